What follows belongs to an exercise in optimizing a design on an open flow for small area, a short achievable clock period and few clock cycles; a production flow would make more cautious choices.
At most, simulation tests tie the RTL to the original design; equivalence was not proved.
Runs are listed by start time; runs that overlapped did not see each other's results, and the first one shown may already differ from the original design.
The series may have gaps, and a smaller design here may also do less where the tests do not look.
Function not checked in runs 5 to 10, 14, 16, 23, 24, 27 and 31: the RTL went through the layout flow alone.

==> design.v <==
module cache_ctrl #(
   parameter int ADDR_W      = 10,
   parameter int NUM_BLOCKS  = 4,
   parameter int BLOCK_WORDS = 4,
   parameter int CNT_W       = 16
) (
   input  logic                      clk,
   input  logic                      rst_n,
   input  logic                      cpu_req_valid,
   output logic                      cpu_req_ready,
   input  logic                      cpu_we,
   input  logic [ADDR_W-1:0]         cpu_addr,
   input  logic [31:0]               cpu_wdata,
   output logic                      cpu_resp_valid,
   output logic [31:0]               cpu_rdata,
   output logic                      mem_req,
   output logic                      mem_we,
   output logic [ADDR_W-1:0]         mem_addr,
   output logic [32*BLOCK_WORDS-1:0] mem_wdata,
   input  logic [32*BLOCK_WORDS-1:0] mem_rdata,
   input  logic                      mem_done,
   output logic [CNT_W-1:0]          hit_cnt,
   output logic [CNT_W-1:0]          miss_cnt
);
   localparam int TAG_W  = ADDR_W - 6;
   localparam int LINE_W = 32 * BLOCK_WORDS;
   typedef enum logic [1:0] {
      IDLE,
      COMPARE,
      WRITE_BACK,
      ALLOCATE
   } state_t;
   state_t state;
   logic [TAG_W-1:0] req_tag;
   logic [1:0]       req_idx;
   logic [1:0]       req_word;
   logic             req_we;
   logic [31:0]      req_wdata;
   logic             refill_done;
   logic [NUM_BLOCKS-1:0] valid_arr;
   logic [NUM_BLOCKS-1:0] dirty_arr;
   logic [TAG_W-1:0]      tag_arr  [NUM_BLOCKS];
   logic [LINE_W-1:0]     data_arr [NUM_BLOCKS];
   logic hit;
   logic mem_ack;
   logic unused_addr_bits;
   assign unused_addr_bits = ^cpu_addr[1:0];
   assign hit = valid_arr[req_idx] && (tag_arr[req_idx] == req_tag);
   assign mem_ack = mem_done && mem_req;
   always_ff @(posedge clk or negedge rst_n) begin
      if (!rst_n) begin
         state          <= IDLE;
         req_tag        <= '0;
         req_idx        <= '0;
         req_word       <= '0;
         req_we         <= 1'b0;
         req_wdata      <= '0;
         refill_done    <= 1'b0;
         valid_arr      <= '0;
         dirty_arr      <= '0;
         for (int i = 0; i < NUM_BLOCKS; i++) begin
            tag_arr[i]  <= '0;
            data_arr[i] <= '0;
         end
         cpu_req_ready  <= 1'b1;
         cpu_resp_valid <= 1'b0;
         cpu_rdata      <= '0;
         mem_req        <= 1'b0;
         mem_we         <= 1'b0;
         mem_addr       <= '0;
         mem_wdata      <= '0;
         hit_cnt        <= '0;
         miss_cnt       <= '0;
      end else begin
         cpu_resp_valid <= 1'b0;
         case (state)
            IDLE: begin
               if (cpu_req_valid) begin
                  req_tag       <= cpu_addr[ADDR_W-1:6];
                  req_idx       <= cpu_addr[5:4];
                  req_word      <= cpu_addr[3:2];
                  req_we        <= cpu_we;
                  req_wdata     <= cpu_wdata;
                  refill_done   <= 1'b0;
                  cpu_req_ready <= 1'b0;
                  state         <= COMPARE;
               end
            end
            COMPARE: begin
               if (hit) begin
                  if (req_we) begin
                     data_arr[req_idx][{req_word, 5'd0} +: 32] <= req_wdata;
                     dirty_arr[req_idx] <= 1'b1;
                  end else begin
                     cpu_rdata <= data_arr[req_idx][{req_word, 5'd0} +: 32];
                  end
                  if (!refill_done && (hit_cnt != {CNT_W{1'b1}})) begin
                     hit_cnt <= hit_cnt + CNT_W'(1);
                  end
                  cpu_resp_valid <= 1'b1;
                  cpu_req_ready  <= 1'b1;
                  state          <= IDLE;
               end else begin
                  if (miss_cnt != {CNT_W{1'b1}}) begin
                     miss_cnt <= miss_cnt + CNT_W'(1);
                  end
                  mem_req <= 1'b1;
                  if (valid_arr[req_idx] && dirty_arr[req_idx]) begin
                     mem_we    <= 1'b1;
                     mem_addr  <= {tag_arr[req_idx], req_idx, 4'h0};
                     mem_wdata <= data_arr[req_idx];
                     state     <= WRITE_BACK;
                  end else begin
                     mem_we    <= 1'b0;
                     mem_addr  <= {req_tag, req_idx, 4'h0};
                     state     <= ALLOCATE;
                  end
               end
            end
            WRITE_BACK: begin
               if (mem_ack) begin
                  dirty_arr[req_idx] <= 1'b0;
                  mem_we             <= 1'b0;
                  mem_addr           <= {req_tag, req_idx, 4'h0};
                  state              <= ALLOCATE;
               end
            end
            ALLOCATE: begin
               if (mem_ack) begin
                  data_arr[req_idx]  <= mem_rdata;
                  tag_arr[req_idx]   <= req_tag;
                  valid_arr[req_idx] <= 1'b1;
                  dirty_arr[req_idx] <= 1'b0;
                  refill_done        <= 1'b1;
                  mem_req            <= 1'b0;
                  state              <= COMPARE;
               end
            end
            default: begin
               mem_req       <= 1'b0;
               cpu_req_ready <= 1'b1;
               state         <= IDLE;
            end
         endcase
      end
   end
endmodule
==> run.sh <==
#!/bin/bash
# synth_recipe.tcl (not shown) runs the flow's synth.tcl, then flattens the netlist and writes it again
# the make line also repeats each setting of config.mk as NAME=value (left out here)
make -C /OpenROAD-flow-scripts/flow DESIGN_CONFIG=/design/flow/config.mk WORK_HOME=/design/flow/orfs CLKGATE_MAP_FILE= SYNTH_SCRIPT=/design/flow/synth_recipe.tcl finish
==> config.mk <==
export PLATFORM = sky130hd
export DESIGN_NAME = cache_ctrl
export DESIGN_NICKNAME = cache_ctrl
export VERILOG_FILES = /design/flow/design.v
export SDC_FILE = /design/flow/constraint.sdc
export NUM_CORES = 4
export LEC_CHECK = 0
export CAP_MARGIN = 20
export CORE_MARGIN = 2
export CORE_UTILIZATION = 40
export SLEW_MARGIN = 20
==> constraint.sdc <==
create_clock -name core_clock -period 4.0 [get_ports {clk}]
set_input_delay 0.8000 -clock core_clock [delete_from_list [all_inputs] [get_ports {clk}]]
set_output_delay 0.8000 -clock core_clock [all_outputs]
set_load 0.01 [all_outputs]
==> results of run 1 <==
worst register-to-register path: cells and delay by family, from the launching register on:
family                 cells  cell delay [ns]
buffers and inverters      2             0.60
AND/OR/NAND/NOR            1             0.35
AO/OA/AOI/OAI              1             0.43
XOR/XNOR                   1             0.25
flip-flops                 1             0.64
multiplexers               2             1.02
routing by layer:
layer / share of wire (%) / up-vias / GRT usage (%)
met5: 0.079 / - / 0
met4: 4.3 / 20 / 12.7
met3: 11 / 326 / 7.93
met2: 44 / 2187 / 43.7
met1: 40 / 18190 / 41.9
li1: - / 15286 / -
cell families after synthesis:
kind of cell / Yosys count
other cells: 1
xor+xnor: 34
buf+inv: 523
simple gates: 671
mux: 401
compound gates: 1458
flops: 782
fa+ha+maj: 10
cell usage in the layout, fill, tap and decap left out, types with 5 or more instances in the layout:
cell,count
sky130_fd_sc_hd__a21oi_1,132
sky130_fd_sc_hd__a22oi_1,128
sky130_fd_sc_hd__and3_1,10
sky130_fd_sc_hd__and4_1,5
sky130_fd_sc_hd__buf_12,49
sky130_fd_sc_hd__buf_4,64
sky130_fd_sc_hd__bufinv_16,6
sky130_fd_sc_hd__clkbuf_1,21
sky130_fd_sc_hd__clkbuf_16,92
sky130_fd_sc_hd__clkbuf_8,25
sky130_fd_sc_hd__clkdlybuf4s50_1,373
sky130_fd_sc_hd__clkinv_2,11
sky130_fd_sc_hd__dfrtp_1,779
sky130_fd_sc_hd__diode_2,8
sky130_fd_sc_hd__ha_1,6
sky130_fd_sc_hd__inv_1,133
sky130_fd_sc_hd__mux2_2,113
sky130_fd_sc_hd__mux2_4,120
sky130_fd_sc_hd__mux4_2,166
sky130_fd_sc_hd__nand2_1,24
sky130_fd_sc_hd__nand2b_1,132
sky130_fd_sc_hd__nand3_1,16
sky130_fd_sc_hd__nand4_1,6
sky130_fd_sc_hd__nor2_1,16
sky130_fd_sc_hd__nor2b_1,35
sky130_fd_sc_hd__nor3_1,387
sky130_fd_sc_hd__nor4_1,6
sky130_fd_sc_hd__nor4_2,9
sky130_fd_sc_hd__o211ai_1,263
sky130_fd_sc_hd__o21ai_0,509
sky130_fd_sc_hd__o21ai_1,11
sky130_fd_sc_hd__o22ai_1,385
sky130_fd_sc_hd__xnor2_1,15
sky130_fd_sc_hd__xor2_1,15
worst max-delay path by stage:
stage / slack (ns) / cells after the start / startpoint / end
2_1_floorplan: 1.31 / 8 / req_word[0]$_DFFE_PN0P_ / data_arr[2][29]$_DFFE_PN0P_
3_3_place_gp: 0.64 / 7 / req_idx[1]$_DFFE_PN0P_ / mem_wdata[6]$_DFFE_PN0P_
3_5_place_dp: 0.62 / 7 / req_idx[1]$_DFFE_PN0P_ / mem_wdata[6]$_DFFE_PN0P_
4_1_cts: 0.60 / 7 / req_idx[1]$_DFFE_PN0P_ / mem_wdata[6]$_DFFE_PN0P_
5_1_grt: 0.52 / 7 / req_idx[1]$_DFFE_PN0P_ / mem_wdata[6]$_DFFE_PN0P_
6_report: 0.60 / 7 / req_idx[1]$_DFFE_PN0P_ / mem_wdata[6]$_DFFE_PN0P_
final cells by class:
class                           instances  area [µm²]
Antenna cell                            8        20.0
Clock buffer                          138        2730
Clock inverter                         24         314
Fill cell                            9347       53600
Inverter                              135         507
Multi-Input combinational cell       2578       20000
Sequential cell                       782       19600
Tap cell                             1380        1730
Timing Repair Buffer                  487        5210
through the flow:
stage               hold WS, ns  instances  instance area (µm²)  worst slack [ns]
finish                    0.177       5532                50100             0.596
global route              0.236       5529                50100             0.517
CTS                       0.240       5524                50100             0.600
detailed placement        0.454       5362                47000             0.620
global placement          0.447       5362                47000             0.636
floorplan                 0.434       3883                41800              1.31
state kept, by name, indices dropped and copies added, names as in the netlist, named ones only:
| register | cells |
|---|---|
| mem_wdata | 128 |
| req_idx | 2 |
| req_tag | 4 |
| mem_req | 1 |
| mem_addr | 6 |
| valid_arr | 4 |
| refill_done | 1 |
| tag_arr | 16 |
| cpu_rdata | 32 |
| req_wdata | 32 |
| hit_cnt | 16 |
| req_we | 1 |
| data_arr | 512 |
| mem_we | 1 |
| req_word | 2 |
| cpu_req_ready | 1 |
| miss_cnt | 16 |
| state | 2 |
| cpu_resp_valid | 1 |
==> flow_summary.yaml, run 1 <==
floorplan:
  core_area_um2: 104000
  die-area_um2: 107000
  effective_utilization_at_floorplan_pct: 40.3
  ioPinCount: 381
  dieHeight_um: 327
  die_x_extent_um: 327
  fp-row-count: 118
yosys:
  synth-adder-area-share_pct: 0.299
  synth_enable_flop_cells: 0
  synth_commonest_cells: "sky130_fd_sc_hd__dfrtp_1 (781), sky130_fd_sc_hd__o21ai_0 (509), sky130_fd_sc_hd__nor3_1 (388), sky130_fd_sc_hd__o22ai_1 (385), sky130_fd_sc_hd__o211ai_1 (263)"
  main_combinational_cell_family_by_area_after_synthesis: "compound AO/OA/AOI/OAI gates"
  dominantRegCellSynth: "sky130_fd_sc_hd__dfrtp_1"
  synthDistinctLibCells: 65
  netlist_instances: 3880
  yosysWarnings: 3
  synth_area_leaders: "sky130_fd_sc_hd__dfrtp_1 (47%), sky130_fd_sc_hd__mux4_2 (8.9%), sky130_fd_sc_hd__o21ai_0 (6.1%)"
  netlist.area_leader.share_pct: 46.8
  synthesized_area_fraction_occupied_by_ao_oa_aoi_and_oai_cells_pct: 21.2
  synth.area.mux_share_pct: 16.4
  synth_seq_area_share_pct: 46.8
  synth.ff_latch_count: 782
  synth-xor-area-share_pct: 0.784
  post_synthesis_cell_type_with_the_largest_combined_area: "sky130_fd_sc_hd__dfrtp_1"
  ys_async_sr_fraction_pct: 100
  yosysMostFrequentCell: "sky130_fd_sc_hd__dfrtp_1"
  post_synth.cell_area_avg_um2: 10.8
  synth_simple_gate_area_share_pct: 8.80
  netlist_area_um2: 41800
global_route:
  grt_remaining_overflow: 0
  global_routing_usage_summed_across_all_routing_layers_pct: 29.9
  first_pass_grt_wire_length_mm: 241
  antenna_found_initial: 25
  via_count_of_the_first_global_routing_pass: 34927
  maximum_number_of_pins_on_one_net_before_global_route_repair: 164
layout:
  final_layout_size_suffix_gt1_share_pct: 16.9
  layout.nets: 4260
  post_layout_util_pct: 48.3
  area_growth_pct: 19.9
sta:
  timing.final.crit_period_ns: 3.40
  timing_max_transition_violations_final: 0
  period_share_pct: 85.1
  rsz0062_at_grt: "no"
  worst_slew_margin_rel_pct: 13.8
  skew_ns: 0.0333
  fmax_mhz: 294
  setup_total_negative_slack_ns: 0
  timing_worst_slew_pin_value_ns: 1.29
  timing.final.hold_violations: 0
  setup_violations: 0
critical_path:
  cp_slowest_cell: "sky130_fd_sc_hd__dfrtp_4"
  worst_ep_arrival_time_ns: 3.95
  worst_r2r_startpoint: "req_idx[1]$_DFFE_PN0P_"
  cp-start-kind: "register"
  worstPathCellList: "mux4_2, xnor2_2, and2_1, a211oi_4, buf_12, buf_4, mux2_2"
  worst_r2r_path_depth: 7
  timing.critical_path.to_type: "register"
  worstSetupPathType: "reg -> reg"
  timing.critical_path.required_ns: 4.55
  timing.critical_path.slowest_cell_delay_ns: 0.64
  destination_of_the_worst_register_to_register_timing_path: "mem_wdata[6]$_DFFE_PN0P_"
  crit_path_max_fanout: 20
  ff2ff_setup_slack_ns: 0.60
  worstPathBufferInverterCount: 2
  timing.critical_path.max_delay_family: "multiplexers"
clock_tree:
  post_cts.resized_instances: 0
  post_cts.repair.setup_buffers: 0
  cts.sink_count: 782
  htree_num_levels: 3
  cts_tree: "done"
  postCtsHoldBufs: 0
  clk_transition_reported_paths_ns: 0.06
  cts.root.buffer_cell: "sky130_fd_sc_hd__clkbuf_16"
  worstSkewPairLatency_ns: 0.69
  cts-buffers-inserted: 91
  clock_path_buffers: 3
drt:
  routed-via-count: 36009
  drt_pass1_iterations: 6
  drt-vias-per-instance: 6.51
  postRouteAntennaNets: 0
  drc: 0
  initialDrtViolationCount: 4171
  post_drt_wl_per_cell_um: 29.7
  routed_wirelength_mm: 164
placed_design:
  dpl.hpwl_mm: 101
  portBuffers: 374
  gp_routability_congestion: 0.853
run:
  maxCapViolCount: 0
min_path:
  hold_class: "in -> async"
status:
  status: "timing/DRC/antenna clean"
Testbench counts, summed over its fixed seeds: cycles 55,823.
Power of run 1 is not shown: the default activity estimate is doubtful for this run.
==> run 2: changes to the inputs <==
==> design.v (replaced) <==
module cache_ctrl #(
   parameter int ADDR_W      = 10,
   parameter int NUM_BLOCKS  = 4,
   parameter int BLOCK_WORDS = 4,
   parameter int CNT_W       = 16
) (
   input  logic                      clk,
   input  logic                      rst_n,
   input  logic                      cpu_req_valid,
   output logic                      cpu_req_ready,
   input  logic                      cpu_we,
   input  logic [ADDR_W-1:0]         cpu_addr,
   input  logic [31:0]               cpu_wdata,
   output logic                      cpu_resp_valid,
   output logic [31:0]               cpu_rdata,
   output logic                      mem_req,
   output logic                      mem_we,
   output logic [ADDR_W-1:0]         mem_addr,
   output logic [32*BLOCK_WORDS-1:0] mem_wdata,
   input  logic [32*BLOCK_WORDS-1:0] mem_rdata,
   input  logic                      mem_done,
   output logic [CNT_W-1:0]          hit_cnt,
   output logic [CNT_W-1:0]          miss_cnt
);
   localparam int TAG_W  = ADDR_W - 6;
   localparam int LINE_W = 32 * BLOCK_WORDS;
   logic [NUM_BLOCKS-1:0] valid_arr;
   logic [NUM_BLOCKS-1:0] dirty_arr;
   logic [TAG_W-1:0]      tag_arr  [NUM_BLOCKS];
   logic [LINE_W-1:0]     data_arr [NUM_BLOCKS];
   logic             r_v;
   logic             r_hit;
   logic [TAG_W-1:0] r_tag;
   logic [1:0]       r_idx;
   logic [1:0]       r_word;
   logic             r_we;
   logic [31:0]      r_wdata;
   logic             rdy;
   logic [TAG_W-1:0] mem_tag;
   logic [TAG_W-1:0] in_tag;
   logic [1:0]       in_idx;
   logic             in_hit;
   logic             in_victim_dirty;
   logic             rd_open;
   logic             rd_done;
   logic             wb_done;
   logic             accept;
   logic             unused_addr_bits;
   assign unused_addr_bits = ^cpu_addr[1:0];
   assign in_tag = cpu_addr[ADDR_W-1:6];
   assign in_idx = cpu_addr[5:4];
   assign in_hit          = valid_arr[in_idx] && (tag_arr[in_idx] == in_tag);
   assign in_victim_dirty = valid_arr[in_idx] && dirty_arr[in_idx];
   assign rd_open = mem_req && !mem_we;
   assign rd_done = rd_open && mem_done;
   assign wb_done = mem_req && mem_we && mem_done;
   assign cpu_req_ready = rdy || rd_done;
   assign accept        = cpu_req_valid && cpu_req_ready;
   assign mem_addr = {mem_tag, r_idx, 4'h0};
   assign mem_wdata = data_arr[r_idx];
   always_ff @(posedge clk or negedge rst_n) begin
      if (!rst_n) begin
         rdy            <= 1'b1;
         r_v            <= 1'b0;
         mem_req        <= 1'b0;
         mem_we         <= 1'b0;
         cpu_resp_valid <= 1'b0;
         valid_arr      <= '0;
         dirty_arr      <= '0;
         hit_cnt        <= '0;
         miss_cnt       <= '0;
      end else begin
         r_v            <= accept;
         cpu_resp_valid <= (r_v && r_hit) || rd_done;
         if (wb_done) mem_we <= 1'b0;
         if (rd_done) begin
            mem_req <= 1'b0;
            rdy     <= 1'b1;
         end
         if (accept) begin
            if (in_hit) begin
               if (cpu_we) dirty_arr[in_idx] <= 1'b1;
            end else begin
               valid_arr[in_idx] <= 1'b1;
               dirty_arr[in_idx] <= cpu_we;
               mem_req           <= 1'b1;
               mem_we            <= in_victim_dirty;
               rdy               <= 1'b0;
            end
         end
         if (r_v) begin
            if (r_hit) begin
               if (hit_cnt != {CNT_W{1'b1}}) hit_cnt <= hit_cnt + CNT_W'(1);
            end else begin
               if (miss_cnt != {CNT_W{1'b1}}) miss_cnt <= miss_cnt + CNT_W'(1);
            end
         end
      end
   end
   always_ff @(posedge clk) begin
      if (accept) begin
         r_hit   <= in_hit;
         r_tag   <= in_tag;
         r_idx   <= in_idx;
         r_word  <= cpu_addr[3:2];
         r_we    <= cpu_we;
         r_wdata <= cpu_wdata;
         if (!in_hit) begin
            tag_arr[in_idx] <= in_tag;
            mem_tag         <= in_victim_dirty ? tag_arr[in_idx] : in_tag;
         end
      end else if (wb_done) begin
         mem_tag <= r_tag;
      end
   end
   logic [31:0] wsrc [BLOCK_WORDS];
   logic [BLOCK_WORDS-1:0] wsel_mem;
   logic [BLOCK_WORDS-1:0] wen;
   always_comb begin
      for (int w = 0; w < BLOCK_WORDS; w++) begin
         wsel_mem[w] = rd_open && !(r_we && r_word == 2'(w));
         wsrc[w]     = wsel_mem[w] ? mem_rdata[32*w +: 32] : r_wdata;
         wen[w]      = rd_open || (r_v && r_hit && r_we && r_word == 2'(w));
      end
   end
   always_ff @(posedge clk) begin
      for (int l = 0; l < NUM_BLOCKS; l++) begin
         for (int w = 0; w < BLOCK_WORDS; w++) begin
            if (r_idx == 2'(l) && wen[w]) data_arr[l][32*w +: 32] <= wsrc[w];
         end
      end
   end
   always_ff @(posedge clk) begin
      if (rd_open) cpu_rdata <= mem_rdata[{r_word, 5'd0} +: 32];
      else         cpu_rdata <= data_arr[r_idx][{r_word, 5'd0} +: 32];
   end
endmodule
==> run 2 against run 1 <==
Final area is 31% lower. Routed wire length decreased by 52%. Critical path depth is 4 lower. Worst setup slack lost 0.32 ns. Die area fell by 35%. Final cell count decreased by 52%.
==> flow_summary.yaml, run 2 <==
sta:
  timing.final.crit_period_ns: 3.72
  fmax_mhz: 269
  rsz0062_at_grt: "no"
  timing_worst_slew_pin_value_ns: 0.996
  setup_violations: 0
  timing_max_transition_violations_final: 0
  period_share_pct: 93.0
  skew_ns: 0.0202
  timing.final.hold_violations: 0
  worst_slew_margin_rel_pct: 33.4
  setup_total_negative_slack_ns: 0
critical_path:
  worstSetupPathType: "reg -> out"
  timing.critical_path.to_type: "output port"
  worst_r2r_path_depth: 4
  ff2ff_setup_slack_ns: 0.88
  timing.critical_path.required_ns: 3.20
  worst_r2r_startpoint: "mem_req$_DFF_PN0_"
  crit_path_max_fanout: 36
  cp-start-kind: "register"
  worst_ep_arrival_time_ns: 2.92
  destination_of_the_worst_register_to_register_timing_path: "data_arr[0][97]$_DFFE_PP_"
layout:
  count_of_fill_cells_added_during_filler_insertion: 5360
  post_layout_util_pct: 51.3
  highest_count_cells_in_the_layout_ignoring_fill_and_taps: "sky130_fd_sc_hd__edfxtp_1 (574), sky130_fd_sc_hd__clkdlybuf4s50_1 (373), sky130_fd_sc_hd__mux4_2 (198), sky130_fd_sc_hd__nand2_1 (101), sky130_fd_sc_hd__mux2_1 (93)"
  final_layout_size_suffix_gt1_share_pct: 22.9
  final_design_area_no_fill_um2: 34300
  largest_register_ff_count: 512
  area_used_by_multi_input_combinational_logic_um2: 7730
  area_growth_pct: 27.4
  top_register: "data_arr"
  reg_top3: "data_arr: 512 flops, cpu_rdata: 32 flops, r_wdata: 32 flops"
  layout.nets: 1939
  mostFrequentLayoutCell: "sky130_fd_sc_hd__edfxtp_1"
  sequential_cell_area_um2: 19000
yosys:
  synth_seq_area_share_pct: 70.5
  netlist_instances: 1333
  netlist_area_um2: 27000
  synth.ff_latch_count: 651
  post_synth.cell_area_avg_um2: 20.2
  netlist.area_leader.share_pct: 63.9
  yosysMostFrequentCell: "sky130_fd_sc_hd__edfxtp_1"
  synth_area_leaders: "sky130_fd_sc_hd__edfxtp_1 (64%), sky130_fd_sc_hd__mux4_2 (17%), sky130_fd_sc_hd__dfrtp_1 (4.1%)"
  dominantRegCellSynth: "sky130_fd_sc_hd__edfxtp_1"
  synth_commonest_cells: "sky130_fd_sc_hd__edfxtp_1 (574), sky130_fd_sc_hd__mux4_2 (198), sky130_fd_sc_hd__nand2_1 (102), sky130_fd_sc_hd__mux2_1 (93), sky130_fd_sc_hd__mux2_2 (46)"
  post_synthesis_cell_type_with_the_largest_combined_area: "sky130_fd_sc_hd__edfxtp_1"
  synthDistinctLibCells: 50
  ys_async_sr_fraction_pct: 6.91
  synth_enable_flop_cells: 574
  yosysWarnings: 3
placed_design:
  portBuffers: 374
  placed_area_um2: 32200
  dpl.hpwl_mm: 52.0
  gp_routability_congestion: 0.800
drt:
  routed_wirelength_mm: 78.2
  post_drt_wl_per_cell_um: 29.2
  initialDrtViolationCount: 1357
  drt_pass1_iterations: 5
  drt-vias-per-instance: 5.60
  postRouteAntennaNets: 0
  drc: 0
  routed-via-count: 14995
clock_tree:
  clk_transition_reported_paths_ns: 0.06
  htree_num_levels: 3
  worstSkewPairLatency_ns: 0.60
  post_cts.repair.setup_buffers: 0
  postCtsHoldBufs: 0
  cts-buffers-inserted: 71
  clock_path_buffers: 3
  post_cts.resized_instances: 0
  cts.root.buffer_cell: "sky130_fd_sc_hd__clkbuf_16"
  cts_tree: "done"
  cts.sink_count: 651
floorplan:
  die-area_um2: 69500
  effective_utilization_at_floorplan_pct: 40.3
  ioPinCount: 381
  dieHeight_um: 264
  die_x_extent_um: 264
  fp-row-count: 95
  core_area_um2: 66900
global_route:
  antenna_found_initial: 11
  global_routing_usage_summed_across_all_routing_layers_pct: 22.5
  grt_remaining_overflow: 0
  via_count_of_the_first_global_routing_pass: 15708
  global_route_hottest_layer: "met2"
  maximum_number_of_pins_on_one_net_before_global_route_repair: 95
  global_route.usage.met3_pct: 5.15
  first_pass_grt_wire_length_mm: 111
  gr_util_met2_pct: 38.4
  grt_use_met1_pct: 29.1
min_path:
  hold_class: "in -> async"
run:
  maxCapViolCount: 0
status:
  status: "timing/DRC/antenna clean"
==> run 2: worst max path at each step <==
stage / from / endpoint / slack (ns) / depth (start not counted)
3_5_place_dp: cpu_addr[4] / tag_arr[3][0]$_DFFE_PP_ / 0.59 / 6
6_report: r_idx[0]$_DFFE_PP_ / mem_wdata[70] / 0.28 / 3
2_1_floorplan: r_idx[1]$_DFFE_PP_ / data_arr[0][0]$_DFFE_PP_ / 0.26 / 4
4_1_cts: r_idx[0]$_DFFE_PP_ / mem_wdata[70] / 0.20 / 3
3_3_place_gp: cpu_addr[4] / tag_arr[3][0]$_DFFE_PP_ / 0.59 / 6
5_1_grt: r_idx[0]$_DFFE_PP_ / mem_wdata[70] / 0.16 / 3
==> run 2: cell type report <==
type                    instances  share of cell area [%]
diodes                          1                 0.00729
clock inverters                33                   0.809
flip-flops and latches        651                    55.3
repair buffers                420                    12.6
inverters                       6                  0.0692
well taps                     873                    3.18
multi-input cells             607                    22.5
clock buffers                  89                    5.52
==> run 2: cells by family (layout without fill, tap and decap cells) <==
| family | Yosys count | after routing | synth area share, % |
|---|---|---|---|
| flops | 651 | 651 | 70.5 |
| mux | 343 | 343 | 22.6 |
| xor+xnor | 30 | 30 | 0.974 |
| fa+ha+maj | 7 | 7 | 0.325 |
| compound gates | 37 | 37 | 0.965 |
| buf+inv | 78 | 548 | 1.50 |
| other cells | 1 | 5 | 0.0139 |
| simple gates | 186 | 186 | 3.18 |
==> run 2: layer usage <==
metal / vias to the layer above / wire length, µm
li1: 6306 / -
met1: 8014 / 31200
met2: 551 / 39700
met3: 106 / 5610
met4: 18 / 1570
met5: - / 103
==> run 2: stage by stage <==
stage | cells | setup WS [ns] | hold slack [ns]
5_1_grt | 2680 | 0.157 | 0.252
2_1_floorplan | 1336 | 0.262 | 0.423
6_report | 2680 | 0.280 | 0.221
4_1_cts | 2679 | 0.199 | 0.390
3_5_place_dp | 2557 | 0.593 | 0.464
3_3_place_gp | 2557 | 0.586 | 0.443
==> run 2: critical path, stage by stage, from the launching register on <==
cell and delay [ns]:
sky130_fd_sc_hd__edfxtp_1 0.72, sky130_fd_sc_hd__buf_12 0.35, sky130_fd_sc_hd__mux4_2 0.60, sky130_fd_sc_hd__clkdlybuf4s50_1 0.61
Testbench counts for the RTL of run 2, summed over its fixed seeds: cycles 33,730.
Power of run 2 is not shown: the default activity estimate is doubtful for this run.
==> run 3: changes to the inputs <==
--- a/config.mk
+++ b/config.mk
@@ -7,2 +7,3 @@
 export LEC_CHECK = 0
+export ABC_CLOCK_PERIOD_IN_PS = 2000
 export CAP_MARGIN = 20
@@ -10,2 +11,3 @@
 export CORE_UTILIZATION = 40
+export SETUP_SLACK_MARGIN = 2.0
 export SLEW_MARGIN = 20
==> run 3 against run 2 <==
Largest cell class unchanged. Critical endpoint is now mem_wdata[59]. Highest routed layer unchanged. Non-clock buffer count increased by 277. Via count increased by 15%. Die area is the same. Clock skew grew 0.011 ns. Synthesized area did not move.
==> flow_summary.yaml, run 3 <==
layout:
  highest_count_cells_in_the_layout_ignoring_fill_and_taps: "sky130_fd_sc_hd__edfxtp_1 (574), sky130_fd_sc_hd__buf_6 (216), sky130_fd_sc_hd__mux4_2 (198), sky130_fd_sc_hd__clkdlybuf4s50_1 (168), sky130_fd_sc_hd__mux2_4 (124)"
  area_used_by_multi_input_combinational_logic_um2: 8590
  largest_register_ff_count: 512
  layout.nets: 2221
  reg_top3: "data_arr: 512 flops, cpu_rdata: 32 flops, r_wdata: 32 flops"
  area_growth_pct: 47.8
  top_register: "data_arr"
  final_layout_size_suffix_gt1_share_pct: 49.6
  sequential_cell_area_um2: 19000
  count_of_fill_cells_added_during_filler_insertion: 4804
  mostFrequentLayoutCell: "sky130_fd_sc_hd__edfxtp_1"
yosys:
  netlist.area_leader.share_pct: 63.9
  post_synth.cell_area_avg_um2: 20.2
  post_synthesis_cell_type_with_the_largest_combined_area: "sky130_fd_sc_hd__edfxtp_1"
  dominantRegCellSynth: "sky130_fd_sc_hd__edfxtp_1"
  synth.ff_latch_count: 651
  synth_area_leaders: "sky130_fd_sc_hd__edfxtp_1 (64%), sky130_fd_sc_hd__mux4_2 (17%), sky130_fd_sc_hd__dfrtp_1 (4.1%)"
  netlist_instances: 1333
  synth_enable_flop_cells: 574
  yosysMostFrequentCell: "sky130_fd_sc_hd__edfxtp_1"
  netlist_area_um2: 27000
  ys_async_sr_fraction_pct: 6.91
  yosysWarnings: 3
  synthDistinctLibCells: 50
  synth_seq_area_share_pct: 70.5
  synth_commonest_cells: "sky130_fd_sc_hd__edfxtp_1 (574), sky130_fd_sc_hd__mux4_2 (198), sky130_fd_sc_hd__nand2_1 (102), sky130_fd_sc_hd__mux2_1 (93), sky130_fd_sc_hd__mux2_2 (46)"
clock_tree:
  cts_tree: "done"
  clock_path_buffers: 3
  clk_transition_reported_paths_ns: 0.06
  postCtsHoldBufs: 0
  htree_num_levels: 3
  cts.root.buffer_cell: "sky130_fd_sc_hd__clkbuf_16"
  cts-buffers-inserted: 71
  worstSkewPairLatency_ns: 0.62
  cts.sink_count: 651
drt:
  initialDrtViolationCount: 1869
  drt_pass1_iterations: 7
  post_drt_wl_per_cell_um: 32.3
  routed-via-count: 17207
  postRouteAntennaNets: 0
  drc: 0
  routed_wirelength_mm: 95.9
  drt-vias-per-instance: 5.79
sta:
  worst_slew_margin_rel_pct: 51.5
  timing_worst_slew_pin_value_ns: 0.727
  skew_ns: 0.0312
  timing.final.crit_period_ns: 3.18
  rsz0062_at_grt: "yes"
  period_share_pct: 79.4
  setup_total_negative_slack_ns: 0
  setup_violations: 0
  timing_max_transition_violations_final: 0
  timing.final.hold_violations: 0
  fmax_mhz: 315
global_route:
  maximum_number_of_pins_on_one_net_before_global_route_repair: 62
  global_routing_usage_summed_across_all_routing_layers_pct: 25.9
  via_count_of_the_first_global_routing_pass: 17363
  first_pass_grt_wire_length_mm: 126
  antenna_found_initial: 8
  grt_remaining_overflow: 0
floorplan:
  ioPinCount: 381
  die-area_um2: 69500
  dieHeight_um: 264
  effective_utilization_at_floorplan_pct: 40.3
  die_x_extent_um: 264
  fp-row-count: 95
  core_area_um2: 66900
placed_design:
  portBuffers: 374
  dpl.hpwl_mm: 51.9
  gp_routability_congestion: 0.882
critical_path:
  worst_r2r_startpoint: "r_idx[0]$_DFFE_PP_"
  worstPathCellList: "buf_6, buf_16, buf_12, buf_16, buf_4, mux4_2, buf_6"
  worstSetupPathType: "reg -> out"
  worst_ep_arrival_time_ns: 2.38
  timing.critical_path.slowest_cell_delay_ns: 0.46
  worstPathBufferInverterCount: 6
  cp_slowest_cell: "sky130_fd_sc_hd__mux4_2"
  crit_path_max_fanout: 8
  destination_of_the_worst_register_to_register_timing_path: "cpu_rdata[10]$_DFF_P_"
  worst_r2r_path_depth: 9
  timing.critical_path.required_ns: 3.20
  cp-start-kind: "register"
  ff2ff_setup_slack_ns: 1.41
  timing.critical_path.to_type: "output port"
  timing.critical_path.max_delay_family: "buffers and inverters"
min_path:
  hold_class: "in -> async"
run:
  maxCapViolCount: 0
status:
  status: "timing/DRC/antenna clean"
[run 3: per-layer routing]
metal / vias to the layer above / GRT usage [%] / wire length (µm)
met3: 177 / 5.62 / 8310
met5: - / 0 / 94
met2: 995 / 42.9 / 46500
met4: 14 / 9.47 / 3960
met1: 9105 / 33.7 / 37000
li1: 6916 / - / -
[run 3: logic make-up (layout without fill, tap and decap cells)]
family | after synthesis | after routing | synth area share (%)
buffers and inverters | 78 | 833 | 1.50
AOI/OAI and AO/OA | 37 | 37 | 0.965
other | 1 | 5 | 0.0139
DFF | 651 | 651 | 70.5
xor gates and xnor gates | 30 | 30 | 0.974
muxes | 343 | 343 | 22.6
adders and majority gates | 7 | 7 | 0.325
and+or+nand+nor | 186 | 191 | 3.18
[run 3: cell type report]
cell class	instances	area share, %
Multi-Input combinational cell	612	21.6
Timing Repair Buffer	697	22.1
Clock inverter	34	0.895
Tap cell	873	2.74
Inverter	6	0.0628
Clock buffer	96	4.95
Sequential cell	651	47.7
Antenna cell	1	0.00628
[run 3: what timing repair did]
action	in CTS	in global routing
resized for setup	1149	327
setup buffers	175	41
endpoints found under the setup margin	1305	1167
pin swaps	36	25
gates cloned	46	23
[run 3: worst register-to-register path, stage by stage, from the launching register on]
cell	delay [ns]
sky130_fd_sc_hd__edfxtp_1	0.39
sky130_fd_sc_hd__buf_6	0.12
sky130_fd_sc_hd__buf_12	0.14
sky130_fd_sc_hd__buf_12	0.16
sky130_fd_sc_hd__buf_16	0.15
sky130_fd_sc_hd__mux4_2	0.55
sky130_fd_sc_hd__buf_6	0.14
sky130_fd_sc_hd__buf_6	0.10
sky130_fd_sc_hd__mux4_2	0.46
sky130_fd_sc_hd__mux2_4	0.27
[run 3: metrics by stage]
step                setup slack (ns)  std cells  hold WS [ns]  instance area, µm²  utilization [%]
global route                   0.757       2969         0.238               39900             59.6
floorplan                       1.37       1336         0.423               27500                -
finish                         0.824       2970         0.203               39900             59.6
CTS                            0.803       2905         0.391               38100             56.9
global placement               0.581       2554         0.442               32100             48.0
detailed placement             0.544       2554         0.447               32100             48.0
[run 3: how the worst max path moves through the flow]
stage | startpoint | to | slack, ns | cells after the start
after detailed placement | cpu_addr[4] | tag_arr[0][0]$_DFFE_PP_ | 0.54 | 6
after CTS | r_idx[0]$_DFFE_PP_ | mem_wdata[63] | 0.80 | 6
after global routing | r_idx[0]$_DFFE_PP_ | mem_wdata[55] | 0.76 | 7
final | r_idx[0]$_DFFE_PP_ | mem_wdata[59] | 0.82 | 7
after floorplan | cpu_addr[4] | mem_tag[0]$_DFFE_PP_ | 1.37 | 6
after global placement | cpu_addr[4] | tag_arr[3][2]$_DFFE_PP_ | 0.58 | 6
Power of run 3 is not shown: the default activity estimate is doubtful for this run.
==> run 4: changes to the inputs <==
--- a/config.mk
+++ b/config.mk
@@ -7,3 +7,2 @@
 export LEC_CHECK = 0
-export ABC_CLOCK_PERIOD_IN_PS = 2000
 export CAP_MARGIN = 20
@@ -11,3 +10,3 @@
 export CORE_UTILIZATION = 40
-export SETUP_SLACK_MARGIN = 2.0
+export SETUP_SLACK_MARGIN = 1.5
 export SLEW_MARGIN = 20
==> run 4 against run 3 <==
Register-to-register slack improved by 0.14 ns. Fmax decreased by 0.55%. Clock skew decreased by 0.0028 ns. Synthesized cell count unchanged. Critical endpoint is now mem_wdata[63]. First-iteration DRC count decreased by 29%. Synthesized area unchanged. Flip-flop and latch count unchanged. Critical path depth decreased by 2. Final area decreased by 12%.
==> flow_summary.yaml, run 4 <==
floorplan:
  dieHeight_um: 264
  core_area_um2: 66900
  ioPinCount: 381
  fp-row-count: 95
  die-area_um2: 69500
  effective_utilization_at_floorplan_pct: 40.3
  die_x_extent_um: 264
layout:
  reg_top3: "data_arr: 512 flops, cpu_rdata: 32 flops, r_wdata: 32 flops"
  layout.nets: 2025
  top_register: "data_arr"
  count_of_fill_cells_added_during_filler_insertion: 5334
  highest_count_cells_in_the_layout_ignoring_fill_and_taps: "sky130_fd_sc_hd__edfxtp_1 (574), sky130_fd_sc_hd__clkdlybuf4s50_1 (235), sky130_fd_sc_hd__mux4_2 (198), sky130_fd_sc_hd__nand2_1 (101), sky130_fd_sc_hd__mux2_1 (93)"
  final_layout_size_suffix_gt1_share_pct: 29.5
  final_design_area_no_fill_um2: 35200
  largest_register_ff_count: 512
  mostFrequentLayoutCell: "sky130_fd_sc_hd__edfxtp_1"
  area_growth_pct: 30.5
yosys:
  netlist.area_leader.share_pct: 63.9
  synth.ff_latch_count: 651
  netlist_area_um2: 27000
  post_synth.cell_area_avg_um2: 20.2
  dominantRegCellSynth: "sky130_fd_sc_hd__edfxtp_1"
  yosysMostFrequentCell: "sky130_fd_sc_hd__edfxtp_1"
  synthDistinctLibCells: 50
  synth_commonest_cells: "sky130_fd_sc_hd__edfxtp_1 (574), sky130_fd_sc_hd__mux4_2 (198), sky130_fd_sc_hd__nand2_1 (102), sky130_fd_sc_hd__mux2_1 (93), sky130_fd_sc_hd__mux2_2 (46)"
  ys_async_sr_fraction_pct: 6.91
  synth_seq_area_share_pct: 70.5
  post_synthesis_cell_type_with_the_largest_combined_area: "sky130_fd_sc_hd__edfxtp_1"
  netlist_instances: 1333
  synth_enable_flop_cells: 574
  synth_area_leaders: "sky130_fd_sc_hd__edfxtp_1 (64%), sky130_fd_sc_hd__mux4_2 (17%), sky130_fd_sc_hd__dfrtp_1 (4.1%)"
  yosysWarnings: 3
global_route:
  antenna_found_initial: 12
  first_pass_grt_wire_length_mm: 116
  global_routing_usage_summed_across_all_routing_layers_pct: 23.5
  grt_remaining_overflow: 0
  via_count_of_the_first_global_routing_pass: 16044
  maximum_number_of_pins_on_one_net_before_global_route_repair: 57
sta:
  rsz0062_at_grt: "yes"
  timing.final.crit_period_ns: 3.19
  timing_max_transition_violations_final: 0
  skew_ns: 0.0284
  worst_slew_margin_rel_pct: 32.8
  timing_worst_slew_pin_value_ns: 1.00
  setup_violations: 0
  timing.final.hold_violations: 0
  setup_total_negative_slack_ns: 0
  period_share_pct: 79.8
  fmax_mhz: 313
run:
  maxCapViolCount: 0
critical_path:
  worstSetupPathType: "reg -> out"
  crit_path_max_fanout: 9
  worst_r2r_path_depth: 7
  worst_ep_arrival_time_ns: 2.39
  cp-start-kind: "register"
  timing.critical_path.required_ns: 3.20
  timing.critical_path.to_type: "output port"
drt:
  post_drt_wl_per_cell_um: 29.7
  routed-via-count: 15516
  postRouteAntennaNets: 0
  drt_pass1_iterations: 7
  drc: 0
  drt-vias-per-instance: 5.59
  routed_wirelength_mm: 82.5
  initialDrtViolationCount: 1334
clock_tree:
  htree_num_levels: 3
  cts-buffers-inserted: 71
  worstSkewPairLatency_ns: 0.61
  cts_tree: "done"
  clk_transition_reported_paths_ns: 0.06
  cts.sink_count: 651
  cts.root.buffer_cell: "sky130_fd_sc_hd__clkbuf_16"
  clock_path_buffers: 3
  postCtsHoldBufs: 0
placed_design:
  gp_routability_congestion: 0.784
  dpl.hpwl_mm: 52.8
  portBuffers: 374
  placed_area_um2: 32100
min_path:
  hold_class: "in -> async"
status:
  status: "timing/DRC/antenna clean"
-- run 4: cell counts after synthesis --
Identical to the previous run, type by type.
-- run 4: cell type report --
type	count	area [µm²]	area share, %
Clock buffer	102	1980	5.61
Inverter	6	28.8	0.0818
Clock inverter	27	263	0.746
Sequential cell	651	19000	54.0
Timing Repair Buffer	504	5000	14.2
Multi-Input combinational cell	609	7820	22.2
Tap cell	873	1090	3.10
Antenna cell	4	10.0	0.0284
-- run 4: repair_timing --
| item | CTS | global route |
|---|---|---|
| gates resized for setup | 213 | 100 |
| cloned | 10 | 3 |
| setup endpoints to repair | 1124 | 326 |
| setup buffers | 44 | 31 |
| hold endpoints to repair | 0 | 0 |
| pin swaps | 11 | 1 |
-- run 4: stage by stage --
stage	hold WS (ns)	setup WS, ns	utilization, %	std cells
floorplan	0.423	0.867	-	1336
global placement	0.436	0.603	47.9	2555
detailed placement	0.448	0.573	47.9	2555
CTS	0.398	0.707	52.2	2738
global route	0.243	0.753	52.6	2776
finish	0.208	0.806	52.6	2776
-- run 4: metal layers --
metal / up-vias / share of wire [%] / track usage [%]
met3: 122 / 7.4 / 4.29
met4: 12 / 2.8 / 7.89
li1: 6498 / - / -
met2: 632 / 50 / 39.1
met5: - / 0.084 / 0
met1: 8252 / 40 / 31.3
-- run 4: worst max-delay path: stages (launching register included) --
cell and delay (ns):
sky130_fd_sc_hd__edfxtp_1 0.37, sky130_fd_sc_hd__buf_12 0.17, sky130_fd_sc_hd__buf_6 0.17, sky130_fd_sc_hd__buf_4 0.18, sky130_fd_sc_hd__mux4_2 0.57, sky130_fd_sc_hd__dlygate4sd2_1 0.32
-- run 4: cell families after synthesis --
logic type	Yosys count	synth area share (%)
multiplexers	343	22.6
XOR/XNOR	30	0.974
AND/OR/NAND/NOR	186	3.18
AO/OA/AOI/OAI	37	0.965
buffers and inverters	78	1.50
adder cells (fa/ha/maj)	7	0.325
other	1	0.0139
flip-flops	651	70.5
-- run 4: path summary, 6_finish.rpt --
| path | start | slack [ns] | end |
|---|---|---|---|
| hold / removal | rst_n | 0.21 | miss_cnt[5]$_DFFE_PN0P_ |
| setup / recovery | r_idx[0]$_DFFE_PP_ | 0.81 | mem_wdata[63] |
| min in group core_clock | valid_arr[0]$_DFFE_PN0P_ | 0.46 | valid_arr[0]$_DFFE_PN0P_ |
| hold reg to reg | valid_arr[0]$_DFFE_PN0P_ | 0.46 | valid_arr[0]$_DFFE_PN0P_ |
| max in group asynchronous | rst_n | 3.37 | mem_req$_DFF_PN0_ |
| setup reg to reg | r_idx[0]$_DFFE_PP_ | 1.55 | cpu_rdata[8]$_DFF_P_ |
Power of run 4 is not shown: the default activity estimate is doubtful for this run.
==> run 5: changes to the inputs <==
--- a/design.v
+++ b/design.v
@@ -38,2 +38,3 @@
    logic             rdy;
+   logic [LINE_W-1:0] line_buf;
    logic [TAG_W-1:0] mem_tag;
@@ -59,3 +60,3 @@
    assign mem_addr = {mem_tag, r_idx, 4'h0};
-   assign mem_wdata = data_arr[r_idx];
+   assign mem_wdata = line_buf;
    always_ff @(posedge clk or negedge rst_n) begin
@@ -132,5 +133,23 @@
    end
+   logic             wb_open;
+   logic [1:0]       lb_idx;
+   logic [LINE_W-1:0] lb_line;
+   logic [BLOCK_WORDS-1:0] lb_byp;
+   assign wb_open = mem_req && mem_we;
+   assign lb_idx  = wb_open ? r_idx : in_idx;
+   assign lb_line = data_arr[lb_idx];
+   always_comb begin
+      for (int w = 0; w < BLOCK_WORDS; w++) begin
+         lb_byp[w] = (lb_idx == r_idx) &&
+                     (rd_open || (r_v && r_hit && r_we && r_word == 2'(w)));
+      end
+   end
+   always_ff @(posedge clk) begin
+      for (int w = 0; w < BLOCK_WORDS; w++) begin
+         line_buf[32*w +: 32] <= lb_byp[w] ? wsrc[w] : lb_line[32*w +: 32];
+      end
+   end
    always_ff @(posedge clk) begin
       if (rd_open) cpu_rdata <= mem_rdata[{r_word, 5'd0} +: 32];
-      else         cpu_rdata <= data_arr[r_idx][{r_word, 5'd0} +: 32];
+      else         cpu_rdata <= line_buf[{r_word, 5'd0} +: 32];
    end
--- a/config.mk
+++ b/config.mk
@@ -10,3 +10,2 @@
 export CORE_UTILIZATION = 40
-export SETUP_SLACK_MARGIN = 1.5
 export SLEW_MARGIN = 20
==> run 5 against run 4 <==
Still clean. Final area rose by 12%. Utilization fell by 1.7 points. Clock-buffer cell count rose by 3. Fmax rose by 1.5%. Worst hold slack got worse by 0.035 ns. Critical path depth rose by 1. Sequential share of layout area rose by 0.82 points. First-iteration DRC count fell by 8.1%. Synthesized area rose by 16%. Non-clock buffer count fell by 74. Register-to-register slack got worse by 0.36 ns. Critical path type is now in -> reg. Largest cell class unchanged. Highest routed layer unchanged.
==> flow_summary.yaml, run 5 <==
yosys:
  synth_enable_flop_cells: 574
  yosysWarnings: 3
  synth_seq_area_share_pct: 69.1
  netlist_instances: 1572
  netlist.area_leader.share_pct: 55.2
  synth.ff_latch_count: 779
  post_synthesis_cell_type_with_the_largest_combined_area: "sky130_fd_sc_hd__edfxtp_1"
  synth_commonest_cells: "sky130_fd_sc_hd__edfxtp_1 (574), sky130_fd_sc_hd__mux2_2 (290), sky130_fd_sc_hd__mux4_2 (197), sky130_fd_sc_hd__dfxtp_1 (160), sky130_fd_sc_hd__dfrtp_1 (44)"
  yosysMostFrequentCell: "sky130_fd_sc_hd__edfxtp_1"
  synth_area_leaders: "sky130_fd_sc_hd__edfxtp_1 (55%), sky130_fd_sc_hd__mux4_2 (14%), sky130_fd_sc_hd__mux2_2 (10%)"
  ys_async_sr_fraction_pct: 5.78
  dominantRegCellSynth: "sky130_fd_sc_hd__edfxtp_1"
  netlist_area_um2: 31200
  post_synth.cell_area_avg_um2: 19.9
  synthDistinctLibCells: 56
critical_path:
  timing.critical_path.max_delay_family: "buffers and inverters"
  timing.critical_path.to_type: "register"
  destination_of_the_worst_register_to_register_timing_path: "cpu_rdata[23]$_DFF_P_"
  ff2ff_setup_slack_ns: 1.19
  crit_path_max_fanout: 17
  timing.critical_path.slowest_cell_delay_ns: 0.81
  cp_slowest_cell: "sky130_fd_sc_hd__clkdlybuf4s50_1"
  worstPathCellList: "clkdlybuf4s50_1, xor2_1, o21ai_1, o21ai_4, buf_12, mux2_2"
  timing.critical_path.required_ns: 4.51
  worstPathBufferInverterCount: 2
  worst_r2r_startpoint: "r_word[1]$_DFFE_PP_"
  worstSetupPathType: "in -> reg"
  worst_ep_arrival_time_ns: 3.66
  worst_r2r_path_depth: 4
  cp-start-kind: "primary input"
floorplan:
  die_x_extent_um: 283
  dieHeight_um: 283
  die-area_um2: 80300
  ioPinCount: 381
  core_area_um2: 77300
  fp-row-count: 102
  effective_utilization_at_floorplan_pct: 40.4
clock_tree:
  post_cts.resized_instances: 0
  cts-buffers-inserted: 85
  htree_num_levels: 3
  worstSkewPairLatency_ns: 0.63
  cts.root.buffer_cell: "sky130_fd_sc_hd__clkbuf_16"
  clock_path_buffers: 3
  postCtsHoldBufs: 0
  cts.sink_count: 779
  clk_transition_reported_paths_ns: 0.06
  post_cts.repair.setup_buffers: 0
  cts_tree: "done"
sta:
  setup_total_negative_slack_ns: 0
  timing_worst_slew_pin_value_ns: 0.917
  setup_violations: 0
  worst_slew_margin_rel_pct: 38.5
  timing.final.crit_period_ns: 3.15
  fmax_mhz: 318
  timing_max_transition_violations_final: 0
  rsz0062_at_grt: "no"
  period_share_pct: 78.7
  timing.final.hold_violations: 0
  skew_ns: 0.0218
layout:
  final_layout_size_suffix_gt1_share_pct: 34.2
  top_register: "data_arr"
  layout.cells.non_filler: 3123
  largest_register_ff_count: 512
  highest_count_cells_in_the_layout_ignoring_fill_and_taps: "sky130_fd_sc_hd__edfxtp_1 (574), sky130_fd_sc_hd__clkdlybuf4s50_1 (373), sky130_fd_sc_hd__mux2_2 (290), sky130_fd_sc_hd__mux4_2 (197), sky130_fd_sc_hd__dfxtp_1 (160)"
  final_design_area_no_fill_um2: 39300
  post_layout_util_pct: 50.9
  area_growth_pct: 26.1
  reg_top3: "data_arr: 512 flops, line_buf: 128 flops"
  layout.nets: 2191
  mostFrequentLayoutCell: "sky130_fd_sc_hd__edfxtp_1"
global_route:
  antenna_found_initial: 9
  maximum_number_of_pins_on_one_net_before_global_route_repair: 46
  global_routing_usage_summed_across_all_routing_layers_pct: 21.7
  grt_remaining_overflow: 0
  first_pass_grt_wire_length_mm: 125
  via_count_of_the_first_global_routing_pass: 17743
drt:
  routed_wirelength_mm: 87.6
  drt_pass1_iterations: 5
  routed-via-count: 16689
  met1_length_mm: 33.8
  initialDrtViolationCount: 1226
  met3RoutedLength_mm: 6.16
  topRoutingLayerUsed: "met5"
  drc: 0
  wl_met2_mm: 44.4
  postRouteAntennaNets: 0
  drt-vias-per-instance: 5.34
  post_drt_wl_per_cell_um: 28.0
min_path:
  hold_class: "in -> async"
placed_design:
  placed_area_um2: 36500
  portBuffers: 374
  gp_routability_congestion: 0.824
  placed_cells_incl_taps: 2962
  dpl.hpwl_mm: 58.6
run:
  maxCapViolCount: 0
status:
  status: "timing/DRC/antenna clean"
run 5: worst max path at each step:
| stage | start | end | depth (start not counted) |
|---|---|---|---|
| after CTS | cpu_addr[5] | line_buf[7]$_DFF_P_ | 6 |
| after global placement | cpu_addr[5] | line_buf[0]$_DFF_P_ | 6 |
| after global routing | cpu_addr[5] | line_buf[86]$_DFF_P_ | 6 |
| final | cpu_addr[5] | line_buf[68]$_DFF_P_ | 6 |
| after floorplan | mem_req$_DFF_PN0_ | data_arr[0][0]$_DFFE_PP_ | 5 |
| after detailed placement | cpu_addr[5] | line_buf[23]$_DFF_P_ | 6 |
run 5: cell families after synthesis:
logic type,after synthesis,synth area share [%]
mux,495,25.0
buf+inv,93,1.74
fa+ha+maj,7,0.281
other cells,1,0.0120
compound gates,37,0.890
flops,779,69.1
xor+xnor,35,1.01
simple gates,125,1.98
run 5: cell type report:
class	count	area (µm²)
clock buffer	105	2250
sequential	779	21600
antenna	2	5.00
fill	6313	38000
clock inverter	54	553
tap	1040	1300
timing repair buffer	430	4320
inverter	10	37.5
multi-input combinational	703	9310
run 5: stage by stage:
stage	hold WS [ns]	setup WS (ns)
2_1_floorplan	0.423	0.113
3_3_place_gp	0.435	0.270
3_5_place_dp	0.445	0.198
4_1_cts	0.348	0.863
5_1_grt	0.194	0.816
6_report	0.173	0.853
run 5: metal layers:
metal	vias up	global-route usage [%]
met1	8736	25.9
li1	7239	-
met5	-	0
met3	130	5.93
met4	14	7.35
met2	570	37.8
Power of run 5 is not shown: the default activity estimate is doubtful for this run.
==> run 6: changes to the inputs <==
--- a/config.mk
+++ b/config.mk
@@ -10,2 +10,3 @@
 export CORE_UTILIZATION = 40
+export SETUP_SLACK_MARGIN = 2.0
 export SLEW_MARGIN = 20
==> run 6 against run 5 <==
Clock-buffer cell count increased by 1. First-iteration DRC count increased by 36%. Final area increased by 10%. Flip-flop and latch count unchanged. Synthesized cell count unchanged. Sequential share of layout area decreased by 4.8 points. Critical endpoint is now line_buf[3]$_DFF_P_.
==> flow_summary.yaml, run 6 <==
sta:
  setup_slack_ns: 1.65
  rsz0062_at_grt: "yes"
  fmax_mhz: 425
  worst_slew_margin_rel_pct: 60.1
  setup_violations: 0
  timing.final.crit_period_ns: 2.35
  setup_total_negative_slack_ns: 0
  timing.final.hold_violations: 0
  skew_ns: 0.0298
  timing_max_transition_violations_final: 0
  period_share_pct: 58.8
  hold_ws_ns: 0.169
  timing_worst_slew_pin_value_ns: 0.599
min_path:
  hold_class: "in -> async"
yosys:
  post_synthesis_cell_type_with_the_largest_combined_area: "sky130_fd_sc_hd__edfxtp_1"
  synthDistinctLibCells: 56
  yosysWarnings: 3
  main_combinational_cell_family_by_area_after_synthesis: "multiplexers"
  ys_async_sr_fraction_pct: 5.78
  synth.ff_latch_count: 779
  synth_area_leaders: "sky130_fd_sc_hd__edfxtp_1 (55%), sky130_fd_sc_hd__mux4_2 (14%), sky130_fd_sc_hd__mux2_2 (10%)"
  synthesized_area_fraction_occupied_by_ao_oa_aoi_and_oai_cells_pct: 0.890
  synth-xor-area-share_pct: 1.01
  synth_enable_flop_cells: 574
  yosysMostFrequentCell: "sky130_fd_sc_hd__edfxtp_1"
  dominantRegCellSynth: "sky130_fd_sc_hd__edfxtp_1"
  netlist.area_leader.share_pct: 55.2
  synth_seq_area_share_pct: 69.1
  netlist_area_um2: 31200
  post_synth.cell_area_avg_um2: 19.9
  netlist_instances: 1572
  synth_commonest_cells: "sky130_fd_sc_hd__edfxtp_1 (574), sky130_fd_sc_hd__mux2_2 (290), sky130_fd_sc_hd__mux4_2 (197), sky130_fd_sc_hd__dfxtp_1 (160), sky130_fd_sc_hd__dfrtp_1 (44)"
  synth_simple_gate_area_share_pct: 1.98
  synth.area.mux_share_pct: 25.0
  synth-adder-area-share_pct: 0.281
clock_tree:
  cts-buffers-inserted: 83
  cts.root.buffer_cell: "sky130_fd_sc_hd__clkbuf_16"
  worstSkewPairLatency_ns: 0.64
  cts_tree: "done"
  cts.sink_count: 779
  clock_path_buffers: 3
  htree_num_levels: 3
  postCtsHoldBufs: 0
  clk_transition_reported_paths_ns: 0.06
layout:
  top_register: "data_arr"
  area_used_by_multi_input_combinational_logic_um2: 10000
  reg_top3: "data_arr: 512 flops, line_buf: 128 flops"
  area_growth_pct: 39.1
  largest_register_ff_count: 512
  mostFrequentLayoutCell: "sky130_fd_sc_hd__edfxtp_1"
  count_of_fill_cells_added_during_filler_insertion: 5944
  highest_count_cells_in_the_layout_ignoring_fill_and_taps: "sky130_fd_sc_hd__edfxtp_1 (574), sky130_fd_sc_hd__mux4_2 (198), sky130_fd_sc_hd__clkdlybuf4s50_1 (168), sky130_fd_sc_hd__buf_2 (168), sky130_fd_sc_hd__mux2_2 (158)"
  final_layout_size_suffix_gt1_share_pct: 53.8
  sequential_cell_area_um2: 21700
  layout.nets: 2405
floorplan:
  core_area_um2: 77300
  ioPinCount: 381
  fp-row-count: 102
  die_x_extent_um: 283
  effective_utilization_at_floorplan_pct: 40.4
  dieHeight_um: 283
  die-area_um2: 80300
global_route:
  via_count_of_the_first_global_routing_pass: 18707
  grt_remaining_overflow: 0
  global_routing_usage_summed_across_all_routing_layers_pct: 24.8
  maximum_number_of_pins_on_one_net_before_global_route_repair: 46
  antenna_found_initial: 12
  first_pass_grt_wire_length_mm: 140
critical_path:
  crit_path_max_fanout: 6
  ff2ff_setup_slack_ns: 1.65
  cp-start-kind: "register"
  timing.critical_path.required_ns: 4.51
  worst_ep_arrival_time_ns: 2.87
  timing.critical_path.to_type: "register"
  worst_r2r_path_depth: 9
  worstSetupPathType: "reg -> reg"
  destination_of_the_worst_register_to_register_timing_path: "line_buf[3]$_DFF_P_"
  worst_r2r_startpoint: "r_idx[0]$_DFFE_PP_"
drt:
  routed-via-count: 18515
  drc: 0
  drt-vias-per-instance: 5.55
  initialDrtViolationCount: 1662
  routed_wirelength_mm: 106
  post_drt_wl_per_cell_um: 31.9
  drt_pass1_iterations: 5
  postRouteAntennaNets: 0
placed_design:
  dpl.hpwl_mm: 58.8
  gp_routability_congestion: 0.844
  portBuffers: 374
  preCtsSetupSlack_ns: 0.353
status:
  status: "timing/DRC/antenna clean"
run:
  maxCapViolCount: 0
## run 6: changes by cell type in the layout (fill, tap and decap cells not counted), sizes merged
| cell | before | now |
|---|---|---|
| clkinvlp | 10 | 5 |
| clkinv | 32 | 35 |
| inv | 14 | 13 |
| buf | 57 | 428 |
| clkdlybuf4s50 | 373 | 168 |
| bufbuf | 0 | 3 |
| clkdlybuf4s15 | 0 | 17 |
| diode | 2 | 4 |
| clkbuf | 105 | 134 |
| dlygate4sd2 | 0 | 1 |
## run 6: layer usage
metal / GRT usage, % / up-vias / wire (µm)
met1: 31.4 / 9763 / 42200
met2: 40.0 / 849 / 50300
met5: 0 / - / 114
met4: 11.6 / 18 / 4840
li1: - / 7717 / -
met3: 6.71 / 168 / 9080
## run 6: metrics by stage
step | cell area [µm²] | utilization, % | cells
after floorplan | 31500 | - | 1575
after global placement | 36500 | 47.2 | 2956
after detailed placement | 36500 | 47.2 | 2956
after CTS | 41800 | 54.0 | 3264
after global routing | 43400 | 56.1 | 3335
final | 43400 | 56.1 | 3338
## run 6: logic make-up after synthesis
kind of cell    Yosys count
compound gates           37
other cells               1
flops                   779
buf+inv                  93
mux                     495
simple gates            125
xor+xnor                 35
fa+ha+maj                 7
## run 6: worst max-delay path: stages (launching register included)
cell	delay, ns
sky130_fd_sc_hd__edfxtp_1	0.40
sky130_fd_sc_hd__buf_6	0.14
sky130_fd_sc_hd__buf_8	0.11
sky130_fd_sc_hd__mux2i_4	0.15
sky130_fd_sc_hd__buf_12	0.13
sky130_fd_sc_hd__buf_16	0.14
sky130_fd_sc_hd__buf_6	0.12
sky130_fd_sc_hd__bufbuf_16	0.26
sky130_fd_sc_hd__mux4_2	0.49
sky130_fd_sc_hd__mux2_2	0.28
## run 6: timing repair
item	CTS	global route
gates resized for setup	1161	155
setup buffers	107	39
pin swaps	21	9
setup endpoints to repair	1443	1223
cloned	45	31
endpoints found under the hold margin	0	0
## run 6: layout make-up
| type | instances | area share, % |
|---|---|---|
| clock buffer | 106 | 5.08 |
| multi-input combinational | 703 | 23.0 |
| timing repair inverter | 1 | 0.0202 |
| antenna | 4 | 0.0231 |
| clock inverter | 50 | 1.25 |
| sequential | 779 | 50.0 |
| tap | 1040 | 3.00 |
| inverter | 10 | 0.115 |
| timing repair buffer | 645 | 17.5 |
## run 6: worst max-delay path by stage
| stage | startpoint | endpoint | slack [ns] | depth (start not counted) |
|---|---|---|---|---|
| after floorplan | cpu_addr[4] | mem_tag[0]$_DFFE_PP_ | 1.42 | 7 |
| after global placement | cpu_addr[4] | tag_arr[2][2]$_DFFE_PP_ | 0.38 | 6 |
| after detailed placement | cpu_addr[4] | line_buf[9]$_DFF_P_ | 0.35 | 6 |
| after CTS | r_idx[0]$_DFFE_PP_ | line_buf[66]$_DFF_P_ | 1.67 | 10 |
| after global routing | r_idx[0]$_DFFE_PP_ | line_buf[3]$_DFF_P_ | 1.59 | 9 |
| final | r_idx[0]$_DFFE_PP_ | line_buf[3]$_DFF_P_ | 1.65 | 9 |
Power of run 6 is not shown: the default activity estimate is doubtful for this run.
==> run 7: changes to the inputs <==
==> flow/run.sh (new file) <==
#!/bin/bash
# Standard ORFS layout, but let the resizer swap cells across footprints
# (so the port buffers and other cells can be sized for speed).
set -euo pipefail
bash standard.sh MATCH_CELL_FOOTPRINT=0 finish > flow_make.log 2>&1
==> standard.sh (new file) <==
#!/bin/bash
# synth_recipe.tcl (not shown) runs the flow's synth.tcl, then flattens the netlist and writes it again
# the make line also repeats each setting of config.mk as NAME=value (left out here)
make -C /OpenROAD-flow-scripts/flow DESIGN_CONFIG=/design/flow/config.mk WORK_HOME=/design/flow/orfs CLKGATE_MAP_FILE= SYNTH_SCRIPT=/design/flow/synth_recipe.tcl "${@:-finish}"
removed: run.sh
==> run 7 against run 6 <==
Critical path depth fell by 1. Worst hold slack better by 0.016 ns. Largest cell class unchanged. Synthesized cell count unchanged. Critical endpoint is now line_buf[85]$_DFF_P_. Utilization down 0.43 points.
==> flow_summary.yaml, run 7 <==
yosys:
  netlist_instances: 1572
  post_synthesis_cell_type_with_the_largest_combined_area: "sky130_fd_sc_hd__edfxtp_1"
  synthDistinctLibCells: 56
  synth.ff_latch_count: 779
  ys_async_sr_fraction_pct: 5.78
  dominantRegCellSynth: "sky130_fd_sc_hd__edfxtp_1"
  synth_seq_area_share_pct: 69.1
  post_synth.cell_area_avg_um2: 19.9
  synth_area_leaders: "sky130_fd_sc_hd__edfxtp_1 (55%), sky130_fd_sc_hd__mux4_2 (14%), sky130_fd_sc_hd__mux2_2 (10%)"
  netlist.area_leader.share_pct: 55.2
  netlist_area_um2: 31200
  yosysMostFrequentCell: "sky130_fd_sc_hd__edfxtp_1"
  yosysWarnings: 3
  synth_commonest_cells: "sky130_fd_sc_hd__edfxtp_1 (574), sky130_fd_sc_hd__mux2_2 (290), sky130_fd_sc_hd__mux4_2 (197), sky130_fd_sc_hd__dfxtp_1 (160), sky130_fd_sc_hd__dfrtp_1 (44)"
  synth_enable_flop_cells: 574
global_route:
  via_count_of_the_first_global_routing_pass: 18667
  antenna_found_initial: 11
  first_pass_grt_wire_length_mm: 138
  global_routing_usage_summed_across_all_routing_layers_pct: 24.3
  grt_remaining_overflow: 0
  maximum_number_of_pins_on_one_net_before_global_route_repair: 46
sta:
  timing_worst_slew_pin_value_ns: 0.583
  worst_slew_margin_rel_pct: 61.1
  period_share_pct: 57.9
  setup_slack_ns: 1.69
  skew_ns: 0.0188
  timing_max_transition_violations_final: 0
  fmax_mhz: 432
  timing.final.hold_violations: 0
  setup_total_negative_slack_ns: 0
  rsz0062_at_grt: "yes"
  setup_violations: 0
  timing.final.crit_period_ns: 2.31
clock_tree:
  cts_tree: "done"
  cts.sink_count: 779
  cts-buffers-inserted: 85
  postCtsHoldBufs: 0
  htree_num_levels: 3
  clock_path_buffers: 3
  worstSkewPairLatency_ns: 0.64
  cts.root.buffer_cell: "sky130_fd_sc_hd__clkbuf_16"
  clk_transition_reported_paths_ns: 0.06
placed_design:
  dpl.hpwl_mm: 58.2
  gp_routability_congestion: 0.807
  preCtsSetupSlack_ns: 0.347
  portBuffers: 374
layout:
  largest_register_ff_count: 512
  reg_top3: "data_arr: 512 flops, line_buf: 128 flops"
  highest_count_cells_in_the_layout_ignoring_fill_and_taps: "sky130_fd_sc_hd__edfxtp_1 (574), sky130_fd_sc_hd__mux4_2 (198), sky130_fd_sc_hd__clkdlybuf4s50_1 (168), sky130_fd_sc_hd__mux2_4 (162), sky130_fd_sc_hd__dfxtp_1 (137)"
  count_of_fill_cells_added_during_filler_insertion: 5992
  top_register: "data_arr"
  post_layout_util_pct: 55.7
  area_growth_pct: 38.0
  final_layout_size_suffix_gt1_share_pct: 47.2
  mostFrequentLayoutCell: "sky130_fd_sc_hd__edfxtp_1"
  layout.nets: 2381
  area_used_by_multi_input_combinational_logic_um2: 10100
  sequential_cell_area_um2: 21600
floorplan:
  effective_utilization_at_floorplan_pct: 40.4
  core_area_um2: 77300
  die_x_extent_um: 283
  die-area_um2: 80300
  dieHeight_um: 283
  fp-row-count: 102
  ioPinCount: 381
critical_path:
  worst_ep_arrival_time_ns: 2.82
  timing.critical_path.to_type: "register"
  timing.critical_path.max_delay_family: "multiplexers"
  worstSetupPathType: "reg -> reg"
  worstPathCellList: "nand2_4, mux2i_4, buf_12, buf_12, buf_6, buf_12, mux4_2, mux2_2"
  worstPathBufferInverterCount: 4
  crit_path_max_fanout: 8
  cp-start-kind: "register"
  cp_slowest_cell: "sky130_fd_sc_hd__mux4_2"
  timing.critical_path.slowest_cell_delay_ns: 0.50
  crit_path_frequent_cell: "sky130_fd_sc_hd__buf_12"
  timing.critical_path.required_ns: 4.51
drt:
  initialDrtViolationCount: 1490
  routed-via-count: 18094
  drt-vias-per-instance: 5.46
  routed_wirelength_mm: 105
  drc: 0
  post_drt_wl_per_cell_um: 31.6
  drt_pass1_iterations: 5
  postRouteAntennaNets: 0
min_path:
  hold_class: "in -> async"
run:
  maxCapViolCount: 0
status:
  status: "timing/DRC/antenna clean"
==> run 7: path summary, 6_finish.rpt <==
path | start | cells after the start | endpoint | slack, ns
max reg2reg | mem_we$_DFF_PN0_ | 8 | line_buf[85]$_DFF_P_ | 1.69
min | rst_n | 1 | hit_cnt[10]$_DFFE_PN0P_ | 0.18
max | mem_we$_DFF_PN0_ | 8 | line_buf[85]$_DFF_P_ | 1.69
min in group core_clock | cpu_addr[4] | 1 | r_idx[0]$_DFFE_PP_ | 0.45
min reg2reg | valid_arr[3]$_DFFE_PN0P_ | 1 | valid_arr[3]$_DFFE_PN0P_ | 0.46
max in group asynchronous | rst_n | 1 | mem_we$_DFF_PN0_ | 3.39
==> run 7: logic make-up (layout without fill, tap and decap cells) <==
| kind of cell | after synthesis | in the layout | synth area share (%) |
|---|---|---|---|
| adders and majority gates | 7 | 7 | 0.281 |
| buffers and inverters | 93 | 788 | 1.74 |
| AOI/OAI and AO/OA | 37 | 37 | 0.890 |
| muxes | 495 | 495 | 25.0 |
| and+or+nand+nor | 125 | 125 | 1.98 |
| xor gates and xnor gates | 35 | 35 | 1.01 |
| DFF | 779 | 779 | 69.1 |
| other | 1 | 6 | 0.0120 |
==> run 7: layout make-up <==
| class | count | share of cell area [%] |
|---|---|---|
| Timing Repair Buffer | 620 | 16.9 |
| Antenna cell | 2 | 0.0116 |
| Multi-Input combinational cell | 703 | 23.5 |
| Clock buffer | 121 | 5.68 |
| Sequential cell | 779 | 50.2 |
| Tap cell | 1040 | 3.02 |
| Clock inverter | 37 | 0.636 |
| Inverter | 10 | 0.0959 |
==> run 7: timing repair <==
action / CTS / global route
gates resized for setup: 571 / 194
gates cloned: 34 / 36
setup endpoints to repair: 1459 / 1104
setup buffers: 92 / 33
pin swaps: 11 / 11
==> run 7: layer usage <==
layer | GRT usage (%) | vias up | wire, µm
met5 | 0 | - | 121
met3 | 6.29 | 154 | 7720
met2 | 40.4 | 746 | 51400
met1 | 30.2 | 9544 | 41500
met4 | 10.2 | 18 | 3960
li1 | - | 7632 | -
==> run 7: per-stage QoR <==
step           cells  hold WS (ns)  cell area [µm²]
4_1_cts         3241         0.361            41500
2_1_floorplan   1575         0.423            31400
3_5_place_dp    2957         0.444            36500
6_report        3312         0.185            43100
5_1_grt         3310         0.205            43100
3_3_place_gp    2957         0.447            36500
Power of run 7 is not shown: the default activity estimate is doubtful for this run.
==> run 8: changes to the inputs <==
--- a/design.v
+++ b/design.v
@@ -138,3 +138,3 @@
    assign wb_open = mem_req && mem_we;
-   assign lb_idx  = wb_open ? r_idx : in_idx;
+   assign lb_idx  = in_idx;
    assign lb_line = data_arr[lb_idx];
@@ -147,4 +147,6 @@
    always_ff @(posedge clk) begin
-      for (int w = 0; w < BLOCK_WORDS; w++) begin
-         line_buf[32*w +: 32] <= lb_byp[w] ? wsrc[w] : lb_line[32*w +: 32];
+      if (!wb_open) begin
+         for (int w = 0; w < BLOCK_WORDS; w++) begin
+            line_buf[32*w +: 32] <= lb_byp[w] ? wsrc[w] : lb_line[32*w +: 32];
+         end
       end
==> flow/run.sh (replaced) <==
#!/bin/bash
# Standard ORFS layout with two changes to how it is made:
#  * the resizer may swap cells across footprints (MATCH_CELL_FOOTPRINT=0);
#  * while the ports are buffered (global placement), delay cells are
#    don't-use, so the port buffers are plain buffers.
set -euo pipefail
here=$(pwd)
bash standard.sh synth > synth.log 2>&1
bash standard.sh PRE_GLOBAL_PLACE_TCL="$here/flow/gp_pre.tcl" MATCH_CELL_FOOTPRINT=0 finish > layout.log 2>&1
==> flow/gp_pre.tcl (new file) <==
# Keep delay cells out of the port buffers inserted in this step.
set_dont_use [get_lib_cells {sky130_fd_sc_hd__clkdlybuf4s* sky130_fd_sc_hd__dlygate* sky130_fd_sc_hd__dlymetal*}]
==> run 8 against run 7 <==
Still clean. Flip-flop and latch count is the same. Non-clock buffer count grew 194. Utilization shrank 0.22 points. Sequential share of layout area grew 2.2 points. Worst setup slack gained 0.026 ns. Routed wire length grew 8.8%. Worst hold slack gained 0.14 ns. Via count grew 25%. First-iteration DRC count grew 110%. Synthesized cell count grew 27%. Final cell count grew 17%. Clock skew grew 0.022 ns.
==> flow_summary.yaml, run 8 <==
placed_design:
  dpl.hpwl_mm: 63.1
  portBuffers: 374
  placed_cells_incl_taps: 3351
  gp_routability_congestion: 0.929
floorplan:
  ioPinCount: 381
  die-area_um2: 81500
  fp-row-count: 103
  die_x_extent_um: 285
  core_area_um2: 78700
  effective_utilization_at_floorplan_pct: 40.2
  dieHeight_um: 285
layout:
  reg_top3: "data_arr: 512 flops, line_buf: 128 flops"
  mostFrequentLayoutCell: "sky130_fd_sc_hd__edfxtp_1"
  top_register: "data_arr"
  layout.nets: 2952
  final_layout_size_suffix_gt1_share_pct: 41.6
  area_growth_pct: 37.9
  highest_count_cells_in_the_layout_ignoring_fill_and_taps: "sky130_fd_sc_hd__edfxtp_1 (702), sky130_fd_sc_hd__buf_1 (218), sky130_fd_sc_hd__buf_4 (208), sky130_fd_sc_hd__nand2_1 (162), sky130_fd_sc_hd__buf_6 (136)"
  layout.cells.non_filler: 3890
  largest_register_ff_count: 512
clock_tree:
  clock_path_buffers: 3
  cts.root.buffer_cell: "sky130_fd_sc_hd__clkbuf_16"
  cts-buffers-inserted: 84
  cts_tree: "done"
  worstSkewPairLatency_ns: 0.65
  cts.sink_count: 779
  postCtsHoldBufs: 0
  clk_transition_reported_paths_ns: 0.06
  htree_num_levels: 3
min_path:
  hold_class: "in -> async"
drt:
  drc: 0
  drt_pass1_iterations: 9
  initialDrtViolationCount: 3077
  drt-vias-per-instance: 5.84
  postRouteAntennaNets: 0
  post_drt_wl_per_cell_um: 29.3
  routed_wirelength_mm: 114
  routed-via-count: 22701
critical_path:
  timing.critical_path.slowest_cell_delay_ns: 0.43
  crit_path_max_fanout: 3
  worstPathBufferInverterCount: 1
  worst_r2r_path_depth: 8
  worstPathCellList: "nor2b_4, a21o_1, buf_2"
  worst_r2r_startpoint: "mem_we$_DFF_PN0_"
  timing.critical_path.max_delay_family: "flip-flops"
  worst_ep_arrival_time_ns: 1.49
  ff2ff_setup_slack_ns: 1.71
  cp_slowest_cell: "sky130_fd_sc_hd__dfrtp_2"
  cp-start-kind: "register"
  timing.critical_path.required_ns: 3.20
  worstSetupPathType: "reg -> out"
  destination_of_the_worst_register_to_register_timing_path: "cpu_rdata[4]$_DFF_P_"
  timing.critical_path.to_type: "output port"
yosys:
  post_synth.cell_area_avg_um2: 15.8
  yosysMostFrequentCell: "sky130_fd_sc_hd__edfxtp_1"
  ys_async_sr_fraction_pct: 5.78
  netlist_instances: 1999
  netlist.area_leader.share_pct: 66.5
  post_synthesis_cell_type_with_the_largest_combined_area: "sky130_fd_sc_hd__edfxtp_1"
  dominantRegCellSynth: "sky130_fd_sc_hd__edfxtp_1"
  synth_commonest_cells: "sky130_fd_sc_hd__edfxtp_1 (702), sky130_fd_sc_hd__nand2_1 (189), sky130_fd_sc_hd__o21ai_0 (165), sky130_fd_sc_hd__mux2_2 (162), sky130_fd_sc_hd__nor2_1 (131)"
  synth_area_leaders: "sky130_fd_sc_hd__edfxtp_1 (67%), sky130_fd_sc_hd__mux2_2 (5.8%), sky130_fd_sc_hd__mux4_2 (4.9%)"
  synth_seq_area_share_pct: 72.1
  synth_enable_flop_cells: 702
  yosysWarnings: 3
  netlist_area_um2: 31700
  synth.ff_latch_count: 779
  synthDistinctLibCells: 50
sta:
  worst_slew_margin_rel_pct: 33.2
  timing_worst_slew_pin_value_ns: 1.00
  skew_ns: 0.0404
  setup_violations: 0
  timing.final.hold_violations: 0
  timing_max_transition_violations_final: 0
  setup_total_negative_slack_ns: 0
  period_share_pct: 57.2
  fmax_mhz: 437
  timing.final.crit_period_ns: 2.29
  rsz0062_at_grt: "yes"
global_route:
  first_pass_grt_wire_length_mm: 156
  global_routing_usage_summed_across_all_routing_layers_pct: 26.6
  antenna_found_initial: 8
  grt_remaining_overflow: 0
  maximum_number_of_pins_on_one_net_before_global_route_repair: 94
  via_count_of_the_first_global_routing_pass: 21787
status:
  status: "timing/DRC/antenna clean"
run:
  maxCapViolCount: 0
run 8: cell types whose count changed after synthesis, sizes merged, moves of 4 or more:
cell    change
dfxtp     -128
mux4      -128
mux2      -128
a21oi      +96
and3        -4
o21ai     +159
nand3       +4
a222oi    +128
edfxtp    +128
buf        -22
nor2      +105
nand2     +150
clkbuf     +76
run 8: kinds of logic after synthesis:
kind of cell	share of synthesized area [%]
fa+ha+maj	0.355
simple gates	5.00
buf+inv	1.92
other cells	0.0118
flops	72.1
mux	10.9
compound gates	8.79
xor+xnor	0.912
run 8: metrics by stage:
step | hold slack [ns] | utilization [%] | setup WS, ns | area [µm²]
2_1_floorplan | 0.428 | - | 1.52 | 31900
5_1_grt | 0.324 | 55.5 | 1.66 | 43700
3_3_place_gp | 0.448 | 44.0 | 0.647 | 34700
3_5_place_dp | 0.454 | 44.0 | 0.596 | 34700
4_1_cts | 0.305 | 53.3 | 1.67 | 42000
6_report | 0.325 | 55.5 | 1.71 | 43700
run 8: worst max path at each step:
stage	slack (ns)	cells after the start	end	from
global route	1.66	3	cpu_req_ready	mem_we$_DFF_PN0_
floorplan	1.52	7	mem_tag[0]$_DFFE_PP_	cpu_addr[4]
CTS	1.67	3	cpu_req_ready	mem_we$_DFF_PN0_
detailed placement	0.60	6	tag_arr[3][3]$_DFFE_PP_	cpu_addr[4]
finish	1.71	3	cpu_req_ready	mem_we$_DFF_PN0_
global placement	0.65	6	tag_arr[1][0]$_DFFE_PP_	cpu_addr[4]
run 8: metal layers:
| metal | vias to the layer above | track usage (%) | wire length (µm) |
|---|---|---|---|
| met1 | 11590 | 35.3 | 43200 |
| met4 | 8 | 9.14 | 3460 |
| met3 | 205 | 6.48 | 12400 |
| met5 | - | 0 | 82 |
| li1 | 9497 | - | - |
| met2 | 1401 | 42.8 | 54800 |
run 8: timing repair:
item	in CTS	in global routing
gates cloned	33	6
gates resized for setup	556	283
setup endpoints to repair	1438	1124
pin swaps	74	48
setup buffers	251	91
run 8: final cells by class:
type / instances / area [µm²]
timing repair buffer: 814 / 6900
sequential: 779 / 22900
timing repair inverter: 1 / 8.76
inverter: 6 / 52.6
antenna: 3 / 7.51
multi-input combinational: 1082 / 9800
clock inverter: 44 / 472
tap: 1050 / 1310
fill: 6116 / 35100
clock buffer: 111 / 2260
Power of run 8 is not shown: the default activity estimate is doubtful for this run.
==> run 9: changes to the inputs <==
==> run.sh (new file) <==
#!/bin/bash
# synth_recipe.tcl (not shown) runs the flow's synth.tcl, then flattens the netlist and writes it again
# the make line also repeats each setting of config.mk as NAME=value (left out here)
make -C /OpenROAD-flow-scripts/flow DESIGN_CONFIG=/design/flow/config.mk WORK_HOME=/design/flow/orfs CLKGATE_MAP_FILE= SYNTH_SCRIPT=/design/flow/synth_recipe.tcl finish
removed: flow/run.sh
removed: flow/gp_pre.tcl
removed: standard.sh
==> run 9 against run 8 <==
Final area up 4.0%. Final cell count down 0.72%. Routed wire length up 11%. Clock skew down 0.021 ns. First-iteration DRC count up 18%. Synthesized area unchanged. Sequential share of layout area down 2.0 points.
==> flow_summary.yaml, run 9 <==
yosys:
  dominantRegCellSynth: "sky130_fd_sc_hd__edfxtp_1"
  netlist_instances: 1999
  post_synthesis_cell_type_with_the_largest_combined_area: "sky130_fd_sc_hd__edfxtp_1"
  netlist.area_leader.share_pct: 66.5
  synth_enable_flop_cells: 702
  synth_commonest_cells: "sky130_fd_sc_hd__edfxtp_1 (702), sky130_fd_sc_hd__nand2_1 (189), sky130_fd_sc_hd__o21ai_0 (165), sky130_fd_sc_hd__mux2_2 (162), sky130_fd_sc_hd__nor2_1 (131)"
  synthDistinctLibCells: 50
  netlist_area_um2: 31700
  synth.ff_latch_count: 779
  yosysMostFrequentCell: "sky130_fd_sc_hd__edfxtp_1"
  post_synth.cell_area_avg_um2: 15.8
  ys_async_sr_fraction_pct: 5.78
  synth_area_leaders: "sky130_fd_sc_hd__edfxtp_1 (67%), sky130_fd_sc_hd__mux2_2 (5.8%), sky130_fd_sc_hd__mux4_2 (4.9%)"
  yosysWarnings: 3
  synth_seq_area_share_pct: 72.1
critical_path:
  endpoint_of_the_most_critical_setup_path: "line_buf[76]$_DFFE_PP_"
  worst-path-stages: 10
  worst_setup_path_startpoint: "mem_req$_DFF_PN0_"
  worst_r2r_startpoint: "mem_req$_DFF_PN0_"
  worst_r2r_path_depth: 10
  cp_slowest_cell: "sky130_fd_sc_hd__dfrtp_2"
  timing.critical_path.to_type: "register"
  worstPathBufferInverterCount: 7
  worstSetupPathType: "reg -> reg"
  timing.critical_path.max_delay_family: "buffers and inverters"
  destination_of_the_worst_register_to_register_timing_path: "line_buf[76]$_DFFE_PP_"
  ff2ff_setup_slack_ns: 1.72
  timing.critical_path.slowest_cell_delay_ns: 0.40
  crit_path_max_fanout: 7
  worstPathCellList: "nor2b_4, buf_4, buf_12, buf_12, buf_12, buf_16, o21ai_4, buf_12, clkbuf_16, a21oi_1"
  worst_ep_arrival_time_ns: 2.65
  cp-start-kind: "register"
  crit_path_frequent_cell: "sky130_fd_sc_hd__buf_12"
  timing.critical_path.required_ns: 4.37
sta:
  timing.final.hold_violations: 0
  timing_max_transition_violations_final: 0
  fmax_mhz: 439
  timing_worst_slew_pin_value_ns: 0.680
  worst_slew_margin_rel_pct: 54.6
  rsz0062_at_grt: "yes"
  skew_ns: 0.0192
  setup_violations: 0
  timing.final.crit_period_ns: 2.28
  setup_total_negative_slack_ns: 0
  period_share_pct: 56.9
global_route:
  global_routing_usage_summed_across_all_routing_layers_pct: 28.4
  antenna_found_initial: 13
  first_pass_grt_wire_length_mm: 164
  maximum_number_of_pins_on_one_net_before_global_route_repair: 78
  grt_remaining_overflow: 0
  via_count_of_the_first_global_routing_pass: 21662
clock_tree:
  clock_path_buffers: 3
  cts_tree: "done"
  worstSkewPairLatency_ns: 0.64
  htree_num_levels: 3
  cts.root.buffer_cell: "sky130_fd_sc_hd__clkbuf_16"
  clk_transition_reported_paths_ns: 0.06
  cts.sink_count: 779
  cts-buffers-inserted: 83
  postCtsHoldBufs: 0
layout:
  area_growth_pct: 43.4
  layout.cells.non_filler: 3862
  top_register: "data_arr"
  sequential_cell_area_um2: 22900
  final_layout_size_suffix_gt1_share_pct: 42.4
  area_used_by_multi_input_combinational_logic_um2: 9780
  post_layout_util_pct: 57.7
  count_of_fill_cells_added_during_filler_insertion: 5952
  reg_top3: "data_arr: 512 flops, line_buf: 128 flops"
  mostFrequentLayoutCell: "sky130_fd_sc_hd__edfxtp_1"
  largest_register_ff_count: 512
  highest_count_cells_in_the_layout_ignoring_fill_and_taps: "sky130_fd_sc_hd__edfxtp_1 (702), sky130_fd_sc_hd__buf_4 (175), sky130_fd_sc_hd__clkdlybuf4s50_1 (168), sky130_fd_sc_hd__nand2_1 (162), sky130_fd_sc_hd__buf_2 (138)"
  layout.nets: 2916
run:
  maxCapViolCount: 0
drt:
  postRouteAntennaNets: 0
  drt_pass1_iterations: 9
  post_drt_wl_per_cell_um: 32.7
  drc: 0
  routed-via-count: 23349
  drt-vias-per-instance: 6.05
  initialDrtViolationCount: 3635
  routed_wirelength_mm: 126
floorplan:
  dieHeight_um: 285
  die_x_extent_um: 285
  core_area_um2: 78700
  effective_utilization_at_floorplan_pct: 40.2
  fp-row-count: 103
  die-area_um2: 81500
  ioPinCount: 381
placed_design:
  gp_routability_congestion: 0.888
  placed_cells_incl_taps: 3344
  dpl.hpwl_mm: 64.1
  portBuffers: 374
min_path:
  hold_class: "in -> async"
status:
  status: "timing/DRC/antenna clean"
## run 9: worst min path at each step
stage | end | slack, ns | cells after the start
floorplan | valid_arr[2]$_DFFE_PN0P_ | 0.43 | 1
global placement | valid_arr[0]$_DFFE_PN0P_ | 0.44 | 1
detailed placement | valid_arr[1]$_DFFE_PN0P_ | 0.46 | 1
CTS | hit_cnt[14]$_DFFE_PN0P_ | 0.28 | 2
global route | hit_cnt[14]$_DFFE_PN0P_ | 0.33 | 2
finish | valid_arr[2]$_DFFE_PN0P_ | 0.29 | 2
## run 9: through the flow
| stage | worst slack, ns | hold slack (ns) | cell area (µm²) |
|---|---|---|---|
| floorplan | 1.52 | 0.428 | 31900 |
| global placement | 0.347 | 0.444 | 37100 |
| detailed placement | 0.256 | 0.455 | 37100 |
| CTS | 1.73 | 0.284 | 42900 |
| global route | 1.68 | 0.330 | 45400 |
| finish | 1.72 | 0.290 | 45400 |
## run 9: layer usage
layer  up-vias  part of all wire, %  global-route usage [%]
met5         -                0.036                       0
li1       9455                    -                       -
met4         6                  5.1                    11.2
met1     11951                   37                    38.4
met2      1664                   46                    44.8
met3       273                   12                    6.52
## run 9: area by class of cell
cell class	count	share of cell area (%)
Multi-Input combinational cell	1082	21.5
Clock buffer	100	4.83
Sequential cell	779	50.3
Timing Repair inverter	1	0.0193
Antenna cell	11	0.0606
Tap cell	1050	2.89
Timing Repair Buffer	779	19.1
Clock inverter	54	1.13
Inverter	6	0.124
## run 9: cell families after synthesis
kind of cell / count (synthesis) / share of synthesized area (%)
mux: 237 / 10.9
flops: 779 / 72.1
other cells: 1 / 0.0118
fa+ha+maj: 9 / 0.355
compound gates: 416 / 8.79
buf+inv: 143 / 1.92
simple gates: 381 / 5.00
xor+xnor: 33 / 0.912
## run 9: worst reg2reg max path: cells and delay by family (launching register included)
family | cells | cell delay (ns)
AO/OA/AOI/OAI | 2 | 0.40
buffers and inverters | 7 | 1.09
AND/OR/NAND/NOR | 1 | 0.13
flip-flops | 1 | 0.40
## run 9: what timing repair did
item | in CTS | in global routing
setup buffers | 176 | 115
pin swaps | 36 | 39
cloned | 37 | 25
endpoints found under the hold margin | 0 | 0
resized for setup | 1172 | 302
setup endpoints to repair | 1472 | 1420
Power of run 9 is not shown: the default activity estimate is doubtful for this run.
==> run 10: changes to the inputs <==
==> flow/run.sh (new file) <==
#!/bin/bash
# Standard ORFS layout with two changes to how it is made:
#  * the resizer may swap cells across footprints (MATCH_CELL_FOOTPRINT=0);
#  * while the ports are buffered (global placement), delay cells are
#    don't-use, so the port buffers are plain buffers.
set -euo pipefail
here=$(pwd)
bash standard.sh synth > synth.log 2>&1
bash standard.sh PRE_GLOBAL_PLACE_TCL="$here/flow/gp_pre.tcl" MATCH_CELL_FOOTPRINT=0 finish > layout.log 2>&1
==> flow/gp_pre.tcl (new file) <==
# Keep delay cells out of the port buffers inserted in this step.
set_dont_use [get_lib_cells {sky130_fd_sc_hd__clkdlybuf4s* sky130_fd_sc_hd__dlygate* sky130_fd_sc_hd__dlymetal*}]
==> standard.sh (new file) <==
#!/bin/bash
# synth_recipe.tcl (not shown) runs the flow's synth.tcl, then flattens the netlist and writes it again
# the make line also repeats each setting of config.mk as NAME=value (left out here)
make -C /OpenROAD-flow-scripts/flow DESIGN_CONFIG=/design/flow/config.mk WORK_HOME=/design/flow/orfs CLKGATE_MAP_FILE= SYNTH_SCRIPT=/design/flow/synth_recipe.tcl "${@:-finish}"
--- a/config.mk
+++ b/config.mk
@@ -9,4 +9,4 @@
 export CORE_MARGIN = 2
-export CORE_UTILIZATION = 40
-export SETUP_SLACK_MARGIN = 2.0
+export CORE_UTILIZATION = 60
+export SETUP_SLACK_MARGIN = 1.75
 export SLEW_MARGIN = 20
removed: run.sh
==> run 10 against run 9 <==
Still clean on timing, DRC and antenna. Non-clock buffer count is 268 lower. Global-route usage is 5.4 points higher. Worst hold slack better by 0.0097 ns. Sequential share of layout area up 9.7 points. Largest cell class unchanged.
==> flow_summary.yaml, run 10 <==
clock_tree:
  cts.root.buffer_cell: "sky130_fd_sc_hd__clkbuf_16"
  clk_transition_reported_paths_ns: 0.06
  cts_tree: "done"
  worstSkewPairLatency_ns: 0.63
  htree_num_levels: 3
  clock_path_buffers: 3
  cts.sink_count: 779
  cts-buffers-inserted: 81
layout:
  reg_top3: "data_arr: 512 flops, line_buf: 128 flops"
  mostFrequentLayoutCell: "sky130_fd_sc_hd__edfxtp_1"
  count_of_fill_cells_added_during_filler_insertion: 3398
  post_layout_util_pct: 72.7
  largest_register_ff_count: 512
  top_register: "data_arr"
  final_layout_size_suffix_gt1_share_pct: 21.4
  sequential_cell_area_um2: 22900
  area_growth_pct: 20.2
  layout.cells.non_filler: 3223
  area_used_by_multi_input_combinational_logic_um2: 8840
  highest_count_cells_in_the_layout_ignoring_fill_and_taps: "sky130_fd_sc_hd__edfxtp_1 (702), sky130_fd_sc_hd__buf_1 (372), sky130_fd_sc_hd__nand2_1 (186), sky130_fd_sc_hd__o21ai_0 (163), sky130_fd_sc_hd__a222oi_1 (128)"
  layout.nets: 2647
yosys:
  yosysWarnings: 3
  netlist_instances: 1999
  dominantRegCellSynth: "sky130_fd_sc_hd__edfxtp_1"
  ys_async_sr_fraction_pct: 5.78
  netlist_area_um2: 31700
  synth_commonest_cells: "sky130_fd_sc_hd__edfxtp_1 (702), sky130_fd_sc_hd__nand2_1 (189), sky130_fd_sc_hd__o21ai_0 (165), sky130_fd_sc_hd__mux2_2 (162), sky130_fd_sc_hd__nor2_1 (131)"
  synth_area_leaders: "sky130_fd_sc_hd__edfxtp_1 (67%), sky130_fd_sc_hd__mux2_2 (5.8%), sky130_fd_sc_hd__mux4_2 (4.9%)"
  post_synthesis_cell_type_with_the_largest_combined_area: "sky130_fd_sc_hd__edfxtp_1"
  netlist.area_leader.share_pct: 66.5
  synth.ff_latch_count: 779
  synthDistinctLibCells: 50
  synth_seq_area_share_pct: 72.1
  synth_enable_flop_cells: 702
  yosysMostFrequentCell: "sky130_fd_sc_hd__edfxtp_1"
  post_synth.cell_area_avg_um2: 15.8
placed_design:
  dpl.hpwl_mm: 60.2
  placed_cells_incl_taps: 3001
  portBuffers: 374
  preCtsSetupSlack_ns: 0.710
  gp_routability_congestion: 0.932
critical_path:
  timing.critical_path.to_type: "register"
  crit_path_max_fanout: 11
  worstSetupPathType: "reg -> reg"
  crit_path_frequent_cell: "sky130_fd_sc_hd__buf_4"
  worstPathCellList: "nand2_2, nor2_1, a21oi_4, buf_4, nor2_4, buf_4"
  timing.critical_path.slowest_cell_delay_ns: 0.48
  worstPathBufferInverterCount: 2
  worst_r2r_path_depth: 6
  timing.critical_path.required_ns: 4.30
  worst-path-stages: 6
  cp_slowest_cell: "sky130_fd_sc_hd__edfxtp_1"
  cp-start-kind: "register"
  worst_ep_arrival_time_ns: 2.63
  timing.critical_path.max_delay_family: "simple AND/OR/NAND/NOR gates"
sta:
  rsz0062_at_grt: "yes"
  setup_slack_ns: 1.68
  setup_total_negative_slack_ns: 0
  timing_max_transition_violations_final: 0
  skew_ns: 0.0253
  period_share_pct: 58.1
  timing_worst_slew_pin_value_ns: 1.00
  timing.final.crit_period_ns: 2.32
  fmax_mhz: 430
  timing.final.hold_violations: 0
  worst_slew_margin_rel_pct: 33.0
  setup_violations: 0
run:
  maxCapViolCount: 0
drt:
  routed_wirelength_mm: 95.9
  postRouteAntennaNets: 0
  routed-via-count: 20979
  drt-vias-per-instance: 6.51
  drc: 0
  post_drt_wl_per_cell_um: 29.8
  drt_pass1_iterations: 10
  initialDrtViolationCount: 3240
global_route:
  grt_remaining_overflow: 0
  antenna_found_initial: 12
  maximum_number_of_pins_on_one_net_before_global_route_repair: 93
  first_pass_grt_wire_length_mm: 131
  via_count_of_the_first_global_routing_pass: 19356
  global_routing_usage_summed_across_all_routing_layers_pct: 33.8
min_path:
  hold_class: "in -> async"
floorplan:
  die-area_um2: 54700
  fp-row-count: 84
  die_x_extent_um: 234
  ioPinCount: 381
  dieHeight_um: 234
  core_area_um2: 52300
  effective_utilization_at_floorplan_pct: 60.5
status:
  status: "timing/DRC/antenna clean"
## run 10: cell types whose count changed in the layout (fill, tap and decap cells not counted), moves of 64 or more
cell                              previous run  this run
sky130_fd_sc_hd__nor2_1                     48       112
sky130_fd_sc_hd__clkdlybuf4s50_1           168         0
sky130_fd_sc_hd__mux2_2                     30       117
sky130_fd_sc_hd__buf_1                       0       372
sky130_fd_sc_hd__buf_2                     138        12
sky130_fd_sc_hd__buf_6                     131        19
sky130_fd_sc_hd__mux2_4                    132        45
sky130_fd_sc_hd__buf_4                     175        54
## run 10: final timing paths
path	startpoint	endpoint	slack, ns
worst max-delay path	r_we$_DFFE_PP_	data_arr[1][113]$_DFFE_PP_	1.68
worst min-delay path	rst_n	cpu_resp_valid$_DFF_PN0_	0.30
worst max register to register	r_we$_DFFE_PP_	data_arr[1][113]$_DFFE_PP_	1.68
worst min register to register	valid_arr[1]$_DFFE_PN0P_	valid_arr[1]$_DFFE_PN0P_	0.47
max in group asynchronous	rst_n	hit_cnt[11]$_DFFE_PN0P_	2.87
min in group core_clock	cpu_wdata[5]	r_wdata[5]$_DFFE_PP_	0.33
## run 10: worst reg2reg max path, stage by stage, from the launching register on
cell	delay (ns)
sky130_fd_sc_hd__edfxtp_1	0.48
sky130_fd_sc_hd__nand2_2	0.17
sky130_fd_sc_hd__nor2_1	0.23
sky130_fd_sc_hd__a21oi_4	0.17
sky130_fd_sc_hd__buf_4	0.19
sky130_fd_sc_hd__nor2_4	0.43
sky130_fd_sc_hd__buf_4	0.33
## run 10: layout make-up
class                           instances  share of cell area (%)
Clock inverter                         39                   0.900
Multi-Input combinational cell       1084                    23.2
Tap cell                              688                    2.26
Timing Repair Buffer                  511                    7.62
Clock buffer                          106                    5.76
Sequential cell                       779                    60.0
Antenna cell                           10                  0.0657
Inverter                                6                   0.141
## run 10: metal layers
metal  wire, µm  track usage [%]  up-vias
met1      37200             48.6    10603
met4       3430             13.0        6
met3      11100             9.14      212
met2      44100             49.9     1273
li1           -                -     8885
met5         67             1.25        -
## run 10: timing repair
item                                     CTS  global route
setup buffers                             36            20
gates resized for setup                   80            85
endpoints found under the setup margin  1248           369
cloned                                     4             7
hold buffers                               0             0
pin swaps                                 17             3
endpoints found under the hold margin      0             0
## run 10: logic make-up after synthesis
kind of cell	Yosys count	share of synthesized area [%]
xor+xnor	33	0.912
flops	779	72.1
compound gates	416	8.79
other cells	1	0.0118
simple gates	381	5.00
mux	237	10.9
fa+ha+maj	9	0.355
buf+inv	143	1.92
## run 10: stage by stage
stage	cell area, µm²	hold WS, ns
after global routing	38100	0.321
final	38100	0.300
after global placement	34200	0.448
after floorplan	31900	0.428
after CTS	37300	0.284
after detailed placement	34200	0.450
Power of run 10 is not shown: the default activity estimate is doubtful for this run.
==> run 11: changes to the inputs <==
--- a/design.v
+++ b/design.v
@@ -38,2 +38,3 @@
    logic             rdy;
+   logic             rd_q;
    logic [LINE_W-1:0] line_buf;
@@ -54,5 +55,5 @@
    assign in_victim_dirty = valid_arr[in_idx] && dirty_arr[in_idx];
-   assign rd_open = mem_req && !mem_we;
-   assign rd_done = rd_open && mem_done;
-   assign wb_done = mem_req && mem_we && mem_done;
+   assign rd_open = rd_q;
+   assign rd_done = rd_q && mem_done;
+   assign wb_done = mem_we && mem_done;
    assign cpu_req_ready = rdy || rd_done;
@@ -67,2 +68,3 @@
          mem_we         <= 1'b0;
+         rd_q           <= 1'b0;
          cpu_resp_valid <= 1'b0;
@@ -75,5 +77,9 @@
          cpu_resp_valid <= (r_v && r_hit) || rd_done;
-         if (wb_done) mem_we <= 1'b0;
+         if (wb_done) begin
+            mem_we <= 1'b0;
+            rd_q   <= 1'b1;
+         end
          if (rd_done) begin
             mem_req <= 1'b0;
+            rd_q    <= 1'b0;
             rdy     <= 1'b1;
@@ -88,2 +94,3 @@
                mem_we            <= in_victim_dirty;
+               rd_q              <= !in_victim_dirty;
                rdy               <= 1'b0;
@@ -137,3 +144,3 @@
    logic [BLOCK_WORDS-1:0] lb_byp;
-   assign wb_open = mem_req && mem_we;
+   assign wb_open = mem_we;
    assign lb_idx  = in_idx;
--- a/config.mk
+++ b/config.mk
@@ -7,2 +7,3 @@
 export LEC_CHECK = 0
+export ABC_AREA = 1
 export CAP_MARGIN = 20
@@ -10,2 +11,4 @@
 export CORE_UTILIZATION = 60
+export CTS_CLUSTER_DIAMETER = 100
+export CTS_CLUSTER_SIZE = 24
 export SETUP_SLACK_MARGIN = 1.75
==> run 11 against run 10 <==
Final area fell by 3.7%. Clock skew fell by 0.0023 ns. Critical endpoint is now cpu_rdata[18]$_DFF_P_. Routed wire length rose by 8.6%. Fmax fell by 1.3%. Critical path depth fell by 1. Flip-flop and latch count rose by 1.
==> flow_summary.yaml, run 11 <==
layout:
  mostFrequentLayoutCell: "sky130_fd_sc_hd__edfxtp_1"
  layout.nets: 3220
  reg_top3: "data_arr: 512 flops, line_buf: 128 flops"
  count_of_fill_cells_added_during_filler_insertion: 3971
  area_used_by_multi_input_combinational_logic_um2: 8700
  top_register: "data_arr"
  highest_count_cells_in_the_layout_ignoring_fill_and_taps: "sky130_fd_sc_hd__edfxtp_1 (702), sky130_fd_sc_hd__nand2_1 (611), sky130_fd_sc_hd__buf_1 (374), sky130_fd_sc_hd__o21ai_0 (232), sky130_fd_sc_hd__inv_1 (141)"
  largest_register_ff_count: 512
  sequential_cell_area_um2: 22900
  area_growth_pct: 12.6
  final_layout_size_suffix_gt1_share_pct: 8.38
sta:
  timing.final.hold_violations: 0
  timing_worst_slew_pin_value_ns: 1.24
  setup_violations: 0
  rsz0062_at_grt: "yes"
  fmax_mhz: 425
  setup_total_negative_slack_ns: 0
  timing.final.crit_period_ns: 2.35
  skew_ns: 0.0229
  timing_max_transition_violations_final: 0
  period_share_pct: 58.9
  worst_slew_margin_rel_pct: 16.6
placed_design:
  gp_routability_congestion: 0.941
  portBuffers: 374
  dpl.hpwl_mm: 68.0
critical_path:
  worst_r2r_startpoint: "rd_q$_DFF_PN0_"
  timing.critical_path.max_delay_family: "compound AO/OA/AOI/OAI gates"
  destination_of_the_worst_register_to_register_timing_path: "cpu_rdata[18]$_DFF_P_"
  cp-start-kind: "register"
  timing.critical_path.slowest_cell_delay_ns: 0.94
  worst_ep_arrival_time_ns: 2.78
  worstPathBufferInverterCount: 3
  cp_slowest_cell: "sky130_fd_sc_hd__o21ai_0"
  worstSetupPathType: "reg -> reg"
  crit_path_max_fanout: 11
  timing.critical_path.to_type: "register"
  worst_r2r_path_depth: 5
  ff2ff_setup_slack_ns: 1.65
  worstPathCellList: "buf_12, buf_4, buf_6, o21ai_0, o2111ai_1"
  timing.critical_path.required_ns: 4.43
clock_tree:
  clk_transition_reported_paths_ns: 0.09
  cts.sink_count: 780
  cts-buffers-inserted: 38
  postCtsHoldBufs: 0
  clock_path_buffers: 3
  cts_tree: "done"
  htree_num_levels: 2
  cts.root.buffer_cell: "sky130_fd_sc_hd__clkbuf_16"
  worstSkewPairLatency_ns: 0.61
global_route:
  grt_remaining_overflow: 0
  antenna_found_initial: 6
  via_count_of_the_first_global_routing_pass: 21556
  global_routing_usage_summed_across_all_routing_layers_pct: 35.8
  first_pass_grt_wire_length_mm: 145
  maximum_number_of_pins_on_one_net_before_global_route_repair: 74
yosys:
  yosysWarnings: 3
  synth.area.mux_share_pct: 1.11
  synth_seq_area_share_pct: 70.3
  post_synth.cell_area_avg_um2: 12.1
  netlist_area_um2: 32500
  post_synthesis_cell_type_with_the_largest_combined_area: "sky130_fd_sc_hd__edfxtp_1"
  synthesized_area_fraction_occupied_by_ao_oa_aoi_and_oai_cells_pct: 14.1
  synthDistinctLibCells: 47
  synth.ff_latch_count: 780
  main_combinational_cell_family_by_area_after_synthesis: "compound AO/OA/AOI/OAI gates"
  synth-adder-area-share_pct: 0.346
  netlist.area_leader.share_pct: 64.8
  synth-xor-area-share_pct: 0.838
  synth_area_leaders: "sky130_fd_sc_hd__edfxtp_1 (65%), sky130_fd_sc_hd__nand2_1 (7.1%), sky130_fd_sc_hd__o21ai_0 (4.2%)"
  netlist_instances: 2681
  yosysMostFrequentCell: "sky130_fd_sc_hd__edfxtp_1"
  synth_commonest_cells: "sky130_fd_sc_hd__edfxtp_1 (702), sky130_fd_sc_hd__nand2_1 (615), sky130_fd_sc_hd__o21ai_0 (272), sky130_fd_sc_hd__inv_1 (144), sky130_fd_sc_hd__o22ai_1 (126)"
  dominantRegCellSynth: "sky130_fd_sc_hd__edfxtp_1"
  synth_simple_gate_area_share_pct: 9.36
  ys_async_sr_fraction_pct: 5.90
  synth_enable_flop_cells: 702
drt:
  drt_pass1_iterations: 8
  routed-via-count: 23994
  postRouteAntennaNets: 0
  initialDrtViolationCount: 3172
  post_drt_wl_per_cell_um: 27.7
  drt-vias-per-instance: 6.37
  drc: 0
  routed_wirelength_mm: 104
floorplan:
  effective_utilization_at_floorplan_pct: 60.6
  die-area_um2: 56100
  dieHeight_um: 237
  core_area_um2: 53700
  fp-row-count: 85
  ioPinCount: 381
  die_x_extent_um: 237
run:
  maxCapViolCount: 0
status:
  status: "timing/DRC/antenna clean"
min_path:
  hold_class: "in -> async"
==> run 11: cell types whose count changed in the layout (fill, tap and decap cells not counted), moves of 45 or more <==
| cell | delta |
|---|---|
| sky130_fd_sc_hd__nand2_1 | +425 |
| sky130_fd_sc_hd__inv_1 | +138 |
| sky130_fd_sc_hd__a222oi_1 | -128 |
| sky130_fd_sc_hd__o22ai_1 | +126 |
| sky130_fd_sc_hd__a22o_1 | +125 |
| sky130_fd_sc_hd__o21ai_1 | +90 |
| sky130_fd_sc_hd__mux2_2 | -87 |
| sky130_fd_sc_hd__mux4_2 | -69 |
| sky130_fd_sc_hd__o21ai_0 | +69 |
| sky130_fd_sc_hd__nor2_1 | -54 |
| sky130_fd_sc_hd__clkbuf_16 | -48 |
| sky130_fd_sc_hd__mux2_4 | -45 |
==> run 11: area by class of cell <==
class                           instances  share of cell area, %
Antenna cell                            3                 0.0205
Tap cell                              696                   2.38
Timing Repair inverter                  2                 0.0376
Multi-Input combinational cell       1585                   23.7
Clock buffer                           66                   2.94
Timing Repair Buffer                  474                   6.61
Sequential cell                       780                   62.4
Clock inverter                          3                 0.0683
Inverter                              155                   1.78
==> run 11: cells by family after synthesis <==
group,Yosys count
AO/OA/AOI/OAI,743
XOR/XNOR,29
adder cells (fa/ha/maj),9
buffers and inverters,320
flip-flops,780
multiplexers,32
other,1
AND/OR/NAND/NOR,767
==> run 11: through the flow <==
step	setup slack [ns]	util (%)	hold slack, ns	cell area (µm²)	std cells
after global routing	1.66	68.2	0.352	36600	3761
after floorplan	1.25	-	0.428	32700	2684
after global placement	0.789	64.9	0.446	34900	3658
after detailed placement	0.709	64.9	0.448	34900	3658
after CTS	1.63	67.5	0.339	36300	3740
final	1.65	68.2	0.306	36600	3764
==> run 11: worst max-delay path by stage <==
stage,start,endpoint,slack (ns),cells after the start
finish,rd_q$_DFF_PN0_,cpu_rdata[18]$_DFF_P_,1.65,5
global route,rd_q$_DFF_PN0_,cpu_req_ready,1.66,5
CTS,cpu_addr[4],line_buf[86]$_DFFE_PN_,1.63,7
detailed placement,cpu_addr[5],line_buf[10]$_DFFE_PN_,0.71,8
global placement,cpu_addr[5],line_buf[86]$_DFFE_PN_,0.79,8
floorplan,mem_we$_DFF_PN0_,line_buf[0]$_DFFE_PN_,1.25,1
==> run 11: what timing repair did <==
item,4_1_cts,5_1_grt
resized for setup,60,72
setup endpoints to repair,1091,577
pin swaps,4,6
setup buffers,12,14
gates cloned,1,7
==> run 11: layer usage <==
metal	wire [µm]	vias up	global-route usage [%]	share of wire (%)
li1	-	10441	-	-
met1	39700	11779	52.4	38
met2	45500	1553	51.5	44
met3	14200	217	8.73	14
met4	4750	4	15.6	4.6
met5	27	-	0	0.026
Testbench counts for the RTL of run 11, summed over its fixed seeds: cycles 33,730.
Power of run 11 is not shown: the default activity estimate is doubtful for this run.
==> run 12: changes to the inputs <==
--- a/config.mk
+++ b/config.mk
@@ -7,3 +7,2 @@
 export LEC_CHECK = 0
-export ABC_AREA = 1
 export CAP_MARGIN = 20
==> run 12 against run 11 <==
Global-route usage shrank 3.7 points. Sequential share of layout area up 0.60 points. Flip-flop and latch count is the same. Fmax increased by 3.3%. Final area down 0.95%. Worst setup slack better by 0.074 ns. Utilization increased by 0.84 points.
==> flow_summary.yaml, run 12 <==
status:
  status: "timing/DRC/antenna clean"
drt:
  drt-vias-per-instance: 6.49
  routed-via-count: 20015
  post_drt_wl_per_cell_um: 28.9
  drt_pass1_iterations: 9
  drc: 0
  postRouteAntennaNets: 0
  routed_wirelength_mm: 89.1
  initialDrtViolationCount: 2632
critical_path:
  worstSetupPathType: "reg -> reg"
  timing.critical_path.slowest_cell_delay_ns: 0.64
  worst_r2r_path_depth: 3
  worst_ep_arrival_time_ns: 2.77
  crit_path_max_fanout: 39
  worst_r2r_startpoint: "r_word[0]$_DFFE_PP_"
  worstPathCellList: "buf_4, mux4_2, mux2_2"
  timing.critical_path.to_type: "register"
  cp_slowest_cell: "sky130_fd_sc_hd__buf_4"
  worstPathBufferInverterCount: 1
  timing.critical_path.required_ns: 4.49
  ff2ff_setup_slack_ns: 1.72
  destination_of_the_worst_register_to_register_timing_path: "cpu_rdata[31]$_DFF_P_"
  cp-start-kind: "register"
  timing.critical_path.max_delay_family: "multiplexers"
clock_tree:
  htree_num_levels: 2
  cts_tree: "done"
  clk_transition_reported_paths_ns: 0.10
  cts-buffers-inserted: 38
  worstSkewPairLatency_ns: 0.60
  cts.sink_count: 780
  cts.root.buffer_cell: "sky130_fd_sc_hd__clkbuf_16"
  postCtsHoldBufs: 0
  clock_path_buffers: 3
floorplan:
  die_x_extent_um: 234
  die-area_um2: 54900
  ioPinCount: 381
  core_area_um2: 52600
  effective_utilization_at_floorplan_pct: 60.6
  fp-row-count: 84
  dieHeight_um: 234
yosys:
  netlist.area_leader.share_pct: 66.2
  post_synth.cell_area_avg_um2: 16.2
  ys_async_sr_fraction_pct: 5.90
  synth.ff_latch_count: 780
  netlist_instances: 1969
  yosysWarnings: 3
  synth_commonest_cells: "sky130_fd_sc_hd__edfxtp_1 (702), sky130_fd_sc_hd__nand2_1 (218), sky130_fd_sc_hd__mux2_2 (196), sky130_fd_sc_hd__o21ai_0 (193), sky130_fd_sc_hd__a222oi_1 (128)"
  yosysMostFrequentCell: "sky130_fd_sc_hd__edfxtp_1"
  synth_area_leaders: "sky130_fd_sc_hd__edfxtp_1 (66%), sky130_fd_sc_hd__mux2_2 (6.9%), sky130_fd_sc_hd__mux4_2 (4.7%)"
  synthDistinctLibCells: 53
  post_synthesis_cell_type_with_the_largest_combined_area: "sky130_fd_sc_hd__edfxtp_1"
  synth_seq_area_share_pct: 71.9
  dominantRegCellSynth: "sky130_fd_sc_hd__edfxtp_1"
  netlist_area_um2: 31800
  synth_enable_flop_cells: 702
sta:
  timing.final.hold_violations: 0
  skew_ns: 0.0248
  setup_total_negative_slack_ns: 0
  timing_worst_slew_pin_value_ns: 0.987
  setup_violations: 0
  period_share_pct: 57.0
  timing_max_transition_violations_final: 0
  fmax_mhz: 439
  setup_slack_ns: 1.72
  rsz0062_at_grt: "yes"
  worst_slew_margin_rel_pct: 34.2
  timing.final.crit_period_ns: 2.28
run:
  maxCapViolCount: 0
global_route:
  maximum_number_of_pins_on_one_net_before_global_route_repair: 57
  global_routing_usage_summed_across_all_routing_layers_pct: 32.1
  first_pass_grt_wire_length_mm: 127
  antenna_found_initial: 7
  via_count_of_the_first_global_routing_pass: 18924
  grt_remaining_overflow: 0
min_path:
  hold_class: "in -> async"
layout:
  post_layout_util_pct: 69.1
  highest_count_cells_in_the_layout_ignoring_fill_and_taps: "sky130_fd_sc_hd__edfxtp_1 (702), sky130_fd_sc_hd__buf_1 (376), sky130_fd_sc_hd__nand2_1 (214), sky130_fd_sc_hd__o21ai_0 (193), sky130_fd_sc_hd__mux2_2 (179)"
  reg_top3: "data_arr: 512 flops, line_buf: 128 flops"
  largest_register_ff_count: 512
  final_layout_size_suffix_gt1_share_pct: 19.8
  layout.nets: 2548
  area_growth_pct: 14.1
  mostFrequentLayoutCell: "sky130_fd_sc_hd__edfxtp_1"
  top_register: "data_arr"
placed_design:
  dpl.hpwl_mm: 56.5
  gp_routability_congestion: 0.860
  portBuffers: 374
  preCtsSetupSlack_ns: 0.626
[run 12: cell families after synthesis]
kind of cell	Yosys count	share of synthesized area, %
compound gates	393	8.43
xor+xnor	31	0.853
fa+ha+maj	9	0.354
buf+inv	141	1.75
flops	780	71.9
mux	272	12.1
other cells	1	0.0118
simple gates	342	4.60
[run 12: timing repair]
| action | CTS | global route |
|---|---|---|
| setup buffers | 39 | 2 |
| gates cloned | 1 | 1 |
| setup endpoints to repair | 1181 | 331 |
| resized for setup | 44 | 63 |
| pin swaps | 14 | 6 |
[run 12: worst reg2reg max path: cells and delay by family, from the launching register on]
| kind | cells | cell delay (ns) |
|---|---|---|
| buffers and inverters | 1 | 0.64 |
| DFF | 1 | 0.61 |
| muxes | 2 | 0.93 |
[run 12: worst max path at each step]
stage	endpoint	startpoint	slack, ns	depth (start not counted)
floorplan	line_buf[0]$_DFFE_PN_	mem_we$_DFF_PN0_	1.28	1
global placement	tag_arr[3][0]$_DFFE_PP_	cpu_addr[4]	0.68	5
detailed placement	tag_arr[3][0]$_DFFE_PP_	cpu_addr[4]	0.63	5
CTS	line_buf[54]$_DFFE_PN_	r_word[1]$_DFFE_PP_	1.72	8
global route	cpu_req_ready	rd_q$_DFF_PN0_	1.70	2
finish	cpu_rdata[31]$_DFF_P_	r_word[0]$_DFFE_PP_	1.72	3
[run 12: final cells by class]
cell class | instances | area, µm²
Antenna cell | 1 | 2.50
Clock buffer | 67 | 1080
Clock inverter | 2 | 25.0
Fill cell | 3604 | 16300
Inverter | 8 | 43.8
Multi-Input combinational cell | 1052 | 8820
Sequential cell | 780 | 22900
Tap cell | 688 | 861
Timing Repair Buffer | 484 | 2590
[run 12: routing by layer]
layer  track usage [%]  part of all wire (%)
met5                 0                 0.071
met4              13.0                   4.4
met3              5.16                   9.6
met2              51.2                    47
met1              44.8                    39
[run 12: metrics by stage]
step                      instance area (µm²)  cells  hold slack (ns)
after floorplan                         32000   1972            0.424
after global placement                  34400   2969            0.452
after detailed placement                34400   2969            0.453
after CTS                               36000   3078            0.287
after global routing                    36300   3081            0.332
final                                   36300   3082            0.287
Power of run 12 is not shown: the default activity estimate is doubtful for this run.
==> run 13: changes to the inputs <==
--- a/design.v
+++ b/design.v
@@ -37,11 +37,13 @@
    logic [31:0]      r_wdata;
+   logic             rd_q;
    logic             rdy;
-   logic             rd_q;
+   logic [TAG_W-1:0] mem_tag;
    logic [LINE_W-1:0] line_buf;
-   logic [TAG_W-1:0] mem_tag;
+   logic [BLOCK_WORDS-1:0] wen_q  [NUM_BLOCKS];   
+   logic [BLOCK_WORDS-1:0] wsel_q;                 
    logic [TAG_W-1:0] in_tag;
    logic [1:0]       in_idx;
+   logic [1:0]       in_word;
    logic             in_hit;
    logic             in_victim_dirty;
-   logic             rd_open;
    logic             rd_done;
@@ -49,9 +51,10 @@
    logic             accept;
+   logic             acc_miss;
    logic             unused_addr_bits;
    assign unused_addr_bits = ^cpu_addr[1:0];
-   assign in_tag = cpu_addr[ADDR_W-1:6];
-   assign in_idx = cpu_addr[5:4];
+   assign in_tag  = cpu_addr[ADDR_W-1:6];
+   assign in_idx  = cpu_addr[5:4];
+   assign in_word = cpu_addr[3:2];
    assign in_hit          = valid_arr[in_idx] && (tag_arr[in_idx] == in_tag);
    assign in_victim_dirty = valid_arr[in_idx] && dirty_arr[in_idx];
-   assign rd_open = rd_q;
    assign rd_done = rd_q && mem_done;
@@ -60,4 +63,20 @@
    assign accept        = cpu_req_valid && cpu_req_ready;
-   assign mem_addr = {mem_tag, r_idx, 4'h0};
+   assign acc_miss      = accept && !in_hit;
+   assign mem_addr  = {mem_tag, r_idx, 4'h0};
    assign mem_wdata = line_buf;
+   logic       n_rd;
+   logic [1:0] n_idx;
+   logic [1:0] n_word;
+   logic       n_we;
+   logic       n_commit;
+   always_comb begin
+      n_rd = rd_q;
+      if (wb_done) n_rd = 1'b1;
+      if (rd_done) n_rd = 1'b0;
+      if (acc_miss) n_rd = !in_victim_dirty;
+      n_idx    = accept ? in_idx  : r_idx;
+      n_word   = accept ? in_word : r_word;
+      n_we     = accept ? cpu_we  : r_we;
+      n_commit = accept && in_hit && cpu_we;
+   end
    always_ff @(posedge clk or negedge rst_n) begin
@@ -74,2 +93,4 @@
          miss_cnt       <= '0;
+         wsel_q         <= '0;
+         for (int l = 0; l < NUM_BLOCKS; l++) wen_q[l] <= '0;
       end else begin
@@ -77,9 +98,6 @@
          cpu_resp_valid <= (r_v && r_hit) || rd_done;
-         if (wb_done) begin
-            mem_we <= 1'b0;
-            rd_q   <= 1'b1;
-         end
+         rd_q           <= n_rd;
+         if (wb_done) mem_we <= 1'b0;
          if (rd_done) begin
             mem_req <= 1'b0;
-            rd_q    <= 1'b0;
             rdy     <= 1'b1;
@@ -87,11 +105,14 @@
          if (accept) begin
-            if (in_hit) begin
-               if (cpu_we) dirty_arr[in_idx] <= 1'b1;
-            end else begin
-               valid_arr[in_idx] <= 1'b1;
-               dirty_arr[in_idx] <= cpu_we;
-               mem_req           <= 1'b1;
-               mem_we            <= in_victim_dirty;
-               rd_q              <= !in_victim_dirty;
-               rdy               <= 1'b0;
+            valid_arr[in_idx] <= 1'b1;
+            dirty_arr[in_idx] <= cpu_we || (in_hit && dirty_arr[in_idx]);
+            if (!in_hit) begin
+               mem_req <= 1'b1;
+               mem_we  <= in_victim_dirty;
+               rdy     <= 1'b0;
+            end
+         end
+         for (int w = 0; w < BLOCK_WORDS; w++) begin
+            wsel_q[w] <= n_rd && !(n_we && n_word == 2'(w));
+            for (int l = 0; l < NUM_BLOCKS; l++) begin
+               wen_q[l][w] <= (n_idx == 2'(l)) && (n_rd || (n_commit && in_word == 2'(w)));
             end
@@ -109,12 +130,10 @@
       if (accept) begin
-         r_hit   <= in_hit;
-         r_tag   <= in_tag;
-         r_idx   <= in_idx;
-         r_word  <= cpu_addr[3:2];
-         r_we    <= cpu_we;
-         r_wdata <= cpu_wdata;
-         if (!in_hit) begin
-            tag_arr[in_idx] <= in_tag;
-            mem_tag         <= in_victim_dirty ? tag_arr[in_idx] : in_tag;
-         end
+         r_hit           <= in_hit;
+         r_tag           <= in_tag;
+         r_idx           <= in_idx;
+         r_word          <= in_word;
+         r_we            <= cpu_we;
+         r_wdata         <= cpu_wdata;
+         tag_arr[in_idx] <= in_tag;
+         mem_tag         <= in_victim_dirty ? tag_arr[in_idx] : in_tag;
       end else if (wb_done) begin
@@ -124,9 +143,5 @@
    logic [31:0] wsrc [BLOCK_WORDS];
-   logic [BLOCK_WORDS-1:0] wsel_mem;
-   logic [BLOCK_WORDS-1:0] wen;
    always_comb begin
       for (int w = 0; w < BLOCK_WORDS; w++) begin
-         wsel_mem[w] = rd_open && !(r_we && r_word == 2'(w));
-         wsrc[w]     = wsel_mem[w] ? mem_rdata[32*w +: 32] : r_wdata;
-         wen[w]      = rd_open || (r_v && r_hit && r_we && r_word == 2'(w));
+         wsrc[w] = wsel_q[w] ? mem_rdata[32*w +: 32] : r_wdata;
       end
@@ -136,3 +151,3 @@
          for (int w = 0; w < BLOCK_WORDS; w++) begin
-            if (r_idx == 2'(l) && wen[w]) data_arr[l][32*w +: 32] <= wsrc[w];
+            if (wen_q[l][w]) data_arr[l][32*w +: 32] <= wsrc[w];
          end
@@ -140,17 +155,8 @@
    end
-   logic             wb_open;
-   logic [1:0]       lb_idx;
-   logic [LINE_W-1:0] lb_line;
+   logic [LINE_W-1:0]      lb_line;
    logic [BLOCK_WORDS-1:0] lb_byp;
-   assign wb_open = mem_we;
-   assign lb_idx  = in_idx;
-   assign lb_line = data_arr[lb_idx];
-   always_comb begin
-      for (int w = 0; w < BLOCK_WORDS; w++) begin
-         lb_byp[w] = (lb_idx == r_idx) &&
-                     (rd_open || (r_v && r_hit && r_we && r_word == 2'(w)));
-      end
-   end
+   assign lb_line = data_arr[in_idx];
+   assign lb_byp  = wen_q[in_idx];
    always_ff @(posedge clk) begin
-      if (!wb_open) begin
+      if (!mem_we) begin
          for (int w = 0; w < BLOCK_WORDS; w++) begin
@@ -161,4 +167,4 @@
    always_ff @(posedge clk) begin
-      if (rd_open) cpu_rdata <= mem_rdata[{r_word, 5'd0} +: 32];
-      else         cpu_rdata <= line_buf[{r_word, 5'd0} +: 32];
+      if (rd_q) cpu_rdata <= mem_rdata[{r_word, 5'd0} +: 32];
+      else      cpu_rdata <= line_buf[{r_word, 5'd0} +: 32];
    end
==> run 13 against run 12 <==
Still clean on timing, DRC and antenna. Die area rose by 1.4%. Clock skew fell by 0.0065 ns. Worst hold slack improved by 0.050 ns. Clock-buffer cell count rose by 2. Critical endpoint is now cpu_req_ready.
==> flow_summary.yaml, run 13 <==
global_route:
  global_routing_usage_summed_across_all_routing_layers_pct: 31.6
  grt_remaining_overflow: 0
  antenna_found_initial: 5
  via_count_of_the_first_global_routing_pass: 19367
  first_pass_grt_wire_length_mm: 128
  maximum_number_of_pins_on_one_net_before_global_route_repair: 73
yosys:
  synth_commonest_cells: "sky130_fd_sc_hd__edfxtp_1 (697), sky130_fd_sc_hd__nand2_1 (288), sky130_fd_sc_hd__o21ai_0 (263), sky130_fd_sc_hd__mux2_2 (162), sky130_fd_sc_hd__a222oi_1 (132)"
  synth_area_leaders: "sky130_fd_sc_hd__edfxtp_1 (65%), sky130_fd_sc_hd__mux2_2 (5.7%), sky130_fd_sc_hd__dfrtp_1 (5.0%)"
  netlist_area_um2: 32300
  netlist_instances: 2038
  netlist.area_leader.share_pct: 64.9
  synthDistinctLibCells: 47
  ys_async_sr_fraction_pct: 8.25
  synth_seq_area_share_pct: 72.3
  dominantRegCellSynth: "sky130_fd_sc_hd__edfxtp_1"
  post_synth.cell_area_avg_um2: 15.8
  synth.ff_latch_count: 800
  yosysMostFrequentCell: "sky130_fd_sc_hd__edfxtp_1"
  post_synthesis_cell_type_with_the_largest_combined_area: "sky130_fd_sc_hd__edfxtp_1"
  yosysWarnings: 4
  synth_enable_flop_cells: 697
clock_tree:
  cts.root.buffer_cell: "sky130_fd_sc_hd__clkbuf_16"
  htree_num_levels: 2
  cts.sink_count: 800
  worstSkewPairLatency_ns: 0.59
  clock_path_buffers: 3
  cts_tree: "done"
  clk_transition_reported_paths_ns: 0.10
  cts-buffers-inserted: 39
  postCtsHoldBufs: 0
layout:
  final_layout_size_suffix_gt1_share_pct: 16.7
  count_of_fill_cells_added_during_filler_insertion: 3741
  reg_top3: "data_arr: 512 flops, line_buf: 128 flops"
  area_growth_pct: 12.3
  layout.cells.non_filler: 3119
  layout.nets: 2582
  highest_count_cells_in_the_layout_ignoring_fill_and_taps: "sky130_fd_sc_hd__edfxtp_1 (697), sky130_fd_sc_hd__buf_1 (374), sky130_fd_sc_hd__nand2_1 (285), sky130_fd_sc_hd__o21ai_0 (171), sky130_fd_sc_hd__mux2_2 (162)"
  top_register: "data_arr"
  mostFrequentLayoutCell: "sky130_fd_sc_hd__edfxtp_1"
  largest_register_ff_count: 512
  final_design_area_no_fill_um2: 36200
floorplan:
  fp-row-count: 84
  die_x_extent_um: 236
  die-area_um2: 55600
  ioPinCount: 381
  core_area_um2: 52900
  dieHeight_um: 236
  effective_utilization_at_floorplan_pct: 61.0
sta:
  hold_ws_ns: 0.337
  fmax_mhz: 441
  worst_slew_margin_rel_pct: 24.2
  timing_worst_slew_pin_value_ns: 1.14
  setup_total_negative_slack_ns: 0
  setup_violations: 0
  period_share_pct: 56.7
  timing.final.crit_period_ns: 2.27
  timing_max_transition_violations_final: 0
  timing.final.hold_violations: 0
  rsz0062_at_grt: "yes"
  skew_ns: 0.0183
placed_design:
  placed_cells_incl_taps: 3009
  gp_routability_congestion: 0.856
  dpl.hpwl_mm: 54.8
  portBuffers: 374
  placed_area_um2: 34600
drt:
  postRouteAntennaNets: 0
  routed-via-count: 20142
  post_drt_wl_per_cell_um: 28.9
  initialDrtViolationCount: 2384
  routed_wirelength_mm: 90.2
  drc: 0
  drt_pass1_iterations: 9
  drt-vias-per-instance: 6.46
run:
  maxCapViolCount: 0
critical_path:
  worstPathCellList: "a21o_4, buf_6"
  cp_slowest_cell: "sky130_fd_sc_hd__dfrtp_4"
  timing.critical_path.slowest_cell_delay_ns: 0.51
  timing.critical_path.to_type: "output port"
  crit_path_max_fanout: 6
  worst_ep_arrival_time_ns: 1.47
  worstSetupPathType: "reg -> out"
  cp-start-kind: "register"
  timing.critical_path.required_ns: 3.20
min_path:
  hold_class: "in -> async"
status:
  status: "timing/DRC/antenna clean"
## run 13: changes by cell type in the layout (fill, tap and decap cells not counted), sizes merged, moves of 6 or more
| cell | change |
|---|---|
| nand3 | +6 |
| nor3 | -7 |
| nor2 | -30 |
| buf | -20 |
| nand2 | +70 |
| dfrtp | +20 |
| xor2 | -9 |
| o21ai | +68 |
| a21oi | -35 |
| and3 | +7 |
| mux2 | -35 |
| xnor2 | +10 |
## run 13: layout make-up
type	count	area (µm²)	area share [%]
Tap cell	688	861	2.38
Multi-Input combinational cell	1086	8550	23.6
Sequential cell	800	23300	64.4
Timing Repair Buffer	458	2250	6.21
Antenna cell	4	10.0	0.0276
Inverter	12	72.6	0.200
Clock inverter	2	21.3	0.0587
Clock buffer	69	1130	3.12
## run 13: stage by stage
step / utilization (%) / worst slack, ns
after floorplan: - / 1.30
after global placement: 65.3 / 0.495
after detailed placement: 65.4 / 0.415
after CTS: 68.2 / 1.69
after global routing: 68.5 / 1.69
final: 68.6 / 1.73
## run 13: final timing paths
kind | to | depth (start not counted) | from | slack, ns
setup reg to reg | cpu_rdata[10]$_DFF_P_ | 5 | rd_q$_DFF_PN0_ | 1.81
hold reg to reg | valid_arr[3]$_DFFE_PN0N_ | 1 | valid_arr[3]$_DFFE_PN0N_ | 0.48
min in group core_clock | r_wdata[28]$_DFFE_PN_ | 1 | cpu_wdata[28] | 0.36
hold / removal | miss_cnt[4]$_DFFE_PN0P_ | 1 | rst_n | 0.34
setup / recovery | cpu_req_ready | 2 | rd_q$_DFF_PN0_ | 1.73
max in group asynchronous | cpu_resp_valid$_DFF_PN0_ | 2 | rst_n | 2.83
## run 13: critical path: cells and delay by family, from the launching register on
family	cells	cell delay, ns
DFF	1	0.51
AOI/OAI and AO/OA	1	0.24
buffers and inverters	1	0.12
## run 13: logic make-up (layout without fill, tap and decap cells)
| kind of cell | count (synthesis) | in the layout | share of synthesized area (%) |
|---|---|---|---|
| buffers and inverters | 155 | 541 | 1.90 |
| flip-flops | 800 | 800 | 72.3 |
| AO/OA/AOI/OAI | 428 | 428 | 8.92 |
| AND/OR/NAND/NOR | 372 | 372 | 4.77 |
| adder cells (fa/ha/maj) | 10 | 10 | 0.388 |
| multiplexers | 240 | 240 | 10.8 |
| XOR/XNOR | 32 | 32 | 0.915 |
| other | 1 | 8 | 0.0116 |
## run 13: per-layer routing
layer | up-vias | track usage [%] | share of wire [%]
met2 | 1025 | 52.5 | 49
met3 | 166 | 5.32 | 8.5
li1 | 8754 | - | -
met1 | 10191 | 41.8 | 38
met4 | 6 | 13.1 | 4.4
met5 | - | 0 | 0.038
## run 13: what timing repair did
item                       4_1_cts  5_1_grt
gates cloned                     0        5
pin swaps                       10        6
resized for setup               33       15
setup endpoints to repair      242      132
setup buffers                   25        5
Testbench counts for the RTL of run 13, summed over its fixed seeds: cycles 33,730.
Power of run 13 is not shown: the default activity estimate is doubtful for this run.
==> run 14: changes to the inputs <==
--- a/design.v
+++ b/design.v
@@ -104,5 +104,6 @@
          end
+         if (r_v && !r_hit) dirty_arr[r_idx] <= r_we;
          if (accept) begin
             valid_arr[in_idx] <= 1'b1;
-            dirty_arr[in_idx] <= cpu_we || (in_hit && dirty_arr[in_idx]);
+            if (cpu_we) dirty_arr[in_idx] <= 1'b1;
             if (!in_hit) begin
@@ -166,5 +167,20 @@
    end
+   logic [BLOCK_WORDS-1:0] rsel_lb_q;
+   logic [BLOCK_WORDS-1:0] rsel_mem_q;
+   logic [31:0]            rd_word;
    always_ff @(posedge clk) begin
-      if (rd_q) cpu_rdata <= mem_rdata[{r_word, 5'd0} +: 32];
-      else      cpu_rdata <= line_buf[{r_word, 5'd0} +: 32];
+      for (int w = 0; w < BLOCK_WORDS; w++) begin
+         rsel_lb_q[w]  <= !n_rd && n_word == 2'(w);
+         rsel_mem_q[w] <= n_rd && n_word == 2'(w);
+      end
+   end
+   always_comb begin
+      rd_word = '0;
+      for (int w = 0; w < BLOCK_WORDS; w++) begin
+         rd_word = rd_word | ({32{rsel_lb_q[w]}}  & line_buf[32*w +: 32])
+                           | ({32{rsel_mem_q[w]}} & mem_rdata[32*w +: 32]);
+      end
+   end
+   always_ff @(posedge clk) begin
+      cpu_rdata <= rd_word;
    end
==> run 14 against run 13 <==
Fmax up 0.93%. Critical path depth did not move. Flip-flop and latch count up 8. Non-clock buffer count down 20. Synthesized area increased by 0.67%. Global-route usage is 1.5 points higher. Sequential share of layout area increased by 0.49 points. Final area barely moved. Critical endpoint is now line_buf[21]$_DFFE_PN_. Clock-buffer cell count increased by 1. Worst hold slack lost 0.054 ns. First-iteration DRC count shrank 8.0%.
==> flow_summary.yaml, run 14 <==
status:
  status: "timing/DRC/antenna clean"
yosys:
  dominantRegCellSynth: "sky130_fd_sc_hd__edfxtp_1"
  synth_seq_area_share_pct: 72.3
  synth_area_leaders: "sky130_fd_sc_hd__edfxtp_1 (64%), sky130_fd_sc_hd__mux4_2 (9.5%), sky130_fd_sc_hd__mux2_2 (9.0%)"
  synthDistinctLibCells: 49
  post_synthesis_cell_type_with_the_largest_combined_area: "sky130_fd_sc_hd__edfxtp_1"
  post_synth.cell_area_avg_um2: 19.2
  synth.ff_latch_count: 808
  netlist_area_um2: 32500
  yosysWarnings: 4
  netlist.area_leader.share_pct: 64.4
  yosysMostFrequentCell: "sky130_fd_sc_hd__edfxtp_1"
  netlist_instances: 1694
  synth_commonest_cells: "sky130_fd_sc_hd__edfxtp_1 (697), sky130_fd_sc_hd__mux2_2 (259), sky130_fd_sc_hd__mux4_2 (137), sky130_fd_sc_hd__a22oi_1 (130), sky130_fd_sc_hd__dfrtp_1 (65)"
  synth_enable_flop_cells: 697
  ys_async_sr_fraction_pct: 8.17
clock_tree:
  cts-buffers-inserted: 39
  clock_path_buffers: 3
  cts.root.buffer_cell: "sky130_fd_sc_hd__clkbuf_16"
  worstSkewPairLatency_ns: 0.59
  cts_tree: "done"
  clk_transition_reported_paths_ns: 0.09
  htree_num_levels: 2
  cts.sink_count: 808
global_route:
  grt_remaining_overflow: 0
  via_count_of_the_first_global_routing_pass: 18541
  antenna_found_initial: 5
  global_routing_usage_summed_across_all_routing_layers_pct: 33.0
  first_pass_grt_wire_length_mm: 131
  maximum_number_of_pins_on_one_net_before_global_route_repair: 75
sta:
  timing_max_transition_violations_final: 0
  worst_slew_margin_rel_pct: 18.3
  timing.final.hold_violations: 0
  setup_total_negative_slack_ns: 0
  setup_violations: 0
  skew_ns: 0.0166
  rsz0062_at_grt: "no"
  fmax_mhz: 445
  period_share_pct: 56.1
  timing.final.crit_period_ns: 2.25
  setup_slack_ns: 1.75
  timing_worst_slew_pin_value_ns: 1.23
drt:
  routed-via-count: 18841
  drt-vias-per-instance: 6.69
  routed_wirelength_mm: 92.6
  initialDrtViolationCount: 2194
  drc: 0
  drt_pass1_iterations: 7
  post_drt_wl_per_cell_um: 32.9
  postRouteAntennaNets: 0
critical_path:
  timing.critical_path.required_ns: 4.35
  worst_r2r_path_depth: 2
  cp-start-kind: "register"
  ff2ff_setup_slack_ns: 1.75
  destination_of_the_worst_register_to_register_timing_path: "line_buf[21]$_DFFE_PN_"
  worst_r2r_startpoint: "wsel_q[0]$_DFF_PN0_"
  worstSetupPathType: "reg -> reg"
  timing.critical_path.to_type: "register"
  worst_ep_arrival_time_ns: 2.59
  crit_path_max_fanout: 32
run:
  maxCapViolCount: 0
layout:
  layout.cells.non_filler: 2817
  highest_count_cells_in_the_layout_ignoring_fill_and_taps: "sky130_fd_sc_hd__edfxtp_1 (697), sky130_fd_sc_hd__buf_1 (387), sky130_fd_sc_hd__mux2_2 (259), sky130_fd_sc_hd__mux4_2 (138), sky130_fd_sc_hd__a22oi_1 (130)"
  count_of_fill_cells_added_during_filler_insertion: 3641
  largest_register_ff_count: 512
  area_growth_pct: 11.6
  mostFrequentLayoutCell: "sky130_fd_sc_hd__edfxtp_1"
  reg_top3: "data_arr: 512 flops, line_buf: 128 flops"
  top_register: "data_arr"
  final_layout_size_suffix_gt1_share_pct: 25.2
  layout.nets: 2267
floorplan:
  core_area_um2: 53700
  ioPinCount: 381
  effective_utilization_at_floorplan_pct: 60.5
  dieHeight_um: 237
  die-area_um2: 56000
  fp-row-count: 85
  die_x_extent_um: 237
placed_design:
  placed_cells_incl_taps: 2724
  dpl.hpwl_mm: 60.7
  portBuffers: 374
  gp_routability_congestion: 0.999
  preCtsSetupSlack_ns: 0.594
min_path:
  hold_class: "in -> async"
==> run 14: critical path, stage by stage (launching register included) <==
cell	delay [ns]
sky130_fd_sc_hd__dfrtp_2	1.19
sky130_fd_sc_hd__mux2_2	0.52
sky130_fd_sc_hd__mux2_2	0.28
==> run 14: cell type report <==
class                   instances  area, µm²  area share, %
clock inverters                 1       8.76         0.0242
well taps                     696        871           2.40
clock buffers                  70       1130           3.13
repair buffers                438       1940           5.34
multi-input cells             782       8690           24.0
inverters                      16       70.1          0.193
flip-flops and latches        808      23500           64.9
diodes                          6       15.0         0.0414
==> run 14: worst max-delay path by stage <==
stage / startpoint / endpoint / slack, ns / cells past startpoint
2_1_floorplan: cpu_addr[4] / wsel_q[0]$_DFF_PN0_ / 1.21 / 7
3_3_place_gp: cpu_addr[4] / rsel_lb_q[0]$_DFF_P_ / 0.62 / 7
3_5_place_dp: cpu_addr[4] / rsel_lb_q[1]$_DFF_P_ / 0.59 / 7
4_1_cts: rd_q$_DFF_PN0_ / cpu_req_ready / 1.75 / 3
5_1_grt: mem_done / cpu_req_ready / 1.75 / 4
6_report: wsel_q[0]$_DFF_PN0_ / line_buf[21]$_DFFE_PN_ / 1.75 / 2
==> run 14: kinds of logic (layout without fill, tap and decap cells) <==
family | after synthesis | in the layout | synth area share (%)
xor gates and xnor gates | 32 | 32 | 0.863
AOI/OAI and AO/OA | 164 | 164 | 3.67
adders and majority gates | 7 | 7 | 0.270
other | 1 | 10 | 0.0115
buffers and inverters | 107 | 525 | 1.35
muxes | 408 | 408 | 18.9
DFF | 808 | 808 | 72.3
and+or+nand+nor | 167 | 167 | 2.63
==> run 14: per-stage QoR <==
| step | utilization (%) | cell area (µm²) | hold WS (ns) |
|---|---|---|---|
| CTS | 67.2 | 36100 | 0.286 |
| floorplan | - | 32700 | 0.434 |
| global route | 67.5 | 36200 | 0.330 |
| detailed placement | 64.8 | 34800 | 0.459 |
| finish | 67.5 | 36200 | 0.283 |
| global placement | 64.8 | 34800 | 0.447 |
==> run 14: layer usage <==
layer | GRT usage, % | up-vias | routed length, µm
li1 | - | 7655 | -
met1 | 48.5 | 9978 | 37200
met2 | 50.5 | 1068 | 43000
met3 | 7.44 | 140 | 9640
met4 | 9.65 | 0 | 2690
met5 | 0 | - | 0
==> run 14: timing repair <==
action,CTS,global route
gates cloned,0,1
endpoints found under the hold margin,0,0
setup buffers,10,4
pin swaps,1,1
hold buffers,0,0
setup endpoints to repair,157,94
resized for setup,16,15
Power of run 14 is not shown: the default activity estimate is doubtful for this run.
==> run 15: changes to the inputs <==
--- a/design.v
+++ b/design.v
@@ -104,6 +104,5 @@
          end
-         if (r_v && !r_hit) dirty_arr[r_idx] <= r_we;
          if (accept) begin
             valid_arr[in_idx] <= 1'b1;
-            if (cpu_we) dirty_arr[in_idx] <= 1'b1;
+            dirty_arr[in_idx] <= cpu_we || (in_hit && dirty_arr[in_idx]);
             if (!in_hit) begin
==> run 15 against run 14 <==
Clock skew grew 0.0017 ns. Critical endpoint is now line_buf[45]$_DFFE_PN_. Final area down 1.6%. Register-to-register slack improved by 0.02 ns. Sequential share of layout area up 1.1 points. Routed wire length is 12% higher. First-iteration DRC count grew 62%. Critical path depth up 2. Non-clock buffer count up 8. Worst setup slack better by 0.022 ns. Worst hold slack got worse by 0.015 ns. Flip-flop and latch count stayed put.
==> flow_summary.yaml, run 15 <==
sta:
  rsz0062_at_grt: "no"
  timing_max_transition_violations_final: 0
  fmax_mhz: 450
  setup_total_negative_slack_ns: 0
  worst_slew_margin_rel_pct: 15.2
  setup_violations: 0
  timing_worst_slew_pin_value_ns: 1.27
  skew_ns: 0.0183
  period_share_pct: 55.6
  timing.final.crit_period_ns: 2.22
  timing.final.hold_violations: 0
layout:
  area_growth_pct: 11.6
  final_layout_size_suffix_gt1_share_pct: 12.5
  final_design_area_no_fill_um2: 35700
  layout.cells.non_filler: 3205
  top_register: "data_arr"
  largest_register_ff_count: 512
  post_layout_util_pct: 67.7
  layout.nets: 2670
  highest_count_cells_in_the_layout_ignoring_fill_and_taps: "sky130_fd_sc_hd__edfxtp_1 (697), sky130_fd_sc_hd__buf_1 (379), sky130_fd_sc_hd__nand2_1 (290), sky130_fd_sc_hd__o21ai_0 (196), sky130_fd_sc_hd__a222oi_1 (132)"
  mostFrequentLayoutCell: "sky130_fd_sc_hd__edfxtp_1"
  reg_top3: "data_arr: 512 flops, line_buf: 128 flops"
yosys:
  post_synthesis_cell_type_with_the_largest_combined_area: "sky130_fd_sc_hd__edfxtp_1"
  netlist_instances: 2144
  ys_async_sr_fraction_pct: 8.17
  dominantRegCellSynth: "sky130_fd_sc_hd__edfxtp_1"
  yosysMostFrequentCell: "sky130_fd_sc_hd__edfxtp_1"
  synth.ff_latch_count: 808
  netlist_area_um2: 32000
  post_synth.cell_area_avg_um2: 14.9
  synth_enable_flop_cells: 697
  synth_commonest_cells: "sky130_fd_sc_hd__edfxtp_1 (697), sky130_fd_sc_hd__nand2_1 (292), sky130_fd_sc_hd__o21ai_0 (268), sky130_fd_sc_hd__a222oi_1 (132), sky130_fd_sc_hd__mux2_2 (130)"
  synth_seq_area_share_pct: 73.5
  synthDistinctLibCells: 57
  synth_area_leaders: "sky130_fd_sc_hd__edfxtp_1 (65%), sky130_fd_sc_hd__dfrtp_1 (5.1%), sky130_fd_sc_hd__mux2_2 (4.6%)"
  yosysWarnings: 4
  netlist.area_leader.share_pct: 65.5
drt:
  routed_wirelength_mm: 104
  initialDrtViolationCount: 3548
  drc: 0
  drt_pass1_iterations: 8
  postRouteAntennaNets: 0
  routed-via-count: 21832
  post_drt_wl_per_cell_um: 32.4
  drt-vias-per-instance: 6.81
critical_path:
  cp-start-kind: "register"
  timing.critical_path.required_ns: 4.32
  worstSetupPathType: "reg -> reg"
  timing.critical_path.to_type: "register"
  worst_ep_arrival_time_ns: 2.55
  crit_path_max_fanout: 42
floorplan:
  die-area_um2: 55100
  core_area_um2: 52700
  effective_utilization_at_floorplan_pct: 60.7
  die_x_extent_um: 235
  dieHeight_um: 235
  fp-row-count: 84
  ioPinCount: 381
clock_tree:
  cts.sink_count: 808
  htree_num_levels: 2
  cts-buffers-inserted: 39
  cts.root.buffer_cell: "sky130_fd_sc_hd__clkbuf_16"
  cts_tree: "done"
  clk_transition_reported_paths_ns: 0.10
  worstSkewPairLatency_ns: 0.59
  clock_path_buffers: 3
run:
  maxCapViolCount: 0
global_route:
  via_count_of_the_first_global_routing_pass: 20757
  first_pass_grt_wire_length_mm: 148
  global_routing_usage_summed_across_all_routing_layers_pct: 37.2
  grt_remaining_overflow: 0
  antenna_found_initial: 6
  maximum_number_of_pins_on_one_net_before_global_route_repair: 82
status:
  status: "timing/DRC/antenna clean"
min_path:
  hold_class: "in -> async"
placed_design:
  placed_area_um2: 34200
  portBuffers: 374
  dpl.hpwl_mm: 68.5
  placed_cells_incl_taps: 3116
  gp_routability_congestion: 0.857
==> run 15: cell families (layout without fill, tap and decap cells) <==
| family | Yosys count | in the layout | share of synthesized area, % |
|---|---|---|---|
| flip-flops | 808 | 808 | 73.5 |
| AO/OA/AOI/OAI | 561 | 561 | 12.2 |
| AND/OR/NAND/NOR | 426 | 426 | 5.76 |
| buffers and inverters | 164 | 529 | 2.05 |
| multiplexers | 140 | 140 | 5.17 |
| XOR/XNOR | 34 | 34 | 0.979 |
| adder cells (fa/ha/maj) | 10 | 10 | 0.391 |
| other | 1 | 9 | 0.0117 |
==> run 15: what timing repair did <==
action                                 in CTS  in global routing
pin swaps                                   4                  6
hold buffers                                0                  0
setup endpoints to repair                 178                 82
setup buffers                              13                  3
cloned                                      0                  0
gates resized for setup                    37                 20
endpoints found under the hold margin       0                  0
==> run 15: worst paths after layout <==
kind,from,end,slack (ns),depth (start not counted)
setup / recovery,wen_q[3][1]$_DFF_PN0_,line_buf[45]$_DFFE_PN_,1.78,4
hold / removal,rst_n,rd_q$_DFF_PN0_,0.27,1
setup reg to reg,wen_q[3][1]$_DFF_PN0_,line_buf[45]$_DFFE_PN_,1.78,4
hold reg to reg,dirty_arr[0]$_DFFE_PN0P_,dirty_arr[0]$_DFFE_PN0P_,0.48,2
max in group asynchronous,rst_n,hit_cnt[15]$_DFFE_PN0P_,2.76,2
min in group core_clock,cpu_wdata[8],r_wdata[8]$_DFFE_PP_,0.37,1
==> run 15: area by class of cell <==
| cell class | instances | area (µm²) |
|---|---|---|
| inverters | 15 | 76.3 |
| diodes | 5 | 12.5 |
| flip-flops and latches | 808 | 23500 |
| fillers | 3814 | 17000 |
| clock inverters | 1 | 8.76 |
| multi-input cells | 1175 | 8050 |
| well taps | 688 | 861 |
| repair buffers | 446 | 2000 |
| clock buffers | 67 | 1120 |
==> run 15: stage by stage <==
step / hold slack, ns / worst slack, ns
after global placement: 0.444 / 0.634
after detailed placement: 0.455 / 0.617
after floorplan: 0.425 / 1.30
after CTS: 0.267 / 1.76
after global routing: 0.311 / 1.75
final: 0.269 / 1.78
==> run 15: per-layer routing <==
metal,GRT usage (%),vias up,wire length [µm]
met5,0,-,26
met4,15.1,4,4690
met3,8.65,208,13000
met2,56.6,1536,47100
met1,52.6,10967,38900
li1,-,9117,-
==> run 15: critical path: stages (launching register included) <==
cell,delay [ns]
sky130_fd_sc_hd__dfrtp_2,0.89
sky130_fd_sc_hd__a222oi_1,0.33
sky130_fd_sc_hd__a21oi_4,0.22
sky130_fd_sc_hd__buf_8,0.29
sky130_fd_sc_hd__o21ai_1,0.15
Testbench counts for the RTL of run 15, summed over its fixed seeds: cycles 33,730.
Power of run 15 is not shown: the default activity estimate is doubtful for this run.
==> run 16: changes to the inputs <==
--- a/design.v
+++ b/design.v
@@ -40,3 +40,3 @@
    logic [TAG_W-1:0] mem_tag;
-   logic [LINE_W-1:0] line_buf;
+   logic [LINE_W-1:0] cur_line;
    logic [BLOCK_WORDS-1:0] wen_q  [NUM_BLOCKS];   
@@ -65,3 +65,3 @@
    assign mem_addr  = {mem_tag, r_idx, 4'h0};
-   assign mem_wdata = line_buf;
+   assign mem_wdata = cur_line;
    logic       n_rd;
@@ -104,5 +104,6 @@
          end
+         if (r_v && !r_hit) dirty_arr[r_idx] <= r_we;
          if (accept) begin
             valid_arr[in_idx] <= 1'b1;
-            dirty_arr[in_idx] <= cpu_we || (in_hit && dirty_arr[in_idx]);
+            if (cpu_we) dirty_arr[in_idx] <= 1'b1;
             if (!in_hit) begin
@@ -155,11 +156,10 @@
    end
-   logic [LINE_W-1:0]      lb_line;
-   logic [BLOCK_WORDS-1:0] lb_byp;
-   assign lb_line = data_arr[in_idx];
-   assign lb_byp  = wen_q[in_idx];
+   logic [NUM_BLOCKS-1:0] lsel_q;
    always_ff @(posedge clk) begin
-      if (!mem_we) begin
-         for (int w = 0; w < BLOCK_WORDS; w++) begin
-            line_buf[32*w +: 32] <= lb_byp[w] ? wsrc[w] : lb_line[32*w +: 32];
-         end
+      for (int l = 0; l < NUM_BLOCKS; l++) lsel_q[l] <= (n_idx == 2'(l));
+   end
+   always_comb begin
+      cur_line = '0;
+      for (int l = 0; l < NUM_BLOCKS; l++) begin
+         cur_line = cur_line | ({LINE_W{lsel_q[l]}} & data_arr[l]);
       end
@@ -178,3 +178,3 @@
       for (int w = 0; w < BLOCK_WORDS; w++) begin
-         rd_word = rd_word | ({32{rsel_lb_q[w]}}  & line_buf[32*w +: 32])
+         rd_word = rd_word | ({32{rsel_lb_q[w]}}  & cur_line[32*w +: 32])
                            | ({32{rsel_mem_q[w]}} & mem_rdata[32*w +: 32]);
--- a/config.mk
+++ b/config.mk
@@ -12,3 +12,3 @@
 export CTS_CLUSTER_SIZE = 24
-export SETUP_SLACK_MARGIN = 1.75
+export SETUP_SLACK_MARGIN = 1.5
 export SLEW_MARGIN = 20
==> run 16 against run 15 <==
Routed wire length decreased by 17%. Still clean. Highest routed layer unchanged. Worst setup slack got worse by 0.41 ns. Final cell count shrank 9.2%.
==> flow_summary.yaml, run 16 <==
sta:
  timing.final.hold_violations: 0
  setup_violations: 0
  timing_worst_slew_pin_value_ns: 1.27
  fmax_mhz: 380
  worst_slew_margin_rel_pct: 15.4
  rsz0062_at_grt: "yes"
  timing.final.crit_period_ns: 2.63
  skew_ns: 0.0169
  timing_max_transition_violations_final: 0
  period_share_pct: 65.8
  setup_slack_ns: 1.37
  setup_total_negative_slack_ns: 0
drt:
  initialDrtViolationCount: 2809
  drt-vias-per-instance: 6.54
  post_drt_wl_per_cell_um: 29.4
  postRouteAntennaNets: 0
  routed-via-count: 19044
  drc: 0
  drt_pass1_iterations: 8
  routed_wirelength_mm: 85.7
global_route:
  grt_remaining_overflow: 0
  antenna_found_initial: 4
  global_routing_usage_summed_across_all_routing_layers_pct: 35.6
  maximum_number_of_pins_on_one_net_before_global_route_repair: 37
  via_count_of_the_first_global_routing_pass: 18311
  first_pass_grt_wire_length_mm: 119
layout:
  area_growth_pct: 27.6
  final_design_area_no_fill_um2: 34300
  sequential_cell_area_um2: 19800
  area_used_by_multi_input_combinational_logic_um2: 8040
  mostFrequentLayoutCell: "sky130_fd_sc_hd__edfxtp_1"
  final_layout_size_suffix_gt1_share_pct: 38.0
  largest_register_ff_count: 512
  layout.nets: 2475
  highest_count_cells_in_the_layout_ignoring_fill_and_taps: "sky130_fd_sc_hd__edfxtp_1 (569), sky130_fd_sc_hd__buf_1 (256), sky130_fd_sc_hd__a22oi_2 (223), sky130_fd_sc_hd__nand2_1 (149), sky130_fd_sc_hd__mux2_2 (130)"
  reg_top3: "data_arr: 512 flops, cpu_rdata: 32 flops, r_wdata: 32 flops"
  top_register: "data_arr"
  count_of_fill_cells_added_during_filler_insertion: 2656
placed_design:
  preCtsSetupSlack_ns: 0.622
  dpl.hpwl_mm: 43.6
  portBuffers: 374
  placed_area_um2: 28900
  gp_routability_congestion: 0.841
critical_path:
  cp_slowest_cell: "sky130_fd_sc_hd__dfxtp_4"
  timing.critical_path.required_ns: 3.20
  worstPathBufferInverterCount: 4
  timing.critical_path.max_delay_family: "buffers and inverters"
  worst_ep_arrival_time_ns: 1.83
  worstSetupPathType: "reg -> out"
  timing.critical_path.to_type: "output port"
  cp-start-kind: "register"
  timing.critical_path.slowest_cell_delay_ns: 0.42
  crit_path_max_fanout: 6
  worstPathCellList: "buf_8, buf_12, a22oi_2, nand2_2, buf_6, buf_6"
  crit_path_frequent_cell: "sky130_fd_sc_hd__buf_6"
yosys:
  synth-xor-area-share_pct: 0.946
  yosysMostFrequentCell: "sky130_fd_sc_hd__edfxtp_1"
  netlist_instances: 1755
  post_synthesis_cell_type_with_the_largest_combined_area: "sky130_fd_sc_hd__edfxtp_1"
  post_synth.cell_area_avg_um2: 15.3
  synth_enable_flop_cells: 569
  synth-adder-area-share_pct: 0.326
  synth_area_leaders: "sky130_fd_sc_hd__edfxtp_1 (64%), sky130_fd_sc_hd__a22oi_1 (9.0%), sky130_fd_sc_hd__dfrtp_1 (6.1%)"
  synthesized_area_fraction_occupied_by_ao_oa_aoi_and_oai_cells_pct: 11.9
  synth_commonest_cells: "sky130_fd_sc_hd__edfxtp_1 (569), sky130_fd_sc_hd__a22oi_1 (321), sky130_fd_sc_hd__nand2_1 (234), sky130_fd_sc_hd__mux2_2 (130), sky130_fd_sc_hd__clkbuf_1 (84)"
  dominantRegCellSynth: "sky130_fd_sc_hd__edfxtp_1"
  synth_seq_area_share_pct: 73.4
  netlist_area_um2: 26900
  ys_async_sr_fraction_pct: 9.65
  synthDistinctLibCells: 50
  synth.area.mux_share_pct: 6.35
  main_combinational_cell_family_by_area_after_synthesis: "compound AO/OA/AOI/OAI gates"
  netlist.area_leader.share_pct: 63.6
  synth_simple_gate_area_share_pct: 5.22
  yosysWarnings: 4
  synth.ff_latch_count: 684
status:
  status: "timing/DRC/antenna clean"
clock_tree:
  htree_num_levels: 2
  cts_tree: "done"
  postCtsHoldBufs: 0
  cts-buffers-inserted: 34
  clk_transition_reported_paths_ns: 0.09
  clock_path_buffers: 3
  cts.root.buffer_cell: "sky130_fd_sc_hd__clkbuf_16"
  worstSkewPairLatency_ns: 0.59
  cts.sink_count: 684
run:
  maxCapViolCount: 0
floorplan:
  die_x_extent_um: 216
  effective_utilization_at_floorplan_pct: 60.7
  core_area_um2: 44200
  dieHeight_um: 216
  ioPinCount: 381
  fp-row-count: 77
  die-area_um2: 46500
min_path:
  hold_class: "in -> async"
[run 16: changes by cell type in the layout (fill, tap and decap cells not counted), sizes merged, moves of 29 or more]
cell / before / now
a21oi: 13 / 42
buf: 430 / 561
o21ai: 269 / 16
a222oi: 132 / 32
edfxtp: 697 / 569
nand2: 294 / 234
a22oi: 129 / 321
nand4: 41 / 11
[run 16: metrics by stage]
| stage | util [%] | hold slack, ns | cells |
|---|---|---|---|
| floorplan | - | 0.429 | 1758 |
| global placement | 65.3 | 0.446 | 2646 |
| detailed placement | 65.3 | 0.461 | 2646 |
| CTS | 75.2 | 0.338 | 2888 |
| global route | 77.5 | 0.362 | 2909 |
| finish | 77.5 | 0.330 | 2910 |
[run 16: cell type report]
class                           instances  area share [%]
Antenna cell                            1         0.00730
Clock buffer                           59            2.94
Clock inverter                          1          0.0475
Inverter                               16           0.175
Multi-Input combinational cell        951            23.5
Sequential cell                       684            57.7
Tap cell                              592            2.16
Timing Repair Buffer                  606            13.5
[run 16: path summary, 6_finish.rpt]
kind | from | endpoint | slack [ns] | cells past startpoint
max in group asynchronous | rst_n | rdy$_DFF_PN1_ | 2.84 | 2
max | lsel_q[0]$_DFF_P_ | mem_wdata[127] | 1.37 | 6
min | rst_n | hit_cnt[4]$_DFFE_PN0P_ | 0.33 | 1
min in group core_clock | cpu_wdata[11] | r_wdata[11]$_DFFE_PN_ | 0.37 | 1
min reg2reg | valid_arr[2]$_DFFE_PN0N_ | valid_arr[2]$_DFFE_PN0N_ | 0.49 | 1
max reg2reg | lsel_q[2]$_DFF_P_ | cpu_rdata[26]$_DFF_P_ | 1.42 | 16
[run 16: worst register-to-register path, cell delays in order, from the launching register on]
cell,delay (ns)
sky130_fd_sc_hd__dfxtp_4,0.41
sky130_fd_sc_hd__buf_12,0.17
sky130_fd_sc_hd__buf_16,0.18
sky130_fd_sc_hd__a22oi_2,0.16
sky130_fd_sc_hd__nand2_1,0.09
sky130_fd_sc_hd__buf_4,0.13
sky130_fd_sc_hd__buf_4,0.12
sky130_fd_sc_hd__buf_4,0.12
sky130_fd_sc_hd__buf_4,0.12
sky130_fd_sc_hd__buf_4,0.12
sky130_fd_sc_hd__buf_4,0.12
sky130_fd_sc_hd__buf_4,0.12
sky130_fd_sc_hd__buf_4,0.12
sky130_fd_sc_hd__buf_4,0.12
sky130_fd_sc_hd__buf_4,0.13
sky130_fd_sc_hd__a21oi_2,0.12
sky130_fd_sc_hd__nand2_1,0.09
[run 16: timing repair]
item,in CTS,in global routing
setup buffers,151,15
gates resized for setup,528,200
setup endpoints to repair,157,161
pin swaps,99,74
gates cloned,31,6
[run 16: per-layer routing]
metal / up-vias / share of wire (%) / global-route usage, %
met5: - / 0.064 / 0
met4: 8 / 3.5 / 12.0
met3: 224 / 11 / 8.87
met2: 1301 / 48 / 57.7
met1: 9544 / 37 / 47.7
li1: 7967 / - / -
[run 16: kinds of logic after synthesis]
logic type / Yosys count
AOI/OAI and AO/OA: 435
xor gates and xnor gates: 29
adders and majority gates: 7
buffers and inverters: 123
DFF: 684
muxes: 146
other: 1
and+or+nand+nor: 330
Power of run 16 is not shown: the default activity estimate is doubtful for this run.
==> run 17: changes to the inputs <==
--- a/design.v
+++ b/design.v
@@ -40,3 +40,3 @@
    logic [TAG_W-1:0] mem_tag;
-   logic [LINE_W-1:0] cur_line;
+   logic [LINE_W-1:0] line_buf;
    logic [BLOCK_WORDS-1:0] wen_q  [NUM_BLOCKS];   
@@ -65,3 +65,3 @@
    assign mem_addr  = {mem_tag, r_idx, 4'h0};
-   assign mem_wdata = cur_line;
+   assign mem_wdata = line_buf;
    logic       n_rd;
@@ -104,6 +104,5 @@
          end
-         if (r_v && !r_hit) dirty_arr[r_idx] <= r_we;
          if (accept) begin
             valid_arr[in_idx] <= 1'b1;
-            if (cpu_we) dirty_arr[in_idx] <= 1'b1;
+            dirty_arr[in_idx] <= cpu_we || (in_hit && dirty_arr[in_idx]);
             if (!in_hit) begin
@@ -156,10 +155,11 @@
    end
-   logic [NUM_BLOCKS-1:0] lsel_q;
+   logic [LINE_W-1:0]      lb_line;
+   logic [BLOCK_WORDS-1:0] lb_byp;
+   assign lb_line = data_arr[in_idx];
+   assign lb_byp  = wen_q[in_idx];
    always_ff @(posedge clk) begin
-      for (int l = 0; l < NUM_BLOCKS; l++) lsel_q[l] <= (n_idx == 2'(l));
-   end
-   always_comb begin
-      cur_line = '0;
-      for (int l = 0; l < NUM_BLOCKS; l++) begin
-         cur_line = cur_line | ({LINE_W{lsel_q[l]}} & data_arr[l]);
+      if (!mem_we) begin
+         for (int w = 0; w < BLOCK_WORDS; w++) begin
+            line_buf[32*w +: 32] <= lb_byp[w] ? wsrc[w] : lb_line[32*w +: 32];
+         end
       end
@@ -178,3 +178,3 @@
       for (int w = 0; w < BLOCK_WORDS; w++) begin
-         rd_word = rd_word | ({32{rsel_lb_q[w]}}  & cur_line[32*w +: 32])
+         rd_word = rd_word | ({32{rsel_lb_q[w]}}  & line_buf[32*w +: 32])
                            | ({32{rsel_mem_q[w]}} & mem_rdata[32*w +: 32]);
--- a/config.mk
+++ b/config.mk
@@ -9,6 +9,6 @@
 export CORE_MARGIN = 2
-export CORE_UTILIZATION = 60
+export CORE_UTILIZATION = 70
 export CTS_CLUSTER_DIAMETER = 100
 export CTS_CLUSTER_SIZE = 24
-export SETUP_SLACK_MARGIN = 1.5
+export SETUP_SLACK_MARGIN = 1.75
 export SLEW_MARGIN = 20
==> run 17 against run 16 <==
Sequential share of layout area grew 8.3 points. Via count grew 19%. Worst setup slack gained 0.27 ns. Non-clock buffer count shrank 149. Utilization grew 1.4 points. Critical path type is now reg -> reg. Synthesized area grew 19%. First-iteration DRC count grew 60%. Critical path depth shrank 5. Clock skew grew 0.0040 ns. Die area grew 2.0%. Still clean on timing, DRC and antenna. Global-route usage grew 6.9 points.
==> flow_summary.yaml, run 17 <==
clock_tree:
  clk_transition_reported_paths_ns: 0.10
  postCtsHoldBufs: 0
  cts_tree: "done"
  cts.root.buffer_cell: "sky130_fd_sc_hd__clkbuf_16"
  cts-buffers-inserted: 39
  clock_path_buffers: 3
  worstSkewPairLatency_ns: 0.60
  htree_num_levels: 2
  cts.sink_count: 808
drt:
  drt-vias-per-instance: 7.27
  initialDrtViolationCount: 4482
  topRoutingLayerUsed: "met5"
  postRouteAntennaNets: 0
  met1_length_mm: 33.9
  drc: 0
  drt_pass1_iterations: 10
  post_drt_wl_per_cell_um: 33.4
  met3RoutedLength_mm: 17.6
  wl_met2_mm: 46.0
  routed-via-count: 22748
  routed_wirelength_mm: 105
sta:
  setup_violations: 0
  skew_ns: 0.0209
  worst_slew_margin_rel_pct: 12.8
  timing.final.hold_violations: 0
  period_share_pct: 59.0
  rsz0062_at_grt: "yes"
  timing_max_transition_violations_final: 0
  timing_worst_slew_pin_value_ns: 1.31
  timing.final.crit_period_ns: 2.36
  setup_total_negative_slack_ns: 0
  fmax_mhz: 424
yosys:
  yosysMostFrequentCell: "sky130_fd_sc_hd__edfxtp_1"
  synth_enable_flop_cells: 697
  post_synthesis_cell_type_with_the_largest_combined_area: "sky130_fd_sc_hd__edfxtp_1"
  netlist.area_leader.share_pct: 65.5
  synth_commonest_cells: "sky130_fd_sc_hd__edfxtp_1 (697), sky130_fd_sc_hd__nand2_1 (292), sky130_fd_sc_hd__o21ai_0 (268), sky130_fd_sc_hd__a222oi_1 (132), sky130_fd_sc_hd__mux2_2 (130)"
  yosysWarnings: 4
  netlist_area_um2: 32000
  post_synth.cell_area_avg_um2: 14.9
  synth_seq_area_share_pct: 73.5
  synthDistinctLibCells: 57
  synth.ff_latch_count: 808
  synth_area_leaders: "sky130_fd_sc_hd__edfxtp_1 (65%), sky130_fd_sc_hd__dfrtp_1 (5.1%), sky130_fd_sc_hd__mux2_2 (4.6%)"
  dominantRegCellSynth: "sky130_fd_sc_hd__edfxtp_1"
  netlist_instances: 2144
  ys_async_sr_fraction_pct: 8.17
placed_design:
  portBuffers: 374
  placed_cells_incl_taps: 3024
  dpl.hpwl_mm: 65.4
  gp_routability_congestion: 0.948
min_path:
  hold_class: "in -> async"
critical_path:
  timing.critical_path.required_ns: 4.21
  timing.critical_path.slowest_cell_delay_ns: 1.01
  worstPathCellList: "buf_1"
  crit_path_max_fanout: 22
  worst_ep_arrival_time_ns: 2.57
  cp_slowest_cell: "sky130_fd_sc_hd__dfrtp_2"
  worstSetupPathType: "reg -> reg"
  timing.critical_path.max_delay_family: "flip-flops"
  timing.critical_path.to_type: "register"
  worstPathBufferInverterCount: 1
  cp-start-kind: "register"
layout:
  final_layout_size_suffix_gt1_share_pct: 12.3
  layout.nets: 2682
  area_growth_pct: 11.5
  count_of_fill_cells_added_during_filler_insertion: 2658
  layout.cells.non_filler: 3127
  reg_top3: "data_arr: 512 flops, line_buf: 128 flops"
  top_register: "data_arr"
  largest_register_ff_count: 512
  highest_count_cells_in_the_layout_ignoring_fill_and_taps: "sky130_fd_sc_hd__edfxtp_1 (697), sky130_fd_sc_hd__buf_1 (389), sky130_fd_sc_hd__nand2_1 (291), sky130_fd_sc_hd__o21ai_0 (196), sky130_fd_sc_hd__a222oi_1 (132)"
  area_used_by_multi_input_combinational_logic_um2: 7980
  sequential_cell_area_um2: 23500
  mostFrequentLayoutCell: "sky130_fd_sc_hd__edfxtp_1"
status:
  status: "timing/DRC/antenna clean"
global_route:
  maximum_number_of_pins_on_one_net_before_global_route_repair: 93
  first_pass_grt_wire_length_mm: 142
  antenna_found_initial: 2
  global_routing_usage_summed_across_all_routing_layers_pct: 42.6
  grt_remaining_overflow: 0
  via_count_of_the_first_global_routing_pass: 21006
floorplan:
  effective_utilization_at_floorplan_pct: 70.7
  ioPinCount: 381
  core_area_um2: 45200
  dieHeight_um: 218
  die-area_um2: 47400
  die_x_extent_um: 218
  fp-row-count: 78
run:
  maxCapViolCount: 0
-- run 17: cell count changes after synthesis, sizes merged, moves of 9 or more --
| cell | delta |
|---|---|
| o21ai | +253 |
| a22oi | -192 |
| edfxtp | +128 |
| a222oi | +100 |
| nand2 | +60 |
| clkbuf | +34 |
| nand4 | +30 |
| a21oi | -29 |
| o21a | -12 |
| nor2 | +9 |
-- run 17: cells by family after synthesis --
family	after synthesis	share of synthesized area, %
adders and majority gates	10	0.391
other	1	0.0117
DFF	808	73.5
muxes	140	5.17
AOI/OAI and AO/OA	561	12.2
buffers and inverters	164	2.05
and+or+nand+nor	426	5.76
xor gates and xnor gates	34	0.979
-- run 17: what timing repair did --
action	CTS	global route
pin swaps	5	6
endpoints found under the hold margin	0	0
cloned	1	6
gates resized for setup	23	37
endpoints found under the setup margin	172	174
setup buffers	6	18
-- run 17: final cells by class --
class,count,share of cell area (%)
Sequential cell,808,66.1
Inverter,15,0.207
Timing Repair Buffer,457,6.03
Tap cell,600,2.11
Antenna cell,1,0.00702
Clock inverter,1,0.0246
Clock buffer,69,3.17
Multi-Input combinational cell,1176,22.4
-- run 17: per-layer routing --
| layer | global-route usage [%] | vias up |
|---|---|---|
| met4 | 22.9 | 2 |
| met1 | 57.5 | 11009 |
| met3 | 13.0 | 375 |
| li1 | - | 9147 |
| met5 | 0 | - |
| met2 | 62.9 | 2215 |
-- run 17: worst paths after layout --
path                                              to                      from  slack (ns)  cells after the start
setup / recovery           data_arr[0][54]$_DFFE_PP_     wen_q[0][1]$_DFF_PN0_        1.64                      1
hold / removal              dirty_arr[3]$_DFFE_PN0P_                     rst_n        0.20                      1
setup reg to reg           data_arr[0][54]$_DFFE_PP_     wen_q[0][1]$_DFF_PN0_        1.64                      1
hold reg to reg             valid_arr[3]$_DFFE_PN0P_  valid_arr[3]$_DFFE_PN0P_        0.49                      1
max in group asynchronous     hit_cnt[9]$_DFFE_PN0P_                     rst_n        3.16                      2
min in group core_clock        r_wdata[30]$_DFFE_PP_             cpu_wdata[30]        0.36                      1
-- run 17: per-stage QoR --
stage               instance area [µm²]  hold WS [ns]  setup slack, ns  util, %
finish                            35600         0.201             1.64     78.9
global route                      35600         0.239             1.72     78.9
CTS                               35300         0.344             1.75     78.1
detailed placement                34000         0.445            0.584     75.3
global placement                  34000         0.443            0.662     75.3
floorplan                         32300         0.425             1.30        -
Testbench counts for the RTL of run 17, summed over its fixed seeds: cycles 33,730.
Power of run 17 is not shown: the default activity estimate is doubtful for this run.
==> run 18: changes to the inputs <==
--- a/config.mk
+++ b/config.mk
@@ -9,6 +9,6 @@
 export CORE_MARGIN = 2
-export CORE_UTILIZATION = 70
+export CORE_UTILIZATION = 60
 export CTS_CLUSTER_DIAMETER = 100
 export CTS_CLUSTER_SIZE = 24
-export SETUP_SLACK_MARGIN = 1.75
+export SETUP_SLACK_MARGIN = 1.6
 export SLEW_MARGIN = 20
==> run 18 against run 17 <==
Flip-flop and latch count stayed put. Worst hold slack better by 0.12 ns. Critical path depth is 6 higher. Final cell count increased by 2.6%. Worst setup slack lost 0.0052 ns. Fmax fell by 0.22%. Synthesized cell count did not move. Via count is 2.8% lower. Non-clock buffer count is 12 lower. First-iteration DRC count decreased by 24%. Critical path type is now in -> reg.
==> flow_summary.yaml, run 18 <==
status:
  status: "timing/DRC/antenna clean"
drt:
  routed-via-count: 22122
  drc: 0
  post_drt_wl_per_cell_um: 33.4
  postRouteAntennaNets: 0
  drt_pass1_iterations: 8
  drt-vias-per-instance: 6.90
  routed_wirelength_mm: 107
  initialDrtViolationCount: 3417
sta:
  timing.final.hold_violations: 0
  timing.final.crit_period_ns: 2.36
  period_share_pct: 59.1
  setup_total_negative_slack_ns: 0
  timing_worst_slew_pin_value_ns: 1.20
  timing_max_transition_violations_final: 0
  rsz0062_at_grt: "yes"
  worst_slew_margin_rel_pct: 19.9
  fmax_mhz: 423
  skew_ns: 0.0229
  setup_violations: 0
yosys:
  post_synth.cell_area_avg_um2: 14.9
  netlist_area_um2: 32000
  yosysMostFrequentCell: "sky130_fd_sc_hd__edfxtp_1"
  synth_seq_area_share_pct: 73.5
  synth.ff_latch_count: 808
  netlist.area_leader.share_pct: 65.5
  dominantRegCellSynth: "sky130_fd_sc_hd__edfxtp_1"
  synthDistinctLibCells: 57
  synth_area_leaders: "sky130_fd_sc_hd__edfxtp_1 (65%), sky130_fd_sc_hd__dfrtp_1 (5.1%), sky130_fd_sc_hd__mux2_2 (4.6%)"
  netlist_instances: 2144
  yosysWarnings: 4
  synth_enable_flop_cells: 697
  synth_commonest_cells: "sky130_fd_sc_hd__edfxtp_1 (697), sky130_fd_sc_hd__nand2_1 (292), sky130_fd_sc_hd__o21ai_0 (268), sky130_fd_sc_hd__a222oi_1 (132), sky130_fd_sc_hd__mux2_2 (130)"
  ys_async_sr_fraction_pct: 8.17
  post_synthesis_cell_type_with_the_largest_combined_area: "sky130_fd_sc_hd__edfxtp_1"
floorplan:
  ioPinCount: 381
  die-area_um2: 55100
  core_area_um2: 52700
  die_x_extent_um: 235
  dieHeight_um: 235
  fp-row-count: 84
  effective_utilization_at_floorplan_pct: 60.7
global_route:
  global_routing_usage_summed_across_all_routing_layers_pct: 38.3
  via_count_of_the_first_global_routing_pass: 20612
  global_route_hottest_layer: "met2"
  antenna_found_initial: 6
  maximum_number_of_pins_on_one_net_before_global_route_repair: 67
  grt_use_met1_pct: 51.6
  global_route.usage.met3_pct: 7.97
  first_pass_grt_wire_length_mm: 151
  grt_remaining_overflow: 0
  gr_util_met2_pct: 59.0
critical_path:
  cp_slowest_cell: "sky130_fd_sc_hd__a21oi_4"
  cp-start-kind: "primary input"
  worstPathBufferInverterCount: 3
  worst_ep_arrival_time_ns: 2.69
  ff2ff_setup_slack_ns: 1.64
  worstSetupPathType: "in -> reg"
  timing.critical_path.to_type: "register"
  timing.critical_path.required_ns: 4.33
  destination_of_the_worst_register_to_register_timing_path: "line_buf[90]$_DFFE_PN_"
  timing.critical_path.slowest_cell_delay_ns: 0.44
  worst_r2r_startpoint: "wen_q[2][2]$_DFF_PN0_"
  worstPathCellList: "clkbuf_2, buf_4, ha_4, a222oi_1, a21oi_4, buf_12, o21ai_0"
  crit_path_max_fanout: 32
  worst_r2r_path_depth: 4
  timing.critical_path.max_delay_family: "compound AO/OA/AOI/OAI gates"
clock_tree:
  cts_tree: "done"
  cts.root.buffer_cell: "sky130_fd_sc_hd__clkbuf_16"
  htree_num_levels: 2
  clk_transition_reported_paths_ns: 0.09
  cts.sink_count: 808
  cts-buffers-inserted: 39
  worstSkewPairLatency_ns: 0.60
  clock_path_buffers: 3
layout:
  final_design_area_no_fill_um2: 35500
  count_of_fill_cells_added_during_filler_insertion: 3800
  layout.cells.non_filler: 3207
  highest_count_cells_in_the_layout_ignoring_fill_and_taps: "sky130_fd_sc_hd__edfxtp_1 (697), sky130_fd_sc_hd__buf_1 (390), sky130_fd_sc_hd__nand2_1 (291), sky130_fd_sc_hd__o21ai_0 (268), sky130_fd_sc_hd__a222oi_1 (132)"
  final_layout_size_suffix_gt1_share_pct: 11.7
  top_register: "data_arr"
  layout.nets: 2669
  mostFrequentLayoutCell: "sky130_fd_sc_hd__edfxtp_1"
  area_growth_pct: 11.1
  reg_top3: "data_arr: 512 flops, line_buf: 128 flops"
  largest_register_ff_count: 512
run:
  maxCapViolCount: 0
placed_design:
  portBuffers: 374
  gp_routability_congestion: 1.02
  placed_area_um2: 34200
  placed_cells_incl_taps: 3121
  dpl.hpwl_mm: 72.0
min_path:
  hold_class: "in -> async"
## run 18: cell counts after synthesis
No cell type changed its count.
## run 18: timing repair
| action | 4_1_cts | 5_1_grt |
|---|---|---|
| pin swaps | 1 | 2 |
| hold buffers | 0 | 0 |
| setup endpoints to repair | 170 | 167 |
| gates resized for setup | 12 | 18 |
| setup buffers | 6 | 4 |
## run 18: logic make-up (layout without fill, tap and decap cells)
kind of cell | after synthesis | after routing | synth area share (%)
flops | 808 | 808 | 73.5
compound gates | 561 | 561 | 12.2
simple gates | 426 | 426 | 5.76
buf+inv | 164 | 531 | 2.05
mux | 140 | 140 | 5.17
xor+xnor | 34 | 34 | 0.979
fa+ha+maj | 10 | 10 | 0.391
other cells | 1 | 9 | 0.0117
## run 18: how the worst max path moves through the flow
stage	end	slack, ns	from	cells past startpoint
after global routing	line_buf[75]$_DFFE_PN_	1.59	cpu_addr[4]	8
after detailed placement	line_buf[39]$_DFFE_PN_	0.49	cpu_addr[4]	8
after floorplan	line_buf[0]$_DFFE_PN_	1.30	mem_we$_DFF_PN0_	1
after CTS	line_buf[90]$_DFFE_PN_	1.59	cpu_addr[4]	8
after global placement	line_buf[115]$_DFFE_PN_	0.54	cpu_addr[4]	8
final	line_buf[90]$_DFFE_PN_	1.64	cpu_addr[4]	7
## run 18: metrics by stage
stage                     hold WS, ns  util, %  setup slack, ns
after global routing            0.340     67.4             1.59
after floorplan                 0.425        -             1.30
final                           0.317     67.4             1.64
after global placement          0.443     64.9            0.544
after CTS                       0.326     67.3             1.59
after detailed placement        0.453     64.9            0.494
## run 18: area by class of cell
cell class | instances | area, µm² | share of cell area (%)
timing repair buffer | 445 | 1950 | 5.49
sequential | 808 | 23500 | 66.2
clock inverter | 1 | 8.76 | 0.0247
clock buffer | 70 | 1140 | 3.22
antenna | 5 | 12.5 | 0.0352
inverter | 15 | 76.3 | 0.215
tap | 688 | 861 | 2.42
multi-input combinational | 1175 | 7930 | 22.3
## run 18: routing by layer
metal | wire [µm] | share of wire (%)
met1 | 38500 | 36
met2 | 49700 | 46
met3 | 12400 | 12
met4 | 6630 | 6.2
met5 | 51 | 0.048
Power of run 18 is not shown: the default activity estimate is doubtful for this run.
==> run 19: changes to the inputs <==
--- a/config.mk
+++ b/config.mk
@@ -12,3 +12,3 @@
 export CTS_CLUSTER_SIZE = 24
-export SETUP_SLACK_MARGIN = 1.6
+export SETUP_SLACK_MARGIN = 1.9
 export SLEW_MARGIN = 20
==> run 19 against run 18 <==
Still clean. Clock skew is 0.0017 ns higher. Sequential share of layout area is 2.8 points lower. Worst setup slack improved by 0.16 ns. Critical path depth fell by 5. Non-clock buffer count rose by 88. Routed wire length grew 4.1%. Fmax increased by 7.5%. Via count up 2.5%. Utilization rose by 3.1 points. Global-route usage down 0.11 points. Final cell count up 2.6%. Worst hold slack lost 0.12 ns. Critical endpoint is now cpu_req_ready.
==> flow_summary.yaml, run 19 <==
status:
  status: "timing/DRC/antenna clean"
sta:
  timing_worst_slew_pin_value_ns: 1.23
  rsz0062_at_grt: "yes"
  timing.final.crit_period_ns: 2.20
  skew_ns: 0.0246
  worst_slew_margin_rel_pct: 18.0
  setup_total_negative_slack_ns: 0
  period_share_pct: 55.0
  timing.final.hold_violations: 0
  fmax_mhz: 455
  setup_violations: 0
  timing_max_transition_violations_final: 0
clock_tree:
  cts.sink_count: 808
  cts_tree: "done"
  clock_path_buffers: 3
  htree_num_levels: 2
  cts-buffers-inserted: 39
  worstSkewPairLatency_ns: 0.62
  clk_transition_reported_paths_ns: 0.10
  cts.root.buffer_cell: "sky130_fd_sc_hd__clkbuf_16"
yosys:
  post_synthesis_cell_type_with_the_largest_combined_area: "sky130_fd_sc_hd__edfxtp_1"
  yosysMostFrequentCell: "sky130_fd_sc_hd__edfxtp_1"
  synth_seq_area_share_pct: 73.5
  synth_commonest_cells: "sky130_fd_sc_hd__edfxtp_1 (697), sky130_fd_sc_hd__nand2_1 (292), sky130_fd_sc_hd__o21ai_0 (268), sky130_fd_sc_hd__a222oi_1 (132), sky130_fd_sc_hd__mux2_2 (130)"
  netlist_area_um2: 32000
  synth.ff_latch_count: 808
  synthesized_area_fraction_occupied_by_ao_oa_aoi_and_oai_cells_pct: 12.2
  synth-xor-area-share_pct: 0.979
  synth.area.mux_share_pct: 5.17
  synth_enable_flop_cells: 697
  synth-adder-area-share_pct: 0.391
  main_combinational_cell_family_by_area_after_synthesis: "compound AO/OA/AOI/OAI gates"
  netlist_instances: 2144
  synth_area_leaders: "sky130_fd_sc_hd__edfxtp_1 (65%), sky130_fd_sc_hd__dfrtp_1 (5.1%), sky130_fd_sc_hd__mux2_2 (4.6%)"
  yosysWarnings: 4
  netlist.area_leader.share_pct: 65.5
  synthDistinctLibCells: 57
  post_synth.cell_area_avg_um2: 14.9
  ys_async_sr_fraction_pct: 8.17
  synth_simple_gate_area_share_pct: 5.76
  dominantRegCellSynth: "sky130_fd_sc_hd__edfxtp_1"
critical_path:
  crit_path_max_fanout: 6
  worstPathBufferInverterCount: 1
  timing.critical_path.to_type: "output port"
  worstSetupPathType: "reg -> out"
  worstPathCellList: "a21o_4, buf_6"
  timing.critical_path.slowest_cell_delay_ns: 0.43
  worst_setup_path_startpoint: "rd_q$_DFF_PN0_"
  timing.critical_path.required_ns: 3.20
  timing.critical_path.max_delay_family: "flip-flops"
  cp-start-kind: "register"
  cp_slowest_cell: "sky130_fd_sc_hd__dfrtp_1"
  worst_r2r_startpoint: "wen_q[0][3]$_DFF_PN0_"
  worst_ep_arrival_time_ns: 1.40
layout:
  top_register: "data_arr"
  highest_count_cells_in_the_layout_ignoring_fill_and_taps: "sky130_fd_sc_hd__edfxtp_1 (697), sky130_fd_sc_hd__buf_1 (342), sky130_fd_sc_hd__nand2_1 (271), sky130_fd_sc_hd__o21ai_0 (194), sky130_fd_sc_hd__a222oi_1 (132)"
  area_used_by_multi_input_combinational_logic_um2: 8260
  antenna_cells: 0
  largest_register_ff_count: 512
  reg_top3: "data_arr: 512 flops, line_buf: 128 flops"
  count_of_fill_cells_added_during_filler_insertion: 3624
  area_growth_pct: 16.2
  final_layout_size_suffix_gt1_share_pct: 18.6
  mostFrequentLayoutCell: "sky130_fd_sc_hd__edfxtp_1"
  layout.nets: 2758
  sequential_cell_area_um2: 23600
floorplan:
  effective_utilization_at_floorplan_pct: 60.7
  fp-row-count: 84
  core_area_um2: 52700
  ioPinCount: 381
  die-area_um2: 55100
  dieHeight_um: 235
  die_x_extent_um: 235
global_route:
  grt_remaining_overflow: 0
  maximum_number_of_pins_on_one_net_before_global_route_repair: 111
  global_routing_usage_summed_across_all_routing_layers_pct: 38.1
  via_count_of_the_first_global_routing_pass: 20977
  first_pass_grt_wire_length_mm: 150
  antenna_found_initial: 7
drt:
  routed-via-count: 22669
  post_drt_wl_per_cell_um: 33.9
  routed_wirelength_mm: 112
  drt_pass1_iterations: 9
  postRouteAntennaNets: 0
  initialDrtViolationCount: 3883
  drt-vias-per-instance: 6.89
  drc: 0
placed_design:
  gp_routability_congestion: 0.900
  dpl.hpwl_mm: 69.4
  portBuffers: 374
run:
  maxCapViolCount: 0
min_path:
  hold_class: "in -> async"
## run 19: changes by cell type in the layout (fill, tap and decap cells not counted), moves of 9 or more
| cell | delta |
|---|---|
| sky130_fd_sc_hd__buf_1 | -48 |
| sky130_fd_sc_hd__buf_4 | +54 |
| sky130_fd_sc_hd__buf_6 | +31 |
| sky130_fd_sc_hd__clkbuf_16 | +10 |
| sky130_fd_sc_hd__clkbuf_2 | +24 |
| sky130_fd_sc_hd__dfrtp_2 | -12 |
| sky130_fd_sc_hd__dfrtp_4 | +13 |
| sky130_fd_sc_hd__nand2_1 | -20 |
| sky130_fd_sc_hd__nand2_4 | +13 |
| sky130_fd_sc_hd__o21ai_0 | -74 |
| sky130_fd_sc_hd__o21ai_1 | +65 |
| sky130_fd_sc_hd__o21ai_2 | +9 |
## run 19: what timing repair did
action | CTS | global route
setup buffers | 58 | 31
pin swaps | 18 | 23
hold buffers | 0 | 0
setup endpoints to repair | 283 | 269
gates cloned | 2 | 13
endpoints found under the hold margin | 0 | 0
gates resized for setup | 116 | 128
## run 19: final timing paths
| path | cells after the start | endpoint | slack (ns) |
|---|---|---|---|
| max in group asynchronous | 2 | hit_cnt[3]$_DFFE_PN0P_ | 2.74 |
| worst min-delay path | 1 | wen_q[1][0]$_DFF_PN0_ | 0.20 |
| worst max-delay path | 2 | cpu_req_ready | 1.80 |
| worst min register to register | 1 | valid_arr[1]$_DFFE_PN0P_ | 0.48 |
| worst max register to register | 1 | data_arr[0][113]$_DFFE_PP_ | 1.90 |
| min in group core_clock | 1 | r_wdata[5]$_DFFE_PP_ | 0.35 |
## run 19: cell type report
| class | count | area share [%] |
|---|---|---|
| Clock inverter | 2 | 0.0337 |
| Sequential cell | 808 | 63.4 |
| Multi-Input combinational cell | 1175 | 22.2 |
| Inverter | 15 | 0.239 |
| Timing Repair Buffer | 533 | 8.71 |
| Tap cell | 688 | 2.32 |
| Timing Repair inverter | 1 | 0.0135 |
| Clock buffer | 69 | 3.04 |
## run 19: cell families after synthesis
kind of cell | after synthesis
buf+inv | 164
compound gates | 561
other cells | 1
xor+xnor | 34
simple gates | 426
fa+ha+maj | 10
mux | 140
flops | 808
## run 19: through the flow
step	util (%)	setup WS, ns	area (µm²)	std cells	hold slack (ns)
after floorplan	-	1.30	32300	2147	0.429
after global placement	65.0	0.793	34200	3116	0.448
after detailed placement	65.0	0.762	34200	3116	0.457
after CTS	68.7	1.72	36200	3247	0.205
after global routing	70.6	1.77	37200	3291	0.236
final	70.6	1.80	37200	3291	0.201
## run 19: routing by layer
metal / up-vias / GRT usage [%] / wire, µm
met2: 1822 / 58.0 / 50500
met1: 11271 / 53.3 / 39300
met4: 10 / 14.9 / 5130
li1: 9311 / - / -
met5: - / 0 / 61
met3: 255 / 10.0 / 16600
Power of run 19 is not shown: the default activity estimate is doubtful for this run.
==> run 20: changes to the inputs <==
--- a/design.v
+++ b/design.v
@@ -43,2 +43,4 @@
    logic [BLOCK_WORDS-1:0] wsel_q;                 
+   logic [BLOCK_WORDS-1:0] commit_q;               
+   logic [NUM_BLOCKS-1:0]  ridx_q;                 
    logic [TAG_W-1:0] in_tag;
@@ -93,4 +95,2 @@
          miss_cnt       <= '0;
-         wsel_q         <= '0;
-         for (int l = 0; l < NUM_BLOCKS; l++) wen_q[l] <= '0;
       end else begin
@@ -104,5 +104,6 @@
          end
+         if (r_v && !r_hit) dirty_arr[r_idx] <= r_we;
          if (accept) begin
             valid_arr[in_idx] <= 1'b1;
-            dirty_arr[in_idx] <= cpu_we || (in_hit && dirty_arr[in_idx]);
+            if (cpu_we) dirty_arr[in_idx] <= 1'b1;
             if (!in_hit) begin
@@ -111,8 +112,2 @@
                rdy     <= 1'b0;
-            end
-         end
-         for (int w = 0; w < BLOCK_WORDS; w++) begin
-            wsel_q[w] <= n_rd && !(n_we && n_word == 2'(w));
-            for (int l = 0; l < NUM_BLOCKS; l++) begin
-               wen_q[l][w] <= (n_idx == 2'(l)) && (n_rd || (n_commit && in_word == 2'(w)));
             end
@@ -127,2 +122,12 @@
       end
+   end
+   always_ff @(posedge clk) begin
+      for (int w = 0; w < BLOCK_WORDS; w++) begin
+         wsel_q[w]   <= n_rd && !(n_we && n_word == 2'(w));
+         commit_q[w] <= n_commit && in_word == 2'(w);
+         for (int l = 0; l < NUM_BLOCKS; l++) begin
+            wen_q[l][w] <= (n_idx == 2'(l)) && (n_rd || (n_commit && in_word == 2'(w)));
+         end
+      end
+      for (int l = 0; l < NUM_BLOCKS; l++) ridx_q[l] <= (n_idx == 2'(l));
    end
@@ -155,11 +160,18 @@
    end
+   logic [NUM_BLOCKS-1:0]  lb_sel;
    logic [LINE_W-1:0]      lb_line;
    logic [BLOCK_WORDS-1:0] lb_byp;
-   assign lb_line = data_arr[in_idx];
-   assign lb_byp  = wen_q[in_idx];
+   always_comb begin
+      lb_line = '0;
+      for (int l = 0; l < NUM_BLOCKS; l++) begin
+         lb_sel[l] = mem_we ? ridx_q[l] : (in_idx == 2'(l));
+         lb_line   = lb_line | ({LINE_W{lb_sel[l]}} & data_arr[l]);
+      end
+      for (int w = 0; w < BLOCK_WORDS; w++) begin
+         lb_byp[w] = ridx_q[in_idx] && (rd_q || commit_q[w]);
+      end
+   end
    always_ff @(posedge clk) begin
-      if (!mem_we) begin
-         for (int w = 0; w < BLOCK_WORDS; w++) begin
-            line_buf[32*w +: 32] <= lb_byp[w] ? wsrc[w] : lb_line[32*w +: 32];
-         end
+      for (int w = 0; w < BLOCK_WORDS; w++) begin
+         line_buf[32*w +: 32] <= lb_byp[w] ? wsrc[w] : lb_line[32*w +: 32];
       end
--- a/config.mk
+++ b/config.mk
@@ -12,3 +12,3 @@
 export CTS_CLUSTER_SIZE = 24
-export SETUP_SLACK_MARGIN = 1.9
+export SETUP_SLACK_MARGIN = 1.65
 export SLEW_MARGIN = 20
==> run 20 against run 19 <==
Still clean. Flip-flop and latch count is 8 higher. Final cell count shrank 6.5%. Clock skew shrank 0.0020 ns. Critical path depth rose by 6. Synthesized area down 4.9%. Synthesized cell count down 5.1%. Register-to-register slack got worse by 0.13 ns. Utilization down 3.0 points. Die area shrank 4.9%. Sequential share of layout area up 2.5 points. Critical path type is now in -> reg. Largest cell class unchanged. Highest routed layer unchanged.
==> flow_summary.yaml, run 20 <==
clock_tree:
  cts.sink_count: 816
  worstSkewPairLatency_ns: 0.60
  cts_tree: "done"
  cts-buffers-inserted: 39
  htree_num_levels: 2
  clk_transition_reported_paths_ns: 0.10
  cts.root.buffer_cell: "sky130_fd_sc_hd__clkbuf_16"
  clock_path_buffers: 3
floorplan:
  dieHeight_um: 229
  fp-row-count: 82
  die-area_um2: 52500
  core_area_um2: 50100
  die_x_extent_um: 229
  ioPinCount: 381
  effective_utilization_at_floorplan_pct: 60.7
yosys:
  dominantRegCellSynth: "sky130_fd_sc_hd__edfxtp_1"
  synth_area_leaders: "sky130_fd_sc_hd__edfxtp_1 (56%), sky130_fd_sc_hd__dfxtp_1 (13%), sky130_fd_sc_hd__a22oi_1 (9.5%)"
  synth_enable_flop_cells: 569
  post_synthesis_cell_type_with_the_largest_combined_area: "sky130_fd_sc_hd__edfxtp_1"
  synthDistinctLibCells: 45
  yosysWarnings: 4
  post_synth.cell_area_avg_um2: 14.9
  yosysMostFrequentCell: "sky130_fd_sc_hd__edfxtp_1"
  ys_async_sr_fraction_pct: 5.64
  netlist.area_leader.share_pct: 56.2
  synth_commonest_cells: "sky130_fd_sc_hd__edfxtp_1 (569), sky130_fd_sc_hd__a22oi_1 (384), sky130_fd_sc_hd__dfxtp_1 (201), sky130_fd_sc_hd__nor2_1 (164), sky130_fd_sc_hd__a31oi_1 (133)"
  netlist_area_um2: 30400
  synth.ff_latch_count: 816
  netlist_instances: 2035
  synth_seq_area_share_pct: 73.3
sta:
  timing_worst_slew_pin_value_ns: 1.26
  skew_ns: 0.0226
  setup_slack_ns: 1.74
  fmax_mhz: 442
  period_share_pct: 56.5
  setup_total_negative_slack_ns: 0
  timing_max_transition_violations_final: 0
  timing.final.hold_violations: 0
  setup_violations: 0
  timing.final.crit_period_ns: 2.26
  rsz0062_at_grt: "no"
  worst_slew_margin_rel_pct: 16.2
status:
  status: "timing/DRC/antenna clean"
run:
  maxCapViolCount: 0
layout:
  reg_top3: "data_arr: 512 flops, line_buf: 128 flops"
  top_register: "data_arr"
  layout.cells.non_filler: 3077
  area_growth_pct: 11.3
  highest_count_cells_in_the_layout_ignoring_fill_and_taps: "sky130_fd_sc_hd__edfxtp_1 (569), sky130_fd_sc_hd__a22oi_1 (384), sky130_fd_sc_hd__buf_1 (382), sky130_fd_sc_hd__dfxtp_1 (192), sky130_fd_sc_hd__nor2_1 (164)"
  layout.nets: 2558
  final_layout_size_suffix_gt1_share_pct: 10.9
  largest_register_ff_count: 512
  mostFrequentLayoutCell: "sky130_fd_sc_hd__edfxtp_1"
  count_of_fill_cells_added_during_filler_insertion: 3601
critical_path:
  ff2ff_setup_slack_ns: 1.77
  cp-start-kind: "primary input"
  timing.critical_path.max_delay_family: "multiplexers"
  worst_ep_arrival_time_ns: 2.79
  worstPathCellList: "buf_6, mux4_2, xor2_1, nor4_4, buf_6, mux2i_4, inv_2, nor2_1"
  worstPathBufferInverterCount: 3
  crit_path_frequent_cell: "sky130_fd_sc_hd__buf_6"
  crit_path_max_fanout: 10
  timing.critical_path.slowest_cell_delay_ns: 0.54
  timing.critical_path.required_ns: 4.53
  timing.critical_path.to_type: "register"
  cp_slowest_cell: "sky130_fd_sc_hd__mux4_2"
  worstSetupPathType: "in -> reg"
placed_design:
  portBuffers: 374
  preCtsSetupSlack_ns: 0.443
  placed_cells_incl_taps: 3004
  dpl.hpwl_mm: 66.0
  gp_routability_congestion: 0.931
global_route:
  global_routing_usage_summed_across_all_routing_layers_pct: 36.9
  via_count_of_the_first_global_routing_pass: 19544
  antenna_found_initial: 3
  first_pass_grt_wire_length_mm: 139
  grt_remaining_overflow: 0
  maximum_number_of_pins_on_one_net_before_global_route_repair: 99
drt:
  postRouteAntennaNets: 0
  routed_wirelength_mm: 97.7
  routed-via-count: 20756
  drt_pass1_iterations: 6
  post_drt_wl_per_cell_um: 31.8
  drc: 0
  drt-vias-per-instance: 6.75
  initialDrtViolationCount: 2830
min_path:
  hold_class: "in -> async"
## run 20: cell count changes after synthesis, sizes merged, moves of 120 or more
cell / change
a222oi: -132
edfxtp: -128
nor2: +120
a22oi: +255
dfxtp: +156
o21ai: -245
a31oi: +126
nand2: -239
## run 20: path summary, 6_finish.rpt
kind	from	to	cells past startpoint
max	cpu_addr[4]	rsel_lb_q[0]$_DFF_P_	8
max reg2reg	tag_arr[3][1]$_DFFE_PP_	rsel_lb_q[0]$_DFF_P_	7
min in group core_clock	cpu_wdata[18]	r_wdata[18]$_DFFE_PP_	1
min reg2reg	valid_arr[2]$_DFFE_PN0P_	valid_arr[2]$_DFFE_PN0P_	1
min	rst_n	valid_arr[0]$_DFFE_PN0P_	1
max in group asynchronous	rst_n	miss_cnt[9]$_DFFE_PN0P_	2
## run 20: cell families (layout without fill, tap and decap cells)
| logic type | after synthesis | after routing | synth area share [%] |
|---|---|---|---|
| AOI/OAI and AO/OA | 570 | 570 | 13.3 |
| xor gates and xnor gates | 33 | 33 | 0.951 |
| adders and majority gates | 7 | 7 | 0.288 |
| buffers and inverters | 146 | 511 | 1.86 |
| DFF | 816 | 816 | 73.3 |
| muxes | 146 | 147 | 5.63 |
| other | 1 | 5 | 0.0123 |
| and+or+nand+nor | 316 | 316 | 4.72 |
## run 20: layout make-up
cell class,count,area (µm²),area share [%]
Sequential cell,816,22300,65.9
Antenna cell,1,2.50,0.00740
Timing Repair Buffer,433,1830,5.40
Tap cell,672,841,2.49
Clock buffer,69,1130,3.34
Multi-Input combinational cell,1077,7710,22.8
Inverter,9,33.8,0.0999
## run 20: repair_timing
item                                    in CTS  in global routing
pin swaps                                    0                  1
setup buffers                                1                  1
resized for setup                           13                  5
hold buffers                                 0                  0
endpoints found under the setup margin     187                 29
gates cloned                                 1                  0
## run 20: per-stage QoR
step	instance area (µm²)	hold WS [ns]	utilization [%]
detailed placement	32600	0.447	65.2
CTS	33800	0.341	67.5
global placement	32600	0.446	65.2
global route	33800	0.353	67.5
floorplan	30500	0.434	-
finish	33800	0.323	67.6
## run 20: per-layer routing
metal,vias to the layer above,GRT usage [%],share of wire [%]
met1,10427,50.6,37
li1,8692,-,-
met4,2,18.9,5.7
met3,200,7.54,11
met5,-,0,0.0092
met2,1435,56.7,46
Testbench counts for the RTL of run 20, summed over its fixed seeds: cycles 33,730.
Power of run 20 is not shown: the default activity estimate is doubtful for this run.
==> run 21: changes to the inputs <==
--- a/config.mk
+++ b/config.mk
@@ -12,3 +12,3 @@
 export CTS_CLUSTER_SIZE = 24
-export SETUP_SLACK_MARGIN = 1.65
+export SETUP_SLACK_MARGIN = 1.75
 export SLEW_MARGIN = 20
==> run 21 against run 20 <==
Global-route usage decreased by 0.54 points. Clock skew decreased by 0.0063 ns. Synthesized area unchanged. Fmax increased by 1.9%. Non-clock buffer count increased by 28. Via count decreased by 1.0%. Routed wire length decreased by 1.4%. Final cell count increased by 1.2%. First-iteration DRC count decreased by 12%. Critical endpoint is now cpu_req_ready.
==> flow_summary.yaml, run 21 <==
clock_tree:
  clock_path_buffers: 3
  worstSkewPairLatency_ns: 0.60
  cts.sink_count: 816
  cts_tree: "done"
  cts-buffers-inserted: 39
  htree_num_levels: 2
  cts.root.buffer_cell: "sky130_fd_sc_hd__clkbuf_16"
  clk_transition_reported_paths_ns: 0.09
sta:
  timing_worst_slew_pin_value_ns: 1.22
  setup_violations: 0
  setup_total_negative_slack_ns: 0
  timing_max_transition_violations_final: 0
  rsz0062_at_grt: "yes"
  worst_slew_margin_rel_pct: 18.5
  skew_ns: 0.0163
  timing.final.hold_violations: 0
  fmax_mhz: 450
  period_share_pct: 55.5
  timing.final.crit_period_ns: 2.22
floorplan:
  core_area_um2: 50100
  ioPinCount: 381
  dieHeight_um: 229
  effective_utilization_at_floorplan_pct: 60.7
  die_x_extent_um: 229
  die-area_um2: 52500
  fp-row-count: 82
layout:
  top_register: "data_arr"
  layout.nets: 2588
  largest_register_ff_count: 512
  count_of_fill_cells_added_during_filler_insertion: 3650
  reg_top3: "data_arr: 512 flops, line_buf: 128 flops"
  mostFrequentLayoutCell: "sky130_fd_sc_hd__edfxtp_1"
  final_layout_size_suffix_gt1_share_pct: 12.2
  highest_count_cells_in_the_layout_ignoring_fill_and_taps: "sky130_fd_sc_hd__edfxtp_1 (569), sky130_fd_sc_hd__a22oi_1 (384), sky130_fd_sc_hd__buf_1 (381), sky130_fd_sc_hd__dfxtp_1 (191), sky130_fd_sc_hd__nor2_1 (164)"
  area_growth_pct: 12.5
yosys:
  yosysMostFrequentCell: "sky130_fd_sc_hd__edfxtp_1"
  synth_enable_flop_cells: 569
  synthesized_area_fraction_occupied_by_ao_oa_aoi_and_oai_cells_pct: 13.3
  netlist_instances: 2035
  main_combinational_cell_family_by_area_after_synthesis: "compound AO/OA/AOI/OAI gates"
  synth_simple_gate_area_share_pct: 4.72
  synth.area.mux_share_pct: 5.63
  yosysWarnings: 4
  synth_commonest_cells: "sky130_fd_sc_hd__edfxtp_1 (569), sky130_fd_sc_hd__a22oi_1 (384), sky130_fd_sc_hd__dfxtp_1 (201), sky130_fd_sc_hd__nor2_1 (164), sky130_fd_sc_hd__a31oi_1 (133)"
  synth-xor-area-share_pct: 0.951
  ys_async_sr_fraction_pct: 5.64
  dominantRegCellSynth: "sky130_fd_sc_hd__edfxtp_1"
  post_synthesis_cell_type_with_the_largest_combined_area: "sky130_fd_sc_hd__edfxtp_1"
  netlist.area_leader.share_pct: 56.2
  synth_seq_area_share_pct: 73.3
  netlist_area_um2: 30400
  synthDistinctLibCells: 45
  synth_area_leaders: "sky130_fd_sc_hd__edfxtp_1 (56%), sky130_fd_sc_hd__dfxtp_1 (13%), sky130_fd_sc_hd__a22oi_1 (9.5%)"
  synth-adder-area-share_pct: 0.288
  synth.ff_latch_count: 816
  post_synth.cell_area_avg_um2: 14.9
critical_path:
  crit_path_max_fanout: 4
  timing.critical_path.required_ns: 3.20
  timing.critical_path.slowest_cell_delay_ns: 0.50
  cp_slowest_cell: "sky130_fd_sc_hd__dfrtp_4"
  worstPathCellList: "a21o_1, clkbuf_2"
  worstSetupPathType: "reg -> out"
  cp-start-kind: "register"
  worstPathBufferInverterCount: 1
  timing.critical_path.to_type: "output port"
  timing.critical_path.max_delay_family: "flip-flops"
  worst_ep_arrival_time_ns: 1.42
  worst-path-stages: 2
  worst_r2r_path_depth: 8
placed_design:
  portBuffers: 374
  gp_routability_congestion: 1.01
  dpl.hpwl_mm: 63.9
drt:
  drt_pass1_iterations: 5
  routed-via-count: 20547
  drt-vias-per-instance: 6.60
  drc: 0
  post_drt_wl_per_cell_um: 31.0
  initialDrtViolationCount: 2493
  routed_wirelength_mm: 96.4
  postRouteAntennaNets: 0
global_route:
  via_count_of_the_first_global_routing_pass: 19620
  antenna_found_initial: 6
  grt_remaining_overflow: 0
  maximum_number_of_pins_on_one_net_before_global_route_repair: 69
  global_routing_usage_summed_across_all_routing_layers_pct: 36.4
  first_pass_grt_wire_length_mm: 137
run:
  maxCapViolCount: 0
status:
  status: "timing/DRC/antenna clean"
min_path:
  hold_class: "in -> async"
## run 21: cell counts after synthesis
Identical to the previous run, type by type.
## run 21: cell families (layout without fill, tap and decap cells)
kind of cell    after synthesis  in the layout
compound gates              570            573
xor+xnor                     33             33
fa+ha+maj                     7              7
buf+inv                     146            541
flops                       816            816
mux                         146            146
other cells                   1              9
simple gates                316            316
## run 21: what timing repair did
action,4_1_cts,5_1_grt
endpoints found under the setup margin,200,88
setup buffers,18,0
hold buffers,0,0
gates cloned,3,0
pin swaps,3,0
gates resized for setup,12,23
## run 21: area by class of cell
class                   instances  area, µm²  share of cell area, %
flip-flops and latches        816      22300                   65.2
multi-input cells            1079       7780                   22.8
repair buffers                461       2080                   6.09
clock buffers                  71       1140                   3.33
well taps                     672        841                   2.46
inverters                       9       33.8                 0.0988
diodes                          5       12.5                 0.0366
## run 21: path summary, 6_finish.rpt
path	start	slack, ns	endpoint
setup / recovery	rd_q$_DFF_PN0_	1.78	cpu_req_ready
hold / removal	rst_n	0.32	dirty_arr[1]$_DFF_PN0_
setup reg to reg	tag_arr[2][1]$_DFFE_PP_	1.82	rsel_lb_q[2]$_DFF_P_
hold reg to reg	valid_arr[3]$_DFFE_PN0P_	0.47	valid_arr[3]$_DFFE_PN0P_
max in group asynchronous	rst_n	2.92	miss_cnt[8]$_DFFE_PN0P_
min in group core_clock	cpu_wdata[10]	0.36	r_wdata[10]$_DFFE_PP_
## run 21: layer usage
metal | GRT usage, % | vias up | wire length [µm] | part of all wire, %
li1 | - | 8761 | - | -
met1 | 48.7 | 10309 | 35500 | 37
met2 | 56.8 | 1283 | 45200 | 47
met3 | 7.87 | 194 | 10100 | 10
met4 | 18.4 | 0 | 5510 | 5.7
met5 | 0 | - | 0 | 0
## run 21: per-stage QoR
stage | hold slack [ns] | utilization, % | setup WS [ns] | cell area [µm²] | cells
3_5_place_dp | 0.451 | 65.3 | 0.481 | 32700 | 3015
6_report | 0.319 | 68.3 | 1.78 | 34200 | 3113
4_1_cts | 0.343 | 68.0 | 1.74 | 34100 | 3107
2_1_floorplan | 0.434 | - | 1.14 | 30600 | 2038
5_1_grt | 0.340 | 68.3 | 1.74 | 34200 | 3112
3_3_place_gp | 0.445 | 65.3 | 0.532 | 32700 | 3015
Power of run 21 is not shown: the default activity estimate is doubtful for this run.
==> run 22: changes to the inputs <==
--- a/config.mk
+++ b/config.mk
@@ -12,3 +12,3 @@
 export CTS_CLUSTER_SIZE = 24
-export SETUP_SLACK_MARGIN = 1.75
+export SETUP_SLACK_MARGIN = 1.85
 export SLEW_MARGIN = 20
==> run 22 against run 21 <==
Global-route usage increased by 0.31 points. Die area did not move. Worst hold slack lost 0.023 ns. Final area rose by 1.1%. Non-clock buffer count up 8. Synthesized area is the same. First-iteration DRC count increased by 8.5%. Critical path type unchanged. Largest cell class unchanged.
==> flow_summary.yaml, run 22 <==
yosys:
  ys_async_sr_fraction_pct: 5.64
  netlist_area_um2: 30400
  synthesized_area_fraction_occupied_by_ao_oa_aoi_and_oai_cells_pct: 13.3
  post_synth.cell_area_avg_um2: 14.9
  yosysWarnings: 4
  main_combinational_cell_family_by_area_after_synthesis: "compound AO/OA/AOI/OAI gates"
  netlist_instances: 2035
  synth-adder-area-share_pct: 0.288
  synth_simple_gate_area_share_pct: 4.72
  synth-xor-area-share_pct: 0.951
  synth.ff_latch_count: 816
  post_synthesis_cell_type_with_the_largest_combined_area: "sky130_fd_sc_hd__edfxtp_1"
  synthDistinctLibCells: 45
  dominantRegCellSynth: "sky130_fd_sc_hd__edfxtp_1"
  synth_commonest_cells: "sky130_fd_sc_hd__edfxtp_1 (569), sky130_fd_sc_hd__a22oi_1 (384), sky130_fd_sc_hd__dfxtp_1 (201), sky130_fd_sc_hd__nor2_1 (164), sky130_fd_sc_hd__a31oi_1 (133)"
  yosysMostFrequentCell: "sky130_fd_sc_hd__edfxtp_1"
  synth_seq_area_share_pct: 73.3
  netlist.area_leader.share_pct: 56.2
  synth.area.mux_share_pct: 5.63
  synth_enable_flop_cells: 569
  synth_area_leaders: "sky130_fd_sc_hd__edfxtp_1 (56%), sky130_fd_sc_hd__dfxtp_1 (13%), sky130_fd_sc_hd__a22oi_1 (9.5%)"
critical_path:
  timing.critical_path.to_type: "output port"
  cp_slowest_cell: "sky130_fd_sc_hd__dfstp_2"
  worst_r2r_path_depth: 7
  worstPathCellList: "a21o_1, buf_2"
  worst_setup_path_startpoint: "rdy$_DFF_PN1_"
  worstPathBufferInverterCount: 1
  crit_path_max_fanout: 4
  timing.critical_path.max_delay_family: "flip-flops"
  worst-path-stages: 2
  worst_ep_arrival_time_ns: 1.43
  timing.critical_path.slowest_cell_delay_ns: 0.53
  worst_r2r_startpoint: "tag_arr[3][1]$_DFFE_PP_"
  timing.critical_path.required_ns: 3.20
  cp-start-kind: "register"
  worstSetupPathType: "reg -> out"
global_route:
  via_count_of_the_first_global_routing_pass: 19597
  first_pass_grt_wire_length_mm: 138
  antenna_found_initial: 4
  maximum_number_of_pins_on_one_net_before_global_route_repair: 51
  grt_remaining_overflow: 0
  global_routing_usage_summed_across_all_routing_layers_pct: 36.7
layout:
  highest_count_cells_in_the_layout_ignoring_fill_and_taps: "sky130_fd_sc_hd__edfxtp_1 (569), sky130_fd_sc_hd__a22oi_1 (384), sky130_fd_sc_hd__buf_1 (378), sky130_fd_sc_hd__dfxtp_1 (169), sky130_fd_sc_hd__nor2_1 (158)"
  post_layout_util_pct: 69.0
  mostFrequentLayoutCell: "sky130_fd_sc_hd__edfxtp_1"
  layout.cells.non_filler: 3118
  largest_register_ff_count: 512
  layout.nets: 2595
  area_growth_pct: 13.7
  top_register: "data_arr"
  reg_top3: "data_arr: 512 flops, line_buf: 128 flops"
  final_layout_size_suffix_gt1_share_pct: 14.0
sta:
  timing_max_transition_violations_final: 0
  setup_slack_ns: 1.77
  timing.final.crit_period_ns: 2.23
  timing.final.hold_violations: 0
  timing_worst_slew_pin_value_ns: 1.23
  setup_violations: 0
  rsz0062_at_grt: "yes"
  worst_slew_margin_rel_pct: 18.1
  skew_ns: 0.0246
  period_share_pct: 55.9
  setup_total_negative_slack_ns: 0
  fmax_mhz: 448
floorplan:
  effective_utilization_at_floorplan_pct: 60.7
  dieHeight_um: 229
  die-area_um2: 52500
  fp-row-count: 82
  core_area_um2: 50100
  die_x_extent_um: 229
  ioPinCount: 381
clock_tree:
  cts-buffers-inserted: 39
  cts_tree: "done"
  postCtsHoldBufs: 0
  htree_num_levels: 2
  cts.sink_count: 816
  worstSkewPairLatency_ns: 0.60
  clk_transition_reported_paths_ns: 0.10
  cts.root.buffer_cell: "sky130_fd_sc_hd__clkbuf_16"
  clock_path_buffers: 3
run:
  maxCapViolCount: 0
drt:
  drt_pass1_iterations: 7
  routed-via-count: 20716
  post_drt_wl_per_cell_um: 31.7
  routed_wirelength_mm: 98.7
  postRouteAntennaNets: 0
  drc: 0
  initialDrtViolationCount: 2705
  drt-vias-per-instance: 6.64
placed_design:
  dpl.hpwl_mm: 64.0
  gp_routability_congestion: 0.980
  preCtsSetupSlack_ns: 0.345
  portBuffers: 374
  placed_cells_incl_taps: 3008
status:
  status: "timing/DRC/antenna clean"
min_path:
  hold_class: "in -> async"
-- run 22: cell counts after synthesis --
No cell type changed its count.
-- run 22: final timing paths --
path                                       endpoint  slack, ns
hold / removal             valid_arr[0]$_DFFE_PN0P_       0.30
setup / recovery                      cpu_req_ready       1.77
setup reg to reg              rsel_mem_q[2]$_DFF_P_       1.81
hold reg to reg            valid_arr[3]$_DFFE_PN0P_       0.48
min in group core_clock       r_wdata[27]$_DFFE_PP_       0.35
max in group asynchronous  miss_cnt[15]$_DFFE_PN0P_       2.92
-- run 22: repair_timing --
item | CTS | global route
hold endpoints to repair | 0 | 0
cloned | 1 | 4
pin swaps | 2 | 6
gates resized for setup | 41 | 30
setup buffers | 20 | 9
endpoints found under the setup margin | 255 | 198
-- run 22: cells by family after synthesis --
kind of cell / after synthesis
and+or+nand+nor: 316
xor gates and xnor gates: 33
buffers and inverters: 146
DFF: 816
AOI/OAI and AO/OA: 570
muxes: 146
other: 1
adders and majority gates: 7
-- run 22: final cells by class --
class	count	area, µm²
inverter	9	36.3
antenna	3	7.51
multi-input combinational	1078	7840
tap	672	841
fill	3615	15500
clock buffer	71	1140
sequential	816	22300
timing repair buffer	469	2370
-- run 22: per-layer routing --
layer / vias up / share of wire [%] / global-route usage, %
met2: 1353 / 47 / 57.4
met3: 232 / 10 / 7.36
li1: 8770 / - / -
met4: 2 / 5.8 / 18.3
met1: 10359 / 37 / 49.5
met5: - / 0.012 / 0
-- run 22: metrics by stage --
stage	hold slack, ns	instance area, µm²
floorplan	0.434	30600
global placement	0.446	32700
detailed placement	0.448	32800
CTS	0.336	34200
global route	0.342	34600
finish	0.296	34600
-- run 22: worst reg2reg max path, delay by kind of cell, from the launching register on --
kind                   cells  cell delay (ns)
multiplexers               2             0.85
flip-flops                 1             0.37
buffers and inverters      2             0.33
AND/OR/NAND/NOR            2             0.33
XOR/XNOR                   1             0.19
Power of run 22 is not shown: the default activity estimate is doubtful for this run.
==> run 23: changes to the inputs <==
--- a/design.v
+++ b/design.v
@@ -40,2 +40,3 @@
    logic [TAG_W-1:0] mem_tag;
+   logic [1:0]       mem_idx;
    logic [LINE_W-1:0] line_buf;
@@ -66,3 +67,3 @@
    assign acc_miss      = accept && !in_hit;
-   assign mem_addr  = {mem_tag, r_idx, 4'h0};
+   assign mem_addr  = {mem_tag, mem_idx, 4'h0};
    assign mem_wdata = line_buf;
@@ -143,2 +144,3 @@
          mem_tag         <= in_victim_dirty ? tag_arr[in_idx] : in_tag;
+         if (!in_hit) mem_idx <= in_idx;
       end else if (wb_done) begin
@@ -178,10 +180,6 @@
    end
-   logic [BLOCK_WORDS-1:0] rsel_lb_q;
-   logic [BLOCK_WORDS-1:0] rsel_mem_q;
+   logic [BLOCK_WORDS-1:0] rword_q;
    logic [31:0]            rd_word;
    always_ff @(posedge clk) begin
-      for (int w = 0; w < BLOCK_WORDS; w++) begin
-         rsel_lb_q[w]  <= !n_rd && n_word == 2'(w);
-         rsel_mem_q[w] <= n_rd && n_word == 2'(w);
-      end
+      for (int w = 0; w < BLOCK_WORDS; w++) rword_q[w] <= (n_word == 2'(w));
    end
@@ -190,4 +188,4 @@
       for (int w = 0; w < BLOCK_WORDS; w++) begin
-         rd_word = rd_word | ({32{rsel_lb_q[w]}}  & line_buf[32*w +: 32])
-                           | ({32{rsel_mem_q[w]}} & mem_rdata[32*w +: 32]);
+         rd_word = rd_word | ({32{rword_q[w] && !rd_q}} & line_buf[32*w +: 32])
+                           | ({32{rword_q[w] &&  rd_q}} & mem_rdata[32*w +: 32]);
       end
--- a/config.mk
+++ b/config.mk
@@ -12,3 +12,3 @@
 export CTS_CLUSTER_SIZE = 24
-export SETUP_SLACK_MARGIN = 1.85
+export SETUP_SLACK_MARGIN = 1.75
 export SLEW_MARGIN = 20
==> run 23 against run 22 <==
Synthesized area grew 0.16%. Critical path type unchanged. Via count grew 1.7%. Non-clock buffer count shrank 14. Largest cell class unchanged. Worst setup slack worse by 0.049 ns. Flip-flop and latch count decreased by 2. Final area decreased by 0.78%.
==> flow_summary.yaml, run 23 <==
status:
  status: "timing/DRC/antenna clean"
global_route:
  maximum_number_of_pins_on_one_net_before_global_route_repair: 129
  via_count_of_the_first_global_routing_pass: 19594
  first_pass_grt_wire_length_mm: 140
  global_routing_usage_summed_across_all_routing_layers_pct: 37.4
  grt_remaining_overflow: 0
  antenna_found_initial: 15
floorplan:
  dieHeight_um: 229
  die-area_um2: 52500
  core_area_um2: 50100
  effective_utilization_at_floorplan_pct: 60.8
  ioPinCount: 381
  fp-row-count: 82
  die_x_extent_um: 229
yosys:
  synth_commonest_cells: "sky130_fd_sc_hd__edfxtp_1 (571), sky130_fd_sc_hd__a22oi_1 (346), sky130_fd_sc_hd__dfxtp_1 (197), sky130_fd_sc_hd__nor2_1 (170), sky130_fd_sc_hd__mux2_2 (143)"
  yosysMostFrequentCell: "sky130_fd_sc_hd__edfxtp_1"
  synth.ff_latch_count: 814
  netlist.area_leader.share_pct: 56.3
  synth.area.mux_share_pct: 6.15
  post_synthesis_cell_type_with_the_largest_combined_area: "sky130_fd_sc_hd__edfxtp_1"
  synth_simple_gate_area_share_pct: 4.58
  synth_enable_flop_cells: 571
  post_synth.cell_area_avg_um2: 15.0
  synthesized_area_fraction_occupied_by_ao_oa_aoi_and_oai_cells_pct: 12.9
  netlist_area_um2: 30400
  netlist_instances: 2033
  synth-adder-area-share_pct: 0.288
  yosysWarnings: 4
  synth_seq_area_share_pct: 73.1
  synthDistinctLibCells: 51
  ys_async_sr_fraction_pct: 5.65
  synth_area_leaders: "sky130_fd_sc_hd__edfxtp_1 (56%), sky130_fd_sc_hd__dfxtp_1 (13%), sky130_fd_sc_hd__a22oi_1 (8.5%)"
  main_combinational_cell_family_by_area_after_synthesis: "compound AO/OA/AOI/OAI gates"
  dominantRegCellSynth: "sky130_fd_sc_hd__edfxtp_1"
  synth-xor-area-share_pct: 0.892
critical_path:
  cp_slowest_cell: "sky130_fd_sc_hd__dfrtp_4"
  timing.critical_path.slowest_cell_delay_ns: 0.53
  worst_ep_arrival_time_ns: 1.48
  worstSetupPathType: "reg -> out"
  cp-start-kind: "register"
  timing.critical_path.to_type: "output port"
  timing.critical_path.required_ns: 3.20
  worstPathBufferInverterCount: 2
  worstPathCellList: "a21oi_4, inv_4, buf_6"
  timing.critical_path.max_delay_family: "flip-flops"
  crit_path_max_fanout: 3
drt:
  initialDrtViolationCount: 3113
  drt-vias-per-instance: 6.80
  routed-via-count: 21070
  drc: 0
  post_drt_wl_per_cell_um: 32.4
  drt_pass1_iterations: 8
  postRouteAntennaNets: 0
  routed_wirelength_mm: 100
sta:
  fmax_mhz: 438
  setup_violations: 0
  period_share_pct: 57.1
  timing.final.hold_violations: 0
  rsz0062_at_grt: "yes"
  skew_ns: 0.0227
  timing_max_transition_violations_final: 0
  timing_worst_slew_pin_value_ns: 1.27
  worst_slew_margin_rel_pct: 15.0
  setup_total_negative_slack_ns: 0
  timing.final.crit_period_ns: 2.28
layout:
  count_of_fill_cells_added_during_filler_insertion: 3629
  final_layout_size_suffix_gt1_share_pct: 13.8
  reg_top3: "data_arr: 512 flops, line_buf: 128 flops"
  mostFrequentLayoutCell: "sky130_fd_sc_hd__edfxtp_1"
  largest_register_ff_count: 512
  area_growth_pct: 12.7
  top_register: "data_arr"
  layout.nets: 2577
  highest_count_cells_in_the_layout_ignoring_fill_and_taps: "sky130_fd_sc_hd__edfxtp_1 (571), sky130_fd_sc_hd__buf_1 (374), sky130_fd_sc_hd__a22oi_1 (346), sky130_fd_sc_hd__dfxtp_1 (179), sky130_fd_sc_hd__nor2_1 (170)"
clock_tree:
  cts.sink_count: 814
  postCtsHoldBufs: 0
  htree_num_levels: 2
  clk_transition_reported_paths_ns: 0.10
  worstSkewPairLatency_ns: 0.61
  clock_path_buffers: 3
  cts_tree: "done"
  cts.root.buffer_cell: "sky130_fd_sc_hd__clkbuf_16"
  cts-buffers-inserted: 39
min_path:
  hold_class: "in -> async"
run:
  maxCapViolCount: 0
placed_design:
  portBuffers: 374
  gp_routability_congestion: 0.978
  dpl.hpwl_mm: 65.4
## run 23: cell count changes in the layout (fill, tap and decap cells not counted), sizes merged, moves of 8 or more
| cell | before | now |
|---|---|---|
| a221oi | 0 | 10 |
| a222oi | 0 | 14 |
| a22oi | 384 | 346 |
| buf | 462 | 450 |
| inv | 9 | 22 |
| mux2 | 129 | 143 |
| nand2 | 55 | 41 |
| nand3 | 17 | 39 |
| nand4 | 41 | 19 |
| o21ai | 26 | 15 |
| xnor2 | 24 | 16 |
## run 23: per-layer routing
layer	part of all wire, %	track usage (%)	vias to the layer above
met5	0.13	0	-
met4	5.3	16.7	22
met3	12	9.24	263
met2	46	58.7	1565
met1	36	49.9	10501
li1	-	-	8719
## run 23: cells by family (layout without fill, tap and decap cells)
logic type,count (synthesis),after routing
xor gates and xnor gates,31,31
and+or+nand+nor,312,312
adders and majority gates,7,7
muxes,160,160
AOI/OAI and AO/OA,546,548
buffers and inverters,162,549
DFF,814,814
other,1,7
## run 23: final cells by class
type	count	area, µm²	share of cell area, %
sequential	814	22300	65.0
clock inverter	1	3.75	0.0109
antenna	3	7.51	0.0219
multi-input combinational	1062	7820	22.8
inverter	23	92.6	0.270
clock buffer	70	1130	3.31
timing repair buffer	455	2100	6.13
tap	672	841	2.45
## run 23: timing repair
item                                    4_1_cts  5_1_grt
pin swaps                                     4        3
gates resized for setup                      21       21
endpoints found under the setup margin      248      145
cloned                                        0        2
setup buffers                                20        5
## run 23: final timing paths
path                                           from                  endpoint  slack [ns]  cells past startpoint
hold reg to reg            valid_arr[1]$_DFFE_PN0P_  valid_arr[1]$_DFFE_PN0P_        0.48                      1
min in group core_clock               cpu_wdata[20]     r_wdata[20]$_DFFE_PP_        0.36                      1
setup reg to reg                     rd_q$_DFF_PN0_      cpu_rdata[6]$_DFF_P_        1.72                      6
setup / recovery                     rd_q$_DFF_PN0_             cpu_req_ready        1.72                      3
hold / removal                                rst_n         mem_req$_DFF_PN0_        0.33                      1
max in group asynchronous                     rst_n          mem_we$_DFF_PN0_        2.88                      2
## run 23: stage by stage
stage / instances / hold WS [ns] / util [%] / setup WS (ns) / cell area (µm²)
after global placement: 2998 / 0.446 / 65.4 / 0.597 / 32700
after CTS: 3089 / 0.336 / 68.1 / 1.69 / 34100
after detailed placement: 2998 / 0.453 / 65.4 / 0.574 / 32700
final: 3100 / 0.327 / 68.5 / 1.72 / 34300
after global routing: 3097 / 0.338 / 68.5 / 1.69 / 34300
after floorplan: 2036 / 0.434 / - / 1.33 / 30600
Power of run 23 is not shown: the default activity estimate is doubtful for this run.
==> run 24: changes to the inputs <==
--- a/design.v
+++ b/design.v
@@ -39,2 +39,3 @@
    logic             rdy;
+   logic             resp_hit;
    logic [TAG_W-1:0] mem_tag;
@@ -91,3 +92,3 @@
          rd_q           <= 1'b0;
-         cpu_resp_valid <= 1'b0;
+         resp_hit       <= 1'b0;
          valid_arr      <= '0;
@@ -98,3 +99,3 @@
          r_v            <= accept;
-         cpu_resp_valid <= (r_v && r_hit) || rd_done;
+         resp_hit       <= accept && in_hit;
          rd_q           <= n_rd;
@@ -115,9 +116,4 @@
          end
-         if (r_v) begin
-            if (r_hit) begin
-               if (hit_cnt != {CNT_W{1'b1}}) hit_cnt <= hit_cnt + CNT_W'(1);
-            end else begin
-               if (miss_cnt != {CNT_W{1'b1}}) miss_cnt <= miss_cnt + CNT_W'(1);
-            end
-         end
+         if (accept && in_hit && hit_cnt != {CNT_W{1'b1}}) hit_cnt <= hit_cnt + CNT_W'(1);
+         if (r_v && !r_hit && miss_cnt != {CNT_W{1'b1}}) miss_cnt <= miss_cnt + CNT_W'(1);
       end
@@ -192,5 +188,4 @@
    end
-   always_ff @(posedge clk) begin
-      cpu_rdata <= rd_word;
-   end
+   assign cpu_rdata      = rd_word;
+   assign cpu_resp_valid = resp_hit || rd_done;
 endmodule
==> run 24 against run 23 <==
Still clean. Fmax fell by 30%. Clock skew rose by 0.0020 ns. Via count shrank 1.2%. Routed wire length increased by 0.38%. Synthesized area shrank 2.6%. Final cell count shrank 1.2%. Worst hold slack better by 0.024 ns. Die area down 2.5%.
==> flow_summary.yaml, run 24 <==
sta:
  setup_slack_ns: 0.743
  timing.final.hold_violations: 0
  setup_violations: 0
  skew_ns: 0.0247
  period_share_pct: 81.4
  timing.final.crit_period_ns: 3.26
  timing_max_transition_violations_final: 0
  fmax_mhz: 307
  timing_worst_slew_pin_value_ns: 1.25
  setup_total_negative_slack_ns: 0
  rsz0062_at_grt: "yes"
  worst_slew_margin_rel_pct: 16.8
critical_path:
  cp-start-kind: "register"
  worstSetupPathType: "reg -> out"
  worstPathCellList: "buf_4, nor2b_4, buf_4, a22oi_1, nand4_1, buf_1"
  timing.critical_path.max_delay_family: "buffers and inverters"
  worst_ep_arrival_time_ns: 2.46
  crit_path_frequent_cell: "sky130_fd_sc_hd__buf_4"
  timing.critical_path.to_type: "output port"
  cp_slowest_cell: "sky130_fd_sc_hd__dfrtp_4"
  worstPathBufferInverterCount: 3
  crit_path_max_fanout: 5
  timing.critical_path.slowest_cell_delay_ns: 0.47
  timing.critical_path.required_ns: 3.20
layout:
  area_growth_pct: 16.0
  sequential_cell_area_um2: 21700
  layout.cells.non_filler: 3063
  final_layout_size_suffix_gt1_share_pct: 17.9
  mostFrequentLayoutCell: "sky130_fd_sc_hd__edfxtp_1"
  final_design_area_no_fill_um2: 34400
  largest_register_ff_count: 512
  layout.nets: 2548
  reg_top3: "data_arr: 512 flops, line_buf: 128 flops, r_wdata: 32 flops"
  highest_count_cells_in_the_layout_ignoring_fill_and_taps: "sky130_fd_sc_hd__edfxtp_1 (571), sky130_fd_sc_hd__a22oi_1 (356), sky130_fd_sc_hd__buf_1 (345), sky130_fd_sc_hd__dfxtp_1 (144), sky130_fd_sc_hd__nor2_1 (141)"
  top_register: "data_arr"
  count_of_fill_cells_added_during_filler_insertion: 3400
  area_used_by_multi_input_combinational_logic_um2: 7910
floorplan:
  core_area_um2: 48800
  fp-row-count: 81
  ioPinCount: 381
  dieHeight_um: 226
  effective_utilization_at_floorplan_pct: 60.7
  die-area_um2: 51200
  die_x_extent_um: 226
drt:
  met1_length_mm: 37.7
  post_drt_wl_per_cell_um: 32.9
  postRouteAntennaNets: 0
  met3RoutedLength_mm: 12.3
  drc: 0
  routed_wirelength_mm: 101
  initialDrtViolationCount: 3166
  routed-via-count: 20808
  drt-vias-per-instance: 6.79
  topRoutingLayerUsed: "met5"
  wl_met2_mm: 45.9
  drt_pass1_iterations: 6
placed_design:
  gp_routability_congestion: 0.909
  dpl.hpwl_mm: 62.0
  placed_area_um2: 31900
  portBuffers: 374
  preCtsSetupSlack_ns: 0.784
  placed_cells_incl_taps: 2926
status:
  status: "timing/DRC/antenna clean"
yosys:
  synth_commonest_cells: "sky130_fd_sc_hd__edfxtp_1 (571), sky130_fd_sc_hd__a22oi_1 (380), sky130_fd_sc_hd__dfxtp_1 (165), sky130_fd_sc_hd__nor2_1 (142)"
  dominantRegCellSynth: "sky130_fd_sc_hd__edfxtp_1"
  ys_async_sr_fraction_pct: 5.88
  netlist.area_leader.share_pct: 57.8
  yosysMostFrequentCell: "sky130_fd_sc_hd__edfxtp_1"
  synthDistinctLibCells: 51
  synth.ff_latch_count: 782
  post_synth.cell_area_avg_um2: 15.0
  post_synthesis_cell_type_with_the_largest_combined_area: "sky130_fd_sc_hd__edfxtp_1"
  yosysWarnings: 4
  synth_area_leaders: "sky130_fd_sc_hd__edfxtp_1 (58%), sky130_fd_sc_hd__dfxtp_1 (11%), sky130_fd_sc_hd__a22oi_1 (9.6%)"
  synth_seq_area_share_pct: 72.9
  netlist_instances: 1976
  netlist_area_um2: 29700
  synth_enable_flop_cells: 571
clock_tree:
  cts-buffers-inserted: 38
  cts.root.buffer_cell: "sky130_fd_sc_hd__clkbuf_16"
  worstSkewPairLatency_ns: 0.60
  cts_tree: "done"
  cts.sink_count: 782
  htree_num_levels: 2
  clock_path_buffers: 3
  clk_transition_reported_paths_ns: 0.10
min_path:
  hold_class: "in -> async"
global_route:
  antenna_found_initial: 8
  first_pass_grt_wire_length_mm: 135
  global_routing_usage_summed_across_all_routing_layers_pct: 37.6
  via_count_of_the_first_global_routing_pass: 18899
  maximum_number_of_pins_on_one_net_before_global_route_repair: 74
  grt_remaining_overflow: 0
run:
  maxCapViolCount: 0
run 24: what timing repair did:
action,CTS,global route
setup buffers,29,20
cloned,7,8
endpoints found under the hold margin,0,0
setup endpoints to repair,287,199
hold buffers,0,0
resized for setup,133,81
pin swaps,19,28
run 24: kinds of logic (layout without fill, tap and decap cells):
family / count (synthesis) / count (layout) / synth area share [%]
compound gates: 565 / 566 / 13.5
fa+ha+maj: 7 / 7 / 0.295
mux: 146 / 146 / 5.83
simple gates: 280 / 282 / 4.36
flops: 782 / 782 / 72.9
other cells: 1 / 8 / 0.0126
xor+xnor: 33 / 33 / 0.975
buf+inv: 162 / 575 / 2.21
run 24: final cells by class:
type,instances,share of cell area (%)
Sequential cell,782,62.9
Clock inverter,2,0.0400
Timing Repair Buffer,484,8.07
Multi-Input combinational cell,1038,23.0
Clock buffer,67,3.27
Inverter,22,0.262
Tap cell,664,2.41
Antenna cell,4,0.0291
run 24: path summary, 6_finish.rpt:
kind | start | endpoint | slack (ns) | depth (start not counted)
setup / recovery | rd_q$_DFF_PN0_ | cpu_rdata[10] | 0.74 | 6
hold / removal | rst_n | miss_cnt[11]$_DFFE_PN0P_ | 0.35 | 1
setup reg to reg | wsel_q[1]$_DFF_P_ | line_buf[46]$_DFF_P_ | 1.74 | 4
hold reg to reg | valid_arr[3]$_DFFE_PN0P_ | valid_arr[3]$_DFFE_PN0P_ | 0.47 | 1
max in group asynchronous | rst_n | hit_cnt[7]$_DFFE_PN0P_ | 2.83 | 2
min in group core_clock | cpu_wdata[22] | r_wdata[22]$_DFFE_PP_ | 0.36 | 1
run 24: metrics by stage:
step / utilization [%] / hold slack, ns
finish: 70.4 / 0.351
global route: 70.4 / 0.347
CTS: 69.2 / 0.339
detailed placement: 65.4 / 0.448
global placement: 65.4 / 0.446
floorplan: - / 0.434
run 24: worst reg2reg max path, cell delays in order (launching register included):
cell,delay (ns)
sky130_fd_sc_hd__dfxtp_2,1.17
sky130_fd_sc_hd__buf_2,0.40
sky130_fd_sc_hd__mux2_2,0.41
sky130_fd_sc_hd__nor2_1,0.11
sky130_fd_sc_hd__a31oi_1,0.05
run 24: per-layer routing:
metal	global-route usage (%)	vias up
li1	-	8600
met1	53.0	10431
met2	58.2	1539
met3	7.40	228
met4	15.2	10
met5	0	-
Power of run 24 is not shown: the default activity estimate is doubtful for this run.
==> run 25: changes to the inputs <==
--- a/design.v
+++ b/design.v
@@ -39,5 +39,3 @@
    logic             rdy;
-   logic             resp_hit;
    logic [TAG_W-1:0] mem_tag;
-   logic [1:0]       mem_idx;
    logic [LINE_W-1:0] line_buf;
@@ -68,3 +66,3 @@
    assign acc_miss      = accept && !in_hit;
-   assign mem_addr  = {mem_tag, mem_idx, 4'h0};
+   assign mem_addr  = {mem_tag, r_idx, 4'h0};
    assign mem_wdata = line_buf;
@@ -92,3 +90,3 @@
          rd_q           <= 1'b0;
-         resp_hit       <= 1'b0;
+         cpu_resp_valid <= 1'b0;
          valid_arr      <= '0;
@@ -99,3 +97,3 @@
          r_v            <= accept;
-         resp_hit       <= accept && in_hit;
+         cpu_resp_valid <= (r_v && r_hit) || rd_done;
          rd_q           <= n_rd;
@@ -116,4 +114,9 @@
          end
-         if (accept && in_hit && hit_cnt != {CNT_W{1'b1}}) hit_cnt <= hit_cnt + CNT_W'(1);
-         if (r_v && !r_hit && miss_cnt != {CNT_W{1'b1}}) miss_cnt <= miss_cnt + CNT_W'(1);
+         if (r_v) begin
+            if (r_hit) begin
+               if (hit_cnt != {CNT_W{1'b1}}) hit_cnt <= hit_cnt + CNT_W'(1);
+            end else begin
+               if (miss_cnt != {CNT_W{1'b1}}) miss_cnt <= miss_cnt + CNT_W'(1);
+            end
+         end
       end
@@ -140,3 +143,2 @@
          mem_tag         <= in_victim_dirty ? tag_arr[in_idx] : in_tag;
-         if (!in_hit) mem_idx <= in_idx;
       end else if (wb_done) begin
@@ -176,6 +178,10 @@
    end
-   logic [BLOCK_WORDS-1:0] rword_q;
+   logic [BLOCK_WORDS-1:0] rsel_lb_q;
+   logic [BLOCK_WORDS-1:0] rsel_mem_q;
    logic [31:0]            rd_word;
    always_ff @(posedge clk) begin
-      for (int w = 0; w < BLOCK_WORDS; w++) rword_q[w] <= (n_word == 2'(w));
+      for (int w = 0; w < BLOCK_WORDS; w++) begin
+         rsel_lb_q[w]  <= !n_rd && n_word == 2'(w);
+         rsel_mem_q[w] <= n_rd && n_word == 2'(w);
+      end
    end
@@ -184,8 +190,9 @@
       for (int w = 0; w < BLOCK_WORDS; w++) begin
-         rd_word = rd_word | ({32{rword_q[w] && !rd_q}} & line_buf[32*w +: 32])
-                           | ({32{rword_q[w] &&  rd_q}} & mem_rdata[32*w +: 32]);
+         rd_word = rd_word | ({32{rsel_lb_q[w]}}  & line_buf[32*w +: 32])
+                           | ({32{rsel_mem_q[w]}} & mem_rdata[32*w +: 32]);
       end
    end
-   assign cpu_rdata      = rd_word;
-   assign cpu_resp_valid = resp_hit || rd_done;
+   always_ff @(posedge clk) begin
+      cpu_rdata <= rd_word;
+   end
 endmodule
--- a/config.mk
+++ b/config.mk
@@ -9,3 +9,3 @@
 export CORE_MARGIN = 2
-export CORE_UTILIZATION = 60
+export CORE_UTILIZATION = 65
 export CTS_CLUSTER_DIAMETER = 100
==> run 25 against run 24 <==
Still clean on timing, DRC and antenna. Die area shrank 5.3%. Final cell count is 1.5% lower. Non-clock buffer count down 49. Register-to-register slack improved by 0.04 ns. Critical path type is now in -> reg. Critical endpoint is now rsel_mem_q[2]$_DFF_P_.
==> flow_summary.yaml, run 25 <==
critical_path:
  worstPathBufferInverterCount: 3
  worst_ep_arrival_time_ns: 2.72
  worstSetupPathType: "in -> reg"
  crit_path_max_fanout: 9
  timing.critical_path.to_type: "register"
  crit_path_frequent_cell: "sky130_fd_sc_hd__buf_6"
  cp-start-kind: "primary input"
  worstPathCellList: "buf_8, mux4_2, xor2_2, nor4_4, buf_6, mux2i_4, buf_6, nor2_2"
  cp_slowest_cell: "sky130_fd_sc_hd__mux4_2"
  timing.critical_path.required_ns: 4.49
  timing.critical_path.max_delay_family: "multiplexers"
  timing.critical_path.slowest_cell_delay_ns: 0.56
sta:
  skew_ns: 0.0160
  timing.final.crit_period_ns: 2.23
  timing_worst_slew_pin_value_ns: 1.26
  setup_violations: 0
  rsz0062_at_grt: "yes"
  worst_slew_margin_rel_pct: 15.8
  timing.final.hold_violations: 0
  period_share_pct: 55.8
  timing_max_transition_violations_final: 0
  fmax_mhz: 448
  setup_total_negative_slack_ns: 0
drt:
  routed-via-count: 20808
  routed_wirelength_mm: 94.9
  post_drt_wl_per_cell_um: 31.5
  initialDrtViolationCount: 2973
  postRouteAntennaNets: 0
  drt_pass1_iterations: 6
  drt-vias-per-instance: 6.90
  drc: 0
yosys:
  synth_enable_flop_cells: 569
  synth_seq_area_share_pct: 73.3
  yosysMostFrequentCell: "sky130_fd_sc_hd__edfxtp_1"
  synth.ff_latch_count: 816
  netlist_area_um2: 30400
  synth_area_leaders: "sky130_fd_sc_hd__edfxtp_1 (56%), sky130_fd_sc_hd__dfxtp_1 (13%), sky130_fd_sc_hd__a22oi_1 (9.5%)"
  ys_async_sr_fraction_pct: 5.64
  post_synthesis_cell_type_with_the_largest_combined_area: "sky130_fd_sc_hd__edfxtp_1"
  yosysWarnings: 4
  synthDistinctLibCells: 45
  dominantRegCellSynth: "sky130_fd_sc_hd__edfxtp_1"
  netlist.area_leader.share_pct: 56.2
  netlist_instances: 2035
  synth_commonest_cells: "sky130_fd_sc_hd__edfxtp_1 (569), sky130_fd_sc_hd__a22oi_1 (384), sky130_fd_sc_hd__dfxtp_1 (201), sky130_fd_sc_hd__nor2_1 (164), sky130_fd_sc_hd__a31oi_1 (133)"
  post_synth.cell_area_avg_um2: 14.9
global_route:
  antenna_found_initial: 2
  grt_remaining_overflow: 0
  maximum_number_of_pins_on_one_net_before_global_route_repair: 85
  global_routing_usage_summed_across_all_routing_layers_pct: 38.4
  first_pass_grt_wire_length_mm: 131
  via_count_of_the_first_global_routing_pass: 19381
floorplan:
  ioPinCount: 381
  dieHeight_um: 220
  die-area_um2: 48500
  die_x_extent_um: 220
  effective_utilization_at_floorplan_pct: 65.5
  core_area_um2: 46400
  fp-row-count: 79
layout:
  final_layout_size_suffix_gt1_share_pct: 11.6
  top_register: "data_arr"
  highest_count_cells_in_the_layout_ignoring_fill_and_taps: "sky130_fd_sc_hd__edfxtp_1 (569), sky130_fd_sc_hd__a22oi_1 (384), sky130_fd_sc_hd__buf_1 (384), sky130_fd_sc_hd__dfxtp_1 (188), sky130_fd_sc_hd__nor2_1 (161)"
  mostFrequentLayoutCell: "sky130_fd_sc_hd__edfxtp_1"
  reg_top3: "data_arr: 512 flops, line_buf: 128 flops"
  largest_register_ff_count: 512
  layout.nets: 2560
  area_growth_pct: 11.5
clock_tree:
  postCtsHoldBufs: 0
  cts_tree: "done"
  clock_path_buffers: 3
  cts-buffers-inserted: 39
  cts.sink_count: 816
  worstSkewPairLatency_ns: 0.60
  htree_num_levels: 2
  clk_transition_reported_paths_ns: 0.10
  cts.root.buffer_cell: "sky130_fd_sc_hd__clkbuf_16"
placed_design:
  portBuffers: 374
  gp_routability_congestion: 0.944
  dpl.hpwl_mm: 61.9
status:
  status: "timing/DRC/antenna clean"
min_path:
  hold_class: "in -> async"
run:
  maxCapViolCount: 0
-- run 25: cell count changes after synthesis, moves of 5 or more --
cell / previous run / this run
sky130_fd_sc_hd__dfxtp_1: 165 / 201
sky130_fd_sc_hd__nor2_1: 142 / 164
sky130_fd_sc_hd__a21oi_1: 24 / 10
sky130_fd_sc_hd__nand2_1: 41 / 55
sky130_fd_sc_hd__inv_1: 21 / 8
sky130_fd_sc_hd__o21ai_0: 12 / 20
sky130_fd_sc_hd__xnor2_1: 30 / 24
sky130_fd_sc_hd__xor2_1: 3 / 9
sky130_fd_sc_hd__a21boi_0: 1 / 6
sky130_fd_sc_hd__nand3_1: 12 / 17
-- run 25: worst paths after layout --
check	depth (start not counted)	to	startpoint	slack (ns)
max	8	rsel_mem_q[2]$_DFF_P_	cpu_addr[4]	1.77
min	1	valid_arr[2]$_DFFE_PN0P_	rst_n	0.34
max reg2reg	7	rsel_mem_q[2]$_DFF_P_	tag_arr[3][1]$_DFFE_PP_	1.78
min reg2reg	1	valid_arr[2]$_DFFE_PN0P_	valid_arr[2]$_DFFE_PN0P_	0.48
max in group asynchronous	2	miss_cnt[15]$_DFFE_PN0P_	rst_n	2.82
min in group core_clock	1	r_wdata[15]$_DFFE_PP_	cpu_wdata[15]	0.36
-- run 25: timing repair --
item | 4_1_cts | 5_1_grt
setup buffers | 6 | 1
gates cloned | 0 | 1
pin swaps | 0 | 4
setup endpoints to repair | 208 | 98
gates resized for setup | 13 | 25
-- run 25: logic make-up (layout without fill, tap and decap cells) --
| group | Yosys count | after routing | share of synthesized area (%) |
|---|---|---|---|
| adders and majority gates | 7 | 7 | 0.288 |
| and+or+nand+nor | 316 | 316 | 4.72 |
| buffers and inverters | 146 | 515 | 1.86 |
| other | 1 | 6 | 0.0123 |
| DFF | 816 | 816 | 73.3 |
| muxes | 146 | 146 | 5.63 |
| xor gates and xnor gates | 33 | 33 | 0.951 |
| AOI/OAI and AO/OA | 570 | 571 | 13.3 |
-- run 25: metal layers --
| metal | vias up | part of all wire (%) | GRT usage (%) |
|---|---|---|---|
| li1 | 8696 | - | - |
| met1 | 10348 | 36 | 50.8 |
| met2 | 1506 | 46 | 59.7 |
| met3 | 258 | 12 | 8.37 |
| met4 | 0 | 6.7 | 21.9 |
| met5 | - | 0 | 0 |
-- run 25: metrics by stage --
| stage | hold WS, ns | util [%] | worst slack, ns | cell area, µm² | std cells |
|---|---|---|---|---|---|
| final | 0.338 | 73.1 | 1.77 | 33900 | 3017 |
| after global routing | 0.348 | 73.0 | 1.70 | 33900 | 3015 |
| after CTS | 0.346 | 72.8 | 1.76 | 33700 | 3013 |
| after detailed placement | 0.456 | 70.2 | 0.474 | 32500 | 2936 |
| after global placement | 0.449 | 70.2 | 0.529 | 32500 | 2936 |
| after floorplan | 0.434 | - | 1.14 | 30600 | 2038 |
-- run 25: worst register-to-register path, stage by stage (launching register included) --
cell and delay (ns):
sky130_fd_sc_hd__edfxtp_1 0.37, sky130_fd_sc_hd__mux4_2 0.53, sky130_fd_sc_hd__xor2_2 0.19, sky130_fd_sc_hd__nor4_4 0.31, sky130_fd_sc_hd__buf_6 0.20, sky130_fd_sc_hd__mux2i_4 0.31, sky130_fd_sc_hd__buf_6 0.17, sky130_fd_sc_hd__nor2_2 0.04
-- run 25: area by class of cell --
class                   count  area [µm²]
flip-flops and latches    816       22300
fillers                  3050       12500
multi-input cells        1077        7750
repair buffers            435        1880
clock buffers              71        1140
well taps                 607         759
inverters                   9        36.3
diodes                      2        5.00
Testbench counts for the RTL of run 25, summed over its fixed seeds: cycles 33,730.
Power of run 25 is not shown: the default activity estimate is doubtful for this run.
==> run 26: changes to the inputs <==
--- a/config.mk
+++ b/config.mk
@@ -9,3 +9,3 @@
 export CORE_MARGIN = 2
-export CORE_UTILIZATION = 65
+export CORE_UTILIZATION = 50
 export CTS_CLUSTER_DIAMETER = 100
==> run 26 against run 25 <==
Routed wire length is 6.7% higher. Synthesized cell count stayed put. Synthesized area stayed put. Clock skew is 0.0026 ns higher. Clock-buffer cell count is 1 lower. Global-route usage is 6.7 points lower.
==> flow_summary.yaml, run 26 <==
yosys:
  synth_area_leaders: "sky130_fd_sc_hd__edfxtp_1 (56%), sky130_fd_sc_hd__dfxtp_1 (13%), sky130_fd_sc_hd__a22oi_1 (9.5%)"
  synth_commonest_cells: "sky130_fd_sc_hd__edfxtp_1 (569), sky130_fd_sc_hd__a22oi_1 (384), sky130_fd_sc_hd__dfxtp_1 (201), sky130_fd_sc_hd__nor2_1 (164), sky130_fd_sc_hd__a31oi_1 (133)"
  ys_async_sr_fraction_pct: 5.64
  netlist.area_leader.share_pct: 56.2
  yosysMostFrequentCell: "sky130_fd_sc_hd__edfxtp_1"
  synthDistinctLibCells: 45
  netlist_area_um2: 30400
  synth_seq_area_share_pct: 73.3
  netlist_instances: 2035
  synth_enable_flop_cells: 569
  synth.ff_latch_count: 816
  yosysWarnings: 4
  post_synth.cell_area_avg_um2: 14.9
  post_synthesis_cell_type_with_the_largest_combined_area: "sky130_fd_sc_hd__edfxtp_1"
  dominantRegCellSynth: "sky130_fd_sc_hd__edfxtp_1"
critical_path:
  timing.critical_path.required_ns: 3.20
  worstPathCellList: "a21o_1, clkbuf_2"
  destination_of_the_worst_register_to_register_timing_path: "rsel_lb_q[3]$_DFF_P_"
  worst_r2r_path_depth: 7
  ff2ff_setup_slack_ns: 1.81
  cp-start-kind: "register"
  worst_r2r_startpoint: "tag_arr[3][1]$_DFFE_PP_"
  crit_path_max_fanout: 2
  timing.critical_path.max_delay_family: "flip-flops"
  worstSetupPathType: "reg -> out"
  cp_slowest_cell: "sky130_fd_sc_hd__dfrtp_4"
  timing.critical_path.slowest_cell_delay_ns: 0.51
  timing.critical_path.to_type: "output port"
  worst_ep_arrival_time_ns: 1.42
  worstPathBufferInverterCount: 1
placed_design:
  gp_routability_congestion: 0.845
  portBuffers: 374
  dpl.hpwl_mm: 65.3
floorplan:
  core_area_um2: 60200
  dieHeight_um: 251
  effective_utilization_at_floorplan_pct: 50.4
  die-area_um2: 62800
  ioPinCount: 381
  die_x_extent_um: 251
  fp-row-count: 90
clock_tree:
  clock_path_buffers: 3
  worstSkewPairLatency_ns: 0.61
  htree_num_levels: 2
  cts-buffers-inserted: 39
  postCtsHoldBufs: 0
  cts.root.buffer_cell: "sky130_fd_sc_hd__clkbuf_16"
  clk_transition_reported_paths_ns: 0.10
  cts_tree: "done"
  cts.sink_count: 816
drt:
  drt-vias-per-instance: 6.41
  routed-via-count: 20589
  drt_pass1_iterations: 5
  drc: 0
  postRouteAntennaNets: 0
  routed_wirelength_mm: 101
  initialDrtViolationCount: 2159
  post_drt_wl_per_cell_um: 31.5
layout:
  area_growth_pct: 12.8
  count_of_fill_cells_added_during_filler_insertion: 4949
  mostFrequentLayoutCell: "sky130_fd_sc_hd__edfxtp_1"
  final_layout_size_suffix_gt1_share_pct: 12.6
  layout.nets: 2581
  largest_register_ff_count: 512
  top_register: "data_arr"
  highest_count_cells_in_the_layout_ignoring_fill_and_taps: "sky130_fd_sc_hd__edfxtp_1 (569), sky130_fd_sc_hd__buf_1 (385), sky130_fd_sc_hd__a22oi_1 (384), sky130_fd_sc_hd__dfxtp_1 (173), sky130_fd_sc_hd__nor2_1 (164)"
  area_used_by_multi_input_combinational_logic_um2: 7770
  sequential_cell_area_um2: 22300
  reg_top3: "data_arr: 512 flops, line_buf: 128 flops"
sta:
  timing_max_transition_violations_final: 0
  rsz0062_at_grt: "yes"
  period_share_pct: 55.4
  setup_total_negative_slack_ns: 0
  timing_worst_slew_pin_value_ns: 1.18
  worst_slew_margin_rel_pct: 21.2
  fmax_mhz: 451
  skew_ns: 0.0186
  timing.final.crit_period_ns: 2.22
  timing.final.hold_violations: 0
  setup_violations: 0
global_route:
  maximum_number_of_pins_on_one_net_before_global_route_repair: 73
  grt_remaining_overflow: 0
  via_count_of_the_first_global_routing_pass: 20071
  global_routing_usage_summed_across_all_routing_layers_pct: 31.7
  antenna_found_initial: 8
  first_pass_grt_wire_length_mm: 142
min_path:
  hold_class: "in -> async"
status:
  status: "timing/DRC/antenna clean"
run:
  maxCapViolCount: 0
run 26: cell types whose count changed in the layout (fill, tap and decap cells not counted), moves of 4 or more:
cell	change
sky130_fd_sc_hd__dfxtp_2	+15
sky130_fd_sc_hd__dfxtp_1	-15
sky130_fd_sc_hd__a21oi_1	+4
sky130_fd_sc_hd__a21oi_2	-5
sky130_fd_sc_hd__buf_4	+11
run 26: layer usage:
metal  global-route usage, %  wire (µm)  up-vias
met3                    7.64       9700      216
li1                        -          -     8740
met5                       0         62        -
met2                    52.0      48300     1155
met1                    40.5      38500    10468
met4                    13.4       4800       10
run 26: metrics by stage:
stage | instance area [µm²] | setup slack (ns) | hold slack (ns) | util [%] | std cells
floorplan | 30600 | 1.14 | 0.434 | - | 2038
global placement | 32800 | 0.645 | 0.446 | 54.4 | 3117
detailed placement | 32800 | 0.622 | 0.451 | 54.5 | 3117
CTS | 34200 | 1.74 | 0.337 | 56.7 | 3207
global route | 34300 | 1.75 | 0.336 | 56.9 | 3212
finish | 34300 | 1.78 | 0.318 | 56.9 | 3213
run 26: cell families (layout without fill, tap and decap cells):
family / after synthesis / in the layout / share of synthesized area [%]
muxes: 146 / 147 / 5.63
AOI/OAI and AO/OA: 570 / 573 / 13.3
and+or+nand+nor: 316 / 316 / 4.72
adders and majority gates: 7 / 7 / 0.288
DFF: 816 / 816 / 73.3
buffers and inverters: 146 / 532 / 1.86
other: 1 / 7 / 0.0123
xor gates and xnor gates: 33 / 33 / 0.951
run 26: repair_timing:
action | 4_1_cts | 5_1_grt
endpoints found under the hold margin | 0 | 0
pin swaps | 4 | 2
setup buffers | 16 | 3
gates resized for setup | 22 | 20
cloned | 4 | 0
setup endpoints to repair | 205 | 187
run 26: area by class of cell:
class,count,share of cell area (%)
diodes,3,0.0219
clock buffers,70,3.31
inverters,9,0.106
multi-input cells,1080,22.7
flip-flops and latches,816,65.1
well taps,782,2.86
repair buffers,453,5.93
run 26: worst max path at each step:
stage / start / endpoint / depth (start not counted) / slack, ns
final: rd_q$_DFF_PN0_ / cpu_req_ready / 2 / 1.78
after detailed placement: cpu_addr[4] / rsel_lb_q[3]$_DFF_P_ / 7 / 0.62
after CTS: rd_q$_DFF_PN0_ / cpu_req_ready / 2 / 1.74
after global placement: cpu_addr[4] / rsel_lb_q[3]$_DFF_P_ / 7 / 0.64
after floorplan: cpu_addr[4] / rsel_lb_q[1]$_DFF_P_ / 7 / 1.14
after global routing: tag_arr[3][0]$_DFFE_PP_ / rsel_lb_q[3]$_DFF_P_ / 7 / 1.75
Power of run 26 is not shown: the default activity estimate is doubtful for this run.
==> run 27: changes to the inputs <==
--- a/design.v
+++ b/design.v
@@ -38,4 +38,4 @@
    logic             rd_q;
-   logic             rdy;
    logic [TAG_W-1:0] mem_tag;
+   logic [1:0]       mem_idx;
    logic [LINE_W-1:0] line_buf;
@@ -63,6 +63,6 @@
    assign wb_done = mem_we && mem_done;
-   assign cpu_req_ready = rdy || rd_done;
+   assign cpu_req_ready = !mem_req || rd_done;
    assign accept        = cpu_req_valid && cpu_req_ready;
    assign acc_miss      = accept && !in_hit;
-   assign mem_addr  = {mem_tag, r_idx, 4'h0};
+   assign mem_addr  = {mem_tag, mem_idx, 4'h0};
    assign mem_wdata = line_buf;
@@ -85,3 +85,2 @@
       if (!rst_n) begin
-         rdy            <= 1'b1;
          r_v            <= 1'b0;
@@ -102,3 +101,2 @@
             mem_req <= 1'b0;
-            rdy     <= 1'b1;
          end
@@ -111,3 +109,2 @@
                mem_we  <= in_victim_dirty;
-               rdy     <= 1'b0;
             end
@@ -143,2 +140,3 @@
          mem_tag         <= in_victim_dirty ? tag_arr[in_idx] : in_tag;
+         if (!in_hit) mem_idx <= in_idx;
       end else if (wb_done) begin
--- a/config.mk
+++ b/config.mk
@@ -9,3 +9,3 @@
 export CORE_MARGIN = 2
-export CORE_UTILIZATION = 50
+export CORE_UTILIZATION = 60
 export CTS_CLUSTER_DIAMETER = 100
==> run 27 against run 26 <==
Worst hold slack gained 0.025 ns. Synthesized area grew 0.16%. Die area fell by 16%. Still clean on timing, DRC and antenna.
==> flow_summary.yaml, run 27 <==
run:
  maxCapViolCount: 0
critical_path:
  worstPathBufferInverterCount: 1
  timing.critical_path.required_ns: 3.20
  crit_path_max_fanout: 4
  cp_slowest_cell: "sky130_fd_sc_hd__dfrtp_4"
  cp-start-kind: "register"
  timing.critical_path.to_type: "output port"
  worstSetupPathType: "reg -> out"
  timing.critical_path.slowest_cell_delay_ns: 0.49
  timing.critical_path.max_delay_family: "flip-flops"
  worstPathCellList: "a21bo_4, buf_6"
  worst_ep_arrival_time_ns: 1.44
drt:
  drt-vias-per-instance: 6.67
  post_drt_wl_per_cell_um: 31.5
  initialDrtViolationCount: 3099
  routed-via-count: 20859
  drc: 0
  routed_wirelength_mm: 98.4
  postRouteAntennaNets: 0
  drt_pass1_iterations: 6
global_route:
  grt_remaining_overflow: 0
  maximum_number_of_pins_on_one_net_before_global_route_repair: 66
  antenna_found_initial: 14
  first_pass_grt_wire_length_mm: 138
  global_routing_usage_summed_across_all_routing_layers_pct: 37.1
  via_count_of_the_first_global_routing_pass: 19371
sta:
  rsz0062_at_grt: "yes"
  period_share_pct: 56.0
  setup_violations: 0
  skew_ns: 0.0339
  fmax_mhz: 447
  worst_slew_margin_rel_pct: 16.5
  timing_max_transition_violations_final: 0
  timing_worst_slew_pin_value_ns: 1.25
  timing.final.hold_violations: 0
  timing.final.crit_period_ns: 2.24
  setup_total_negative_slack_ns: 0
layout:
  top_register: "data_arr"
  area_growth_pct: 13.0
  final_design_area_no_fill_um2: 34400
  final_layout_size_suffix_gt1_share_pct: 12.9
  reg_top3: "data_arr: 512 flops, line_buf: 128 flops"
  largest_register_ff_count: 512
  layout.nets: 2595
  mostFrequentLayoutCell: "sky130_fd_sc_hd__edfxtp_1"
  highest_count_cells_in_the_layout_ignoring_fill_and_taps: "sky130_fd_sc_hd__edfxtp_1 (571), sky130_fd_sc_hd__a22oi_1 (385), sky130_fd_sc_hd__buf_1 (384), sky130_fd_sc_hd__dfxtp_1 (180), sky130_fd_sc_hd__nor2_1 (178)"
clock_tree:
  clock_path_buffers: 3
  clk_transition_reported_paths_ns: 0.09
  cts_tree: "done"
  htree_num_levels: 2
  worstSkewPairLatency_ns: 0.59
  cts.sink_count: 817
  cts.root.buffer_cell: "sky130_fd_sc_hd__clkbuf_16"
  cts-buffers-inserted: 40
  postCtsHoldBufs: 0
yosys:
  netlist_area_um2: 30400
  synth_area_leaders: "sky130_fd_sc_hd__edfxtp_1 (56%), sky130_fd_sc_hd__dfxtp_1 (13%), sky130_fd_sc_hd__a22oi_1 (9.5%)"
  yosysMostFrequentCell: "sky130_fd_sc_hd__edfxtp_1"
  synth_enable_flop_cells: 571
  synth_seq_area_share_pct: 73.3
  synth_commonest_cells: "sky130_fd_sc_hd__edfxtp_1 (571), sky130_fd_sc_hd__a22oi_1 (385), sky130_fd_sc_hd__dfxtp_1 (201), sky130_fd_sc_hd__nor2_1 (178), sky130_fd_sc_hd__a31oi_1 (132)"
  yosysWarnings: 4
  ys_async_sr_fraction_pct: 5.51
  post_synth.cell_area_avg_um2: 14.9
  netlist.area_leader.share_pct: 56.3
  synth.ff_latch_count: 817
  netlist_instances: 2039
  post_synthesis_cell_type_with_the_largest_combined_area: "sky130_fd_sc_hd__edfxtp_1"
  dominantRegCellSynth: "sky130_fd_sc_hd__edfxtp_1"
  synthDistinctLibCells: 44
placed_design:
  gp_routability_congestion: 1.00
  placed_area_um2: 32800
  portBuffers: 374
  dpl.hpwl_mm: 64.4
floorplan:
  fp-row-count: 82
  core_area_um2: 50100
  effective_utilization_at_floorplan_pct: 60.8
  dieHeight_um: 229
  ioPinCount: 381
  die_x_extent_um: 229
  die-area_um2: 52500
min_path:
  hold_class: "in -> async"
status:
  status: "timing/DRC/antenna clean"
-- run 27: final cells by class --
cell class                 instances  area, µm²
clock buffer                      71       1140
fill                            3679      15700
tap                              672        841
sequential                       817      22300
inverter                          14       55.1
timing repair buffer             460       2140
antenna                           10       25.0
clock inverter                     1       30.0
multi-input combinational       1080       7810
-- run 27: cell families after synthesis --
group	synth area share [%]
other	0.0123
and+or+nand+nor	4.71
muxes	5.66
buffers and inverters	1.92
adders and majority gates	0.288
AOI/OAI and AO/OA	13.2
DFF	73.3
xor gates and xnor gates	0.978
-- run 27: worst paths after layout --
check	from	to	slack (ns)	cells after the start
worst max-delay path	rd_q$_DFF_PN0_	cpu_req_ready	1.76	2
worst min-delay path	rst_n	miss_cnt[6]$_DFFE_PN0P_	0.34	1
worst max register to register	tag_arr[3][3]$_DFFE_PP_	rsel_lb_q[3]$_DFF_P_	1.81	7
worst min register to register	valid_arr[3]$_DFFE_PN0P_	valid_arr[3]$_DFFE_PN0P_	0.47	1
max in group asynchronous	rst_n	miss_cnt[8]$_DFFE_PN0P_	2.91	2
min in group core_clock	cpu_wdata[21]	r_wdata[21]$_DFFE_PP_	0.36	1
-- run 27: repair_timing --
action,CTS,global route
endpoints found under the setup margin,229,75
gates cloned,7,0
pin swaps,4,8
setup buffers,15,7
gates resized for setup,34,9
-- run 27: layer usage --
metal	vias up	part of all wire, %	global-route usage, %
met5	-	0.023	0
met2	1406	44	53.3
li1	8784	-	-
met3	216	15	14.4
met4	4	3.9	14.0
met1	10449	37	51.4
-- run 27: metrics by stage --
| step | worst slack [ns] | hold slack (ns) | cells | util (%) |
|---|---|---|---|---|
| CTS | 1.73 | 0.340 | 3108 | 68.4 |
| global placement | 0.584 | 0.447 | 3014 | 65.5 |
| global route | 1.69 | 0.352 | 3123 | 68.7 |
| detailed placement | 0.559 | 0.450 | 3014 | 65.5 |
| finish | 1.76 | 0.343 | 3125 | 68.7 |
| floorplan | 1.18 | 0.434 | 2042 | - |
Power of run 27 is not shown: the default activity estimate is doubtful for this run.
==> run 28: changes to the inputs <==
--- a/design.v
+++ b/design.v
@@ -38,6 +38,6 @@
    logic             rd_q;
+   logic             rdy;
    logic [TAG_W-1:0] mem_tag;
-   logic [1:0]       mem_idx;
    logic [LINE_W-1:0] line_buf;
-   logic [BLOCK_WORDS-1:0] wen_q  [NUM_BLOCKS];   
+   logic [NUM_BLOCKS-1:0]  fill_q;                 
    logic [BLOCK_WORDS-1:0] wsel_q;                 
@@ -63,6 +63,6 @@
    assign wb_done = mem_we && mem_done;
-   assign cpu_req_ready = !mem_req || rd_done;
+   assign cpu_req_ready = rdy || rd_done;
    assign accept        = cpu_req_valid && cpu_req_ready;
    assign acc_miss      = accept && !in_hit;
-   assign mem_addr  = {mem_tag, mem_idx, 4'h0};
+   assign mem_addr  = {mem_tag, r_idx, 4'h0};
    assign mem_wdata = line_buf;
@@ -73,2 +73,3 @@
    logic       n_commit;
+   logic       n_fill;
    always_comb begin
@@ -82,2 +83,3 @@
       n_commit = accept && in_hit && cpu_we;
+      n_fill   = rd_q && !rd_done;
    end
@@ -85,2 +87,3 @@
       if (!rst_n) begin
+         rdy            <= 1'b1;
          r_v            <= 1'b0;
@@ -101,2 +104,3 @@
             mem_req <= 1'b0;
+            rdy     <= 1'b1;
          end
@@ -109,2 +113,3 @@
                mem_we  <= in_victim_dirty;
+               rdy     <= 1'b0;
             end
@@ -122,9 +127,17 @@
       for (int w = 0; w < BLOCK_WORDS; w++) begin
-         wsel_q[w]   <= n_rd && !(n_we && n_word == 2'(w));
+         wsel_q[w]   <= n_fill && !(r_we && r_word == 2'(w));
          commit_q[w] <= n_commit && in_word == 2'(w);
-         for (int l = 0; l < NUM_BLOCKS; l++) begin
-            wen_q[l][w] <= (n_idx == 2'(l)) && (n_rd || (n_commit && in_word == 2'(w)));
-         end
-      end
-      for (int l = 0; l < NUM_BLOCKS; l++) ridx_q[l] <= (n_idx == 2'(l));
+      end
+      for (int l = 0; l < NUM_BLOCKS; l++) begin
+         ridx_q[l] <= (n_idx == 2'(l));
+         fill_q[l] <= n_fill && r_idx == 2'(l);
+      end
+   end
+   logic [BLOCK_WORDS-1:0] wen [NUM_BLOCKS];
+   always_comb begin
+      for (int l = 0; l < NUM_BLOCKS; l++) begin
+         for (int w = 0; w < BLOCK_WORDS; w++) begin
+            wen[l][w] = fill_q[l] || (ridx_q[l] && commit_q[w]);
+         end
+      end
    end
@@ -140,3 +153,2 @@
          mem_tag         <= in_victim_dirty ? tag_arr[in_idx] : in_tag;
-         if (!in_hit) mem_idx <= in_idx;
       end else if (wb_done) begin
@@ -154,3 +166,3 @@
          for (int w = 0; w < BLOCK_WORDS; w++) begin
-            if (wen_q[l][w]) data_arr[l][32*w +: 32] <= wsrc[w];
+            if (wen[l][w]) data_arr[l][32*w +: 32] <= wsrc[w];
          end
@@ -168,3 +180,3 @@
       for (int w = 0; w < BLOCK_WORDS; w++) begin
-         lb_byp[w] = ridx_q[in_idx] && (rd_q || commit_q[w]);
+         lb_byp[w] = wen[in_idx][w];
       end
@@ -181,4 +193,4 @@
       for (int w = 0; w < BLOCK_WORDS; w++) begin
-         rsel_lb_q[w]  <= !n_rd && n_word == 2'(w);
-         rsel_mem_q[w] <= n_rd && n_word == 2'(w);
+         rsel_lb_q[w]  <= !n_fill && n_word == 2'(w);
+         rsel_mem_q[w] <= n_fill && n_word == 2'(w);
       end
==> run 28 against run 27 <==
Still clean on timing, DRC and antenna. Final cell count decreased by 2.9%. Worst setup slack better by 0.0033 ns. Register-to-register slack worse by 0.05 ns. Clock-buffer cell count is 1 lower. Worst hold slack worse by 0.15 ns. Via count fell by 4.0%. Die area increased by 1.2%. Synthesized cell count decreased by 3.6%. Global-route usage decreased by 1.7 points. First-iteration DRC count shrank 17%.
==> flow_summary.yaml, run 28 <==
sta:
  rsz0062_at_grt: "yes"
  timing_worst_slew_pin_value_ns: 1.30
  timing.final.hold_violations: 0
  hold_ws_ns: 0.195
  period_share_pct: 55.9
  worst_slew_margin_rel_pct: 13.4
  timing_max_transition_violations_final: 0
  skew_ns: 0.0256
  timing.final.crit_period_ns: 2.24
  setup_total_negative_slack_ns: 0
  setup_violations: 0
  fmax_mhz: 447
floorplan:
  effective_utilization_at_floorplan_pct: 60.4
  core_area_um2: 51000
  ioPinCount: 381
  die_x_extent_um: 231
  dieHeight_um: 231
  fp-row-count: 83
  die-area_um2: 53200
global_route:
  antenna_found_initial: 8
  maximum_number_of_pins_on_one_net_before_global_route_repair: 129
  via_count_of_the_first_global_routing_pass: 19242
  first_pass_grt_wire_length_mm: 134
  global_routing_usage_summed_across_all_routing_layers_pct: 35.4
  grt_remaining_overflow: 0
layout:
  layout.nets: 2500
  reg_top3: "data_arr: 512 flops, line_buf: 128 flops"
  largest_register_ff_count: 512
  final_layout_size_suffix_gt1_share_pct: 17.1
  layout.cells.non_filler: 3034
  post_layout_util_pct: 67.3
  sequential_cell_area_um2: 22100
  area_growth_pct: 11.4
  area_used_by_multi_input_combinational_logic_um2: 8300
  highest_count_cells_in_the_layout_ignoring_fill_and_taps: "sky130_fd_sc_hd__edfxtp_1 (570), sky130_fd_sc_hd__a22oi_1 (384), sky130_fd_sc_hd__buf_1 (378), sky130_fd_sc_hd__mux2_2 (244), sky130_fd_sc_hd__dfxtp_1 (175)"
  mostFrequentLayoutCell: "sky130_fd_sc_hd__edfxtp_1"
  count_of_fill_cells_added_during_filler_insertion: 3700
  top_register: "data_arr"
clock_tree:
  cts-buffers-inserted: 39
  worstSkewPairLatency_ns: 0.61
  htree_num_levels: 2
  clock_path_buffers: 3
  clk_transition_reported_paths_ns: 0.10
  cts_tree: "done"
  cts.root.buffer_cell: "sky130_fd_sc_hd__clkbuf_16"
  cts.sink_count: 804
critical_path:
  timing.critical_path.slowest_cell_delay_ns: 1.05
  crit_path_max_fanout: 25
  timing.critical_path.to_type: "register"
  cp-start-kind: "register"
  worstSetupPathType: "reg -> reg"
  worst_ep_arrival_time_ns: 2.72
  cp_slowest_cell: "sky130_fd_sc_hd__dfxtp_2"
  timing.critical_path.required_ns: 4.48
  worstPathCellList: "buf_4, mux2_2, mux2_1"
  worstPathBufferInverterCount: 1
  timing.critical_path.max_delay_family: "flip-flops"
yosys:
  ys_async_sr_fraction_pct: 5.72
  synth.ff_latch_count: 804
  synth_commonest_cells: "sky130_fd_sc_hd__edfxtp_1 (570), sky130_fd_sc_hd__a22oi_1 (384), sky130_fd_sc_hd__mux2_2 (244), sky130_fd_sc_hd__dfxtp_1 (188), sky130_fd_sc_hd__nand2_1 (166)"
  synthDistinctLibCells: 58
  synth_area_leaders: "sky130_fd_sc_hd__edfxtp_1 (56%), sky130_fd_sc_hd__dfxtp_1 (12%), sky130_fd_sc_hd__a22oi_1 (9.4%)"
  netlist_instances: 1965
  post_synthesis_cell_type_with_the_largest_combined_area: "sky130_fd_sc_hd__edfxtp_1"
  netlist.area_leader.share_pct: 55.6
  post_synth.cell_area_avg_um2: 15.7
  netlist_area_um2: 30800
  yosysWarnings: 4
  dominantRegCellSynth: "sky130_fd_sc_hd__edfxtp_1"
  synth_enable_flop_cells: 570
  synth_seq_area_share_pct: 71.5
  yosysMostFrequentCell: "sky130_fd_sc_hd__edfxtp_1"
placed_design:
  dpl.hpwl_mm: 60.5
  portBuffers: 374
  placed_cells_incl_taps: 2949
  gp_routability_congestion: 0.956
status:
  status: "timing/DRC/antenna clean"
drt:
  post_drt_wl_per_cell_um: 31.3
  initialDrtViolationCount: 2576
  postRouteAntennaNets: 0
  routed-via-count: 20029
  drt-vias-per-instance: 6.60
  drt_pass1_iterations: 5
  drc: 0
  routed_wirelength_mm: 94.9
run:
  maxCapViolCount: 0
min_path:
  hold_class: "in -> async"
run 28: through the flow:
step                      worst slack, ns  cell area, µm²
final                                1.76           34300
after global routing                 1.71           34300
after CTS                            1.69           34200
after detailed placement            0.674           33000
after global placement              0.671           33000
after floorplan                      1.67           30800
run 28: per-layer routing:
layer	part of all wire [%]	vias to the layer above	GRT usage, %
li1	-	8406	-
met1	39	10143	49.0
met2	46	1245	54.4
met3	11	229	8.92
met4	4.3	6	14.0
met5	0.037	-	0
run 28: timing repair:
action	CTS	global route
setup buffers	6	2
cloned	0	0
resized for setup	13	10
hold buffers	0	0
setup endpoints to repair	141	113
pin swaps	1	1
run 28: cell type report:
cell class / instances / share of cell area (%)
antenna: 6 / 0.0438
clock buffer: 70 / 3.31
multi-input combinational: 1034 / 24.2
clock inverter: 1 / 0.0474
sequential: 804 / 64.3
inverter: 10 / 0.117
tap: 680 / 2.48
timing repair buffer: 429 / 5.55
run 28: cells by family (layout without fill, tap and decap cells):
kind of cell	after synthesis	in the layout	share of synthesized area, %
xor+xnor	32	32	0.983
mux	274	274	10.4
buf+inv	130	510	1.90
fa+ha+maj	7	7	0.284
compound gates	432	432	10.6
simple gates	285	285	4.32
flops	804	804	71.5
other cells	1	10	0.0122
run 28: worst paths after layout:
check | slack (ns) | endpoint | depth (start not counted) | from
min | 0.20 | miss_cnt[8]$_DFFE_PN0P_ | 1 | rst_n
max in group asynchronous | 3.28 | mem_req$_DFF_PN0_ | 2 | rst_n
max reg2reg | 1.76 | line_buf[125]$_DFF_P_ | 3 | wsel_q[3]$_DFF_P_
max | 1.76 | line_buf[125]$_DFF_P_ | 3 | wsel_q[3]$_DFF_P_
min reg2reg | 0.47 | valid_arr[3]$_DFFE_PN0P_ | 1 | valid_arr[3]$_DFFE_PN0P_
min in group core_clock | 0.36 | r_wdata[0]$_DFFE_PP_ | 1 | cpu_wdata[0]
run 28: worst reg2reg max path, cell delays in order, from the launching register on:
cell and delay (ns):
sky130_fd_sc_hd__dfxtp_2 1.05, sky130_fd_sc_hd__buf_4 0.38, sky130_fd_sc_hd__mux2_2 0.41, sky130_fd_sc_hd__mux2_1 0.30
Testbench counts for the RTL of run 28, summed over its fixed seeds: cycles 33,730.
Power of run 28 is not shown: the default activity estimate is doubtful for this run.
==> run 29: changes to the inputs <==
--- a/config.mk
+++ b/config.mk
@@ -12,3 +12,3 @@
 export CTS_CLUSTER_SIZE = 24
-export SETUP_SLACK_MARGIN = 1.75
+export SETUP_SLACK_MARGIN = 2.05
 export SLEW_MARGIN = 20
==> run 29 against run 28 <==
Still clean. Final cell count up 2.9%. Via count rose by 3.5%. Routed wire length increased by 5.1%. Final area rose by 5.6%.
==> flow_summary.yaml, run 29 <==
placed_design:
  portBuffers: 374
  gp_routability_congestion: 0.974
  placed_area_um2: 33400
  dpl.hpwl_mm: 61.8
  placed_cells_incl_taps: 2960
layout:
  final_layout_size_suffix_gt1_share_pct: 34.4
  top_register: "data_arr"
  largest_register_ff_count: 512
  reg_top3: "data_arr: 512 flops, line_buf: 128 flops"
  layout.nets: 2592
  area_growth_pct: 17.6
  highest_count_cells_in_the_layout_ignoring_fill_and_taps: "sky130_fd_sc_hd__edfxtp_1 (570), sky130_fd_sc_hd__a22oi_1 (322), sky130_fd_sc_hd__mux2_2 (244), sky130_fd_sc_hd__buf_1 (230), sky130_fd_sc_hd__nand2_1 (162)"
  final_design_area_no_fill_um2: 36200
  layout.cells.non_filler: 3122
  mostFrequentLayoutCell: "sky130_fd_sc_hd__edfxtp_1"
yosys:
  netlist_area_um2: 30800
  post_synth.cell_area_avg_um2: 15.7
  synth_commonest_cells: "sky130_fd_sc_hd__edfxtp_1 (570), sky130_fd_sc_hd__a22oi_1 (384), sky130_fd_sc_hd__mux2_2 (244), sky130_fd_sc_hd__dfxtp_1 (188), sky130_fd_sc_hd__nand2_1 (166)"
  synthDistinctLibCells: 58
  netlist.area_leader.share_pct: 55.6
  post_synthesis_cell_type_with_the_largest_combined_area: "sky130_fd_sc_hd__edfxtp_1"
  yosysMostFrequentCell: "sky130_fd_sc_hd__edfxtp_1"
  synth_seq_area_share_pct: 71.5
  dominantRegCellSynth: "sky130_fd_sc_hd__edfxtp_1"
  synth_area_leaders: "sky130_fd_sc_hd__edfxtp_1 (56%), sky130_fd_sc_hd__dfxtp_1 (12%), sky130_fd_sc_hd__a22oi_1 (9.4%)"
  netlist_instances: 1965
  synth.ff_latch_count: 804
  synth_enable_flop_cells: 570
  yosysWarnings: 4
  ys_async_sr_fraction_pct: 5.72
floorplan:
  ioPinCount: 381
  effective_utilization_at_floorplan_pct: 60.4
  die_x_extent_um: 231
  dieHeight_um: 231
  die-area_um2: 53200
  core_area_um2: 51000
  fp-row-count: 83
sta:
  timing.final.hold_violations: 0
  hold_ws_ns: 0.347
  worst_slew_margin_rel_pct: 21.9
  setup_total_negative_slack_ns: 0
  setup_violations: 0
  timing.final.crit_period_ns: 2.14
  timing_max_transition_violations_final: 0
  skew_ns: 0.0213
  fmax_mhz: 468
  period_share_pct: 53.4
  rsz0062_at_grt: "yes"
  timing_worst_slew_pin_value_ns: 1.17
drt:
  postRouteAntennaNets: 0
  drt-vias-per-instance: 6.64
  routed-via-count: 20730
  initialDrtViolationCount: 2557
  post_drt_wl_per_cell_um: 31.9
  drt_pass1_iterations: 5
  drc: 0
  routed_wirelength_mm: 99.7
global_route:
  maximum_number_of_pins_on_one_net_before_global_route_repair: 72
  via_count_of_the_first_global_routing_pass: 19860
  antenna_found_initial: 5
  global_routing_usage_summed_across_all_routing_layers_pct: 37.0
  grt_remaining_overflow: 0
  first_pass_grt_wire_length_mm: 139
clock_tree:
  cts_tree: "done"
  htree_num_levels: 2
  clock_path_buffers: 3
  worstSkewPairLatency_ns: 0.60
  clk_transition_reported_paths_ns: 0.10
  cts-buffers-inserted: 39
  cts.sink_count: 804
  postCtsHoldBufs: 0
  cts.root.buffer_cell: "sky130_fd_sc_hd__clkbuf_16"
critical_path:
  worstSetupPathType: "reg -> out"
  worstPathBufferInverterCount: 1
  timing.critical_path.slowest_cell_delay_ns: 0.53
  timing.critical_path.required_ns: 3.20
  timing.critical_path.to_type: "output port"
  cp_slowest_cell: "sky130_fd_sc_hd__dfstp_2"
  timing.critical_path.max_delay_family: "flip-flops"
  crit_path_max_fanout: 3
  worst_ep_arrival_time_ns: 1.34
  cp-start-kind: "register"
  worstPathCellList: "nand2b_4, buf_6"
status:
  status: "timing/DRC/antenna clean"
min_path:
  hold_class: "in -> async"
run:
  maxCapViolCount: 0
## run 29: cell counts after synthesis
No cell type changed its count.
## run 29: worst register-to-register path, stage by stage, from the launching register on
cell and delay, ns:
sky130_fd_sc_hd__dfxtp_4 0.68, sky130_fd_sc_hd__buf_4 0.45, sky130_fd_sc_hd__mux2_2 0.46, sky130_fd_sc_hd__mux2_2 0.28
## run 29: kinds of logic (layout without fill, tap and decap cells)
kind of cell               Yosys count  in the layout  synth area share [%]
adders and majority gates            7              7                 0.284
xor gates and xnor gates            32             32                 0.983
and+or+nand+nor                    285            285                  4.32
buffers and inverters              130            599                  1.90
DFF                                804            804                  71.5
other                                1              6                0.0122
muxes                              274            274                  10.4
AOI/OAI and AO/OA                  432            435                  10.6
## run 29: timing repair
action	in CTS	in global routing
endpoints found under the hold margin	0	0
gates cloned	4	2
resized for setup	357	99
setup buffers	66	17
setup endpoints to repair	608	299
pin swaps	10	3
## run 29: metrics by stage
stage	worst slack, ns	utilization [%]
finish	1.86	71.0
global route	1.83	71.0
CTS	1.83	70.2
detailed placement	0.580	65.5
global placement	0.580	65.5
floorplan	1.69	-
## run 29: final timing paths
check	from	endpoint	slack [ns]	depth (start not counted)
setup / recovery	rdy$_DFF_PN1_	cpu_req_ready	1.86	2
hold / removal	rst_n	rd_q$_DFFE_PN0P_	0.35	1
setup reg to reg	wsel_q[0]$_DFF_P_	line_buf[26]$_DFF_P_	2.03	3
hold reg to reg	valid_arr[1]$_DFFE_PN0P_	valid_arr[1]$_DFFE_PN0P_	0.47	1
max in group asynchronous	rst_n	hit_cnt[14]$_DFFE_PN0P_	2.77	2
min in group core_clock	cpu_wdata[30]	r_wdata[30]$_DFFE_PP_	0.37	1
## run 29: routing by layer
| layer | track usage [%] | part of all wire, % | vias to the layer above |
|---|---|---|---|
| met5 | 0 | 0.049 | - |
| met4 | 14.1 | 4.4 | 8 |
| met3 | 6.73 | 10 | 233 |
| met2 | 58.5 | 47 | 1403 |
| met1 | 51.6 | 39 | 10479 |
| li1 | - | - | 8607 |
## run 29: cell type report
cell class | count | area [µm²]
antenna | 2 | 5.00
clock buffer | 70 | 1130
clock inverter | 1 | 16.3
fill | 3455 | 14800
inverter | 10 | 42.5
multi-input combinational | 1037 | 8790
sequential | 804 | 22300
tap | 680 | 851
timing repair buffer | 518 | 3050
Power of run 29 is not shown: the default activity estimate is doubtful for this run.
==> run 30: changes to the inputs <==
--- a/config.mk
+++ b/config.mk
@@ -12,3 +12,3 @@
 export CTS_CLUSTER_SIZE = 24
-export SETUP_SLACK_MARGIN = 2.05
+export SETUP_SLACK_MARGIN = 1.9
 export SLEW_MARGIN = 20
==> run 30 against run 29 <==
Fmax down 1.3%. Sequential share of layout area up 2.1 points. Clock skew up 0.0041 ns.
==> flow_summary.yaml, run 30 <==
floorplan:
  fp-row-count: 83
  ioPinCount: 381
  dieHeight_um: 231
  die-area_um2: 53200
  die_x_extent_um: 231
  core_area_um2: 51000
  effective_utilization_at_floorplan_pct: 60.4
layout:
  reg_top3: "data_arr: 512 flops, line_buf: 128 flops"
  final_layout_size_suffix_gt1_share_pct: 20.6
  area_growth_pct: 12.7
  layout.nets: 2526
  top_register: "data_arr"
  count_of_fill_cells_added_during_filler_insertion: 3745
  highest_count_cells_in_the_layout_ignoring_fill_and_taps: "sky130_fd_sc_hd__edfxtp_1 (570), sky130_fd_sc_hd__a22oi_1 (383), sky130_fd_sc_hd__buf_1 (371), sky130_fd_sc_hd__mux2_2 (244), sky130_fd_sc_hd__nand2_1 (163)"
  largest_register_ff_count: 512
  mostFrequentLayoutCell: "sky130_fd_sc_hd__edfxtp_1"
drt:
  drt_pass1_iterations: 5
  initialDrtViolationCount: 2462
  met1_length_mm: 38.4
  postRouteAntennaNets: 0
  wl_met2_mm: 45.9
  routed-via-count: 20461
  topRoutingLayerUsed: "met5"
  post_drt_wl_per_cell_um: 32.6
  met3RoutedLength_mm: 11.0
  routed_wirelength_mm: 99.7
  drt-vias-per-instance: 6.69
  drc: 0
clock_tree:
  cts-buffers-inserted: 39
  worstSkewPairLatency_ns: 0.60
  cts_tree: "done"
  clock_path_buffers: 3
  htree_num_levels: 2
  postCtsHoldBufs: 0
  clk_transition_reported_paths_ns: 0.10
  cts.root.buffer_cell: "sky130_fd_sc_hd__clkbuf_16"
  cts.sink_count: 804
sta:
  rsz0062_at_grt: "yes"
  timing.final.hold_violations: 0
  timing_worst_slew_pin_value_ns: 1.30
  timing.final.crit_period_ns: 2.17
  timing_max_transition_violations_final: 0
  skew_ns: 0.0254
  period_share_pct: 54.1
  setup_total_negative_slack_ns: 0
  worst_slew_margin_rel_pct: 13.7
  fmax_mhz: 462
  setup_violations: 0
yosys:
  synth_seq_area_share_pct: 71.5
  netlist_instances: 1965
  yosysWarnings: 4
  netlist_area_um2: 30800
  post_synth.cell_area_avg_um2: 15.7
  dominantRegCellSynth: "sky130_fd_sc_hd__edfxtp_1"
  yosysMostFrequentCell: "sky130_fd_sc_hd__edfxtp_1"
  ys_async_sr_fraction_pct: 5.72
  post_synthesis_cell_type_with_the_largest_combined_area: "sky130_fd_sc_hd__edfxtp_1"
  synth_commonest_cells: "sky130_fd_sc_hd__edfxtp_1 (570), sky130_fd_sc_hd__a22oi_1 (384), sky130_fd_sc_hd__mux2_2 (244), sky130_fd_sc_hd__dfxtp_1 (188), sky130_fd_sc_hd__nand2_1 (166)"
  synth.ff_latch_count: 804
  synthDistinctLibCells: 58
  synth_area_leaders: "sky130_fd_sc_hd__edfxtp_1 (56%), sky130_fd_sc_hd__dfxtp_1 (12%), sky130_fd_sc_hd__a22oi_1 (9.4%)"
  netlist.area_leader.share_pct: 55.6
  synth_enable_flop_cells: 570
global_route:
  global_routing_usage_summed_across_all_routing_layers_pct: 36.6
  via_count_of_the_first_global_routing_pass: 19557
  antenna_found_initial: 10
  first_pass_grt_wire_length_mm: 138
  maximum_number_of_pins_on_one_net_before_global_route_repair: 110
  grt_remaining_overflow: 0
run:
  maxCapViolCount: 0
min_path:
  hold_class: "in -> reg"
  hold_path.startpoint: "cpu_wdata[9]"
  hold_path_end: "r_wdata[9]$_DFFE_PP_"
  timing.hold.worst_path_depth: 1
critical_path:
  worstPathCellList: "nand2b_4, buf_6"
  worst_ep_arrival_time_ns: 1.37
  ff2ff_setup_slack_ns: 1.89
  worstSetupPathType: "reg -> out"
  timing.critical_path.required_ns: 3.20
  cp_slowest_cell: "sky130_fd_sc_hd__dfstp_2"
  worst_r2r_startpoint: "ridx_q[0]$_DFF_P_"
  cp-start-kind: "register"
  destination_of_the_worst_register_to_register_timing_path: "data_arr[0][9]$_DFFE_PP_"
  timing.critical_path.slowest_cell_delay_ns: 0.53
  crit_path_max_fanout: 3
  timing.critical_path.to_type: "output port"
  worst_r2r_path_depth: 2
placed_design:
  dpl.hpwl_mm: 63.5
  portBuffers: 374
  gp_routability_congestion: 0.940
status:
  status: "timing/DRC/antenna clean"
[run 30: cell counts after synthesis]
No cell type changed its count.
[run 30: how the worst max path moves through the flow]
stage                  start                    end  slack (ns)  cells after the start
4_1_cts        rdy$_DFF_PN1_          cpu_req_ready        1.82                      2
3_3_place_gp     cpu_addr[4]  line_buf[106]$_DFF_P_        0.74                      7
3_5_place_dp     cpu_addr[4]   line_buf[42]$_DFF_P_        0.75                      7
2_1_floorplan    cpu_addr[4]       rd_q$_DFFE_PN0P_        1.69                      6
5_1_grt        rdy$_DFF_PN1_          cpu_req_ready        1.80                      2
6_report       rdy$_DFF_PN1_          cpu_req_ready        1.83                      2
[run 30: critical path: cells and delay by family (launching register included)]
kind / cells / cell delay, ns
flops: 1 / 0.53
simple gates: 1 / 0.13
buf+inv: 1 / 0.10
[run 30: per-stage QoR]
stage | utilization [%] | hold slack (ns) | cells | worst slack, ns | instance area (µm²)
finish | 68.0 | 0.346 | 3059 | 1.83 | 34700
CTS | 67.6 | 0.326 | 3045 | 1.82 | 34500
global route | 68.0 | 0.341 | 3059 | 1.80 | 34700
floorplan | - | 0.430 | 1968 | 1.69 | 31000
detailed placement | 64.8 | 0.449 | 2957 | 0.753 | 33000
global placement | 64.8 | 0.442 | 2957 | 0.744 | 33000
[run 30: layer usage]
metal | vias to the layer above | global-route usage, %
met1 | 10446 | 51.5
met2 | 1319 | 56.7
met3 | 226 | 6.68
met4 | 4 | 15.4
li1 | 8466 | -
met5 | - | 0
[run 30: final cells by class]
cell class                      count  area [µm²]  share of cell area [%]
Tap cell                          680         851                    2.45
Clock buffer                       69        1130                    3.26
Timing Repair Buffer              454        2140                    6.16
Multi-Input combinational cell   1035        8390                    24.2
Clock inverter                      1        16.3                  0.0469
Sequential cell                   804       22100                    63.7
Inverter                           10        40.0                   0.115
Antenna cell                        6        15.0                  0.0433
[run 30: repair_timing]
| action | 4_1_cts | 5_1_grt |
|---|---|---|
| cloned | 2 | 2 |
| setup buffers | 16 | 5 |
| gates resized for setup | 67 | 36 |
| setup endpoints to repair | 258 | 213 |
| pin swaps | 2 | 3 |
[run 30: kinds of logic after synthesis]
group                      Yosys count  synth area share, %
other                                1               0.0122
muxes                              274                 10.4
buffers and inverters              130                 1.90
DFF                                804                 71.5
and+or+nand+nor                    285                 4.32
adders and majority gates            7                0.284
AOI/OAI and AO/OA                  432                 10.6
xor gates and xnor gates            32                0.983
Power of run 30 is not shown: the default activity estimate is doubtful for this run.
==> run 31: changes to the inputs <==
--- a/design.v
+++ b/design.v
@@ -38,6 +38,6 @@
    logic             rd_q;
-   logic             rdy;
    logic [TAG_W-1:0] mem_tag;
    logic [LINE_W-1:0] line_buf;
-   logic [NUM_BLOCKS-1:0]  fill_q;                 
+   logic [BLOCK_WORDS-1:0] wen_q  [NUM_BLOCKS];   
+   logic                   fill_q;                 
    logic [BLOCK_WORDS-1:0] wsel_q;                 
@@ -63,3 +63,3 @@
    assign wb_done = mem_we && mem_done;
-   assign cpu_req_ready = rdy || rd_done;
+   assign cpu_req_ready = !mem_req || rd_done;
    assign accept        = cpu_req_valid && cpu_req_ready;
@@ -87,3 +87,2 @@
       if (!rst_n) begin
-         rdy            <= 1'b1;
          r_v            <= 1'b0;
@@ -104,3 +103,2 @@
             mem_req <= 1'b0;
-            rdy     <= 1'b1;
          end
@@ -113,3 +111,2 @@
                mem_we  <= in_victim_dirty;
-               rdy     <= 1'b0;
             end
@@ -130,12 +127,7 @@
       end
+      fill_q <= n_fill;
       for (int l = 0; l < NUM_BLOCKS; l++) begin
          ridx_q[l] <= (n_idx == 2'(l));
-         fill_q[l] <= n_fill && r_idx == 2'(l);
-      end
-   end
-   logic [BLOCK_WORDS-1:0] wen [NUM_BLOCKS];
-   always_comb begin
-      for (int l = 0; l < NUM_BLOCKS; l++) begin
          for (int w = 0; w < BLOCK_WORDS; w++) begin
-            wen[l][w] = fill_q[l] || (ridx_q[l] && commit_q[w]);
+            wen_q[l][w] <= (n_idx == 2'(l)) && (n_fill || (n_commit && in_word == 2'(w)));
          end
@@ -166,3 +158,3 @@
          for (int w = 0; w < BLOCK_WORDS; w++) begin
-            if (wen[l][w]) data_arr[l][32*w +: 32] <= wsrc[w];
+            if (wen_q[l][w]) data_arr[l][32*w +: 32] <= wsrc[w];
          end
@@ -180,3 +172,3 @@
       for (int w = 0; w < BLOCK_WORDS; w++) begin
-         lb_byp[w] = wen[in_idx][w];
+         lb_byp[w] = ridx_q[in_idx] && (fill_q || commit_q[w]);
       end
==> run 31 against run 30 <==
Still clean. Final area is 1.7% lower. Worst hold slack worse by 0.33 ns. Flip-flop and latch count is 12 higher. Routed wire length decreased by 2.1%. First-iteration DRC count up 4.1%. Critical path depth unchanged. Via count about the same. Critical path type unchanged.
==> flow_summary.yaml, run 31 <==
critical_path:
  destination_of_the_worst_register_to_register_timing_path: "cpu_rdata[10]$_DFF_P_"
  cp-start-kind: "register"
  ff2ff_setup_slack_ns: 1.85
  timing.critical_path.required_ns: 3.20
  worst_r2r_path_depth: 3
  worstPathCellList: "a21bo_4, buf_6"
  timing.critical_path.slowest_cell_delay_ns: 0.43
  crit_path_max_fanout: 2
  timing.critical_path.to_type: "output port"
  worst_ep_arrival_time_ns: 1.37
  worst_r2r_startpoint: "rsel_lb_q[1]$_DFF_P_"
  cp_slowest_cell: "sky130_fd_sc_hd__dfrtp_1"
  worstSetupPathType: "reg -> out"
sta:
  skew_ns: 0.0193
  period_share_pct: 54.3
  worst_slew_margin_rel_pct: 16.3
  setup_total_negative_slack_ns: 0
  rsz0062_at_grt: "yes"
  timing_worst_slew_pin_value_ns: 1.26
  timing.final.crit_period_ns: 2.17
  setup_violations: 0
  timing_max_transition_violations_final: 0
  timing.final.hold_violations: 0
  fmax_mhz: 461
yosys:
  synth.ff_latch_count: 816
  netlist_area_um2: 30300
  synthDistinctLibCells: 48
  synth_commonest_cells: "sky130_fd_sc_hd__edfxtp_1 (570), sky130_fd_sc_hd__a22oi_1 (385), sky130_fd_sc_hd__dfxtp_1 (201), sky130_fd_sc_hd__nor2_1 (163), sky130_fd_sc_hd__a31oi_1 (141)"
  synth_area_leaders: "sky130_fd_sc_hd__edfxtp_1 (56%), sky130_fd_sc_hd__dfxtp_1 (13%), sky130_fd_sc_hd__a22oi_1 (9.5%)"
  post_synth.cell_area_avg_um2: 15.1
  ys_async_sr_fraction_pct: 5.51
  synth_seq_area_share_pct: 73.4
  yosysWarnings: 4
  synth_enable_flop_cells: 570
  post_synthesis_cell_type_with_the_largest_combined_area: "sky130_fd_sc_hd__edfxtp_1"
  netlist.area_leader.share_pct: 56.5
  dominantRegCellSynth: "sky130_fd_sc_hd__edfxtp_1"
  netlist_instances: 2004
  yosysMostFrequentCell: "sky130_fd_sc_hd__edfxtp_1"
drt:
  initialDrtViolationCount: 2562
  drt_pass1_iterations: 5
  postRouteAntennaNets: 0
  post_drt_wl_per_cell_um: 31.7
  routed-via-count: 20467
  drc: 0
  routed_wirelength_mm: 97.6
  drt-vias-per-instance: 6.64
layout:
  top_register: "data_arr"
  highest_count_cells_in_the_layout_ignoring_fill_and_taps: "sky130_fd_sc_hd__edfxtp_1 (570), sky130_fd_sc_hd__a22oi_1 (385), sky130_fd_sc_hd__buf_1 (385), sky130_fd_sc_hd__dfxtp_1 (177), sky130_fd_sc_hd__nor2_1 (163)"
  area_growth_pct: 12.5
  reg_top3: "data_arr: 512 flops, line_buf: 128 flops"
  layout.nets: 2560
  final_layout_size_suffix_gt1_share_pct: 13.2
  largest_register_ff_count: 512
  mostFrequentLayoutCell: "sky130_fd_sc_hd__edfxtp_1"
floorplan:
  die_x_extent_um: 229
  dieHeight_um: 229
  effective_utilization_at_floorplan_pct: 60.6
  ioPinCount: 381
  die-area_um2: 52300
  core_area_um2: 50100
  fp-row-count: 82
run:
  maxCapViolCount: 0
clock_tree:
  clock_path_buffers: 3
  cts.sink_count: 816
  clk_transition_reported_paths_ns: 0.10
  cts.root.buffer_cell: "sky130_fd_sc_hd__clkbuf_16"
  cts-buffers-inserted: 39
  worstSkewPairLatency_ns: 0.61
  htree_num_levels: 2
  cts_tree: "done"
global_route:
  global_routing_usage_summed_across_all_routing_layers_pct: 36.5
  via_count_of_the_first_global_routing_pass: 19400
  antenna_found_initial: 4
  maximum_number_of_pins_on_one_net_before_global_route_repair: 78
  first_pass_grt_wire_length_mm: 137
  grt_remaining_overflow: 0
placed_design:
  gp_routability_congestion: 1.04
  portBuffers: 374
  dpl.hpwl_mm: 65.2
min_path:
  hold_class: "in -> async"
status:
  status: "timing/DRC/antenna clean"
## run 31: layout make-up
cell class | count | area [µm²]
Antenna cell | 2 | 5.00
Clock buffer | 71 | 1140
Fill cell | 3675 | 16000
Inverter | 16 | 63.8
Multi-Input combinational cell | 1045 | 7670
Sequential cell | 816 | 22300
Tap cell | 672 | 841
Timing Repair Buffer | 460 | 2090
## run 31: metrics by stage
stage	setup slack, ns	std cells	area [µm²]	util (%)	hold slack [ns]
final	1.83	3082	34100	68.1	0.0175
after global placement	0.826	2986	32500	65.0	0.446
after floorplan	1.57	2007	30600	-	0.434
after global routing	1.79	3081	34100	68.1	0.0193
after detailed placement	0.742	2988	32600	65.1	0.450
after CTS	1.82	3074	34000	67.8	0.00238
## run 31: worst max-delay path by stage
stage / startpoint / to / depth (start not counted)
floorplan: cpu_addr[4] / rd_q$_DFFE_PN0P_ / 6
global placement: cpu_addr[4] / mem_tag[0]$_DFFE_PP_ / 6
detailed placement: cpu_addr[4] / line_buf[103]$_DFF_P_ / 6
CTS: rd_q$_DFFE_PN0P_ / cpu_req_ready / 2
global route: rd_q$_DFFE_PN0P_ / cpu_req_ready / 2
finish: rd_q$_DFFE_PN0P_ / cpu_req_ready / 2
## run 31: per-layer routing
metal,share of wire [%],track usage [%],routed length (µm),up-vias
met5,0.035,0,34,-
met4,5.8,17.7,5640,6
met3,10,6.75,10100,225
met2,46,56.9,44700,1347
met1,38,50.1,37200,10218
li1,-,-,-,8671
## run 31: critical path: cells and delay by family (launching register included)
family / cells / cell delay [ns]
compound gates: 1 / 0.23
buf+inv: 1 / 0.12
flops: 1 / 0.43
## run 31: repair_timing
item / in CTS / in global routing
endpoints found under the hold margin: 0 / 0
hold buffers: 0 / 0
gates cloned: 2 / 2
setup buffers: 13 / 4
setup endpoints to repair: 222 / 161
resized for setup: 40 / 22
pin swaps: 2 / 2
## run 31: cells by family after synthesis
family / after synthesis / share of synthesized area [%]
flip-flops: 816 / 73.4
AO/OA/AOI/OAI: 558 / 13.2
AND/OR/NAND/NOR: 296 / 4.46
buffers and inverters: 150 / 2.08
multiplexers: 145 / 5.64
XOR/XNOR: 31 / 0.896
adder cells (fa/ha/maj): 7 / 0.289
other: 1 / 0.0124
Power of run 31 is not shown: the default activity estimate is doubtful for this run.
==> run 32: changes to the inputs <==
--- a/design.v
+++ b/design.v
@@ -40,4 +40,3 @@
    logic [LINE_W-1:0] line_buf;
-   logic [BLOCK_WORDS-1:0] wen_q  [NUM_BLOCKS];   
-   logic                   fill_q;                 
+   logic [NUM_BLOCKS-1:0]  fill_q;                 
    logic [BLOCK_WORDS-1:0] wsel_q;                 
@@ -127,7 +126,12 @@
       end
-      fill_q <= n_fill;
       for (int l = 0; l < NUM_BLOCKS; l++) begin
          ridx_q[l] <= (n_idx == 2'(l));
+         fill_q[l] <= n_fill && r_idx == 2'(l);
+      end
+   end
+   logic [BLOCK_WORDS-1:0] wen [NUM_BLOCKS];
+   always_comb begin
+      for (int l = 0; l < NUM_BLOCKS; l++) begin
          for (int w = 0; w < BLOCK_WORDS; w++) begin
-            wen_q[l][w] <= (n_idx == 2'(l)) && (n_fill || (n_commit && in_word == 2'(w)));
+            wen[l][w] = fill_q[l] || (ridx_q[l] && commit_q[w]);
          end
@@ -158,3 +162,3 @@
          for (int w = 0; w < BLOCK_WORDS; w++) begin
-            if (wen_q[l][w]) data_arr[l][32*w +: 32] <= wsrc[w];
+            if (wen[l][w]) data_arr[l][32*w +: 32] <= wsrc[w];
          end
@@ -172,3 +176,3 @@
       for (int w = 0; w < BLOCK_WORDS; w++) begin
-         lb_byp[w] = ridx_q[in_idx] && (fill_q || commit_q[w]);
+         lb_byp[w] = wen[in_idx][w];
       end
==> run 32 against run 31 <==
Still clean. Critical path depth grew 1. Final cell count shrank 0.42%. First-iteration DRC count shrank 8.3%. Clock skew grew 0.00092 ns. Utilization grew 1.0 points. Sequential share of layout area shrank 1.9 points. Global-route usage shrank 1.6 points. Largest cell class unchanged.
==> flow_summary.yaml, run 32 <==
status:
  status: "timing/DRC/antenna clean"
sta:
  skew_ns: 0.0202
  hold_ws_ns: 0.330
  setup_violations: 0
  timing.final.crit_period_ns: 2.11
  rsz0062_at_grt: "yes"
  fmax_mhz: 474
  timing.final.hold_violations: 0
  timing_worst_slew_pin_value_ns: 1.26
  timing_max_transition_violations_final: 0
  period_share_pct: 52.7
  setup_total_negative_slack_ns: 0
  worst_slew_margin_rel_pct: 15.7
min_path:
  hold_class: "in -> async"
yosys:
  post_synth.cell_area_avg_um2: 15.6
  synthesized_area_fraction_occupied_by_ao_oa_aoi_and_oai_cells_pct: 10.3
  netlist_area_um2: 30700
  synthDistinctLibCells: 44
  synth_area_leaders: "sky130_fd_sc_hd__edfxtp_1 (56%), sky130_fd_sc_hd__dfxtp_1 (12%), sky130_fd_sc_hd__mux2_2 (9.5%)"
  yosysWarnings: 4
  synth_seq_area_share_pct: 71.7
  netlist_instances: 1971
  synth_enable_flop_cells: 570
  synth.area.mux_share_pct: 10.6
  post_synthesis_cell_type_with_the_largest_combined_area: "sky130_fd_sc_hd__edfxtp_1"
  netlist.area_leader.share_pct: 55.8
  synth-xor-area-share_pct: 0.857
  synth-adder-area-share_pct: 0.286
  main_combinational_cell_family_by_area_after_synthesis: "multiplexers"
  synth.ff_latch_count: 803
  dominantRegCellSynth: "sky130_fd_sc_hd__edfxtp_1"
  ys_async_sr_fraction_pct: 5.60
  synth_simple_gate_area_share_pct: 4.31
  synth_commonest_cells: "sky130_fd_sc_hd__edfxtp_1 (570), sky130_fd_sc_hd__a22oi_1 (384), sky130_fd_sc_hd__mux2_2 (260), sky130_fd_sc_hd__dfxtp_1 (188), sky130_fd_sc_hd__nand2_1 (172)"
  yosysMostFrequentCell: "sky130_fd_sc_hd__edfxtp_1"
critical_path:
  timing.critical_path.required_ns: 4.49
  worst_r2r_startpoint: "ridx_q[3]$_DFF_P_"
  crit_path_max_fanout: 16
  timing.critical_path.to_type: "register"
  cp-start-kind: "register"
  destination_of_the_worst_register_to_register_timing_path: "line_buf[75]$_DFF_P_"
  worst_ep_arrival_time_ns: 2.60
  worst_r2r_path_depth: 3
  worstSetupPathType: "reg -> reg"
  ff2ff_setup_slack_ns: 1.89
layout:
  final_layout_size_suffix_gt1_share_pct: 20.3
  highest_count_cells_in_the_layout_ignoring_fill_and_taps: "sky130_fd_sc_hd__edfxtp_1 (570), sky130_fd_sc_hd__a22oi_1 (384), sky130_fd_sc_hd__buf_1 (366), sky130_fd_sc_hd__mux2_2 (259), sky130_fd_sc_hd__nand2_1 (166)"
  reg_top3: "data_arr: 512 flops, line_buf: 128 flops"
  area_growth_pct: 13.3
  count_of_fill_cells_added_during_filler_insertion: 3532
  sequential_cell_area_um2: 22100
  mostFrequentLayoutCell: "sky130_fd_sc_hd__edfxtp_1"
  largest_register_ff_count: 512
  area_used_by_multi_input_combinational_logic_um2: 8410
  top_register: "data_arr"
  layout.nets: 2545
placed_design:
  portBuffers: 374
  dpl.hpwl_mm: 59.2
  gp_routability_congestion: 0.949
clock_tree:
  clock_path_buffers: 3
  cts.sink_count: 803
  cts_tree: "done"
  worstSkewPairLatency_ns: 0.60
  clk_transition_reported_paths_ns: 0.10
  postCtsHoldBufs: 0
  htree_num_levels: 2
  cts.root.buffer_cell: "sky130_fd_sc_hd__clkbuf_16"
  cts-buffers-inserted: 39
drt:
  initialDrtViolationCount: 2350
  drc: 0
  drt_pass1_iterations: 6
  drt-vias-per-instance: 6.58
  postRouteAntennaNets: 0
  routed-via-count: 20202
  post_drt_wl_per_cell_um: 30.7
  routed_wirelength_mm: 94.1
global_route:
  via_count_of_the_first_global_routing_pass: 19357
  first_pass_grt_wire_length_mm: 133
  maximum_number_of_pins_on_one_net_before_global_route_repair: 129
  global_route.usage.met3_pct: 7.30
  antenna_found_initial: 5
  grt_remaining_overflow: 0
  gr_util_met2_pct: 54.6
  global_route_hottest_layer: "met2"
  global_routing_usage_summed_across_all_routing_layers_pct: 35.0
  grt_use_met1_pct: 49.5
floorplan:
  effective_utilization_at_floorplan_pct: 61.0
  die-area_um2: 52900
  die_x_extent_um: 230
  fp-row-count: 82
  ioPinCount: 381
  core_area_um2: 50300
  dieHeight_um: 230
run:
  maxCapViolCount: 0
-- run 32: cell count changes after synthesis, moves of 6 or more --
cell,before,now
sky130_fd_sc_hd__a21o_1,0,16
sky130_fd_sc_hd__a31oi_1,141,6
sky130_fd_sc_hd__buf_2,32,38
sky130_fd_sc_hd__clkbuf_1,84,63
sky130_fd_sc_hd__dfxtp_1,201,188
sky130_fd_sc_hd__mux2_2,132,260
sky130_fd_sc_hd__nand2_1,32,172
sky130_fd_sc_hd__nor2_1,163,13
sky130_fd_sc_hd__xnor2_1,17,24
sky130_fd_sc_hd__xor2_1,14,6
-- run 32: per-layer routing --
metal | vias up | part of all wire, %
met5 | - | 0.014
met4 | 2 | 3.2
li1 | 8512 | -
met1 | 10251 | 38
met2 | 1258 | 47
met3 | 179 | 12
-- run 32: critical path, cell delays in order (launching register included) --
cell and delay, ns:
sky130_fd_sc_hd__dfxtp_1 0.42, sky130_fd_sc_hd__a21o_2 0.31, sky130_fd_sc_hd__mux4_4 0.87, sky130_fd_sc_hd__mux2_2 0.37
-- run 32: worst max path at each step --
stage          slack (ns)                   end         startpoint  cells past startpoint
6_report             1.89  line_buf[75]$_DFF_P_  ridx_q[3]$_DFF_P_                      3
3_3_place_gp         0.89  line_buf[89]$_DFF_P_        cpu_addr[5]                      7
5_1_grt              1.88         cpu_req_ready   rd_q$_DFFE_PN0P_                      3
3_5_place_dp         0.88  line_buf[94]$_DFF_P_        cpu_addr[5]                      7
4_1_cts              1.89         cpu_req_ready   rd_q$_DFFE_PN0P_                      3
2_1_floorplan        1.67  rsel_lb_q[0]$_DFF_P_           mem_done                      7
-- run 32: area by class of cell --
| class | instances | share of cell area, % |
|---|---|---|
| Antenna cell | 4 | 0.0288 |
| Sequential cell | 803 | 63.5 |
| Inverter | 15 | 0.173 |
| Tap cell | 672 | 2.42 |
| Timing Repair Buffer | 464 | 6.40 |
| Clock buffer | 70 | 3.27 |
| Clock inverter | 1 | 0.0468 |
| Multi-Input combinational cell | 1040 | 24.2 |
-- run 32: stage by stage --
step	setup WS, ns	std cells	area (µm²)	util [%]
after floorplan	1.67	1974	31000	-
after global placement	0.895	2951	33000	65.6
after detailed placement	0.879	2951	33000	65.6
after CTS	1.89	3049	34500	68.7
after global routing	1.88	3066	34700	69.1
final	1.89	3069	34800	69.1
-- run 32: what timing repair did --
action | 4_1_cts | 5_1_grt
setup buffers | 25 | 12
cloned | 2 | 2
pin swaps | 6 | 5
setup endpoints to repair | 285 | 99
gates resized for setup | 54 | 19
-- run 32: logic make-up (layout without fill, tap and decap cells) --
family | after synthesis | count (layout)
flops | 803 | 803
buf+inv | 135 | 550
xor+xnor | 30 | 30
fa+ha+maj | 7 | 7
other cells | 1 | 8
simple gates | 288 | 288
mux | 280 | 282
compound gates | 427 | 429
Testbench counts for the RTL of run 32, summed over its fixed seeds: cycles 33,730.
Power of run 32 is not shown: the default activity estimate is doubtful for this run.
==> run 33: changes to the inputs <==
--- a/config.mk
+++ b/config.mk
@@ -12,3 +12,3 @@
 export CTS_CLUSTER_SIZE = 24
-export SETUP_SLACK_MARGIN = 1.9
+export SETUP_SLACK_MARGIN = 2.0
 export SLEW_MARGIN = 20
==> run 33 against run 32 <==
Clock skew up 0.0018 ns. Synthesized area unchanged. Synthesized cell count unchanged. Register-to-register slack improved by 0.12 ns. Utilization increased by 2.0 points. Final cell count up 1.7%. Routed wire length up 6.5%. Flip-flop and latch count did not move. Via count is 2.4% higher. Critical path depth did not move.
==> flow_summary.yaml, run 33 <==
yosys:
  netlist_instances: 1971
  synth.ff_latch_count: 803
  synth_commonest_cells: "sky130_fd_sc_hd__edfxtp_1 (570), sky130_fd_sc_hd__a22oi_1 (384), sky130_fd_sc_hd__mux2_2 (260), sky130_fd_sc_hd__dfxtp_1 (188), sky130_fd_sc_hd__nand2_1 (172)"
  synth_enable_flop_cells: 570
  post_synth.cell_area_avg_um2: 15.6
  netlist.area_leader.share_pct: 55.8
  synth_area_leaders: "sky130_fd_sc_hd__edfxtp_1 (56%), sky130_fd_sc_hd__dfxtp_1 (12%), sky130_fd_sc_hd__mux2_2 (9.5%)"
  yosysWarnings: 4
  synth_seq_area_share_pct: 71.7
  post_synthesis_cell_type_with_the_largest_combined_area: "sky130_fd_sc_hd__edfxtp_1"
  yosysMostFrequentCell: "sky130_fd_sc_hd__edfxtp_1"
  ys_async_sr_fraction_pct: 5.60
  dominantRegCellSynth: "sky130_fd_sc_hd__edfxtp_1"
  netlist_area_um2: 30700
  synthDistinctLibCells: 44
layout:
  sequential_cell_area_um2: 22200
  highest_count_cells_in_the_layout_ignoring_fill_and_taps: "sky130_fd_sc_hd__edfxtp_1 (570), sky130_fd_sc_hd__a22oi_1 (340), sky130_fd_sc_hd__buf_1 (302), sky130_fd_sc_hd__mux2_2 (259), sky130_fd_sc_hd__nand2_1 (166)"
  layout.nets: 2596
  top_register: "data_arr"
  final_design_area_no_fill_um2: 35800
  reg_top3: "data_arr: 512 flops, line_buf: 128 flops"
  mostFrequentLayoutCell: "sky130_fd_sc_hd__edfxtp_1"
  largest_register_ff_count: 512
  area_growth_pct: 16.6
  area_used_by_multi_input_combinational_logic_um2: 8660
  final_layout_size_suffix_gt1_share_pct: 29.2
  count_of_fill_cells_added_during_filler_insertion: 3455
clock_tree:
  cts.root.buffer_cell: "sky130_fd_sc_hd__clkbuf_16"
  postCtsHoldBufs: 0
  cts-buffers-inserted: 39
  clock_path_buffers: 3
  htree_num_levels: 2
  cts.sink_count: 803
  worstSkewPairLatency_ns: 0.61
  clk_transition_reported_paths_ns: 0.09
  cts_tree: "done"
critical_path:
  destination_of_the_worst_register_to_register_timing_path: "line_buf[35]$_DFF_P_"
  cp-start-kind: "register"
  worst_ep_arrival_time_ns: 1.30
  timing.critical_path.slowest_cell_delay_ns: 0.46
  cp_slowest_cell: "sky130_fd_sc_hd__dfrtp_2"
  crit_path_frequent_cell: "sky130_fd_sc_hd__nand2_8"
  worst_r2r_startpoint: "ridx_q[3]$_DFF_P_"
  worstPathCellList: "nand2_8, nand2_8, buf_6"
  crit_path_max_fanout: 2
  ff2ff_setup_slack_ns: 2.01
  timing.critical_path.required_ns: 3.20
  worstSetupPathType: "reg -> out"
  worst_r2r_path_depth: 4
  timing.critical_path.to_type: "output port"
drt:
  initialDrtViolationCount: 2919
  drc: 0
  routed-via-count: 20688
  drt_pass1_iterations: 6
  routed_wirelength_mm: 100
  drt-vias-per-instance: 6.63
  post_drt_wl_per_cell_um: 32.1
  postRouteAntennaNets: 0
floorplan:
  die-area_um2: 52900
  die_x_extent_um: 230
  ioPinCount: 381
  core_area_um2: 50300
  dieHeight_um: 230
  fp-row-count: 82
  effective_utilization_at_floorplan_pct: 61.0
sta:
  setup_total_negative_slack_ns: 0
  timing.final.hold_violations: 0
  timing.final.crit_period_ns: 2.09
  setup_violations: 0
  timing_max_transition_violations_final: 0
  rsz0062_at_grt: "yes"
  worst_slew_margin_rel_pct: 19.4
  skew_ns: 0.0220
  timing_worst_slew_pin_value_ns: 1.21
  fmax_mhz: 477
  period_share_pct: 52.4
global_route:
  first_pass_grt_wire_length_mm: 140
  antenna_found_initial: 12
  via_count_of_the_first_global_routing_pass: 19696
  maximum_number_of_pins_on_one_net_before_global_route_repair: 48
  grt_remaining_overflow: 0
  global_routing_usage_summed_across_all_routing_layers_pct: 37.4
status:
  status: "timing/DRC/antenna clean"
placed_design:
  gp_routability_congestion: 0.912
  dpl.hpwl_mm: 64.9
  portBuffers: 374
  placed_area_um2: 33200
min_path:
  hold_class: "in -> async"
run:
  maxCapViolCount: 0
-- run 33: logic make-up (layout without fill, tap and decap cells) --
kind of cell	Yosys count	count (layout)	synth area share [%]
compound gates	427	429	10.3
xor+xnor	30	30	0.857
fa+ha+maj	7	7	0.286
buf+inv	135	601	1.86
flops	803	803	71.7
mux	280	282	10.6
other cells	1	9	0.0122
simple gates	288	288	4.31
-- run 33: cell type report --
type | instances | area share (%)
Tap cell | 672 | 2.35
Timing Repair Buffer | 515 | 7.88
Clock buffer | 70 | 3.17
Clock inverter | 1 | 0.0455
Antenna cell | 5 | 0.0350
Sequential cell | 803 | 62.1
Inverter | 15 | 0.168
Multi-Input combinational cell | 1040 | 24.2
-- run 33: critical path, delay by kind of cell, from the launching register on --
family                 cells  cell delay [ns]
flip-flops                 1             0.46
buffers and inverters      1             0.11
AND/OR/NAND/NOR            2             0.13
-- run 33: metal layers --
layer | vias to the layer above | wire length (µm) | part of all wire [%] | track usage, %
li1 | 8626 | - | - | -
met1 | 10396 | 38100 | 38 | 53.0
met2 | 1449 | 45700 | 46 | 57.2
met3 | 211 | 12000 | 12 | 7.86
met4 | 6 | 4470 | 4.5 | 15.1
met5 | - | 34 | 0.034 | 0
-- run 33: how the worst max path moves through the flow --
stage / cells after the start / start / to
floorplan: 7 / mem_done / rsel_lb_q[0]$_DFF_P_
global placement: 8 / cpu_addr[4] / line_buf[119]$_DFF_P_
detailed placement: 8 / cpu_addr[4] / line_buf[63]$_DFF_P_
CTS: 3 / rd_q$_DFFE_PN0P_ / cpu_req_ready
global route: 3 / rd_q$_DFFE_PN0P_ / cpu_req_ready
finish: 3 / rd_q$_DFFE_PN0P_ / cpu_req_ready
-- run 33: stage by stage --
step                      hold WS (ns)  cells  setup slack [ns]  util [%]
final                            0.331   3121              1.91      71.1
after global routing             0.340   3119              1.87      71.1
after CTS                        0.333   3090              1.88      70.5
after detailed placement         0.451   2955             0.640      66.1
after global placement           0.447   2955             0.644      66.1
after floorplan                  0.434   1974              1.67         -
-- run 33: repair_timing --
action | in CTS | in global routing
endpoints found under the setup margin | 406 | 310
pin swaps | 8 | 4
gates cloned | 6 | 0
resized for setup | 232 | 56
setup buffers | 58 | 26
Power of run 33 is not shown: the default activity estimate is doubtful for this run.

-- port drivers added, routing unchanged --
The results above use ideal ports. As a check the final layouts listed here were re-extracted and re-timed, cells and wires unchanged. Step 1 sets driving cells, clkbuf_16 on the clock port and buf_2 on the other inputs (assumed; they add their load-dependent delay and slew). Step 2, shift: input delay + t, output delay - t, t = (earliest + latest rising clock arrival at the registers) / 2. This alone moves slack from input paths to output paths. Three values: ideal ports, drivers, drivers and shift; two values: the first two.
run | t (ns) | slack for setup (ns) | hold WS [ns] | worst setup path after step 2 | slew at the worst register clock pin (ns) | pins driven straight from the clock port
run 1 | 0.740 | 0.596 / 0.596 / 0.595 | 0.177 / 0.156 / 0.471 | input to register | 0.06 / 0.06 | 1
run 2 | 0.651 | 0.280 / 0.215 / 0.579 | 0.221 / 0.183 / 0.471 | input to register | 0.06 / 0.06 | 1
run 3 | 0.672 | 0.824 / 0.757 / 1.189 | 0.203 / 0.164 / 0.461 | input to register | 0.06 / 0.06 | 1
run 4 | 0.658 | 0.806 / 0.742 / 0.949 | 0.208 / 0.170 / 0.461 | input to register | 0.06 / 0.06 | 1
run 5 | 0.680 | 0.853 / 0.892 / 0.212 | 0.173 / 0.133 / 0.459 | input to register | 0.06 / 0.06 | 1
run 6 | 0.691 | 1.648 / 1.645 / 1.321 | 0.169 / 0.129 / 0.463 | input to register | 0.07 / 0.07 | 1
run 7 | 0.690 | 1.686 / 1.623 / 1.357 | 0.185 / 0.145 / 0.456 | input to register | 0.07 / 0.07 | 1
run 8 | 0.695 | 1.711 / 1.647 / 1.250 | 0.325 / 0.288 / 0.470 | input to register | 0.06 / 0.06 | 1
run 9 | 0.691 | 1.722 / 1.673 / 1.207 | 0.290 / 0.249 / 0.471 | input to register | 0.07 / 0.07 | 1
run 10 | 0.680 | 1.677 / 1.620 / 1.180 | 0.300 / 0.262 / 0.467 | input to register | 0.07 / 0.07 | 1
run 11 | 0.663 | 1.645 / 1.645 / 1.225 | 0.306 / 0.271 / 0.479 | input to register | 0.10 / 0.10 | 1
run 12 | 0.651 | 1.720 / 1.685 / 1.181 | 0.287 / 0.249 / 0.481 | input to register | 0.10 / 0.10 | 1
run 13 | 0.647 | 1.733 / 1.672 / 1.150 | 0.337 / 0.301 / 0.478 | input to register | 0.10 / 0.10 | 1
run 14 | 0.648 | 1.754 / 1.692 / 1.044 | 0.283 / 0.246 / 0.479 | input to register | 0.10 / 0.10 | 1
run 15 | 0.649 | 1.776 / 1.715 / 1.176 | 0.269 / 0.227 / 0.481 | input to register | 0.10 / 0.10 | 1
run 16 | 0.634 | 1.367 / 1.307 / 1.005 | 0.330 / 0.292 / 0.487 | input to register | 0.10 / 0.10 | 1
run 17 | 0.655 | 1.641 / 1.641 / 1.086 | 0.201 / 0.159 / 0.485 | input to register | 0.10 / 0.10 | 1
run 18 | 0.654 | 1.636 / 1.644 / 1.020 | 0.317 / 0.281 / 0.484 | input to register | 0.10 / 0.10 | 1
run 19 | 0.661 | 1.801 / 1.740 / 1.174 | 0.201 / 0.159 / 0.477 | input to register | 0.10 / 0.10 | 1
run 20 | 0.657 | 1.738 / 1.701 / 1.105 | 0.323 / 0.284 / 0.469 | input to register | 0.10 / 0.10 | 1
run 21 | 0.651 | 1.780 / 1.719 / 1.179 | 0.319 / 0.281 / 0.468 | input to register | 0.10 / 0.10 | 1
run 22 | 0.654 | 1.766 / 1.705 / 1.173 | 0.296 / 0.258 / 0.477 | input to register | 0.10 / 0.10 | 1
run 23 | 0.657 | 1.717 / 1.656 / 1.146 | 0.327 / 0.292 / 0.476 | input to register | 0.10 / 0.10 | 1
run 24 | 0.651 | 0.743 / 0.682 / 1.112 | 0.351 / 0.317 / 0.474 | input to output | 0.10 / 0.10 | 1
run 25 | 0.657 | 1.766 / 1.715 / 1.119 | 0.338 / 0.298 / 0.478 | input to register | 0.10 / 0.10 | 1
run 26 | 0.661 | 1.784 / 1.723 / 1.179 | 0.318 / 0.281 / 0.477 | input to register | 0.10 / 0.10 | 1
run 27 | 0.641 | 1.761 / 1.700 / 1.177 | 0.343 / 0.307 / 0.471 | input to register | 0.10 / 0.10 | 1
run 28 | 0.651 | 1.764 / 1.727 / 1.152 | 0.195 / 0.161 / 0.466 | input to register | 0.10 / 0.10 | 1
run 29 | 0.653 | 1.862 / 1.799 / 1.439 | 0.347 / 0.307 / 0.471 | input to register | 0.10 / 0.10 | 1
run 30 | 0.657 | 1.834 / 1.773 / 1.354 | 0.346 / 0.315 / 0.471 | input to register | 0.10 / 0.10 | 1
run 31 | 0.659 | 1.829 / 1.768 / 1.301 | 0.018 / -0.019 / 0.471 | input to register | 0.10 / 0.10 | 1
run 32 | 0.653 | 1.892 / 1.855 / 1.338 | 0.330 / 0.294 / 0.469 | input to register | 0.10 / 0.10 | 1
run 33 | 0.657 | 1.905 / 1.844 / 1.419 | 0.331 / 0.294 / 0.467 | input to register | 0.10 / 0.10 | 1
After both steps every run listed still meets setup and hold. The setup slack of run 14, which loses most, moves by -0.062 ns with the drivers and by -0.710 ns with both steps.
